Source: an optimization exercise on an open RTL-to-GDS flow (aim: small area and a short achievable clock period). Production flows keep margins and buffers that such runs may drop.
Where RTL was checked, it was by simulation tests only, not by an equivalence proof against the original.
Runs are listed by start time; runs that overlapped did not see each other's results, and the first one shown may already differ from the original design.
The series may have gaps, and a smaller design here may also do less where the tests do not look.
Only the layout flow was run in runs 2 to 5, 8 and 10 to 15; the RTL was not checked for function there.
No activity file was given, so power comes from the tool's default toggle rates.

[design/flow/run.sh]
#!/bin/bash
# synth_recipe.tcl (not shown) runs the flow's synth.tcl, then flattens the netlist and writes it again
# the make line also repeats each setting of config.mk as NAME=value (left out here)
make -C /OpenROAD-flow-scripts/flow DESIGN_CONFIG=/design/flow/config.mk WORK_HOME=/design/flow/orfs CLKGATE_MAP_FILE= SYNTH_SCRIPT=/design/flow/synth_recipe.tcl finish
[design/flow/config.mk]
export PLATFORM = sky130hd
export DESIGN_NAME = musb_mult_accum
export DESIGN_NICKNAME = musb_mult_accum
export VERILOG_FILES = /design/flow/design.v
export SDC_FILE = /design/flow/constraint.sdc
export NUM_CORES = 4
export LEC_CHECK = 0
export CAP_MARGIN = 20
export CORE_MARGIN = 2
export CORE_UTILIZATION = 40
export SLEW_MARGIN = 20
[design/flow/constraint.sdc]
create_clock -name core_clock -period 8.0 [get_ports {clk}]
set_input_delay 1.6000 -clock core_clock [delete_from_list [all_inputs] [get_ports {clk}]]
set_output_delay 1.6000 -clock core_clock [all_outputs]
set_load 0.01 [all_outputs]
[design/flow/design.v]
`default_nettype none
module musb_mult_accum #(
  parameter int WIDTH = 32
) (
  input  logic                 clk,
  input  logic                 rst,
  input  logic [WIDTH-1:0]     input_a,
  input  logic [WIDTH-1:0]     input_b,
  input  logic [2*WIDTH-1:0]   accum_in,
  input  logic                 signed_operation,
  input  logic [1:0]           op,
  input  logic                 enable_op,
  input  logic                 stall,
  input  logic                 flush,
  output logic [2*WIDTH-1:0]   mult_result,
  output logic                 active,
  output logic                 ready
);
  localparam int HALF = WIDTH / 2;
  localparam int DW   = 2 * WIDTH;
  logic w_adv;
  assign w_adv = ~stall & ~flush;
  logic             w_sign_a, w_sign_b;
  logic [WIDTH:0]   w_a_ext, w_b_ext, w_mag_a, w_mag_b;
  assign w_sign_a = signed_operation & input_a[WIDTH-1];
  assign w_sign_b = signed_operation & input_b[WIDTH-1];
  assign w_a_ext  = {w_sign_a, input_a};
  assign w_b_ext  = {w_sign_b, input_b};
  assign w_mag_a  = w_sign_a ? -w_a_ext : w_a_ext;
  assign w_mag_b  = w_sign_b ? -w_b_ext : w_b_ext;
  logic [3:0]       r_valid;
  logic [WIDTH:0]   r_mag_a, r_mag_b;
  logic             r_sign_p1, r_sign_p2, r_sign_p3;
  logic [WIDTH-1:0] w_ll, w_hh;
  logic [WIDTH:0]   w_lh, w_hl;
  assign w_ll = {{HALF{1'b0}}, r_mag_a[HALF-1:0]} * {{HALF{1'b0}}, r_mag_b[HALF-1:0]};
  assign w_lh = {{(HALF+1){1'b0}}, r_mag_a[HALF-1:0]} * {{HALF{1'b0}}, r_mag_b[WIDTH:HALF]};
  assign w_hl = {{HALF{1'b0}}, r_mag_a[WIDTH:HALF]} * {{(HALF+1){1'b0}}, r_mag_b[HALF-1:0]};
  assign w_hh = {{HALF{1'b0}}, r_mag_a[WIDTH-1:HALF]} * {{HALF{1'b0}}, r_mag_b[WIDTH-1:HALF]};
  logic [WIDTH-1:0] r_ll2, r_hh2;
  logic [WIDTH:0]   r_lh2, r_hl2;
  logic [WIDTH-1:0] r_ll3, r_hh3;
  logic [WIDTH:0]   r_mid3;
  logic [WIDTH+HALF-1:0] w_upper;
  logic [DW-1:0]         w_p, w_sp, w_res;
  assign w_upper = {r_hh3, r_ll3[WIDTH-1:HALF]} + {{(HALF-1){1'b0}}, r_mid3};
  assign w_p     = {w_upper, r_ll3[HALF-1:0]};
  assign w_sp    = r_sign_p3 ? -w_p : w_p;
  logic [1:0]    r_op1, r_op2, r_op3;
  logic [DW-1:0] r_acc1, r_acc2, r_acc3;
  always_comb begin
    w_res = w_sp;
    case (r_op3)
      2'b01:   w_res = r_acc3 + w_sp;
      2'b10:   w_res = r_acc3 - w_sp;
      default: w_res = w_sp;
    endcase
  end
  always_ff @(posedge clk) begin
    if (w_adv) begin
      r_acc1 <= accum_in;
      r_acc2 <= r_acc1;
      r_acc3 <= r_acc2;
    end
  end
  always_ff @(posedge clk or posedge rst) begin
    if (rst) begin
      r_valid     <= '0;
      r_sign_p1   <= 1'b0;
      r_sign_p2   <= 1'b0;
      r_sign_p3   <= 1'b0;
      mult_result <= '0;
      r_op1       <= 2'b00;
      r_op2       <= 2'b00;
      r_op3       <= 2'b00;
    end else begin
      if (flush) begin
        r_valid <= '0;
      end else if (!stall) begin
        r_valid <= {r_valid[2:0], enable_op};
      end
      if (w_adv) begin
        r_sign_p1   <= w_sign_a ^ w_sign_b;
        r_sign_p2   <= r_sign_p1;
        r_sign_p3   <= r_sign_p2;
        mult_result <= w_res;
        r_op1       <= op;
        r_op2       <= r_op1;
        r_op3       <= r_op2;
      end
    end
  end
  always_ff @(posedge clk) begin
    if (w_adv) begin
      r_mag_a <= w_mag_a;
      r_mag_b <= w_mag_b;
      r_ll2   <= w_ll;
      r_lh2   <= w_lh;
      r_hl2   <= w_hl;
      r_hh2   <= w_hh;
      r_ll3   <= r_ll2;
      r_hh3   <= r_hh2;
      r_mid3  <= r_lh2 + r_hl2;
    end
  end
  assign active = |r_valid;
  assign ready  = r_valid[3];
endmodule
`default_nettype wire
==> key figures, run 1 <==
Min path
  – Worst Hold Class: register to register

Synth
  – Flops & latches, synth: 562
  – EDFF count, synth: 485
  – Post-synth top area share: 0.251
  – Warnings, synthesis: 1
  – Gate Count Post-Synth: 6,685
  – Top cells by area, synth: fa_1, edfxtp_1, ha_1
  – Leading register cell type out of synthesis: edfxtp_1
  – Sequential-to-total area share from yosys stat: 0.256
  – FFs w/ async S/R, synth: 0.137
  – Post-synthesis cell type count: between 100 and 150
  – Syn_area_per_cell: 9.64 um2
  – Yosys top cell by area: fa_1
  – Synth Cell Area: 64,400 um2

Routing
  – Detailed Routing Iterations Pass 1: 8
  – Top Layer Used: met5
  – Met2 routed WL: 75,400 um
  – Vias post-DR: between 40k and 50k
  – Routed wl met3: 10,300 um
  – Wire length per cell: 18.5 um
  – Iteration-0 DRC Markers: 3,274
  – DRT met1 WL: 77,600 um
  – Drt via density: slightly above 5
  – Post-DRT Antenna Nets: 0
  – Routed Wire Length: 168,000 um
  – DRC errors left: 0

Setup path
  – Crit Path Category: register to register
  – Startpoint types: register
  – Crit path max-delay family: simple AND/OR/NAND/NOR gates
  – Worst Setup End Kind: register
  – Worst path required time: between 8 and 9 ns
  – Critical path arrival: 8.13 ns
  – Slowest cell on crit path: or4_1
  – Most used cell, CP: a21oi_1
  – Max incr delay on CP: 0.50 ns
  – Critical path buffers and inverters: 3
  – Max Fanout on Critical Path: 6
  – Setup slack, reg-to-reg: 0.38 ns

Die
  – Total die area: approximately 160,000 um2
  – Floorplan row count: 147
  – Initial Utilization: 0.402
  – Die Y: ~410 um
  – Core area: between 150,000 and 200,000 um2
  – Chip Width: 405 um
  – Top Ports: 202

Clock tree
  – Max Root-Sink Buffers: 3
  – CTS tree: built
  – Later-pin clock latency in the skew report: between 0.6 and 0.7 ns
  – CTS clk-pin slew, worst paths: 0.07 ns
  – Total CTS buffers: 68
  – CTS root buffer: clkbuf_16
  – Max H-tree Level: 3
  – Sink Count: 562

Placement
  – # port buffers: roughly 200
  – Final HPWL DP: between 100,000 and 150,000 um
  – Placed Area: roughly 69,000 um2
  – Routability Congestion: 0.897

Status
  – Outcome: finished clean

Cells and area
  – Finished Cell Area: 71,900 um2
  – Share of layout cells above drive strength 1: 0.0560
  – Nets: 8,338
  – Filler cells: 15.2k
  – Area overhead of the layout relative to synthesis: 11.6%

Timing
  – Fmax: between 100 and 150 MHz
  – Relative slew slack: 0.226
  – Worst hold margin: roughly 0.40 ns
  – Final setup fails: 0
  – Final Max Tran Viols: 0
  – Worst-Margin Slew: around 1.2 ns
  – Setup Skew: 0.0390 ns
  – Final hold violation count: 0
  – Final period util: 0.953
  – Final Critical Period: 7.62 ns

Global route
  – Antenna violations before repair: 6
  – Grt ovf: 0
  – Vias in the first global route: 48.2k
  – First-pass GRT wire length: 269,000 um
  – Largest net degree at the start of global routing: 148
  – Tot GR Track Use: 0.208

Run
  – Max-Cap Viols: 0
-- kinds of logic (layout without fill, tap and decap cells) --
family / after synthesis / count (layout) / synth area share
flops: 562 / 562 / 0.256
xor+xnor: 395 / 395 / 0.0540
compound gates: 933 / 933 / 0.0940
other cells: 1 / 3 / 0.0000582
fa+ha+maj: 1357 / 1357 / 0.358
simple gates: 2114 / 2114 / 0.158
buf+inv: 1294 / 1507 / 0.0760
mux: 29 / 29 / 0.00472
-- flip-flops by register name (all words and copies together), names as in the netlist, 64 cells and up --
| signal | count |
|---|---|
| r_acc2 | 64 |
| r_acc3 | 64 |
| mult_result | 64 |
| r_acc1 | 64 |
-- cell usage after synthesis (25+ instances only) --
| library cell | count |
|---|---|
| clkbuf_1 | 273 |
| a31oi_1 | 33 |
| xor2_1 | 130 |
| nand3_1 | 90 |
| o211ai_1 | 29 |
| nand2_1 | 953 |
| dfrtp_1 | 77 |
| inv_1 | 1001 |
| a21oi_1 | 289 |
| nor2b_1 | 26 |
| or3_1 | 43 |
| nor3_1 | 80 |
| ha_1 | 550 |
| fa_1 | 807 |
| and3_1 | 35 |
| or2_2 | 26 |
| o21bai_1 | 40 |
| a21o_1 | 79 |
| nand2b_1 | 29 |
| nor4_1 | 33 |
| edfxtp_1 | 485 |
| and2_1 | 403 |
| o21a_1 | 37 |
| o31ai_1 | 44 |
| nor2_1 | 278 |
| xnor2_1 | 263 |
| a211oi_1 | 30 |
| o21ai_0 | 191 |
| nand4_1 | 25 |
-- per-stage QoR --
stage	TNS, ns	setup slack (ns)	utilization	instances
2_1_floorplan	0	1.02	-	6686
3_3_place_gp	0	0.263	0.433	8925
3_5_place_dp	0	0.210	0.433	8925
4_1_cts	0	0.184	0.447	9049
5_1_grt	-0.0571	-0.0571	0.449	9059
6_report	0	0.376	0.449	9060
-- path summary, 6_finish.rpt --
| kind | start | endpoint | cells after the start |
|---|---|---|---|
| worst max-delay path | r_ll3[16]$_DFFE_PP_ | mult_result[63]$_DFFE_PP0P_ | 32 |
| worst min-delay path | r_hh2[6]$_DFFE_PP_ | r_hh3[6]$_DFFE_PP_ | 0 |
| worst max register to register | r_ll3[16]$_DFFE_PP_ | mult_result[63]$_DFFE_PP0P_ | 32 |
| worst min register to register | r_hh2[6]$_DFFE_PP_ | r_hh3[6]$_DFFE_PP_ | 0 |
| max in group asynchronous | rst | mult_result[63]$_DFFE_PP0P_ | 3 |
| min in group asynchronous | rst | r_valid[3]$_DFFE_PP0P_ | 2 |
-- cells in the final DEF (no fill, tap or decap), types with 17 or more instances in the layout --
| cell type | synthesis | final |
|---|---|---|
| nor4_1 | 33 | 29 |
| nand4_1 | 25 | 25 |
| a31oi_1 | 33 | 33 |
| clkbuf_16 | 0 | 68 |
| nand3_1 | 90 | 90 |
| a21oi_1 | 289 | 288 |
| nand2_1 | 953 | 953 |
| fa_1 | 807 | 807 |
| buf_4 | 0 | 167 |
| ha_1 | 550 | 548 |
| nor2b_1 | 26 | 26 |
| or3_1 | 43 | 43 |
| o21a_1 | 37 | 37 |
| xor2_1 | 130 | 130 |
| nor2_1 | 278 | 277 |
| o211ai_1 | 29 | 29 |
| clkdlybuf4s50_1 | 0 | 201 |
| a21o_1 | 79 | 79 |
| o41ai_1 | 18 | 17 |
| or2_2 | 26 | 25 |
| a211oi_1 | 30 | 27 |
| dfrtp_1 | 77 | 76 |
| o21bai_1 | 40 | 40 |
| nor3_1 | 80 | 77 |
| and2_1 | 403 | 403 |
| edfxtp_1 | 485 | 485 |
| inv_1 | 1001 | 1000 |
| mux2i_1 | 18 | 18 |
| nand2b_1 | 29 | 28 |
| o21ai_0 | 191 | 190 |
| or4_1 | 17 | 17 |
| o31ai_1 | 44 | 43 |
| xnor2_1 | 263 | 263 |
| and3_1 | 35 | 35 |
-- per-layer routing --
metal | global-route usage | vias up
li1 | - | 22200
met1 | 0.296 | 23300
met2 | 0.331 | 1374
met3 | 0.0282 | 218
met4 | 0.0564 | 4
met5 | 0 | -
-- repair_timing --
action	CTS	global route
endpoints found under the setup margin	0	13
setup buffers	0	10
hold buffers	0	0
resized for setup	0	27
-- area by class of cell --
cell class	instances	area, um2	share of cell area
sequential	562	16500	0.229
clock buffer	83	1760	0.0245
timing repair buffer	379	3490	0.0485
inverter	1004	3780	0.0526
clock inverter	41	454	0.00632
antenna	1	2.50	0.0000348
multi-input combinational	4830	43200	0.601
tap	2160	2700	0.0376
Power of run 1 is not shown: default switching activity piles up to over one toggle a cycle in this logic, so the estimate is an artifact.
==> run 2: too many edits to list; what changed since run 1 <==
design/flow/design.v: 109 -> 2312 lines; modules unchanged: 0
  musb_mult_accum: edited, 107 -> 2310 lines, shown in part
==> module musb_mult_accum as of run 2, first 51 of 2310 lines <==
module musb_mult_accum #(
  parameter int WIDTH = 32
) (
  input  logic                 clk,
  input  logic                 rst,
  input  logic [WIDTH-1:0]     input_a,
  input  logic [WIDTH-1:0]     input_b,
  input  logic [2*WIDTH-1:0]   accum_in,
  input  logic                 signed_operation,
  input  logic [1:0]           op,
  input  logic                 enable_op,
  input  logic                 stall,
  input  logic                 flush,
  output logic [2*WIDTH-1:0]   mult_result,
  output logic                 active,
  output logic                 ready
);
  logic w_adv;
  assign w_adv = ~stall & ~flush;
  logic        w_msub, w_acc_en;
  logic [33:0] w_b;
  logic [34:0] w_bx;
  logic [16:0] w_one, w_two, w_neg;
  logic [32:0] w_a;
  assign w_msub   = (op == 2'b10);
  assign w_acc_en = (op == 2'b01) | (op == 2'b10);
  assign w_a      = {signed_operation & input_a[31], input_a};
  assign w_b      = {{2{signed_operation & input_b[31]}}, input_b};
  assign w_bx     = {w_b, 1'b0};
  genvar gi;
  generate
    for (gi = 0; gi < 17; gi = gi + 1) begin : g_booth
      assign w_one[gi] = w_bx[2*gi+1] ^ w_bx[2*gi];
      assign w_two[gi] = (w_bx[2*gi+2] & ~w_bx[2*gi+1] & ~w_bx[2*gi]) |
                         (~w_bx[2*gi+2] & w_bx[2*gi+1] & w_bx[2*gi]);
      assign w_neg[gi] = w_bx[2*gi+2] ^ w_msub;
    end
  endgenerate
  logic [32:0] r1_a;
  logic [16:0] r1_one, r1_two, r1_neg;
  logic [63:0] r1_acc;
  always_ff @(posedge clk) begin
    if (w_adv) begin
      r1_a   <= w_a;
      r1_one <= w_one;
      r1_two <= w_two;
      r1_neg <= w_neg;
      r1_acc <= accum_in & {64{w_acc_en}};
    end
  end
  logic pp0_0, pp0_1, pp0_2, pp0_3, pp0_4, pp0_5, pp0_6, pp0_7, pp0_8, pp0_9, pp0_10, pp0_11, pp0_12, pp0_13, pp0_14, pp0_15;
==> key figures, run 2 <==
Status
  – Outcome: finished clean

Die
  – Floorplan row count: 125 (-15%)
  – Core area: 116,000 um2 (-28%)
  – Initial Utilization: 0.402 (about the same)
  – Die Y: 346 um (-15%)
  – Chip Width: 346 um (-15%)
  – Total die area: 120,000 um2 (-27%)
  – Top Ports: 202 (unchanged)

Cells and area
  – # diodes: 0 (-1)
  – Max reg flops: 252
  – Commonest cells after routing, fill and taps aside: inv_1, fa_1, a22oi_1
  – Share of layout cells above drive strength 1: 0.0679 (+0.0120)
  – Reg with most FFs: r2
  – Area overhead of the layout relative to synthesis: 11.7% (about the same)
  – Leading cell type in the layout, fill and taps excluded: inv_1
  – Nets: 5,109 (-39%)

Clock tree
  – Setup Fix Bufs, Post-CTS: 0 (unchanged)
  – Hold_buf cts: 0 (unchanged)
  – Total CTS buffers: 67 (-1.5%)
  – Max H-tree Level: 3 (unchanged)
  – Later-pin clock latency in the skew report: 0.67 ns (about the same)
  – CTS clk-pin slew, worst paths: 0.06 ns (about the same)
  – Max Root-Sink Buffers: 3 (unchanged)
  – Post_cts resized: 0 (unchanged)
  – CTS tree: built
  – Sink Count: 531 (-5.5%)
  – CTS root buffer: clkbuf_16

Synth
  – Post-synth top area share: 0.298 (+0.0470)
  – Syn_area_per_cell: 10.9 um2 (+13%)
  – EDFF count, synth: 463 (-4.5%)
  – Sequential-to-total area share from yosys stat: 0.334 (+0.0782)
  – Top cells by area, synth: edfxtp_1, fa_1, xnor2_1
  – Flops & latches, synth: 531 (-5.5%)
  – Yosys top cell by area: edfxtp_1
  – Commonest cells in the netlist: inv_1, fa_1, a22oi_1, xnor2_1, edfxtp_1
  – Top-count cell post-synth: inv_1
  – Warnings, synthesis: 1 (unchanged)
  – Gate Count Post-Synth: 4,272 (-36%)
  – FFs w/ async S/R, synth: 0.128 (-0.00895)
  – Leading register cell type out of synthesis: edfxtp_1
  – Synth Cell Area: 46,700 um2 (-28%)
  – Post-synthesis cell type count: 74 (-27%)

Setup path
  – Worst Setup End Kind: register
  – Critical path arrival: 4.81 ns (-3.32 ns)
  – Startpoint types: register
  – Worst path required time: 8.39 ns (-0.12 ns)
  – Max Fanout on Critical Path: 7 (+1)
  – Crit Path Category: register to register

Routing
  – Post-DRT Antenna Nets: 0 (unchanged)
  – Iteration-0 DRC Markers: 3,524 (+7.6%)
  – Vias post-DR: 32.6k (-31%)
  – Drt via density: 5.58 (+7.3%)
  – Detailed Routing Iterations Pass 1: 7 (-1)
  – Routed Wire Length: 148,000 um (-12%)
  – DRC errors left: 0 (unchanged)
  – Wire length per cell: 25.3 um (+37%)

Placement
  – Final HPWL DP: 95,400 um (-28%)
  – # port buffers: 201 (unchanged)
  – Routability Congestion: 0.903 (+0.66%)

Global route
  – Grt ovf: 0 (unchanged)
  – Vias in the first global route: 34.0k (-29%)
  – First-pass GRT wire length: 220,000 um (-18%)
  – Antenna violations before repair: 4 (-2)
  – Tot GR Track Use: 0.246 (+0.0380)
  – Largest net degree at the start of global routing: 155 (+4.7%)

Run
  – Max-Cap Viols: 0 (unchanged)

Timing
  – Worst-Margin Slew: 1.25 ns (+0.0878 ns)
  – Final Critical Period: 4.42 ns (-3.20 ns)
  – Final hold violation count: 0 (unchanged)
  – Final Max Tran Viols: 0 (unchanged)
  – Final setup fails: 0 (unchanged)
  – Setup Skew: 0.0530 ns (+0.0140 ns)
  – Relative slew slack: 0.168 (-0.0586)
  – Final period util: 0.552 (-0.400)
  – Fmax: 226 MHz (+72%)
  – RSZ-0062 raised after global routing: false
  – Sum Neg Setup Slack: 0 ns (unchanged)

Min path
  – Worst Hold Class: register to register
-- run 2: cell count changes in the layout (fill, tap and decap cells not counted), moves of 65 or more --
cell,change
a21oi_1,-197
a22oi_1,+509
and2_1,-397
buf_4,-75
fa_1,-283
ha_1,-372
inv_1,-214
nand2_1,-837
nand3_1,-74
nor2_1,-225
nor3_1,-65
o21ai_0,-116
xnor2_1,+217
-- run 2: metrics by stage --
| step | instance area [um2] | utilization | worst slack [ns] | hold slack, ns | cells |
|---|---|---|---|---|---|
| after CTS | 52100 | 0.449 | 3.59 | 0.420 | 5851 |
| after floorplan | 46700 | - | 1.70 | 0.400 | 4272 |
| after global placement | 50000 | 0.431 | 3.60 | 0.404 | 5727 |
| after global routing | 52100 | 0.449 | 3.35 | 0.432 | 5851 |
| after detailed placement | 50000 | 0.431 | 3.61 | 0.407 | 5727 |
| final | 52100 | 0.449 | 3.58 | 0.418 | 5851 |
-- run 2: critical path, stage by stage (launching register included) --
cell and delay [ns]:
edfxtp_1 0.39, inv_1 0.08, fa_1 0.43, fa_1 0.65, inv_1 0.07, ha_1 0.40
a21o_1 0.21, a21o_1 0.18, a21oi_1 0.40, nor3b_1 0.59, o21ai_1 0.30, a221oi_1 0.34
xnor2_1 0.10
-- run 2: cell families after synthesis --
kind of cell,after synthesis,share of synthesized area
buffers and inverters,1160,0.0935
AOI/OAI and AO/OA,780,0.118
adders and majority gates,701,0.272
xor gates and xnor gates,670,0.126
DFF,531,0.334
and+or+nand+nor,360,0.0399
muxes,70,0.0167
-- run 2: worst paths after layout --
path	from	endpoint	slack [ns]	depth (start not counted)
worst min-delay path	r1_acc[1]$_DFFE_PP_	r2[3]$_DFFE_PP_	0.42	0
worst max-delay path	r2[102]$_DFFE_PP_	r3[61]$_DFFE_PP_	3.58	12
min in group asynchronous	rst	r_valid[3]$_DFFE_PP0P_	1.54	3
worst min register to register	r1_acc[1]$_DFFE_PP_	r2[3]$_DFFE_PP_	0.42	0
worst max register to register	r2[102]$_DFFE_PP_	r3[61]$_DFFE_PP_	3.58	12
max in group asynchronous	rst	mult_result[56]$_DFFE_PP0P_	5.82	3
-- run 2: final cells by class --
class / instances / area (um2)
Multi-Input combinational cell: 2581 / 26800
Tap cell: 1524 / 1910
Clock buffer: 78 / 1760
Fill cell: 10800 / 63900
Timing Repair Buffer: 296 / 2760
Sequential cell: 531 / 15600
Clock inverter: 46 / 378
Inverter: 795 / 2980
-- run 2: metal layers --
metal  GRT usage  share of wire  vias up
met1       0.336           0.41    16200
met2       0.363           0.42     2013
met3      0.0650           0.11      453
met4       0.117          0.049       10
li1            -              -    14000
met5     0.00440        0.00093        -
Power of run 2 is not shown: the default activity estimate is doubtful for this run.
--- run 3: outline of the changes from run 2 ---
design/flow/design.v: 2312 -> 1452 lines; modules unchanged: 0
  musb_mult_accum: edited, 2310 -> 1431 lines, shown in part
  musb_fa: new, 10 lines
  musb_ha: new, 9 lines
==> module musb_mult_accum as of run 3, first 51 of 1431 lines <==
module musb_mult_accum #(
  parameter int WIDTH = 32
) (
  input  logic                 clk,
  input  logic                 rst,
  input  logic [WIDTH-1:0]     input_a,
  input  logic [WIDTH-1:0]     input_b,
  input  logic [2*WIDTH-1:0]   accum_in,
  input  logic                 signed_operation,
  input  logic [1:0]           op,
  input  logic                 enable_op,
  input  logic                 stall,
  input  logic                 flush,
  output logic [2*WIDTH-1:0]   mult_result,
  output logic                 active,
  output logic                 ready
);
  logic w_adv;
  assign w_adv = ~stall & ~flush;
  logic        w_msub, w_acc_en;
  logic [33:0] w_b;
  logic [34:0] w_bx;
  logic [16:0] w_one, w_two, w_neg;
  logic [32:0] w_a;
  assign w_msub   = (op == 2'b10);
  assign w_acc_en = (op == 2'b01) | (op == 2'b10);
  assign w_a      = {signed_operation & input_a[31], input_a};
  assign w_b      = {{2{signed_operation & input_b[31]}}, input_b};
  assign w_bx     = {w_b, 1'b0};
  genvar gi;
  generate
    for (gi = 0; gi < 17; gi = gi + 1) begin : g_booth
      assign w_one[gi] = w_bx[2*gi+1] ^ w_bx[2*gi];
      assign w_two[gi] = (w_bx[2*gi+2] & ~w_bx[2*gi+1] & ~w_bx[2*gi]) |
                         (~w_bx[2*gi+2] & w_bx[2*gi+1] & w_bx[2*gi]);
      assign w_neg[gi] = w_bx[2*gi+2] ^ w_msub;
    end
  endgenerate
  logic [32:0] r1_a;
  logic [16:0] r1_one, r1_two, r1_neg;
  logic [63:0] r1_acc;
  always_ff @(posedge clk) begin
    if (w_adv) begin
      r1_a   <= w_a;
      r1_one <= w_one;
      r1_two <= w_two;
      r1_neg <= w_neg;
      r1_acc <= accum_in & {64{w_acc_en}};
    end
  end
  logic pp0_0, pp0_1, pp0_2, pp0_3, pp0_4, pp0_5, pp0_6, pp0_7, pp0_8, pp0_9, pp0_10, pp0_11;
==> module musb_fa as of run 3 <==
module musb_fa (
  input  logic a,
  input  logic b,
  input  logic ci,
  output logic s,
  output logic co
);
  assign s  = a ^ b ^ ci;
  assign co = (a & b) | (a & ci) | (b & ci);
endmodule
==> module musb_ha as of run 3 <==
module musb_ha (
  input  logic a,
  input  logic b,
  output logic s,
  output logic co
);
  assign s  = a ^ b;
  assign co = a & b;
endmodule
--- a/design/flow/config.mk
+++ b/design/flow/config.mk
@@ -11 +11,3 @@
 export SLEW_MARGIN = 20
+export SYNTH_HIERARCHICAL = 1
+export SYNTH_MINIMUM_KEEP_SIZE = 0
==> key figures, run 3 <==
Global route
  – Largest net degree at the start of global routing: 142 (-8.4%)
  – Tot GR Track Use: 0.245 (-0.00122)
  – Antenna violations before repair: 4 (unchanged)
  – Grt ovf: 0 (unchanged)
  – Vias in the first global route: 29.5k (-13%)
  – First-pass GRT wire length: 196,000 um (-11%)

Routing
  – Post-DRT Antenna Nets: 0 (unchanged)
  – Iteration-0 DRC Markers: 3,290 (-6.6%)
  – Routed Wire Length: 132,000 um (-11%)
  – Wire length per cell: 27.5 um (+8.5%)
  – Drt via density: 5.95 (+6.7%)
  – Detailed Routing Iterations Pass 1: 7 (unchanged)
  – DRC errors left: 0 (unchanged)
  – Vias post-DR: 28.6k (-12%)

Setup path
  – Worst path required time: 8.33 ns (-0.06 ns)
  – Reg2reg path depth: 7 (-5)
  – Max Fanout on Critical Path: 18 (+11)
  – Crit Path Category: register to register
  – Setup slack, reg-to-reg: 3.56 ns (-0.02 ns)
  – Critical path arrival: 4.77 ns (-0.04 ns)
  – Startpoint types: register
  – Worst Setup End Kind: register

Die
  – Top Ports: 202 (unchanged)
  – Floorplan row count: 118 (-5.6%)
  – Total die area: 107,000 um2 (-11%)
  – Chip Width: 327 um (-5.5%)
  – Initial Utilization: 0.403 (about the same)
  – Die Y: 327 um (-5.5%)
  – Core area: 103,000 um2 (-11%)

Cells and area
  – Max reg flops: 184 (-27%)
  – Reg with most FFs: r2
  – Nets: 4,182 (-18%)
  – Leading cell type in the layout, fill and taps excluded: xnor2_1
  – Commonest cells after routing, fill and taps aside: xnor2_1, fa_1, a22oi_1
  – Filler cells: 9,579 (-12%)
  – Share of layout cells above drive strength 1: 0.0722 (+0.00430)
  – Area overhead of the layout relative to synthesis: 11.3%

Synth
  – Top cells by area, synth: edfxtp_1, fa_1, xnor2_1
  – Post-synth top area share: 0.285 (-0.0127)
  – Gate Count Post-Synth: 3,414 (-20%)
  – Syn_area_per_cell: 12.2 um2 (+12%)
  – Flops & latches, synth: 463 (-13%)
  – Sequential-to-total area share from yosys stat: 0.326 (-0.00822)
  – EDFF count, synth: 395 (-15%)
  – Post-synthesis cell type count: 66 (-11%)
  – Yosys top cell by area: edfxtp_1
  – Synth Cell Area: 41,600 um2 (-11%)
  – Commonest cells in the netlist: xnor2_1, fa_1, a22oi_1, edfxtp_1, clkbuf_1
  – Leading register cell type out of synthesis: edfxtp_1
  – FFs w/ async S/R, synth: 0.147 (+0.0188)
  – Warnings, synthesis: 7 (+6)
  – Top-count cell post-synth: xnor2_1

Clock tree
  – Hold_buf cts: 0 (unchanged)
  – Later-pin clock latency in the skew report: 0.66 ns (about the same)
  – Max H-tree Level: 2 (-1)
  – Setup Fix Bufs, Post-CTS: 0 (unchanged)
  – Total CTS buffers: 52 (-22%)
  – CTS tree: built
  – CTS clk-pin slew, worst paths: 0.08 ns (+0.02 ns)
  – Max Root-Sink Buffers: 3 (unchanged)
  – CTS root buffer: clkbuf_16
  – Sink Count: 463 (-13%)
  – Post_cts resized: 0 (unchanged)

Timing
  – Worst-Margin Slew: 1.13 ns (-0.124 ns)
  – Worst setup margin: 3.56 ns (-0.0188 ns)
  – Sum Neg Setup Slack: 0 ns (unchanged)
  – Final hold violation count: 0 (unchanged)
  – Final period util: 0.555 (+0.00235)
  – Final setup fails: 0 (unchanged)
  – Relative slew slack: 0.250 (+0.0824)
  – Fmax: 225 MHz (-0.42%)
  – Final Max Tran Viols: 0 (unchanged)
  – RSZ-0062 raised after global routing: false
  – Final Critical Period: 4.44 ns (+0.0188 ns)
  – Setup Skew: 0.0489 ns (-0.00408 ns)

Placement
  – # port buffers: 201 (unchanged)
  – Post-Place Worst Slack: 3.61 ns (+0.00104 ns)
  – Routability Congestion: 0.889 (-1.6%)
  – Final HPWL DP: 85,600 um (-10%)

Min path
  – Worst Hold Class: register to register
  – Hold path depth: 0 (unchanged)

Run
  – Max-Cap Viols: 0 (unchanged)

Status
  – Outcome: finished clean
[run 3: changes by cell type in the layout (fill, tap and decap cells not counted), sizes merged, moves of 14 or more]
cell	change
inv	-754
xor2	-121
xnor2	+113
edfxtp	-68
ha	-51
clkbuf	-23
fa	+20
a21o	+18
a21oi	-16
nor2	-14
[run 3: critical path: stages, from the launching register on]
cell      delay (ns)
edfxtp_1        1.10
a22oi_1         0.24
xnor2_1         0.22
fa_1            0.51
fa_1            0.57
fa_1            0.42
fa_1            0.44
fa_1            0.59
[run 3: path summary, 6_finish.rpt]
path                                     start                     endpoint
max                         r1_a[28]$_DFFE_PP_            r2[109]$_DFFE_PP_
min                        r1_acc[0]$_DFFE_PP_              r2[1]$_DFFE_PP_
max reg2reg                 r1_a[28]$_DFFE_PP_            r2[109]$_DFFE_PP_
min reg2reg                r1_acc[0]$_DFFE_PP_              r2[1]$_DFFE_PP_
max in group asynchronous                  rst  mult_result[59]$_DFFE_PP0P_
min in group asynchronous                  rst  mult_result[29]$_DFFE_PP0P_
[run 3: Yosys stat by module (local to each module, per instance)]
module,cells inside,flip-flops and latches
musb_fa,1,0
musb_mult_accum,2808,463
musb_ha,1,0
[run 3: layer usage]
metal,global-route usage,routed length (um),up-vias,share of wire
li1,-,-,12000,-
met4,0.0890,4870,4,0.037
met2,0.355,56200,1775,0.43
met3,0.0888,16900,338,0.13
met5,0,27,-,0.00020
met1,0.337,53900,14500,0.41
[run 3: kinds of logic (layout without fill, tap and decap cells)]
logic type | after synthesis | count (layout) | synth area share
compound gates | 775 | 775 | 0.134
xor+xnor | 662 | 662 | 0.139
fa+ha+maj | 670 | 670 | 0.300
buf+inv | 422 | 427 | 0.0386
flops | 463 | 463 | 0.326
mux | 70 | 70 | 0.0188
other cells | 0 | 1 | 0
simple gates | 352 | 352 | 0.0438
[run 3: final cells by class]
| class | count | area [um2] | share of cell area |
|---|---|---|---|
| Multi-Input combinational cell | 2529 | 26500 | 0.571 |
| Tap cell | 1380 | 1730 | 0.0373 |
| Antenna cell | 1 | 2.50 | 0.0000540 |
| Timing Repair Buffer | 291 | 2730 | 0.0588 |
| Clock inverter | 42 | 404 | 0.00872 |
| Inverter | 39 | 148 | 0.00319 |
| Clock buffer | 55 | 1310 | 0.0283 |
| Sequential cell | 463 | 13600 | 0.293 |
[run 3: through the flow]
step           hold slack, ns   util  area [um2]  std cells
6_report                0.430  0.448       46300       4800
3_3_place_gp            0.412  0.432       44600       4702
4_1_cts                 0.434  0.448       46300       4799
2_1_floorplan           0.400      -       41600       3414
3_5_place_dp            0.421  0.432       44600       4702
5_1_grt                 0.437  0.448       46300       4800
Power of run 3 is not shown: the default activity estimate is doubtful for this run.
==> run 4, diff against run 3 <==
--- a/design/flow/design.v
+++ b/design/flow/design.v
@@ -773,13 +773,2 @@
   logic bs475, bc475, bs476, bc476, bs477, bc477, bs478, bc478, bs479, bc479, bs480, bc480;
-  logic bs481, bc481, bs482, bc482, bs483, bc483, bs484, bc484, bs485, bc485, bs486, bc486;
-  logic bs487, bc487, bs488, bc488, bs489, bc489, bs490, bc490, bs491, bc491, bs492, bc492;
-  logic bs493, bc493, bs494, bc494, bs495, bc495, bs496, bc496, bs497, bc497, bs498, bc498;
-  logic bs499, bc499, bs500, bc500, bs501, bc501, bs502, bc502, bs503, bc503, bs504, bc504;
-  logic bs505, bc505, bs506, bc506, bs507, bc507, bs508, bc508, bs509, bc509, bs510, bc510;
-  logic bs511, bc511, bs512, bc512, bs513, bc513, bs514, bc514, bs515, bc515, bs516, bc516;
-  logic bs517, bc517, bs518, bc518, bs519, bc519, bs520, bc520, bs521, bc521, bs522, bc522;
-  logic bs523, bc523, bs524, bc524, bs525, bc525, bs526, bc526, bs527, bc527, bs528, bc528;
-  logic bs529, bc529, bs530, bc530, bs531, bc531, bs532, bc532, bs533, bc533, bs534, bc534;
-  logic bs535, bc535, bs536, bc536, bs537, bc537, bs538, bc538, bs539, bc539, bs540, bc540;
-  logic bs541, bc541, bs542, bc542;
   musb_fa u_bs1 (.a(r1_neg[11]), .b(r1_acc[22]), .ci(pp0_22), .s(bs1), .co(bc1));
@@ -1264,143 +1253,153 @@
   musb_fa u_bs480 (.a(r1_acc[63]), .b(pp15_33), .ci(pp16_31), .s(bs480), .co(bc480));
-  musb_fa u_bs481 (.a(r1_neg[1]), .b(r1_acc[2]), .ci(pp0_2), .s(bs481), .co(bc481));
-  musb_fa u_bs482 (.a(r1_acc[3]), .b(pp0_3), .ci(pp1_1), .s(bs482), .co(bc482));
-  musb_fa u_bs483 (.a(pp1_2), .b(pp2_0), .ci(bs365), .s(bs483), .co(bc483));
-  musb_fa u_bs484 (.a(pp2_1), .b(bc365), .ci(bs366), .s(bs484), .co(bc484));
-  musb_fa u_bs485 (.a(bc366), .b(bs367), .ci(bs368), .s(bs485), .co(bc485));
-  musb_fa u_bs486 (.a(bs370), .b(bc367), .ci(bc368), .s(bs486), .co(bc486));
-  musb_fa u_bs487 (.a(bc370), .b(bc369), .ci(bs371), .s(bs487), .co(bc487));
-  musb_fa u_bs488 (.a(bc371), .b(bs373), .ci(bc372), .s(bs488), .co(bc488));
-  musb_fa u_bs489 (.a(bc373), .b(bc374), .ci(bs376), .s(bs489), .co(bc489));
-  musb_fa u_bs490 (.a(bc376), .b(bs378), .ci(bc375), .s(bs490), .co(bc490));
-  musb_fa u_bs491 (.a(bc378), .b(bs380), .ci(bc377), .s(bs491), .co(bc491));
-  musb_fa u_bs492 (.a(bc380), .b(bc379), .ci(bs381), .s(bs492), .co(bc492));
-  musb_fa u_bs493 (.a(bc381), .b(bc382), .ci(bs383), .s(bs493), .co(bc493));
-  musb_fa u_bs494 (.a(bc383), .b(bs385), .ci(bc384), .s(bs494), .co(bc494));
-  musb_fa u_bs495 (.a(bc385), .b(bs387), .ci(bc386), .s(bs495), .co(bc495));
-  musb_fa u_bs496 (.a(bc387), .b(bs389), .ci(bc388), .s(bs496), .co(bc496));
-  musb_fa u_bs497 (.a(bc389), .b(bs391), .ci(bc390), .s(bs497), .co(bc497));
-  musb_fa u_bs498 (.a(bc391), .b(bs393), .ci(bc392), .s(bs498), .co(bc498));
-  musb_fa u_bs499 (.a(bc393), .b(bs395), .ci(bc394), .s(bs499), .co(bc499));
-  musb_fa u_bs500 (.a(bc395), .b(bs397), .ci(bc396), .s(bs500), .co(bc500));
-  musb_fa u_bs501 (.a(bc397), .b(bc398), .ci(bs399), .s(bs501), .co(bc501));
-  musb_fa u_bs502 (.a(bc399), .b(bs401), .ci(bc400), .s(bs502), .co(bc502));
-  musb_fa u_bs503 (.a(bc401), .b(bs403), .ci(bc402), .s(bs503), .co(bc503));
-  musb_fa u_bs504 (.a(bc403), .b(bs405), .ci(bc404), .s(bs504), .co(bc504));
-  musb_fa u_bs505 (.a(bc405), .b(bs407), .ci(bc406), .s(bs505), .co(bc505));
-  musb_fa u_bs506 (.a(bc407), .b(bs409), .ci(bc408), .s(bs506), .co(bc506));
-  musb_fa u_bs507 (.a(bc409), .b(bs411), .ci(bc410), .s(bs507), .co(bc507));
-  musb_fa u_bs508 (.a(bc411), .b(bs413), .ci(bc412), .s(bs508), .co(bc508));
-  musb_fa u_bs509 (.a(bc413), .b(bs415), .ci(bc414), .s(bs509), .co(bc509));
-  musb_fa u_bs510 (.a(bc415), .b(bs417), .ci(bc416), .s(bs510), .co(bc510));
-  musb_fa u_bs511 (.a(bc417), .b(bc418), .ci(bs419), .s(bs511), .co(bc511));
-  musb_fa u_bs512 (.a(bc419), .b(bc420), .ci(bs421), .s(bs512), .co(bc512));
-  musb_fa u_bs513 (.a(bc421), .b(bc422), .ci(bs423), .s(bs513), .co(bc513));
-  musb_fa u_bs514 (.a(bc423), .b(bc424), .ci(bs425), .s(bs514), .co(bc514));
-  musb_fa u_bs515 (.a(bc425), .b(bc426), .ci(bs427), .s(bs515), .co(bc515));
-  musb_fa u_bs516 (.a(bc427), .b(bc428), .ci(bs429), .s(bs516), .co(bc516));
-  musb_fa u_bs517 (.a(bc429), .b(bc430), .ci(bs431), .s(bs517), .co(bc517));
-  musb_fa u_bs518 (.a(bc431), .b(bs433), .ci(bc432), .s(bs518), .co(bc518));
-  musb_fa u_bs519 (.a(bc433), .b(bs435), .ci(bc434), .s(bs519), .co(bc519));
-  musb_fa u_bs520 (.a(bc435), .b(bs437), .ci(bc436), .s(bs520), .co(bc520));
-  musb_fa u_bs521 (.a(bc437), .b(bs439), .ci(bc438), .s(bs521), .co(bc521));
-  musb_fa u_bs522 (.a(bc439), .b(bs441), .ci(bc440), .s(bs522), .co(bc522));
-  musb_fa u_bs523 (.a(bc441), .b(bs443), .ci(bc442), .s(bs523), .co(bc523));
-  musb_fa u_bs524 (.a(bs445), .b(bc443), .ci(bc444), .s(bs524), .co(bc524));
-  musb_fa u_bs525 (.a(bc445), .b(bs447), .ci(bc446), .s(bs525), .co(bc525));
-  musb_fa u_bs526 (.a(bc447), .b(bs449), .ci(bs450), .s(bs526), .co(bc526));
-  musb_fa u_bs527 (.a(bc449), .b(bs451), .ci(bc450), .s(bs527), .co(bc527));
-  musb_fa u_bs528 (.a(bc451), .b(bs453), .ci(bc452), .s(bs528), .co(bc528));
-  musb_fa u_bs529 (.a(bc453), .b(bs455), .ci(bc454), .s(bs529), .co(bc529));
-  musb_fa u_bs530 (.a(bc455), .b(bs457), .ci(bc456), .s(bs530), .co(bc530));
-  musb_fa u_bs531 (.a(bc457), .b(bs459), .ci(bc458), .s(bs531), .co(bc531));
-  musb_fa u_bs532 (.a(bs461), .b(bc459), .ci(bc460), .s(bs532), .co(bc532));
-  musb_fa u_bs533 (.a(bc461), .b(bs463), .ci(bs464), .s(bs533), .co(bc533));
-  musb_fa u_bs534 (.a(bc463), .b(bs465), .ci(bc464), .s(bs534), .co(bc534));
-  musb_fa u_bs535 (.a(bs468), .b(bc465), .ci(bs467), .s(bs535), .co(bc535));
-  musb_fa u_bs536 (.a(bc468), .b(bs470), .ci(bc467), .s(bs536), .co(bc536));
-  musb_fa u_bs537 (.a(bc470), .b(bs472), .ci(bc469), .s(bs537), .co(bc537));
-  musb_fa u_bs538 (.a(bs473), .b(bc472), .ci(bs474), .s(bs538), .co(bc538));
-  musb_fa u_bs539 (.a(bc473), .b(bs475), .ci(bs476), .s(bs539), .co(bc539));
-  musb_fa u_bs540 (.a(bs478), .b(bc475), .ci(bs477), .s(bs540), .co(bc540));
-  musb_fa u_bs541 (.a(bc478), .b(bc477), .ci(bs479), .s(bs541), .co(bc541));
-  musb_fa u_bs542 (.a(pp16_30_t), .b(bc479), .ci(bs480), .s(bs542), .co(bc542));
-  logic [183:0] r2;
+  logic [246:0] r2;
   always_ff @(posedge clk) begin
-    if (w_adv) r2 <= {bs542, bc541, bs541, bc540, bc476, bs540, bc539, bc474, bs539, bc538, bc471, bs538, bc537, bs471, bs537, bc536, bs469, bs536, bc535, bc466, bs535, bc534, bs466, bs534, bc533, bc462, bs533, bc532, bs462, bs532, bc531, bs460, bs531, bc530, bs458, bs530, bc529, bs456, bs529, bc528, bs454, bs528, bc527, bs452, bs527, bc526, bc448, bs526, bc525, bs448, bs525, bc524, bs446, bs524, bc523, bs444, bs523, bc522, bs442, bs522, bc521, bs440, bs521, bc520, bs438, bs520, bc519, bs436, bs519, bc518, bs434, bs518, bc517, bs432, bs517, bc516, bs430, bs516, bc515, bs428, bs515, bc514, bs426, bs514, bc513, bs424, bs513, bc512, bs422, bs512, bc511, bs420, bs511, bc510, bs418, bs510, bc509, bs416, bs509, bc508, bs414, bs508, bc507, bs412, bs507, bc506, bs410, bs506, bc505, bs408, bs505, bc504, bs406, bs504, bc503, bs404, bs503, bc502, bs402, bs502, bc501, bs400, bs501, bc500, bs398, bs500, bc499, bs396, bs499, bc498, bs394, bs498, bc497, bs392, bs497, bc496, bs390, bs496, bc495, bs388, bs495, bc494, bs386, bs494, bc493, bs384, bs493, bc492, bs382, bs492, bc491, bs379, bs491, bc490, bs377, bs490, bc489, bs375, bs489, bc488, bs374, bs488, bc487, bs372, bs487, bc486, bs369, bs486, bc485, bs485, bc484, bs484, bc483, bs483, bc482, bs482, bc481, pp1_0, bs481, pp0_1, r1_acc[1], pp0_0, r1_acc[0], r1_neg[0]};
+    if (w_adv) r2 <= {pp16_30_t, bs480, bc479, bs479, bc478, bc477, bs478, bs477, bc476, bc475, bs476, bs475, bc474, bc473, bs474, bs473, bc472, bc471, bs472, bs471, bc470, bc469, bs470, bs469, bc468, bc467, bs468, bs467, bc466, bc465, bs466, bs465, bc464, bc463, bs464, bs463, bc462, bc461, bs462, bs461, bc460, bc459, bs460, bs459, bc458, bc457, bs458, bs457, bc456, bc455, bs456, bs455, bc454, bc453, bs454, bs453, bc452, bc451, bs452, bs451, bc450, bc449, bs450, bs449, bc448, bc447, bs448, bs447, bc446, bc445, bs446, bs445, bc444, bc443, bs444, bs443, bc442, bc441, bs442, bs441, bc440, bc439, bs440, bs439, bc438, bc437, bs438, bs437, bc436, bc435, bs436, bs435, bc434, bc433, bs434, bs433, bc432, bc431, bs432, bs431, bc430, bc429, bs430, bs429, bc428, bc427, bs428, bs427, bc426, bc425, bs426, bs425, bc424, bc423, bs424, bs423, bc422, bc421, bs422, bs421, bc420, bc419, bs420, bs419, bc418, bc417, bs418, bs417, bc416, bc415, bs416, bs415, bc414, bc413, bs414, bs413, bc412, bc411, bs412, bs411, bc410, bc409, bs410, bs409, bc408, bc407, bs408, bs407, bc406, bc405, bs406, bs405, bc404, bc403, bs404, bs403, bc402, bc401, bs402, bs401, bc400, bc399, bs400, bs399, bc398, bc397, bs398, bs397, bc396, bc395, bs396, bs395, bc394, bc393, bs394, bs393, bc392, bc391, bs392, bs391, bc390, bc389, bs390, bs389, bc388, bc387, bs388, bs387, bc386, bc385, bs386, bs385, bc384, bc383, bs384, bs383, bc382, bc381, bs382, bs381, bc380, bc379, bs380, bs379, bc378, bc377, bs378, bs377, bc376, bc375, bs376, bs375, bc374, bc373, bs374, bs373, bc372, bc371, bs372, bs371, bc370, bc369, bs370, bs369, bc368, bc367, bs368, bs367, bc366, pp2_1, bs366, bc365, pp2_0, pp1_2, bs365, pp1_1, pp0_3, r1_acc[3], pp1_0, pp0_2, r1_acc[2], r1_neg[1], pp0_1, r1_acc[1], pp0_0, r1_acc[0], r1_neg[0]};
   end
-  logic cs543, cc543, cs544, cc544, cs545, cc545, cs546, cc546, cs547, cc547, cs548, cc548;
-  logic cs549, cc549, cs550, cc550, cs551, cc551, cs552, cc552, cs553, cc553, cs554, cc554;
-  logic cs555, cc555, cs556, cc556, cs557, cc557, cs558, cc558, cs559, cc559, cs560, cc560;
-  logic cs561, cc561, cs562, cc562, cs563, cc563, cs564, cc564, cs565, cc565, cs566, cc566;
-  logic cs567, cc567, cs568, cc568, cs569, cc569, cs570, cc570, cs571, cc571, cs572, cc572;
-  logic cs573, cc573, cs574, cc574, cs575, cc575, cs576, cc576, cs577, cc577, cs578, cc578;
-  logic cs579, cc579, cs580, cc580, cs581, cc581, cs582, cc582, cs583, cc583, cs584, cc584;
-  logic cs585, cc585, cs586, cc586, cs587, cc587, cs588, cc588, cs589, cc589, cs590, cc590;
-  logic cs591, cc591, cs592, cc592, cs593, cc593, cs594, cc594, cs595, cc595, cs596, cc596;
-  logic cs597, cc597, cs598, cc598, cs599, cc599, cs600, cc600, cs601, cc601, cs602, cc602;
-  logic cs603, cc603, cs604, cc604, cs605, cc605, cs606, cc606;
+  logic cs481, cc481, cs482, cc482, cs483, cc483, cs484, cc484, cs485, cc485, cs486, cc486;
+  logic cs487, cc487, cs488, cc488, cs489, cc489, cs490, cc490, cs491, cc491, cs492, cc492;
+  logic cs493, cc493, cs494, cc494, cs495, cc495, cs496, cc496, cs497, cc497, cs498, cc498;
+  logic cs499, cc499, cs500, cc500, cs501, cc501, cs502, cc502, cs503, cc503, cs504, cc504;
+  logic cs505, cc505, cs506, cc506, cs507, cc507, cs508, cc508, cs509, cc509, cs510, cc510;
+  logic cs511, cc511, cs512, cc512, cs513, cc513, cs514, cc514, cs515, cc515, cs516, cc516;
+  logic cs517, cc517, cs518, cc518, cs519, cc519, cs520, cc520, cs521, cc521, cs522, cc522;
+  logic cs523, cc523, cs524, cc524, cs525, cc525, cs526, cc526, cs527, cc527, cs528, cc528;
+  logic cs529, cc529, cs530, cc530, cs531, cc531, cs532, cc532, cs533, cc533, cs534, cc534;
+  logic cs535, cc535, cs536, cc536, cs537, cc537, cs538, cc538, cs539, cc539, cs540, cc540;
+  logic cs541, cc541, cs542, cc542, cs543, cc543, cs544, cc544, cs545, cc545, cs546, cc546;
+  logic cs547, cc547, cs548, cc548, cs549, cc549, cs550, cc550, cs551, cc551, cs552, cc552;
+  logic cs553, cc553, cs554, cc554, cs555, cc555, cs556, cc556, cs557, cc557, cs558, cc558;
+  logic cs559, cc559, cs560, cc560, cs561, cc561, cs562, cc562, cs563, cc563, cs564, cc564;
+  logic cs565, cc565, cs566, cc566, cs567, cc567, cs568, cc568, cs569, cc569, cs570, cc570;
+  logic cs571, cc571, cs572, cc572, cs573, cc573, cs574, cc574, cs575, cc575, cs576, cc576;
+  logic cs577, cc577, cs578, cc578, cs579, cc579, cs580, cc580, cs581, cc581, cs582, cc582;
+  logic cs583, cc583, cs584, cc584, cs585, cc585, cs586, cc586, cs587, cc587, cs588, cc588;
+  logic cs589, cc589, cs590, cc590, cs591, cc591, cs592, cc592, cs593, cc593, cs594, cc594;
+  logic cs595, cc595, cs596, cc596, cs597, cc597, cs598, cc598, cs599, cc599, cs600, cc600;
+  logic cs601, cc601, cs602, cc602, cs603, cc603, cs604, cc604, cs605, cc605, cs606, cc606;
+  musb_fa u_cs481 (.a(r2[5]), .b(r2[6]), .ci(r2[7]), .s(cs481), .co(cc481));
+  musb_fa u_cs482 (.a(r2[9]), .b(r2[10]), .ci(r2[11]), .s(cs482), .co(cc482));
+  musb_fa u_cs483 (.a(r2[12]), .b(r2[13]), .ci(r2[14]), .s(cs483), .co(cc483));
+  musb_fa u_cs484 (.a(r2[15]), .b(r2[16]), .ci(r2[17]), .s(cs484), .co(cc484));
+  musb_fa u_cs485 (.a(r2[18]), .b(r2[19]), .ci(r2[20]), .s(cs485), .co(cc485));
+  musb_fa u_cs486 (.a(r2[21]), .b(r2[22]), .ci(r2[23]), .s(cs486), .co(cc486));
+  musb_fa u_cs487 (.a(r2[25]), .b(r2[26]), .ci(r2[27]), .s(cs487), .co(cc487));
+  musb_fa u_cs488 (.a(r2[29]), .b(r2[30]), .ci(r2[31]), .s(cs488), .co(cc488));
+  musb_fa u_cs489 (.a(r2[33]), .b(r2[34]), .ci(r2[35]), .s(cs489), .co(cc489));
+  musb_fa u_cs490 (.a(r2[37]), .b(r2[38]), .ci(r2[39]), .s(cs490), .co(cc490));
+  musb_fa u_cs491 (.a(r2[41]), .b(r2[42]), .ci(r2[43]), .s(cs491), .co(cc491));
+  musb_fa u_cs492 (.a(r2[45]), .b(r2[46]), .ci(r2[47]), .s(cs492), .co(cc492));
+  musb_fa u_cs493 (.a(r2[49]), .b(r2[50]), .ci(r2[51]), .s(cs493), .co(cc493));
+  musb_fa u_cs494 (.a(r2[53]), .b(r2[54]), .ci(r2[55]), .s(cs494), .co(cc494));
+  musb_fa u_cs495 (.a(r2[57]), .b(r2[58]), .ci(r2[59]), .s(cs495), .co(cc495));
+  musb_fa u_cs496 (.a(r2[61]), .b(r2[62]), .ci(r2[63]), .s(cs496), .co(cc496));
+  musb_fa u_cs497 (.a(r2[65]), .b(r2[66]), .ci(r2[67]), .s(cs497), .co(cc497));
+  musb_fa u_cs498 (.a(r2[69]), .b(r2[70]), .ci(r2[71]), .s(cs498), .co(cc498));
+  musb_fa u_cs499 (.a(r2[73]), .b(r2[74]), .ci(r2[75]), .s(cs499), .co(cc499));
+  musb_fa u_cs500 (.a(r2[77]), .b(r2[78]), .ci(r2[79]), .s(cs500), .co(cc500));
+  musb_fa u_cs501 (.a(r2[81]), .b(r2[82]), .ci(r2[83]), .s(cs501), .co(cc501));
+  musb_fa u_cs502 (.a(r2[85]), .b(r2[86]), .ci(r2[87]), .s(cs502), .co(cc502));
+  musb_fa u_cs503 (.a(r2[89]), .b(r2[90]), .ci(r2[91]), .s(cs503), .co(cc503));
+  musb_fa u_cs504 (.a(r2[93]), .b(r2[94]), .ci(r2[95]), .s(cs504), .co(cc504));
+  musb_fa u_cs505 (.a(r2[97]), .b(r2[98]), .ci(r2[99]), .s(cs505), .co(cc505));
+  musb_fa u_cs506 (.a(r2[101]), .b(r2[102]), .ci(r2[103]), .s(cs506), .co(cc506));
+  musb_fa u_cs507 (.a(r2[105]), .b(r2[106]), .ci(r2[107]), .s(cs507), .co(cc507));
+  musb_fa u_cs508 (.a(r2[109]), .b(r2[110]), .ci(r2[111]), .s(cs508), .co(cc508));
+  musb_fa u_cs509 (.a(r2[113]), .b(r2[114]), .ci(r2[115]), .s(cs509), .co(cc509));
+  musb_fa u_cs510 (.a(r2[117]), .b(r2[118]), .ci(r2[119]), .s(cs510), .co(cc510));
+  musb_fa u_cs511 (.a(r2[121]), .b(r2[122]), .ci(r2[123]), .s(cs511), .co(cc511));
+  musb_fa u_cs512 (.a(r2[125]), .b(r2[126]), .ci(r2[127]), .s(cs512), .co(cc512));
+  musb_fa u_cs513 (.a(r2[129]), .b(r2[130]), .ci(r2[131]), .s(cs513), .co(cc513));
+  musb_fa u_cs514 (.a(r2[133]), .b(r2[134]), .ci(r2[135]), .s(cs514), .co(cc514));
+  musb_fa u_cs515 (.a(r2[137]), .b(r2[138]), .ci(r2[139]), .s(cs515), .co(cc515));
+  musb_fa u_cs516 (.a(r2[141]), .b(r2[142]), .ci(r2[143]), .s(cs516), .co(cc516));
+  musb_fa u_cs517 (.a(r2[145]), .b(r2[146]), .ci(r2[147]), .s(cs517), .co(cc517));
+  musb_fa u_cs518 (.a(r2[149]), .b(r2[150]), .ci(r2[151]), .s(cs518), .co(cc518));
+  musb_fa u_cs519 (.a(r2[153]), .b(r2[154]), .ci(r2[155]), .s(cs519), .co(cc519));
+  musb_fa u_cs520 (.a(r2[157]), .b(r2[158]), .ci(r2[159]), .s(cs520), .co(cc520));
+  musb_fa u_cs521 (.a(r2[161]), .b(r2[162]), .ci(r2[163]), .s(cs521), .co(cc521));
+  musb_fa u_cs522 (.a(r2[165]), .b(r2[166]), .ci(r2[167]), .s(cs522), .co(cc522));
+  musb_fa u_cs523 (.a(r2[169]), .b(r2[170]), .ci(r2[171]), .s(cs523), .co(cc523));
+  musb_fa u_cs524 (.a(r2[173]), .b(r2[174]), .ci(r2[175]), .s(cs524), .co(cc524));
+  musb_fa u_cs525 (.a(r2[177]), .b(r2[178]), .ci(r2[179]), .s(cs525), .co(cc525));
+  musb_fa u_cs526 (.a(r2[181]), .b(r2[182]), .ci(r2[183]), .s(cs526), .co(cc526));
+  musb_fa u_cs527 (.a(r2[185]), .b(r2[186]), .ci(r2[187]), .s(cs527), .co(cc527));
+  musb_fa u_cs528 (.a(r2[189]), .b(r2[190]), .ci(r2[191]), .s(cs528), .co(cc528));
+  musb_fa u_cs529 (.a(r2[193]), .b(r2[194]), .ci(r2[195]), .s(cs529), .co(cc529));
+  musb_fa u_cs530 (.a(r2[197]), .b(r2[198]), .ci(r2[199]), .s(cs530), .co(cc530));
+  musb_fa u_cs531 (.a(r2[201]), .b(r2[202]), .ci(r2[203]), .s(cs531), .co(cc531));
+  musb_fa u_cs532 (.a(r2[205]), .b(r2[206]), .ci(r2[207]), .s(cs532), .co(cc532));
+  musb_fa u_cs533 (.a(r2[209]), .b(r2[210]), .ci(r2[211]), .s(cs533), .co(cc533));
+  musb_fa u_cs534 (.a(r2[213]), .b(r2[214]), .ci(r2[215]), .s(cs534), .co(cc534));
+  musb_fa u_cs535 (.a(r2[217]), .b(r2[218]), .ci(r2[219]), .s(cs535), .co(cc535));
+  musb_fa u_cs536 (.a(r2[221]), .b(r2[222]), .ci(r2[223]), .s(cs536), .co(cc536));
+  musb_fa u_cs537 (.a(r2[225]), .b(r2[226]), .ci(r2[227]), .s(cs537), .co(cc537));
+  musb_fa u_cs538 (.a(r2[229]), .b(r2[230]), .ci(r2[231]), .s(cs538), .co(cc538));
+  musb_fa u_cs539 (.a(r2[233]), .b(r2[234]), .ci(r2[235]), .s(cs539), .co(cc539));
+  musb_fa u_cs540 (.a(r2[237]), .b(r2[238]), .ci(r2[239]), .s(cs540), .co(cc540));
+  musb_fa u_cs541 (.a(r2[241]), .b(r2[242]), .ci(r2[243]), .s(cs541), .co(cc541));
+  musb_fa u_cs542 (.a(r2[244]), .b(r2[245]), .ci(r2[246]), .s(cs542), .co(cc542));
   musb_fa u_cs543 (.a(r2[0]), .b(r2[1]), .ci(r2[2]), .s(cs543), .co(cc543));
   musb_ha u_cs544 (.a(r2[3]), .b(r2[4]), .s(cs544), .co(cc544));
-  musb_ha u_cs545 (.a(r2[5]), .b(r2[6]), .s(cs545), .co(cc545));
-  musb_ha u_cs546 (.a(r2[7]), .b(r2[8]), .s(cs546), .co(cc546));
-  musb_ha u_cs547 (.a(r2[9]), .b(r2[10]), .s(cs547), .co(cc547));
-  musb_ha u_cs548 (.a(r2[11]), .b(r2[12]), .s(cs548), .co(cc548));
-  musb_ha u_cs549 (.a(r2[13]), .b(r2[14]), .s(cs549), .co(cc549));
-  musb_fa u_cs550 (.a(r2[15]), .b(r2[16]), .ci(r2[17]), .s(cs550), .co(cc550));
-  musb_fa u_cs551 (.a(r2[18]), .b(r2[19]), .ci(r2[20]), .s(cs551), .co(cc551));
-  musb_fa u_cs552 (.a(r2[21]), .b(r2[22]), .ci(r2[23]), .s(cs552), .co(cc552));
-  musb_fa u_cs553 (.a(r2[24]), .b(r2[25]), .ci(r2[26]), .s(cs553), .co(cc553));
-  musb_fa u_cs554 (.a(r2[27]), .b(r2[28]), .ci(r2[29]), .s(cs554), .co(cc554));
-  musb_fa u_cs555 (.a(r2[30]), .b(r2[31]), .ci(r2[32]), .s(cs555), .co(cc555));
-  musb_fa u_cs556 (.a(r2[33]), .b(r2[34]), .ci(r2[35]), .s(cs556), .co(cc556));
-  musb_fa u_cs557 (.a(r2[36]), .b(r2[37]), .ci(r2[38]), .s(cs557), .co(cc557));
-  musb_fa u_cs558 (.a(r2[39]), .b(r2[40]), .ci(r2[41]), .s(cs558), .co(cc558));
-  musb_fa u_cs559 (.a(r2[42]), .b(r2[43]), .ci(r2[44]), .s(cs559), .co(cc559));
-  musb_fa u_cs560 (.a(r2[45]), .b(r2[46]), .ci(r2[47]), .s(cs560), .co(cc560));
-  musb_fa u_cs561 (.a(r2[48]), .b(r2[49]), .ci(r2[50]), .s(cs561), .co(cc561));
-  musb_fa u_cs562 (.a(r2[51]), .b(r2[52]), .ci(r2[53]), .s(cs562), .co(cc562));
-  musb_fa u_cs563 (.a(r2[54]), .b(r2[55]), .ci(r2[56]), .s(cs563), .co(cc563));
-  musb_fa u_cs564 (.a(r2[57]), .b(r2[58]), .ci(r2[59]), .s(cs564), .co(cc564));
-  musb_fa u_cs565 (.a(r2[60]), .b(r2[61]), .ci(r2[62]), .s(cs565), .co(cc565));
-  musb_fa u_cs566 (.a(r2[63]), .b(r2[64]), .ci(r2[65]), .s(cs566), .co(cc566));
-  musb_fa u_cs567 (.a(r2[66]), .b(r2[67]), .ci(r2[68]), .s(cs567), .co(cc567));
-  musb_fa u_cs568 (.a(r2[69]), .b(r2[70]), .ci(r2[71]), .s(cs568), .co(cc568));
-  musb_fa u_cs569 (.a(r2[72]), .b(r2[73]), .ci(r2[74]), .s(cs569), .co(cc569));
-  musb_fa u_cs570 (.a(r2[75]), .b(r2[76]), .ci(r2[77]), .s(cs570), .co(cc570));
-  musb_fa u_cs571 (.a(r2[78]), .b(r2[79]), .ci(r2[80]), .s(cs571), .co(cc571));
-  musb_fa u_cs572 (.a(r2[81]), .b(r2[82]), .ci(r2[83]), .s(cs572), .co(cc572));
-  musb_fa u_cs573 (.a(r2[84]), .b(r2[85]), .ci(r2[86]), .s(cs573), .co(cc573));
-  musb_fa u_cs574 (.a(r2[87]), .b(r2[88]), .ci(r2[89]), .s(cs574), .co(cc574));
-  musb_fa u_cs575 (.a(r2[90]), .b(r2[91]), .ci(r2[92]), .s(cs575), .co(cc575));
-  musb_fa u_cs576 (.a(r2[93]), .b(r2[94]), .ci(r2[95]), .s(cs576), .co(cc576));
-  musb_fa u_cs577 (.a(r2[96]), .b(r2[97]), .ci(r2[98]), .s(cs577), .co(cc577));
-  musb_fa u_cs578 (.a(r2[99]), .b(r2[100]), .ci(r2[101]), .s(cs578), .co(cc578));
-  musb_fa u_cs579 (.a(r2[102]), .b(r2[103]), .ci(r2[104]), .s(cs579), .co(cc579));
-  musb_fa u_cs580 (.a(r2[105]), .b(r2[106]), .ci(r2[107]), .s(cs580), .co(cc580));
-  musb_fa u_cs581 (.a(r2[108]), .b(r2[109]), .ci(r2[110]), .s(cs581), .co(cc581));
-  musb_fa u_cs582 (.a(r2[111]), .b(r2[112]), .ci(r2[113]), .s(cs582), .co(cc582));
-  musb_fa u_cs583 (.a(r2[114]), .b(r2[115]), .ci(r2[116]), .s(cs583), .co(cc583));
-  musb_fa u_cs584 (.a(r2[117]), .b(r2[118]), .ci(r2[119]), .s(cs584), .co(cc584));
-  musb_fa u_cs585 (.a(r2[120]), .b(r2[121]), .ci(r2[122]), .s(cs585), .co(cc585));
-  musb_fa u_cs586 (.a(r2[123]), .b(r2[124]), .ci(r2[125]), .s(cs586), .co(cc586));
-  musb_fa u_cs587 (.a(r2[126]), .b(r2[127]), .ci(r2[128]), .s(cs587), .co(cc587));
-  musb_fa u_cs588 (.a(r2[129]), .b(r2[130]), .ci(r2[131]), .s(cs588), .co(cc588));
-  musb_fa u_cs589 (.a(r2[132]), .b(r2[133]), .ci(r2[134]), .s(cs589), .co(cc589));
-  musb_fa u_cs590 (.a(r2[135]), .b(r2[136]), .ci(r2[137]), .s(cs590), .co(cc590));
-  musb_fa u_cs591 (.a(r2[138]), .b(r2[139]), .ci(r2[140]), .s(cs591), .co(cc591));
-  musb_fa u_cs592 (.a(r2[141]), .b(r2[142]), .ci(r2[143]), .s(cs592), .co(cc592));
-  musb_fa u_cs593 (.a(r2[144]), .b(r2[145]), .ci(r2[146]), .s(cs593), .co(cc593));
-  musb_fa u_cs594 (.a(r2[147]), .b(r2[148]), .ci(r2[149]), .s(cs594), .co(cc594));
-  musb_fa u_cs595 (.a(r2[150]), .b(r2[151]), .ci(r2[152]), .s(cs595), .co(cc595));
-  musb_fa u_cs596 (.a(r2[153]), .b(r2[154]), .ci(r2[155]), .s(cs596), .co(cc596));
-  musb_fa u_cs597 (.a(r2[156]), .b(r2[157]), .ci(r2[158]), .s(cs597), .co(cc597));
-  musb_fa u_cs598 (.a(r2[159]), .b(r2[160]), .ci(r2[161]), .s(cs598), .co(cc598));
-  musb_fa u_cs599 (.a(r2[162]), .b(r2[163]), .ci(r2[164]), .s(cs599), .co(cc599));
-  musb_fa u_cs600 (.a(r2[165]), .b(r2[166]), .ci(r2[167]), .s(cs600), .co(cc600));
-  musb_fa u_cs601 (.a(r2[168]), .b(r2[169]), .ci(r2[170]), .s(cs601), .co(cc601));
-  musb_fa u_cs602 (.a(r2[171]), .b(r2[172]), .ci(r2[173]), .s(cs602), .co(cc602));
-  musb_fa u_cs603 (.a(r2[174]), .b(r2[175]), .ci(r2[176]), .s(cs603), .co(cc603));
-  musb_fa u_cs604 (.a(r2[177]), .b(r2[178]), .ci(r2[179]), .s(cs604), .co(cc604));
-  musb_ha u_cs605 (.a(r2[180]), .b(r2[181]), .s(cs605), .co(cc605));
-  musb_ha u_cs606 (.a(r2[182]), .b(r2[183]), .s(cs606), .co(cc606));
+  musb_ha u_cs545 (.a(r2[8]), .b(cs481), .s(cs545), .co(cc545));
+  musb_ha u_cs546 (.a(cc481), .b(cs482), .s(cs546), .co(cc546));
+  musb_ha u_cs547 (.a(cc482), .b(cs483), .s(cs547), .co(cc547));
+  musb_ha u_cs548 (.a(cc483), .b(cs484), .s(cs548), .co(cc548));
+  musb_ha u_cs549 (.a(cc484), .b(cs485), .s(cs549), .co(cc549));
+  musb_fa u_cs550 (.a(r2[24]), .b(cc485), .ci(cs486), .s(cs550), .co(cc550));
+  musb_fa u_cs551 (.a(r2[28]), .b(cc486), .ci(cs487), .s(cs551), .co(cc551));
+  musb_fa u_cs552 (.a(r2[32]), .b(cc487), .ci(cs488), .s(cs552), .co(cc552));
+  musb_fa u_cs553 (.a(r2[36]), .b(cc488), .ci(cs489), .s(cs553), .co(cc553));
+  musb_fa u_cs554 (.a(r2[40]), .b(cc489), .ci(cs490), .s(cs554), .co(cc554));
+  musb_fa u_cs555 (.a(r2[44]), .b(cc490), .ci(cs491), .s(cs555), .co(cc555));
+  musb_fa u_cs556 (.a(r2[48]), .b(cc491), .ci(cs492), .s(cs556), .co(cc556));
+  musb_fa u_cs557 (.a(r2[52]), .b(cc492), .ci(cs493), .s(cs557), .co(cc557));
+  musb_fa u_cs558 (.a(r2[56]), .b(cc493), .ci(cs494), .s(cs558), .co(cc558));
+  musb_fa u_cs559 (.a(r2[60]), .b(cc494), .ci(cs495), .s(cs559), .co(cc559));
+  musb_fa u_cs560 (.a(r2[64]), .b(cc495), .ci(cs496), .s(cs560), .co(cc560));
+  musb_fa u_cs561 (.a(r2[68]), .b(cc496), .ci(cs497), .s(cs561), .co(cc561));
+  musb_fa u_cs562 (.a(r2[72]), .b(cc497), .ci(cs498), .s(cs562), .co(cc562));
+  musb_fa u_cs563 (.a(r2[76]), .b(cc498), .ci(cs499), .s(cs563), .co(cc563));
+  musb_fa u_cs564 (.a(r2[80]), .b(cc499), .ci(cs500), .s(cs564), .co(cc564));
+  musb_fa u_cs565 (.a(r2[84]), .b(cc500), .ci(cs501), .s(cs565), .co(cc565));
+  musb_fa u_cs566 (.a(r2[88]), .b(cc501), .ci(cs502), .s(cs566), .co(cc566));
+  musb_fa u_cs567 (.a(r2[92]), .b(cc502), .ci(cs503), .s(cs567), .co(cc567));
+  musb_fa u_cs568 (.a(r2[96]), .b(cc503), .ci(cs504), .s(cs568), .co(cc568));
+  musb_fa u_cs569 (.a(r2[100]), .b(cc504), .ci(cs505), .s(cs569), .co(cc569));
+  musb_fa u_cs570 (.a(r2[104]), .b(cc505), .ci(cs506), .s(cs570), .co(cc570));
+  musb_fa u_cs571 (.a(r2[108]), .b(cc506), .ci(cs507), .s(cs571), .co(cc571));
+  musb_fa u_cs572 (.a(r2[112]), .b(cc507), .ci(cs508), .s(cs572), .co(cc572));
+  musb_fa u_cs573 (.a(r2[116]), .b(cc508), .ci(cs509), .s(cs573), .co(cc573));
+  musb_fa u_cs574 (.a(r2[120]), .b(cc509), .ci(cs510), .s(cs574), .co(cc574));
+  musb_fa u_cs575 (.a(r2[124]), .b(cc510), .ci(cs511), .s(cs575), .co(cc575));
+  musb_fa u_cs576 (.a(r2[128]), .b(cc511), .ci(cs512), .s(cs576), .co(cc576));
+  musb_fa u_cs577 (.a(r2[132]), .b(cc512), .ci(cs513), .s(cs577), .co(cc577));
+  musb_fa u_cs578 (.a(r2[136]), .b(cc513), .ci(cs514), .s(cs578), .co(cc578));
+  musb_fa u_cs579 (.a(r2[140]), .b(cc514), .ci(cs515), .s(cs579), .co(cc579));
+  musb_fa u_cs580 (.a(r2[144]), .b(cc515), .ci(cs516), .s(cs580), .co(cc580));
+  musb_fa u_cs581 (.a(r2[148]), .b(cc516), .ci(cs517), .s(cs581), .co(cc581));
+  musb_fa u_cs582 (.a(r2[152]), .b(cc517), .ci(cs518), .s(cs582), .co(cc582));
+  musb_fa u_cs583 (.a(r2[156]), .b(cc518), .ci(cs519), .s(cs583), .co(cc583));
+  musb_fa u_cs584 (.a(r2[160]), .b(cc519), .ci(cs520), .s(cs584), .co(cc584));
+  musb_fa u_cs585 (.a(r2[164]), .b(cc520), .ci(cs521), .s(cs585), .co(cc585));
+  musb_fa u_cs586 (.a(r2[168]), .b(cc521), .ci(cs522), .s(cs586), .co(cc586));
+  musb_fa u_cs587 (.a(r2[172]), .b(cc522), .ci(cs523), .s(cs587), .co(cc587));
+  musb_fa u_cs588 (.a(r2[176]), .b(cc523), .ci(cs524), .s(cs588), .co(cc588));
+  musb_fa u_cs589 (.a(r2[180]), .b(cc524), .ci(cs525), .s(cs589), .co(cc589));
+  musb_fa u_cs590 (.a(r2[184]), .b(cc525), .ci(cs526), .s(cs590), .co(cc590));
+  musb_fa u_cs591 (.a(r2[188]), .b(cc526), .ci(cs527), .s(cs591), .co(cc591));
+  musb_fa u_cs592 (.a(r2[192]), .b(cc527), .ci(cs528), .s(cs592), .co(cc592));
+  musb_fa u_cs593 (.a(r2[196]), .b(cc528), .ci(cs529), .s(cs593), .co(cc593));
+  musb_fa u_cs594 (.a(r2[200]), .b(cc529), .ci(cs530), .s(cs594), .co(cc594));
+  musb_fa u_cs595 (.a(r2[204]), .b(cc530), .ci(cs531), .s(cs595), .co(cc595));
+  musb_fa u_cs596 (.a(r2[208]), .b(cc531), .ci(cs532), .s(cs596), .co(cc596));
+  musb_fa u_cs597 (.a(r2[212]), .b(cc532), .ci(cs533), .s(cs597), .co(cc597));
+  musb_fa u_cs598 (.a(r2[216]), .b(cc533), .ci(cs534), .s(cs598), .co(cc598));
+  musb_fa u_cs599 (.a(r2[220]), .b(cc534), .ci(cs535), .s(cs599), .co(cc599));
+  musb_fa u_cs600 (.a(r2[224]), .b(cc535), .ci(cs536), .s(cs600), .co(cc600));
+  musb_fa u_cs601 (.a(r2[228]), .b(cc536), .ci(cs537), .s(cs601), .co(cc601));
+  musb_fa u_cs602 (.a(r2[232]), .b(cc537), .ci(cs538), .s(cs602), .co(cc602));
+  musb_fa u_cs603 (.a(r2[236]), .b(cc538), .ci(cs539), .s(cs603), .co(cc603));
+  musb_fa u_cs604 (.a(r2[240]), .b(cc539), .ci(cs540), .s(cs604), .co(cc604));
+  musb_ha u_cs605 (.a(cc540), .b(cs541), .s(cs605), .co(cc605));
+  musb_ha u_cs606 (.a(cc541), .b(cs542), .s(cs606), .co(cc606));
   logic [63:0] w_x, w_y, w_sum;
--- a/design/flow/config.mk
+++ b/design/flow/config.mk
@@ -10,2 +10,3 @@
 export CORE_UTILIZATION = 40
+export SETUP_SLACK_MARGIN = 4.7
 export SLEW_MARGIN = 20
==> key figures, run 4 <==
Die
  – Top Ports: 202 (unchanged)
  – Chip Width: 333 um (+1.9%)
  – Die Y: 333 um (+1.9%)
  – Core area: 107,000 um2 (+3.7%)
  – Floorplan row count: 120 (+1.7%)
  – Total die area: 111,000 um2 (+3.9%)
  – Initial Utilization: 0.404 (+0.000861)

Timing
  – Final Max Tran Viols: 0 (unchanged)
  – Setup Skew: 0.0341 ns (-0.0148 ns)
  – Final hold violation count: 0 (unchanged)
  – Final Critical Period: 3.87 ns (-0.568 ns)
  – Relative slew slack: 0.199 (-0.0507)
  – RSZ-0062 raised after global routing: true
  – Sum Neg Setup Slack: 0 ns (unchanged)
  – Final period util: 0.484 (-0.0710)
  – Final setup fails: 0 (unchanged)
  – Fmax: 258 MHz (+15%)
  – Worst-Margin Slew: 1.20 ns (+0.0760 ns)

Global route
  – Vias in the first global route: 31.2k (+5.7%)
  – First-pass GRT wire length: 211,000 um (+7.8%)
  – Tot GR Track Use: 0.257 (+0.0123)
  – Largest net degree at the start of global routing: 175 (+23%)
  – Grt ovf: 0 (unchanged)
  – Antenna violations before repair: 7 (+3)

Min path
  – Worst hold start: r1_acc[2]$_DFFE_PP_
  – Hold path depth: 0 (unchanged)
  – Worst Hold Class: register to register
  – WHS Endpoint: r2[6]$_DFFE_PP_

Clock tree
  – Total CTS buffers: 58 (+12%)
  – CTS tree: built
  – Max Root-Sink Buffers: 3 (unchanged)
  – CTS root buffer: clkbuf_16
  – Max H-tree Level: 2 (unchanged)
  – Later-pin clock latency in the skew report: 0.67 ns (about the same)
  – Sink Count: 526 (+14%)
  – CTS clk-pin slew, worst paths: 0.07 ns (about the same)

Placement
  – # port buffers: 201 (unchanged)
  – Routability Congestion: 0.888 (about the same)
  – Final HPWL DP: 87,700 um (+2.4%)

Cells and area
  – Leading cell type in the layout, fill and taps excluded: xnor2_1
  – Filler cells: 9,165 (-4.3%)
  – Nets: 4,375 (+4.6%)
  – Reg with most FFs: r2
  – Share of layout cells above drive strength 1: 0.235 (+0.163)
  – Commonest cells after routing, fill and taps aside: xnor2_1, edfxtp_1, fa_1
  – Multi-input gate area: 28,700 um2 (+8.4%)
  – Max reg flops: 247 (+34%)
  – Area overhead of the layout relative to synthesis: 23.8%
  – Sequential cell area: 15,500 um2 (+14%)

Synth
  – Top-count cell post-synth: xnor2_1
  – Leading register cell type out of synthesis: edfxtp_1
  – Post-synthesis cell type count: 74 (+12%)
  – Commonest cells in the netlist: xnor2_1, fa_1, a22oi_1, edfxtp_1, clkbuf_1
  – Post-synth top area share: 0.318 (+0.0329)
  – Syn_area_per_cell: 12.7 um2 (+3.9%)
  – Sequential-to-total area share from yosys stat: 0.357 (+0.0313)
  – Top cells by area, synth: edfxtp_1, fa_1, xnor2_1
  – FFs w/ async S/R, synth: 0.129 (-0.0176)
  – Yosys top cell by area: edfxtp_1
  – Warnings, synthesis: 7 (unchanged)
  – EDFF count, synth: 458 (+16%)
  – Gate Count Post-Synth: 3,417 (+0.088%)
  – Flops & latches, synth: 526 (+14%)
  – Synth Cell Area: 43,300 um2 (+4.0%)

Routing
  – Drt via density: 6.03 (+1.4%)
  – Top Layer Used: met5
  – Vias post-DR: 30.3k (+6.1%)
  – Wire length per cell: 29.2 um (+6.3%)
  – Routed Wire Length: 147,000 um (+11%)
  – Detailed Routing Iterations Pass 1: 6 (-1)
  – DRT met1 WL: 59,100 um (+9.7%)
  – DRC errors left: 0 (unchanged)
  – Iteration-0 DRC Markers: 3,657 (+11%)
  – Post-DRT Antenna Nets: 0 (unchanged)
  – Met2 routed WL: 61,000 um (+8.6%)
  – Routed wl met3: 19,100 um (+13%)

Setup path
  – Worst Setup End Kind: register
  – Startpoint types: register
  – Crit Path Category: register to register
  – Critical path arrival: 4.29 ns (-0.48 ns)
  – Reg-to-reg startpoint: r2[41]$_DFFE_PP_
  – Worst path required time: 8.41 ns (+0.08 ns)
  – Max Fanout on Critical Path: 5 (-13)
  – Setup slack, reg-to-reg: 4.13 ns (+0.57 ns)
  – Reg2reg path depth: 15 (+8)
  – RR Endpoint: r3[59]$_DFFE_PP_

Status
  – Outcome: finished clean

Run
  – Max-Cap Viols: 0 (unchanged)
run 4: final cells by class:
type                       instances  area share
antenna                            2   0.0000934
clock buffer                      74      0.0292
clock inverter                    33     0.00864
inverter                          34     0.00245
multi-input combinational       2490       0.535
sequential                       526       0.289
tap                             1403      0.0328
timing repair buffer             459       0.103
run 4: timing repair:
item                       in CTS  in global routing
hold buffers                    0                  0
cloned                         18                  5
resized for setup             475                269
pin swaps                     150                220
setup buffers                  80                 61
setup endpoints to repair     445                109
run 4: per-stage QoR:
step	instance area [um2]	worst slack, ns	util	cells	hold WS [ns]
detailed placement	46400	3.59	0.433	4748	0.407
CTS	51600	4.13	0.482	4953	0.429
global route	53600	4.00	0.500	5021	0.447
global placement	46400	3.62	0.433	4748	0.403
floorplan	43500	4.25	-	3417	0.400
finish	53600	4.13	0.500	5021	0.421
run 4: routing by layer:
| layer | vias up | track usage |
|---|---|---|
| met5 | - | 0 |
| li1 | 12400 | - |
| met3 | 464 | 0.0936 |
| met2 | 2076 | 0.365 |
| met1 | 15400 | 0.351 |
| met4 | 8 | 0.116 |
run 4: cell families (layout without fill, tap and decap cells):
kind of cell,after synthesis,in the layout,share of synthesized area
AO/OA/AOI/OAI,765,765,0.127
XOR/XNOR,668,668,0.135
adder cells (fa/ha/maj),670,670,0.288
buffers and inverters,402,600,0.0353
flip-flops,526,526,0.357
multiplexers,69,69,0.0178
other,0,2,0
AND/OR/NAND/NOR,317,318,0.0395
run 4: worst max path at each step:
stage,from,to,slack [ns],cells past startpoint
final,r2[41]$_DFFE_PP_,r3[59]$_DFFE_PP_,4.13,15
after global placement,stall,r2[62]$_DFFE_PP_,3.62,4
after global routing,r2[41]$_DFFE_PP_,r3[59]$_DFFE_PP_,4.00,15
after floorplan,stall,mult_result[31]$_DFFE_PP0P_,4.25,5
after CTS,r2[7]$_DFFE_PP_,r3[61]$_DFFE_PP_,4.13,13
after detailed placement,stall,r2[60]$_DFFE_PP_,3.59,4
run 4: worst max-delay path, cell delays in order, from the launching register on:
cell and delay [ns]:
edfxtp_1 0.41, fa_1 0.56, fa_1 0.46, ha_4 0.34, and2_4 0.16, o2111ai_2 0.12
o21ai_2 0.14, buf_6 0.13, buf_4 0.12, nand4_1 0.20, a211oi_4 0.27, buf_6 0.16
o31ai_4 0.08, a211oi_2 0.28, nor2b_1 0.08, xnor2_1 0.13
run 4: modules after synthesis (local to each module, per instance):
module	cells inside	times used	flip-flops and latches	cell area, um2
musb_mult_accum	2811	1	526	31600
musb_ha	1	63	0	12.5
musb_fa	1	543	0	20.0
Power of run 4 is not shown: the default activity estimate is doubtful for this run.
## Run 5: large edit since run 4, in outline
design/flow/design.v: 1451 -> 1451 lines; modules unchanged: 2
  musb_mult_accum: edited, 1430 -> 1430 lines, shown in part
==> module musb_mult_accum as of run 5, first 51 of 1430 lines <==
module musb_mult_accum #(
  parameter int WIDTH = 32
) (
  input  logic                 clk,
  input  logic                 rst,
  input  logic [WIDTH-1:0]     input_a,
  input  logic [WIDTH-1:0]     input_b,
  input  logic [2*WIDTH-1:0]   accum_in,
  input  logic                 signed_operation,
  input  logic [1:0]           op,
  input  logic                 enable_op,
  input  logic                 stall,
  input  logic                 flush,
  output logic [2*WIDTH-1:0]   mult_result,
  output logic                 active,
  output logic                 ready
);
  logic w_adv;
  assign w_adv = ~stall & ~flush;
  logic        w_msub, w_acc_en;
  logic [33:0] w_b;
  logic [34:0] w_bx;
  logic [16:0] w_one, w_two, w_neg;
  logic [32:0] w_a;
  assign w_msub   = (op == 2'b10);
  assign w_acc_en = (op == 2'b01) | (op == 2'b10);
  assign w_a      = {signed_operation & input_a[31], input_a};
  assign w_b      = {{2{signed_operation & input_b[31]}}, input_b};
  assign w_bx     = {w_b, 1'b0};
  genvar gi;
  generate
    for (gi = 0; gi < 17; gi = gi + 1) begin : g_booth
      assign w_one[gi] = w_bx[2*gi+1] ^ w_bx[2*gi];
      assign w_two[gi] = (w_bx[2*gi+2] & ~w_bx[2*gi+1] & ~w_bx[2*gi]) |
                         (~w_bx[2*gi+2] & w_bx[2*gi+1] & w_bx[2*gi]);
      assign w_neg[gi] = w_bx[2*gi+2] ^ w_msub;
    end
  endgenerate
  logic [32:0] r1_a;
  logic [16:0] r1_one, r1_two, r1_neg;
  logic [63:0] r1_acc;
  always_ff @(posedge clk) begin
    if (w_adv) begin
      r1_a   <= w_a;
      r1_one <= w_one;
      r1_two <= w_two;
      r1_neg <= w_neg;
      r1_acc <= accum_in & {64{w_acc_en}};
    end
  end
  logic pp0_0, pp0_1, pp0_2, pp0_3, pp0_4, pp0_5, pp0_6, pp0_7, pp0_8, pp0_9, pp0_10, pp0_11;
==> key figures, run 5 <==
Synth
  – Leading register cell type out of synthesis: edfxtp_1
  – Sequential-to-total area share from yosys stat: 0.349 (-0.00856)
  – Yosys top cell by area: edfxtp_1
  – Gate Count Post-Synth: 3,408 (-0.26%)
  – Syn_area_per_cell: 12.6 um2 (-0.87%)
  – Commonest cells in the netlist: xnor2_1, fa_1, a22oi_1, edfxtp_1, clkbuf_1
  – Warnings, synthesis: 7 (unchanged)
  – FFs w/ async S/R, synth: 0.134 (+0.00458)
  – Top-count cell post-synth: xnor2_1
  – Post-synthesis cell type count: 65 (-12%)
  – Synth Cell Area: 42,800 um2 (-1.1%)
  – Top cells by area, synth: edfxtp_1, fa_1, xnor2_1
  – EDFF count, synth: 440 (-3.9%)
  – Flops & latches, synth: 508 (-3.4%)
  – Post-synth top area share: 0.309 (-0.00901)

Setup path
  – Max Fanout on Critical Path: 6 (+1)
  – Crit Path Category: register to register
  – Worst path required time: 8.39 ns (-0.02 ns)
  – Setup slack, reg-to-reg: 3.78 ns (-0.35 ns)
  – Worst Setup End Kind: register
  – Reg2reg path depth: 15 (unchanged)
  – Startpoint types: register
  – Critical path arrival: 4.61 ns (+0.32 ns)

Routing
  – Detailed Routing Iterations Pass 1: 9 (+3)
  – Post-DRT Antenna Nets: 0 (unchanged)
  – Iteration-0 DRC Markers: 3,824 (+4.6%)
  – Wire length per cell: 29.5 um (+1.1%)
  – Vias post-DR: 30.2k (-0.40%)
  – DRC errors left: 0 (unchanged)
  – Drt via density: 6.07 (+0.54%)
  – Routed Wire Length: 147,000 um (+0.13%)

Global route
  – Largest net degree at the start of global routing: 100 (-43%)
  – Vias in the first global route: 31.0k (-0.82%)
  – First-pass GRT wire length: 213,000 um (+0.75%)
  – Antenna violations before repair: 4 (-3)
  – Grt ovf: 0 (unchanged)
  – Tot GR Track Use: 0.266 (+0.00893)

Cells and area
  – Share of layout cells above drive strength 1: 0.255 (+0.0200)
  – Finished Layout Cells: 4,974 (-0.94%)
  – Commonest cells after routing, fill and taps aside: xnor2_1, edfxtp_1, fa_1
  – Area overhead of the layout relative to synthesis: 24.7%
  – Leading cell type in the layout, fill and taps excluded: xnor2_1
  – Nets: 4,340 (-0.80%)
  – Reg with most FFs: r2
  – Max reg flops: 229 (-7.3%)

Clock tree
  – Sink Count: 508 (-3.4%)
  – Max Root-Sink Buffers: 3 (unchanged)
  – Later-pin clock latency in the skew report: 0.64 ns (-0.03 ns)
  – Max H-tree Level: 2 (unchanged)
  – CTS tree: built
  – CTS root buffer: clkbuf_16
  – Total CTS buffers: 55 (-5.2%)
  – CTS clk-pin slew, worst paths: 0.06 ns (about the same)

Min path
  – Worst Hold Class: register to register
  – Hold path depth: 0 (unchanged)

Placement
  – Placed insts: 4,716 (-0.67%)
  – # port buffers: 201 (unchanged)
  – Routability Congestion: 0.880 (-0.88%)
  – Final HPWL DP: 85,800 um (-2.1%)

Die
  – Core area: 106,000 um2 (-1.4%)
  – Die Y: 331 um (-0.56%)
  – Initial Utilization: 0.405 (+0.00107)
  – Chip Width: 331 um (-0.56%)
  – Floorplan row count: 119 (-0.83%)
  – Top Ports: 202 (unchanged)
  – Total die area: 110,000 um2 (-1.1%)

Timing
  – Sum Neg Setup Slack: 0 ns (unchanged)
  – Final period util: 0.527 (+0.0435)
  – Relative slew slack: 0.493 (+0.293)
  – RSZ-0062 raised after global routing: true
  – Final Critical Period: 4.22 ns (+0.348 ns)
  – Final hold violation count: 0 (unchanged)
  – Worst-Margin Slew: 0.760 ns (-0.441 ns)
  – Setup Skew: 0.0135 ns (-0.0206 ns)
  – Fmax: 237 MHz (-8.3%)
  – Final setup fails: 0 (unchanged)
  – Final Max Tran Viols: 0 (unchanged)

Run
  – Max-Cap Viols: 0 (unchanged)

Status
  – Outcome: finished clean
[run 5: cell count changes in the layout (fill, tap and decap cells not counted), moves of 11 or more]
cell      previous run  this run
fa_1               427       373
fa_2               117       170
a22oi_1            418       368
a22oi_2             95       144
buf_4              109        79
xnor2_1            555       530
ha_1                73        93
ha_4                41        21
xnor2_2             45        64
edfxtp_1           458       440
a21oi_2             23        10
buf_16               9        22
a21o_1              31        42
[run 5: kinds of logic after synthesis]
| group | after synthesis | share of synthesized area |
|---|---|---|
| multiplexers | 69 | 0.0180 |
| buffers and inverters | 412 | 0.0364 |
| flip-flops | 508 | 0.349 |
| AO/OA/AOI/OAI | 766 | 0.131 |
| adder cells (fa/ha/maj) | 671 | 0.292 |
| AND/OR/NAND/NOR | 319 | 0.0388 |
| XOR/XNOR | 663 | 0.136 |
[run 5: Yosys stat by module, one instance, submodules excluded]
module           cells  area, um2
musb_fa              1       20.0
musb_mult_accum   2802      31100
musb_ha              1       12.5
[run 5: through the flow]
stage	utilization	instance area [um2]	worst slack (ns)	hold WS [ns]
3_5_place_dp	0.436	46000	3.44	0.407
6_report	0.505	53400	3.78	0.419
5_1_grt	0.505	53400	3.61	0.426
4_1_cts	0.490	51800	3.81	0.419
3_3_place_gp	0.436	46000	3.48	0.401
2_1_floorplan	-	43100	4.17	0.400
[run 5: final timing paths]
| kind | startpoint | to |
|---|---|---|
| worst max-delay path | r2[48]$_DFFE_PP_ | r3[52]$_DFFE_PP_ |
| worst min-delay path | r1_acc[1]$_DFFE_PP_ | r2[3]$_DFFE_PP_ |
| worst max register to register | r2[48]$_DFFE_PP_ | r3[52]$_DFFE_PP_ |
| worst min register to register | r1_acc[1]$_DFFE_PP_ | r2[3]$_DFFE_PP_ |
| max in group asynchronous | rst | mult_result[2]$_DFFE_PP0P_ |
| min in group asynchronous | rst | mult_result[52]$_DFFE_PP0P_ |
[run 5: per-layer routing]
layer  part of all wire  routed length (um)  vias to the layer above  GRT usage
met3               0.14               21200                      539      0.114
met4              0.055                8050                       10      0.127
met1               0.39               56700                    15100      0.351
met5             0.0016                 230                        -          0
li1                   -                   -                    12300          -
met2               0.41               60500                     2227      0.375
[run 5: cell type report]
cell class / count / area [um2]
sequential: 508 / 14900
timing repair buffer: 445 / 5730
multi-input combinational: 2489 / 28900
clock inverter: 24 / 285
inverter: 34 / 131
tap: 1391 / 1740
fill: 8958 / 52400
antenna: 3 / 7.51
clock buffer: 80 / 1620
[run 5: repair_timing]
| action | CTS | global route |
|---|---|---|
| pin swaps | 246 | 245 |
| setup buffers | 90 | 29 |
| hold buffers | 0 | 0 |
| gates cloned | 31 | 1 |
| endpoints found under the setup margin | 440 | 135 |
| resized for setup | 562 | 274 |
[run 5: worst max-delay path: stages, from the launching register on]
cell and delay [ns]:
edfxtp_1 0.40, fa_1 0.57, fa_1 0.46, ha_4 0.30
a21oi_4 0.19, o211ai_1 0.10, buf_4 0.15, a2111oi_4 0.42
a2111oi_4 0.13, buf_6 0.16, o2111ai_4 0.25, a31oi_4 0.15
o2111ai_4 0.33, buf_6 0.15, o21ai_2 0.05, xor2_1 0.15
Power of run 5 is not shown: the default activity estimate is doubtful for this run.
==> run 6, diff against run 5 <==
--- a/design/flow/design.v
+++ b/design/flow/design.v
@@ -1407,3 +1407,3 @@
   assign w_y = {cs606, cs605, cs604, cs603, cs602, cs601, cs600, cs599, cs598, cs597, cs596, cs595, cs594, cs593, cs592, cs591, cs590, cs589, cs588, cs587, cs586, cs585, cs584, cs583, cs582, cs581, cs580, cs579, cs578, cs577, cs576, cs575, cs574, cs573, cs572, cs571, cs570, cs569, cs568, cs567, cs566, cs565, cs564, cs563, cs562, cs561, cs560, cs559, cs558, cs557, cs556, cs555, cs554, cs553, cs552, cs551, cs550, cs549, cs548, cs547, cs546, cs545, cs544, r2[2]};
-  assign w_sum = w_x + w_y;
+  musb_cpa u_cpa (.x(w_x), .y(w_y), .s(w_sum));
   logic [63:0] r3;
@@ -1450,2 +1450,984 @@
 endmodule
+module musb_cpa (
+  input  logic [63:0] x,
+  input  logic [63:0] y,
+  output logic [63:0] s
+);
+  logic k1, k2, k3, k4, k5, k6, k7, k8, k9, k10, k11, k12, k13, k14, k15, k16;
+  logic k17, k18, k19, k20, k21, k22, k23, k24, k25, k26, k27, k28, k29, k30, k31, k32;
+  logic k33, k34, k35, k36, k37, k38, k39, k40, k41, k42, k43, k44, k45, k46, k47, k48;
+  logic k49, k50, k51, k52, k53, k54, k55, k56, k57, k58, k59, k60, k61, k62, k63, k64;
+  logic k65, k66, k67, k68, k69, k70, k71, k72, k73, k74, k75, k76, k77, k78, k79, k80;
+  logic k81, k82, k83, k84, k85, k86, k87, k88, k89, k90, k91, k92, k93, k94, k95, k96;
+  logic k97, k98, k99, k100, k101, k102, k103, k104, k105, k106, k107, k108, k109, k110, k111, k112;
+  logic k113, k114, k115, k116, k117, k118, k119, k120, k121, k122, k123, k124, k125, k126, k127, k128;
+  logic k129, k130, k131, k132, k133, k134, k135, k136, k137, k138, k139, k140, k141, k142, k143, k144;
+  logic k145, k146, k147, k148, k149, k150, k151, k152, k153, k154, k155, k156, k157, k158, k159, k160;
+  logic k161, k162, k163, k164, k165, k166, k167, k168, k169, k170, k171, k172, k173, k174, k175, k176;
+  logic k177, k178, k179, k180, k181, k182, k183, k184, k185, k186, k187, k188, k189, k190, k191, k192;
+  logic k193, k194, k195, k196, k197, k198, k199, k200, k201, k202, k203, k204, k205, k206, k207, k208;
+  logic k209, k210, k211, k212, k213, k214, k215, k216, k217, k218, k219, k220, k221, k222, k223, k224;
+  logic k225, k226, k227, k228, k229, k230, k231, k232, k233, k234, k235, k236, k237, k238, k239, k240;
+  logic k241, k242, k243, k244, k245, k246, k247, k248, k249, k250, k251, k252, k253, k254, k255, k256;
+  logic k257, k258, k259, k260, k261, k262, k263, k264, k265, k266, k267, k268, k269, k270, k271, k272;
+  logic k273, k274, k275, k276, k277, k278, k279, k280, k281, k282, k283, k284, k285, k286, k287, k288;
+  logic k289, k290, k291, k292, k293, k294, k295, k296, k297, k298, k299, k300, k301, k302, k303, k304;
+  logic k305, k306, k307, k308, k309, k310, k311, k312, k313, k314, k315, k316, k317, k318, k319, k320;
+  logic k321, k322, k323, k324, k325, k326, k327, k328, k329, k330, k331, k332, k333, k334, k335, k336;
+  logic k337, k338, k339, k340, k341, k342, k343, k344, k345, k346, k347, k348, k349, k350, k351, k352;
+  logic k353, k354, k355, k356, k357, k358, k359, k360, k361, k362, k363, k364, k365, k366, k367, k368;
+  logic k369, k370, k371, k372, k373, k374, k375, k376, k377, k378, k379, k380, k381, k382, k383, k384;
+  logic k385, k386, k387, k388, k389, k390, k391, k392, k393, k394, k395, k396, k397, k398, k399, k400;
+  logic k401, k402, k403, k404, k405, k406, k407, k408, k409, k410, k411, k412, k413, k414, k415, k416;
+  logic k417, k418, k419, k420, k421, k422, k423, k424, k425, k426, k427, k428, k429, k430, k431, k432;
+  logic k433, k434, k435, k436, k437, k438, k439, k440, k441, k442, k443, k444, k445, k446, k447, k448;
+  logic k449, k450, k451, k452, k453, k454, k455, k456, k457, k458, k459, k460, k461, k462, k463, k464;
+  logic k465, k466, k467, k468, k469, k470, k471, k472, k473, k474, k475, k476, k477, k478, k479, k480;
+  logic k481, k482, k483, k484, k485, k486, k487, k488, k489, k490, k491, k492, k493, k494, k495, k496;
+  logic k497, k498, k499, k500, k501, k502, k503, k504, k505, k506, k507, k508, k509, k510, k511, k512;
+  logic k513, k514, k515, k516, k517, k518, k519, k520, k521, k522, k523, k524, k525, k526, k527, k528;
+  logic k529, k530, k531, k532, k533, k534, k535, k536, k537, k538, k539, k540, k541, k542, k543, k544;
+  logic k545, k546, k547, k548, k549, k550, k551, k552, k553, k554, k555, k556, k557, k558, k559, k560;
+  logic k561, k562, k563, k564, k565, k566, k567, k568, k569, k570, k571, k572, k573, k574, k575, k576;
+  logic k577, k578, k579, k580, k581, k582, k583, k584, k585, k586, k587, k588, k589, k590, k591, k592;
+  logic k593, k594, k595, k596, k597, k598, k599, k600, k601, k602, k603, k604, k605, k606, k607, k608;
+  logic k609, k610, k611, k612, k613, k614, k615, k616, k617, k618, k619, k620, k621, k622, k623, k624;
+  logic k625, k626, k627, k628, k629, k630, k631, k632, k633, k634, k635, k636, k637, k638, k639, k640;
+  logic k641, k642, k643, k644, k645, k646, k647, k648, k649, k650, k651, k652, k653, k654, k655, k656;
+  logic k657, k658, k659, k660, k661, k662, k663, k664, k665, k666, k667, k668, k669, k670, k671, k672;
+  logic k673, k674, k675, k676, k677, k678, k679, k680, k681, k682, k683, k684, k685, k686, k687, k688;
+  logic k689, k690, k691, k692, k693, k694, k695, k696, k697, k698, k699, k700, k701, k702, k703, k704;
+  logic k705, k706, k707, k708, k709, k710, k711, k712, k713, k714, k715, k716, k717, k718, k719, k720;
+  logic k721, k722, k723, k724, k725, k726, k727, k728, k729, k730, k731, k732, k733, k734, k735, k736;
+  logic k737, k738, k739, k740, k741, k742, k743, k744, k745, k746, k747, k748, k749, k750, k751, k752;
+  logic k753, k754, k755, k756, k757, k758, k759, k760, k761, k762, k763, k764, k765, k766, k767, k768;
+  logic k769, k770, k771, k772, k773, k774, k775, k776, k777, k778, k779, k780, k781, k782, k783, k784;
+  logic k785, k786, k787, k788, k789, k790, k791, k792, k793, k794, k795, k796, k797, k798, k799, k800;
+  logic k801, k802, k803, k804, k805, k806, k807, k808, k809, k810, k811, k812, k813, k814, k815, k816;
+  logic k817, k818, k819, k820, k821, k822, k823, k824, k825, k826, k827, k828, k829, k830, k831, k832;
+  logic k833, k834, k835, k836, k837, k838, k839, k840, k841, k842, k843, k844, k845, k846, k847, k848;
+  logic k849, k850, k851, k852, k853, k854, k855, k856, k857, k858, k859, k860, k861, k862, k863, k864;
+  logic k865, k866, k867, k868, k869, k870, k871, k872, k873, k874, k875, k876, k877, k878, k879, k880;
+  logic k881, k882, k883, k884, k885, k886, k887, k888, k889, k890, k891, k892, k893, k894, k895, k896;
+  logic k897;
+  musb_nand2 u_k1 (.a(x[0]), .b(y[0]), .y(k1));
+  musb_nand2 u_k2 (.a(x[1]), .b(y[1]), .y(k2));
+  musb_nand2 u_k3 (.a(x[2]), .b(y[2]), .y(k3));
+  musb_nand2 u_k4 (.a(x[3]), .b(y[3]), .y(k4));
+  musb_nand2 u_k5 (.a(x[4]), .b(y[4]), .y(k5));
+  musb_nand2 u_k6 (.a(x[5]), .b(y[5]), .y(k6));
+  musb_nand2 u_k7 (.a(x[6]), .b(y[6]), .y(k7));
+  musb_nand2 u_k8 (.a(x[7]), .b(y[7]), .y(k8));
+  musb_nand2 u_k9 (.a(x[8]), .b(y[8]), .y(k9));
+  musb_nand2 u_k10 (.a(x[9]), .b(y[9]), .y(k10));
+  musb_nand2 u_k11 (.a(x[10]), .b(y[10]), .y(k11));
+  musb_nand2 u_k12 (.a(x[11]), .b(y[11]), .y(k12));
+  musb_nand2 u_k13 (.a(x[12]), .b(y[12]), .y(k13));
+  musb_nand2 u_k14 (.a(x[13]), .b(y[13]), .y(k14));
+  musb_nand2 u_k15 (.a(x[14]), .b(y[14]), .y(k15));
+  musb_nand2 u_k16 (.a(x[15]), .b(y[15]), .y(k16));
+  musb_nand2 u_k17 (.a(x[16]), .b(y[16]), .y(k17));
+  musb_nand2 u_k18 (.a(x[17]), .b(y[17]), .y(k18));
+  musb_nand2 u_k19 (.a(x[18]), .b(y[18]), .y(k19));
+  musb_nand2 u_k20 (.a(x[19]), .b(y[19]), .y(k20));
+  musb_nand2 u_k21 (.a(x[20]), .b(y[20]), .y(k21));
+  musb_nand2 u_k22 (.a(x[21]), .b(y[21]), .y(k22));
+  musb_nand2 u_k23 (.a(x[22]), .b(y[22]), .y(k23));
+  musb_nand2 u_k24 (.a(x[23]), .b(y[23]), .y(k24));
+  musb_nand2 u_k25 (.a(x[24]), .b(y[24]), .y(k25));
+  musb_nand2 u_k26 (.a(x[25]), .b(y[25]), .y(k26));
+  musb_nand2 u_k27 (.a(x[26]), .b(y[26]), .y(k27));
+  musb_nand2 u_k28 (.a(x[27]), .b(y[27]), .y(k28));
+  musb_nand2 u_k29 (.a(x[28]), .b(y[28]), .y(k29));
+  musb_nand2 u_k30 (.a(x[29]), .b(y[29]), .y(k30));
+  musb_nand2 u_k31 (.a(x[30]), .b(y[30]), .y(k31));
+  musb_nand2 u_k32 (.a(x[31]), .b(y[31]), .y(k32));
+  musb_nand2 u_k33 (.a(x[32]), .b(y[32]), .y(k33));
+  musb_nand2 u_k34 (.a(x[33]), .b(y[33]), .y(k34));
+  musb_nand2 u_k35 (.a(x[34]), .b(y[34]), .y(k35));
+  musb_nand2 u_k36 (.a(x[35]), .b(y[35]), .y(k36));
+  musb_nand2 u_k37 (.a(x[36]), .b(y[36]), .y(k37));
+  musb_nand2 u_k38 (.a(x[37]), .b(y[37]), .y(k38));
+  musb_nand2 u_k39 (.a(x[38]), .b(y[38]), .y(k39));
+  musb_nand2 u_k40 (.a(x[39]), .b(y[39]), .y(k40));
+  musb_nand2 u_k41 (.a(x[40]), .b(y[40]), .y(k41));
+  musb_nand2 u_k42 (.a(x[41]), .b(y[41]), .y(k42));
+  musb_nand2 u_k43 (.a(x[42]), .b(y[42]), .y(k43));
+  musb_nand2 u_k44 (.a(x[43]), .b(y[43]), .y(k44));
+  musb_nand2 u_k45 (.a(x[44]), .b(y[44]), .y(k45));
+  musb_nand2 u_k46 (.a(x[45]), .b(y[45]), .y(k46));
+  musb_nand2 u_k47 (.a(x[46]), .b(y[46]), .y(k47));
+  musb_nand2 u_k48 (.a(x[47]), .b(y[47]), .y(k48));
+  musb_nand2 u_k49 (.a(x[48]), .b(y[48]), .y(k49));
+  musb_nand2 u_k50 (.a(x[49]), .b(y[49]), .y(k50));
+  musb_nand2 u_k51 (.a(x[50]), .b(y[50]), .y(k51));
+  musb_nand2 u_k52 (.a(x[51]), .b(y[51]), .y(k52));
+  musb_nand2 u_k53 (.a(x[52]), .b(y[52]), .y(k53));
+  musb_nand2 u_k54 (.a(x[53]), .b(y[53]), .y(k54));
+  musb_nand2 u_k55 (.a(x[54]), .b(y[54]), .y(k55));
+  musb_nand2 u_k56 (.a(x[55]), .b(y[55]), .y(k56));
+  musb_nand2 u_k57 (.a(x[56]), .b(y[56]), .y(k57));
+  musb_nand2 u_k58 (.a(x[57]), .b(y[57]), .y(k58));
+  musb_nand2 u_k59 (.a(x[58]), .b(y[58]), .y(k59));
+  musb_nand2 u_k60 (.a(x[59]), .b(y[59]), .y(k60));
+  musb_nand2 u_k61 (.a(x[60]), .b(y[60]), .y(k61));
+  musb_nand2 u_k62 (.a(x[61]), .b(y[61]), .y(k62));
+  musb_nand2 u_k63 (.a(x[62]), .b(y[62]), .y(k63));
+  musb_nand2 u_k64 (.a(x[63]), .b(y[63]), .y(k64));
+  musb_nor2 u_k65 (.a(x[0]), .b(y[0]), .y(k65));
+  musb_nor2 u_k66 (.a(x[1]), .b(y[1]), .y(k66));
+  musb_nor2 u_k67 (.a(x[2]), .b(y[2]), .y(k67));
+  musb_nor2 u_k68 (.a(x[3]), .b(y[3]), .y(k68));
+  musb_nor2 u_k69 (.a(x[4]), .b(y[4]), .y(k69));
+  musb_nor2 u_k70 (.a(x[5]), .b(y[5]), .y(k70));
+  musb_nor2 u_k71 (.a(x[6]), .b(y[6]), .y(k71));
+  musb_nor2 u_k72 (.a(x[7]), .b(y[7]), .y(k72));
+  musb_nor2 u_k73 (.a(x[8]), .b(y[8]), .y(k73));
+  musb_nor2 u_k74 (.a(x[9]), .b(y[9]), .y(k74));
+  musb_nor2 u_k75 (.a(x[10]), .b(y[10]), .y(k75));
+  musb_nor2 u_k76 (.a(x[11]), .b(y[11]), .y(k76));
+  musb_nor2 u_k77 (.a(x[12]), .b(y[12]), .y(k77));
+  musb_nor2 u_k78 (.a(x[13]), .b(y[13]), .y(k78));
+  musb_nor2 u_k79 (.a(x[14]), .b(y[14]), .y(k79));
+  musb_nor2 u_k80 (.a(x[15]), .b(y[15]), .y(k80));
+  musb_nor2 u_k81 (.a(x[16]), .b(y[16]), .y(k81));
+  musb_nor2 u_k82 (.a(x[17]), .b(y[17]), .y(k82));
+  musb_nor2 u_k83 (.a(x[18]), .b(y[18]), .y(k83));
+  musb_nor2 u_k84 (.a(x[19]), .b(y[19]), .y(k84));
+  musb_nor2 u_k85 (.a(x[20]), .b(y[20]), .y(k85));
+  musb_nor2 u_k86 (.a(x[21]), .b(y[21]), .y(k86));
+  musb_nor2 u_k87 (.a(x[22]), .b(y[22]), .y(k87));
+  musb_nor2 u_k88 (.a(x[23]), .b(y[23]), .y(k88));
+  musb_nor2 u_k89 (.a(x[24]), .b(y[24]), .y(k89));
+  musb_nor2 u_k90 (.a(x[25]), .b(y[25]), .y(k90));
+  musb_nor2 u_k91 (.a(x[26]), .b(y[26]), .y(k91));
+  musb_nor2 u_k92 (.a(x[27]), .b(y[27]), .y(k92));
+  musb_nor2 u_k93 (.a(x[28]), .b(y[28]), .y(k93));
+  musb_nor2 u_k94 (.a(x[29]), .b(y[29]), .y(k94));
+  musb_nor2 u_k95 (.a(x[30]), .b(y[30]), .y(k95));
+  musb_nor2 u_k96 (.a(x[31]), .b(y[31]), .y(k96));
+  musb_nor2 u_k97 (.a(x[32]), .b(y[32]), .y(k97));
+  musb_nor2 u_k98 (.a(x[33]), .b(y[33]), .y(k98));
+  musb_nor2 u_k99 (.a(x[34]), .b(y[34]), .y(k99));
+  musb_nor2 u_k100 (.a(x[35]), .b(y[35]), .y(k100));
+  musb_nor2 u_k101 (.a(x[36]), .b(y[36]), .y(k101));
+  musb_nor2 u_k102 (.a(x[37]), .b(y[37]), .y(k102));
+  musb_nor2 u_k103 (.a(x[38]), .b(y[38]), .y(k103));
+  musb_nor2 u_k104 (.a(x[39]), .b(y[39]), .y(k104));
+  musb_nor2 u_k105 (.a(x[40]), .b(y[40]), .y(k105));
+  musb_nor2 u_k106 (.a(x[41]), .b(y[41]), .y(k106));
+  musb_nor2 u_k107 (.a(x[42]), .b(y[42]), .y(k107));
+  musb_nor2 u_k108 (.a(x[43]), .b(y[43]), .y(k108));
+  musb_nor2 u_k109 (.a(x[44]), .b(y[44]), .y(k109));
+  musb_nor2 u_k110 (.a(x[45]), .b(y[45]), .y(k110));
+  musb_nor2 u_k111 (.a(x[46]), .b(y[46]), .y(k111));
+  musb_nor2 u_k112 (.a(x[47]), .b(y[47]), .y(k112));
+  musb_nor2 u_k113 (.a(x[48]), .b(y[48]), .y(k113));
+  musb_nor2 u_k114 (.a(x[49]), .b(y[49]), .y(k114));
+  musb_nor2 u_k115 (.a(x[50]), .b(y[50]), .y(k115));
+  musb_nor2 u_k116 (.a(x[51]), .b(y[51]), .y(k116));
+  musb_nor2 u_k117 (.a(x[52]), .b(y[52]), .y(k117));
+  musb_nor2 u_k118 (.a(x[53]), .b(y[53]), .y(k118));
+  musb_nor2 u_k119 (.a(x[54]), .b(y[54]), .y(k119));
+  musb_nor2 u_k120 (.a(x[55]), .b(y[55]), .y(k120));
+  musb_nor2 u_k121 (.a(x[56]), .b(y[56]), .y(k121));
+  musb_nor2 u_k122 (.a(x[57]), .b(y[57]), .y(k122));
+  musb_nor2 u_k123 (.a(x[58]), .b(y[58]), .y(k123));
+  musb_nor2 u_k124 (.a(x[59]), .b(y[59]), .y(k124));
+  musb_nor2 u_k125 (.a(x[60]), .b(y[60]), .y(k125));
+  musb_nor2 u_k126 (.a(x[61]), .b(y[61]), .y(k126));
+  musb_nor2 u_k127 (.a(x[62]), .b(y[62]), .y(k127));
+  musb_nor2 u_k128 (.a(x[63]), .b(y[63]), .y(k128));
+  musb_xor2 u_k129 (.a(x[0]), .b(y[0]), .y(k129));
+  musb_xor2 u_k130 (.a(x[1]), .b(y[1]), .y(k130));
+  musb_xor2 u_k131 (.a(x[2]), .b(y[2]), .y(k131));
+  musb_xor2 u_k132 (.a(x[3]), .b(y[3]), .y(k132));
+  musb_xor2 u_k133 (.a(x[4]), .b(y[4]), .y(k133));
+  musb_xor2 u_k134 (.a(x[5]), .b(y[5]), .y(k134));
+  musb_xor2 u_k135 (.a(x[6]), .b(y[6]), .y(k135));
+  musb_xor2 u_k136 (.a(x[7]), .b(y[7]), .y(k136));
+  musb_xor2 u_k137 (.a(x[8]), .b(y[8]), .y(k137));
+  musb_xor2 u_k138 (.a(x[9]), .b(y[9]), .y(k138));
+  musb_xor2 u_k139 (.a(x[10]), .b(y[10]), .y(k139));
+  musb_xor2 u_k140 (.a(x[11]), .b(y[11]), .y(k140));
+  musb_xor2 u_k141 (.a(x[12]), .b(y[12]), .y(k141));
+  musb_xor2 u_k142 (.a(x[13]), .b(y[13]), .y(k142));
+  musb_xor2 u_k143 (.a(x[14]), .b(y[14]), .y(k143));
+  musb_xor2 u_k144 (.a(x[15]), .b(y[15]), .y(k144));
+  musb_xor2 u_k145 (.a(x[16]), .b(y[16]), .y(k145));
+  musb_xor2 u_k146 (.a(x[17]), .b(y[17]), .y(k146));
+  musb_xor2 u_k147 (.a(x[18]), .b(y[18]), .y(k147));
+  musb_xor2 u_k148 (.a(x[19]), .b(y[19]), .y(k148));
+  musb_xor2 u_k149 (.a(x[20]), .b(y[20]), .y(k149));
+  musb_xor2 u_k150 (.a(x[21]), .b(y[21]), .y(k150));
+  musb_xor2 u_k151 (.a(x[22]), .b(y[22]), .y(k151));
+  musb_xor2 u_k152 (.a(x[23]), .b(y[23]), .y(k152));
+  musb_xor2 u_k153 (.a(x[24]), .b(y[24]), .y(k153));
+  musb_xor2 u_k154 (.a(x[25]), .b(y[25]), .y(k154));
+  musb_xor2 u_k155 (.a(x[26]), .b(y[26]), .y(k155));
+  musb_xor2 u_k156 (.a(x[27]), .b(y[27]), .y(k156));
+  musb_xor2 u_k157 (.a(x[28]), .b(y[28]), .y(k157));
+  musb_xor2 u_k158 (.a(x[29]), .b(y[29]), .y(k158));
+  musb_xor2 u_k159 (.a(x[30]), .b(y[30]), .y(k159));
+  musb_xor2 u_k160 (.a(x[31]), .b(y[31]), .y(k160));
+  musb_xor2 u_k161 (.a(x[32]), .b(y[32]), .y(k161));
+  musb_xor2 u_k162 (.a(x[33]), .b(y[33]), .y(k162));
+  musb_xor2 u_k163 (.a(x[34]), .b(y[34]), .y(k163));
+  musb_xor2 u_k164 (.a(x[35]), .b(y[35]), .y(k164));
+  musb_xor2 u_k165 (.a(x[36]), .b(y[36]), .y(k165));
+  musb_xor2 u_k166 (.a(x[37]), .b(y[37]), .y(k166));
+  musb_xor2 u_k167 (.a(x[38]), .b(y[38]), .y(k167));
+  musb_xor2 u_k168 (.a(x[39]), .b(y[39]), .y(k168));
+  musb_xor2 u_k169 (.a(x[40]), .b(y[40]), .y(k169));
+  musb_xor2 u_k170 (.a(x[41]), .b(y[41]), .y(k170));
+  musb_xor2 u_k171 (.a(x[42]), .b(y[42]), .y(k171));
+  musb_xor2 u_k172 (.a(x[43]), .b(y[43]), .y(k172));
+  musb_xor2 u_k173 (.a(x[44]), .b(y[44]), .y(k173));
+  musb_xor2 u_k174 (.a(x[45]), .b(y[45]), .y(k174));
+  musb_xor2 u_k175 (.a(x[46]), .b(y[46]), .y(k175));
+  musb_xor2 u_k176 (.a(x[47]), .b(y[47]), .y(k176));
+  musb_xor2 u_k177 (.a(x[48]), .b(y[48]), .y(k177));
+  musb_xor2 u_k178 (.a(x[49]), .b(y[49]), .y(k178));
+  musb_xor2 u_k179 (.a(x[50]), .b(y[50]), .y(k179));
+  musb_xor2 u_k180 (.a(x[51]), .b(y[51]), .y(k180));
+  musb_xor2 u_k181 (.a(x[52]), .b(y[52]), .y(k181));
+  musb_xor2 u_k182 (.a(x[53]), .b(y[53]), .y(k182));
+  musb_xor2 u_k183 (.a(x[54]), .b(y[54]), .y(k183));
+  musb_xor2 u_k184 (.a(x[55]), .b(y[55]), .y(k184));
+  musb_xor2 u_k185 (.a(x[56]), .b(y[56]), .y(k185));
+  musb_xor2 u_k186 (.a(x[57]), .b(y[57]), .y(k186));
+  musb_xor2 u_k187 (.a(x[58]), .b(y[58]), .y(k187));
+  musb_xor2 u_k188 (.a(x[59]), .b(y[59]), .y(k188));
+  musb_xor2 u_k189 (.a(x[60]), .b(y[60]), .y(k189));
+  musb_xor2 u_k190 (.a(x[61]), .b(y[61]), .y(k190));
+  musb_xor2 u_k191 (.a(x[62]), .b(y[62]), .y(k191));
+  musb_xor2 u_k192 (.a(x[63]), .b(y[63]), .y(k192));
+  musb_inv u_k193 (.a(k1), .y(k193));
+  musb_o21ai u_k194 (.a(k66), .b(k1), .c(k2), .y(k194));
+  musb_o21ai u_k195 (.a(k67), .b(k2), .c(k3), .y(k195));
+  musb_nor2 u_k196 (.a(k67), .b(k66), .y(k196));
+  musb_o21ai u_k197 (.a(k68), .b(k3), .c(k4), .y(k197));
+  musb_nor2 u_k198 (.a(k68), .b(k67), .y(k198));
+  musb_o21ai u_k199 (.a(k69), .b(k4), .c(k5), .y(k199));
+  musb_nor2 u_k200 (.a(k69), .b(k68), .y(k200));
+  musb_o21ai u_k201 (.a(k70), .b(k5), .c(k6), .y(k201));
+  musb_nor2 u_k202 (.a(k70), .b(k69), .y(k202));
+  musb_o21ai u_k203 (.a(k71), .b(k6), .c(k7), .y(k203));
+  musb_nor2 u_k204 (.a(k71), .b(k70), .y(k204));
+  musb_o21ai u_k205 (.a(k72), .b(k7), .c(k8), .y(k205));
+  musb_nor2 u_k206 (.a(k72), .b(k71), .y(k206));
+  musb_o21ai u_k207 (.a(k73), .b(k8), .c(k9), .y(k207));
+  musb_nor2 u_k208 (.a(k73), .b(k72), .y(k208));
+  musb_o21ai u_k209 (.a(k74), .b(k9), .c(k10), .y(k209));
+  musb_nor2 u_k210 (.a(k74), .b(k73), .y(k210));
+  musb_o21ai u_k211 (.a(k75), .b(k10), .c(k11), .y(k211));
+  musb_nor2 u_k212 (.a(k75), .b(k74), .y(k212));
+  musb_o21ai u_k213 (.a(k76), .b(k11), .c(k12), .y(k213));
+  musb_nor2 u_k214 (.a(k76), .b(k75), .y(k214));
+  musb_o21ai u_k215 (.a(k77), .b(k12), .c(k13), .y(k215));
+  musb_nor2 u_k216 (.a(k77), .b(k76), .y(k216));
+  musb_o21ai u_k217 (.a(k78), .b(k13), .c(k14), .y(k217));
+  musb_nor2 u_k218 (.a(k78), .b(k77), .y(k218));
+  musb_o21ai u_k219 (.a(k79), .b(k14), .c(k15), .y(k219));
+  musb_nor2 u_k220 (.a(k79), .b(k78), .y(k220));
+  musb_o21ai u_k221 (.a(k80), .b(k15), .c(k16), .y(k221));
+  musb_nor2 u_k222 (.a(k80), .b(k79), .y(k222));
+  musb_o21ai u_k223 (.a(k81), .b(k16), .c(k17), .y(k223));
+  musb_nor2 u_k224 (.a(k81), .b(k80), .y(k224));
+  musb_o21ai u_k225 (.a(k82), .b(k17), .c(k18), .y(k225));
+  musb_nor2 u_k226 (.a(k82), .b(k81), .y(k226));
+  musb_o21ai u_k227 (.a(k83), .b(k18), .c(k19), .y(k227));
+  musb_nor2 u_k228 (.a(k83), .b(k82), .y(k228));
+  musb_o21ai u_k229 (.a(k84), .b(k19), .c(k20), .y(k229));
+  musb_nor2 u_k230 (.a(k84), .b(k83), .y(k230));
+  musb_o21ai u_k231 (.a(k85), .b(k20), .c(k21), .y(k231));
+  musb_nor2 u_k232 (.a(k85), .b(k84), .y(k232));
+  musb_o21ai u_k233 (.a(k86), .b(k21), .c(k22), .y(k233));
+  musb_nor2 u_k234 (.a(k86), .b(k85), .y(k234));
+  musb_o21ai u_k235 (.a(k87), .b(k22), .c(k23), .y(k235));
+  musb_nor2 u_k236 (.a(k87), .b(k86), .y(k236));
+  musb_o21ai u_k237 (.a(k88), .b(k23), .c(k24), .y(k237));
+  musb_nor2 u_k238 (.a(k88), .b(k87), .y(k238));
+  musb_o21ai u_k239 (.a(k89), .b(k24), .c(k25), .y(k239));
+  musb_nor2 u_k240 (.a(k89), .b(k88), .y(k240));
+  musb_o21ai u_k241 (.a(k90), .b(k25), .c(k26), .y(k241));
+  musb_nor2 u_k242 (.a(k90), .b(k89), .y(k242));
+  musb_o21ai u_k243 (.a(k91), .b(k26), .c(k27), .y(k243));
+  musb_nor2 u_k244 (.a(k91), .b(k90), .y(k244));
+  musb_o21ai u_k245 (.a(k92), .b(k27), .c(k28), .y(k245));
+  musb_nor2 u_k246 (.a(k92), .b(k91), .y(k246));
+  musb_o21ai u_k247 (.a(k93), .b(k28), .c(k29), .y(k247));
+  musb_nor2 u_k248 (.a(k93), .b(k92), .y(k248));
+  musb_o21ai u_k249 (.a(k94), .b(k29), .c(k30), .y(k249));
+  musb_nor2 u_k250 (.a(k94), .b(k93), .y(k250));
+  musb_o21ai u_k251 (.a(k95), .b(k30), .c(k31), .y(k251));
+  musb_nor2 u_k252 (.a(k95), .b(k94), .y(k252));
+  musb_o21ai u_k253 (.a(k96), .b(k31), .c(k32), .y(k253));
+  musb_nor2 u_k254 (.a(k96), .b(k95), .y(k254));
+  musb_o21ai u_k255 (.a(k97), .b(k32), .c(k33), .y(k255));
+  musb_nor2 u_k256 (.a(k97), .b(k96), .y(k256));
+  musb_o21ai u_k257 (.a(k98), .b(k33), .c(k34), .y(k257));
+  musb_nor2 u_k258 (.a(k98), .b(k97), .y(k258));
+  musb_o21ai u_k259 (.a(k99), .b(k34), .c(k35), .y(k259));
+  musb_nor2 u_k260 (.a(k99), .b(k98), .y(k260));
+  musb_o21ai u_k261 (.a(k100), .b(k35), .c(k36), .y(k261));
+  musb_nor2 u_k262 (.a(k100), .b(k99), .y(k262));
+  musb_o21ai u_k263 (.a(k101), .b(k36), .c(k37), .y(k263));
+  musb_nor2 u_k264 (.a(k101), .b(k100), .y(k264));
+  musb_o21ai u_k265 (.a(k102), .b(k37), .c(k38), .y(k265));
+  musb_nor2 u_k266 (.a(k102), .b(k101), .y(k266));
+  musb_o21ai u_k267 (.a(k103), .b(k38), .c(k39), .y(k267));
+  musb_nor2 u_k268 (.a(k103), .b(k102), .y(k268));
+  musb_o21ai u_k269 (.a(k104), .b(k39), .c(k40), .y(k269));
+  musb_nor2 u_k270 (.a(k104), .b(k103), .y(k270));
+  musb_o21ai u_k271 (.a(k105), .b(k40), .c(k41), .y(k271));
+  musb_nor2 u_k272 (.a(k105), .b(k104), .y(k272));
+  musb_o21ai u_k273 (.a(k106), .b(k41), .c(k42), .y(k273));
+  musb_nor2 u_k274 (.a(k106), .b(k105), .y(k274));
+  musb_o21ai u_k275 (.a(k107), .b(k42), .c(k43), .y(k275));
+  musb_nor2 u_k276 (.a(k107), .b(k106), .y(k276));
+  musb_o21ai u_k277 (.a(k108), .b(k43), .c(k44), .y(k277));
+  musb_nor2 u_k278 (.a(k108), .b(k107), .y(k278));
+  musb_o21ai u_k279 (.a(k109), .b(k44), .c(k45), .y(k279));
+  musb_nor2 u_k280 (.a(k109), .b(k108), .y(k280));
+  musb_o21ai u_k281 (.a(k110), .b(k45), .c(k46), .y(k281));
+  musb_nor2 u_k282 (.a(k110), .b(k109), .y(k282));
+  musb_o21ai u_k283 (.a(k111), .b(k46), .c(k47), .y(k283));
+  musb_nor2 u_k284 (.a(k111), .b(k110), .y(k284));
+  musb_o21ai u_k285 (.a(k112), .b(k47), .c(k48), .y(k285));
+  musb_nor2 u_k286 (.a(k112), .b(k111), .y(k286));
+  musb_o21ai u_k287 (.a(k113), .b(k48), .c(k49), .y(k287));
+  musb_nor2 u_k288 (.a(k113), .b(k112), .y(k288));
+  musb_o21ai u_k289 (.a(k114), .b(k49), .c(k50), .y(k289));
+  musb_nor2 u_k290 (.a(k114), .b(k113), .y(k290));
+  musb_o21ai u_k291 (.a(k115), .b(k50), .c(k51), .y(k291));
+  musb_nor2 u_k292 (.a(k115), .b(k114), .y(k292));
+  musb_o21ai u_k293 (.a(k116), .b(k51), .c(k52), .y(k293));
+  musb_nor2 u_k294 (.a(k116), .b(k115), .y(k294));
+  musb_o21ai u_k295 (.a(k117), .b(k52), .c(k53), .y(k295));
+  musb_nor2 u_k296 (.a(k117), .b(k116), .y(k296));
+  musb_o21ai u_k297 (.a(k118), .b(k53), .c(k54), .y(k297));
+  musb_nor2 u_k298 (.a(k118), .b(k117), .y(k298));
+  musb_o21ai u_k299 (.a(k119), .b(k54), .c(k55), .y(k299));
+  musb_nor2 u_k300 (.a(k119), .b(k118), .y(k300));
+  musb_o21ai u_k301 (.a(k120), .b(k55), .c(k56), .y(k301));
+  musb_nor2 u_k302 (.a(k120), .b(k119), .y(k302));
+  musb_o21ai u_k303 (.a(k121), .b(k56), .c(k57), .y(k303));
+  musb_nor2 u_k304 (.a(k121), .b(k120), .y(k304));
+  musb_o21ai u_k305 (.a(k122), .b(k57), .c(k58), .y(k305));
+  musb_nor2 u_k306 (.a(k122), .b(k121), .y(k306));
+  musb_o21ai u_k307 (.a(k123), .b(k58), .c(k59), .y(k307));
+  musb_nor2 u_k308 (.a(k123), .b(k122), .y(k308));
+  musb_o21ai u_k309 (.a(k124), .b(k59), .c(k60), .y(k309));
+  musb_nor2 u_k310 (.a(k124), .b(k123), .y(k310));
+  musb_o21ai u_k311 (.a(k125), .b(k60), .c(k61), .y(k311));
+  musb_nor2 u_k312 (.a(k125), .b(k124), .y(k312));
+  musb_o21ai u_k313 (.a(k126), .b(k61), .c(k62), .y(k313));
+  musb_nor2 u_k314 (.a(k126), .b(k125), .y(k314));
+  musb_o21ai u_k315 (.a(k127), .b(k62), .c(k63), .y(k315));
+  musb_nor2 u_k316 (.a(k127), .b(k126), .y(k316));
+  musb_o21ai u_k317 (.a(k128), .b(k63), .c(k64), .y(k317));
+  musb_nor2 u_k318 (.a(k128), .b(k127), .y(k318));
+  musb_inv u_k319 (.a(k193), .y(k319));
+  musb_inv u_k320 (.a(k194), .y(k320));
+  musb_a21oi u_k321 (.a(k196), .b(k193), .c(k195), .y(k321));
+  musb_a21oi u_k322 (.a(k198), .b(k194), .c(k197), .y(k322));
+  musb_a21oi u_k323 (.a(k200), .b(k195), .c(k199), .y(k323));
+  musb_nand2 u_k324 (.a(k200), .b(k196), .y(k324));
+  musb_a21oi u_k325 (.a(k202), .b(k197), .c(k201), .y(k325));
+  musb_nand2 u_k326 (.a(k202), .b(k198), .y(k326));
+  musb_a21oi u_k327 (.a(k204), .b(k199), .c(k203), .y(k327));
+  musb_nand2 u_k328 (.a(k204), .b(k200), .y(k328));
+  musb_a21oi u_k329 (.a(k206), .b(k201), .c(k205), .y(k329));
+  musb_nand2 u_k330 (.a(k206), .b(k202), .y(k330));
+  musb_a21oi u_k331 (.a(k208), .b(k203), .c(k207), .y(k331));
+  musb_nand2 u_k332 (.a(k208), .b(k204), .y(k332));
+  musb_a21oi u_k333 (.a(k210), .b(k205), .c(k209), .y(k333));
+  musb_nand2 u_k334 (.a(k210), .b(k206), .y(k334));
+  musb_a21oi u_k335 (.a(k212), .b(k207), .c(k211), .y(k335));
+  musb_nand2 u_k336 (.a(k212), .b(k208), .y(k336));
+  musb_a21oi u_k337 (.a(k214), .b(k209), .c(k213), .y(k337));
+  musb_nand2 u_k338 (.a(k214), .b(k210), .y(k338));
+  musb_a21oi u_k339 (.a(k216), .b(k211), .c(k215), .y(k339));
+  musb_nand2 u_k340 (.a(k216), .b(k212), .y(k340));
+  musb_a21oi u_k341 (.a(k218), .b(k213), .c(k217), .y(k341));
+  musb_nand2 u_k342 (.a(k218), .b(k214), .y(k342));
+  musb_a21oi u_k343 (.a(k220), .b(k215), .c(k219), .y(k343));
+  musb_nand2 u_k344 (.a(k220), .b(k216), .y(k344));
+  musb_a21oi u_k345 (.a(k222), .b(k217), .c(k221), .y(k345));
+  musb_nand2 u_k346 (.a(k222), .b(k218), .y(k346));
+  musb_a21oi u_k347 (.a(k224), .b(k219), .c(k223), .y(k347));
+  musb_nand2 u_k348 (.a(k224), .b(k220), .y(k348));
+  musb_a21oi u_k349 (.a(k226), .b(k221), .c(k225), .y(k349));
+  musb_nand2 u_k350 (.a(k226), .b(k222), .y(k350));
+  musb_a21oi u_k351 (.a(k228), .b(k223), .c(k227), .y(k351));
+  musb_nand2 u_k352 (.a(k228), .b(k224), .y(k352));
+  musb_a21oi u_k353 (.a(k230), .b(k225), .c(k229), .y(k353));
+  musb_nand2 u_k354 (.a(k230), .b(k226), .y(k354));
+  musb_a21oi u_k355 (.a(k232), .b(k227), .c(k231), .y(k355));
+  musb_nand2 u_k356 (.a(k232), .b(k228), .y(k356));
+  musb_a21oi u_k357 (.a(k234), .b(k229), .c(k233), .y(k357));
+  musb_nand2 u_k358 (.a(k234), .b(k230), .y(k358));
+  musb_a21oi u_k359 (.a(k236), .b(k231), .c(k235), .y(k359));
+  musb_nand2 u_k360 (.a(k236), .b(k232), .y(k360));
+  musb_a21oi u_k361 (.a(k238), .b(k233), .c(k237), .y(k361));
+  musb_nand2 u_k362 (.a(k238), .b(k234), .y(k362));
+  musb_a21oi u_k363 (.a(k240), .b(k235), .c(k239), .y(k363));
+  musb_nand2 u_k364 (.a(k240), .b(k236), .y(k364));
+  musb_a21oi u_k365 (.a(k242), .b(k237), .c(k241), .y(k365));
+  musb_nand2 u_k366 (.a(k242), .b(k238), .y(k366));
+  musb_a21oi u_k367 (.a(k244), .b(k239), .c(k243), .y(k367));
+  musb_nand2 u_k368 (.a(k244), .b(k240), .y(k368));
+  musb_a21oi u_k369 (.a(k246), .b(k241), .c(k245), .y(k369));
+  musb_nand2 u_k370 (.a(k246), .b(k242), .y(k370));
+  musb_a21oi u_k371 (.a(k248), .b(k243), .c(k247), .y(k371));
+  musb_nand2 u_k372 (.a(k248), .b(k244), .y(k372));
+  musb_a21oi u_k373 (.a(k250), .b(k245), .c(k249), .y(k373));
+  musb_nand2 u_k374 (.a(k250), .b(k246), .y(k374));
+  musb_a21oi u_k375 (.a(k252), .b(k247), .c(k251), .y(k375));
+  musb_nand2 u_k376 (.a(k252), .b(k248), .y(k376));
+  musb_a21oi u_k377 (.a(k254), .b(k249), .c(k253), .y(k377));
+  musb_nand2 u_k378 (.a(k254), .b(k250), .y(k378));
+  musb_a21oi u_k379 (.a(k256), .b(k251), .c(k255), .y(k379));
+  musb_nand2 u_k380 (.a(k256), .b(k252), .y(k380));
+  musb_a21oi u_k381 (.a(k258), .b(k253), .c(k257), .y(k381));
+  musb_nand2 u_k382 (.a(k258), .b(k254), .y(k382));
+  musb_a21oi u_k383 (.a(k260), .b(k255), .c(k259), .y(k383));
+  musb_nand2 u_k384 (.a(k260), .b(k256), .y(k384));
+  musb_a21oi u_k385 (.a(k262), .b(k257), .c(k261), .y(k385));
+  musb_nand2 u_k386 (.a(k262), .b(k258), .y(k386));
+  musb_a21oi u_k387 (.a(k264), .b(k259), .c(k263), .y(k387));
+  musb_nand2 u_k388 (.a(k264), .b(k260), .y(k388));
+  musb_a21oi u_k389 (.a(k266), .b(k261), .c(k265), .y(k389));
+  musb_nand2 u_k390 (.a(k266), .b(k262), .y(k390));
+  musb_a21oi u_k391 (.a(k268), .b(k263), .c(k267), .y(k391));
+  musb_nand2 u_k392 (.a(k268), .b(k264), .y(k392));
+  musb_a21oi u_k393 (.a(k270), .b(k265), .c(k269), .y(k393));
+  musb_nand2 u_k394 (.a(k270), .b(k266), .y(k394));
+  musb_a21oi u_k395 (.a(k272), .b(k267), .c(k271), .y(k395));
+  musb_nand2 u_k396 (.a(k272), .b(k268), .y(k396));
+  musb_a21oi u_k397 (.a(k274), .b(k269), .c(k273), .y(k397));
+  musb_nand2 u_k398 (.a(k274), .b(k270), .y(k398));
+  musb_a21oi u_k399 (.a(k276), .b(k271), .c(k275), .y(k399));
+  musb_nand2 u_k400 (.a(k276), .b(k272), .y(k400));
+  musb_a21oi u_k401 (.a(k278), .b(k273), .c(k277), .y(k401));
+  musb_nand2 u_k402 (.a(k278), .b(k274), .y(k402));
+  musb_a21oi u_k403 (.a(k280), .b(k275), .c(k279), .y(k403));
+  musb_nand2 u_k404 (.a(k280), .b(k276), .y(k404));
+  musb_a21oi u_k405 (.a(k282), .b(k277), .c(k281), .y(k405));
+  musb_nand2 u_k406 (.a(k282), .b(k278), .y(k406));
+  musb_a21oi u_k407 (.a(k284), .b(k279), .c(k283), .y(k407));
+  musb_nand2 u_k408 (.a(k284), .b(k280), .y(k408));
+  musb_a21oi u_k409 (.a(k286), .b(k281), .c(k285), .y(k409));
+  musb_nand2 u_k410 (.a(k286), .b(k282), .y(k410));
+  musb_a21oi u_k411 (.a(k288), .b(k283), .c(k287), .y(k411));
+  musb_nand2 u_k412 (.a(k288), .b(k284), .y(k412));
+  musb_a21oi u_k413 (.a(k290), .b(k285), .c(k289), .y(k413));
+  musb_nand2 u_k414 (.a(k290), .b(k286), .y(k414));
+  musb_a21oi u_k415 (.a(k292), .b(k287), .c(k291), .y(k415));
+  musb_nand2 u_k416 (.a(k292), .b(k288), .y(k416));
+  musb_a21oi u_k417 (.a(k294), .b(k289), .c(k293), .y(k417));
+  musb_nand2 u_k418 (.a(k294), .b(k290), .y(k418));
+  musb_a21oi u_k419 (.a(k296), .b(k291), .c(k295), .y(k419));
+  musb_nand2 u_k420 (.a(k296), .b(k292), .y(k420));
+  musb_a21oi u_k421 (.a(k298), .b(k293), .c(k297), .y(k421));
+  musb_nand2 u_k422 (.a(k298), .b(k294), .y(k422));
+  musb_a21oi u_k423 (.a(k300), .b(k295), .c(k299), .y(k423));
+  musb_nand2 u_k424 (.a(k300), .b(k296), .y(k424));
+  musb_a21oi u_k425 (.a(k302), .b(k297), .c(k301), .y(k425));
+  musb_nand2 u_k426 (.a(k302), .b(k298), .y(k426));
+  musb_a21oi u_k427 (.a(k304), .b(k299), .c(k303), .y(k427));
+  musb_nand2 u_k428 (.a(k304), .b(k300), .y(k428));
+  musb_a21oi u_k429 (.a(k306), .b(k301), .c(k305), .y(k429));
+  musb_nand2 u_k430 (.a(k306), .b(k302), .y(k430));
+  musb_a21oi u_k431 (.a(k308), .b(k303), .c(k307), .y(k431));
+  musb_nand2 u_k432 (.a(k308), .b(k304), .y(k432));
+  musb_a21oi u_k433 (.a(k310), .b(k305), .c(k309), .y(k433));
+  musb_nand2 u_k434 (.a(k310), .b(k306), .y(k434));
+  musb_a21oi u_k435 (.a(k312), .b(k307), .c(k311), .y(k435));
+  musb_nand2 u_k436 (.a(k312), .b(k308), .y(k436));
+  musb_a21oi u_k437 (.a(k314), .b(k309), .c(k313), .y(k437));
+  musb_nand2 u_k438 (.a(k314), .b(k310), .y(k438));
+  musb_a21oi u_k439 (.a(k316), .b(k311), .c(k315), .y(k439));
+  musb_nand2 u_k440 (.a(k316), .b(k312), .y(k440));
+  musb_a21oi u_k441 (.a(k318), .b(k313), .c(k317), .y(k441));
+  musb_nand2 u_k442 (.a(k318), .b(k314), .y(k442));
+  musb_inv u_k443 (.a(k319), .y(k443));
+  musb_inv u_k444 (.a(k320), .y(k444));
+  musb_inv u_k445 (.a(k321), .y(k445));
+  musb_inv u_k446 (.a(k322), .y(k446));
+  musb_o21ai u_k447 (.a(k324), .b(k319), .c(k323), .y(k447));
+  musb_o21ai u_k448 (.a(k326), .b(k320), .c(k325), .y(k448));
+  musb_o21ai u_k449 (.a(k328), .b(k321), .c(k327), .y(k449));
+  musb_o21ai u_k450 (.a(k330), .b(k322), .c(k329), .y(k450));
+  musb_o21ai u_k451 (.a(k332), .b(k323), .c(k331), .y(k451));
+  musb_nor2 u_k452 (.a(k332), .b(k324), .y(k452));
+  musb_o21ai u_k453 (.a(k334), .b(k325), .c(k333), .y(k453));
+  musb_nor2 u_k454 (.a(k334), .b(k326), .y(k454));
+  musb_o21ai u_k455 (.a(k336), .b(k327), .c(k335), .y(k455));
+  musb_nor2 u_k456 (.a(k336), .b(k328), .y(k456));
+  musb_o21ai u_k457 (.a(k338), .b(k329), .c(k337), .y(k457));
+  musb_nor2 u_k458 (.a(k338), .b(k330), .y(k458));
+  musb_o21ai u_k459 (.a(k340), .b(k331), .c(k339), .y(k459));
+  musb_nor2 u_k460 (.a(k340), .b(k332), .y(k460));
+  musb_o21ai u_k461 (.a(k342), .b(k333), .c(k341), .y(k461));
+  musb_nor2 u_k462 (.a(k342), .b(k334), .y(k462));
+  musb_o21ai u_k463 (.a(k344), .b(k335), .c(k343), .y(k463));
+  musb_nor2 u_k464 (.a(k344), .b(k336), .y(k464));
+  musb_o21ai u_k465 (.a(k346), .b(k337), .c(k345), .y(k465));
+  musb_nor2 u_k466 (.a(k346), .b(k338), .y(k466));
+  musb_o21ai u_k467 (.a(k348), .b(k339), .c(k347), .y(k467));
+  musb_nor2 u_k468 (.a(k348), .b(k340), .y(k468));
+  musb_o21ai u_k469 (.a(k350), .b(k341), .c(k349), .y(k469));
+  musb_nor2 u_k470 (.a(k350), .b(k342), .y(k470));
+  musb_o21ai u_k471 (.a(k352), .b(k343), .c(k351), .y(k471));
+  musb_nor2 u_k472 (.a(k352), .b(k344), .y(k472));
+  musb_o21ai u_k473 (.a(k354), .b(k345), .c(k353), .y(k473));
+  musb_nor2 u_k474 (.a(k354), .b(k346), .y(k474));
+  musb_o21ai u_k475 (.a(k356), .b(k347), .c(k355), .y(k475));
+  musb_nor2 u_k476 (.a(k356), .b(k348), .y(k476));
+  musb_o21ai u_k477 (.a(k358), .b(k349), .c(k357), .y(k477));
+  musb_nor2 u_k478 (.a(k358), .b(k350), .y(k478));
+  musb_o21ai u_k479 (.a(k360), .b(k351), .c(k359), .y(k479));
+  musb_nor2 u_k480 (.a(k360), .b(k352), .y(k480));
+  musb_o21ai u_k481 (.a(k362), .b(k353), .c(k361), .y(k481));
+  musb_nor2 u_k482 (.a(k362), .b(k354), .y(k482));
+  musb_o21ai u_k483 (.a(k364), .b(k355), .c(k363), .y(k483));
+  musb_nor2 u_k484 (.a(k364), .b(k356), .y(k484));
+  musb_o21ai u_k485 (.a(k366), .b(k357), .c(k365), .y(k485));
+  musb_nor2 u_k486 (.a(k366), .b(k358), .y(k486));
+  musb_o21ai u_k487 (.a(k368), .b(k359), .c(k367), .y(k487));
+  musb_nor2 u_k488 (.a(k368), .b(k360), .y(k488));
+  musb_o21ai u_k489 (.a(k370), .b(k361), .c(k369), .y(k489));
+  musb_nor2 u_k490 (.a(k370), .b(k362), .y(k490));
+  musb_o21ai u_k491 (.a(k372), .b(k363), .c(k371), .y(k491));
+  musb_nor2 u_k492 (.a(k372), .b(k364), .y(k492));
+  musb_o21ai u_k493 (.a(k374), .b(k365), .c(k373), .y(k493));
+  musb_nor2 u_k494 (.a(k374), .b(k366), .y(k494));
+  musb_o21ai u_k495 (.a(k376), .b(k367), .c(k375), .y(k495));
+  musb_nor2 u_k496 (.a(k376), .b(k368), .y(k496));
+  musb_o21ai u_k497 (.a(k378), .b(k369), .c(k377), .y(k497));
+  musb_nor2 u_k498 (.a(k378), .b(k370), .y(k498));
+  musb_o21ai u_k499 (.a(k380), .b(k371), .c(k379), .y(k499));
+  musb_nor2 u_k500 (.a(k380), .b(k372), .y(k500));
+  musb_o21ai u_k501 (.a(k382), .b(k373), .c(k381), .y(k501));
+  musb_nor2 u_k502 (.a(k382), .b(k374), .y(k502));
+  musb_o21ai u_k503 (.a(k384), .b(k375), .c(k383), .y(k503));
+  musb_nor2 u_k504 (.a(k384), .b(k376), .y(k504));
+  musb_o21ai u_k505 (.a(k386), .b(k377), .c(k385), .y(k505));
+  musb_nor2 u_k506 (.a(k386), .b(k378), .y(k506));
+  musb_o21ai u_k507 (.a(k388), .b(k379), .c(k387), .y(k507));
+  musb_nor2 u_k508 (.a(k388), .b(k380), .y(k508));
+  musb_o21ai u_k509 (.a(k390), .b(k381), .c(k389), .y(k509));
+  musb_nor2 u_k510 (.a(k390), .b(k382), .y(k510));
+  musb_o21ai u_k511 (.a(k392), .b(k383), .c(k391), .y(k511));
+  musb_nor2 u_k512 (.a(k392), .b(k384), .y(k512));
+  musb_o21ai u_k513 (.a(k394), .b(k385), .c(k393), .y(k513));
+  musb_nor2 u_k514 (.a(k394), .b(k386), .y(k514));
+  musb_o21ai u_k515 (.a(k396), .b(k387), .c(k395), .y(k515));
+  musb_nor2 u_k516 (.a(k396), .b(k388), .y(k516));
+  musb_o21ai u_k517 (.a(k398), .b(k389), .c(k397), .y(k517));
+  musb_nor2 u_k518 (.a(k398), .b(k390), .y(k518));
+  musb_o21ai u_k519 (.a(k400), .b(k391), .c(k399), .y(k519));
+  musb_nor2 u_k520 (.a(k400), .b(k392), .y(k520));
+  musb_o21ai u_k521 (.a(k402), .b(k393), .c(k401), .y(k521));
+  musb_nor2 u_k522 (.a(k402), .b(k394), .y(k522));
+  musb_o21ai u_k523 (.a(k404), .b(k395), .c(k403), .y(k523));
+  musb_nor2 u_k524 (.a(k404), .b(k396), .y(k524));
+  musb_o21ai u_k525 (.a(k406), .b(k397), .c(k405), .y(k525));
+  musb_nor2 u_k526 (.a(k406), .b(k398), .y(k526));
+  musb_o21ai u_k527 (.a(k408), .b(k399), .c(k407), .y(k527));
+  musb_nor2 u_k528 (.a(k408), .b(k400), .y(k528));
+  musb_o21ai u_k529 (.a(k410), .b(k401), .c(k409), .y(k529));
+  musb_nor2 u_k530 (.a(k410), .b(k402), .y(k530));
+  musb_o21ai u_k531 (.a(k412), .b(k403), .c(k411), .y(k531));
+  musb_nor2 u_k532 (.a(k412), .b(k404), .y(k532));
+  musb_o21ai u_k533 (.a(k414), .b(k405), .c(k413), .y(k533));
+  musb_nor2 u_k534 (.a(k414), .b(k406), .y(k534));
+  musb_o21ai u_k535 (.a(k416), .b(k407), .c(k415), .y(k535));
+  musb_nor2 u_k536 (.a(k416), .b(k408), .y(k536));
+  musb_o21ai u_k537 (.a(k418), .b(k409), .c(k417), .y(k537));
+  musb_nor2 u_k538 (.a(k418), .b(k410), .y(k538));
+  musb_o21ai u_k539 (.a(k420), .b(k411), .c(k419), .y(k539));
+  musb_nor2 u_k540 (.a(k420), .b(k412), .y(k540));
+  musb_o21ai u_k541 (.a(k422), .b(k413), .c(k421), .y(k541));
+  musb_nor2 u_k542 (.a(k422), .b(k414), .y(k542));
+  musb_o21ai u_k543 (.a(k424), .b(k415), .c(k423), .y(k543));
+  musb_nor2 u_k544 (.a(k424), .b(k416), .y(k544));
+  musb_o21ai u_k545 (.a(k426), .b(k417), .c(k425), .y(k545));
+  musb_nor2 u_k546 (.a(k426), .b(k418), .y(k546));
+  musb_o21ai u_k547 (.a(k428), .b(k419), .c(k427), .y(k547));
+  musb_nor2 u_k548 (.a(k428), .b(k420), .y(k548));
+  musb_o21ai u_k549 (.a(k430), .b(k421), .c(k429), .y(k549));
+  musb_nor2 u_k550 (.a(k430), .b(k422), .y(k550));
+  musb_o21ai u_k551 (.a(k432), .b(k423), .c(k431), .y(k551));
+  musb_nor2 u_k552 (.a(k432), .b(k424), .y(k552));
+  musb_o21ai u_k553 (.a(k434), .b(k425), .c(k433), .y(k553));
+  musb_nor2 u_k554 (.a(k434), .b(k426), .y(k554));
+  musb_o21ai u_k555 (.a(k436), .b(k427), .c(k435), .y(k555));
+  musb_nor2 u_k556 (.a(k436), .b(k428), .y(k556));
+  musb_o21ai u_k557 (.a(k438), .b(k429), .c(k437), .y(k557));
+  musb_nor2 u_k558 (.a(k438), .b(k430), .y(k558));
+  musb_o21ai u_k559 (.a(k440), .b(k431), .c(k439), .y(k559));
+  musb_nor2 u_k560 (.a(k440), .b(k432), .y(k560));
+  musb_o21ai u_k561 (.a(k442), .b(k433), .c(k441), .y(k561));
+  musb_nor2 u_k562 (.a(k442), .b(k434), .y(k562));
+  musb_inv u_k563 (.a(k443), .y(k563));
+  musb_inv u_k564 (.a(k444), .y(k564));
+  musb_inv u_k565 (.a(k445), .y(k565));
+  musb_inv u_k566 (.a(k446), .y(k566));
+  musb_inv u_k567 (.a(k447), .y(k567));
+  musb_inv u_k568 (.a(k448), .y(k568));
+  musb_inv u_k569 (.a(k449), .y(k569));
+  musb_inv u_k570 (.a(k450), .y(k570));
+  musb_a21oi u_k571 (.a(k452), .b(k443), .c(k451), .y(k571));
+  musb_a21oi u_k572 (.a(k454), .b(k444), .c(k453), .y(k572));
+  musb_a21oi u_k573 (.a(k456), .b(k445), .c(k455), .y(k573));
+  musb_a21oi u_k574 (.a(k458), .b(k446), .c(k457), .y(k574));
+  musb_a21oi u_k575 (.a(k460), .b(k447), .c(k459), .y(k575));
+  musb_a21oi u_k576 (.a(k462), .b(k448), .c(k461), .y(k576));
+  musb_a21oi u_k577 (.a(k464), .b(k449), .c(k463), .y(k577));
+  musb_a21oi u_k578 (.a(k466), .b(k450), .c(k465), .y(k578));
+  musb_a21oi u_k579 (.a(k468), .b(k451), .c(k467), .y(k579));
+  musb_nand2 u_k580 (.a(k468), .b(k452), .y(k580));
+  musb_a21oi u_k581 (.a(k470), .b(k453), .c(k469), .y(k581));
+  musb_nand2 u_k582 (.a(k470), .b(k454), .y(k582));
+  musb_a21oi u_k583 (.a(k472), .b(k455), .c(k471), .y(k583));
+  musb_nand2 u_k584 (.a(k472), .b(k456), .y(k584));
+  musb_a21oi u_k585 (.a(k474), .b(k457), .c(k473), .y(k585));
+  musb_nand2 u_k586 (.a(k474), .b(k458), .y(k586));
+  musb_a21oi u_k587 (.a(k476), .b(k459), .c(k475), .y(k587));
+  musb_nand2 u_k588 (.a(k476), .b(k460), .y(k588));
+  musb_a21oi u_k589 (.a(k478), .b(k461), .c(k477), .y(k589));
+  musb_nand2 u_k590 (.a(k478), .b(k462), .y(k590));
+  musb_a21oi u_k591 (.a(k480), .b(k463), .c(k479), .y(k591));
+  musb_nand2 u_k592 (.a(k480), .b(k464), .y(k592));
+  musb_a21oi u_k593 (.a(k482), .b(k465), .c(k481), .y(k593));
+  musb_nand2 u_k594 (.a(k482), .b(k466), .y(k594));
+  musb_a21oi u_k595 (.a(k484), .b(k467), .c(k483), .y(k595));
+  musb_nand2 u_k596 (.a(k484), .b(k468), .y(k596));
+  musb_a21oi u_k597 (.a(k486), .b(k469), .c(k485), .y(k597));
+  musb_nand2 u_k598 (.a(k486), .b(k470), .y(k598));
+  musb_a21oi u_k599 (.a(k488), .b(k471), .c(k487), .y(k599));
+  musb_nand2 u_k600 (.a(k488), .b(k472), .y(k600));
+  musb_a21oi u_k601 (.a(k490), .b(k473), .c(k489), .y(k601));
+  musb_nand2 u_k602 (.a(k490), .b(k474), .y(k602));
+  musb_a21oi u_k603 (.a(k492), .b(k475), .c(k491), .y(k603));
+  musb_nand2 u_k604 (.a(k492), .b(k476), .y(k604));
+  musb_a21oi u_k605 (.a(k494), .b(k477), .c(k493), .y(k605));
+  musb_nand2 u_k606 (.a(k494), .b(k478), .y(k606));
+  musb_a21oi u_k607 (.a(k496), .b(k479), .c(k495), .y(k607));
+  musb_nand2 u_k608 (.a(k496), .b(k480), .y(k608));
+  musb_a21oi u_k609 (.a(k498), .b(k481), .c(k497), .y(k609));
+  musb_nand2 u_k610 (.a(k498), .b(k482), .y(k610));
+  musb_a21oi u_k611 (.a(k500), .b(k483), .c(k499), .y(k611));
+  musb_nand2 u_k612 (.a(k500), .b(k484), .y(k612));
+  musb_a21oi u_k613 (.a(k502), .b(k485), .c(k501), .y(k613));
+  musb_nand2 u_k614 (.a(k502), .b(k486), .y(k614));
+  musb_a21oi u_k615 (.a(k504), .b(k487), .c(k503), .y(k615));
+  musb_nand2 u_k616 (.a(k504), .b(k488), .y(k616));
+  musb_a21oi u_k617 (.a(k506), .b(k489), .c(k505), .y(k617));
+  musb_nand2 u_k618 (.a(k506), .b(k490), .y(k618));
+  musb_a21oi u_k619 (.a(k508), .b(k491), .c(k507), .y(k619));
+  musb_nand2 u_k620 (.a(k508), .b(k492), .y(k620));
+  musb_a21oi u_k621 (.a(k510), .b(k493), .c(k509), .y(k621));
+  musb_nand2 u_k622 (.a(k510), .b(k494), .y(k622));
+  musb_a21oi u_k623 (.a(k512), .b(k495), .c(k511), .y(k623));
+  musb_nand2 u_k624 (.a(k512), .b(k496), .y(k624));
+  musb_a21oi u_k625 (.a(k514), .b(k497), .c(k513), .y(k625));
+  musb_nand2 u_k626 (.a(k514), .b(k498), .y(k626));
+  musb_a21oi u_k627 (.a(k516), .b(k499), .c(k515), .y(k627));
+  musb_nand2 u_k628 (.a(k516), .b(k500), .y(k628));
+  musb_a21oi u_k629 (.a(k518), .b(k501), .c(k517), .y(k629));
+  musb_nand2 u_k630 (.a(k518), .b(k502), .y(k630));
+  musb_a21oi u_k631 (.a(k520), .b(k503), .c(k519), .y(k631));
+  musb_nand2 u_k632 (.a(k520), .b(k504), .y(k632));
+  musb_a21oi u_k633 (.a(k522), .b(k505), .c(k521), .y(k633));
+  musb_nand2 u_k634 (.a(k522), .b(k506), .y(k634));
+  musb_a21oi u_k635 (.a(k524), .b(k507), .c(k523), .y(k635));
+  musb_nand2 u_k636 (.a(k524), .b(k508), .y(k636));
+  musb_a21oi u_k637 (.a(k526), .b(k509), .c(k525), .y(k637));
+  musb_nand2 u_k638 (.a(k526), .b(k510), .y(k638));
+  musb_a21oi u_k639 (.a(k528), .b(k511), .c(k527), .y(k639));
+  musb_nand2 u_k640 (.a(k528), .b(k512), .y(k640));
+  musb_a21oi u_k641 (.a(k530), .b(k513), .c(k529), .y(k641));
+  musb_nand2 u_k642 (.a(k530), .b(k514), .y(k642));
+  musb_a21oi u_k643 (.a(k532), .b(k515), .c(k531), .y(k643));
+  musb_nand2 u_k644 (.a(k532), .b(k516), .y(k644));
+  musb_a21oi u_k645 (.a(k534), .b(k517), .c(k533), .y(k645));
+  musb_nand2 u_k646 (.a(k534), .b(k518), .y(k646));
+  musb_a21oi u_k647 (.a(k536), .b(k519), .c(k535), .y(k647));
+  musb_nand2 u_k648 (.a(k536), .b(k520), .y(k648));
+  musb_a21oi u_k649 (.a(k538), .b(k521), .c(k537), .y(k649));
+  musb_nand2 u_k650 (.a(k538), .b(k522), .y(k650));
+  musb_a21oi u_k651 (.a(k540), .b(k523), .c(k539), .y(k651));
+  musb_nand2 u_k652 (.a(k540), .b(k524), .y(k652));
+  musb_a21oi u_k653 (.a(k542), .b(k525), .c(k541), .y(k653));
+  musb_nand2 u_k654 (.a(k542), .b(k526), .y(k654));
+  musb_a21oi u_k655 (.a(k544), .b(k527), .c(k543), .y(k655));
+  musb_nand2 u_k656 (.a(k544), .b(k528), .y(k656));
+  musb_a21oi u_k657 (.a(k546), .b(k529), .c(k545), .y(k657));
+  musb_nand2 u_k658 (.a(k546), .b(k530), .y(k658));
+  musb_a21oi u_k659 (.a(k548), .b(k531), .c(k547), .y(k659));
+  musb_nand2 u_k660 (.a(k548), .b(k532), .y(k660));
+  musb_a21oi u_k661 (.a(k550), .b(k533), .c(k549), .y(k661));
+  musb_nand2 u_k662 (.a(k550), .b(k534), .y(k662));
+  musb_a21oi u_k663 (.a(k552), .b(k535), .c(k551), .y(k663));
+  musb_nand2 u_k664 (.a(k552), .b(k536), .y(k664));
+  musb_a21oi u_k665 (.a(k554), .b(k537), .c(k553), .y(k665));
+  musb_nand2 u_k666 (.a(k554), .b(k538), .y(k666));
+  musb_a21oi u_k667 (.a(k556), .b(k539), .c(k555), .y(k667));
+  musb_nand2 u_k668 (.a(k556), .b(k540), .y(k668));
+  musb_a21oi u_k669 (.a(k558), .b(k541), .c(k557), .y(k669));
+  musb_nand2 u_k670 (.a(k558), .b(k542), .y(k670));
+  musb_a21oi u_k671 (.a(k560), .b(k543), .c(k559), .y(k671));
+  musb_nand2 u_k672 (.a(k560), .b(k544), .y(k672));
+  musb_a21oi u_k673 (.a(k562), .b(k545), .c(k561), .y(k673));
+  musb_nand2 u_k674 (.a(k562), .b(k546), .y(k674));
+  musb_inv u_k675 (.a(k563), .y(k675));
+  musb_inv u_k676 (.a(k564), .y(k676));
+  musb_inv u_k677 (.a(k565), .y(k677));
+  musb_inv u_k678 (.a(k566), .y(k678));
+  musb_inv u_k679 (.a(k567), .y(k679));
+  musb_inv u_k680 (.a(k568), .y(k680));
+  musb_inv u_k681 (.a(k569), .y(k681));
+  musb_inv u_k682 (.a(k570), .y(k682));
+  musb_inv u_k683 (.a(k571), .y(k683));
+  musb_inv u_k684 (.a(k572), .y(k684));
+  musb_inv u_k685 (.a(k573), .y(k685));
+  musb_inv u_k686 (.a(k574), .y(k686));
+  musb_inv u_k687 (.a(k575), .y(k687));
+  musb_inv u_k688 (.a(k576), .y(k688));
+  musb_inv u_k689 (.a(k577), .y(k689));
+  musb_inv u_k690 (.a(k578), .y(k690));
+  musb_o21ai u_k691 (.a(k580), .b(k563), .c(k579), .y(k691));
+  musb_o21ai u_k692 (.a(k582), .b(k564), .c(k581), .y(k692));
+  musb_o21ai u_k693 (.a(k584), .b(k565), .c(k583), .y(k693));
+  musb_o21ai u_k694 (.a(k586), .b(k566), .c(k585), .y(k694));
+  musb_o21ai u_k695 (.a(k588), .b(k567), .c(k587), .y(k695));
+  musb_o21ai u_k696 (.a(k590), .b(k568), .c(k589), .y(k696));
+  musb_o21ai u_k697 (.a(k592), .b(k569), .c(k591), .y(k697));
+  musb_o21ai u_k698 (.a(k594), .b(k570), .c(k593), .y(k698));
+  musb_o21ai u_k699 (.a(k596), .b(k571), .c(k595), .y(k699));
+  musb_o21ai u_k700 (.a(k598), .b(k572), .c(k597), .y(k700));
+  musb_o21ai u_k701 (.a(k600), .b(k573), .c(k599), .y(k701));
+  musb_o21ai u_k702 (.a(k602), .b(k574), .c(k601), .y(k702));
+  musb_o21ai u_k703 (.a(k604), .b(k575), .c(k603), .y(k703));
+  musb_o21ai u_k704 (.a(k606), .b(k576), .c(k605), .y(k704));
+  musb_o21ai u_k705 (.a(k608), .b(k577), .c(k607), .y(k705));
+  musb_o21ai u_k706 (.a(k610), .b(k578), .c(k609), .y(k706));
+  musb_o21ai u_k707 (.a(k612), .b(k579), .c(k611), .y(k707));
+  musb_nor2 u_k708 (.a(k612), .b(k580), .y(k708));
+  musb_o21ai u_k709 (.a(k614), .b(k581), .c(k613), .y(k709));
+  musb_nor2 u_k710 (.a(k614), .b(k582), .y(k710));
+  musb_o21ai u_k711 (.a(k616), .b(k583), .c(k615), .y(k711));
+  musb_nor2 u_k712 (.a(k616), .b(k584), .y(k712));
+  musb_o21ai u_k713 (.a(k618), .b(k585), .c(k617), .y(k713));
+  musb_nor2 u_k714 (.a(k618), .b(k586), .y(k714));
+  musb_o21ai u_k715 (.a(k620), .b(k587), .c(k619), .y(k715));
+  musb_nor2 u_k716 (.a(k620), .b(k588), .y(k716));
+  musb_o21ai u_k717 (.a(k622), .b(k589), .c(k621), .y(k717));
+  musb_nor2 u_k718 (.a(k622), .b(k590), .y(k718));
+  musb_o21ai u_k719 (.a(k624), .b(k591), .c(k623), .y(k719));
+  musb_nor2 u_k720 (.a(k624), .b(k592), .y(k720));
+  musb_o21ai u_k721 (.a(k626), .b(k593), .c(k625), .y(k721));
+  musb_nor2 u_k722 (.a(k626), .b(k594), .y(k722));
+  musb_o21ai u_k723 (.a(k628), .b(k595), .c(k627), .y(k723));
+  musb_nor2 u_k724 (.a(k628), .b(k596), .y(k724));
+  musb_o21ai u_k725 (.a(k630), .b(k597), .c(k629), .y(k725));
+  musb_nor2 u_k726 (.a(k630), .b(k598), .y(k726));
+  musb_o21ai u_k727 (.a(k632), .b(k599), .c(k631), .y(k727));
+  musb_nor2 u_k728 (.a(k632), .b(k600), .y(k728));
+  musb_o21ai u_k729 (.a(k634), .b(k601), .c(k633), .y(k729));
+  musb_nor2 u_k730 (.a(k634), .b(k602), .y(k730));
+  musb_o21ai u_k731 (.a(k636), .b(k603), .c(k635), .y(k731));
+  musb_nor2 u_k732 (.a(k636), .b(k604), .y(k732));
+  musb_o21ai u_k733 (.a(k638), .b(k605), .c(k637), .y(k733));
+  musb_nor2 u_k734 (.a(k638), .b(k606), .y(k734));
+  musb_o21ai u_k735 (.a(k640), .b(k607), .c(k639), .y(k735));
+  musb_nor2 u_k736 (.a(k640), .b(k608), .y(k736));
+  musb_o21ai u_k737 (.a(k642), .b(k609), .c(k641), .y(k737));
+  musb_nor2 u_k738 (.a(k642), .b(k610), .y(k738));
+  musb_o21ai u_k739 (.a(k644), .b(k611), .c(k643), .y(k739));
+  musb_nor2 u_k740 (.a(k644), .b(k612), .y(k740));
+  musb_o21ai u_k741 (.a(k646), .b(k613), .c(k645), .y(k741));
+  musb_nor2 u_k742 (.a(k646), .b(k614), .y(k742));
+  musb_o21ai u_k743 (.a(k648), .b(k615), .c(k647), .y(k743));
+  musb_nor2 u_k744 (.a(k648), .b(k616), .y(k744));
+  musb_o21ai u_k745 (.a(k650), .b(k617), .c(k649), .y(k745));
+  musb_nor2 u_k746 (.a(k650), .b(k618), .y(k746));
+  musb_o21ai u_k747 (.a(k652), .b(k619), .c(k651), .y(k747));
+  musb_nor2 u_k748 (.a(k652), .b(k620), .y(k748));
+  musb_o21ai u_k749 (.a(k654), .b(k621), .c(k653), .y(k749));
+  musb_nor2 u_k750 (.a(k654), .b(k622), .y(k750));
+  musb_o21ai u_k751 (.a(k656), .b(k623), .c(k655), .y(k751));
+  musb_nor2 u_k752 (.a(k656), .b(k624), .y(k752));
+  musb_o21ai u_k753 (.a(k658), .b(k625), .c(k657), .y(k753));
+  musb_nor2 u_k754 (.a(k658), .b(k626), .y(k754));
+  musb_o21ai u_k755 (.a(k660), .b(k627), .c(k659), .y(k755));
+  musb_nor2 u_k756 (.a(k660), .b(k628), .y(k756));
+  musb_o21ai u_k757 (.a(k662), .b(k629), .c(k661), .y(k757));
+  musb_nor2 u_k758 (.a(k662), .b(k630), .y(k758));
+  musb_o21ai u_k759 (.a(k664), .b(k631), .c(k663), .y(k759));
+  musb_nor2 u_k760 (.a(k664), .b(k632), .y(k760));
+  musb_o21ai u_k761 (.a(k666), .b(k633), .c(k665), .y(k761));
+  musb_nor2 u_k762 (.a(k666), .b(k634), .y(k762));
+  musb_o21ai u_k763 (.a(k668), .b(k635), .c(k667), .y(k763));
+  musb_nor2 u_k764 (.a(k668), .b(k636), .y(k764));
+  musb_o21ai u_k765 (.a(k670), .b(k637), .c(k669), .y(k765));
+  musb_nor2 u_k766 (.a(k670), .b(k638), .y(k766));
+  musb_o21ai u_k767 (.a(k672), .b(k639), .c(k671), .y(k767));
+  musb_nor2 u_k768 (.a(k672), .b(k640), .y(k768));
+  musb_o21ai u_k769 (.a(k674), .b(k641), .c(k673), .y(k769));
+  musb_nor2 u_k770 (.a(k674), .b(k642), .y(k770));
+  musb_inv u_k771 (.a(k675), .y(k771));
+  musb_inv u_k772 (.a(k676), .y(k772));
+  musb_inv u_k773 (.a(k677), .y(k773));
+  musb_inv u_k774 (.a(k678), .y(k774));
+  musb_inv u_k775 (.a(k679), .y(k775));
+  musb_inv u_k776 (.a(k680), .y(k776));
+  musb_inv u_k777 (.a(k681), .y(k777));
+  musb_inv u_k778 (.a(k682), .y(k778));
+  musb_inv u_k779 (.a(k683), .y(k779));
+  musb_inv u_k780 (.a(k684), .y(k780));
+  musb_inv u_k781 (.a(k685), .y(k781));
+  musb_inv u_k782 (.a(k686), .y(k782));
+  musb_inv u_k783 (.a(k687), .y(k783));
+  musb_inv u_k784 (.a(k688), .y(k784));
+  musb_inv u_k785 (.a(k689), .y(k785));
+  musb_inv u_k786 (.a(k690), .y(k786));
+  musb_inv u_k787 (.a(k691), .y(k787));
+  musb_inv u_k788 (.a(k692), .y(k788));
+  musb_inv u_k789 (.a(k693), .y(k789));
+  musb_inv u_k790 (.a(k694), .y(k790));
+  musb_inv u_k791 (.a(k695), .y(k791));
+  musb_inv u_k792 (.a(k696), .y(k792));
+  musb_inv u_k793 (.a(k697), .y(k793));
+  musb_inv u_k794 (.a(k698), .y(k794));
+  musb_inv u_k795 (.a(k699), .y(k795));
+  musb_inv u_k796 (.a(k700), .y(k796));
+  musb_inv u_k797 (.a(k701), .y(k797));
+  musb_inv u_k798 (.a(k702), .y(k798));
+  musb_inv u_k799 (.a(k703), .y(k799));
+  musb_inv u_k800 (.a(k704), .y(k800));
+  musb_inv u_k801 (.a(k705), .y(k801));
+  musb_inv u_k802 (.a(k706), .y(k802));
+  musb_a21oi u_k803 (.a(k708), .b(k675), .c(k707), .y(k803));
+  musb_a21oi u_k804 (.a(k710), .b(k676), .c(k709), .y(k804));
+  musb_a21oi u_k805 (.a(k712), .b(k677), .c(k711), .y(k805));
+  musb_a21oi u_k806 (.a(k714), .b(k678), .c(k713), .y(k806));
+  musb_a21oi u_k807 (.a(k716), .b(k679), .c(k715), .y(k807));
+  musb_a21oi u_k808 (.a(k718), .b(k680), .c(k717), .y(k808));
+  musb_a21oi u_k809 (.a(k720), .b(k681), .c(k719), .y(k809));
+  musb_a21oi u_k810 (.a(k722), .b(k682), .c(k721), .y(k810));
+  musb_a21oi u_k811 (.a(k724), .b(k683), .c(k723), .y(k811));
+  musb_a21oi u_k812 (.a(k726), .b(k684), .c(k725), .y(k812));
+  musb_a21oi u_k813 (.a(k728), .b(k685), .c(k727), .y(k813));
+  musb_a21oi u_k814 (.a(k730), .b(k686), .c(k729), .y(k814));
+  musb_a21oi u_k815 (.a(k732), .b(k687), .c(k731), .y(k815));
+  musb_a21oi u_k816 (.a(k734), .b(k688), .c(k733), .y(k816));
+  musb_a21oi u_k817 (.a(k736), .b(k689), .c(k735), .y(k817));
+  musb_a21oi u_k818 (.a(k738), .b(k690), .c(k737), .y(k818));
+  musb_a21oi u_k819 (.a(k740), .b(k691), .c(k739), .y(k819));
+  musb_a21oi u_k820 (.a(k742), .b(k692), .c(k741), .y(k820));
+  musb_a21oi u_k821 (.a(k744), .b(k693), .c(k743), .y(k821));
+  musb_a21oi u_k822 (.a(k746), .b(k694), .c(k745), .y(k822));
+  musb_a21oi u_k823 (.a(k748), .b(k695), .c(k747), .y(k823));
+  musb_a21oi u_k824 (.a(k750), .b(k696), .c(k749), .y(k824));
+  musb_a21oi u_k825 (.a(k752), .b(k697), .c(k751), .y(k825));
+  musb_a21oi u_k826 (.a(k754), .b(k698), .c(k753), .y(k826));
+  musb_a21oi u_k827 (.a(k756), .b(k699), .c(k755), .y(k827));
+  musb_a21oi u_k828 (.a(k758), .b(k700), .c(k757), .y(k828));
+  musb_a21oi u_k829 (.a(k760), .b(k701), .c(k759), .y(k829));
+  musb_a21oi u_k830 (.a(k762), .b(k702), .c(k761), .y(k830));
+  musb_a21oi u_k831 (.a(k764), .b(k703), .c(k763), .y(k831));
+  musb_a21oi u_k832 (.a(k766), .b(k704), .c(k765), .y(k832));
+  musb_a21oi u_k833 (.a(k768), .b(k705), .c(k767), .y(k833));
+  musb_a21oi u_k834 (.a(k770), .b(k706), .c(k769), .y(k834));
+  musb_xnor2 u_k835 (.a(k130), .b(k771), .y(k835));
+  musb_xnor2 u_k836 (.a(k131), .b(k772), .y(k836));
+  musb_xnor2 u_k837 (.a(k132), .b(k773), .y(k837));
+  musb_xnor2 u_k838 (.a(k133), .b(k774), .y(k838));
+  musb_xnor2 u_k839 (.a(k134), .b(k775), .y(k839));
+  musb_xnor2 u_k840 (.a(k135), .b(k776), .y(k840));
+  musb_xnor2 u_k841 (.a(k136), .b(k777), .y(k841));
+  musb_xnor2 u_k842 (.a(k137), .b(k778), .y(k842));
+  musb_xnor2 u_k843 (.a(k138), .b(k779), .y(k843));
+  musb_xnor2 u_k844 (.a(k139), .b(k780), .y(k844));
+  musb_xnor2 u_k845 (.a(k140), .b(k781), .y(k845));
+  musb_xnor2 u_k846 (.a(k141), .b(k782), .y(k846));
+  musb_xnor2 u_k847 (.a(k142), .b(k783), .y(k847));
+  musb_xnor2 u_k848 (.a(k143), .b(k784), .y(k848));
+  musb_xnor2 u_k849 (.a(k144), .b(k785), .y(k849));
+  musb_xnor2 u_k850 (.a(k145), .b(k786), .y(k850));
+  musb_xnor2 u_k851 (.a(k146), .b(k787), .y(k851));
+  musb_xnor2 u_k852 (.a(k147), .b(k788), .y(k852));
+  musb_xnor2 u_k853 (.a(k148), .b(k789), .y(k853));
+  musb_xnor2 u_k854 (.a(k149), .b(k790), .y(k854));
+  musb_xnor2 u_k855 (.a(k150), .b(k791), .y(k855));
+  musb_xnor2 u_k856 (.a(k151), .b(k792), .y(k856));
+  musb_xnor2 u_k857 (.a(k152), .b(k793), .y(k857));
+  musb_xnor2 u_k858 (.a(k153), .b(k794), .y(k858));
+  musb_xnor2 u_k859 (.a(k154), .b(k795), .y(k859));
+  musb_xnor2 u_k860 (.a(k155), .b(k796), .y(k860));
+  musb_xnor2 u_k861 (.a(k156), .b(k797), .y(k861));
+  musb_xnor2 u_k862 (.a(k157), .b(k798), .y(k862));
+  musb_xnor2 u_k863 (.a(k158), .b(k799), .y(k863));
+  musb_xnor2 u_k864 (.a(k159), .b(k800), .y(k864));
+  musb_xnor2 u_k865 (.a(k160), .b(k801), .y(k865));
+  musb_xnor2 u_k866 (.a(k161), .b(k802), .y(k866));
+  musb_xnor2 u_k867 (.a(k162), .b(k803), .y(k867));
+  musb_xnor2 u_k868 (.a(k163), .b(k804), .y(k868));
+  musb_xnor2 u_k869 (.a(k164), .b(k805), .y(k869));
+  musb_xnor2 u_k870 (.a(k165), .b(k806), .y(k870));
+  musb_xnor2 u_k871 (.a(k166), .b(k807), .y(k871));
+  musb_xnor2 u_k872 (.a(k167), .b(k808), .y(k872));
+  musb_xnor2 u_k873 (.a(k168), .b(k809), .y(k873));
+  musb_xnor2 u_k874 (.a(k169), .b(k810), .y(k874));
+  musb_xnor2 u_k875 (.a(k170), .b(k811), .y(k875));
+  musb_xnor2 u_k876 (.a(k171), .b(k812), .y(k876));
+  musb_xnor2 u_k877 (.a(k172), .b(k813), .y(k877));
+  musb_xnor2 u_k878 (.a(k173), .b(k814), .y(k878));
+  musb_xnor2 u_k879 (.a(k174), .b(k815), .y(k879));
+  musb_xnor2 u_k880 (.a(k175), .b(k816), .y(k880));
+  musb_xnor2 u_k881 (.a(k176), .b(k817), .y(k881));
+  musb_xnor2 u_k882 (.a(k177), .b(k818), .y(k882));
+  musb_xnor2 u_k883 (.a(k178), .b(k819), .y(k883));
+  musb_xnor2 u_k884 (.a(k179), .b(k820), .y(k884));
+  musb_xnor2 u_k885 (.a(k180), .b(k821), .y(k885));
+  musb_xnor2 u_k886 (.a(k181), .b(k822), .y(k886));
+  musb_xnor2 u_k887 (.a(k182), .b(k823), .y(k887));
+  musb_xnor2 u_k888 (.a(k183), .b(k824), .y(k888));
+  musb_xnor2 u_k889 (.a(k184), .b(k825), .y(k889));
+  musb_xnor2 u_k890 (.a(k185), .b(k826), .y(k890));
+  musb_xnor2 u_k891 (.a(k186), .b(k827), .y(k891));
+  musb_xnor2 u_k892 (.a(k187), .b(k828), .y(k892));
+  musb_xnor2 u_k893 (.a(k188), .b(k829), .y(k893));
+  musb_xnor2 u_k894 (.a(k189), .b(k830), .y(k894));
+  musb_xnor2 u_k895 (.a(k190), .b(k831), .y(k895));
+  musb_xnor2 u_k896 (.a(k191), .b(k832), .y(k896));
+  musb_xnor2 u_k897 (.a(k192), .b(k833), .y(k897));
+  assign s = {k897, k896, k895, k894, k893, k892, k891, k890, k889, k888, k887, k886, k885, k884, k883, k882, k881, k880, k879, k878, k877, k876, k875, k874, k873, k872, k871, k870, k869, k868, k867, k866, k865, k864, k863, k862, k861, k860, k859, k858, k857, k856, k855, k854, k853, k852, k851, k850, k849, k848, k847, k846, k845, k844, k843, k842, k841, k840, k839, k838, k837, k836, k835, k129};
+endmodule
+module musb_nand2 (input logic a, input logic b, output logic y);
+  assign y = ~(a & b);
+endmodule
+module musb_nor2 (input logic a, input logic b, output logic y);
+  assign y = ~(a | b);
+endmodule
+module musb_xor2 (input logic a, input logic b, output logic y);
+  assign y = a ^ b;
+endmodule
+module musb_xnor2 (input logic a, input logic b, output logic y);
+  assign y = ~(a ^ b);
+endmodule
+module musb_inv (input logic a, output logic y);
+  assign y = ~a;
+endmodule
+module musb_o21ai (input logic a, input logic b, input logic c, output logic y);
+  assign y = ~((a | b) & c);
+endmodule
+module musb_a21oi (input logic a, input logic b, input logic c, output logic y);
+  assign y = ~((a & b) | c);
+endmodule
 `default_nettype wire
--- a/design/flow/config.mk
+++ b/design/flow/config.mk
@@ -10,3 +10,2 @@
 export CORE_UTILIZATION = 40
-export SETUP_SLACK_MARGIN = 4.7
 export SLEW_MARGIN = 20
==> key figures, run 6 <==
Timing
  – Setup Skew: 0.0374 ns (+0.0240 ns)
  – Final period util: 0.489 (-0.0386)
  – Fmax: 256 MHz (+7.9%)
  – Sum Neg Setup Slack: 0 ns (unchanged)
  – Final setup fails: 0 (unchanged)
  – Worst-Margin Slew: 0.992 ns (+0.232 ns)
  – RSZ-0062 raised after global routing: false
  – Final Critical Period: 3.91 ns (-0.309 ns)
  – Final Max Tran Viols: 0 (unchanged)
  – Final hold violation count: 0 (unchanged)
  – Relative slew slack: 0.339 (-0.154)

Routing
  – Iteration-0 DRC Markers: 3,740 (-2.2%)
  – Vias post-DR: 31.2k (+3.5%)
  – DRC errors left: 0 (unchanged)
  – Routed Wire Length: 152,000 um (+3.3%)
  – Wire length per cell: 28.7 um (-2.6%)
  – Post-DRT Antenna Nets: 0 (unchanged)
  – Drt via density: 5.92 (-2.5%)
  – Detailed Routing Iterations Pass 1: 7 (-2)

Die
  – Core area: 111,000 um2 (+5.0%)
  – Floorplan row count: 122 (+2.5%)
  – Die Y: 339 um (+2.5%)
  – Initial Utilization: 0.405 (about the same)
  – Chip Width: 339 um (+2.5%)
  – Total die area: 115,000 um2 (+5.0%)
  – Top Ports: 202 (unchanged)

Cells and area
  – Reg with most FFs: r2
  – Sequential cell area: 14,900 um2 (unchanged)
  – Nets: 4,482 (+3.3%)
  – Multi-input gate area: 27,600 um2 (-4.7%)
  – Leading cell type in the layout, fill and taps excluded: xnor2_1
  – Area overhead of the layout relative to synthesis: 9.76%
  – Filler cells: 10.3k (+15%)
  – Max reg flops: 229 (unchanged)
  – Core Util, Final: 0.444 (-0.0604)
  – Commonest cells after routing, fill and taps aside: xnor2_1, fa_1, a22oi_1
  – Share of layout cells above drive strength 1: 0.105 (-0.150)

Clock tree
  – Later-pin clock latency in the skew report: 0.69 ns (+0.05 ns)
  – Post_cts resized: 0 (-100%)
  – CTS root buffer: clkbuf_16
  – CTS clk-pin slew, worst paths: 0.07 ns (about the same)
  – Hold_buf cts: 0 (unchanged)
  – CTS tree: built
  – Setup Fix Bufs, Post-CTS: 0 (-100%)
  – Max H-tree Level: 2 (unchanged)
  – Max Root-Sink Buffers: 3 (unchanged)
  – Total CTS buffers: 59 (+7.3%)
  – Sink Count: 508 (unchanged)

Synth
  – Post-synthesis mux area share: 0.0210 (+0.00298)
  – Top cells by area, synth: edfxtp_1, fa_1, xnor2_1
  – Simple-gate share of the synthesized area: 0.0504 (+0.0115)
  – Top-count cell post-synth: xnor2_1
  – Commonest cells in the netlist: xnor2_1, fa_1, a22oi_1, edfxtp_1, buf_2
  – Largest family of logic cells by synthesized area: adder cells
  – FFs w/ async S/R, synth: 0.134 (unchanged)
  – Warnings, synthesis: 7 (unchanged)
  – Yosys top cell by area: edfxtp_1
  – Post-synthesis cell type count: 26 (-60%)
  – Post-synth top area share: 0.294 (-0.0148)
  – Gate Count Post-Synth: 3,800 (+12%)
  – Fraction of the mapped netlist area in adder cells: 0.260 (-0.0319)
  – Leading register cell type out of synthesis: edfxtp_1
  – Sequential-to-total area share from yosys stat: 0.332 (-0.0167)
  – EDFF count, synth: 440 (unchanged)
  – Syn_area_per_cell: 11.8 um2 (-5.8%)
  – Xor/xnor share of the synthesized area: 0.146 (+0.0107)
  – Post-synthesis compound-gate area fraction: 0.136 (+0.00578)
  – Synth Cell Area: 44,900 um2 (+5.0%)
  – Flops & latches, synth: 508 (unchanged)

Global route
  – Grt ovf: 0 (unchanged)
  – First-pass GRT wire length: 221,000 um (+3.7%)
  – Largest net degree at the start of global routing: 153 (+53%)
  – Antenna violations before repair: 2 (-2)
  – Tot GR Track Use: 0.260 (-0.00608)
  – Vias in the first global route: 33.1k (+7.0%)

Setup path
  – Worst Setup End Kind: register
  – Crit Path Category: register to register
  – Max Fanout on Critical Path: 37 (+31)
  – Reg-to-reg startpoint: r1_neg[16]$_DFFE_PP_
  – Worst path required time: 8.43 ns (+0.04 ns)
  – Reg2reg path depth: 6 (-9)
  – Worst setup path startpoint: r1_neg[16]$_DFFE_PP_
  – Startpoint types: register
  – Critical path arrival: 4.34 ns (-0.27 ns)

Placement
  – Routability Congestion: 0.925 (+5.0%)
  – Final HPWL DP: 97,400 um (+13%)
  – # port buffers: 201 (unchanged)

Min path
  – Worst Hold Class: register to register
  – Hold path depth: 0 (unchanged)
  – Worst hold start: r1_acc[2]$_DFFE_PP_

Run
  – Max-Cap Viols: 0 (unchanged)

Status
  – Outcome: finished clean
[run 6: cell types whose count changed after synthesis, moves of 49 or more]
| cell | change |
|---|---|
| buf_2 | +219 |
| clkbuf_1 | -209 |
| nor2_1 | +175 |
| o21ai_1 | +160 |
| a21oi_2 | +145 |
| nand2_1 | +124 |
| a21oi_1 | -68 |
| buf_4 | +68 |
| ha_1 | -63 |
| xor2_1 | +59 |
| mux2_2 | -50 |
| mux2_4 | +49 |
[run 6: kinds of logic (layout without fill, tap and decap cells)]
| kind of cell | count (synthesis) | after routing |
|---|---|---|
| flip-flops | 508 | 508 |
| XOR/XNOR | 751 | 751 |
| other | 0 | 1 |
| AO/OA/AOI/OAI | 858 | 858 |
| multiplexers | 68 | 68 |
| buffers and inverters | 478 | 468 |
| adder cells (fa/ha/maj) | 607 | 607 |
| AND/OR/NAND/NOR | 530 | 530 |
[run 6: final cells by class]
cell class              instances  area share
multi-input cells            2814       0.559
flip-flops and latches        508       0.302
repair buffers                291      0.0555
well taps                    1488      0.0378
clock buffers                  67      0.0306
clock inverters                45     0.00934
inverters                      65     0.00495
diodes                          1   0.0000508
[run 6: worst paths after layout]
kind	end	slack, ns
worst max register to register	r2[129]$_DFFE_PP_	4.09
worst min-delay path	r2[6]$_DFFE_PP_	0.42
min in group asynchronous	mult_result[38]$_DFFE_PP0P_	1.51
worst min register to register	r2[6]$_DFFE_PP_	0.42
worst max-delay path	r2[129]$_DFFE_PP_	4.09
max in group asynchronous	mult_result[13]$_DFFE_PP0P_	5.94
[run 6: per-layer routing]
layer	share of wire	GRT usage	wire length [um]
met4	0.047	0.113	7140
met3	0.13	0.0847	19600
met1	0.39	0.340	59000
met5	0.00012	0.00245	18
met2	0.43	0.394	65900
[run 6: critical path, stage by stage (launching register included)]
cell and delay (ns):
edfxtp_1 0.76, buf_4 0.69, xor2_1 0.27, fa_1 0.48
fa_1 0.42, fa_1 0.57, fa_1 0.43
[run 6: through the flow]
step                      instance area [um2]  std cells  hold slack, ns  setup slack (ns)
after floorplan                         44900       3800           0.400              4.24
after global placement                  47300       5166           0.406              4.06
after detailed placement                47300       5166           0.406              4.03
after CTS                               49300       5278           0.420              4.10
after global routing                    49300       5278           0.427              3.92
final                                   49300       5279           0.419              4.09
[run 6: modules after synthesis (local to each module, per instance)]
| module | cells | flip-flops and latches | cell area (um2) | times used |
|---|---|---|---|---|
| musb_cpa | 64 | 0 | 480 | 1 |
| musb_nand2 | 1 | 0 | 3.75 | 169 |
| musb_xnor2 | 1 | 0 | 8.76 | 63 |
| musb_o21ai | 1 | 0 | 5.00 | 168 |
| musb_fa | 1 | 0 | 20.0 | 542 |
| musb_mult_accum | 2247 | 508 | 27900 | 1 |
| musb_ha | 1 | 0 | 12.5 | 64 |
| musb_xor2 | 1 | 0 | 8.76 | 64 |
| musb_inv | 1 | 0 | 3.75 | 63 |
| musb_a21oi | 1 | 0 | 8.76 | 147 |
| musb_nor2 | 1 | 0 | 3.75 | 209 |
Power of run 6 is not shown: the default activity estimate is doubtful for this run.
==> run 7, diff against run 6 <==
--- a/design/flow/config.mk
+++ b/design/flow/config.mk
@@ -10,2 +10,3 @@
 export CORE_UTILIZATION = 40
+export SETUP_SLACK_MARGIN = 4.8
 export SLEW_MARGIN = 20
==> key figures, run 7 <==
Cells and area
  – Max reg flops: 229 (unchanged)
  – Commonest cells after routing, fill and taps aside: xnor2_1, edfxtp_1, a22oi_1
  – Core Util, Final: 0.485 (+0.0405)
  – Nets: 4,598 (+2.6%)
  – Area overhead of the layout relative to synthesis: 19.8%
  – Share of layout cells above drive strength 1: 0.255 (+0.150)
  – Leading cell type in the layout, fill and taps excluded: xnor2_1
  – Finished Cell Area: 53,800 um2 (+9.1%)
  – Reg with most FFs: r2

Status
  – Outcome: finished clean

Synth
  – Top cells by area, synth: edfxtp_1, fa_1, xnor2_1
  – Top-count cell post-synth: xnor2_1
  – Sequential-to-total area share from yosys stat: 0.332 (unchanged)
  – Leading register cell type out of synthesis: edfxtp_1
  – Commonest cells in the netlist: xnor2_1, fa_1, a22oi_1, edfxtp_1, buf_2
  – Post-synth top area share: 0.294 (unchanged)
  – FFs w/ async S/R, synth: 0.134 (unchanged)
  – Flops & latches, synth: 508 (unchanged)
  – EDFF count, synth: 440 (unchanged)
  – Gate Count Post-Synth: 3,800 (unchanged)
  – Synth Cell Area: 44,900 um2 (unchanged)
  – Syn_area_per_cell: 11.8 um2 (unchanged)
  – Warnings, synthesis: 7 (unchanged)
  – Yosys top cell by area: edfxtp_1
  – Post-synthesis cell type count: 26 (unchanged)

Timing
  – Final Critical Period: 3.47 ns (-0.440 ns)
  – Fmax: 288 MHz (+13%)
  – Relative slew slack: 0.322 (-0.0171)
  – Worst-Margin Slew: 1.02 ns (+0.0256 ns)
  – Final hold violation count: 0 (unchanged)
  – Final setup fails: 0 (unchanged)
  – RSZ-0062 raised after global routing: true
  – Setup Skew: 0.0487 ns (+0.0113 ns)
  – Sum Neg Setup Slack: 0 ns (unchanged)
  – Final Max Tran Viols: 0 (unchanged)
  – Final period util: 0.434 (-0.0550)

Clock tree
  – Hold_buf cts: 0 (unchanged)
  – Later-pin clock latency in the skew report: 0.72 ns (+0.03 ns)
  – Max H-tree Level: 2 (unchanged)
  – CTS tree: built
  – Total CTS buffers: 60 (+1.7%)
  – CTS root buffer: clkbuf_16
  – Max Root-Sink Buffers: 3 (unchanged)
  – Sink Count: 508 (unchanged)
  – CTS clk-pin slew, worst paths: 0.06 ns (about the same)

Routing
  – Detailed Routing Iterations Pass 1: 6 (-1)
  – DRC errors left: 0 (unchanged)
  – Drt via density: 5.95 (+0.53%)
  – Post-DRT Antenna Nets: 0 (unchanged)
  – Wire length per cell: 29.4 um (+2.5%)
  – Iteration-0 DRC Markers: 4,101 (+9.7%)
  – Routed Wire Length: 159,000 um (+4.8%)
  – Vias post-DR: 32.1k (+2.7%)

Min path
  – Worst Hold Class: register to register
  – Worst hold start: r1_acc[2]$_DFFE_PP_

Global route
  – First-pass GRT wire length: 222,000 um (+0.47%)
  – Tot GR Track Use: 0.260 (about the same)
  – Grt ovf: 0 (unchanged)
  – Vias in the first global route: 33.2k (+0.28%)
  – Antenna violations before repair: 2 (unchanged)
  – Largest net degree at the start of global routing: 146 (-4.6%)

Placement
  – Placed Area: 47,400 um2 (about the same)
  – Routability Congestion: 0.900 (-2.7%)
  – Final HPWL DP: 97,300 um (about the same)
  – # port buffers: 201 (unchanged)

Setup path
  – Worst path required time: 8.42 ns (about the same)
  – Worst setup path startpoint: r1_a[11]$_DFFE_PP_
  – Crit Path Category: register to register
  – Startpoint types: register
  – Worst Setup End Kind: register
  – Reg-to-reg startpoint: r1_a[11]$_DFFE_PP_
  – Critical path arrival: 3.89 ns (-0.45 ns)
  – Max Fanout on Critical Path: 33 (-11%)

Die
  – Total die area: 115,000 um2 (unchanged)
  – Chip Width: 339 um (unchanged)
  – Floorplan row count: 122 (unchanged)
  – Initial Utilization: 0.405 (unchanged)
  – Top Ports: 202 (unchanged)
  – Core area: 111,000 um2 (unchanged)
  – Die Y: 339 um (unchanged)

Run
  – Max-Cap Viols: 0 (unchanged)
==> run 7: cell count changes in the layout (fill, tap and decap cells not counted), moves of 65 or more <==
cell,change
a22oi_1,-120
fa_2,+157
buf_12,+69
fa_1,-157
a22oi_2,+120
nor2_2,+76
clkdlybuf4s50_1,-66
dlygate4sd2_1,+65
nor2_1,-106
==> run 7: per-module statistics from Yosys, one instance, submodules excluded <==
module | cells inside | flops+latches | area, um2 | copies in the design
musb_inv | 1 | 0 | 3.75 | 63
musb_cpa | 64 | 0 | 480 | 1
musb_nor2 | 1 | 0 | 3.75 | 209
musb_o21ai | 1 | 0 | 5.00 | 168
musb_mult_accum | 2247 | 508 | 27900 | 1
musb_fa | 1 | 0 | 20.0 | 542
musb_ha | 1 | 0 | 12.5 | 64
musb_nand2 | 1 | 0 | 3.75 | 169
musb_a21oi | 1 | 0 | 8.76 | 147
musb_xnor2 | 1 | 0 | 8.76 | 63
musb_xor2 | 1 | 0 | 8.76 | 64
==> run 7: path summary, 6_finish.rpt <==
path                       slack (ns)  depth (start not counted)                     endpoint
max                              4.53                          7             r2[86]$_DFFE_PP_
min                              0.42                          0              r2[6]$_DFFE_PP_
max reg2reg                      4.53                          7             r2[86]$_DFFE_PP_
min reg2reg                      0.42                          0              r2[6]$_DFFE_PP_
max in group asynchronous        5.89                          3  mult_result[11]$_DFFE_PP0P_
min in group asynchronous        1.53                          3  mult_result[54]$_DFFE_PP0P_
==> run 7: repair_timing <==
item | CTS | global route
gates resized for setup | 443 | 428
setup endpoints to repair | 621 | 175
hold endpoints to repair | 0 | 0
cloned | 10 | 19
setup buffers | 22 | 60
pin swaps | 50 | 142
==> run 7: cells by family (layout without fill, tap and decap cells) <==
logic type / count (synthesis) / count (layout) / share of synthesized area
buf+inv: 478 / 583 / 0.0541
compound gates: 858 / 858 / 0.136
flops: 508 / 508 / 0.332
xor+xnor: 751 / 751 / 0.146
other cells: 0 / 1 / 0
mux: 68 / 68 / 0.0210
fa+ha+maj: 607 / 607 / 0.260
simple gates: 530 / 531 / 0.0504
==> run 7: critical path, stage by stage, from the launching register on <==
cell and delay (ns):
edfxtp_1 0.41, buf_12 0.20, a22oi_2 0.24, xnor2_1 0.20, fa_1 0.52, fa_2 0.50, fa_2 0.60, fa_2 0.46
==> run 7: layout make-up <==
cell class	instances	area (um2)
Fill cell	9811	57200
Multi-Input combinational cell	2815	29700
Sequential cell	508	14900
Timing Repair Buffer	405	5060
Tap cell	1488	1860
Clock buffer	68	1530
Clock inverter	45	474
Inverter	65	248
Antenna cell	1	2.50
==> run 7: per-layer routing <==
layer,track usage,vias up,part of all wire
met2,0.385,2478,0.43
met5,0,-,0.00084
li1,-,13200,-
met4,0.115,6,0.052
met3,0.0937,559,0.14
met1,0.342,15900,0.38
==> run 7: through the flow <==
stage / hold WS [ns] / std cells / setup slack, ns
finish: 0.421 / 5395 / 4.53
global placement: 0.407 / 5170 / 3.72
detailed placement: 0.412 / 5170 / 3.70
floorplan: 0.400 / 3800 / 4.38
global route: 0.439 / 5394 / 4.55
CTS: 0.423 / 5315 / 4.61
Power of run 7 is left out: the tool's default activity adds up to more than one toggle a clock period on the data nets, which glitch-free logic cannot reach.
==> run 8, diff against run 7 <==
--- a/design/flow/design.v
+++ b/design/flow/design.v
@@ -19,3 +19,3 @@
   logic w_adv;
-  assign w_adv = ~stall & ~flush;
+  assign w_adv = ~stall;
   logic        w_msub, w_acc_en;
--- a/design/flow/config.mk
+++ b/design/flow/config.mk
@@ -9,3 +9,5 @@
 export CORE_MARGIN = 2
-export CORE_UTILIZATION = 40
+export CORE_UTILIZATION = 60
+export CTS_BUF_LIST = sky130_fd_sc_hd__clkbuf_8
+export CTS_CLUSTER_SIZE = 30
 export SETUP_SLACK_MARGIN = 4.8
==> key figures, run 8 <==
Status
  – Outcome: finished clean

Placement
  – # port buffers: 201 (unchanged)
  – Placed Area: 47,100 um2 (-0.64%)
  – Final HPWL DP: 95,100 um (-2.3%)
  – Routability Congestion: 1.00 (+11%)
  – Post-Place Worst Slack: 4.19 ns (+0.499 ns)

Synth
  – Gate Count Post-Synth: 3,800 (unchanged)
  – Post-synthesis mux area share: 0.0170 (-0.00400)
  – Leading register cell type out of synthesis: edfxtp_1
  – Flops & latches, synth: 508 (unchanged)
  – Xor/xnor share of the synthesized area: 0.144 (-0.00274)
  – Fraction of the mapped netlist area in adder cells: 0.255 (-0.00486)
  – Largest family of logic cells by synthesized area: adder cells
  – Sequential-to-total area share from yosys stat: 0.326 (-0.00622)
  – Warnings, synthesis: 7 (unchanged)
  – Post-synthesis cell type count: 27 (+3.8%)
  – Post-synth top area share: 0.289 (-0.00551)
  – Synth Cell Area: 45,800 um2 (+1.9%)
  – Commonest cells in the netlist: xnor2_1, fa_1, edfxtp_1, a22oi_1, buf_2
  – Syn_area_per_cell: 12.0 um2 (+1.9%)
  – Top cells by area, synth: edfxtp_1, fa_1, xnor2_1
  – FFs w/ async S/R, synth: 0.134 (unchanged)
  – Top-count cell post-synth: xnor2_1
  – Yosys top cell by area: edfxtp_1
  – Simple-gate share of the synthesized area: 0.0492 (-0.00119)
  – Post-synthesis compound-gate area fraction: 0.146 (+0.00958)
  – EDFF count, synth: 440 (unchanged)

Timing
  – RSZ-0062 raised after global routing: true
  – Final Max Tran Viols: 0 (unchanged)
  – Setup Skew: 0.0609 ns (+0.0122 ns)
  – Worst-Margin Slew: 1.01 ns (-0.00478 ns)
  – Relative slew slack: 0.325 (+0.00319)
  – Final setup fails: 0 (unchanged)
  – Final period util: 0.428 (-0.00583)
  – Final Critical Period: 3.42 ns (-0.0466 ns)
  – Final hold violation count: 0 (unchanged)
  – Worst setup margin: 4.58 ns (+0.0466 ns)
  – Fmax: 292 MHz (+1.4%)
  – Sum Neg Setup Slack: 0 ns (unchanged)

Setup path
  – Worst Setup End Kind: register
  – Slowest cell on crit path: fa_2
  – Crit path max-delay family: adder cells
  – Startpoint types: register
  – Critical path buffers and inverters: 3 (+2)
  – CP Cell Sequence: buf_6 -> buf_12 -> buf_16 -> a22oi_2 -> xnor2_2 -> fa_2 -> fa_2 -> fa_2 -> fa_2
  – Max Fanout on Critical Path: 4 (-88%)
  – RR Endpoint: r2[137]$_DFFE_PN_
  – Worst path required time: 8.45 ns (+0.03 ns)
  – Setup slack, reg-to-reg: 4.58 ns (+0.05 ns)
  – Max incr delay on CP: 0.60 ns (about the same)
  – Crit Path Category: register to register
  – Reg-to-reg startpoint: r1_one[10]$_DFFE_PN_
  – Reg2reg path depth: 9 (+2)
  – Critical path arrival: 3.87 ns (-0.02 ns)
  – Most used cell, CP: fa_2

Min path
  – Hold path depth: 0 (unchanged)
  – Worst Hold Class: register to register
  – WHS Endpoint: r2[3]$_DFFE_PN_
  – Worst hold start: r1_acc[1]$_DFFE_PN_

Routing
  – DRC errors left: 0 (unchanged)
  – Vias post-DR: 33.6k (+4.8%)
  – Drt via density: 6.84 (+15%)
  – Detailed Routing Iterations Pass 1: 8 (+2)
  – Iteration-0 DRC Markers: 4,715 (+15%)
  – Wire length per cell: 32.8 um (+11%)
  – Routed Wire Length: 162,000 um (+1.7%)
  – Post-DRT Antenna Nets: 0 (unchanged)

Global route
  – First-pass GRT wire length: 227,000 um (+2.5%)
  – Vias in the first global route: 35.3k (+6.2%)
  – Tot GR Track Use: 0.402 (+0.142)
  – Grt ovf: 0 (unchanged)
  – Antenna violations before repair: 3 (+1)
  – Largest net degree at the start of global routing: 151 (+3.4%)

Cells and area
  – Share of layout cells above drive strength 1: 0.321 (+0.0654)
  – Area overhead of the layout relative to synthesis: 18.5%
  – Nets: 4,611 (+0.28%)
  – Finished Cell Area: 54,200 um2 (+0.80%)
  – Max reg flops: 229 (unchanged)
  – Leading cell type in the layout, fill and taps excluded: xnor2_1
  – Filler cells: 5,131 (-48%)
  – Commonest cells after routing, fill and taps aside: xnor2_1, edfxtp_1, fa_1
  – Reg with most FFs: r2

Die
  – Die Y: 280 um (-17%)
  – Chip Width: 280 um (-17%)
  – Total die area: 78,500 um2 (-32%)
  – Floorplan row count: 101 (-17%)
  – Initial Utilization: 0.605 (+0.200)
  – Core area: 75,700 um2 (-32%)
  – Top Ports: 202 (unchanged)

Clock tree
  – Max H-tree Level: 3 (+1)
  – Max Root-Sink Buffers: 3 (unchanged)
  – CTS root buffer: clkbuf_8
  – Sink Count: 508 (unchanged)
  – Total CTS buffers: 92 (+53%)
  – CTS tree: built
  – Later-pin clock latency in the skew report: 0.75 ns (+0.03 ns)
  – CTS clk-pin slew, worst paths: 0.06 ns (about the same)

Run
  – Max-Cap Viols: 0 (unchanged)
==> run 8: cell types whose count changed after synthesis, moves of 44 or more <==
| cell | before | now |
|---|---|---|
| clkbuf_1 | 112 | 9 |
| mux2_2 | 15 | 59 |
| buf_4 | 68 | 112 |
| a22oi_2 | 0 | 111 |
| a22oi_1 | 512 | 401 |
| buf_6 | 0 | 52 |
| mux2_4 | 49 | 5 |
==> run 8: Yosys stat by module (local to each module, per instance), a selection <==
module	times used	cell area, um2	flip-flops and latches
musb_a21oi	147	8.76	0
musb_fa	542	20.0	0
musb_xnor2	63	8.76	0
musb_mult_accum	1	28800	508
musb_inv	63	3.75	0
musb_nand2	169	3.75	0
musb_o21ai	168	5.00	0
musb_nor2	209	3.75	0
==> run 8: metrics by stage <==
step                hold WS (ns)   util  instances
floorplan                  0.400      -       3800
global placement           0.409  0.622       4655
detailed placement         0.416  0.622       4655
CTS                        0.432  0.680       4863
global route               0.437  0.716       4918
finish                     0.425  0.716       4921
==> run 8: layout make-up <==
| type | instances | area, um2 | share of cell area |
|---|---|---|---|
| multi-input cells | 2813 | 31200 | 0.575 |
| flip-flops and latches | 508 | 14900 | 0.275 |
| repair buffers | 387 | 4840 | 0.0892 |
| clock buffers | 94 | 1290 | 0.0239 |
| well taps | 978 | 1220 | 0.0226 |
| clock inverters | 71 | 527 | 0.00971 |
| inverters | 66 | 255 | 0.00471 |
| diodes | 4 | 10.0 | 0.000185 |
==> run 8: metal layers <==
metal  track usage  up-vias  wire [um]
met2         0.610     2957      71500
met3         0.147      854      23300
met1         0.496    16600      55300
met4         0.235        6      11300
met5             0        -        126
li1              -    13200          -
==> run 8: worst max path at each step <==
stage                           startpoint           endpoint  slack (ns)  depth (start not counted)
floorplan                            stall  r1_a[0]$_DFFE_PN_       -0.94                          4
global placement       r1_neg[0]$_DFFE_PN_  r2[125]$_DFFE_PN_        4.17                          6
detailed placement     r1_neg[0]$_DFFE_PN_  r2[125]$_DFFE_PN_        4.19                          6
CTS                 r_valid[1]$_DFFE_PP0P_             active        4.59                          2
global route           r1_one[7]$_DFFE_PN_   r2[86]$_DFFE_PN_        4.55                          8
finish                r1_one[10]$_DFFE_PN_  r2[137]$_DFFE_PN_        4.58                          9
==> run 8: logic make-up after synthesis <==
logic type                 Yosys count
and+or+nand+nor                    529
xor gates and xnor gates           751
DFF                                508
adders and majority gates          607
buffers and inverters              479
muxes                               68
AOI/OAI and AO/OA                  858
==> run 8: repair_timing <==
| action | 4_1_cts | 5_1_grt |
|---|---|---|
| pin swaps | 105 | 185 |
| gates cloned | 13 | 13 |
| gates resized for setup | 599 | 491 |
| setup endpoints to repair | 227 | 140 |
| setup buffers | 30 | 41 |
| hold buffers | 0 | 0 |
Power of run 8 is left out for the same reason.
==> run 9, diff against run 8 <==
--- a/design/flow/design.v
+++ b/design/flow/design.v
@@ -19,3 +19,3 @@
   logic w_adv;
-  assign w_adv = ~stall;
+  assign w_adv = ~stall & ~flush;
   logic        w_msub, w_acc_en;
--- a/design/flow/config.mk
+++ b/design/flow/config.mk
@@ -9,6 +9,4 @@
 export CORE_MARGIN = 2
-export CORE_UTILIZATION = 60
-export CTS_BUF_LIST = sky130_fd_sc_hd__clkbuf_8
-export CTS_CLUSTER_SIZE = 30
-export SETUP_SLACK_MARGIN = 4.8
+export CORE_UTILIZATION = 40
+export SETUP_SLACK_MARGIN = 4.5
 export SLEW_MARGIN = 20
==> key figures, run 9 <==
Placement
  – Post-Place Worst Slack: 3.79 ns (-0.400 ns)
  – # port buffers: 201 (unchanged)
  – Final HPWL DP: 96,500 um (+1.4%)
  – Routability Congestion: 0.932 (-7.0%)

Routing
  – Drt via density: 5.88 (-14%)
  – Routed Wire Length: 150,000 um (-7.4%)
  – Wire length per cell: 28.3 um (-14%)
  – Detailed Routing Iterations Pass 1: 6 (-2)
  – Post-DRT Antenna Nets: 0 (unchanged)
  – Iteration-0 DRC Markers: 3,661 (-22%)
  – Vias post-DR: 31.1k (-7.7%)
  – DRC errors left: 0 (unchanged)

Die
  – Chip Width: 339 um (+21%)
  – Initial Utilization: 0.405 (-0.200)
  – Top Ports: 202 (unchanged)
  – Floorplan row count: 122 (+21%)
  – Total die area: 115,000 um2 (+46%)
  – Core area: 111,000 um2 (+47%)
  – Die Y: 339 um (+21%)

Cells and area
  – Core Util, Final: 0.449 (-0.268)
  – Commonest cells after routing, fill and taps aside: xnor2_1, fa_1, a22oi_1
  – Nets: 4,486 (-2.7%)
  – Share of layout cells above drive strength 1: 0.113 (-0.208)
  – Leading cell type in the layout, fill and taps excluded: xnor2_1
  – # diodes: 0 (-4)
  – Area overhead of the layout relative to synthesis: 10.9%
  – Reg with most FFs: r2
  – Max reg flops: 229 (unchanged)

Timing
  – RSZ-0062 raised after global routing: true
  – Final Max Tran Viols: 0 (unchanged)
  – Final setup fails: 0 (unchanged)
  – Sum Neg Setup Slack: 0 ns (unchanged)
  – Setup Skew: 0.0186 ns (-0.0423 ns)
  – Relative slew slack: 0.390 (+0.0649)
  – Final Critical Period: 3.48 ns (+0.0525 ns)
  – Final period util: 0.435 (+0.00657)
  – Worst-Margin Slew: 0.915 ns (-0.0974 ns)
  – Worst setup margin: 4.52 ns (-0.0525 ns)
  – Final hold violation count: 0 (unchanged)
  – Fmax: 288 MHz (-1.5%)
  – Worst hold margin: 0.426 ns (+0.00101 ns)

Global route
  – Grt ovf: 0 (unchanged)
  – Antenna violations before repair: 1 (-2)
  – First-pass GRT wire length: 218,000 um (-4.2%)
  – Vias in the first global route: 32.8k (-7.0%)
  – Met2 Usage GRT: 0.388 (-0.223)
  – GRT Max-Usage Layer: met2
  – Tot GR Track Use: 0.256 (-0.146)
  – Global routing usage on met1: 0.333 (-0.162)
  – Largest net degree at the start of global routing: 163 (+7.9%)
  – Met3 GRT Util: 0.0958 (-0.0514)

Min path
  – Worst Hold Class: register to register

Setup path
  – Worst path required time: 8.43 ns (-0.02 ns)
  – Max Fanout on Critical Path: 3 (-1)
  – Startpoint types: register
  – Worst Setup End Kind: register
  – Crit Path Category: register to register
  – Critical path arrival: 3.90 ns (+0.03 ns)

Clock tree
  – Max H-tree Level: 2 (-1)
  – Hold_buf cts: 0 (unchanged)
  – CTS root buffer: clkbuf_16
  – Sink Count: 508 (unchanged)
  – CTS clk-pin slew, worst paths: 0.06 ns (about the same)
  – CTS tree: built
  – Max Root-Sink Buffers: 3 (unchanged)
  – Later-pin clock latency in the skew report: 0.68 ns (-0.07 ns)
  – Total CTS buffers: 59 (-36%)
  – Setup Fix Bufs, Post-CTS: 0 (-100%)

Status
  – Outcome: finished clean

Synth
  – Sequential-to-total area share from yosys stat: 0.332 (+0.00622)
  – Post-synth top area share: 0.294 (+0.00551)
  – Syn_area_per_cell: 11.8 um2 (-1.9%)
  – Warnings, synthesis: 7 (unchanged)
  – Synth Cell Area: 44,900 um2 (-1.9%)
  – Top cells by area, synth: edfxtp_1, fa_1, xnor2_1
  – EDFF count, synth: 440 (unchanged)
  – Flops & latches, synth: 508 (unchanged)
  – Top-count cell post-synth: xnor2_1
  – Yosys top cell by area: edfxtp_1
  – Leading register cell type out of synthesis: edfxtp_1
  – FFs w/ async S/R, synth: 0.134 (unchanged)
  – Post-synthesis cell type count: 26 (-3.7%)
  – Gate Count Post-Synth: 3,800 (unchanged)
  – Commonest cells in the netlist: xnor2_1, fa_1, a22oi_1, edfxtp_1, buf_2

Run
  – Max-Cap Viols: 0 (unchanged)
==> run 9: cell count changes after synthesis, moves of 44 or more <==
cell / change
buf_6: -52
mux2_2: -44
mux2_4: +44
a22oi_1: +111
buf_4: -44
clkbuf_1: +103
a22oi_2: -111
==> run 9: Yosys stat by module, one instance, submodules excluded, a selection <==
module	times used	cells
musb_a21oi	147	1
musb_cpa	1	64
musb_fa	542	1
musb_ha	64	1
musb_inv	63	1
musb_mult_accum	1	2247
musb_nor2	209	1
musb_o21ai	168	1
==> run 9: final timing paths <==
kind	to	depth (start not counted)	slack, ns	start
worst max-delay path	r3[60]$_DFFE_PP_	10	4.52	r2[90]$_DFFE_PP_
worst min-delay path	r2[9]$_DFFE_PP_	0	0.43	r1_acc[3]$_DFFE_PP_
worst max register to register	r3[60]$_DFFE_PP_	10	4.52	r2[90]$_DFFE_PP_
worst min register to register	r2[9]$_DFFE_PP_	0	0.43	r1_acc[3]$_DFFE_PP_
max in group asynchronous	mult_result[9]$_DFFE_PP0P_	3	5.94	rst
min in group asynchronous	mult_result[51]$_DFFE_PP0P_	3	1.48	rst
==> run 9: layer usage <==
metal	share of wire	wire, um
met1	0.39	58200
met2	0.44	65600
met3	0.13	19500
met4	0.042	6300
met5	0	0
==> run 9: what timing repair did <==
action                                  in CTS  in global routing
pin swaps                                    0                  1
resized for setup                           17                117
endpoints found under the setup margin      19                365
gates cloned                                 0                  1
==> run 9: critical path, stage by stage, from the launching register on <==
cell and delay [ns]:
edfxtp_1 0.40, fa_1 0.50, fa_1 0.67, nor2_1 0.12, nor2_1 0.33, nand2_1 0.17, nor2_1 0.26, nand2_1 0.20
o21ai_2 0.30, a21oi_2 0.14, xnor2_1 0.14
==> run 9: cell families after synthesis <==
kind of cell,after synthesis,share of synthesized area
AO/OA/AOI/OAI,858,0.136
XOR/XNOR,751,0.146
adder cells (fa/ha/maj),607,0.260
AND/OR/NAND/NOR,530,0.0504
flip-flops,508,0.332
buffers and inverters,478,0.0541
multiplexers,68,0.0210
==> run 9: area by class of cell <==
class                           count  area, um2
Clock inverter                     27        354
Multi-Input combinational cell   2815      27700
Clock buffer                       83       1670
Timing Repair Buffer              294       3090
Fill cell                       10300      61200
Sequential cell                   508      14900
Tap cell                         1488       1860
Inverter                           65        244
==> run 9: stage by stage <==
step                cells  instance area, um2
floorplan            3800               44900
global placement     5169               47300
detailed placement   5169               47300
CTS                  5279               49400
global route         5280               49800
finish               5280               49800
Power of run 9 is left out for the same reason.
==> run 10, diff against run 9 <==
--- a/design/flow/design.v
+++ b/design/flow/design.v
@@ -19,3 +19,3 @@
   logic w_adv;
-  assign w_adv = ~stall & ~flush;
+  assign w_adv = ~stall;
   logic        w_msub, w_acc_en;
==> design/flow/flow/run.sh (new file) <==
#!/bin/bash
# The standard layout (standard.sh, unchanged synthesis and steps), with
# one change: the buffer that placement puts on every input and output port is
# sky130_fd_sc_hd__buf_2 instead of the cell buffer_ports picks by default.
set -euo pipefail
export BUFFER_PORTS_ARGS="-buffer_cell sky130_fd_sc_hd__buf_2"
bash standard.sh > standard.log 2>&1
==> design/flow/standard.sh (new file) <==
#!/bin/bash
# synth_recipe.tcl (not shown) runs the flow's synth.tcl, then flattens the netlist and writes it again
# the make line also repeats each setting of config.mk as NAME=value (left out here)
make -C /OpenROAD-flow-scripts/flow DESIGN_CONFIG=/design/flow/config.mk WORK_HOME=/design/flow/orfs CLKGATE_MAP_FILE= SYNTH_SCRIPT=/design/flow/synth_recipe.tcl "${@:-finish}"
removed: design/flow/run.sh
==> key figures, run 10 <==
Timing
  – Final Max Tran Viols: 0 (unchanged)
  – Setup Skew: 0.0231 ns (+0.00451 ns)
  – Worst-Margin Slew: 1.08 ns (+0.161 ns)
  – Relative slew slack: 0.283 (-0.107)
  – Final hold violation count: 0 (unchanged)
  – Final period util: 0.434 (-0.000985)
  – Final Critical Period: 3.47 ns (-0.00788 ns)
  – Fmax: 288 MHz (+0.23%)
  – RSZ-0062 raised after global routing: true
  – Final setup fails: 0 (unchanged)

Setup path
  – Setup slack, reg-to-reg: 4.53 ns (about the same)
  – Reg-to-reg startpoint: r1_a[17]$_DFFE_PN_
  – Reg2reg path depth: 7 (-3)
  – Slowest cell on crit path: fa_1
  – Critical path arrival: 3.90 ns (about the same)
  – Max incr delay on CP: 0.60 ns (-0.07 ns)
  – RR Endpoint: r2[121]$_DFFE_PN_
  – Max Fanout on Critical Path: 33 (+30)
  – Worst Setup End Kind: register
  – Crit Path Category: register to register
  – Most used cell, CP: fa_1
  – CP Cell Sequence: clkbuf_8 -> a22oi_1 -> xnor2_1 -> fa_1 -> fa_1 -> fa_1 -> fa_1
  – Worst path required time: 8.43 ns (about the same)
  – Startpoint types: register

Synth
  – EDFF count, synth: 440 (unchanged)
  – Top cells by area, synth: edfxtp_1, fa_1, xnor2_1
  – Post-synthesis cell type count: 27 (+3.8%)
  – Warnings, synthesis: 7 (unchanged)
  – Post-synth top area share: 0.289 (-0.00551)
  – Yosys top cell by area: edfxtp_1
  – Post-synthesis mux area share: 0.0170 (-0.00400)
  – Commonest cells in the netlist: xnor2_1, fa_1, edfxtp_1, a22oi_1, buf_2
  – Largest family of logic cells by synthesized area: adder cells
  – Leading register cell type out of synthesis: edfxtp_1
  – Top-count cell post-synth: xnor2_1
  – Flops & latches, synth: 508 (unchanged)
  – Syn_area_per_cell: 12.0 um2 (+1.9%)
  – Simple-gate share of the synthesized area: 0.0492 (-0.00119)
  – Synth Cell Area: 45,800 um2 (+1.9%)
  – FFs w/ async S/R, synth: 0.134 (unchanged)
  – Sequential-to-total area share from yosys stat: 0.326 (-0.00622)
  – Xor/xnor share of the synthesized area: 0.144 (-0.00274)
  – Post-synthesis compound-gate area fraction: 0.146 (+0.00958)
  – Gate Count Post-Synth: 3,800 (unchanged)
  – Fraction of the mapped netlist area in adder cells: 0.255 (-0.00486)

Clock tree
  – Sink Count: 508 (unchanged)
  – Max H-tree Level: 2 (unchanged)
  – Hold_buf cts: 0 (unchanged)
  – CTS root buffer: clkbuf_16
  – CTS tree: built
  – Total CTS buffers: 61 (+3.4%)
  – CTS clk-pin slew, worst paths: 0.07 ns (about the same)
  – Max Root-Sink Buffers: 3 (unchanged)
  – Later-pin clock latency in the skew report: 0.69 ns (about the same)
  – Setup Fix Bufs, Post-CTS: 0 (unchanged)

Cells and area
  – Leading cell type in the layout, fill and taps excluded: xnor2_1
  – Reg with most FFs: r2
  – Filler cells: 10.7k (+3.8%)
  – Share of layout cells above drive strength 1: 0.195 (+0.0826)
  – # diodes: 0 (unchanged)
  – Commonest cells after routing, fill and taps aside: xnor2_1, fa_1, edfxtp_1
  – Area overhead of the layout relative to synthesis: 7.66%
  – Nets: 4,486 (unchanged)
  – Max reg flops: 229 (unchanged)
  – Finished Cell Area: 49,300 um2 (-1.1%)

Placement
  – # port buffers: 201 (unchanged)
  – Final HPWL DP: 97,500 um (+1.1%)
  – Routability Congestion: 0.921 (-1.1%)
  – Placed Area: 46,700 um2 (-1.3%)

Routing
  – Iteration-0 DRC Markers: 3,593 (-1.9%)
  – Drt via density: 5.88 (about the same)
  – DRC errors left: 0 (unchanged)
  – Vias post-DR: 31.2k (+0.48%)
  – Routed Wire Length: 155,000 um (+3.5%)
  – Detailed Routing Iterations Pass 1: 6 (unchanged)
  – Post-DRT Antenna Nets: 0 (unchanged)
  – Wire length per cell: 29.1 um (+2.9%)

Die
  – Chip Width: 342 um (+0.94%)
  – Core area: 114,000 um2 (+2.6%)
  – Total die area: 117,000 um2 (+1.9%)
  – Floorplan row count: 124 (+1.6%)
  – Top Ports: 202 (unchanged)
  – Die Y: 342 um (+0.94%)
  – Initial Utilization: 0.402 (-0.00280)

Min path
  – WHS Endpoint: r2[9]$_DFFE_PN_
  – Worst Hold Class: register to register
  – Hold path depth: 0 (unchanged)
  – Worst hold start: r1_acc[3]$_DFFE_PN_

Global route
  – Antenna violations before repair: 0 (-1)
  – First-pass GRT wire length: 225,000 um (+3.2%)
  – Tot GR Track Use: 0.263 (+0.00697)
  – Largest net degree at the start of global routing: 175 (+7.4%)
  – Vias in the first global route: 33.6k (+2.2%)
  – Grt ovf: 0 (unchanged)

Status
  – Outcome: finished clean

Run
  – Max-Cap Viols: 0 (unchanged)
==> run 10: stage by stage <==
stage | hold slack [ns] | utilization | setup WS [ns] | TNS, ns | std cells
floorplan | 0.400 | - | -0.944 | -415.52 | 3800
global placement | 0.408 | 0.410 | 4.07 | 0 | 5192
detailed placement | 0.407 | 0.410 | 4.05 | 0 | 5192
CTS | 0.416 | 0.430 | 4.48 | 0 | 5308
global route | 0.419 | 0.433 | 4.45 | 0 | 5308
finish | 0.419 | 0.433 | 4.53 | 0 | 5308
==> run 10: cell families after synthesis <==
| logic type | Yosys count |
|---|---|
| AOI/OAI and AO/OA | 858 |
| xor gates and xnor gates | 751 |
| muxes | 68 |
| adders and majority gates | 607 |
| DFF | 508 |
| buffers and inverters | 479 |
| and+or+nand+nor | 529 |
==> run 10: worst max-delay path by stage <==
stage,startpoint,to
after floorplan,stall,r1_a[0]$_DFFE_PN_
after global placement,stall,r1_neg[9]$_DFFE_PN_
after detailed placement,stall,r1_neg[9]$_DFFE_PN_
after CTS,r1_neg[4]$_DFFE_PN_,r2[100]$_DFFE_PN_
after global routing,r2[56]$_DFFE_PN_,r3[30]$_DFFE_PN_
final,r1_a[17]$_DFFE_PN_,r2[121]$_DFFE_PN_
==> run 10: critical path: cells and delay by family, from the launching register on <==
kind                     cells  cell delay, ns
adder cells (fa/ha/maj)      4            1.97
buffers and inverters        1            0.42
flip-flops                   1            0.33
AO/OA/AOI/OAI                1            0.17
XOR/XNOR                     1            0.29
==> run 10: layer usage <==
layer / GRT usage / part of all wire
met5: 0.00204 / 0
met4: 0.103 / 0.046
met3: 0.0843 / 0.12
met2: 0.408 / 0.44
met1: 0.341 / 0.39
==> run 10: area by class of cell <==
type / count / area (um2) / area share
Timing Repair Buffer: 293 / 2110 / 0.0427
Clock buffer: 76 / 1630 / 0.0332
Sequential cell: 508 / 14900 / 0.303
Inverter: 66 / 251 / 0.00510
Tap cell: 1512 / 1890 / 0.0384
Clock inverter: 40 / 434 / 0.00881
Multi-Input combinational cell: 2813 / 28100 / 0.569
==> run 10: timing repair <==
| action | CTS | global route |
|---|---|---|
| gates resized for setup | 45 | 104 |
| endpoints found under the hold margin | 0 | 0 |
| setup endpoints to repair | 31 | 94 |
==> run 10: modules after synthesis, one instance, submodules excluded, excerpt <==
module / cells / copies in the design
musb_a21oi: 1 / 147
musb_cpa: 64 / 1
musb_fa: 1 / 542
musb_ha: 1 / 64
musb_inv: 1 / 63
musb_mult_accum: 2247 / 1
musb_nor2: 1 / 209
musb_o21ai: 1 / 168
musb_xnor2: 1 / 63
Power of run 10 is left out for the same reason.
## Run 11: large edit since run 10, in outline
design/flow/design.v: 2433 -> 2094 lines; modules unchanged: 10
  musb_cpa: edited, 961 -> 622 lines, shown in part
==> module musb_cpa as of run 11, first 22 of 622 lines <==
module musb_cpa (
  input  logic [63:0] x,
  input  logic [63:0] y,
  output logic [63:0] s
);
  logic k1, k2, k3, k4, k5, k6, k7, k8, k9, k10, k11, k12, k13, k14, k15, k16;
  logic k17, k18, k19, k20, k21, k22, k23, k24, k25, k26, k27, k28, k29, k30, k31, k32;
  logic k33, k34, k35, k36, k37, k38, k39, k40, k41, k42, k43, k44, k45, k46, k47, k48;
  logic k49, k50, k51, k52, k53, k54, k55, k56, k57, k58, k59, k60, k61, k62, k63, k66;
  logic k67, k68, k69, k70, k71, k72, k73, k74, k75, k76, k77, k78, k79, k80, k81, k82;
  logic k83, k84, k85, k86, k87, k88, k89, k90, k91, k92, k93, k94, k95, k96, k97, k98;
  logic k99, k100, k101, k102, k103, k104, k105, k106, k107, k108, k109, k110, k111, k112, k113, k114;
  logic k115, k116, k117, k118, k119, k120, k121, k122, k123, k124, k125, k126, k127, k129, k130, k131;
  logic k132, k133, k134, k135, k136, k137, k138, k139, k140, k141, k142, k143, k144, k145, k146, k147;
  logic k148, k149, k150, k151, k152, k153, k154, k155, k156, k157, k158, k159, k160, k161, k162, k163;
  logic k164, k165, k166, k167, k168, k169, k170, k171, k172, k173, k174, k175, k176, k177, k178, k179;
  logic k180, k181, k182, k183, k184, k185, k186, k187, k188, k189, k190, k191, k192, k193, k194, k195;
  logic k196, k197, k198, k199, k200, k201, k202, k203, k204, k205, k206, k207, k208, k209, k210, k211;
  logic k212, k213, k214, k215, k216, k217, k218, k219, k220, k221, k222, k223, k224, k225, k226, k227;
  logic k228, k229, k230, k231, k232, k233, k234, k235, k236, k237, k238, k239, k240, k241, k242, k243;
  logic k244, k245, k246, k247, k248, k249, k250, k251, k252, k253, k256, k257, k258, k259, k260, k261;
  logic k262, k263, k264, k265, k266, k267, k268, k269, k270, k271, k272, k273, k274, k275, k276, k277;
removed: design/flow/flow/run.sh
removed: design/flow/standard.sh
==> design/flow/run.sh (new file) <==
#!/bin/bash
# synth_recipe.tcl (not shown) runs the flow's synth.tcl, then flattens the netlist and writes it again
# the make line also repeats each setting of config.mk as NAME=value (left out here)
make -C /OpenROAD-flow-scripts/flow DESIGN_CONFIG=/design/flow/config.mk WORK_HOME=/design/flow/orfs CLKGATE_MAP_FILE= SYNTH_SCRIPT=/design/flow/synth_recipe.tcl finish
--- a/design/flow/config.mk
+++ b/design/flow/config.mk
@@ -14 +14,2 @@
 export SYNTH_MINIMUM_KEEP_SIZE = 0
+export TNS_END_PERCENT = 0
==> key figures, run 11 <==
Synth
  – Warnings, synthesis: 7 (unchanged)
  – Post-synth top area share: 0.299 (+0.0104)
  – FFs w/ async S/R, synth: 0.134 (unchanged)
  – Gate Count Post-Synth: 3,495 (-8.0%)
  – Syn_area_per_cell: 12.6 um2 (+5.0%)
  – Top cells by area, synth: edfxtp_1, fa_1, xnor2_1
  – Top-count cell post-synth: xnor2_1
  – Post-synthesis cell type count: 27 (unchanged)
  – Flops & latches, synth: 508 (unchanged)
  – Leading register cell type out of synthesis: edfxtp_1
  – Synth Cell Area: 44,200 um2 (-3.5%)
  – Yosys top cell by area: edfxtp_1
  – Sequential-to-total area share from yosys stat: 0.338 (+0.0117)
  – EDFF count, synth: 440 (unchanged)
  – Commonest cells in the netlist: xnor2_1, fa_1, edfxtp_1, a22oi_1, buf_2

Cells and area
  – Leading cell type in the layout, fill and taps excluded: xnor2_1
  – Nets: 4,189 (-6.6%)
  – Area overhead of the layout relative to synthesis: 9.86%
  – Share of layout cells above drive strength 1: 0.135 (-0.0604)
  – Max reg flops: 229 (unchanged)
  – Filler cells: 9,949 (-7.2%)
  – Commonest cells after routing, fill and taps aside: xnor2_1, fa_1, edfxtp_1
  – Reg with most FFs: r2

Timing
  – Sum Neg Setup Slack: 0 ns (unchanged)
  – Final setup fails: 0 (unchanged)
  – Worst-Margin Slew: 1.05 ns (-0.0224 ns)
  – Fmax: 277 MHz (-3.9%)
  – Relative slew slack: 0.298 (+0.0149)
  – Setup Skew: 0.0303 ns (+0.00715 ns)
  – RSZ-0062 raised after global routing: true
  – Final Critical Period: 3.61 ns (+0.140 ns)
  – Final hold violation count: 0 (unchanged)
  – Worst hold margin: 0.419 ns (-0.000736 ns)
  – Final Max Tran Viols: 0 (unchanged)
  – Final period util: 0.451 (+0.0174)

Die
  – Total die area: 113,000 um2 (-3.4%)
  – Top Ports: 202 (unchanged)
  – Die Y: 336 um (-1.7%)
  – Core area: 109,000 um2 (-4.1%)
  – Floorplan row count: 121 (-2.4%)
  – Chip Width: 336 um (-1.7%)
  – Initial Utilization: 0.405 (+0.00285)

Clock tree
  – Hold_buf cts: 0 (unchanged)
  – CTS clk-pin slew, worst paths: 0.06 ns (about the same)
  – Total CTS buffers: 58 (-4.9%)
  – CTS tree: built
  – Max Root-Sink Buffers: 3 (unchanged)
  – Sink Count: 508 (unchanged)
  – CTS root buffer: clkbuf_16
  – Max H-tree Level: 2 (unchanged)
  – Later-pin clock latency in the skew report: 0.65 ns (-0.04 ns)

Global route
  – Largest net degree at the start of global routing: 159 (-9.1%)
  – Grt ovf: 0 (unchanged)
  – First-pass GRT wire length: 210,000 um (-6.7%)
  – Tot GR Track Use: 0.256 (-0.00725)
  – Antenna violations before repair: 6 (+6)
  – Vias in the first global route: 30.7k (-8.6%)

Setup path
  – Slowest cell on crit path: fa_1
  – Critical path buffers and inverters: 1 (unchanged)
  – Max Fanout on Critical Path: 33 (unchanged)
  – Max incr delay on CP: 0.71 ns (+0.11 ns)
  – Crit path max-delay family: adder cells
  – Worst Setup End Kind: register
  – Critical path arrival: 3.99 ns (+0.09 ns)
  – Most used cell, CP: fa_1
  – CP Cell Sequence: buf_6 -> a22oi_1 -> xnor2_1 -> fa_1 -> fa_1 -> fa_1 -> fa_1
  – Startpoint types: register
  – Worst path required time: 8.38 ns (-0.05 ns)
  – Crit Path Category: register to register

Routing
  – Detailed Routing Iterations Pass 1: 6 (unchanged)
  – DRT met1 WL: 57,000 um (-4.5%)
  – Routed wl met3: 18,800 um (-1.9%)
  – Post-DRT Antenna Nets: 0 (unchanged)
  – Top Layer Used: met5
  – DRC errors left: 0 (unchanged)
  – Vias post-DR: 29.0k (-7.1%)
  – Met2 routed WL: 61,600 um (-10%)
  – Iteration-0 DRC Markers: 3,179 (-12%)
  – Wire length per cell: 29.1 um (-0.33%)
  – Drt via density: 5.83 (-0.84%)
  – Routed Wire Length: 144,000 um (-6.6%)

Placement
  – # port buffers: 201 (unchanged)
  – Routability Congestion: 0.924 (+0.31%)
  – Final HPWL DP: 92,300 um (-5.3%)

Run
  – Max-Cap Viols: 0 (unchanged)

Status
  – Outcome: finished clean

Min path
  – Worst Hold Class: register to register
[run 11: changes by cell type after synthesis]
cell	before	now
a21oi_2	147	72
nor2_1	213	138
nand2_1	218	164
o21ai_1	168	114
inv_1	66	19
xnor2_1	624	582
xor2_1	127	169
[run 11: kinds of logic after synthesis]
group / share of synthesized area
muxes: 0.0176
AOI/OAI and AO/OA: 0.130
xor gates and xnor gates: 0.149
adders and majority gates: 0.264
DFF: 0.338
and+or+nand+nor: 0.0400
buffers and inverters: 0.0618
[run 11: per-module statistics from Yosys (local to each module, per instance)]
module | cells | flip-flops and latches | area [um2] | copies in the design
musb_xnor2 | 1 | 0 | 8.76 | 21
musb_xor2 | 1 | 0 | 8.76 | 106
musb_cpa | 64 | 0 | 480 | 1
musb_o21ai | 1 | 0 | 5.00 | 114
musb_mult_accum | 2247 | 508 | 28800 | 1
musb_ha | 1 | 0 | 12.5 | 64
musb_nor2 | 1 | 0 | 3.75 | 134
musb_nand2 | 1 | 0 | 3.75 | 115
musb_a21oi | 1 | 0 | 8.76 | 72
musb_inv | 1 | 0 | 3.75 | 16
musb_fa | 1 | 0 | 20.0 | 542
[run 11: per-stage QoR]
| stage | setup WS [ns] | util | instance area, um2 | std cells |
|---|---|---|---|---|
| after floorplan | -0.944 | - | 44200 | 3495 |
| after global placement | 3.93 | 0.422 | 46100 | 4851 |
| after detailed placement | 3.91 | 0.422 | 46100 | 4851 |
| after CTS | 4.32 | 0.440 | 48000 | 4962 |
| after global routing | 4.41 | 0.445 | 48500 | 4971 |
| final | 4.39 | 0.445 | 48500 | 4973 |
[run 11: layout make-up]
class / count / area [um2] / share of cell area
multi-input cells: 2555 / 26700 / 0.550
diodes: 2 / 5.00 / 0.000103
well taps: 1476 / 1850 / 0.0380
inverters: 19 / 76.3 / 0.00157
repair buffers: 304 / 3120 / 0.0642
clock buffers: 81 / 1590 / 0.0328
flip-flops and latches: 508 / 14900 / 0.307
clock inverters: 28 / 308 / 0.00634
[run 11: final timing paths]
path | startpoint | endpoint | slack [ns] | cells after the start
max reg2reg | r1_a[24]$_DFFE_PN_ | r2[109]$_DFFE_PN_ | 4.39 | 7
min in group asynchronous | rst | mult_result[20]$_DFFE_PP0N_ | 1.52 | 3
max in group asynchronous | rst | r_valid[1]$_DFFE_PP0P_ | 5.81 | 3
min | r1_acc[0]$_DFFE_PN_ | r2[1]$_DFFE_PN_ | 0.42 | 0
max | r1_a[24]$_DFFE_PN_ | r2[109]$_DFFE_PN_ | 4.39 | 7
min reg2reg | r1_acc[0]$_DFFE_PN_ | r2[1]$_DFFE_PN_ | 0.42 | 0
[run 11: worst register-to-register path, stage by stage (launching register included)]
cell,delay (ns)
edfxtp_1,0.34
buf_6,0.42
a22oi_1,0.23
xnor2_1,0.19
fa_1,0.50
fa_1,0.71
fa_1,0.50
fa_1,0.46
[run 11: repair_timing]
action                     CTS  global route
pin swaps                    0             3
setup endpoints to repair  100           179
gates resized for setup      3           126
setup buffers                2             9
[run 11: routing by layer]
layer | up-vias | track usage
li1 | 11900 | -
met1 | 14600 | 0.336
met2 | 1978 | 0.378
met3 | 539 | 0.0940
met4 | 6 | 0.109
met5 | - | 0
Power of run 11 is left out for the same reason.
==> run 12, diff against run 11 <==
--- a/design/flow/design.v
+++ b/design/flow/design.v
@@ -755,20 +755,3 @@
   logic bs367, bc367, bs368, bc368, bs369, bc369, bs370, bc370, bs371, bc371, bs372, bc372;
-  logic bs373, bc373, bs374, bc374, bs375, bc375, bs376, bc376, bs377, bc377, bs378, bc378;
-  logic bs379, bc379, bs380, bc380, bs381, bc381, bs382, bc382, bs383, bc383, bs384, bc384;
-  logic bs385, bc385, bs386, bc386, bs387, bc387, bs388, bc388, bs389, bc389, bs390, bc390;
-  logic bs391, bc391, bs392, bc392, bs393, bc393, bs394, bc394, bs395, bc395, bs396, bc396;
-  logic bs397, bc397, bs398, bc398, bs399, bc399, bs400, bc400, bs401, bc401, bs402, bc402;
-  logic bs403, bc403, bs404, bc404, bs405, bc405, bs406, bc406, bs407, bc407, bs408, bc408;
-  logic bs409, bc409, bs410, bc410, bs411, bc411, bs412, bc412, bs413, bc413, bs414, bc414;
-  logic bs415, bc415, bs416, bc416, bs417, bc417, bs418, bc418, bs419, bc419, bs420, bc420;
-  logic bs421, bc421, bs422, bc422, bs423, bc423, bs424, bc424, bs425, bc425, bs426, bc426;
-  logic bs427, bc427, bs428, bc428, bs429, bc429, bs430, bc430, bs431, bc431, bs432, bc432;
-  logic bs433, bc433, bs434, bc434, bs435, bc435, bs436, bc436, bs437, bc437, bs438, bc438;
-  logic bs439, bc439, bs440, bc440, bs441, bc441, bs442, bc442, bs443, bc443, bs444, bc444;
-  logic bs445, bc445, bs446, bc446, bs447, bc447, bs448, bc448, bs449, bc449, bs450, bc450;
-  logic bs451, bc451, bs452, bc452, bs453, bc453, bs454, bc454, bs455, bc455, bs456, bc456;
-  logic bs457, bc457, bs458, bc458, bs459, bc459, bs460, bc460, bs461, bc461, bs462, bc462;
-  logic bs463, bc463, bs464, bc464, bs465, bc465, bs466, bc466, bs467, bc467, bs468, bc468;
-  logic bs469, bc469, bs470, bc470, bs471, bc471, bs472, bc472, bs473, bc473, bs474, bc474;
-  logic bs475, bc475, bs476, bc476, bs477, bc477, bs478, bc478, bs479, bc479, bs480, bc480;
+  logic bs373, bc373, bs374, bc374, bs375, bc375, bs376, bc376;
   musb_fa u_bs1 (.a(r1_neg[11]), .b(r1_acc[22]), .ci(pp0_22), .s(bs1), .co(bc1));
@@ -1149,193 +1132,211 @@
   musb_fa u_bs376 (.a(pp15_29), .b(pp16_27), .ci(pp16_26_t), .s(bs376), .co(bc376));
-  musb_fa u_bs377 (.a(r1_neg[2]), .b(r1_acc[4]), .ci(pp0_4), .s(bs377), .co(bc377));
-  musb_fa u_bs378 (.a(r1_acc[5]), .b(pp0_5), .ci(pp1_3), .s(bs378), .co(bc378));
-  musb_fa u_bs379 (.a(r1_neg[3]), .b(r1_acc[6]), .ci(pp0_6), .s(bs379), .co(bc379));
-  musb_fa u_bs380 (.a(pp1_4), .b(pp2_2), .ci(pp3_0), .s(bs380), .co(bc380));
-  musb_fa u_bs381 (.a(r1_acc[7]), .b(pp0_7), .ci(pp1_5), .s(bs381), .co(bc381));
-  musb_ha u_bs382 (.a(pp2_3), .b(pp3_1), .s(bs382), .co(bc382));
-  musb_fa u_bs383 (.a(pp4_0), .b(bs261), .ci(bs262), .s(bs383), .co(bc383));
-  musb_fa u_bs384 (.a(bc261), .b(bc262), .ci(bs263), .s(bs384), .co(bc384));
-  musb_fa u_bs385 (.a(pp4_2), .b(pp5_0), .ci(bc263), .s(bs385), .co(bc385));
-  musb_fa u_bs386 (.a(bc264), .b(bs265), .ci(bs266), .s(bs386), .co(bc386));
-  musb_fa u_bs387 (.a(pp5_1), .b(bc265), .ci(bc266), .s(bs387), .co(bc387));
-  musb_ha u_bs388 (.a(bs267), .b(bs268), .s(bs388), .co(bc388));
-  musb_fa u_bs389 (.a(bc267), .b(bc268), .ci(bs269), .s(bs389), .co(bc389));
-  musb_ha u_bs390 (.a(bs270), .b(bs271), .s(bs390), .co(bc390));
-  musb_fa u_bs391 (.a(bs274), .b(bc269), .ci(bc270), .s(bs391), .co(bc391));
-  musb_fa u_bs392 (.a(bc271), .b(bs272), .ci(bs273), .s(bs392), .co(bc392));
-  musb_fa u_bs393 (.a(bc274), .b(bc272), .ci(bc273), .s(bs393), .co(bc393));
-  musb_ha u_bs394 (.a(bs133), .b(bs275), .s(bs394), .co(bc394));
-  musb_fa u_bs395 (.a(bc275), .b(bs276), .ci(bs277), .s(bs395), .co(bc395));
-  musb_fa u_bs396 (.a(bs138), .b(bs139), .ci(bc276), .s(bs396), .co(bc396));
-  musb_fa u_bs397 (.a(bc277), .b(bs278), .ci(bs279), .s(bs397), .co(bc397));
-  musb_fa u_bs398 (.a(bs142), .b(bc278), .ci(bc279), .s(bs398), .co(bc398));
-  musb_ha u_bs399 (.a(bs280), .b(bs281), .s(bs399), .co(bc399));
-  musb_fa u_bs400 (.a(bs146), .b(bc280), .ci(bc281), .s(bs400), .co(bc400));
-  musb_ha u_bs401 (.a(bs282), .b(bs283), .s(bs401), .co(bc401));
-  musb_fa u_bs402 (.a(bc282), .b(bc283), .ci(bs284), .s(bs402), .co(bc402));
-  musb_ha u_bs403 (.a(bs285), .b(bs286), .s(bs403), .co(bc403));
-  musb_fa u_bs404 (.a(bs289), .b(bc284), .ci(bc285), .s(bs404), .co(bc404));
-  musb_fa u_bs405 (.a(bc286), .b(bs287), .ci(bs288), .s(bs405), .co(bc405));
-  musb_fa u_bs406 (.a(bc289), .b(bs292), .ci(bc287), .s(bs406), .co(bc406));
-  musb_fa u_bs407 (.a(bc288), .b(bs290), .ci(bs291), .s(bs407), .co(bc407));
-  musb_fa u_bs408 (.a(bc292), .b(bc290), .ci(bc291), .s(bs408), .co(bc408));
-  musb_ha u_bs409 (.a(bs293), .b(bs294), .s(bs409), .co(bc409));
-  musb_fa u_bs410 (.a(bc293), .b(bs161), .ci(bs162), .s(bs410), .co(bc410));
-  musb_ha u_bs411 (.a(bc294), .b(bs295), .s(bs411), .co(bc411));
-  musb_fa u_bs412 (.a(bc295), .b(bs296), .ci(bs297), .s(bs412), .co(bc412));
-  musb_fa u_bs413 (.a(bs167), .b(bs168), .ci(bc296), .s(bs413), .co(bc413));
-  musb_fa u_bs414 (.a(bs298), .b(bc297), .ci(bs299), .s(bs414), .co(bc414));
-  musb_fa u_bs415 (.a(bs171), .b(bc298), .ci(bc299), .s(bs415), .co(bc415));
-  musb_ha u_bs416 (.a(bs300), .b(bs301), .s(bs416), .co(bc416));
-  musb_fa u_bs417 (.a(bs174), .b(bc300), .ci(bc301), .s(bs417), .co(bc417));
-  musb_ha u_bs418 (.a(bs302), .b(bs303), .s(bs418), .co(bc418));
-  musb_fa u_bs419 (.a(bs178), .b(bc302), .ci(bc303), .s(bs419), .co(bc419));
-  musb_ha u_bs420 (.a(bs304), .b(bs305), .s(bs420), .co(bc420));
-  musb_fa u_bs421 (.a(bc304), .b(bs306), .ci(bc305), .s(bs421), .co(bc421));
-  musb_ha u_bs422 (.a(bs307), .b(bs308), .s(bs422), .co(bc422));
-  musb_fa u_bs423 (.a(bc306), .b(bs311), .ci(bc307), .s(bs423), .co(bc423));
-  musb_fa u_bs424 (.a(bs309), .b(bc308), .ci(bs310), .s(bs424), .co(bc424));
-  musb_fa u_bs425 (.a(bc311), .b(bc309), .ci(bs314), .s(bs425), .co(bc425));
-  musb_fa u_bs426 (.a(bc310), .b(bs312), .ci(bs313), .s(bs426), .co(bc426));
-  musb_fa u_bs427 (.a(bc314), .b(bs317), .ci(bc312), .s(bs427), .co(bc427));
-  musb_fa u_bs428 (.a(bc313), .b(bs315), .ci(bs316), .s(bs428), .co(bc428));
-  musb_fa u_bs429 (.a(bc317), .b(bs320), .ci(bc315), .s(bs429), .co(bc429));
-  musb_fa u_bs430 (.a(bc316), .b(bs318), .ci(bs319), .s(bs430), .co(bc430));
-  musb_fa u_bs431 (.a(bc320), .b(bs323), .ci(bc318), .s(bs431), .co(bc431));
-  musb_fa u_bs432 (.a(bc319), .b(bs321), .ci(bs322), .s(bs432), .co(bc432));
-  musb_fa u_bs433 (.a(bc323), .b(bs326), .ci(bc321), .s(bs433), .co(bc433));
-  musb_fa u_bs434 (.a(bc322), .b(bs324), .ci(bs325), .s(bs434), .co(bc434));
-  musb_fa u_bs435 (.a(bc326), .b(bs329), .ci(bc324), .s(bs435), .co(bc435));
-  musb_fa u_bs436 (.a(bc325), .b(bs327), .ci(bs328), .s(bs436), .co(bc436));
-  musb_fa u_bs437 (.a(bc329), .b(bs332), .ci(bc327), .s(bs437), .co(bc437));
-  musb_fa u_bs438 (.a(bc328), .b(bs330), .ci(bs331), .s(bs438), .co(bc438));
-  musb_fa u_bs439 (.a(bc332), .b(bs335), .ci(bc330), .s(bs439), .co(bc439));
-  musb_fa u_bs440 (.a(bc331), .b(bs333), .ci(bs334), .s(bs440), .co(bc440));
-  musb_fa u_bs441 (.a(bc335), .b(bc333), .ci(bs338), .s(bs441), .co(bc441));
-  musb_fa u_bs442 (.a(bc334), .b(bs336), .ci(bs337), .s(bs442), .co(bc442));
-  musb_fa u_bs443 (.a(bc338), .b(bc336), .ci(bs341), .s(bs443), .co(bc443));
-  musb_fa u_bs444 (.a(bc337), .b(bs339), .ci(bs340), .s(bs444), .co(bc444));
-  musb_fa u_bs445 (.a(bc341), .b(bc339), .ci(bc340), .s(bs445), .co(bc445));
-  musb_ha u_bs446 (.a(bs342), .b(bs343), .s(bs446), .co(bc446));
-  musb_fa u_bs447 (.a(bs227), .b(bc342), .ci(bc343), .s(bs447), .co(bc447));
-  musb_ha u_bs448 (.a(bs344), .b(bs345), .s(bs448), .co(bc448));
-  musb_fa u_bs449 (.a(bs230), .b(bc344), .ci(bc345), .s(bs449), .co(bc449));
-  musb_ha u_bs450 (.a(bs346), .b(bs347), .s(bs450), .co(bc450));
-  musb_fa u_bs451 (.a(bs232), .b(bc346), .ci(bc347), .s(bs451), .co(bc451));
-  musb_ha u_bs452 (.a(bs348), .b(bs349), .s(bs452), .co(bc452));
-  musb_fa u_bs453 (.a(bs234), .b(bs235), .ci(bc348), .s(bs453), .co(bc453));
-  musb_ha u_bs454 (.a(bc349), .b(bs350), .s(bs454), .co(bc454));
-  musb_fa u_bs455 (.a(bc350), .b(bs351), .ci(bs352), .s(bs455), .co(bc455));
-  musb_fa u_bs456 (.a(bc351), .b(bs353), .ci(bc352), .s(bs456), .co(bc456));
-  musb_fa u_bs457 (.a(bc353), .b(bs355), .ci(bc354), .s(bs457), .co(bc457));
-  musb_fa u_bs458 (.a(bc355), .b(bs357), .ci(bc356), .s(bs458), .co(bc458));
-  musb_fa u_bs459 (.a(bs359), .b(bc357), .ci(bc358), .s(bs459), .co(bc459));
-  musb_fa u_bs460 (.a(bs251), .b(bc248), .ci(bc359), .s(bs460), .co(bc460));
-  musb_fa u_bs461 (.a(bs361), .b(bs362), .ci(bc360), .s(bs461), .co(bc461));
-  musb_fa u_bs462 (.a(bs253), .b(bc361), .ci(bc362), .s(bs462), .co(bc462));
-  musb_ha u_bs463 (.a(bs363), .b(bs364), .s(bs463), .co(bc463));
-  musb_fa u_bs464 (.a(bs255), .b(bs256), .ci(bc363), .s(bs464), .co(bc464));
-  musb_ha u_bs465 (.a(bc364), .b(bs365), .s(bs465), .co(bc465));
-  musb_fa u_bs466 (.a(bc365), .b(bs366), .ci(bs367), .s(bs466), .co(bc466));
-  musb_fa u_bs467 (.a(bc366), .b(bc367), .ci(bs368), .s(bs467), .co(bc467));
-  musb_fa u_bs468 (.a(bc259), .b(bc260), .ci(bs370), .s(bs468), .co(bc468));
-  musb_fa u_bs469 (.a(bs371), .b(bc368), .ci(bc369), .s(bs469), .co(bc469));
-  musb_fa u_bs470 (.a(pp16_24_t), .b(bc370), .ci(bc371), .s(bs470), .co(bc470));
-  musb_ha u_bs471 (.a(bs372), .b(bs373), .s(bs471), .co(bc471));
-  musb_fa u_bs472 (.a(pp15_28), .b(pp16_26), .ci(bc372), .s(bs472), .co(bc472));
-  musb_ha u_bs473 (.a(bc373), .b(bs374), .s(bs473), .co(bc473));
-  musb_fa u_bs474 (.a(bc374), .b(bs375), .ci(bs376), .s(bs474), .co(bc474));
-  musb_fa u_bs475 (.a(r1_acc[60]), .b(pp14_32), .ci(pp15_30), .s(bs475), .co(bc475));
-  musb_fa u_bs476 (.a(pp16_28), .b(bc375), .ci(bc376), .s(bs476), .co(bc476));
-  musb_fa u_bs477 (.a(r1_acc[61]), .b(pp14_33), .ci(pp15_31), .s(bs477), .co(bc477));
-  musb_ha u_bs478 (.a(pp16_29), .b(pp16_28_t), .s(bs478), .co(bc478));
-  musb_fa u_bs479 (.a(r1_acc[62]), .b(pp15_32), .ci(pp16_30), .s(bs479), .co(bc479));
-  musb_fa u_bs480 (.a(r1_acc[63]), .b(pp15_33), .ci(pp16_31), .s(bs480), .co(bc480));
-  logic [228:0] r2;
+  logic [310:0] r2;
   always_ff @(posedge clk) begin
-    if (w_adv) r2 <= {pp16_30_t, bs480, bc479, bs479, bc478, bc477, bs478, bs477, bc476, bc475, bs476, bs475, bc474, bs474, bc473, bc472, bs473, bs472, bc471, bc470, bs471, bs470, bc469, bc468, bs469, bs468, bc467, bs369, bs467, bc466, bs466, bc465, bc464, bs465, bs464, bc463, bc462, bs463, bs462, bc461, bc460, bs461, bs460, bc459, bs360, bs459, bc458, bs358, bs458, bc457, bs356, bs457, bc456, bs354, bs456, bc455, bs455, bc454, bc453, bs454, bs453, bc452, bc451, bs452, bs451, bc450, bc449, bs450, bs449, bc448, bc447, bs448, bs447, bc446, bc445, bs446, bs445, bc444, bc443, bs444, bs443, bc442, bc441, bs442, bs441, bc440, bc439, bs440, bs439, bc438, bc437, bs438, bs437, bc436, bc435, bs436, bs435, bc434, bc433, bs434, bs433, bc432, bc431, bs432, bs431, bc430, bc429, bs430, bs429, bc428, bc427, bs428, bs427, bc426, bc425, bs426, bs425, bc424, bc423, bs424, bs423, bc422, bc421, bs422, bs421, bc420, bc419, bs420, bs419, bc418, bc417, bs418, bs417, bc416, bc415, bs416, bs415, bc414, bc413, bs414, bs413, bc412, bs412, bc411, bc410, bs411, bs410, bc409, bc408, bs409, bs408, bc407, bc406, bs407, bs406, bc405, bc404, bs405, bs404, bc403, bc402, bs403, bs402, bc401, bc400, bs401, bs400, bc399, bc398, bs399, bs398, bc397, bc396, bs397, bs396, bc395, bs395, bc394, bc393, bs394, bs393, bc392, bc391, bs392, bs391, bc390, bc389, bs390, bs389, bc388, bc387, bs388, bs387, bc386, bc385, bs386, bs385, bc384, bs264, bs384, bc383, bs383, bc382, bc381, bs382, bs381, bc380, bc379, bs380, bs379, bc378, pp2_1, bs378, bc377, pp2_0, pp1_2, bs377, pp1_1, pp0_3, r1_acc[3], pp1_0, pp0_2, r1_acc[2], r1_neg[1], pp0_1, r1_acc[1], pp0_0, r1_acc[0], r1_neg[0]};
+    if (w_adv) r2 <= {pp16_30_t, pp16_31, pp15_33, r1_acc[63], pp16_30, pp15_32, r1_acc[62], pp16_28_t, pp16_29, pp15_31, pp14_33, r1_acc[61], pp16_28, pp15_30, pp14_32, r1_acc[60], bc376, bc375, bs376, bs375, bc374, pp16_26, pp15_28, bs374, bc373, bc372, pp16_24_t, bs373, bs372, bc371, bc370, bc260, bc259, bs371, bs370, bc369, bc368, bs369, bs368, bc367, bc366, bs367, bs366, bc365, bs256, bs255, bs365, bc364, bc363, bs253, bs364, bs363, bc362, bc361, bc248, bs251, bs362, bs361, bc360, bc359, bs360, bs359, bc358, bc357, bs358, bs357, bc356, bc355, bs356, bs355, bc354, bc353, bs354, bs353, bc352, bc351, bs352, bs351, bc350, bs235, bs234, bs350, bc349, bc348, bs232, bs349, bs348, bc347, bc346, bs230, bs347, bs346, bc345, bc344, bs227, bs345, bs344, bc343, bc342, bs343, bs342, bc341, bc340, bc339, bs341, bs340, bs339, bc338, bc337, bc336, bs338, bs337, bs336, bc335, bc334, bc333, bs335, bs334, bs333, bc332, bc331, bc330, bs332, bs331, bs330, bc329, bc328, bc327, bs329, bs328, bs327, bc326, bc325, bc324, bs326, bs325, bs324, bc323, bc322, bc321, bs323, bs322, bs321, bc320, bc319, bc318, bs320, bs319, bs318, bc317, bc316, bc315, bs317, bs316, bs315, bc314, bc313, bc312, bs314, bs313, bs312, bc311, bc310, bc309, bs311, bs310, bs309, bc308, bc307, bc306, bs308, bs307, bs306, bc305, bc304, bs178, bs305, bs304, bc303, bc302, bs174, bs303, bs302, bc301, bc300, bs171, bs301, bs300, bc299, bc298, bs168, bs167, bs299, bs298, bc297, bc296, bs297, bs296, bc295, bs162, bs161, bs295, bc294, bc293, bs294, bs293, bc292, bc291, bc290, bs292, bs291, bs290, bc289, bc288, bc287, bs289, bs288, bs287, bc286, bc285, bc284, bs286, bs285, bs284, bc283, bc282, bs146, bs283, bs282, bc281, bc280, bs142, bs281, bs280, bc279, bc278, bs139, bs138, bs279, bs278, bc277, bc276, bs277, bs276, bc275, bs133, bs275, bc274, bc273, bc272, bs274, bs273, bs272, bc271, bc270, bc269, bs271, bs270, bs269, bc268, bc267, pp5_1, bs268, bs267, bc266, bc265, pp5_0, pp4_2, bs266, bs265, bc264, bc263, bs264, bs263, bc262, bc261, pp4_0, bs262, bs261, pp3_1, pp2_3, pp1_5, pp0_7, r1_acc[7], pp3_0, pp2_2, pp1_4, pp0_6, r1_acc[6], r1_neg[3], pp2_1, pp1_3, pp0_5, r1_acc[5], pp2_0, pp1_2, pp0_4, r1_acc[4], r1_neg[2], pp1_1, pp0_3, r1_acc[3], pp1_0, pp0_2, r1_acc[2], r1_neg[1], pp0_1, r1_acc[1], pp0_0, r1_acc[0], r1_neg[0]};
   end
-  logic cs481, cc481, cs482, cc482, cs483, cc483, cs484, cc484, cs485, cc485, cs486, cc486;
-  logic cs487, cc487, cs488, cc488, cs489, cc489, cs490, cc490, cs491, cc491, cs492, cc492;
-  logic cs493, cc493, cs494, cc494, cs495, cc495, cs496, cc496, cs497, cc497, cs498, cc498;
-  logic cs499, cc499, cs500, cc500, cs501, cc501, cs502, cc502, cs503, cc503, cs504, cc504;
-  logic cs505, cc505, cs506, cc506, cs507, cc507, cs508, cc508, cs509, cc509, cs510, cc510;
-  logic cs511, cc511, cs512, cc512, cs513, cc513, cs514, cc514, cs515, cc515, cs516, cc516;
-  logic cs517, cc517, cs518, cc518, cs519, cc519, cs520, cc520, cs521, cc521, cs522, cc522;
-  logic cs523, cc523, cs524, cc524, cs525, cc525, cs526, cc526, cs527, cc527, cs528, cc528;
-  logic cs529, cc529, cs530, cc530, cs531, cc531, cs532, cc532, cs533, cc533, cs534, cc534;
-  logic cs535, cc535, cs536, cc536, cs537, cc537, cs538, cc538, cs539, cc539, cs540, cc540;
-  logic cs541, cc541, cs542, cc542, cs543, cc543, cs544, cc544, cs545, cc545, cs546, cc546;
-  logic cs547, cc547, cs548, cc548, cs549, cc549, cs550, cc550, cs551, cc551, cs552, cc552;
-  logic cs553, cc553, cs554, cc554, cs555, cc555, cs556, cc556, cs557, cc557, cs558, cc558;
-  logic cs559, cc559, cs560, cc560, cs561, cc561, cs562, cc562, cs563, cc563, cs564, cc564;
-  logic cs565, cc565, cs566, cc566, cs567, cc567, cs568, cc568, cs569, cc569, cs570, cc570;
-  logic cs571, cc571, cs572, cc572, cs573, cc573, cs574, cc574, cs575, cc575, cs576, cc576;
-  logic cs577, cc577, cs578, cc578, cs579, cc579, cs580, cc580, cs581, cc581, cs582, cc582;
-  logic cs583, cc583, cs584, cc584, cs585, cc585, cs586, cc586, cs587, cc587, cs588, cc588;
-  logic cs589, cc589, cs590, cc590, cs591, cc591, cs592, cc592, cs593, cc593, cs594, cc594;
-  logic cs595, cc595, cs596, cc596, cs597, cc597, cs598, cc598, cs599, cc599, cs600, cc600;
-  logic cs601, cc601, cs602, cc602, cs603, cc603, cs604, cc604, cs605, cc605, cs606, cc606;
+  logic cs377, cc377, cs378, cc378, cs379, cc379, cs380, cc380, cs381, cc381, cs382, cc382;
+  logic cs383, cc383, cs384, cc384, cs385, cc385, cs386, cc386, cs387, cc387, cs388, cc388;
+  logic cs389, cc389, cs390, cc390, cs391, cc391, cs392, cc392, cs393, cc393, cs394, cc394;
+  logic cs395, cc395, cs396, cc396, cs397, cc397, cs398, cc398, cs399, cc399, cs400, cc400;
+  logic cs401, cc401, cs402, cc402, cs403, cc403, cs404, cc404, cs405, cc405, cs406, cc406;
+  logic cs407, cc407, cs408, cc408, cs409, cc409, cs410, cc410, cs411, cc411, cs412, cc412;
+  logic cs413, cc413, cs414, cc414, cs415, cc415, cs416, cc416, cs417, cc417, cs418, cc418;
+  logic cs419, cc419, cs420, cc420, cs421, cc421, cs422, cc422, cs423, cc423, cs424, cc424;
+  logic cs425, cc425, cs426, cc426, cs427, cc427, cs428, cc428, cs429, cc429, cs430, cc430;
+  logic cs431, cc431, cs432, cc432, cs433, cc433, cs434, cc434, cs435, cc435, cs436, cc436;
+  logic cs437, cc437, cs438, cc438, cs439, cc439, cs440, cc440, cs441, cc441, cs442, cc442;
+  logic cs443, cc443, cs444, cc444, cs445, cc445, cs446, cc446, cs447, cc447, cs448, cc448;
+  logic cs449, cc449, cs450, cc450, cs451, cc451, cs452, cc452, cs453, cc453, cs454, cc454;
+  logic cs455, cc455, cs456, cc456, cs457, cc457, cs458, cc458, cs459, cc459, cs460, cc460;
+  logic cs461, cc461, cs462, cc462, cs463, cc463, cs464, cc464, cs465, cc465, cs466, cc466;
+  logic cs467, cc467, cs468, cc468, cs469, cc469, cs470, cc470, cs471, cc471, cs472, cc472;
+  logic cs473, cc473, cs474, cc474, cs475, cc475, cs476, cc476, cs477, cc477, cs478, cc478;
+  logic cs479, cc479, cs480, cc480, cs481, cc481, cs482, cc482, cs483, cc483, cs484, cc484;
+  logic cs485, cc485, cs486, cc486, cs487, cc487, cs488, cc488, cs489, cc489, cs490, cc490;
+  logic cs491, cc491, cs492, cc492, cs493, cc493, cs494, cc494, cs495, cc495, cs496, cc496;
+  logic cs497, cc497, cs498, cc498, cs499, cc499, cs500, cc500, cs501, cc501, cs502, cc502;
+  logic cs503, cc503, cs504, cc504, cs505, cc505, cs506, cc506, cs507, cc507, cs508, cc508;
+  logic cs509, cc509, cs510, cc510, cs511, cc511, cs512, cc512, cs513, cc513, cs514, cc514;
+  logic cs515, cc515, cs516, cc516, cs517, cc517, cs518, cc518, cs519, cc519, cs520, cc520;
+  logic cs521, cc521, cs522, cc522, cs523, cc523, cs524, cc524, cs525, cc525, cs526, cc526;
+  logic cs527, cc527, cs528, cc528, cs529, cc529, cs530, cc530, cs531, cc531, cs532, cc532;
+  logic cs533, cc533, cs534, cc534, cs535, cc535, cs536, cc536, cs537, cc537, cs538, cc538;
+  logic cs539, cc539, cs540, cc540, cs541, cc541, cs542, cc542, cs543, cc543, cs544, cc544;
+  logic cs545, cc545, cs546, cc546, cs547, cc547, cs548, cc548, cs549, cc549, cs550, cc550;
+  logic cs551, cc551, cs552, cc552, cs553, cc553, cs554, cc554, cs555, cc555, cs556, cc556;
+  logic cs557, cc557, cs558, cc558, cs559, cc559, cs560, cc560, cs561, cc561, cs562, cc562;
+  logic cs563, cc563, cs564, cc564, cs565, cc565, cs566, cc566, cs567, cc567, cs568, cc568;
+  logic cs569, cc569, cs570, cc570, cs571, cc571, cs572, cc572, cs573, cc573, cs574, cc574;
+  logic cs575, cc575, cs576, cc576, cs577, cc577, cs578, cc578, cs579, cc579, cs580, cc580;
+  logic cs581, cc581, cs582, cc582, cs583, cc583, cs584, cc584, cs585, cc585, cs586, cc586;
+  logic cs587, cc587, cs588, cc588, cs589, cc589, cs590, cc590, cs591, cc591, cs592, cc592;
+  logic cs593, cc593, cs594, cc594, cs595, cc595, cs596, cc596, cs597, cc597, cs598, cc598;
+  logic cs599, cc599, cs600, cc600, cs601, cc601, cs602, cc602, cs603, cc603, cs604, cc604;
+  logic cs605, cc605, cs606, cc606;
+  musb_ha u_cs377 (.a(r2[12]), .b(r2[13]), .s(cs377), .co(cc377));
+  musb_ha u_cs378 (.a(r2[17]), .b(r2[18]), .s(cs378), .co(cc378));
+  musb_fa u_cs379 (.a(r2[21]), .b(r2[22]), .ci(r2[23]), .s(cs379), .co(cc379));
+  musb_ha u_cs380 (.a(r2[24]), .b(r2[25]), .s(cs380), .co(cc380));
+  musb_fa u_cs381 (.a(r2[27]), .b(r2[28]), .ci(r2[29]), .s(cs381), .co(cc381));
+  musb_ha u_cs382 (.a(r2[30]), .b(r2[31]), .s(cs382), .co(cc382));
+  musb_ha u_cs383 (.a(r2[32]), .b(r2[33]), .s(cs383), .co(cc383));
+  musb_ha u_cs384 (.a(r2[35]), .b(r2[36]), .s(cs384), .co(cc384));
+  musb_fa u_cs385 (.a(r2[39]), .b(r2[40]), .ci(r2[41]), .s(cs385), .co(cc385));
+  musb_ha u_cs386 (.a(r2[42]), .b(r2[43]), .s(cs386), .co(cc386));
+  musb_fa u_cs387 (.a(r2[45]), .b(r2[46]), .ci(r2[47]), .s(cs387), .co(cc387));
+  musb_ha u_cs388 (.a(r2[48]), .b(r2[49]), .s(cs388), .co(cc388));
+  musb_fa u_cs389 (.a(r2[50]), .b(r2[51]), .ci(r2[52]), .s(cs389), .co(cc389));
+  musb_ha u_cs390 (.a(r2[53]), .b(r2[54]), .s(cs390), .co(cc390));
+  musb_fa u_cs391 (.a(r2[55]), .b(r2[56]), .ci(r2[57]), .s(cs391), .co(cc391));
+  musb_fa u_cs392 (.a(r2[58]), .b(r2[59]), .ci(r2[60]), .s(cs392), .co(cc392));
+  musb_fa u_cs393 (.a(r2[61]), .b(r2[62]), .ci(r2[63]), .s(cs393), .co(cc393));
+  musb_ha u_cs394 (.a(r2[64]), .b(r2[65]), .s(cs394), .co(cc394));
+  musb_ha u_cs395 (.a(r2[66]), .b(r2[67]), .s(cs395), .co(cc395));
+  musb_fa u_cs396 (.a(r2[69]), .b(r2[70]), .ci(r2[71]), .s(cs396), .co(cc396));
+  musb_ha u_cs397 (.a(r2[72]), .b(r2[73]), .s(cs397), .co(cc397));
+  musb_fa u_cs398 (.a(r2[75]), .b(r2[76]), .ci(r2[77]), .s(cs398), .co(cc398));
+  musb_ha u_cs399 (.a(r2[78]), .b(r2[79]), .s(cs399), .co(cc399));
+  musb_fa u_cs400 (.a(r2[80]), .b(r2[81]), .ci(r2[82]), .s(cs400), .co(cc400));
+  musb_ha u_cs401 (.a(r2[83]), .b(r2[84]), .s(cs401), .co(cc401));
+  musb_fa u_cs402 (.a(r2[85]), .b(r2[86]), .ci(r2[87]), .s(cs402), .co(cc402));
+  musb_ha u_cs403 (.a(r2[88]), .b(r2[89]), .s(cs403), .co(cc403));
+  musb_fa u_cs404 (.a(r2[90]), .b(r2[91]), .ci(r2[92]), .s(cs404), .co(cc404));
+  musb_fa u_cs405 (.a(r2[93]), .b(r2[94]), .ci(r2[95]), .s(cs405), .co(cc405));
+  musb_fa u_cs406 (.a(r2[96]), .b(r2[97]), .ci(r2[98]), .s(cs406), .co(cc406));
+  musb_fa u_cs407 (.a(r2[99]), .b(r2[100]), .ci(r2[101]), .s(cs407), .co(cc407));
+  musb_fa u_cs408 (.a(r2[102]), .b(r2[103]), .ci(r2[104]), .s(cs408), .co(cc408));
+  musb_ha u_cs409 (.a(r2[105]), .b(r2[106]), .s(cs409), .co(cc409));
+  musb_fa u_cs410 (.a(r2[107]), .b(r2[108]), .ci(r2[109]), .s(cs410), .co(cc410));
+  musb_ha u_cs411 (.a(r2[110]), .b(r2[111]), .s(cs411), .co(cc411));
+  musb_ha u_cs412 (.a(r2[112]), .b(r2[113]), .s(cs412), .co(cc412));
+  musb_fa u_cs413 (.a(r2[115]), .b(r2[116]), .ci(r2[117]), .s(cs413), .co(cc413));
+  musb_ha u_cs414 (.a(r2[118]), .b(r2[119]), .s(cs414), .co(cc414));
+  musb_fa u_cs415 (.a(r2[121]), .b(r2[122]), .ci(r2[123]), .s(cs415), .co(cc415));
+  musb_ha u_cs416 (.a(r2[124]), .b(r2[125]), .s(cs416), .co(cc416));
+  musb_fa u_cs417 (.a(r2[126]), .b(r2[127]), .ci(r2[128]), .s(cs417), .co(cc417));
+  musb_ha u_cs418 (.a(r2[129]), .b(r2[130]), .s(cs418), .co(cc418));
+  musb_fa u_cs419 (.a(r2[131]), .b(r2[132]), .ci(r2[133]), .s(cs419), .co(cc419));
+  musb_ha u_cs420 (.a(r2[134]), .b(r2[135]), .s(cs420), .co(cc420));
+  musb_fa u_cs421 (.a(r2[136]), .b(r2[137]), .ci(r2[138]), .s(cs421), .co(cc421));
+  musb_ha u_cs422 (.a(r2[139]), .b(r2[140]), .s(cs422), .co(cc422));
+  musb_fa u_cs423 (.a(r2[141]), .b(r2[142]), .ci(r2[143]), .s(cs423), .co(cc423));
+  musb_fa u_cs424 (.a(r2[144]), .b(r2[145]), .ci(r2[146]), .s(cs424), .co(cc424));
+  musb_fa u_cs425 (.a(r2[147]), .b(r2[148]), .ci(r2[149]), .s(cs425), .co(cc425));
+  musb_fa u_cs426 (.a(r2[150]), .b(r2[151]), .ci(r2[152]), .s(cs426), .co(cc426));
+  musb_fa u_cs427 (.a(r2[153]), .b(r2[154]), .ci(r2[155]), .s(cs427), .co(cc427));
+  musb_fa u_cs428 (.a(r2[156]), .b(r2[157]), .ci(r2[158]), .s(cs428), .co(cc428));
+  musb_fa u_cs429 (.a(r2[159]), .b(r2[160]), .ci(r2[161]), .s(cs429), .co(cc429));
+  musb_fa u_cs430 (.a(r2[162]), .b(r2[163]), .ci(r2[164]), .s(cs430), .co(cc430));
+  musb_fa u_cs431 (.a(r2[165]), .b(r2[166]), .ci(r2[167]), .s(cs431), .co(cc431));
+  musb_fa u_cs432 (.a(r2[168]), .b(r2[169]), .ci(r2[170]), .s(cs432), .co(cc432));
+  musb_fa u_cs433 (.a(r2[171]), .b(r2[172]), .ci(r2[173]), .s(cs433), .co(cc433));
+  musb_fa u_cs434 (.a(r2[174]), .b(r2[175]), .ci(r2[176]), .s(cs434), .co(cc434));
+  musb_fa u_cs435 (.a(r2[177]), .b(r2[178]), .ci(r2[179]), .s(cs435), .co(cc435));
+  musb_fa u_cs436 (.a(r2[180]), .b(r2[181]), .ci(r2[182]), .s(cs436), .co(cc436));
+  musb_fa u_cs437 (.a(r2[183]), .b(r2[184]), .ci(r2[185]), .s(cs437), .co(cc437));
+  musb_fa u_cs438 (.a(r2[186]), .b(r2[187]), .ci(r2[188]), .s(cs438), .co(cc438));
+  musb_fa u_cs439 (.a(r2[189]), .b(r2[190]), .ci(r2[191]), .s(cs439), .co(cc439));
+  musb_fa u_cs440 (.a(r2[192]), .b(r2[193]), .ci(r2[194]), .s(cs440), .co(cc440));
+  musb_fa u_cs441 (.a(r2[195]), .b(r2[196]), .ci(r2[197]), .s(cs441), .co(cc441));
+  musb_fa u_cs442 (.a(r2[198]), .b(r2[199]), .ci(r2[200]), .s(cs442), .co(cc442));
+  musb_fa u_cs443 (.a(r2[201]), .b(r2[202]), .ci(r2[203]), .s(cs443), .co(cc443));
+  musb_fa u_cs444 (.a(r2[204]), .b(r2[205]), .ci(r2[206]), .s(cs444), .co(cc444));
+  musb_fa u_cs445 (.a(r2[207]), .b(r2[208]), .ci(r2[209]), .s(cs445), .co(cc445));
+  musb_ha u_cs446 (.a(r2[210]), .b(r2[211]), .s(cs446), .co(cc446));
+  musb_fa u_cs447 (.a(r2[212]), .b(r2[213]), .ci(r2[214]), .s(cs447), .co(cc447));
+  musb_ha u_cs448 (.a(r2[215]), .b(r2[216]), .s(cs448), .co(cc448));
+  musb_fa u_cs449 (.a(r2[217]), .b(r2[218]), .ci(r2[219]), .s(cs449), .co(cc449));
+  musb_ha u_cs450 (.a(r2[220]), .b(r2[221]), .s(cs450), .co(cc450));
+  musb_fa u_cs451 (.a(r2[222]), .b(r2[223]), .ci(r2[224]), .s(cs451), .co(cc451));
+  musb_ha u_cs452 (.a(r2[225]), .b(r2[226]), .s(cs452), .co(cc452));
+  musb_fa u_cs453 (.a(r2[227]), .b(r2[228]), .ci(r2[229]), .s(cs453), .co(cc453));
+  musb_ha u_cs454 (.a(r2[230]), .b(r2[231]), .s(cs454), .co(cc454));
+  musb_ha u_cs455 (.a(r2[232]), .b(r2[233]), .s(cs455), .co(cc455));
+  musb_ha u_cs456 (.a(r2[235]), .b(r2[236]), .s(cs456), .co(cc456));
+  musb_ha u_cs457 (.a(r2[239]), .b(r2[240]), .s(cs457), .co(cc457));
+  musb_ha u_cs458 (.a(r2[243]), .b(r2[244]), .s(cs458), .co(cc458));
+  musb_ha u_cs459 (.a(r2[247]), .b(r2[248]), .s(cs459), .co(cc459));
+  musb_fa u_cs460 (.a(r2[251]), .b(r2[252]), .ci(r2[253]), .s(cs460), .co(cc460));
+  musb_ha u_cs461 (.a(r2[254]), .b(r2[255]), .s(cs461), .co(cc461));
+  musb_fa u_cs462 (.a(r2[257]), .b(r2[258]), .ci(r2[259]), .s(cs462), .co(cc462));
+  musb_ha u_cs463 (.a(r2[260]), .b(r2[261]), .s(cs463), .co(cc463));
+  musb_fa u_cs464 (.a(r2[262]), .b(r2[263]), .ci(r2[264]), .s(cs464), .co(cc464));
+  musb_ha u_cs465 (.a(r2[265]), .b(r2[266]), .s(cs465), .co(cc465));
+  musb_ha u_cs466 (.a(r2[267]), .b(r2[268]), .s(cs466), .co(cc466));
+  musb_ha u_cs467 (.a(r2[270]), .b(r2[271]), .s(cs467), .co(cc467));
+  musb_fa u_cs468 (.a(r2[274]), .b(r2[275]), .ci(r2[276]), .s(cs468), .co(cc468));
+  musb_ha u_cs469 (.a(r2[277]), .b(r2[278]), .s(cs469), .co(cc469));
+  musb_fa u_cs470 (.a(r2[280]), .b(r2[281]), .ci(r2[282]), .s(cs470), .co(cc470));
+  musb_ha u_cs471 (.a(r2[283]), .b(r2[284]), .s(cs471), .co(cc471));
+  musb_fa u_cs472 (.a(r2[285]), .b(r2[286]), .ci(r2[287]), .s(cs472), .co(cc472));
+  musb_ha u_cs473 (.a(r2[288]), .b(r2[289]), .s(cs473), .co(cc473));
+  musb_ha u_cs474 (.a(r2[290]), .b(r2[291]), .s(cs474), .co(cc474));
+  musb_fa u_cs475 (.a(r2[293]), .b(r2[294]), .ci(r2[295]), .s(cs475), .co(cc475));
+  musb_ha u_cs476 (.a(r2[296]), .b(r2[297]), .s(cs476), .co(cc476));
+  musb_fa u_cs477 (.a(r2[299]), .b(r2[300]), .ci(r2[301]), .s(cs477), .co(cc477));
+  musb_ha u_cs478 (.a(r2[302]), .b(r2[303]), .s(cs478), .co(cc478));
+  musb_ha u_cs479 (.a(r2[304]), .b(r2[305]), .s(cs479), .co(cc479));
+  musb_ha u_cs480 (.a(r2[307]), .b(r2[308]), .s(cs480), .co(cc480));
   musb_ha u_cs481 (.a(r2[5]), .b(r2[6]), .s(cs481), .co(cc481));
   musb_ha u_cs482 (.a(r2[9]), .b(r2[10]), .s(cs482), .co(cc482));
-  musb_ha u_cs483 (.a(r2[12]), .b(r2[13]), .s(cs483), .co(cc483));
-  musb_ha u_cs484 (.a(r2[15]), .b(r2[16]), .s(cs484), .co(cc484));
-  musb_ha u_cs485 (.a(r2[18]), .b(r2[19]), .s(cs485), .co(cc485));
-  musb_fa u_cs486 (.a(r2[21]), .b(r2[22]), .ci(r2[23]), .s(cs486), .co(cc486));
-  musb_ha u_cs487 (.a(r2[25]), .b(r2[26]), .s(cs487), .co(cc487));
-  musb_ha u_cs488 (.a(r2[28]), .b(r2[29]), .s(cs488), .co(cc488));
-  musb_ha u_cs489 (.a(r2[31]), .b(r2[32]), .s(cs489), .co(cc489));
-  musb_fa u_cs490 (.a(r2[34]), .b(r2[35]), .ci(r2[36]), .s(cs490), .co(cc490));
-  musb_fa u_cs491 (.a(r2[38]), .b(r2[39]), .ci(r2[40]), .s(cs491), .co(cc491));
-  musb_fa u_cs492 (.a(r2[42]), .b(r2[43]), .ci(r2[44]), .s(cs492), .co(cc492));
-  musb_fa u_cs493 (.a(r2[46]), .b(r2[47]), .ci(r2[48]), .s(cs493), .co(cc493));
-  musb_ha u_cs494 (.a(r2[50]), .b(r2[51]), .s(cs494), .co(cc494));
-  musb_ha u_cs495 (.a(r2[53]), .b(r2[54]), .s(cs495), .co(cc495));
-  musb_fa u_cs496 (.a(r2[56]), .b(r2[57]), .ci(r2[58]), .s(cs496), .co(cc496));
-  musb_fa u_cs497 (.a(r2[60]), .b(r2[61]), .ci(r2[62]), .s(cs497), .co(cc497));
-  musb_fa u_cs498 (.a(r2[64]), .b(r2[65]), .ci(r2[66]), .s(cs498), .co(cc498));
-  musb_fa u_cs499 (.a(r2[68]), .b(r2[69]), .ci(r2[70]), .s(cs499), .co(cc499));
-  musb_fa u_cs500 (.a(r2[72]), .b(r2[73]), .ci(r2[74]), .s(cs500), .co(cc500));
-  musb_fa u_cs501 (.a(r2[76]), .b(r2[77]), .ci(r2[78]), .s(cs501), .co(cc501));
-  musb_fa u_cs502 (.a(r2[80]), .b(r2[81]), .ci(r2[82]), .s(cs502), .co(cc502));
-  musb_ha u_cs503 (.a(r2[84]), .b(r2[85]), .s(cs503), .co(cc503));
-  musb_ha u_cs504 (.a(r2[87]), .b(r2[88]), .s(cs504), .co(cc504));
-  musb_fa u_cs505 (.a(r2[90]), .b(r2[91]), .ci(r2[92]), .s(cs505), .co(cc505));
-  musb_fa u_cs506 (.a(r2[94]), .b(r2[95]), .ci(r2[96]), .s(cs506), .co(cc506));
-  musb_fa u_cs507 (.a(r2[98]), .b(r2[99]), .ci(r2[100]), .s(cs507), .co(cc507));
-  musb_fa u_cs508 (.a(r2[102]), .b(r2[103]), .ci(r2[104]), .s(cs508), .co(cc508));
-  musb_fa u_cs509 (.a(r2[106]), .b(r2[107]), .ci(r2[108]), .s(cs509), .co(cc509));
-  musb_fa u_cs510 (.a(r2[110]), .b(r2[111]), .ci(r2[112]), .s(cs510), .co(cc510));
-  musb_fa u_cs511 (.a(r2[114]), .b(r2[115]), .ci(r2[116]), .s(cs511), .co(cc511));
-  musb_fa u_cs512 (.a(r2[118]), .b(r2[119]), .ci(r2[120]), .s(cs512), .co(cc512));
-  musb_fa u_cs513 (.a(r2[122]), .b(r2[123]), .ci(r2[124]), .s(cs513), .co(cc513));
-  musb_fa u_cs514 (.a(r2[126]), .b(r2[127]), .ci(r2[128]), .s(cs514), .co(cc514));
-  musb_fa u_cs515 (.a(r2[130]), .b(r2[131]), .ci(r2[132]), .s(cs515), .co(cc515));
-  musb_fa u_cs516 (.a(r2[134]), .b(r2[135]), .ci(r2[136]), .s(cs516), .co(cc516));
-  musb_fa u_cs517 (.a(r2[138]), .b(r2[139]), .ci(r2[140]), .s(cs517), .co(cc517));
-  musb_fa u_cs518 (.a(r2[142]), .b(r2[143]), .ci(r2[144]), .s(cs518), .co(cc518));
-  musb_fa u_cs519 (.a(r2[146]), .b(r2[147]), .ci(r2[148]), .s(cs519), .co(cc519));
-  musb_fa u_cs520 (.a(r2[150]), .b(r2[151]), .ci(r2[152]), .s(cs520), .co(cc520));
-  musb_fa u_cs521 (.a(r2[154]), .b(r2[155]), .ci(r2[156]), .s(cs521), .co(cc521));
-  musb_fa u_cs522 (.a(r2[158]), .b(r2[159]), .ci(r2[160]), .s(cs522), .co(cc522));
-  musb_fa u_cs523 (.a(r2[162]), .b(r2[163]), .ci(r2[164]), .s(cs523), .co(cc523));
-  musb_fa u_cs524 (.a(r2[166]), .b(r2[167]), .ci(r2[168]), .s(cs524), .co(cc524));
-  musb_ha u_cs525 (.a(r2[170]), .b(r2[171]), .s(cs525), .co(cc525));
-  musb_ha u_cs526 (.a(r2[173]), .b(r2[174]), .s(cs526), .co(cc526));
-  musb_ha u_cs527 (.a(r2[176]), .b(r2[177]), .s(cs527), .co(cc527));
-  musb_ha u_cs528 (.a(r2[179]), .b(r2[180]), .s(cs528), .co(cc528));
-  musb_ha u_cs529 (.a(r2[182]), .b(r2[183]), .s(cs529), .co(cc529));
-  musb_ha u_cs530 (.a(r2[185]), .b(r2[186]), .s(cs530), .co(cc530));
-  musb_fa u_cs531 (.a(r2[188]), .b(r2[189]), .ci(r2[190]), .s(cs531), .co(cc531));
-  musb_fa u_cs532 (.a(r2[192]), .b(r2[193]), .ci(r2[194]), .s(cs532), .co(cc532));
-  musb_ha u_cs533 (.a(r2[196]), .b(r2[197]), .s(cs533), .co(cc533));
-  musb_ha u_cs534 (.a(r2[199]), .b(r2[200]), .s(cs534), .co(cc534));
-  musb_ha u_cs535 (.a(r2[202]), .b(r2[203]), .s(cs535), .co(cc535));
-  musb_fa u_cs536 (.a(r2[205]), .b(r2[206]), .ci(r2[207]), .s(cs536), .co(cc536));
-  musb_fa u_cs537 (.a(r2[209]), .b(r2[210]), .ci(r2[211]), .s(cs537), .co(cc537));
-  musb_ha u_cs538 (.a(r2[213]), .b(r2[214]), .s(cs538), .co(cc538));
-  musb_ha u_cs539 (.a(r2[216]), .b(r2[217]), .s(cs539), .co(cc539));
-  musb_fa u_cs540 (.a(r2[219]), .b(r2[220]), .ci(r2[221]), .s(cs540), .co(cc540));
-  musb_ha u_cs541 (.a(r2[223]), .b(r2[224]), .s(cs541), .co(cc541));
-  musb_ha u_cs542 (.a(r2[226]), .b(r2[227]), .s(cs542), .co(cc542));
+  musb_fa u_cs483 (.a(r2[14]), .b(r2[15]), .ci(r2[16]), .s(cs483), .co(cc483));
+  musb_fa u_cs484 (.a(r2[19]), .b(r2[20]), .ci(cc377), .s(cs484), .co(cc484));
+  musb_fa u_cs485 (.a(r2[26]), .b(cc378), .ci(cs380), .s(cs485), .co(cc485));
+  musb_fa u_cs486 (.a(cc380), .b(cs382), .ci(cc379), .s(cs486), .co(cc486));
+  musb_fa u_cs487 (.a(r2[34]), .b(cc382), .ci(cs383), .s(cs487), .co(cc487));
+  musb_fa u_cs488 (.a(r2[37]), .b(r2[38]), .ci(cc383), .s(cs488), .co(cc488));
+  musb_fa u_cs489 (.a(r2[44]), .b(cc384), .ci(cs386), .s(cs489), .co(cc489));
+  musb_fa u_cs490 (.a(cc386), .b(cs388), .ci(cc385), .s(cs490), .co(cc490));
+  musb_fa u_cs491 (.a(cc388), .b(cs390), .ci(cc387), .s(cs491), .co(cc491));
+  musb_fa u_cs492 (.a(cc390), .b(cc389), .ci(cs391), .s(cs492), .co(cc492));
+  musb_fa u_cs493 (.a(cs394), .b(cc391), .ci(cc392), .s(cs493), .co(cc493));
+  musb_fa u_cs494 (.a(r2[68]), .b(cc394), .ci(cs395), .s(cs494), .co(cc494));
+  musb_fa u_cs495 (.a(r2[74]), .b(cc395), .ci(cs397), .s(cs495), .co(cc495));
+  musb_fa u_cs496 (.a(cc397), .b(cs399), .ci(cc396), .s(cs496), .co(cc496));
+  musb_fa u_cs497 (.a(cc399), .b(cs401), .ci(cc398), .s(cs497), .co(cc497));
+  musb_fa u_cs498 (.a(cc401), .b(cs403), .ci(cc400), .s(cs498), .co(cc498));
+  musb_fa u_cs499 (.a(cc403), .b(cc402), .ci(cs404), .s(cs499), .co(cc499));
+  musb_fa u_cs500 (.a(cc404), .b(cc405), .ci(cs406), .s(cs500), .co(cc500));
+  musb_fa u_cs501 (.a(cs409), .b(cc406), .ci(cc407), .s(cs501), .co(cc501));
+  musb_fa u_cs502 (.a(cc409), .b(cs411), .ci(cc408), .s(cs502), .co(cc502));
+  musb_fa u_cs503 (.a(r2[114]), .b(cc411), .ci(cs412), .s(cs503), .co(cc503));
+  musb_fa u_cs504 (.a(r2[120]), .b(cc412), .ci(cs414), .s(cs504), .co(cc504));
+  musb_fa u_cs505 (.a(cc414), .b(cs416), .ci(cc413), .s(cs505), .co(cc505));
+  musb_fa u_cs506 (.a(cc416), .b(cs418), .ci(cc415), .s(cs506), .co(cc506));
+  musb_fa u_cs507 (.a(cc418), .b(cs420), .ci(cc417), .s(cs507), .co(cc507));
+  musb_fa u_cs508 (.a(cc420), .b(cs422), .ci(cc419), .s(cs508), .co(cc508));
+  musb_fa u_cs509 (.a(cc422), .b(cc421), .ci(cs423), .s(cs509), .co(cc509));
+  musb_fa u_cs510 (.a(cc423), .b(cc424), .ci(cs425), .s(cs510), .co(cc510));
+  musb_fa u_cs511 (.a(cc425), .b(cc426), .ci(cs427), .s(cs511), .co(cc511));
+  musb_fa u_cs512 (.a(cc427), .b(cc428), .ci(cs429), .s(cs512), .co(cc512));
+  musb_fa u_cs513 (.a(cc429), .b(cc430), .ci(cs431), .s(cs513), .co(cc513));
+  musb_fa u_cs514 (.a(cc431), .b(cc432), .ci(cs433), .s(cs514), .co(cc514));
+  musb_fa u_cs515 (.a(cc433), .b(cc434), .ci(cs435), .s(cs515), .co(cc515));
+  musb_fa u_cs516 (.a(cc435), .b(cc436), .ci(cs437), .s(cs516), .co(cc516));
+  musb_fa u_cs517 (.a(cc437), .b(cc438), .ci(cs439), .s(cs517), .co(cc517));
+  musb_fa u_cs518 (.a(cc439), .b(cc440), .ci(cs441), .s(cs518), .co(cc518));
+  musb_fa u_cs519 (.a(cc441), .b(cc442), .ci(cs443), .s(cs519), .co(cc519));
+  musb_fa u_cs520 (.a(cs446), .b(cc443), .ci(cc444), .s(cs520), .co(cc520));
+  musb_fa u_cs521 (.a(cc446), .b(cs448), .ci(cc445), .s(cs521), .co(cc521));
+  musb_fa u_cs522 (.a(cc448), .b(cs450), .ci(cc447), .s(cs522), .co(cc522));
+  musb_fa u_cs523 (.a(cc450), .b(cs452), .ci(cc449), .s(cs523), .co(cc523));
+  musb_fa u_cs524 (.a(cc452), .b(cs454), .ci(cc451), .s(cs524), .co(cc524));
+  musb_fa u_cs525 (.a(r2[234]), .b(cc454), .ci(cs455), .s(cs525), .co(cc525));
+  musb_fa u_cs526 (.a(r2[237]), .b(r2[238]), .ci(cc455), .s(cs526), .co(cc526));
+  musb_fa u_cs527 (.a(r2[241]), .b(r2[242]), .ci(cc456), .s(cs527), .co(cc527));
+  musb_fa u_cs528 (.a(r2[245]), .b(r2[246]), .ci(cc457), .s(cs528), .co(cc528));
+  musb_fa u_cs529 (.a(r2[249]), .b(r2[250]), .ci(cc458), .s(cs529), .co(cc529));
+  musb_fa u_cs530 (.a(r2[256]), .b(cc459), .ci(cs461), .s(cs530), .co(cc530));
+  musb_fa u_cs531 (.a(cc461), .b(cs463), .ci(cc460), .s(cs531), .co(cc531));
+  musb_fa u_cs532 (.a(cc463), .b(cs465), .ci(cc462), .s(cs532), .co(cc532));
+  musb_fa u_cs533 (.a(r2[269]), .b(cc465), .ci(cs466), .s(cs533), .co(cc533));
+  musb_fa u_cs534 (.a(r2[272]), .b(r2[273]), .ci(cc466), .s(cs534), .co(cc534));
+  musb_fa u_cs535 (.a(r2[279]), .b(cc467), .ci(cs469), .s(cs535), .co(cc535));
+  musb_fa u_cs536 (.a(cc469), .b(cs471), .ci(cc468), .s(cs536), .co(cc536));
+  musb_fa u_cs537 (.a(cc471), .b(cs473), .ci(cc470), .s(cs537), .co(cc537));
+  musb_fa u_cs538 (.a(r2[292]), .b(cc473), .ci(cs474), .s(cs538), .co(cc538));
+  musb_fa u_cs539 (.a(r2[298]), .b(cc474), .ci(cs476), .s(cs539), .co(cc539));
+  musb_fa u_cs540 (.a(cc476), .b(cs478), .ci(cc475), .s(cs540), .co(cc540));
+  musb_fa u_cs541 (.a(r2[306]), .b(cc478), .ci(cs479), .s(cs541), .co(cc541));
+  musb_fa u_cs542 (.a(r2[309]), .b(r2[310]), .ci(cc479), .s(cs542), .co(cc542));
   musb_ha u_cs543 (.a(r2[0]), .b(r2[1]), .s(cs543), .co(cc543));
@@ -1344,70 +1345,70 @@
   musb_fa u_cs546 (.a(r2[11]), .b(cc481), .ci(cs482), .s(cs546), .co(cc546));
-  musb_fa u_cs547 (.a(r2[14]), .b(cc482), .ci(cs483), .s(cs547), .co(cc547));
-  musb_fa u_cs548 (.a(r2[17]), .b(cc483), .ci(cs484), .s(cs548), .co(cc548));
-  musb_fa u_cs549 (.a(r2[20]), .b(cc484), .ci(cs485), .s(cs549), .co(cc549));
-  musb_fa u_cs550 (.a(r2[24]), .b(cc485), .ci(cs486), .s(cs550), .co(cc550));
-  musb_fa u_cs551 (.a(r2[27]), .b(cs487), .ci(cc486), .s(cs551), .co(cc551));
-  musb_fa u_cs552 (.a(r2[30]), .b(cc487), .ci(cs488), .s(cs552), .co(cc552));
-  musb_fa u_cs553 (.a(r2[33]), .b(cc488), .ci(cs489), .s(cs553), .co(cc553));
-  musb_fa u_cs554 (.a(r2[37]), .b(cc489), .ci(cs490), .s(cs554), .co(cc554));
-  musb_fa u_cs555 (.a(r2[41]), .b(cc490), .ci(cs491), .s(cs555), .co(cc555));
-  musb_fa u_cs556 (.a(r2[45]), .b(cc491), .ci(cs492), .s(cs556), .co(cc556));
-  musb_fa u_cs557 (.a(r2[49]), .b(cc492), .ci(cs493), .s(cs557), .co(cc557));
-  musb_fa u_cs558 (.a(r2[52]), .b(cs494), .ci(cc493), .s(cs558), .co(cc558));
-  musb_fa u_cs559 (.a(r2[55]), .b(cc494), .ci(cs495), .s(cs559), .co(cc559));
-  musb_fa u_cs560 (.a(r2[59]), .b(cc495), .ci(cs496), .s(cs560), .co(cc560));
-  musb_fa u_cs561 (.a(r2[63]), .b(cc496), .ci(cs497), .s(cs561), .co(cc561));
-  musb_fa u_cs562 (.a(r2[67]), .b(cc497), .ci(cs498), .s(cs562), .co(cc562));
-  musb_fa u_cs563 (.a(r2[71]), .b(cc498), .ci(cs499), .s(cs563), .co(cc563));
-  musb_fa u_cs564 (.a(r2[75]), .b(cc499), .ci(cs500), .s(cs564), .co(cc564));
-  musb_fa u_cs565 (.a(r2[79]), .b(cc500), .ci(cs501), .s(cs565), .co(cc565));
-  musb_fa u_cs566 (.a(r2[83]), .b(cc501), .ci(cs502), .s(cs566), .co(cc566));
-  musb_fa u_cs567 (.a(r2[86]), .b(cs503), .ci(cc502), .s(cs567), .co(cc567));
-  musb_fa u_cs568 (.a(r2[89]), .b(cc503), .ci(cs504), .s(cs568), .co(cc568));
-  musb_fa u_cs569 (.a(r2[93]), .b(cc504), .ci(cs505), .s(cs569), .co(cc569));
-  musb_fa u_cs570 (.a(r2[97]), .b(cc505), .ci(cs506), .s(cs570), .co(cc570));
-  musb_fa u_cs571 (.a(r2[101]), .b(cc506), .ci(cs507), .s(cs571), .co(cc571));
-  musb_fa u_cs572 (.a(r2[105]), .b(cc507), .ci(cs508), .s(cs572), .co(cc572));
-  musb_fa u_cs573 (.a(r2[109]), .b(cc508), .ci(cs509), .s(cs573), .co(cc573));
-  musb_fa u_cs574 (.a(r2[113]), .b(cc509), .ci(cs510), .s(cs574), .co(cc574));
-  musb_fa u_cs575 (.a(r2[117]), .b(cc510), .ci(cs511), .s(cs575), .co(cc575));
-  musb_fa u_cs576 (.a(r2[121]), .b(cc511), .ci(cs512), .s(cs576), .co(cc576));
-  musb_fa u_cs577 (.a(r2[125]), .b(cc512), .ci(cs513), .s(cs577), .co(cc577));
-  musb_fa u_cs578 (.a(r2[129]), .b(cc513), .ci(cs514), .s(cs578), .co(cc578));
-  musb_fa u_cs579 (.a(r2[133]), .b(cc514), .ci(cs515), .s(cs579), .co(cc579));
-  musb_fa u_cs580 (.a(r2[137]), .b(cc515), .ci(cs516), .s(cs580), .co(cc580));
-  musb_fa u_cs581 (.a(r2[141]), .b(cc516), .ci(cs517), .s(cs581), .co(cc581));
-  musb_fa u_cs582 (.a(r2[145]), .b(cc517), .ci(cs518), .s(cs582), .co(cc582));
-  musb_fa u_cs583 (.a(r2[149]), .b(cc518), .ci(cs519), .s(cs583), .co(cc583));
-  musb_fa u_cs584 (.a(r2[153]), .b(cc519), .ci(cs520), .s(cs584), .co(cc584));
-  musb_fa u_cs585 (.a(r2[157]), .b(cc520), .ci(cs521), .s(cs585), .co(cc585));
-  musb_fa u_cs586 (.a(r2[161]), .b(cc521), .ci(cs522), .s(cs586), .co(cc586));
-  musb_fa u_cs587 (.a(r2[165]), .b(cc522), .ci(cs523), .s(cs587), .co(cc587));
-  musb_fa u_cs588 (.a(r2[169]), .b(cc523), .ci(cs524), .s(cs588), .co(cc588));
-  musb_fa u_cs589 (.a(r2[172]), .b(cs525), .ci(cc524), .s(cs589), .co(cc589));
-  musb_fa u_cs590 (.a(r2[175]), .b(cc525), .ci(cs526), .s(cs590), .co(cc590));
-  musb_fa u_cs591 (.a(r2[178]), .b(cc526), .ci(cs527), .s(cs591), .co(cc591));
-  musb_fa u_cs592 (.a(r2[181]), .b(cc527), .ci(cs528), .s(cs592), .co(cc592));
-  musb_fa u_cs593 (.a(r2[184]), .b(cc528), .ci(cs529), .s(cs593), .co(cc593));
-  musb_fa u_cs594 (.a(r2[187]), .b(cc529), .ci(cs530), .s(cs594), .co(cc594));
-  musb_fa u_cs595 (.a(r2[191]), .b(cc530), .ci(cs531), .s(cs595), .co(cc595));
-  musb_fa u_cs596 (.a(r2[195]), .b(cc531), .ci(cs532), .s(cs596), .co(cc596));
-  musb_fa u_cs597 (.a(r2[198]), .b(cs533), .ci(cc532), .s(cs597), .co(cc597));
-  musb_fa u_cs598 (.a(r2[201]), .b(cc533), .ci(cs534), .s(cs598), .co(cc598));
-  musb_fa u_cs599 (.a(r2[204]), .b(cc534), .ci(cs535), .s(cs599), .co(cc599));
-  musb_fa u_cs600 (.a(r2[208]), .b(cc535), .ci(cs536), .s(cs600), .co(cc600));
-  musb_fa u_cs601 (.a(r2[212]), .b(cc536), .ci(cs537), .s(cs601), .co(cc601));
-  musb_fa u_cs602 (.a(r2[215]), .b(cs538), .ci(cc537), .s(cs602), .co(cc602));
-  musb_fa u_cs603 (.a(r2[218]), .b(cc538), .ci(cs539), .s(cs603), .co(cc603));
-  musb_fa u_cs604 (.a(r2[222]), .b(cc539), .ci(cs540), .s(cs604), .co(cc604));
-  musb_fa u_cs605 (.a(r2[225]), .b(cs541), .ci(cc540), .s(cs605), .co(cc605));
-  musb_fa u_cs606 (.a(r2[228]), .b(cc541), .ci(cs542), .s(cs606), .co(cc606));
-  logic [63:0] w_x, w_y, w_sum;
-  assign w_x = {cc605, cc604, cc603, cc602, cc601, cc600, cc599, cc598, cc597, cc596, cc595, cc594, cc593, cc592, cc591, cc590, cc589, cc588, cc587, cc586, cc585, cc584, cc583, cc582, cc581, cc580, cc579, cc578, cc577, cc576, cc575, cc574, cc573, cc572, cc571, cc570, cc569, cc568, cc567, cc566, cc565, cc564, cc563, cc562, cc561, cc560, cc559, cc558, cc557, cc556, cc555, cc554, cc553, cc552, cc551, cc550, cc549, cc548, cc547, cc546, cc545, cc544, cc543, cs543};
-  assign w_y = {cs606, cs605, cs604, cs603, cs602, cs601, cs600, cs599, cs598, cs597, cs596, cs595, cs594, cs593, cs592, cs591, cs590, cs589, cs588, cs587, cs586, cs585, cs584, cs583, cs582, cs581, cs580, cs579, cs578, cs577, cs576, cs575, cs574, cs573, cs572, cs571, cs570, cs569, cs568, cs567, cs566, cs565, cs564, cs563, cs562, cs561, cs560, cs559, cs558, cs557, cs556, cs555, cs554, cs553, cs552, cs551, cs550, cs549, cs548, cs547, cs546, cs545, cs544, r2[2]};
-  musb_cpa u_cpa (.x(w_x), .y(w_y), .s(w_sum));
-  logic [63:0] r3;
+  musb_fa u_cs547 (.a(cc482), .b(cs377), .ci(cs483), .s(cs547), .co(cc547));
+  musb_fa u_cs548 (.a(cs378), .b(cc483), .ci(cs484), .s(cs548), .co(cc548));
+  musb_fa u_cs549 (.a(cs379), .b(cc484), .ci(cs485), .s(cs549), .co(cc549));
+  musb_fa u_cs550 (.a(cs381), .b(cc485), .ci(cs486), .s(cs550), .co(cc550));
+  musb_fa u_cs551 (.a(cc381), .b(cs487), .ci(cc486), .s(cs551), .co(cc551));
+  musb_fa u_cs552 (.a(cs384), .b(cc487), .ci(cs488), .s(cs552), .co(cc552));
+  musb_fa u_cs553 (.a(cs385), .b(cc488), .ci(cs489), .s(cs553), .co(cc553));
+  musb_fa u_cs554 (.a(cs387), .b(cc489), .ci(cs490), .s(cs554), .co(cc554));
+  musb_fa u_cs555 (.a(cs389), .b(cc490), .ci(cs491), .s(cs555), .co(cc555));
+  musb_fa u_cs556 (.a(cs392), .b(cc491), .ci(cs492), .s(cs556), .co(cc556));
+  musb_fa u_cs557 (.a(cs393), .b(cc492), .ci(cs493), .s(cs557), .co(cc557));
+  musb_fa u_cs558 (.a(cc393), .b(cs494), .ci(cc493), .s(cs558), .co(cc558));
+  musb_fa u_cs559 (.a(cs396), .b(cc494), .ci(cs495), .s(cs559), .co(cc559));
+  musb_fa u_cs560 (.a(cs398), .b(cc495), .ci(cs496), .s(cs560), .co(cc560));
+  musb_fa u_cs561 (.a(cs400), .b(cc496), .ci(cs497), .s(cs561), .co(cc561));
+  musb_fa u_cs562 (.a(cs402), .b(cc497), .ci(cs498), .s(cs562), .co(cc562));
+  musb_fa u_cs563 (.a(cs405), .b(cc498), .ci(cs499), .s(cs563), .co(cc563));
+  musb_fa u_cs564 (.a(cs407), .b(cc499), .ci(cs500), .s(cs564), .co(cc564));
+  musb_fa u_cs565 (.a(cs408), .b(cc500), .ci(cs501), .s(cs565), .co(cc565));
+  musb_fa u_cs566 (.a(cs410), .b(cc501), .ci(cs502), .s(cs566), .co(cc566));
+  musb_fa u_cs567 (.a(cc410), .b(cs503), .ci(cc502), .s(cs567), .co(cc567));
+  musb_fa u_cs568 (.a(cs413), .b(cc503), .ci(cs504), .s(cs568), .co(cc568));
+  musb_fa u_cs569 (.a(cs415), .b(cc504), .ci(cs505), .s(cs569), .co(cc569));
+  musb_fa u_cs570 (.a(cs417), .b(cc505), .ci(cs506), .s(cs570), .co(cc570));
+  musb_fa u_cs571 (.a(cs419), .b(cc506), .ci(cs507), .s(cs571), .co(cc571));
+  musb_fa u_cs572 (.a(cs421), .b(cc507), .ci(cs508), .s(cs572), .co(cc572));
+  musb_fa u_cs573 (.a(cs424), .b(cc508), .ci(cs509), .s(cs573), .co(cc573));
+  musb_fa u_cs574 (.a(cs426), .b(cc509), .ci(cs510), .s(cs574), .co(cc574));
+  musb_fa u_cs575 (.a(cs428), .b(cc510), .ci(cs511), .s(cs575), .co(cc575));
+  musb_fa u_cs576 (.a(cs430), .b(cc511), .ci(cs512), .s(cs576), .co(cc576));
+  musb_fa u_cs577 (.a(cs432), .b(cc512), .ci(cs513), .s(cs577), .co(cc577));
+  musb_fa u_cs578 (.a(cs434), .b(cc513), .ci(cs514), .s(cs578), .co(cc578));
+  musb_fa u_cs579 (.a(cs436), .b(cc514), .ci(cs515), .s(cs579), .co(cc579));
+  musb_fa u_cs580 (.a(cs438), .b(cc515), .ci(cs516), .s(cs580), .co(cc580));
+  musb_fa u_cs581 (.a(cs440), .b(cc516), .ci(cs517), .s(cs581), .co(cc581));
+  musb_fa u_cs582 (.a(cs442), .b(cc517), .ci(cs518), .s(cs582), .co(cc582));
+  musb_fa u_cs583 (.a(cs444), .b(cc518), .ci(cs519), .s(cs583), .co(cc583));
+  musb_fa u_cs584 (.a(cs445), .b(cc519), .ci(cs520), .s(cs584), .co(cc584));
+  musb_fa u_cs585 (.a(cs447), .b(cc520), .ci(cs521), .s(cs585), .co(cc585));
+  musb_fa u_cs586 (.a(cs449), .b(cc521), .ci(cs522), .s(cs586), .co(cc586));
+  musb_fa u_cs587 (.a(cs451), .b(cc522), .ci(cs523), .s(cs587), .co(cc587));
+  musb_fa u_cs588 (.a(cs453), .b(cc523), .ci(cs524), .s(cs588), .co(cc588));
+  musb_fa u_cs589 (.a(cc453), .b(cs525), .ci(cc524), .s(cs589), .co(cc589));
+  musb_fa u_cs590 (.a(cs456), .b(cc525), .ci(cs526), .s(cs590), .co(cc590));
+  musb_fa u_cs591 (.a(cs457), .b(cc526), .ci(cs527), .s(cs591), .co(cc591));
+  musb_fa u_cs592 (.a(cs458), .b(cc527), .ci(cs528), .s(cs592), .co(cc592));
+  musb_fa u_cs593 (.a(cs459), .b(cc528), .ci(cs529), .s(cs593), .co(cc593));
+  musb_fa u_cs594 (.a(cs460), .b(cc529), .ci(cs530), .s(cs594), .co(cc594));
+  musb_fa u_cs595 (.a(cs462), .b(cc530), .ci(cs531), .s(cs595), .co(cc595));
+  musb_fa u_cs596 (.a(cs464), .b(cc531), .ci(cs532), .s(cs596), .co(cc596));
+  musb_fa u_cs597 (.a(cc464), .b(cs533), .ci(cc532), .s(cs597), .co(cc597));
+  musb_fa u_cs598 (.a(cs467), .b(cc533), .ci(cs534), .s(cs598), .co(cc598));
+  musb_fa u_cs599 (.a(cs468), .b(cc534), .ci(cs535), .s(cs599), .co(cc599));
+  musb_fa u_cs600 (.a(cs470), .b(cc535), .ci(cs536), .s(cs600), .co(cc600));
+  musb_fa u_cs601 (.a(cs472), .b(cc536), .ci(cs537), .s(cs601), .co(cc601));
+  musb_fa u_cs602 (.a(cc472), .b(cs538), .ci(cc537), .s(cs602), .co(cc602));
+  musb_fa u_cs603 (.a(cs475), .b(cc538), .ci(cs539), .s(cs603), .co(cc603));
+  musb_fa u_cs604 (.a(cs477), .b(cc539), .ci(cs540), .s(cs604), .co(cc604));
+  musb_fa u_cs605 (.a(cc477), .b(cs541), .ci(cc540), .s(cs605), .co(cc605));
+  musb_fa u_cs606 (.a(cs480), .b(cc541), .ci(cs542), .s(cs606), .co(cc606));
+  logic [127:0] r3;
   always_ff @(posedge clk) begin
-    if (w_adv) r3 <= w_sum;
+    if (w_adv) r3 <= {cs606, cs605, cs604, cs603, cs602, cs601, cs600, cs599, cs598, cs597, cs596, cs595, cs594, cs593, cs592, cs591, cs590, cs589, cs588, cs587, cs586, cs585, cs584, cs583, cs582, cs581, cs580, cs579, cs578, cs577, cs576, cs575, cs574, cs573, cs572, cs571, cs570, cs569, cs568, cs567, cs566, cs565, cs564, cs563, cs562, cs561, cs560, cs559, cs558, cs557, cs556, cs555, cs554, cs553, cs552, cs551, cs550, cs549, cs548, cs547, cs546, cs545, cs544, r2[2], cc605, cc604, cc603, cc602, cc601, cc600, cc599, cc598, cc597, cc596, cc595, cc594, cc593, cc592, cc591, cc590, cc589, cc588, cc587, cc586, cc585, cc584, cc583, cc582, cc581, cc580, cc579, cc578, cc577, cc576, cc575, cc574, cc573, cc572, cc571, cc570, cc569, cc568, cc567, cc566, cc565, cc564, cc563, cc562, cc561, cc560, cc559, cc558, cc557, cc556, cc555, cc554, cc553, cc552, cc551, cc550, cc549, cc548, cc547, cc546, cc545, cc544, cc543, cs543};
   end
+  logic [63:0] w_x, w_y, w_sum;
+  assign w_x = {r3[63], r3[62], r3[61], r3[60], r3[59], r3[58], r3[57], r3[56], r3[55], r3[54], r3[53], r3[52], r3[51], r3[50], r3[49], r3[48], r3[47], r3[46], r3[45], r3[44], r3[43], r3[42], r3[41], r3[40], r3[39], r3[38], r3[37], r3[36], r3[35], r3[34], r3[33], r3[32], r3[31], r3[30], r3[29], r3[28], r3[27], r3[26], r3[25], r3[24], r3[23], r3[22], r3[21], r3[20], r3[19], r3[18], r3[17], r3[16], r3[15], r3[14], r3[13], r3[12], r3[11], r3[10], r3[9], r3[8], r3[7], r3[6], r3[5], r3[4], r3[3], r3[2], r3[1], r3[0]};
+  assign w_y = {r3[127], r3[126], r3[125], r3[124], r3[123], r3[122], r3[121], r3[120], r3[119], r3[118], r3[117], r3[116], r3[115], r3[114], r3[113], r3[112], r3[111], r3[110], r3[109], r3[108], r3[107], r3[106], r3[105], r3[104], r3[103], r3[102], r3[101], r3[100], r3[99], r3[98], r3[97], r3[96], r3[95], r3[94], r3[93], r3[92], r3[91], r3[90], r3[89], r3[88], r3[87], r3[86], r3[85], r3[84], r3[83], r3[82], r3[81], r3[80], r3[79], r3[78], r3[77], r3[76], r3[75], r3[74], r3[73], r3[72], r3[71], r3[70], r3[69], r3[68], r3[67], r3[66], r3[65], r3[64]};
+  musb_cpa u_cpa (.x(w_x), .y(w_y), .s(w_sum));
   logic [3:0] r_valid;
@@ -1424,3 +1425,3 @@
       if (w_adv) begin
-        mult_result <= r3;
+        mult_result <= w_sum;
       end
--- a/design/flow/config.mk
+++ b/design/flow/config.mk
@@ -10,3 +10,3 @@
 export CORE_UTILIZATION = 40
-export SETUP_SLACK_MARGIN = 4.5
+export SETUP_SLACK_MARGIN = 4.8
 export SLEW_MARGIN = 20
==> key figures, run 12 <==
Die
  – Total die area: 124,000 um2 (+9.8%)
  – Top Ports: 202 (unchanged)
  – Floorplan row count: 127 (+5.0%)
  – Initial Utilization: 0.404 (-0.000498)
  – Die Y: 352 um (+4.8%)
  – Chip Width: 352 um (+4.8%)
  – Core area: 120,000 um2 (+10%)

Setup path
  – Critical path buffers and inverters: 1 (unchanged)
  – Max incr delay on CP: 0.74 ns (+0.03 ns)
  – Max Fanout on Critical Path: 33 (unchanged)
  – Crit path max-delay family: adder cells
  – CP Cell Sequence: buf_4 -> a22oi_1 -> xnor2_1 -> fa_1 -> fa_1 -> fa_1
  – Most used cell, CP: fa_1
  – Slowest cell on crit path: fa_1
  – Critical path arrival: 3.79 ns (-0.20 ns)
  – Crit Path Category: register to register
  – Worst Setup End Kind: register
  – Startpoint types: register
  – Worst path required time: 8.40 ns (+0.02 ns)

Routing
  – Routed Wire Length: 154,000 um (+6.4%)
  – Post-DRT Antenna Nets: 1 (+1)
  – Drt via density: 5.76 (-1.3%)
  – Detailed Routing Iterations Pass 1: 6 (unchanged)
  – Vias post-DR: 30.5k (+5.2%)
  – Wire length per cell: 29.0 um (about the same)
  – DRC errors left: 0 (unchanged)
  – Iteration-0 DRC Markers: 3,360 (+5.7%)

Timing
  – Final Critical Period: 3.39 ns (-0.222 ns)
  – Relative slew slack: 0.288 (-0.00942)
  – Final period util: 0.423 (-0.0278)
  – Worst-Margin Slew: 1.07 ns (+0.0141 ns)
  – Setup Skew: 0.0282 ns (-0.00212 ns)
  – Final hold violation count: 0 (unchanged)
  – Final setup fails: 0 (unchanged)
  – Fmax: 295 MHz (+6.6%)
  – RSZ-0062 raised after global routing: true
  – Final Max Tran Viols: 0 (unchanged)
  – Worst hold margin: 0.418 ns (-0.000363 ns)

Synth
  – FFs w/ async S/R, synth: 0.104 (-0.0299)
  – EDFF count, synth: 586 (+33%)
  – Post-synthesis cell type count: 27 (unchanged)
  – Warnings, synthesis: 7 (unchanged)
  – Top-count cell post-synth: edfxtp_1
  – Yosys top cell by area: edfxtp_1
  – Syn_area_per_cell: 13.3 um2 (+5.5%)
  – Leading register cell type out of synthesis: edfxtp_1
  – Synth Cell Area: 48,600 um2 (+9.9%)
  – Commonest cells in the netlist: edfxtp_1, xnor2_1, fa_1, a22oi_1, buf_2
  – Gate Count Post-Synth: 3,641 (+4.2%)
  – Post-synth top area share: 0.362 (+0.0633)
  – Sequential-to-total area share from yosys stat: 0.397 (+0.0598)
  – Top cells by area, synth: edfxtp_1, fa_1, xnor2_1
  – Flops & latches, synth: 654 (+29%)

Global route
  – Vias in the first global route: 32.5k (+6.0%)
  – Antenna violations before repair: 10 (+4)
  – First-pass GRT wire length: 223,000 um (+6.4%)
  – Largest net degree at the start of global routing: 174 (+9.4%)
  – Tot GR Track Use: 0.246 (-0.0100)
  – Grt ovf: 0 (unchanged)

Cells and area
  – Leading cell type in the layout, fill and taps excluded: edfxtp_1
  – Top Registers: r2: 311 flops, r3: 128 flops
  – Commonest cells after routing, fill and taps aside: edfxtp_1, xnor2_1, fa_1
  – Finished Layout Cells: 5,296 (+6.5%)
  – Max reg flops: 311 (+36%)
  – Reg with most FFs: r2
  – Nets: 4,359 (+4.1%)
  – Finished Cell Area: 53,500 um2 (+10%)
  – Share of layout cells above drive strength 1: 0.130 (-0.00484)
  – Area overhead of the layout relative to synthesis: 10.2%

Placement
  – # port buffers: 201 (unchanged)
  – Routability Congestion: 0.881 (-4.7%)
  – Final HPWL DP: 95,000 um (+2.8%)
  – Placed Area: 50,700 um2 (+9.9%)
  – Placed insts: 5,134 (+5.8%)

Run
  – Max-Cap Viols: 0 (unchanged)

Clock tree
  – Later-pin clock latency in the skew report: 0.68 ns (+0.03 ns)
  – Sink Count: 654 (+29%)
  – Max H-tree Level: 3 (+1)
  – Max Root-Sink Buffers: 3 (unchanged)
  – CTS root buffer: clkbuf_16
  – Total CTS buffers: 79 (+36%)
  – CTS clk-pin slew, worst paths: 0.06 ns (about the same)
  – CTS tree: built

Status
  – Outcome: failed layout checks
  – Violated checks: antenna violations

Min path
  – Worst Hold Class: register to register

Power and ir drop
  – Leak: 18.4 nW
  – VDD IR max: 0.000274 V
  – Power, Total: ~24 mW
  – Pwr dens: 457 nW/um2
-- run 12: cell count changes in the layout (fill, tap and decap cells not counted), moves of 17 or more --
| cell | previous run | this run |
|---|---|---|
| buf_4 | 28 | 102 |
| nor2_1 | 120 | 138 |
| buf_6 | 64 | 1 |
| nor2_2 | 17 | 0 |
| edfxtp_1 | 440 | 586 |
| clkbuf_16 | 60 | 79 |
-- run 12: path summary, 6_finish.rpt --
path                                           from                           to  slack, ns  cells after the start
worst max-delay path             r1_a[28]$_DFFE_PN_            r2[140]$_DFFE_PN_       4.61                      6
worst min-delay path            r1_acc[1]$_DFFE_PN_              r2[3]$_DFFE_PN_       0.42                      0
worst max register to register   r1_a[28]$_DFFE_PN_            r2[140]$_DFFE_PN_       4.61                      6
worst min register to register  r1_acc[1]$_DFFE_PN_              r2[3]$_DFFE_PN_       0.42                      0
max in group asynchronous                       rst  mult_result[52]$_DFFE_PP0N_       5.82                      3
min in group asynchronous                       rst  mult_result[19]$_DFFE_PP0N_       1.53                      3
-- run 12: per-stage QoR --
stage	utilization	setup TNS, ns	worst slack (ns)
2_1_floorplan	-	-1845.58	-3.15
3_3_place_gp	0.422	0	4.41
3_5_place_dp	0.422	0	4.41
4_1_cts	0.444	0	4.64
5_1_grt	0.445	0	4.63
6_report	0.445	0	4.61
-- run 12: power by group --
| group | switching (mW) | internal (mW) |
|---|---|---|
| Combinational | 8.15 | 5.64 |
| Clock | 1.55 | 2.20 |
| Sequential | 0.778 | 6.12 |
| Total | 10.5 | 14.0 |
-- run 12: Yosys stat by module, one instance, submodules excluded --
module           copies in the design  flip-flops and latches  cells
musb_nand2                        115                       0      1
musb_xor2                         106                       0      1
musb_inv                           16                       0      1
musb_o21ai                        114                       0      1
musb_a21oi                         72                       0      1
musb_cpa                            1                       0     64
musb_fa                           542                       0      1
musb_nor2                         134                       0      1
musb_xnor2                         21                       0      1
musb_mult_accum                     1                     654   2393
musb_ha                            64                       0      1
-- run 12: area by class of cell --
class	count	area, um2
antenna	5	12.5
clock buffer	93	2040
clock inverter	51	651
fill	10800	66600
inverter	19	75.1
multi-input combinational	2555	26600
sequential	654	19300
tap	1612	2020
timing repair buffer	307	2860
-- run 12: routing by layer --
metal,wire length (um),GRT usage,up-vias
li1,-,-,12600
met1,62100,0.333,15400
met2,66200,0.363,2042
met3,18700,0.0781,478
met4,6730,0.105,10
met5,61,0,-
-- run 12: repair_timing --
item | 4_1_cts | 5_1_grt
setup buffers | 4 | 8
gates resized for setup | 5 | 1
hold buffers | 0 | 0
endpoints found under the setup margin | 101 | 113
pin swaps | 1 | 0
-- run 12: cells by family after synthesis --
family          after synthesis  share of synthesized area
xor+xnor                    751                      0.135
compound gates              729                      0.119
flops                       654                      0.397
fa+ha+maj                   607                      0.240
buf+inv                     432                     0.0561
simple gates                400                     0.0364
mux                          68                     0.0160
==> run 13, diff against run 12 <==
==> design/flow/design.v: back to that of run 11 <==
--- a/design/flow/config.mk
+++ b/design/flow/config.mk
@@ -10,3 +10,3 @@
 export CORE_UTILIZATION = 40
-export SETUP_SLACK_MARGIN = 4.8
+export SETUP_SLACK_MARGIN = 4.5
 export SLEW_MARGIN = 20
@@ -14,2 +14 @@
 export SYNTH_MINIMUM_KEEP_SIZE = 0
-export TNS_END_PERCENT = 0
==> key figures, run 13 <==
Timing
  – Final Max Tran Viols: 0 (unchanged)
  – RSZ-0062 raised after global routing: true
  – Worst-Margin Slew: 1.06 ns (-0.00285 ns)
  – Worst setup margin: 4.52 ns (-0.0910 ns)
  – Setup Skew: 0.0320 ns (+0.00383 ns)
  – Fmax: 288 MHz (-2.6%)
  – Final period util: 0.435 (+0.0114)
  – Final hold violation count: 0 (unchanged)
  – Final Critical Period: 3.48 ns (+0.0910 ns)
  – Relative slew slack: 0.290 (+0.00190)
  – Final setup fails: 0 (unchanged)
  – Worst hold margin: 0.418 ns (+0.000227 ns)

Synth
  – Post-synthesis cell type count: 27 (unchanged)
  – Top-count cell post-synth: xnor2_1
  – Commonest cells in the netlist: xnor2_1, fa_1, edfxtp_1, a22oi_1, buf_2
  – Syn_area_per_cell: 12.6 um2 (-5.2%)
  – Yosys top cell by area: edfxtp_1
  – FFs w/ async S/R, synth: 0.134 (+0.0299)
  – Post-synth top area share: 0.299 (-0.0633)
  – EDFF count, synth: 440 (-25%)
  – Gate Count Post-Synth: 3,495 (-4.0%)
  – Top cells by area, synth: edfxtp_1, fa_1, xnor2_1
  – Flops & latches, synth: 508 (-22%)
  – Leading register cell type out of synthesis: edfxtp_1
  – Synth Cell Area: 44,200 um2 (-9.0%)
  – Warnings, synthesis: 7 (unchanged)
  – Sequential-to-total area share from yosys stat: 0.338 (-0.0598)

Clock tree
  – CTS root buffer: clkbuf_16
  – Sink Count: 508 (-22%)
  – Max Root-Sink Buffers: 3 (unchanged)
  – Hold_buf cts: 0 (unchanged)
  – CTS tree: built
  – Total CTS buffers: 58 (-27%)
  – CTS clk-pin slew, worst paths: 0.06 ns (about the same)
  – Later-pin clock latency in the skew report: 0.66 ns (-0.02 ns)
  – Max H-tree Level: 2 (-1)

Routing
  – Vias post-DR: 29.0k (-4.9%)
  – Routed Wire Length: 145,000 um (-5.9%)
  – Iteration-0 DRC Markers: 3,290 (-2.1%)
  – Detailed Routing Iterations Pass 1: 6 (unchanged)
  – Drt via density: 5.84 (+1.3%)
  – DRC errors left: 0 (unchanged)
  – Wire length per cell: 29.1 um (+0.20%)
  – Post-DRT Antenna Nets: 0 (-1)

Setup path
  – Critical path arrival: 3.86 ns (+0.07 ns)
  – Worst Setup End Kind: register
  – Reg2reg path depth: 11 (+5)
  – Max Fanout on Critical Path: 4 (-88%)
  – Crit Path Category: register to register
  – Worst path required time: 8.39 ns (about the same)
  – Startpoint types: register

Min path
  – Hold path depth: 0 (unchanged)
  – Worst Hold Class: register to register

Global route
  – Largest net degree at the start of global routing: 159 (-8.6%)
  – First-pass GRT wire length: 210,000 um (-6.1%)
  – Tot GR Track Use: 0.256 (+0.0100)
  – Antenna violations before repair: 4 (-6)
  – Vias in the first global route: 30.7k (-5.6%)
  – Grt ovf: 0 (unchanged)

Cells and area
  – Max reg flops: 229 (-26%)
  – Nets: 4,188 (-3.9%)
  – Leading cell type in the layout, fill and taps excluded: xnor2_1
  – Share of layout cells above drive strength 1: 0.145 (+0.0146)
  – Area overhead of the layout relative to synthesis: 10.5%
  – Commonest cells after routing, fill and taps aside: xnor2_1, fa_1, edfxtp_1
  – Reg with most FFs: r2

Placement
  – Post-Place Worst Slack: 3.91 ns (-0.495 ns)
  – # port buffers: 201 (unchanged)
  – Final HPWL DP: 92,300 um (-2.7%)
  – Routability Congestion: 0.924 (+4.9%)

Die
  – Floorplan row count: 121 (-4.7%)
  – Chip Width: 336 um (-4.6%)
  – Total die area: 113,000 um2 (-8.9%)
  – Initial Utilization: 0.405 (+0.000498)
  – Die Y: 336 um (-4.6%)
  – Core area: 109,000 um2 (-9.1%)
  – Top Ports: 202 (unchanged)

Status
  – Outcome: finished clean

Run
  – Max-Cap Viols: 0 (unchanged)
## run 13: cell count changes after synthesis
cell	previous run	this run
clkbuf_1	8	9
buf_6	54	52
buf_2	231	226
a22oi_1	400	401
buf_4	104	112
a22oi_2	112	111
edfxtp_1	586	440
clkbuf_2	16	14
## run 13: logic make-up (layout without fill, tap and decap cells)
logic type      count (synthesis)  count (layout)  synth area share
xor+xnor                      751             751             0.149
compound gates                729             729             0.130
fa+ha+maj                     607             607             0.264
flops                         508             508             0.338
buf+inv                       432             431            0.0618
simple gates                  400             400            0.0400
mux                            68              68            0.0176
other cells                     0               1                 0
## run 13: what timing repair did
item	4_1_cts	5_1_grt
pin swaps	0	5
gates resized for setup	72	146
gates cloned	0	0
endpoints found under the setup margin	100	123
setup buffers	3	7
## run 13: final timing paths
kind / from / end / slack (ns)
worst max-delay path: r2[21]$_DFFE_PN_ / r3[61]$_DFFE_PN_ / 4.52
worst min-delay path: r1_acc[0]$_DFFE_PN_ / r2[1]$_DFFE_PN_ / 0.42
worst max register to register: r2[21]$_DFFE_PN_ / r3[61]$_DFFE_PN_ / 4.52
worst min register to register: r1_acc[0]$_DFFE_PN_ / r2[1]$_DFFE_PN_ / 0.42
max in group asynchronous: rst / r_valid[1]$_DFFE_PP0P_ / 5.81
min in group asynchronous: rst / mult_result[20]$_DFFE_PP0N_ / 1.52
## run 13: cell type report
class | instances | area [um2]
clock inverters | 28 | 308
diodes | 1 | 2.50
fillers | 9901 | 60300
flip-flops and latches | 508 | 14900
repair buffers | 303 | 3230
clock buffers | 81 | 1590
inverters | 19 | 76.3
well taps | 1476 | 1850
multi-input cells | 2555 | 26800
## run 13: metrics by stage
stage	util	setup TNS, ns	std cells	instance area (um2)
2_1_floorplan	-	-415.52	3495	44200
4_1_cts	0.443	0	4963	48300
6_report	0.447	0	4971	48800
3_3_place_gp	0.422	0	4851	46100
3_5_place_dp	0.422	0	4851	46100
5_1_grt	0.447	0	4970	48800
## run 13: critical path: stages, from the launching register on
cell and delay [ns]:
edfxtp_1 0.40, fa_1 0.62, fa_1 0.48, nor2_1 0.16, o21ai_1 0.12, a21oi_2 0.20, o21ai_1 0.17, a21oi_4 0.31
o21ai_4 0.15, a21oi_2 0.32, o21ai_1 0.13, xor2_1 0.17
## run 13: Yosys stat by module, one instance, submodules excluded, excerpt
module	area, um2	times used	cells inside
musb_xnor2	8.76	21	1
musb_ha	12.5	64	1
musb_o21ai	5.00	114	1
musb_inv	3.75	16	1
musb_a21oi	8.76	72	1
musb_fa	20.0	542	1
musb_nand2	3.75	115	1
musb_xor2	8.76	106	1
## run 13: metal layers
| metal | wire length [um] | vias to the layer above | global-route usage | part of all wire |
|---|---|---|---|---|
| met5 | 27 | - | 0 | 0.00019 |
| met4 | 6390 | 4 | 0.109 | 0.044 |
| met3 | 18600 | 480 | 0.0942 | 0.13 |
| met2 | 62300 | 1965 | 0.379 | 0.43 |
| met1 | 57300 | 14700 | 0.336 | 0.40 |
| li1 | - | 11900 | - | - |
Power of run 13 is not shown: default switching activity piles up to over one toggle a cycle in this logic, so the estimate is an artifact.
==> run 14, diff against run 13 <==
--- a/design/flow/design.v
+++ b/design/flow/design.v
@@ -773,2 +773,9 @@
   logic bs475, bc475, bs476, bc476, bs477, bc477, bs478, bc478, bs479, bc479, bs480, bc480;
+  logic bs481, bc481, bs482, bc482, bs483, bc483, bs484, bc484, bs485, bc485, bs486, bc486;
+  logic bs487, bc487, bs488, bc488, bs489, bc489, bs490, bc490, bs491, bc491, bs492, bc492;
+  logic bs493, bc493, bs494, bc494, bs495, bc495, bs496, bc496, bs497, bc497, bs498, bc498;
+  logic bs499, bc499, bs500, bc500, bs501, bc501, bs502, bc502, bs503, bc503, bs504, bc504;
+  logic bs505, bc505, bs506, bc506, bs507, bc507, bs508, bc508, bs509, bc509, bs510, bc510;
+  logic bs511, bc511, bs512, bc512, bs513, bc513, bs514, bc514, bs515, bc515, bs516, bc516;
+  logic bs517, bc517, bs518, bc518;
   musb_fa u_bs1 (.a(r1_neg[11]), .b(r1_acc[22]), .ci(pp0_22), .s(bs1), .co(bc1));
@@ -1253,156 +1260,150 @@
   musb_fa u_bs480 (.a(r1_acc[63]), .b(pp15_33), .ci(pp16_31), .s(bs480), .co(bc480));
-  logic [228:0] r2;
+  musb_fa u_bs481 (.a(r1_neg[0]), .b(r1_acc[0]), .ci(pp0_0), .s(bs481), .co(bc481));
+  musb_fa u_bs482 (.a(r1_neg[1]), .b(r1_acc[2]), .ci(pp0_2), .s(bs482), .co(bc482));
+  musb_fa u_bs483 (.a(r1_acc[3]), .b(pp0_3), .ci(pp1_1), .s(bs483), .co(bc483));
+  musb_fa u_bs484 (.a(pp1_2), .b(pp2_0), .ci(bc483), .s(bs484), .co(bc484));
+  musb_fa u_bs485 (.a(pp2_1), .b(bc377), .ci(bs378), .s(bs485), .co(bc485));
+  musb_fa u_bs486 (.a(bs382), .b(bc379), .ci(bc380), .s(bs486), .co(bc486));
+  musb_fa u_bs487 (.a(bc382), .b(bc381), .ci(bc486), .s(bs487), .co(bc487));
+  musb_fa u_bs488 (.a(bs264), .b(bc383), .ci(bs384), .s(bs488), .co(bc488));
+  musb_fa u_bs489 (.a(bc391), .b(bc392), .ci(bs393), .s(bs489), .co(bc489));
+  musb_fa u_bs490 (.a(bc393), .b(bc394), .ci(bc489), .s(bs490), .co(bc490));
+  musb_fa u_bs491 (.a(bc463), .b(bs465), .ci(bc462), .s(bs491), .co(bc491));
+  musb_fa u_bs492 (.a(bc465), .b(bc464), .ci(bs466), .s(bs492), .co(bc492));
+  musb_fa u_bs493 (.a(bs369), .b(bc466), .ci(bs467), .s(bs493), .co(bc493));
+  musb_fa u_bs494 (.a(bc471), .b(bs473), .ci(bc470), .s(bs494), .co(bc494));
+  musb_fa u_bs495 (.a(bc473), .b(bc472), .ci(bs474), .s(bs495), .co(bc495));
+  musb_fa u_bs496 (.a(bs478), .b(bc475), .ci(bs477), .s(bs496), .co(bc496));
+  musb_fa u_bs497 (.a(bc478), .b(bc477), .ci(bs479), .s(bs497), .co(bc497));
+  musb_fa u_bs498 (.a(pp16_30_t), .b(bc479), .ci(bs480), .s(bs498), .co(bc498));
+  musb_fa u_bs499 (.a(r1_acc[1]), .b(pp0_1), .ci(bc481), .s(bs499), .co(bc499));
+  musb_fa u_bs500 (.a(pp1_0), .b(bs482), .ci(bc499), .s(bs500), .co(bc500));
+  musb_fa u_bs501 (.a(bc482), .b(bs483), .ci(bc500), .s(bs501), .co(bc501));
+  musb_fa u_bs502 (.a(bc378), .b(bs379), .ci(bs380), .s(bs502), .co(bc502));
+  musb_fa u_bs503 (.a(bs381), .b(bs486), .ci(bc502), .s(bs503), .co(bc503));
+  musb_fa u_bs504 (.a(bs383), .b(bs487), .ci(bc503), .s(bs504), .co(bc504));
+  musb_fa u_bs505 (.a(bc390), .b(bc389), .ci(bs391), .s(bs505), .co(bc505));
+  musb_fa u_bs506 (.a(bs394), .b(bc505), .ci(bs489), .s(bs506), .co(bc506));
+  musb_fa u_bs507 (.a(bs463), .b(bc460), .ci(bs462), .s(bs507), .co(bc507));
+  musb_fa u_bs508 (.a(bs471), .b(bc468), .ci(bs470), .s(bs508), .co(bc508));
+  musb_fa u_bs509 (.a(bs472), .b(bs494), .ci(bc508), .s(bs509), .co(bc509));
+  musb_fa u_bs510 (.a(bs475), .b(bc474), .ci(bs476), .s(bs510), .co(bc510));
+  musb_fa u_bs511 (.a(bc476), .b(bs496), .ci(bc510), .s(bs511), .co(bc511));
+  musb_fa u_bs512 (.a(bc388), .b(bs390), .ci(bc387), .s(bs512), .co(bc512));
+  musb_fa u_bs513 (.a(bs392), .b(bc512), .ci(bs505), .s(bs513), .co(bc513));
+  musb_fa u_bs514 (.a(bs468), .b(bc467), .ci(bs469), .s(bs514), .co(bc514));
+  musb_fa u_bs515 (.a(bs388), .b(bc385), .ci(bc386), .s(bs515), .co(bc515));
+  musb_fa u_bs516 (.a(bs389), .b(bs512), .ci(bc515), .s(bs516), .co(bc516));
+  musb_fa u_bs517 (.a(bc384), .b(bs385), .ci(bs386), .s(bs517), .co(bc517));
+  musb_fa u_bs518 (.a(bs387), .b(bs515), .ci(bc517), .s(bs518), .co(bc518));
+  logic [189:0] r2;
   always_ff @(posedge clk) begin
-    if (w_adv) r2 <= {pp16_30_t, bs480, bc479, bs479, bc478, bc477, bs478, bs477, bc476, bc475, bs476, bs475, bc474, bs474, bc473, bc472, bs473, bs472, bc471, bc470, bs471, bs470, bc469, bc468, bs469, bs468, bc467, bs369, bs467, bc466, bs466, bc465, bc464, bs465, bs464, bc463, bc462, bs463, bs462, bc461, bc460, bs461, bs460, bc459, bs360, bs459, bc458, bs358, bs458, bc457, bs356, bs457, bc456, bs354, bs456, bc455, bs455, bc454, bc453, bs454, bs453, bc452, bc451, bs452, bs451, bc450, bc449, bs450, bs449, bc448, bc447, bs448, bs447, bc446, bc445, bs446, bs445, bc444, bc443, bs444, bs443, bc442, bc441, bs442, bs441, bc440, bc439, bs440, bs439, bc438, bc437, bs438, bs437, bc436, bc435, bs436, bs435, bc434, bc433, bs434, bs433, bc432, bc431, bs432, bs431, bc430, bc429, bs430, bs429, bc428, bc427, bs428, bs427, bc426, bc425, bs426, bs425, bc424, bc423, bs424, bs423, bc422, bc421, bs422, bs421, bc420, bc419, bs420, bs419, bc418, bc417, bs418, bs417, bc416, bc415, bs416, bs415, bc414, bc413, bs414, bs413, bc412, bs412, bc411, bc410, bs411, bs410, bc409, bc408, bs409, bs408, bc407, bc406, bs407, bs406, bc405, bc404, bs405, bs404, bc403, bc402, bs403, bs402, bc401, bc400, bs401, bs400, bc399, bc398, bs399, bs398, bc397, bc396, bs397, bs396, bc395, bs395, bc394, bc393, bs394, bs393, bc392, bc391, bs392, bs391, bc390, bc389, bs390, bs389, bc388, bc387, bs388, bs387, bc386, bc385, bs386, bs385, bc384, bs264, bs384, bc383, bs383, bc382, bc381, bs382, bs381, bc380, bc379, bs380, bs379, bc378, pp2_1, bs378, bc377, pp2_0, pp1_2, bs377, pp1_1, pp0_3, r1_acc[3], pp1_0, pp0_2, r1_acc[2], r1_neg[1], pp0_1, r1_acc[1], pp0_0, r1_acc[0], r1_neg[0]};
+    if (w_adv) r2 <= {bs498, bc497, bc511, bs497, bc496, bs511, bs510, bc495, bc509, bs495, bc494, bs509, bc514, bs508, bc469, bs514, bc493, bs493, bc492, bs492, bc491, bc507, bs491, bs464, bs507, bc461, bs461, bs460, bc459, bs360, bs459, bc458, bs358, bs458, bc457, bs356, bs457, bc456, bs354, bs456, bc455, bs455, bc454, bc453, bs454, bs453, bc452, bc451, bs452, bs451, bc450, bc449, bs450, bs449, bc448, bc447, bs448, bs447, bc446, bc445, bs446, bs445, bc444, bc443, bs444, bs443, bc442, bc441, bs442, bs441, bc440, bc439, bs440, bs439, bc438, bc437, bs438, bs437, bc436, bc435, bs436, bs435, bc434, bc433, bs434, bs433, bc432, bc431, bs432, bs431, bc430, bc429, bs430, bs429, bc428, bc427, bs428, bs427, bc426, bc425, bs426, bs425, bc424, bc423, bs424, bs423, bc422, bc421, bs422, bs421, bc420, bc419, bs420, bs419, bc418, bc417, bs418, bs417, bc416, bc415, bs416, bs415, bc414, bc413, bs414, bs413, bc412, bs412, bc411, bc410, bs411, bs410, bc409, bc408, bs409, bs408, bc407, bc406, bs407, bs406, bc405, bc404, bs405, bs404, bc403, bc402, bs403, bs402, bc401, bc400, bs401, bs400, bc399, bc398, bs399, bs398, bc397, bc396, bc490, bs397, bs396, bc395, bc506, bs490, bs395, bc513, bs506, bc516, bs513, bc518, bs516, bs518, bs517, bc488, bc504, bs488, bc487, bs504, bs503, bs502, bc485, bs485, bc484, bc501, bs484, bs377, bs501, bs500, bs499, bs481};
   end
-  logic cs481, cc481, cs482, cc482, cs483, cc483, cs484, cc484, cs485, cc485, cs486, cc486;
-  logic cs487, cc487, cs488, cc488, cs489, cc489, cs490, cc490, cs491, cc491, cs492, cc492;
-  logic cs493, cc493, cs494, cc494, cs495, cc495, cs496, cc496, cs497, cc497, cs498, cc498;
-  logic cs499, cc499, cs500, cc500, cs501, cc501, cs502, cc502, cs503, cc503, cs504, cc504;
-  logic cs505, cc505, cs506, cc506, cs507, cc507, cs508, cc508, cs509, cc509, cs510, cc510;
-  logic cs511, cc511, cs512, cc512, cs513, cc513, cs514, cc514, cs515, cc515, cs516, cc516;
-  logic cs517, cc517, cs518, cc518, cs519, cc519, cs520, cc520, cs521, cc521, cs522, cc522;
-  logic cs523, cc523, cs524, cc524, cs525, cc525, cs526, cc526, cs527, cc527, cs528, cc528;
-  logic cs529, cc529, cs530, cc530, cs531, cc531, cs532, cc532, cs533, cc533, cs534, cc534;
-  logic cs535, cc535, cs536, cc536, cs537, cc537, cs538, cc538, cs539, cc539, cs540, cc540;
-  logic cs541, cc541, cs542, cc542, cs543, cc543, cs544, cc544, cs545, cc545, cs546, cc546;
-  logic cs547, cc547, cs548, cc548, cs549, cc549, cs550, cc550, cs551, cc551, cs552, cc552;
-  logic cs553, cc553, cs554, cc554, cs555, cc555, cs556, cc556, cs557, cc557, cs558, cc558;
-  logic cs559, cc559, cs560, cc560, cs561, cc561, cs562, cc562, cs563, cc563, cs564, cc564;
-  logic cs565, cc565, cs566, cc566, cs567, cc567, cs568, cc568, cs569, cc569, cs570, cc570;
-  logic cs571, cc571, cs572, cc572, cs573, cc573, cs574, cc574, cs575, cc575, cs576, cc576;
-  logic cs577, cc577, cs578, cc578, cs579, cc579, cs580, cc580, cs581, cc581, cs582, cc582;
-  logic cs583, cc583, cs584, cc584, cs585, cc585, cs586, cc586, cs587, cc587, cs588, cc588;
-  logic cs589, cc589, cs590, cc590, cs591, cc591, cs592, cc592, cs593, cc593, cs594, cc594;
-  logic cs595, cc595, cs596, cc596, cs597, cc597, cs598, cc598, cs599, cc599, cs600, cc600;
-  logic cs601, cc601, cs602, cc602, cs603, cc603, cs604, cc604, cs605, cc605, cs606, cc606;
-  musb_ha u_cs481 (.a(r2[5]), .b(r2[6]), .s(cs481), .co(cc481));
-  musb_ha u_cs482 (.a(r2[9]), .b(r2[10]), .s(cs482), .co(cc482));
-  musb_ha u_cs483 (.a(r2[12]), .b(r2[13]), .s(cs483), .co(cc483));
-  musb_ha u_cs484 (.a(r2[15]), .b(r2[16]), .s(cs484), .co(cc484));
-  musb_ha u_cs485 (.a(r2[18]), .b(r2[19]), .s(cs485), .co(cc485));
-  musb_fa u_cs486 (.a(r2[21]), .b(r2[22]), .ci(r2[23]), .s(cs486), .co(cc486));
-  musb_ha u_cs487 (.a(r2[25]), .b(r2[26]), .s(cs487), .co(cc487));
-  musb_ha u_cs488 (.a(r2[28]), .b(r2[29]), .s(cs488), .co(cc488));
-  musb_ha u_cs489 (.a(r2[31]), .b(r2[32]), .s(cs489), .co(cc489));
-  musb_fa u_cs490 (.a(r2[34]), .b(r2[35]), .ci(r2[36]), .s(cs490), .co(cc490));
-  musb_fa u_cs491 (.a(r2[38]), .b(r2[39]), .ci(r2[40]), .s(cs491), .co(cc491));
-  musb_fa u_cs492 (.a(r2[42]), .b(r2[43]), .ci(r2[44]), .s(cs492), .co(cc492));
-  musb_fa u_cs493 (.a(r2[46]), .b(r2[47]), .ci(r2[48]), .s(cs493), .co(cc493));
-  musb_ha u_cs494 (.a(r2[50]), .b(r2[51]), .s(cs494), .co(cc494));
-  musb_ha u_cs495 (.a(r2[53]), .b(r2[54]), .s(cs495), .co(cc495));
-  musb_fa u_cs496 (.a(r2[56]), .b(r2[57]), .ci(r2[58]), .s(cs496), .co(cc496));
-  musb_fa u_cs497 (.a(r2[60]), .b(r2[61]), .ci(r2[62]), .s(cs497), .co(cc497));
-  musb_fa u_cs498 (.a(r2[64]), .b(r2[65]), .ci(r2[66]), .s(cs498), .co(cc498));
-  musb_fa u_cs499 (.a(r2[68]), .b(r2[69]), .ci(r2[70]), .s(cs499), .co(cc499));
-  musb_fa u_cs500 (.a(r2[72]), .b(r2[73]), .ci(r2[74]), .s(cs500), .co(cc500));
-  musb_fa u_cs501 (.a(r2[76]), .b(r2[77]), .ci(r2[78]), .s(cs501), .co(cc501));
-  musb_fa u_cs502 (.a(r2[80]), .b(r2[81]), .ci(r2[82]), .s(cs502), .co(cc502));
-  musb_ha u_cs503 (.a(r2[84]), .b(r2[85]), .s(cs503), .co(cc503));
-  musb_ha u_cs504 (.a(r2[87]), .b(r2[88]), .s(cs504), .co(cc504));
-  musb_fa u_cs505 (.a(r2[90]), .b(r2[91]), .ci(r2[92]), .s(cs505), .co(cc505));
-  musb_fa u_cs506 (.a(r2[94]), .b(r2[95]), .ci(r2[96]), .s(cs506), .co(cc506));
-  musb_fa u_cs507 (.a(r2[98]), .b(r2[99]), .ci(r2[100]), .s(cs507), .co(cc507));
-  musb_fa u_cs508 (.a(r2[102]), .b(r2[103]), .ci(r2[104]), .s(cs508), .co(cc508));
-  musb_fa u_cs509 (.a(r2[106]), .b(r2[107]), .ci(r2[108]), .s(cs509), .co(cc509));
-  musb_fa u_cs510 (.a(r2[110]), .b(r2[111]), .ci(r2[112]), .s(cs510), .co(cc510));
-  musb_fa u_cs511 (.a(r2[114]), .b(r2[115]), .ci(r2[116]), .s(cs511), .co(cc511));
-  musb_fa u_cs512 (.a(r2[118]), .b(r2[119]), .ci(r2[120]), .s(cs512), .co(cc512));
-  musb_fa u_cs513 (.a(r2[122]), .b(r2[123]), .ci(r2[124]), .s(cs513), .co(cc513));
-  musb_fa u_cs514 (.a(r2[126]), .b(r2[127]), .ci(r2[128]), .s(cs514), .co(cc514));
-  musb_fa u_cs515 (.a(r2[130]), .b(r2[131]), .ci(r2[132]), .s(cs515), .co(cc515));
-  musb_fa u_cs516 (.a(r2[134]), .b(r2[135]), .ci(r2[136]), .s(cs516), .co(cc516));
-  musb_fa u_cs517 (.a(r2[138]), .b(r2[139]), .ci(r2[140]), .s(cs517), .co(cc517));
-  musb_fa u_cs518 (.a(r2[142]), .b(r2[143]), .ci(r2[144]), .s(cs518), .co(cc518));
-  musb_fa u_cs519 (.a(r2[146]), .b(r2[147]), .ci(r2[148]), .s(cs519), .co(cc519));
-  musb_fa u_cs520 (.a(r2[150]), .b(r2[151]), .ci(r2[152]), .s(cs520), .co(cc520));
-  musb_fa u_cs521 (.a(r2[154]), .b(r2[155]), .ci(r2[156]), .s(cs521), .co(cc521));
-  musb_fa u_cs522 (.a(r2[158]), .b(r2[159]), .ci(r2[160]), .s(cs522), .co(cc522));
-  musb_fa u_cs523 (.a(r2[162]), .b(r2[163]), .ci(r2[164]), .s(cs523), .co(cc523));
-  musb_fa u_cs524 (.a(r2[166]), .b(r2[167]), .ci(r2[168]), .s(cs524), .co(cc524));
-  musb_ha u_cs525 (.a(r2[170]), .b(r2[171]), .s(cs525), .co(cc525));
-  musb_ha u_cs526 (.a(r2[173]), .b(r2[174]), .s(cs526), .co(cc526));
-  musb_ha u_cs527 (.a(r2[176]), .b(r2[177]), .s(cs527), .co(cc527));
-  musb_ha u_cs528 (.a(r2[179]), .b(r2[180]), .s(cs528), .co(cc528));
-  musb_ha u_cs529 (.a(r2[182]), .b(r2[183]), .s(cs529), .co(cc529));
-  musb_ha u_cs530 (.a(r2[185]), .b(r2[186]), .s(cs530), .co(cc530));
-  musb_fa u_cs531 (.a(r2[188]), .b(r2[189]), .ci(r2[190]), .s(cs531), .co(cc531));
-  musb_fa u_cs532 (.a(r2[192]), .b(r2[193]), .ci(r2[194]), .s(cs532), .co(cc532));
-  musb_ha u_cs533 (.a(r2[196]), .b(r2[197]), .s(cs533), .co(cc533));
-  musb_ha u_cs534 (.a(r2[199]), .b(r2[200]), .s(cs534), .co(cc534));
-  musb_ha u_cs535 (.a(r2[202]), .b(r2[203]), .s(cs535), .co(cc535));
-  musb_fa u_cs536 (.a(r2[205]), .b(r2[206]), .ci(r2[207]), .s(cs536), .co(cc536));
-  musb_fa u_cs537 (.a(r2[209]), .b(r2[210]), .ci(r2[211]), .s(cs537), .co(cc537));
-  musb_ha u_cs538 (.a(r2[213]), .b(r2[214]), .s(cs538), .co(cc538));
-  musb_ha u_cs539 (.a(r2[216]), .b(r2[217]), .s(cs539), .co(cc539));
-  musb_fa u_cs540 (.a(r2[219]), .b(r2[220]), .ci(r2[221]), .s(cs540), .co(cc540));
-  musb_ha u_cs541 (.a(r2[223]), .b(r2[224]), .s(cs541), .co(cc541));
-  musb_ha u_cs542 (.a(r2[226]), .b(r2[227]), .s(cs542), .co(cc542));
-  musb_ha u_cs543 (.a(r2[0]), .b(r2[1]), .s(cs543), .co(cc543));
-  musb_ha u_cs544 (.a(r2[3]), .b(r2[4]), .s(cs544), .co(cc544));
-  musb_fa u_cs545 (.a(r2[7]), .b(r2[8]), .ci(cs481), .s(cs545), .co(cc545));
-  musb_fa u_cs546 (.a(r2[11]), .b(cc481), .ci(cs482), .s(cs546), .co(cc546));
-  musb_fa u_cs547 (.a(r2[14]), .b(cc482), .ci(cs483), .s(cs547), .co(cc547));
-  musb_fa u_cs548 (.a(r2[17]), .b(cc483), .ci(cs484), .s(cs548), .co(cc548));
-  musb_fa u_cs549 (.a(r2[20]), .b(cc484), .ci(cs485), .s(cs549), .co(cc549));
-  musb_fa u_cs550 (.a(r2[24]), .b(cc485), .ci(cs486), .s(cs550), .co(cc550));
-  musb_fa u_cs551 (.a(r2[27]), .b(cs487), .ci(cc486), .s(cs551), .co(cc551));
-  musb_fa u_cs552 (.a(r2[30]), .b(cc487), .ci(cs488), .s(cs552), .co(cc552));
-  musb_fa u_cs553 (.a(r2[33]), .b(cc488), .ci(cs489), .s(cs553), .co(cc553));
-  musb_fa u_cs554 (.a(r2[37]), .b(cc489), .ci(cs490), .s(cs554), .co(cc554));
-  musb_fa u_cs555 (.a(r2[41]), .b(cc490), .ci(cs491), .s(cs555), .co(cc555));
-  musb_fa u_cs556 (.a(r2[45]), .b(cc491), .ci(cs492), .s(cs556), .co(cc556));
-  musb_fa u_cs557 (.a(r2[49]), .b(cc492), .ci(cs493), .s(cs557), .co(cc557));
-  musb_fa u_cs558 (.a(r2[52]), .b(cs494), .ci(cc493), .s(cs558), .co(cc558));
-  musb_fa u_cs559 (.a(r2[55]), .b(cc494), .ci(cs495), .s(cs559), .co(cc559));
-  musb_fa u_cs560 (.a(r2[59]), .b(cc495), .ci(cs496), .s(cs560), .co(cc560));
-  musb_fa u_cs561 (.a(r2[63]), .b(cc496), .ci(cs497), .s(cs561), .co(cc561));
-  musb_fa u_cs562 (.a(r2[67]), .b(cc497), .ci(cs498), .s(cs562), .co(cc562));
-  musb_fa u_cs563 (.a(r2[71]), .b(cc498), .ci(cs499), .s(cs563), .co(cc563));
-  musb_fa u_cs564 (.a(r2[75]), .b(cc499), .ci(cs500), .s(cs564), .co(cc564));
-  musb_fa u_cs565 (.a(r2[79]), .b(cc500), .ci(cs501), .s(cs565), .co(cc565));
-  musb_fa u_cs566 (.a(r2[83]), .b(cc501), .ci(cs502), .s(cs566), .co(cc566));
-  musb_fa u_cs567 (.a(r2[86]), .b(cs503), .ci(cc502), .s(cs567), .co(cc567));
-  musb_fa u_cs568 (.a(r2[89]), .b(cc503), .ci(cs504), .s(cs568), .co(cc568));
-  musb_fa u_cs569 (.a(r2[93]), .b(cc504), .ci(cs505), .s(cs569), .co(cc569));
-  musb_fa u_cs570 (.a(r2[97]), .b(cc505), .ci(cs506), .s(cs570), .co(cc570));
-  musb_fa u_cs571 (.a(r2[101]), .b(cc506), .ci(cs507), .s(cs571), .co(cc571));
-  musb_fa u_cs572 (.a(r2[105]), .b(cc507), .ci(cs508), .s(cs572), .co(cc572));
-  musb_fa u_cs573 (.a(r2[109]), .b(cc508), .ci(cs509), .s(cs573), .co(cc573));
-  musb_fa u_cs574 (.a(r2[113]), .b(cc509), .ci(cs510), .s(cs574), .co(cc574));
-  musb_fa u_cs575 (.a(r2[117]), .b(cc510), .ci(cs511), .s(cs575), .co(cc575));
-  musb_fa u_cs576 (.a(r2[121]), .b(cc511), .ci(cs512), .s(cs576), .co(cc576));
-  musb_fa u_cs577 (.a(r2[125]), .b(cc512), .ci(cs513), .s(cs577), .co(cc577));
-  musb_fa u_cs578 (.a(r2[129]), .b(cc513), .ci(cs514), .s(cs578), .co(cc578));
-  musb_fa u_cs579 (.a(r2[133]), .b(cc514), .ci(cs515), .s(cs579), .co(cc579));
-  musb_fa u_cs580 (.a(r2[137]), .b(cc515), .ci(cs516), .s(cs580), .co(cc580));
-  musb_fa u_cs581 (.a(r2[141]), .b(cc516), .ci(cs517), .s(cs581), .co(cc581));
-  musb_fa u_cs582 (.a(r2[145]), .b(cc517), .ci(cs518), .s(cs582), .co(cc582));
-  musb_fa u_cs583 (.a(r2[149]), .b(cc518), .ci(cs519), .s(cs583), .co(cc583));
-  musb_fa u_cs584 (.a(r2[153]), .b(cc519), .ci(cs520), .s(cs584), .co(cc584));
-  musb_fa u_cs585 (.a(r2[157]), .b(cc520), .ci(cs521), .s(cs585), .co(cc585));
-  musb_fa u_cs586 (.a(r2[161]), .b(cc521), .ci(cs522), .s(cs586), .co(cc586));
-  musb_fa u_cs587 (.a(r2[165]), .b(cc522), .ci(cs523), .s(cs587), .co(cc587));
-  musb_fa u_cs588 (.a(r2[169]), .b(cc523), .ci(cs524), .s(cs588), .co(cc588));
-  musb_fa u_cs589 (.a(r2[172]), .b(cs525), .ci(cc524), .s(cs589), .co(cc589));
-  musb_fa u_cs590 (.a(r2[175]), .b(cc525), .ci(cs526), .s(cs590), .co(cc590));
-  musb_fa u_cs591 (.a(r2[178]), .b(cc526), .ci(cs527), .s(cs591), .co(cc591));
-  musb_fa u_cs592 (.a(r2[181]), .b(cc527), .ci(cs528), .s(cs592), .co(cc592));
-  musb_fa u_cs593 (.a(r2[184]), .b(cc528), .ci(cs529), .s(cs593), .co(cc593));
-  musb_fa u_cs594 (.a(r2[187]), .b(cc529), .ci(cs530), .s(cs594), .co(cc594));
-  musb_fa u_cs595 (.a(r2[191]), .b(cc530), .ci(cs531), .s(cs595), .co(cc595));
-  musb_fa u_cs596 (.a(r2[195]), .b(cc531), .ci(cs532), .s(cs596), .co(cc596));
-  musb_fa u_cs597 (.a(r2[198]), .b(cs533), .ci(cc532), .s(cs597), .co(cc597));
-  musb_fa u_cs598 (.a(r2[201]), .b(cc533), .ci(cs534), .s(cs598), .co(cc598));
-  musb_fa u_cs599 (.a(r2[204]), .b(cc534), .ci(cs535), .s(cs599), .co(cc599));
-  musb_fa u_cs600 (.a(r2[208]), .b(cc535), .ci(cs536), .s(cs600), .co(cc600));
-  musb_fa u_cs601 (.a(r2[212]), .b(cc536), .ci(cs537), .s(cs601), .co(cc601));
-  musb_fa u_cs602 (.a(r2[215]), .b(cs538), .ci(cc537), .s(cs602), .co(cc602));
-  musb_fa u_cs603 (.a(r2[218]), .b(cc538), .ci(cs539), .s(cs603), .co(cc603));
-  musb_fa u_cs604 (.a(r2[222]), .b(cc539), .ci(cs540), .s(cs604), .co(cc604));
-  musb_fa u_cs605 (.a(r2[225]), .b(cs541), .ci(cc540), .s(cs605), .co(cc605));
-  musb_fa u_cs606 (.a(r2[228]), .b(cc541), .ci(cs542), .s(cs606), .co(cc606));
+  logic cs519, cc519, cs520, cc520, cs521, cc521, cs522, cc522, cs523, cc523, cs524, cc524;
+  logic cs525, cc525, cs526, cc526, cs527, cc527, cs528, cc528, cs529, cc529, cs530, cc530;
+  logic cs531, cc531, cs532, cc532, cs533, cc533, cs534, cc534, cs535, cc535, cs536, cc536;
+  logic cs537, cc537, cs538, cc538, cs539, cc539, cs540, cc540, cs541, cc541, cs542, cc542;
+  logic cs543, cc543, cs544, cc544, cs545, cc545, cs546, cc546, cs547, cc547, cs548, cc548;
+  logic cs549, cc549, cs550, cc550, cs551, cc551, cs552, cc552, cs553, cc553, cs554, cc554;
+  logic cs555, cc555, cs556, cc556, cs557, cc557, cs558, cc558, cs559, cc559, cs560, cc560;
+  logic cs561, cc561, cs562, cc562, cs563, cc563, cs564, cc564, cs565, cc565, cs566, cc566;
+  logic cs567, cc567, cs568, cc568, cs569, cc569, cs570, cc570, cs571, cc571, cs572, cc572;
+  logic cs573, cc573, cs574, cc574, cs575, cc575, cs576, cc576, cs577, cc577, cs578, cc578;
+  logic cs579, cc579, cs580, cc580, cs581, cc581, cs582, cc582, cs583, cc583, cs584, cc584;
+  logic cs585, cc585, cs586, cc586, cs587, cc587, cs588, cc588, cs589, cc589, cs590, cc590;
+  logic cs591, cc591, cs592, cc592, cs593, cc593, cs594, cc594, cs595, cc595, cs596, cc596;
+  logic cs597, cc597, cs598, cc598, cs599, cc599, cs600, cc600, cs601, cc601, cs602, cc602;
+  logic cs603, cc603, cs604, cc604, cs605, cc605, cs606, cc606;
+  musb_ha u_cs519 (.a(r2[28]), .b(r2[29]), .s(cs519), .co(cc519));
+  musb_fa u_cs520 (.a(r2[32]), .b(r2[33]), .ci(r2[34]), .s(cs520), .co(cc520));
+  musb_fa u_cs521 (.a(r2[36]), .b(r2[37]), .ci(r2[38]), .s(cs521), .co(cc521));
+  musb_fa u_cs522 (.a(r2[40]), .b(r2[41]), .ci(r2[42]), .s(cs522), .co(cc522));
+  musb_fa u_cs523 (.a(r2[44]), .b(r2[45]), .ci(r2[46]), .s(cs523), .co(cc523));
+  musb_fa u_cs524 (.a(r2[48]), .b(r2[49]), .ci(r2[50]), .s(cs524), .co(cc524));
+  musb_fa u_cs525 (.a(r2[52]), .b(r2[53]), .ci(r2[54]), .s(cs525), .co(cc525));
+  musb_fa u_cs526 (.a(r2[56]), .b(r2[57]), .ci(r2[58]), .s(cs526), .co(cc526));
+  musb_ha u_cs527 (.a(r2[60]), .b(r2[61]), .s(cs527), .co(cc527));
+  musb_ha u_cs528 (.a(r2[63]), .b(r2[64]), .s(cs528), .co(cc528));
+  musb_fa u_cs529 (.a(r2[66]), .b(r2[67]), .ci(r2[68]), .s(cs529), .co(cc529));
+  musb_fa u_cs530 (.a(r2[70]), .b(r2[71]), .ci(r2[72]), .s(cs530), .co(cc530));
+  musb_fa u_cs531 (.a(r2[74]), .b(r2[75]), .ci(r2[76]), .s(cs531), .co(cc531));
+  musb_fa u_cs532 (.a(r2[78]), .b(r2[79]), .ci(r2[80]), .s(cs532), .co(cc532));
+  musb_fa u_cs533 (.a(r2[82]), .b(r2[83]), .ci(r2[84]), .s(cs533), .co(cc533));
+  musb_fa u_cs534 (.a(r2[86]), .b(r2[87]), .ci(r2[88]), .s(cs534), .co(cc534));
+  musb_fa u_cs535 (.a(r2[90]), .b(r2[91]), .ci(r2[92]), .s(cs535), .co(cc535));
+  musb_fa u_cs536 (.a(r2[94]), .b(r2[95]), .ci(r2[96]), .s(cs536), .co(cc536));
+  musb_fa u_cs537 (.a(r2[98]), .b(r2[99]), .ci(r2[100]), .s(cs537), .co(cc537));
+  musb_fa u_cs538 (.a(r2[102]), .b(r2[103]), .ci(r2[104]), .s(cs538), .co(cc538));
+  musb_fa u_cs539 (.a(r2[106]), .b(r2[107]), .ci(r2[108]), .s(cs539), .co(cc539));
+  musb_fa u_cs540 (.a(r2[110]), .b(r2[111]), .ci(r2[112]), .s(cs540), .co(cc540));
+  musb_fa u_cs541 (.a(r2[114]), .b(r2[115]), .ci(r2[116]), .s(cs541), .co(cc541));
+  musb_fa u_cs542 (.a(r2[118]), .b(r2[119]), .ci(r2[120]), .s(cs542), .co(cc542));
+  musb_fa u_cs543 (.a(r2[122]), .b(r2[123]), .ci(r2[124]), .s(cs543), .co(cc543));
+  musb_fa u_cs544 (.a(r2[126]), .b(r2[127]), .ci(r2[128]), .s(cs544), .co(cc544));
+  musb_fa u_cs545 (.a(r2[130]), .b(r2[131]), .ci(r2[132]), .s(cs545), .co(cc545));
+  musb_fa u_cs546 (.a(r2[134]), .b(r2[135]), .ci(r2[136]), .s(cs546), .co(cc546));
+  musb_fa u_cs547 (.a(r2[138]), .b(r2[139]), .ci(r2[140]), .s(cs547), .co(cc547));
+  musb_fa u_cs548 (.a(r2[142]), .b(r2[143]), .ci(r2[144]), .s(cs548), .co(cc548));
+  musb_ha u_cs549 (.a(r2[146]), .b(r2[147]), .s(cs549), .co(cc549));
+  musb_ha u_cs550 (.a(r2[149]), .b(r2[150]), .s(cs550), .co(cc550));
+  musb_ha u_cs551 (.a(r2[152]), .b(r2[153]), .s(cs551), .co(cc551));
+  musb_ha u_cs552 (.a(r2[155]), .b(r2[156]), .s(cs552), .co(cc552));
+  musb_ha u_cs553 (.a(r2[158]), .b(r2[159]), .s(cs553), .co(cc553));
+  musb_ha u_cs554 (.a(r2[161]), .b(r2[162]), .s(cs554), .co(cc554));
+  musb_ha u_cs555 (.a(r2[4]), .b(r2[5]), .s(cs555), .co(cc555));
+  musb_ha u_cs556 (.a(r2[7]), .b(r2[8]), .s(cs556), .co(cc556));
+  musb_ha u_cs557 (.a(r2[9]), .b(r2[10]), .s(cs557), .co(cc557));
+  musb_ha u_cs558 (.a(r2[13]), .b(r2[14]), .s(cs558), .co(cc558));
+  musb_ha u_cs559 (.a(r2[16]), .b(r2[17]), .s(cs559), .co(cc559));
+  musb_ha u_cs560 (.a(r2[25]), .b(r2[26]), .s(cs560), .co(cc560));
+  musb_fa u_cs561 (.a(r2[30]), .b(r2[31]), .ci(cs519), .s(cs561), .co(cc561));
+  musb_fa u_cs562 (.a(r2[35]), .b(cc519), .ci(cs520), .s(cs562), .co(cc562));
+  musb_fa u_cs563 (.a(r2[39]), .b(cc520), .ci(cs521), .s(cs563), .co(cc563));
+  musb_fa u_cs564 (.a(r2[43]), .b(cc521), .ci(cs522), .s(cs564), .co(cc564));
+  musb_fa u_cs565 (.a(r2[47]), .b(cc522), .ci(cs523), .s(cs565), .co(cc565));
+  musb_fa u_cs566 (.a(r2[51]), .b(cc523), .ci(cs524), .s(cs566), .co(cc566));
+  musb_fa u_cs567 (.a(r2[55]), .b(cc524), .ci(cs525), .s(cs567), .co(cc567));
+  musb_fa u_cs568 (.a(r2[59]), .b(cc525), .ci(cs526), .s(cs568), .co(cc568));
+  musb_fa u_cs569 (.a(r2[62]), .b(cs527), .ci(cc526), .s(cs569), .co(cc569));
+  musb_fa u_cs570 (.a(r2[65]), .b(cc527), .ci(cs528), .s(cs570), .co(cc570));
+  musb_fa u_cs571 (.a(r2[69]), .b(cc528), .ci(cs529), .s(cs571), .co(cc571));
+  musb_fa u_cs572 (.a(r2[73]), .b(cc529), .ci(cs530), .s(cs572), .co(cc572));
+  musb_fa u_cs573 (.a(r2[77]), .b(cc530), .ci(cs531), .s(cs573), .co(cc573));
+  musb_fa u_cs574 (.a(r2[81]), .b(cc531), .ci(cs532), .s(cs574), .co(cc574));
+  musb_fa u_cs575 (.a(r2[85]), .b(cc532), .ci(cs533), .s(cs575), .co(cc575));
+  musb_fa u_cs576 (.a(r2[89]), .b(cc533), .ci(cs534), .s(cs576), .co(cc576));
+  musb_fa u_cs577 (.a(r2[93]), .b(cc534), .ci(cs535), .s(cs577), .co(cc577));
+  musb_fa u_cs578 (.a(r2[97]), .b(cc535), .ci(cs536), .s(cs578), .co(cc578));
+  musb_fa u_cs579 (.a(r2[101]), .b(cc536), .ci(cs537), .s(cs579), .co(cc579));
+  musb_fa u_cs580 (.a(r2[105]), .b(cc537), .ci(cs538), .s(cs580), .co(cc580));
+  musb_fa u_cs581 (.a(r2[109]), .b(cc538), .ci(cs539), .s(cs581), .co(cc581));
+  musb_fa u_cs582 (.a(r2[113]), .b(cc539), .ci(cs540), .s(cs582), .co(cc582));
+  musb_fa u_cs583 (.a(r2[117]), .b(cc540), .ci(cs541), .s(cs583), .co(cc583));
+  musb_fa u_cs584 (.a(r2[121]), .b(cc541), .ci(cs542), .s(cs584), .co(cc584));
+  musb_fa u_cs585 (.a(r2[125]), .b(cc542), .ci(cs543), .s(cs585), .co(cc585));
+  musb_fa u_cs586 (.a(r2[129]), .b(cc543), .ci(cs544), .s(cs586), .co(cc586));
+  musb_fa u_cs587 (.a(r2[133]), .b(cc544), .ci(cs545), .s(cs587), .co(cc587));
+  musb_fa u_cs588 (.a(r2[137]), .b(cc545), .ci(cs546), .s(cs588), .co(cc588));
+  musb_fa u_cs589 (.a(r2[141]), .b(cc546), .ci(cs547), .s(cs589), .co(cc589));
+  musb_fa u_cs590 (.a(r2[145]), .b(cc547), .ci(cs548), .s(cs590), .co(cc590));
+  musb_fa u_cs591 (.a(r2[148]), .b(cs549), .ci(cc548), .s(cs591), .co(cc591));
+  musb_fa u_cs592 (.a(r2[151]), .b(cc549), .ci(cs550), .s(cs592), .co(cc592));
+  musb_fa u_cs593 (.a(r2[154]), .b(cc550), .ci(cs551), .s(cs593), .co(cc593));
+  musb_fa u_cs594 (.a(r2[157]), .b(cc551), .ci(cs552), .s(cs594), .co(cc594));
+  musb_fa u_cs595 (.a(r2[160]), .b(cc552), .ci(cs553), .s(cs595), .co(cc595));
+  musb_fa u_cs596 (.a(r2[163]), .b(cc553), .ci(cs554), .s(cs596), .co(cc596));
+  musb_fa u_cs597 (.a(r2[164]), .b(r2[165]), .ci(cc554), .s(cs597), .co(cc597));
+  musb_fa u_cs598 (.a(r2[166]), .b(r2[167]), .ci(r2[168]), .s(cs598), .co(cc598));
+  musb_ha u_cs599 (.a(r2[169]), .b(r2[170]), .s(cs599), .co(cc599));
+  musb_ha u_cs600 (.a(r2[171]), .b(r2[172]), .s(cs600), .co(cc600));
+  musb_ha u_cs601 (.a(r2[173]), .b(r2[174]), .s(cs601), .co(cc601));
+  musb_fa u_cs602 (.a(r2[175]), .b(r2[176]), .ci(r2[177]), .s(cs602), .co(cc602));
+  musb_ha u_cs603 (.a(r2[179]), .b(r2[180]), .s(cs603), .co(cc603));
+  musb_ha u_cs604 (.a(r2[182]), .b(r2[183]), .s(cs604), .co(cc604));
+  musb_ha u_cs605 (.a(r2[185]), .b(r2[186]), .s(cs605), .co(cc605));
+  musb_ha u_cs606 (.a(r2[188]), .b(r2[189]), .s(cs606), .co(cc606));
   logic [63:0] w_x, w_y, w_sum;
-  assign w_x = {cc605, cc604, cc603, cc602, cc601, cc600, cc599, cc598, cc597, cc596, cc595, cc594, cc593, cc592, cc591, cc590, cc589, cc588, cc587, cc586, cc585, cc584, cc583, cc582, cc581, cc580, cc579, cc578, cc577, cc576, cc575, cc574, cc573, cc572, cc571, cc570, cc569, cc568, cc567, cc566, cc565, cc564, cc563, cc562, cc561, cc560, cc559, cc558, cc557, cc556, cc555, cc554, cc553, cc552, cc551, cc550, cc549, cc548, cc547, cc546, cc545, cc544, cc543, cs543};
-  assign w_y = {cs606, cs605, cs604, cs603, cs602, cs601, cs600, cs599, cs598, cs597, cs596, cs595, cs594, cs593, cs592, cs591, cs590, cs589, cs588, cs587, cs586, cs585, cs584, cs583, cs582, cs581, cs580, cs579, cs578, cs577, cs576, cs575, cs574, cs573, cs572, cs571, cs570, cs569, cs568, cs567, cs566, cs565, cs564, cs563, cs562, cs561, cs560, cs559, cs558, cs557, cs556, cs555, cs554, cs553, cs552, cs551, cs550, cs549, cs548, cs547, cs546, cs545, cs544, r2[2]};
+  assign w_x = {cc605, cs605, cc604, cc603, cs603, cc602, cc601, cc600, cc599, cc598, cc597, cc596, cc595, cc594, cc593, cc592, cc591, cc590, cc589, cc588, cc587, cc586, cc585, cc584, cc583, cc582, cc581, cc580, cc579, cc578, cc577, cc576, cc575, cc574, cc573, cc572, cc571, cc570, cc569, cc568, cc567, cc566, cc565, cc564, cc563, cc562, cc561, cc560, cs560, r2[23], r2[21], r2[19], cc559, cc558, cs558, r2[12], cc557, cc556, cc555, cs555, r2[3], r2[2], r2[1], r2[0]};
+  assign w_y = {cs606, r2[187], r2[184], cs604, r2[181], r2[178], cs602, cs601, cs600, cs599, cs598, cs597, cs596, cs595, cs594, cs593, cs592, cs591, cs590, cs589, cs588, cs587, cs586, cs585, cs584, cs583, cs582, cs581, cs580, cs579, cs578, cs577, cs576, cs575, cs574, cs573, cs572, cs571, cs570, cs569, cs568, cs567, cs566, cs565, cs564, cs563, cs562, cs561, r2[27], r2[24], r2[22], r2[20], r2[18], cs559, r2[15], 1'b0, r2[11], cs557, cs556, r2[6], 1'b0, 1'b0, 1'b0, 1'b0};
   musb_cpa u_cpa (.x(w_x), .y(w_y), .s(w_sum));
==> key figures, run 14 <==
Clock tree
  – Sink Count: 469 (-7.7%)
  – Max H-tree Level: 2 (unchanged)
  – CTS root buffer: clkbuf_16
  – CTS tree: built
  – Hold_buf cts: 0 (unchanged)
  – Later-pin clock latency in the skew report: 0.63 ns (-0.03 ns)
  – CTS clk-pin slew, worst paths: 0.06 ns (about the same)
  – Total CTS buffers: 51 (-12%)
  – Max Root-Sink Buffers: 3 (unchanged)

Routing
  – DRC errors left: 0 (unchanged)
  – Met2 routed WL: 57,700 um (-7.3%)
  – Top Layer Used: met5
  – Post-DRT Antenna Nets: 0 (unchanged)
  – Wire length per cell: 28.0 um (-3.7%)
  – Detailed Routing Iterations Pass 1: 6 (unchanged)
  – Drt via density: 5.83 (about the same)
  – DRT met1 WL: 54,900 um (-4.3%)
  – Routed Wire Length: 136,000 um (-6.1%)
  – Iteration-0 DRC Markers: 3,294 (+0.12%)
  – Routed wl met3: 17,300 um (-7.3%)
  – Vias post-DR: 28.3k (-2.5%)

Global route
  – Tot GR Track Use: 0.243 (-0.0120)
  – Vias in the first global route: 29.7k (-3.4%)
  – First-pass GRT wire length: 199,000 um (-5.0%)
  – Grt ovf: 0 (unchanged)
  – Largest net degree at the start of global routing: 140 (-12%)
  – Antenna violations before repair: 12 (+8)

Die
  – Total die area: 110,000 um2 (-2.5%)
  – Chip Width: 332 um (-1.3%)
  – Core area: 107,000 um2 (-2.1%)
  – Top Ports: 202 (unchanged)
  – Die Y: 332 um (-1.3%)
  – Initial Utilization: 0.403 (-0.00205)
  – Floorplan row count: 120 (-0.83%)

Placement
  – Post-Place Worst Slack: 4.00 ns (+0.0902 ns)
  – Routability Congestion: 0.918 (-0.62%)
  – # port buffers: 201 (unchanged)
  – Final HPWL DP: 86,600 um (-6.2%)
  – Placed Area: 44,900 um2 (-2.6%)
  – Placed insts: 4,753 (-2.0%)

Synth
  – Synth Cell Area: 43,100 um2 (-2.6%)
  – Syn_area_per_cell: 12.5 um2 (-1.5%)
  – FFs w/ async S/R, synth: 0.145 (+0.0111)
  – EDFF count, synth: 401 (-8.9%)
  – Leading register cell type out of synthesis: edfxtp_1
  – Gate Count Post-Synth: 3,457 (-1.1%)
  – Flops & latches, synth: 469 (-7.7%)
  – Warnings, synthesis: 7 (unchanged)
  – Top cells by area, synth: edfxtp_1, fa_1, xnor2_1
  – Post-synth top area share: 0.280 (-0.0193)
  – Post-synthesis cell type count: 28 (+3.7%)
  – Yosys top cell by area: edfxtp_1
  – Top-count cell post-synth: xnor2_1
  – Sequential-to-total area share from yosys stat: 0.319 (-0.0183)
  – Commonest cells in the netlist: xnor2_1, fa_1, a22oi_1, edfxtp_1, buf_2

Cells and area
  – Finished Layout Cells: 4,849 (-2.5%)
  – Leading cell type in the layout, fill and taps excluded: xnor2_1
  – Nets: 4,147 (-0.98%)
  – Commonest cells after routing, fill and taps aside: xnor2_1, fa_1, edfxtp_1
  – Area overhead of the layout relative to synthesis: 9.74%
  – Reg with most FFs: r2
  – Filler cells: 9,858 (-0.43%)
  – Max reg flops: 190 (-17%)
  – Share of layout cells above drive strength 1: 0.127 (-0.0171)
  – # diodes: 0 (-1)
  – Finished Cell Area: 47,300 um2 (-3.2%)

Setup path
  – Max Fanout on Critical Path: 35 (+31)
  – Startpoint types: register
  – Worst Setup End Kind: register
  – Worst path required time: 8.32 ns (-0.07 ns)
  – Critical path arrival: 3.82 ns (-0.04 ns)
  – Crit Path Category: register to register

Run
  – Max-Cap Viols: 0 (unchanged)

Status
  – Outcome: finished clean

Timing
  – Final period util: 0.438 (+0.00319)
  – Relative slew slack: 0.401 (+0.111)
  – RSZ-0062 raised after global routing: true
  – Worst hold margin: 0.472 ns (+0.0531 ns)
  – Final Critical Period: 3.50 ns (+0.0255 ns)
  – Fmax: 285 MHz (-0.73%)
  – Worst setup margin: 4.50 ns (-0.0255 ns)
  – Final hold violation count: 0 (unchanged)
  – Final setup fails: 0 (unchanged)
  – Worst-Margin Slew: 0.899 ns (-0.166 ns)
  – Setup Skew: 0.0214 ns (-0.0106 ns)
  – Final Max Tran Viols: 0 (unchanged)

Min path
  – Worst Hold Class: register to register
-- run 14: worst paths after layout --
kind	slack [ns]	to	start	cells past startpoint
min reg2reg	0.47	mult_result[30]$_DFFE_PP0N_	r3[30]$_DFFE_PN_	1
min	0.47	mult_result[30]$_DFFE_PP0N_	r3[30]$_DFFE_PN_	1
min in group asynchronous	1.26	mult_result[52]$_DFFE_PP0N_	rst	2
max	4.50	r2[125]$_DFFE_PN_	r1_neg[3]$_DFFE_PN_	6
max in group asynchronous	5.77	mult_result[6]$_DFFE_PP0N_	rst	3
max reg2reg	4.50	r2[125]$_DFFE_PN_	r1_neg[3]$_DFFE_PN_	6
-- run 14: timing repair --
| item | CTS | global route |
|---|---|---|
| endpoints found under the setup margin | 44 | 83 |
| pin swaps | 0 | 2 |
| resized for setup | 62 | 139 |
| setup buffers | 0 | 1 |
-- run 14: metal layers --
metal,GRT usage,vias up
met2,0.355,1920
met4,0.105,18
li1,-,11700
met1,0.332,14200
met3,0.0784,427
met5,0,-
-- run 14: through the flow --
stage	utilization	TNS, ns
floorplan	-	-142.49
global placement	0.420	0
detailed placement	0.420	0
CTS	0.438	0
global route	0.442	0
finish	0.442	0
-- run 14: cell families after synthesis --
kind of cell	count (synthesis)	synth area share
xor gates and xnor gates	751	0.153
AOI/OAI and AO/OA	729	0.134
adders and majority gates	607	0.272
DFF	469	0.319
buffers and inverters	432	0.0635
and+or+nand+nor	400	0.0410
muxes	68	0.0181
other	1	0.0000871
-- run 14: area by class of cell --
type / instances / area [um2] / share of cell area
inverter: 19 / 76.3 / 0.00162
timing repair buffer: 294 / 3250 / 0.0688
sequential: 469 / 13700 / 0.291
clock inverter: 30 / 329 / 0.00696
clock buffer: 65 / 1390 / 0.0294
tap: 1403 / 1760 / 0.0371
multi-input combinational: 2569 / 26700 / 0.565
-- run 14: per-module statistics from Yosys (local to each module, per instance) --
module           cells  flops+latches  area [um2]  copies in the design
musb_a21oi           1              0        8.76                    72
musb_nor2            1              0        3.75                   134
musb_nand2           1              0        3.75                   115
musb_xnor2           1              0        8.76                    21
musb_xor2            1              0        8.76                   106
musb_ha              1              0        12.5                    59
musb_cpa            64              0         480                     1
musb_mult_accum   2209            469       27600                     1
musb_fa              1              0        20.0                   547
musb_o21ai           1              0        5.00                   114
musb_inv             1              0        3.75                    16
-- run 14: worst max-delay path, cell delays in order (launching register included) --
cell	delay (ns)
edfxtp_1	0.35
buf_6	0.45
xor2_1	0.34
fa_1	0.49
fa_1	0.47
fa_1	0.54
fa_1	0.52
Power of run 14 is left out for the same reason.
==> run 15, diff against run 14 <==
--- a/design/flow/config.mk
+++ b/design/flow/config.mk
@@ -10,2 +10,3 @@
 export CORE_UTILIZATION = 40
+export PLACE_DENSITY = 0.85
 export SETUP_SLACK_MARGIN = 4.5
==> key figures, run 15 <==
Setup path
  – Reg2reg path depth: 7 (+1)
  – Setup slack, reg-to-reg: 4.47 ns (-0.03 ns)
  – Startpoint types: register
  – Slowest cell on crit path: fa_1
  – CP Cell Sequence: buf_6 -> a22oi_1 -> xnor2_2 -> fa_1 -> fa_1 -> fa_1 -> fa_1
  – Most used cell, CP: fa_1
  – Worst path required time: 8.38 ns (+0.06 ns)
  – Crit path max-delay family: adder cells
  – Crit Path Category: register to register
  – Critical path arrival: 3.92 ns (+0.10 ns)
  – Max incr delay on CP: 0.57 ns (+0.03 ns)
  – Critical path buffers and inverters: 1 (unchanged)
  – Worst Setup End Kind: register
  – RR Endpoint: r2[121]$_DFFE_PN_
  – Reg-to-reg startpoint: r1_a[21]$_DFFE_PN_
  – Max Fanout on Critical Path: 33 (-5.7%)

Routing
  – Vias post-DR: 29.6k (+4.7%)
  – DRC errors left: 0 (unchanged)
  – Wire length per cell: 27.5 um (-1.8%)
  – Iteration-0 DRC Markers: 4,511 (+37%)
  – Routed Wire Length: 133,000 um (-1.8%)
  – Detailed Routing Iterations Pass 1: 8 (+2)
  – Drt via density: 6.11 (+4.7%)
  – Post-DRT Antenna Nets: 0 (unchanged)

Die
  – Top Ports: 202 (unchanged)
  – Floorplan row count: 120 (unchanged)
  – Chip Width: 332 um (unchanged)
  – Core area: 107,000 um2 (unchanged)
  – Initial Utilization: 0.403 (unchanged)
  – Die Y: 332 um (unchanged)
  – Total die area: 110,000 um2 (unchanged)

Synth
  – Sequential-to-total area share from yosys stat: 0.319 (unchanged)
  – Leading register cell type out of synthesis: edfxtp_1
  – Synth Cell Area: 43,100 um2 (unchanged)
  – Commonest cells in the netlist: xnor2_1, fa_1, a22oi_1, edfxtp_1, buf_2
  – Post-synthesis compound-gate area fraction: 0.134 (unchanged)
  – Yosys top cell by area: edfxtp_1
  – Syn_area_per_cell: 12.5 um2 (unchanged)
  – Top-count cell post-synth: xnor2_1
  – Largest family of logic cells by synthesized area: adder cells
  – Top cells by area, synth: edfxtp_1, fa_1, xnor2_1
  – Simple-gate share of the synthesized area: 0.0410 (unchanged)
  – Post-synthesis mux area share: 0.0181 (unchanged)
  – Post-synth top area share: 0.280 (unchanged)
  – Gate Count Post-Synth: 3,457 (unchanged)
  – EDFF count, synth: 401 (unchanged)
  – Post-synthesis cell type count: 28 (unchanged)
  – Flops & latches, synth: 469 (unchanged)
  – Fraction of the mapped netlist area in adder cells: 0.272 (unchanged)
  – Warnings, synthesis: 7 (unchanged)
  – FFs w/ async S/R, synth: 0.145 (unchanged)
  – Xor/xnor share of the synthesized area: 0.153 (unchanged)

Timing
  – Final hold violation count: 0 (unchanged)
  – Sum Neg Setup Slack: 0 ns (unchanged)
  – Final Max Tran Viols: 0 (unchanged)
  – Final period util: 0.441 (+0.00351)
  – RSZ-0062 raised after global routing: true
  – Relative slew slack: 0.240 (-0.160)
  – Final setup fails: 0 (unchanged)
  – Fmax: 283 MHz (-0.80%)
  – Worst-Margin Slew: 1.14 ns (+0.241 ns)
  – Setup Skew: 0.0288 ns (+0.00746 ns)
  – Final Critical Period: 3.53 ns (+0.0281 ns)

Cells and area
  – Leading cell type in the layout, fill and taps excluded: xnor2_1
  – Commonest cells after routing, fill and taps aside: xnor2_1, fa_1, edfxtp_1
  – Max reg flops: 190 (unchanged)
  – Share of layout cells above drive strength 1: 0.134 (+0.00654)
  – Area overhead of the layout relative to synthesis: 9.33%
  – Finished Cell Area: 47,100 um2 (-0.37%)
  – Nets: 4,146 (-0.024%)
  – Reg with most FFs: r2

Global route
  – Vias in the first global route: 31.8k (+7.2%)
  – Antenna violations before repair: 2 (-10)
  – Grt ovf: 0 (unchanged)
  – Largest net degree at the start of global routing: 191 (+36%)
  – First-pass GRT wire length: 197,000 um (-1.1%)
  – Tot GR Track Use: 0.236 (-0.00749)

Clock tree
  – Later-pin clock latency in the skew report: 0.64 ns (about the same)
  – Hold_buf cts: 0 (unchanged)
  – Max H-tree Level: 2 (unchanged)
  – CTS root buffer: clkbuf_16
  – Sink Count: 469 (unchanged)
  – CTS clk-pin slew, worst paths: 0.06 ns (about the same)
  – Max Root-Sink Buffers: 3 (unchanged)
  – CTS tree: built
  – Total CTS buffers: 47 (-7.8%)

Placement
  – Final HPWL DP: 86,100 um (-0.55%)
  – Placed Area: 44,900 um2 (about the same)
  – Routability Congestion: 0.942 (+2.6%)
  – # port buffers: 201 (unchanged)

Min path
  – Worst Hold Class: register to register
  – Hold path depth: 1 (unchanged)
  – Worst hold start: r3[35]$_DFFE_PN_
  – WHS Endpoint: mult_result[35]$_DFFE_PP0N_

Status
  – Outcome: finished clean

Run
  – Max-Cap Viols: 0 (unchanged)
run 15: changes by cell type in the layout (fill, tap and decap cells not counted), sizes merged:
cell / delta
inv: +1
diode: +1
buf: +3
clkbuf: -9
clkinv: -4
clkinvlp: +5
run 15: how the worst max path moves through the flow:
| stage | startpoint | endpoint | slack [ns] | depth (start not counted) |
|---|---|---|---|---|
| finish | r1_a[21]$_DFFE_PN_ | r2[121]$_DFFE_PN_ | 4.47 | 7 |
| global route | r1_a[14]$_DFFE_PN_ | r2[101]$_DFFE_PN_ | 4.43 | 7 |
| CTS | r2[36]$_DFFE_PN_ | r3[55]$_DFFE_PN_ | 4.49 | 11 |
| detailed placement | stall | r1_neg[11]$_DFFE_PN_ | 4.00 | 4 |
| global placement | stall | r1_a[26]$_DFFE_PN_ | 4.05 | 4 |
| floorplan | stall | r1_a[0]$_DFFE_PN_ | -0.36 | 4 |
run 15: per-stage QoR:
stage	setup WS [ns]	hold slack, ns	instances	util
2_1_floorplan	-0.355	0.455	3470	-
3_3_place_gp	4.05	0.459	4751	0.420
3_5_place_dp	4.00	0.465	4751	0.420
4_1_cts	4.49	0.480	4843	0.437
5_1_grt	4.43	0.489	4846	0.440
6_report	4.47	0.477	4846	0.440
run 15: cells by family after synthesis:
| family | count (synthesis) |
|---|---|
| mux | 68 |
| xor+xnor | 751 |
| other cells | 1 |
| buf+inv | 432 |
| fa+ha+maj | 607 |
| flops | 469 |
| simple gates | 400 |
| compound gates | 729 |
run 15: per-layer routing:
layer	GRT usage	routed length, um
met1	0.269	44100
met4	0.139	9420
met3	0.104	20500
met5	0	13
met2	0.367	59400
run 15: layout make-up:
cell class              count  area [um2]
fillers                  9398       59800
multi-input cells        2569       26800
flip-flops and latches    469       13700
repair buffers            297        3070
well taps                1403        1760
clock buffers              56        1270
clock inverters            32         362
inverters                  19        76.3
diodes                      1        2.50
run 15: repair_timing:
item / CTS / global route
cloned: 0 / 0
setup endpoints to repair: 120 / 57
pin swaps: 0 / 0
setup buffers: 4 / 2
endpoints found under the hold margin: 0 / 0
resized for setup: 50 / 89
run 15: per-module statistics from Yosys, one instance, submodules excluded:
module           copies in the design  cells inside  flops+latches  area [um2]
musb_mult_accum                     1          2209            469       27600
musb_cpa                            1            64              0         480
musb_fa                           547             1              0        20.0
musb_ha                            59             1              0        12.5
musb_a21oi                         72             1              0        8.76
musb_xnor2                         21             1              0        8.76
musb_xor2                         106             1              0        8.76
musb_o21ai                        114             1              0        5.00
musb_inv                           16             1              0        3.75
musb_nand2                        115             1              0        3.75
musb_nor2                         134             1              0        3.75
Power of run 15 is not shown: the default activity estimate is doubtful for this run.
--- run 16: outline of the changes from run 15 ---
design/flow/design.v: 2095 -> 2051 lines; modules unchanged: 9
  musb_mult_accum: edited, 1431 -> 2009 lines, shown in part
  removed: musb_cpa
==> module musb_mult_accum, changes in run 16, first 15 of 583 lines <==
@@ -1407,3 +1407,581 @@
   assign w_y = {cs606, r2[187], r2[184], cs604, r2[181], r2[178], cs602, cs601, cs600, cs599, cs598, cs597, cs596, cs595, cs594, cs593, cs592, cs591, cs590, cs589, cs588, cs587, cs586, cs585, cs584, cs583, cs582, cs581, cs580, cs579, cs578, cs577, cs576, cs575, cs574, cs573, cs572, cs571, cs570, cs569, cs568, cs567, cs566, cs565, cs564, cs563, cs562, cs561, r2[27], r2[24], r2[22], r2[20], r2[18], cs559, r2[15], 1'b0, r2[11], cs557, cs556, r2[6], 1'b0, 1'b0, 1'b0, 1'b0};
-  musb_cpa u_cpa (.x(w_x), .y(w_y), .s(w_sum));
+  logic k1, k2, k3, k4, k5, k6, k7, k8, k9, k10, k11, k12, k13, k14, k15, k16;
+  logic k17, k18, k19, k20, k21, k22, k23, k24, k25, k26, k27, k28, k29, k30, k31, k32;
+  logic k33, k34, k35, k36, k37, k38, k39, k40, k41, k42, k43, k44, k45, k46, k47, k48;
+  logic k49, k50, k51, k52, k53, k54, k55, k56, k57, k58, k65, k66, k67, k68, k69, k70;
+  logic k71, k72, k73, k74, k75, k76, k77, k78, k79, k80, k81, k82, k83, k84, k85, k86;
+  logic k87, k88, k89, k90, k91, k92, k93, k94, k95, k96, k97, k98, k99, k100, k101, k102;
+  logic k103, k104, k105, k106, k107, k108, k109, k110, k111, k112, k113, k114, k115, k116, k117, k118;
+  logic k119, k120, k121, k122, k124, k125, k126, k127, k128, k129, k130, k131, k132, k133, k134, k135;
+  logic k136, k137, k138, k139, k140, k141, k142, k143, k144, k145, k146, k147, k148, k149, k150, k151;
+  logic k152, k153, k154, k155, k156, k157, k158, k159, k160, k161, k162, k163, k164, k165, k166, k167;
+  logic k168, k169, k170, k171, k172, k173, k174, k175, k176, k177, k178, k179, k180, k181, k182, k184;
+  logic k186, k187, k188, k189, k190, k191, k192, k193, k194, k195, k196, k197, k198, k199, k200, k201;
--- a/design/flow/config.mk
+++ b/design/flow/config.mk
@@ -10,3 +10,2 @@
 export CORE_UTILIZATION = 40
-export PLACE_DENSITY = 0.85
 export SETUP_SLACK_MARGIN = 4.5
==> key figures, run 16 <==
Status
  – Outcome: finished clean

Setup path
  – Reg2reg path depth: 6 (-1)
  – Max Fanout on Critical Path: 35 (+6.1%)
  – CP Cell Sequence: clkbuf_8 -> xor2_1 -> fa_1 -> fa_1 -> fa_1 -> fa_1
  – Startpoint types: register
  – Worst Setup End Kind: register
  – Reg-to-reg startpoint: r1_neg[3]$_DFFE_PN_
  – Crit Path Category: register to register
  – CP Capture Point: r2[128]$_DFFE_PN_
  – Most used cell, CP: fa_1
  – Setup slack, reg-to-reg: 4.52 ns (+0.05 ns)
  – Worst setup path startpoint: r1_neg[3]$_DFFE_PN_
  – Critical path arrival: 3.80 ns (-0.12 ns)
  – RR Endpoint: r2[128]$_DFFE_PN_
  – Worst path required time: 8.32 ns (-0.06 ns)
  – Slowest cell on crit path: fa_1
  – Max incr delay on CP: 0.56 ns (about the same)

Synth
  – Yosys top cell by area: edfxtp_1
  – Flops & latches, synth: 469 (unchanged)
  – Gate Count Post-Synth: 3,358 (-2.9%)
  – FFs w/ async S/R, synth: 0.145 (unchanged)
  – Post-synth top area share: 0.284 (+0.00462)
  – Top-count cell post-synth: xnor2_1
  – EDFF count, synth: 401 (unchanged)
  – Commonest cells in the netlist: xnor2_1, fa_1, a22oi_1, edfxtp_1, buf_2
  – Leading register cell type out of synthesis: edfxtp_1
  – Syn_area_per_cell: 12.6 um2 (+1.3%)
  – Top cells by area, synth: edfxtp_1, fa_1, xnor2_1
  – Sequential-to-total area share from yosys stat: 0.324 (+0.00527)
  – Warnings, synthesis: 7 (unchanged)
  – Synth Cell Area: 42,400 um2 (-1.6%)
  – Post-synthesis cell type count: 27 (-3.6%)

Global route
  – Tot GR Track Use: 0.252 (+0.0160)
  – Grt ovf: 0 (unchanged)
  – Largest net degree at the start of global routing: 161 (-16%)
  – First-pass GRT wire length: 200,000 um (+1.5%)
  – Antenna violations before repair: 5 (+3)
  – Vias in the first global route: 29.3k (-7.8%)

Cells and area
  – Leading cell type in the layout, fill and taps excluded: xnor2_1
  – Filler cells: 9,719 (+3.4%)
  – Share of layout cells above drive strength 1: 0.133 (-0.000836)
  – Finished Cell Area: 46,900 um2 (-0.32%)
  – Reg with most FFs: r2
  – Area overhead of the layout relative to synthesis: 10.8%
  – # diodes: 0 (-1)
  – Max reg flops: 190 (unchanged)
  – Nets: 4,099 (-1.1%)
  – Commonest cells after routing, fill and taps aside: xnor2_1, fa_1, edfxtp_1

Clock tree
  – Max H-tree Level: 2 (unchanged)
  – Later-pin clock latency in the skew report: 0.64 ns (about the same)
  – Max Root-Sink Buffers: 3 (unchanged)
  – Hold_buf cts: 0 (unchanged)
  – CTS tree: built
  – CTS root buffer: clkbuf_16
  – Total CTS buffers: 49 (+4.3%)
  – Sink Count: 469 (unchanged)
  – CTS clk-pin slew, worst paths: 0.06 ns (about the same)

Placement
  – Final HPWL DP: 86,300 um (+0.23%)
  – # port buffers: 201 (unchanged)
  – Placed Area: 44,600 um2 (-0.60%)
  – Routability Congestion: 0.872 (-7.4%)

Die
  – Total die area: 109,000 um2 (-1.6%)
  – Chip Width: 329 um (-0.81%)
  – Die Y: 329 um (-0.81%)
  – Top Ports: 202 (unchanged)
  – Core area: 105,000 um2 (-1.7%)
  – Floorplan row count: 119 (-0.83%)
  – Initial Utilization: 0.403 (about the same)

Timing
  – Final Max Tran Viols: 0 (unchanged)
  – Final hold violation count: 0 (unchanged)
  – Worst-Margin Slew: 1.18 ns (+0.0430 ns)
  – Final period util: 0.434 (-0.00687)
  – Relative slew slack: 0.212 (-0.0286)
  – Final Critical Period: 3.48 ns (-0.0549 ns)
  – Final setup fails: 0 (unchanged)
  – Sum Neg Setup Slack: 0 ns (unchanged)
  – Setup Skew: 0.0351 ns (+0.00624 ns)
  – RSZ-0062 raised after global routing: true
  – Fmax: 288 MHz (+1.6%)

Min path
  – Worst Hold Class: register to register
  – Worst hold start: r2[3]$_DFFE_PN_

Routing
  – Post-DRT Antenna Nets: 0 (unchanged)
  – Routed Wire Length: 137,000 um (+2.4%)
  – Iteration-0 DRC Markers: 3,076 (-32%)
  – Detailed Routing Iterations Pass 1: 6 (-2)
  – Drt via density: 5.81 (-4.9%)
  – DRC errors left: 0 (unchanged)
  – Vias post-DR: 27.8k (-6.0%)
  – Wire length per cell: 28.5 um (+3.6%)

Run
  – Max-Cap Viols: 0 (unchanged)
==> run 16: cell types whose count changed after synthesis <==
cell / delta
a21oi_2: -6
buf_4: -64
conb_1: -1
inv_1: +10
nand2_1: -9
nor2_1: -10
o21ai_1: -10
xnor2_1: -2
xor2_1: -7
==> run 16: worst min path at each step <==
stage	end	cells past startpoint
6_report	r3[3]$_DFFE_PN_	0
5_1_grt	r3[2]$_DFFE_PN_	0
4_1_cts	r3[3]$_DFFE_PN_	0
3_5_place_dp	r3[3]$_DFFE_PN_	0
3_3_place_gp	r3[0]$_DFFE_PN_	0
2_1_floorplan	r3[0]$_DFFE_PN_	0
==> run 16: modules after synthesis, one instance, submodules excluded <==
module           times used  cell area, um2  cells inside  flip-flops and latches
musb_a21oi               66            8.76             1                       0
musb_o21ai              104            5.00             1                       0
musb_nor2               124            3.75             1                       0
musb_xor2                99            8.76             1                       0
musb_xnor2               19            8.76             1                       0
musb_fa                 547            20.0             1                       0
musb_mult_accum           1           27600          2208                     469
musb_nand2              106            3.75             1                       0
musb_ha                  59            12.5             1                       0
musb_inv                 26            3.75             1                       0
==> run 16: worst max-delay path: cells and delay by family (launching register included) <==
kind / cells / cell delay [ns]
buffers and inverters: 1 / 0.44
DFF: 1 / 0.33
xor gates and xnor gates: 1 / 0.37
adders and majority gates: 4 / 2.00
==> run 16: kinds of logic after synthesis <==
logic type	synth area share
AO/OA/AOI/OAI	0.133
AND/OR/NAND/NOR	0.0400
XOR/XNOR	0.153
adder cells (fa/ha/maj)	0.276
flip-flops	0.324
buffers and inverters	0.0541
multiplexers	0.0184
==> run 16: repair_timing <==
| action | CTS | global route |
|---|---|---|
| endpoints found under the setup margin | 44 | 90 |
| resized for setup | 57 | 140 |
| pin swaps | 0 | 1 |
| setup buffers | 0 | 4 |
| cloned | 0 | 1 |
==> run 16: cell type report <==
cell class,instances,area [um2],share of cell area
flip-flops and latches,469,13700,0.293
clock inverters,28,262,0.00557
multi-input cells,2511,26500,0.564
inverters,29,114,0.00243
clock buffers,63,1330,0.0283
repair buffers,296,3250,0.0693
well taps,1391,1740,0.0371
==> run 16: per-layer routing <==
metal  GRT usage  routed length [um]  share of wire  vias up
met5           0                   0              0        -
li1            -                   -              -    11600
met1       0.342               55700           0.41    14000
met2       0.369               58300           0.43     1839
met4      0.0986                5910          0.043        0
met3      0.0895               16700           0.12      393
==> run 16: through the flow <==
stage               cells   util  setup slack [ns]  hold WS, ns
finish               4787  0.446              4.52        0.421
global route         4787  0.446              4.45        0.435
CTS                  4782  0.442              4.50        0.423
detailed placement   4691  0.425              4.17        0.409
global placement     4691  0.425              4.22        0.403
floorplan            3358      -            -0.355        0.400
Power of run 16 is left out: the tool's default activity adds up to more than one toggle a clock period on the data nets, which glitch-free logic cannot reach.
==> run 17, diff against run 16 <==
--- a/design/flow/config.mk
+++ b/design/flow/config.mk
@@ -10,3 +10,3 @@
 export CORE_UTILIZATION = 40
-export SETUP_SLACK_MARGIN = 4.5
+export SETUP_SLACK_MARGIN = 4.6
 export SLEW_MARGIN = 20
==> key figures, run 17 <==
Timing
  – Fmax: 288 MHz (+0.18%)
  – Relative slew slack: 0.187 (-0.0244)
  – Sum Neg Setup Slack: 0 ns (unchanged)
  – Final period util: 0.434 (-0.000782)
  – Final hold violation count: 0 (unchanged)
  – Final setup fails: 0 (unchanged)
  – Final Max Tran Viols: 0 (unchanged)
  – Final Critical Period: 3.47 ns (-0.00626 ns)
  – Worst-Margin Slew: 1.22 ns (+0.0367 ns)
  – RSZ-0062 raised after global routing: true
  – Worst hold margin: 0.420 ns (-0.000362 ns)
  – Setup Skew: 0.0354 ns (+0.000271 ns)

Routing
  – Drt via density: 5.84 (+0.54%)
  – Wire length per cell: 28.6 um (+0.30%)
  – Detailed Routing Iterations Pass 1: 6 (unchanged)
  – Iteration-0 DRC Markers: 3,512 (+14%)
  – DRC errors left: 0 (unchanged)
  – Routed Wire Length: 137,000 um (+0.51%)
  – Vias post-DR: 28.0k (+0.75%)
  – Post-DRT Antenna Nets: 0 (unchanged)

Synth
  – Post-synthesis compound-gate area fraction: 0.133 (unchanged)
  – Post-synthesis cell type count: 27 (unchanged)
  – Top cells by area, synth: edfxtp_1, fa_1, xnor2_1
  – Flops & latches, synth: 469 (unchanged)
  – Post-synthesis mux area share: 0.0184 (unchanged)
  – Commonest cells in the netlist: xnor2_1, fa_1, a22oi_1, edfxtp_1, buf_2
  – Simple-gate share of the synthesized area: 0.0400 (unchanged)
  – Leading register cell type out of synthesis: edfxtp_1
  – Fraction of the mapped netlist area in adder cells: 0.276 (unchanged)
  – Gate Count Post-Synth: 3,358 (unchanged)
  – Yosys top cell by area: edfxtp_1
  – Post-synth top area share: 0.284 (unchanged)
  – Syn_area_per_cell: 12.6 um2 (unchanged)
  – Synth Cell Area: 42,400 um2 (unchanged)
  – Warnings, synthesis: 7 (unchanged)
  – Sequential-to-total area share from yosys stat: 0.324 (unchanged)
  – Largest family of logic cells by synthesized area: adder cells
  – Xor/xnor share of the synthesized area: 0.153 (unchanged)
  – FFs w/ async S/R, synth: 0.145 (unchanged)
  – EDFF count, synth: 401 (unchanged)
  – Top-count cell post-synth: xnor2_1

Die
  – Total die area: 109,000 um2 (unchanged)
  – Initial Utilization: 0.403 (unchanged)
  – Floorplan row count: 119 (unchanged)
  – Core area: 105,000 um2 (unchanged)
  – Chip Width: 329 um (unchanged)
  – Die Y: 329 um (unchanged)
  – Top Ports: 202 (unchanged)

Setup path
  – Slowest cell on crit path: fa_1
  – Setup slack, reg-to-reg: 4.53 ns (about the same)
  – Crit Path Category: register to register
  – Worst Setup End Kind: register
  – Critical path arrival: 3.83 ns (+0.03 ns)
  – Max incr delay on CP: 0.56 ns (about the same)
  – Startpoint types: register
  – CP Cell Sequence: buf_4 -> clkbuf_16 -> a22oi_2 -> xnor2_2 -> fa_1 -> fa_2 -> fa_1 -> fa_2
  – Max Fanout on Critical Path: 17 (-51%)
  – Worst path required time: 8.36 ns (+0.04 ns)

Cells and area
  – Nets: 4,109 (+0.24%)
  – Reg with most FFs: r2
  – Area overhead of the layout relative to synthesis: 12.5%
  – Share of layout cells above drive strength 1: 0.159 (+0.0254)
  – Max reg flops: 190 (unchanged)
  – # diodes: 0 (unchanged)
  – Commonest cells after routing, fill and taps aside: xnor2_1, fa_1, edfxtp_1
  – Leading cell type in the layout, fill and taps excluded: xnor2_1
  – Core Util, Final: 0.453 (+0.00696)

Global route
  – Vias in the first global route: 29.4k (+0.35%)
  – GRT Max-Usage Layer: met2
  – Largest net degree at the start of global routing: 161 (unchanged)
  – Global routing usage on met1: 0.343 (+0.00107)
  – First-pass GRT wire length: 200,000 um (+0.19%)
  – Met2 Usage GRT: 0.371 (+0.00201)
  – Tot GR Track Use: 0.252 (+0.000315)
  – Grt ovf: 0 (unchanged)
  – Met3 GRT Util: 0.0874 (-0.00205)
  – Antenna violations before repair: 4 (-1)

Placement
  – Final HPWL DP: 86,300 um (unchanged)
  – Routability Congestion: 0.872 (unchanged)
  – # port buffers: 201 (unchanged)

Clock tree
  – CTS tree: built
  – CTS root buffer: clkbuf_16
  – Later-pin clock latency in the skew report: 0.64 ns (about the same)
  – Hold_buf cts: 0 (unchanged)
  – Sink Count: 469 (unchanged)
  – Max H-tree Level: 2 (unchanged)
  – Max Root-Sink Buffers: 3 (unchanged)
  – Total CTS buffers: 49 (unchanged)
  – CTS clk-pin slew, worst paths: 0.08 ns (+0.02 ns)

Status
  – Outcome: finished clean

Min path
  – Worst Hold Class: register to register

Run
  – Max-Cap Viols: 0 (unchanged)
==> run 17: critical path: cells and delay by family, from the launching register on <==
family          cells  cell delay [ns]
compound gates      1             0.23
xor+xnor            1             0.14
flops               1             0.44
fa+ha+maj           4             1.92
buf+inv             2             0.41
==> run 17: through the flow <==
stage	setup WS (ns)	cell area, um2	std cells
after global routing	4.51	47700	4797
after CTS	4.53	46700	4785
after floorplan	-0.355	42400	3358
after detailed placement	4.17	44600	4691
after global placement	4.22	44600	4691
final	4.53	47700	4797
==> run 17: final timing paths <==
path,end,depth (start not counted),from
max,r2[113]$_DFFE_PN_,8,r1_one[7]$_DFFE_PN_
min,r3[3]$_DFFE_PN_,0,r2[3]$_DFFE_PN_
max reg2reg,r2[113]$_DFFE_PN_,8,r1_one[7]$_DFFE_PN_
min reg2reg,r3[3]$_DFFE_PN_,0,r2[3]$_DFFE_PN_
max in group asynchronous,mult_result[63]$_DFFE_PP0N_,3,rst
min in group asynchronous,r_valid[3]$_DFFE_PP0P_,3,rst
==> run 17: timing repair <==
item,CTS,global route
cloned,0,2
endpoints found under the setup margin,101,91
gates resized for setup,122,256
setup buffers,3,10
pin swaps,0,20
==> run 17: final cells by class <==
cell class	instances	area, um2
fillers	9659	57500
multi-input cells	2511	26800
flip-flops and latches	469	13700
repair buffers	306	3640
well taps	1391	1740
clock buffers	63	1330
clock inverters	28	262
inverters	29	114
==> run 17: logic make-up after synthesis <==
group / count (synthesis)
fa+ha+maj: 607
simple gates: 381
flops: 469
xor+xnor: 742
buf+inv: 378
compound gates: 713
mux: 68
==> run 17: per-module statistics from Yosys (local to each module, per instance) <==
module	copies in the design	cells inside	flip-flops and latches
musb_a21oi	66	1	0
musb_fa	547	1	0
musb_ha	59	1	0
musb_inv	26	1	0
musb_mult_accum	1	2208	469
musb_nand2	106	1	0
musb_nor2	124	1	0
musb_o21ai	104	1	0
musb_xnor2	19	1	0
musb_xor2	99	1	0
==> run 17: metal layers <==
metal	wire (um)	vias up
met5	17	-
met3	16700	392
met1	55900	14200
met2	58900	1844
met4	5740	4
li1	-	11600
Power of run 17 is left out for the same reason.
==> run 18, diff against run 17 <==
==> design/flow/flow/run.sh (new file) <==
#!/bin/bash
# The standard layout (standard.sh, unchanged synthesis and steps), with
# one change: the buffer that placement puts on every input and output port is
# sky130_fd_sc_hd__buf_1 instead of the cell buffer_ports picks by default.
set -euo pipefail
export BUFFER_PORTS_ARGS="-buffer_cell sky130_fd_sc_hd__buf_1"
bash standard.sh > standard.log 2>&1
==> design/flow/standard.sh (new file) <==
#!/bin/bash
# synth_recipe.tcl (not shown) runs the flow's synth.tcl, then flattens the netlist and writes it again
# the make line also repeats each setting of config.mk as NAME=value (left out here)
make -C /OpenROAD-flow-scripts/flow DESIGN_CONFIG=/design/flow/config.mk WORK_HOME=/design/flow/orfs CLKGATE_MAP_FILE= SYNTH_SCRIPT=/design/flow/synth_recipe.tcl "${@:-finish}"
--- a/design/flow/config.mk
+++ b/design/flow/config.mk
@@ -10,3 +10,3 @@
 export CORE_UTILIZATION = 40
-export SETUP_SLACK_MARGIN = 4.6
+export SETUP_SLACK_MARGIN = 4.5
 export SLEW_MARGIN = 20
removed: design/flow/run.sh
==> key figures, run 18 <==
Clock tree
  – Later-pin clock latency in the skew report: 0.63 ns (about the same)
  – CTS tree: built
  – Max H-tree Level: 2 (unchanged)
  – Sink Count: 469 (unchanged)
  – Hold_buf cts: 0 (unchanged)
  – Total CTS buffers: 51 (+4.1%)
  – CTS root buffer: clkbuf_16
  – Max Root-Sink Buffers: 3 (unchanged)
  – CTS clk-pin slew, worst paths: 0.06 ns (-0.02 ns)

Synth
  – Top cells by area, synth: edfxtp_1, fa_1, xnor2_1
  – Fraction of the mapped netlist area in adder cells: 0.276 (unchanged)
  – FFs w/ async S/R, synth: 0.145 (unchanged)
  – Xor/xnor share of the synthesized area: 0.153 (unchanged)
  – Synth Cell Area: 42,400 um2 (unchanged)
  – Simple-gate share of the synthesized area: 0.0400 (unchanged)
  – Top-count cell post-synth: xnor2_1
  – Gate Count Post-Synth: 3,358 (unchanged)
  – Post-synthesis cell type count: 27 (unchanged)
  – Largest family of logic cells by synthesized area: adder cells
  – Syn_area_per_cell: 12.6 um2 (unchanged)
  – Post-synthesis compound-gate area fraction: 0.133 (unchanged)
  – Post-synthesis mux area share: 0.0184 (unchanged)
  – Yosys top cell by area: edfxtp_1
  – Commonest cells in the netlist: xnor2_1, fa_1, a22oi_1, edfxtp_1, buf_2
  – Flops & latches, synth: 469 (unchanged)
  – EDFF count, synth: 401 (unchanged)
  – Leading register cell type out of synthesis: edfxtp_1
  – Sequential-to-total area share from yosys stat: 0.324 (unchanged)
  – Post-synth top area share: 0.284 (unchanged)
  – Warnings, synthesis: 7 (unchanged)

Min path
  – Worst hold start: r2[1]$_DFFE_PN_
  – Hold path depth: 0 (unchanged)
  – Worst Hold Class: register to register
  – WHS Endpoint: r3[1]$_DFFE_PN_

Setup path
  – Critical path buffers and inverters: 1 (-1)
  – Max incr delay on CP: 0.60 ns (+0.04 ns)
  – Crit path max-delay family: adder cells
  – Reg2reg path depth: 7 (-1)
  – Slowest cell on crit path: fa_1
  – Startpoint types: register
  – Critical path arrival: 3.83 ns (about the same)
  – Crit Path Category: register to register
  – Worst Setup End Kind: register
  – Max Fanout on Critical Path: 33 (+16)
  – Reg-to-reg startpoint: r1_a[17]$_DFFE_PN_
  – CP Cell Sequence: buf_6 -> a22oi_1 -> xnor2_1 -> fa_1 -> fa_1 -> fa_1 -> fa_1
  – Worst path required time: 8.36 ns (about the same)
  – Setup slack, reg-to-reg: 4.53 ns (about the same)
  – RR Endpoint: r2[97]$_DFFE_PN_
  – Most used cell, CP: fa_1

Die
  – Top Ports: 202 (unchanged)
  – Core area: 105,000 um2 (unchanged)
  – Initial Utilization: 0.403 (unchanged)
  – Total die area: 109,000 um2 (unchanged)
  – Die Y: 329 um (unchanged)
  – Chip Width: 329 um (unchanged)
  – Floorplan row count: 119 (unchanged)

Placement
  – # port buffers: 201 (unchanged)
  – Final HPWL DP: 86,100 um (-0.28%)
  – Routability Congestion: 0.934 (+7.0%)
  – Placed insts: 4,690 (-0.021%)

Timing
  – Setup Skew: 0.0165 ns (-0.0189 ns)
  – Worst-Margin Slew: 1.00 ns (-0.219 ns)
  – Final setup fails: 0 (unchanged)
  – RSZ-0062 raised after global routing: true
  – Final Max Tran Viols: 0 (unchanged)
  – Relative slew slack: 0.333 (+0.146)
  – Final Critical Period: 3.47 ns (-0.00324 ns)
  – Final period util: 0.433 (about the same)
  – Final hold violation count: 0 (unchanged)
  – Fmax: 288 MHz (about the same)

Routing
  – DRC errors left: 0 (unchanged)
  – Drt via density: 5.91 (+1.1%)
  – Routed Wire Length: 138,000 um (+0.58%)
  – Post-DRT Antenna Nets: 0 (unchanged)
  – Iteration-0 DRC Markers: 3,551 (+1.1%)
  – Vias post-DR: 28.3k (+1.1%)
  – Wire length per cell: 28.8 um (+0.58%)
  – Detailed Routing Iterations Pass 1: 6 (unchanged)

Cells and area
  – Leading cell type in the layout, fill and taps excluded: xnor2_1
  – # diodes: 0 (unchanged)
  – Sequential cell area: 13,700 um2 (unchanged)
  – Filler cells: 9,841 (+1.9%)
  – Finished Layout Cells: 4,797 (unchanged)
  – Share of layout cells above drive strength 1: 0.138 (-0.0206)
  – Nets: 4,107 (-0.049%)
  – Area overhead of the layout relative to synthesis: 7.99%
  – Commonest cells after routing, fill and taps aside: xnor2_1, fa_1, a22oi_1
  – Reg with most FFs: r2
  – Multi-input gate area: 26,500 um2 (-1.2%)
  – Max reg flops: 190 (unchanged)

Global route
  – Antenna violations before repair: 2 (-2)
  – Vias in the first global route: 29.5k (+0.11%)
  – First-pass GRT wire length: 200,000 um (about the same)
  – Largest net degree at the start of global routing: 184 (+14%)
  – Tot GR Track Use: 0.252 (about the same)
  – Grt ovf: 0 (unchanged)

Status
  – Outcome: finished clean

Run
  – Max-Cap Viols: 0 (unchanged)
==> run 18: cell counts after synthesis <==
Identical to the previous run, type by type.
==> run 18: per-layer routing <==
layer  global-route usage  part of all wire  up-vias
met4                0.102             0.047        4
met1                0.342              0.40    14200
met5                    0           0.00020        -
met2                0.373              0.43     2055
met3               0.0829              0.13      471
li1                     -                 -    11600
==> run 18: worst max path at each step <==
stage / slack [ns] / end / startpoint / cells past startpoint
final: 4.53 / r2[97]$_DFFE_PN_ / r1_a[17]$_DFFE_PN_ / 7
after global routing: 4.49 / r2[101]$_DFFE_PN_ / r1_two[10]$_DFFE_PN_ / 7
after CTS: 4.50 / r2[127]$_DFFE_PN_ / r1_two[6]$_DFFE_PN_ / 7
after detailed placement: 3.79 / r2[70]$_DFFE_PN_ / stall / 4
after global placement: 3.82 / r2[70]$_DFFE_PN_ / stall / 4
after floorplan: -0.36 / r1_a[0]$_DFFE_PN_ / stall / 4
==> run 18: worst reg2reg max path, cell delays in order, from the launching register on <==
cell	delay, ns
edfxtp_1	0.34
buf_6	0.41
a22oi_1	0.20
xnor2_1	0.19
fa_1	0.56
fa_1	0.48
fa_1	0.60
fa_1	0.43
==> run 18: modules after synthesis, one instance, submodules excluded <==
module           cells inside  flops+latches
musb_a21oi                  1              0
musb_fa                     1              0
musb_ha                     1              0
musb_inv                    1              0
musb_mult_accum          2208            469
musb_nand2                  1              0
musb_nor2                   1              0
musb_o21ai                  1              0
musb_xnor2                  1              0
musb_xor2                   1              0
==> run 18: timing repair <==
item                                    4_1_cts  5_1_grt
resized for setup                            42      124
pin swaps                                     0        6
setup buffers                                 2        9
endpoints found under the setup margin      171       79
gates cloned                                  0        0
==> run 18: logic make-up (layout without fill, tap and decap cells) <==
family,count (synthesis),after routing
XOR/XNOR,742,742
AO/OA/AOI/OAI,713,713
adder cells (fa/ha/maj),607,607
flip-flops,469,469
AND/OR/NAND/NOR,381,381
buffers and inverters,378,426
multiplexers,68,68
==> run 18: cell type report <==
| type | count | area share |
|---|---|---|
| clock buffers | 60 | 0.0298 |
| clock inverters | 35 | 0.00763 |
| inverters | 29 | 0.00249 |
| multi-input cells | 2511 | 0.579 |
| flip-flops and latches | 469 | 0.300 |
| well taps | 1391 | 0.0380 |
| repair buffers | 302 | 0.0423 |
==> run 18: stage by stage <==
step	cell area (um2)	utilization	setup TNS [ns]	hold WS (ns)	setup WS, ns
3_3_place_gp	43400	0.413	0	0.402	3.82
3_5_place_dp	43400	0.413	0	0.405	3.79
6_report	45700	0.435	0	0.420	4.53
2_1_floorplan	42400	-	-142.49	0.400	-0.355
4_1_cts	45300	0.431	0	0.420	4.50
5_1_grt	45700	0.435	0	0.426	4.49
Power of run 18 is not shown: the default activity estimate is doubtful for this run.
==> run 19, diff against run 18 <==
==> design/flow/run.sh (new file) <==
#!/bin/bash
# synth_recipe.tcl (not shown) runs the flow's synth.tcl, then flattens the netlist and writes it again
# the make line also repeats each setting of config.mk as NAME=value (left out here)
make -C /OpenROAD-flow-scripts/flow DESIGN_CONFIG=/design/flow/config.mk WORK_HOME=/design/flow/orfs CLKGATE_MAP_FILE= SYNTH_SCRIPT=/design/flow/synth_recipe.tcl finish
--- a/design/flow/config.mk
+++ b/design/flow/config.mk
@@ -10,2 +10,4 @@
 export CORE_UTILIZATION = 40
+export CTS_CLUSTER_DIAMETER = 120
+export CTS_CLUSTER_SIZE = 25
 export SETUP_SLACK_MARGIN = 4.5
removed: design/flow/flow/run.sh
removed: design/flow/standard.sh
==> key figures, run 19 <==
Run
  – Max-Cap Viols: 0 (unchanged)

Cells and area
  – Area overhead of the layout relative to synthesis: 8.40%
  – Commonest cells after routing, fill and taps aside: xnor2_1, fa_1, edfxtp_1
  – Sequential cell area: 13,700 um2 (unchanged)
  – # diodes: 0 (unchanged)
  – Multi-input gate area: 26,500 um2 (about the same)
  – Reg with most FFs: r2
  – Nets: 4,070 (-0.90%)
  – Max reg flops: 190 (unchanged)
  – Leading cell type in the layout, fill and taps excluded: xnor2_1
  – Filler cells: 9,789 (-0.53%)
  – Share of layout cells above drive strength 1: 0.120 (-0.0180)

Timing
  – Worst setup margin: 4.53 ns (-0.00497 ns)
  – Worst hold margin: 0.433 ns (+0.0131 ns)
  – Final setup fails: 0 (unchanged)
  – Setup Skew: 0.0218 ns (+0.00537 ns)
  – Final period util: 0.434 (+0.000621)
  – Relative slew slack: 0.234 (-0.0989)
  – RSZ-0062 raised after global routing: true
  – Final Critical Period: 3.47 ns (+0.00497 ns)
  – Worst-Margin Slew: 1.15 ns (+0.148 ns)
  – Final Max Tran Viols: 0 (unchanged)
  – Fmax: 288 MHz (-0.14%)
  – Final hold violation count: 0 (unchanged)

Synth
  – Leading register cell type out of synthesis: edfxtp_1
  – Top-count cell post-synth: xnor2_1
  – FFs w/ async S/R, synth: 0.145 (unchanged)
  – Sequential-to-total area share from yosys stat: 0.324 (unchanged)
  – Commonest cells in the netlist: xnor2_1, fa_1, a22oi_1, edfxtp_1, buf_2
  – Syn_area_per_cell: 12.6 um2 (unchanged)
  – Top cells by area, synth: edfxtp_1, fa_1, xnor2_1
  – Gate Count Post-Synth: 3,358 (unchanged)
  – Yosys top cell by area: edfxtp_1
  – Synth Cell Area: 42,400 um2 (unchanged)
  – Post-synthesis cell type count: 27 (unchanged)
  – Post-synth top area share: 0.284 (unchanged)
  – EDFF count, synth: 401 (unchanged)
  – Warnings, synthesis: 7 (unchanged)
  – Flops & latches, synth: 469 (unchanged)

Min path
  – Worst Hold Class: register to register
  – Hold path depth: 0 (unchanged)

Setup path
  – Crit Path Category: register to register
  – Worst path required time: 8.35 ns (about the same)
  – Reg2reg path depth: 7 (unchanged)
  – Critical path arrival: 3.82 ns (about the same)
  – Startpoint types: register
  – Max incr delay on CP: 0.56 ns (-0.04 ns)
  – Max Fanout on Critical Path: 32 (-3.0%)
  – CP Cell Sequence: buf_6 -> o21ai_1 -> xor2_1 -> fa_1 -> fa_1 -> fa_1 -> fa_1
  – Most used cell, CP: fa_1
  – Worst Setup End Kind: register
  – Slowest cell on crit path: fa_1

Die
  – Floorplan row count: 119 (unchanged)
  – Die Y: 329 um (unchanged)
  – Core area: 105,000 um2 (unchanged)
  – Top Ports: 202 (unchanged)
  – Chip Width: 329 um (unchanged)
  – Initial Utilization: 0.403 (unchanged)
  – Total die area: 109,000 um2 (unchanged)

Clock tree
  – CTS root buffer: clkbuf_16
  – Hold_buf cts: 0 (unchanged)
  – Total CTS buffers: 23 (-55%)
  – Max H-tree Level: 1 (-1)
  – Sink Count: 469 (unchanged)
  – Max Root-Sink Buffers: 3 (unchanged)
  – Later-pin clock latency in the skew report: 0.63 ns (about the same)
  – CTS tree: built
  – CTS clk-pin slew, worst paths: 0.10 ns (+0.04 ns)

Routing
  – Vias post-DR: 27.7k (-2.1%)
  – Wire length per cell: 28.6 um (-0.53%)
  – Detailed Routing Iterations Pass 1: 8 (+2)
  – Routed Wire Length: 136,000 um (-1.8%)
  – Iteration-0 DRC Markers: 3,215 (-9.5%)
  – Drt via density: 5.86 (-0.81%)
  – Post-DRT Antenna Nets: 0 (unchanged)
  – DRC errors left: 0 (unchanged)

Status
  – Outcome: finished clean

Placement
  – # port buffers: 201 (unchanged)
  – Final HPWL DP: 86,300 um (+0.28%)
  – Post-Place Worst Slack: 4.17 ns (+0.377 ns)
  – Routability Congestion: 0.872 (-6.6%)

Global route
  – Antenna violations before repair: 4 (+2)
  – Grt ovf: 0 (unchanged)
  – Tot GR Track Use: 0.250 (-0.00247)
  – Largest net degree at the start of global routing: 161 (-13%)
  – First-pass GRT wire length: 199,000 um (-0.76%)
  – Vias in the first global route: 29.1k (-1.3%)
==> run 19: per-module statistics from Yosys, one instance, submodules excluded <==
module | copies in the design | flip-flops and latches | area, um2
musb_nor2 | 124 | 0 | 3.75
musb_mult_accum | 1 | 469 | 27600
musb_a21oi | 66 | 0 | 8.76
musb_xor2 | 99 | 0 | 8.76
musb_fa | 547 | 0 | 20.0
musb_inv | 26 | 0 | 3.75
musb_xnor2 | 19 | 0 | 8.76
musb_ha | 59 | 0 | 12.5
musb_nand2 | 106 | 0 | 3.75
musb_o21ai | 104 | 0 | 5.00
==> run 19: stage by stage <==
step,cell area [um2],std cells,util,setup TNS [ns]
6_report,45900,4734,0.437,0
5_1_grt,45900,4734,0.437,0
4_1_cts,45500,4732,0.433,0
3_5_place_dp,44600,4691,0.425,0
3_3_place_gp,44600,4691,0.425,0
2_1_floorplan,42400,3358,-,-142.49
==> run 19: routing by layer <==
layer	GRT usage	part of all wire	vias up
li1	-	-	11500
met3	0.0826	0.13	346
met4	0.0953	0.039	4
met5	0	0.00049	-
met1	0.343	0.41	14000
met2	0.367	0.43	1936
==> run 19: final timing paths <==
check	startpoint	endpoint	slack (ns)
max	r1_a[32]$_DFFE_PN_	r2[128]$_DFFE_PN_	4.53
max in group asynchronous	rst	mult_result[63]$_DFFE_PP0N_	5.80
min	r2[0]$_DFFE_PN_	r3[0]$_DFFE_PN_	0.43
min reg2reg	r2[0]$_DFFE_PN_	r3[0]$_DFFE_PN_	0.43
min in group asynchronous	rst	mult_result[10]$_DFFE_PP0N_	1.56
max reg2reg	r1_a[32]$_DFFE_PN_	r2[128]$_DFFE_PN_	4.53
==> run 19: logic make-up after synthesis <==
| kind of cell | share of synthesized area |
|---|---|
| xor+xnor | 0.153 |
| compound gates | 0.133 |
| fa+ha+maj | 0.276 |
| flops | 0.324 |
| simple gates | 0.0400 |
| buf+inv | 0.0541 |
| mux | 0.0184 |
==> run 19: final cells by class <==
class                      count  area share
sequential                   469       0.299
clock inverter                 4    0.000790
tap                         1391      0.0379
multi-input combinational   2511       0.577
timing repair buffer         293      0.0690
inverter                      29     0.00248
clock buffer                  37      0.0137
==> run 19: critical path: cells and delay by family (launching register included) <==
family	cells	cell delay [ns]
flip-flops	1	0.36
XOR/XNOR	1	0.34
buffers and inverters	1	0.35
AO/OA/AOI/OAI	1	0.14
adder cells (fa/ha/maj)	4	2.00
==> run 19: repair_timing <==
item,in CTS,in global routing
pin swaps,0,5
resized for setup,62,123
setup buffers,0,2
setup endpoints to repair,46,87
Power of run 19 is left out: the tool's default activity adds up to more than one toggle a clock period on the data nets, which glitch-free logic cannot reach.
==> run 20, diff against run 19 <==
==> design/flow/flow/run.sh (new file) <==
#!/bin/bash
# The standard layout (standard.sh, unchanged synthesis and steps), with
# one change: the buffer that placement puts on every input and output port is
# sky130_fd_sc_hd__buf_1 instead of the cell buffer_ports picks by default.
set -euo pipefail
export BUFFER_PORTS_ARGS="-buffer_cell sky130_fd_sc_hd__buf_1"
bash standard.sh > standard.log 2>&1
==> design/flow/standard.sh (new file) <==
#!/bin/bash
# synth_recipe.tcl (not shown) runs the flow's synth.tcl, then flattens the netlist and writes it again
# the make line also repeats each setting of config.mk as NAME=value (left out here)
make -C /OpenROAD-flow-scripts/flow DESIGN_CONFIG=/design/flow/config.mk WORK_HOME=/design/flow/orfs CLKGATE_MAP_FILE= SYNTH_SCRIPT=/design/flow/synth_recipe.tcl "${@:-finish}"
removed: design/flow/run.sh
==> key figures, run 20 <==
Status
  – Outcome: finished clean

Die
  – Chip Width: 329 um (unchanged)
  – Floorplan row count: 119 (unchanged)
  – Total die area: 109,000 um2 (unchanged)
  – Core area: 105,000 um2 (unchanged)
  – Top Ports: 202 (unchanged)
  – Initial Utilization: 0.403 (unchanged)
  – Die Y: 329 um (unchanged)

Clock tree
  – Sink Count: 469 (unchanged)
  – Later-pin clock latency in the skew report: 0.65 ns (+0.02 ns)
  – CTS root buffer: clkbuf_16
  – Max H-tree Level: 1 (unchanged)
  – CTS clk-pin slew, worst paths: 0.10 ns (about the same)
  – Hold_buf cts: 0 (unchanged)
  – CTS tree: built
  – Max Root-Sink Buffers: 3 (unchanged)
  – Total CTS buffers: 23 (unchanged)

Setup path
  – CP Cell Sequence: buf_6 -> xor2_1 -> fa_1 -> fa_1 -> fa_1 -> fa_1
  – Worst path required time: 8.34 ns (about the same)
  – Crit Path Category: register to register
  – Startpoint types: register
  – Max incr delay on CP: 0.57 ns (about the same)
  – Max Fanout on Critical Path: 35 (+9.4%)
  – Reg2reg path depth: 6 (-1)
  – Worst Setup End Kind: register
  – Critical path arrival: 3.83 ns (about the same)
  – Slowest cell on crit path: fa_1
  – Most used cell, CP: fa_1

Synth
  – Leading register cell type out of synthesis: edfxtp_1
  – Top cells by area, synth: edfxtp_1, fa_1, xnor2_1
  – Warnings, synthesis: 7 (unchanged)
  – Syn_area_per_cell: 12.6 um2 (unchanged)
  – Top-count cell post-synth: xnor2_1
  – Synth Cell Area: 42,400 um2 (unchanged)
  – Post-synthesis cell type count: 27 (unchanged)
  – Sequential-to-total area share from yosys stat: 0.324 (unchanged)
  – EDFF count, synth: 401 (unchanged)
  – FFs w/ async S/R, synth: 0.145 (unchanged)
  – Gate Count Post-Synth: 3,358 (unchanged)
  – Flops & latches, synth: 469 (unchanged)
  – Yosys top cell by area: edfxtp_1
  – Post-synth top area share: 0.284 (unchanged)
  – Commonest cells in the netlist: xnor2_1, fa_1, a22oi_1, edfxtp_1, buf_2

Global route
  – Largest net degree at the start of global routing: 184 (+14%)
  – Tot GR Track Use: 0.251 (+0.000957)
  – Vias in the first global route: 29.2k (+0.45%)
  – Grt ovf: 0 (unchanged)
  – Antenna violations before repair: 2 (-2)
  – First-pass GRT wire length: 199,000 um (+0.26%)

Timing
  – Final hold violation count: 0 (unchanged)
  – Final Critical Period: 3.49 ns (+0.0184 ns)
  – Relative slew slack: 0.248 (+0.0138)
  – Worst-Margin Slew: 1.13 ns (-0.0206 ns)
  – Setup Skew: 0.0433 ns (+0.0215 ns)
  – Final setup fails: 0 (unchanged)
  – Fmax: 287 MHz (-0.53%)
  – Final Max Tran Viols: 0 (unchanged)
  – Final period util: 0.436 (+0.00231)
  – RSZ-0062 raised after global routing: true

Routing
  – Wire length per cell: 29.0 um (+1.4%)
  – Detailed Routing Iterations Pass 1: 8 (unchanged)
  – Vias post-DR: 28.2k (+1.7%)
  – Iteration-0 DRC Markers: 3,534 (+9.9%)
  – Routed Wire Length: 138,000 um (+1.6%)
  – Drt via density: 5.95 (+1.6%)
  – DRC errors left: 0 (unchanged)
  – Post-DRT Antenna Nets: 0 (unchanged)

Placement
  – Final HPWL DP: 86,100 um (-0.28%)
  – Routability Congestion: 0.934 (+7.0%)
  – # port buffers: 201 (unchanged)
  – Placed insts: 4,690 (-0.021%)

Min path
  – Hold path depth: 0 (unchanged)
  – Worst Hold Class: register to register

Cells and area
  – # diodes: 0 (unchanged)
  – Nets: 4,075 (+0.12%)
  – Leading cell type in the layout, fill and taps excluded: xnor2_1
  – Share of layout cells above drive strength 1: 0.122 (+0.00247)
  – Max reg flops: 190 (unchanged)
  – Area overhead of the layout relative to synthesis: 5.38%
  – Commonest cells after routing, fill and taps aside: xnor2_1, fa_1, a22oi_1
  – Reg with most FFs: r2
  – Finished Layout Cells: 4,740 (+0.13%)

Run
  – Max-Cap Viols: 0 (unchanged)
## run 20: cell counts after synthesis
No cell type changed its count.
## run 20: per-layer routing
| metal | wire length, um | track usage | vias up | share of wire |
|---|---|---|---|---|
| li1 | - | - | 11500 | - |
| met1 | 55400 | 0.343 | 14300 | 0.40 |
| met2 | 59000 | 0.373 | 1999 | 0.43 |
| met3 | 17200 | 0.0762 | 452 | 0.12 |
| met4 | 6130 | 0.0990 | 4 | 0.045 |
| met5 | 27 | 0 | - | 0.00020 |
## run 20: final cells by class
type	count	area [um2]
Clock buffer	38	632
Clock inverter	4	45.0
Fill cell	9935	60500
Inverter	29	114
Multi-Input combinational cell	2511	26500
Sequential cell	469	13700
Tap cell	1391	1740
Timing Repair Buffer	298	1880
## run 20: worst paths after layout
path | from | to | slack [ns]
min in group asynchronous | rst | mult_result[5]$_DFFE_PP0N_ | 1.20
max in group asynchronous | rst | mult_result[63]$_DFFE_PP0N_ | 6.14
setup reg to reg | r1_neg[3]$_DFFE_PN_ | r2[128]$_DFFE_PN_ | 4.51
hold reg to reg | r2[1]$_DFFE_PN_ | r3[1]$_DFFE_PN_ | 0.43
setup / recovery | r1_neg[3]$_DFFE_PN_ | r2[128]$_DFFE_PN_ | 4.51
hold / removal | r2[1]$_DFFE_PN_ | r3[1]$_DFFE_PN_ | 0.43
## run 20: worst max-delay path: cells and delay by family, from the launching register on
| family | cells | cell delay [ns] |
|---|---|---|
| XOR/XNOR | 1 | 0.31 |
| adder cells (fa/ha/maj) | 4 | 2.02 |
| buffers and inverters | 1 | 0.49 |
| flip-flops | 1 | 0.36 |
## run 20: kinds of logic (layout without fill, tap and decap cells)
group           count (synthesis)  count (layout)  synth area share
buf+inv                       378             369            0.0541
flops                         469             469             0.324
fa+ha+maj                     607             607             0.276
simple gates                  381             381            0.0400
mux                            68              68            0.0184
compound gates                713             713             0.133
xor+xnor                      742             742             0.153
## run 20: timing repair
item | CTS | global route
endpoints found under the setup margin | 174 | 87
pin swaps | 0 | 6
hold endpoints to repair | 0 | 0
setup buffers | 2 | 6
resized for setup | 45 | 115
## run 20: stage by stage
step	worst slack, ns	utilization	instance area, um2	TNS, ns	hold WS (ns)
after global routing	4.45	0.425	44600	0	0.437
after detailed placement	3.79	0.413	43400	0	0.405
after global placement	3.82	0.413	43400	0	0.402
after CTS	4.50	0.421	44200	0	0.429
final	4.51	0.425	44600	0	0.426
after floorplan	-0.355	-	42400	-142.49	0.400
## run 20: per-module statistics from Yosys (local to each module, per instance)
| module | area (um2) | cells inside | copies in the design |
|---|---|---|---|
| musb_inv | 3.75 | 1 | 26 |
| musb_a21oi | 8.76 | 1 | 66 |
| musb_o21ai | 5.00 | 1 | 104 |
| musb_nor2 | 3.75 | 1 | 124 |
| musb_fa | 20.0 | 1 | 547 |
| musb_mult_accum | 27600 | 2208 | 1 |
| musb_ha | 12.5 | 1 | 59 |
| musb_xor2 | 8.76 | 1 | 99 |
| musb_nand2 | 3.75 | 1 | 106 |
| musb_xnor2 | 8.76 | 1 | 19 |
Power of run 20 is not shown: the default activity estimate is doubtful for this run.
==> run 21, diff against run 20 <==
--- a/design/flow/config.mk
+++ b/design/flow/config.mk
@@ -16 +16,2 @@
 export SYNTH_MINIMUM_KEEP_SIZE = 0
+export TNS_END_PERCENT = 50
==> key figures, run 21 <==
Status
  – Outcome: finished clean

Die
  – Top Ports: 202 (unchanged)
  – Chip Width: 329 um (unchanged)
  – Core area: 105,000 um2 (unchanged)
  – Total die area: 109,000 um2 (unchanged)
  – Floorplan row count: 119 (unchanged)
  – Die Y: 329 um (unchanged)
  – Initial Utilization: 0.403 (unchanged)

Synth
  – Gate Count Post-Synth: 3,358 (unchanged)
  – Commonest cells in the netlist: xnor2_1, fa_1, a22oi_1, edfxtp_1, buf_2
  – Warnings, synthesis: 7 (unchanged)
  – Post-synthesis cell type count: 27 (unchanged)
  – Yosys top cell by area: edfxtp_1
  – Post-synth top area share: 0.284 (unchanged)
  – Leading register cell type out of synthesis: edfxtp_1
  – FFs w/ async S/R, synth: 0.145 (unchanged)
  – EDFF count, synth: 401 (unchanged)
  – Top cells by area, synth: edfxtp_1, fa_1, xnor2_1
  – Sequential-to-total area share from yosys stat: 0.324 (unchanged)
  – Flops & latches, synth: 469 (unchanged)
  – Synth Cell Area: 42,400 um2 (unchanged)
  – Syn_area_per_cell: 12.6 um2 (unchanged)
  – Top-count cell post-synth: xnor2_1

Placement
  – Placed Area: 43,400 um2 (unchanged)
  – Final HPWL DP: 86,100 um (unchanged)
  – # port buffers: 201 (unchanged)
  – Routability Congestion: 0.934 (unchanged)

Timing
  – Final Critical Period: 3.60 ns (+0.114 ns)
  – Final setup fails: 0 (unchanged)
  – RSZ-0062 raised after global routing: true
  – Fmax: 278 MHz (-3.2%)
  – Relative slew slack: 0.245 (-0.00252)
  – Worst hold margin: 0.430 ns (+0.00326 ns)
  – Worst-Margin Slew: 1.13 ns (+0.00378 ns)
  – Final hold violation count: 0 (unchanged)
  – Setup Skew: 0.0407 ns (-0.00266 ns)
  – Final period util: 0.450 (+0.0142)
  – Final Max Tran Viols: 0 (unchanged)

Setup path
  – Critical path arrival: 3.95 ns (+0.12 ns)
  – Startpoint types: register
  – Reg2reg path depth: 7 (+1)
  – CP Cell Sequence: buf_4 -> a22oi_1 -> xnor2_1 -> fa_1 -> fa_1 -> fa_1 -> fa_1
  – Max Fanout on Critical Path: 33 (-5.7%)
  – Worst Setup End Kind: register
  – Critical path buffers and inverters: 1 (unchanged)
  – Slowest cell on crit path: fa_1
  – Crit Path Category: register to register
  – Levels on crit path: 7 (+1)
  – Worst path required time: 8.35 ns (about the same)
  – Crit path max-delay family: adder cells
  – Max incr delay on CP: 0.57 ns (about the same)
  – Most used cell, CP: fa_1

Clock tree
  – Hold_buf cts: 0 (unchanged)
  – Sink Count: 469 (unchanged)
  – Later-pin clock latency in the skew report: 0.65 ns (about the same)
  – CTS clk-pin slew, worst paths: 0.10 ns (about the same)
  – Max Root-Sink Buffers: 3 (unchanged)
  – Total CTS buffers: 23 (unchanged)
  – Max H-tree Level: 1 (unchanged)
  – CTS root buffer: clkbuf_16
  – CTS tree: built

Global route
  – Grt ovf: 0 (unchanged)
  – Antenna violations before repair: 2 (unchanged)
  – Tot GR Track Use: 0.251 (about the same)
  – Vias in the first global route: 29.2k (-0.017%)
  – First-pass GRT wire length: 199,000 um (about the same)
  – Largest net degree at the start of global routing: 184 (unchanged)

Routing
  – Routed Wire Length: 137,000 um (-0.18%)
  – Detailed Routing Iterations Pass 1: 7 (-1)
  – Wire length per cell: 29.0 um (-0.18%)
  – Post-DRT Antenna Nets: 0 (unchanged)
  – Drt via density: 5.93 (-0.32%)
  – Iteration-0 DRC Markers: 3,514 (-0.57%)
  – Vias post-DR: 28.1k (-0.32%)
  – DRC errors left: 0 (unchanged)

Cells and area
  – Filler cells: 9,956 (+0.21%)
  – Commonest cells after routing, fill and taps aside: xnor2_1, fa_1, a22oi_1
  – Finished Cell Area: 44,400 um2 (-0.53%)
  – Nets: 4,075 (unchanged)
  – # diodes: 0 (unchanged)
  – Share of layout cells above drive strength 1: 0.122 (-0.000299)
  – Area overhead of the layout relative to synthesis: 4.83%
  – Max reg flops: 190 (unchanged)
  – Reg with most FFs: r2
  – Leading cell type in the layout, fill and taps excluded: xnor2_1

Run
  – Max-Cap Viols: 0 (unchanged)

Min path
  – Worst Hold Class: register to register
  – Hold path depth: 0 (unchanged)
-- run 21: worst paths after layout --
check	from	end	slack [ns]
max in group asynchronous	rst	mult_result[62]$_DFFE_PP0N_	6.14
worst max register to register	r1_a[21]$_DFFE_PN_	r2[127]$_DFFE_PN_	4.40
worst max-delay path	r1_a[21]$_DFFE_PN_	r2[127]$_DFFE_PN_	4.40
worst min-delay path	r2[0]$_DFFE_PN_	r3[0]$_DFFE_PN_	0.43
min in group asynchronous	rst	mult_result[5]$_DFFE_PP0N_	1.20
worst min register to register	r2[0]$_DFFE_PN_	r3[0]$_DFFE_PN_	0.43
-- run 21: cells by family (layout without fill, tap and decap cells) --
group | after synthesis | in the layout | share of synthesized area
buffers and inverters | 378 | 369 | 0.0541
adder cells (fa/ha/maj) | 607 | 607 | 0.276
XOR/XNOR | 742 | 742 | 0.153
AO/OA/AOI/OAI | 713 | 713 | 0.133
AND/OR/NAND/NOR | 381 | 381 | 0.0400
multiplexers | 68 | 68 | 0.0184
flip-flops | 469 | 469 | 0.324
-- run 21: through the flow --
step / utilization / std cells / TNS [ns] / worst slack, ns
6_report: 0.422 / 4740 / 0 / 4.40
5_1_grt: 0.422 / 4740 / 0 / 4.33
4_1_cts: 0.421 / 4734 / 0 / 4.47
3_5_place_dp: 0.413 / 4690 / 0 / 3.79
3_3_place_gp: 0.413 / 4690 / 0 / 3.82
2_1_floorplan: - / 3358 / -142.49 / -0.355
-- run 21: timing repair --
action | 4_1_cts | 5_1_grt
setup buffers | 2 | 6
cloned | 0 | 0
gates resized for setup | 43 | 40
endpoints found under the setup margin | 174 | 164
pin swaps | 0 | 11
-- run 21: layer usage --
layer	global-route usage	part of all wire
met1	0.343	0.40
met2	0.371	0.43
met3	0.0772	0.12
met4	0.102	0.045
met5	0	0.00018
-- run 21: area by class of cell --
cell class	instances	area (um2)	area share
clock buffer	38	632	0.0142
clock inverter	4	45.0	0.00101
inverter	29	114	0.00256
multi-input combinational	2511	26500	0.596
sequential	469	13700	0.310
tap	1391	1740	0.0392
timing repair buffer	298	1640	0.0370
-- run 21: Yosys stat by module, one instance, submodules excluded, excerpt --
module | cell area (um2) | copies in the design | flip-flops and latches | cells
musb_a21oi | 8.76 | 66 | 0 | 1
musb_mult_accum | 27600 | 1 | 469 | 2208
musb_o21ai | 5.00 | 104 | 0 | 1
musb_nor2 | 3.75 | 124 | 0 | 1
musb_xnor2 | 8.76 | 19 | 0 | 1
musb_ha | 12.5 | 59 | 0 | 1
musb_fa | 20.0 | 547 | 0 | 1
musb_nand2 | 3.75 | 106 | 0 | 1
musb_xor2 | 8.76 | 99 | 0 | 1
Power of run 21 is not shown: the default activity estimate is doubtful for this run.
==> run 22, diff against run 21 <==
--- a/design/flow/config.mk
+++ b/design/flow/config.mk
@@ -12,3 +12,3 @@
 export CTS_CLUSTER_SIZE = 25
-export SETUP_SLACK_MARGIN = 4.5
+export SETUP_SLACK_MARGIN = 4.55
 export SLEW_MARGIN = 20
@@ -16,2 +16 @@
 export SYNTH_MINIMUM_KEEP_SIZE = 0
-export TNS_END_PERCENT = 50
==> key figures, run 22 <==
Clock tree
  – Max H-tree Level: 1 (unchanged)
  – CTS root buffer: clkbuf_16
  – Total CTS buffers: 23 (unchanged)
  – CTS tree: built
  – CTS clk-pin slew, worst paths: 0.10 ns (about the same)
  – Sink Count: 469 (unchanged)
  – Max Root-Sink Buffers: 3 (unchanged)
  – Hold_buf cts: 0 (unchanged)
  – Later-pin clock latency in the skew report: 0.65 ns (about the same)

Cells and area
  – # diodes: 0 (unchanged)
  – Finished Cell Area: 45,000 um2 (+1.4%)
  – Multi-input gate area: 26,600 um2 (+0.43%)
  – Reg with most FFs: r2
  – Share of layout cells above drive strength 1: 0.132 (+0.0103)
  – Area overhead of the layout relative to synthesis: 6.26%
  – Commonest cells after routing, fill and taps aside: xnor2_1, fa_1, edfxtp_1
  – Filler cells: 9,899 (-0.57%)
  – Leading cell type in the layout, fill and taps excluded: xnor2_1
  – Sequential cell area: 13,700 um2 (unchanged)
  – Max reg flops: 190 (unchanged)
  – Nets: 4,080 (+0.12%)
  – Finished Layout Cells: 4,745 (+0.11%)

Routing
  – DRC errors left: 0 (unchanged)
  – Routed Wire Length: 138,000 um (+0.57%)
  – Iteration-0 DRC Markers: 3,470 (-1.3%)
  – Vias post-DR: 28.2k (+0.29%)
  – Post-DRT Antenna Nets: 0 (unchanged)
  – Wire length per cell: 29.1 um (+0.46%)
  – Detailed Routing Iterations Pass 1: 8 (+1)
  – Drt via density: 5.94 (+0.18%)

Placement
  – Placed Area: 43,400 um2 (unchanged)
  – # port buffers: 201 (unchanged)
  – Final HPWL DP: 86,100 um (unchanged)
  – Post-Place Worst Slack: 3.79 ns (unchanged)
  – Placed insts: 4,690 (unchanged)
  – Routability Congestion: 0.934 (unchanged)

Global route
  – Largest net degree at the start of global routing: 184 (unchanged)
  – Vias in the first global route: 29.2k (-0.079%)
  – First-pass GRT wire length: 199,000 um (+0.11%)
  – Grt ovf: 0 (unchanged)
  – Tot GR Track Use: 0.251 (about the same)
  – Antenna violations before repair: 2 (unchanged)

Synth
  – Syn_area_per_cell: 12.6 um2 (unchanged)
  – Top cells by area, synth: edfxtp_1, fa_1, xnor2_1
  – FFs w/ async S/R, synth: 0.145 (unchanged)
  – Yosys top cell by area: edfxtp_1
  – Flops & latches, synth: 469 (unchanged)
  – EDFF count, synth: 401 (unchanged)
  – Post-synth top area share: 0.284 (unchanged)
  – Synth Cell Area: 42,400 um2 (unchanged)
  – Leading register cell type out of synthesis: edfxtp_1
  – Sequential-to-total area share from yosys stat: 0.324 (unchanged)
  – Post-synthesis cell type count: 27 (unchanged)
  – Top-count cell post-synth: xnor2_1
  – Commonest cells in the netlist: xnor2_1, fa_1, a22oi_1, edfxtp_1, buf_2
  – Warnings, synthesis: 7 (unchanged)
  – Gate Count Post-Synth: 3,358 (unchanged)

Timing
  – Sum Neg Setup Slack: 0 ns (unchanged)
  – Fmax: 291 MHz (+5.0%)
  – Final Critical Period: 3.43 ns (-0.172 ns)
  – Worst-Margin Slew: 0.993 ns (-0.139 ns)
  – Worst setup margin: 4.57 ns (+0.172 ns)
  – Final period util: 0.429 (-0.0215)
  – RSZ-0062 raised after global routing: true
  – Relative slew slack: 0.338 (+0.0923)
  – Final hold violation count: 0 (unchanged)
  – Final Max Tran Viols: 0 (unchanged)
  – Final setup fails: 0 (unchanged)
  – Setup Skew: 0.0423 ns (+0.00163 ns)

Status
  – Outcome: finished clean

Setup path
  – Critical path arrival: 3.82 ns (-0.13 ns)
  – Crit Path Category: register to register
  – Most used cell, CP: fa_1
  – Worst Setup End Kind: register
  – Max Fanout on Critical Path: 34 (+3.0%)
  – Startpoint types: register
  – CP Cell Sequence: buf_8 -> a22oi_1 -> xnor2_1 -> fa_1 -> fa_1 -> fa_1 -> fa_1
  – Max incr delay on CP: 0.58 ns (about the same)
  – Slowest cell on crit path: fa_1
  – Worst path required time: 8.38 ns (+0.03 ns)
  – Setup slack, reg-to-reg: 4.57 ns (+0.17 ns)

Die
  – Core area: 105,000 um2 (unchanged)
  – Total die area: 109,000 um2 (unchanged)
  – Floorplan row count: 119 (unchanged)
  – Initial Utilization: 0.403 (unchanged)
  – Die Y: 329 um (unchanged)
  – Top Ports: 202 (unchanged)
  – Chip Width: 329 um (unchanged)

Min path
  – Worst Hold Class: register to register

Run
  – Max-Cap Viols: 0 (unchanged)
## run 22: modules after synthesis, one instance, submodules excluded, excerpt
module | copies in the design | flops+latches | cells inside | cell area (um2)
musb_ha | 59 | 0 | 1 | 12.5
musb_xnor2 | 19 | 0 | 1 | 8.76
musb_mult_accum | 1 | 469 | 2208 | 27600
musb_nor2 | 124 | 0 | 1 | 3.75
musb_nand2 | 106 | 0 | 1 | 3.75
musb_a21oi | 66 | 0 | 1 | 8.76
musb_o21ai | 104 | 0 | 1 | 5.00
musb_inv | 26 | 0 | 1 | 3.75
## run 22: layer usage
layer / wire length, um / track usage / part of all wire
met1: 55800 / 0.343 / 0.40
met5: 27 / 0 / 0.00020
met4: 5900 / 0.0977 / 0.043
met2: 59300 / 0.372 / 0.43
met3: 17100 / 0.0785 / 0.12
## run 22: per-stage QoR
step / utilization / hold slack, ns
2_1_floorplan: - / 0.400
3_3_place_gp: 0.413 / 0.402
3_5_place_dp: 0.413 / 0.405
4_1_cts: 0.422 / 0.429
5_1_grt: 0.428 / 0.437
6_report: 0.428 / 0.426
## run 22: path summary, 6_finish.rpt
kind	start	end	depth (start not counted)
min reg2reg	r2[1]$_DFFE_PN_	r3[1]$_DFFE_PN_	0
max in group asynchronous	rst	mult_result[62]$_DFFE_PP0N_	3
min	r2[1]$_DFFE_PN_	r3[1]$_DFFE_PN_	0
max	r1_one[4]$_DFFE_PN_	r2[132]$_DFFE_PN_	7
max reg2reg	r1_one[4]$_DFFE_PN_	r2[132]$_DFFE_PN_	7
min in group asynchronous	rst	mult_result[5]$_DFFE_PP0N_	3
## run 22: timing repair
item	4_1_cts	5_1_grt
gates cloned	0	1
pin swaps	0	9
gates resized for setup	77	184
setup endpoints to repair	193	86
setup buffers	2	9
## run 22: cells by family after synthesis
logic type,share of synthesized area
AO/OA/AOI/OAI,0.133
XOR/XNOR,0.153
adder cells (fa/ha/maj),0.276
buffers and inverters,0.0541
flip-flops,0.324
multiplexers,0.0184
AND/OR/NAND/NOR,0.0400
## run 22: layout make-up
cell class              instances  area share
clock buffers                  38      0.0140
clock inverters                 4     0.00100
inverters                      29     0.00253
multi-input cells            2511       0.591
flip-flops and latches        469       0.305
well taps                    1391      0.0387
repair buffers                303      0.0475
## run 22: worst max-delay path: cells and delay by family (launching register included)
kind | cells | cell delay (ns)
adder cells (fa/ha/maj) | 4 | 2.08
buffers and inverters | 1 | 0.31
flip-flops | 1 | 0.38
XOR/XNOR | 1 | 0.18
AO/OA/AOI/OAI | 1 | 0.17
Power of run 22 is not shown: the default activity estimate is doubtful for this run.

[re-timing with driven ports]
The flow's constraints put no driver on any port. The routed layouts listed below were extracted and timed again, unchanged, in two steps. Step 1: set_driving_cell puts a clkbuf_16 on clk and a buf_2 on each other input, an assumption about the parent block. Step 2, shift: input delay + t, output delay - t, t = (earliest + latest rising clock arrival at the registers) / 2. This alone moves slack from input paths to output paths. Slacks: no drivers / after step 1 / after step 2; pairs: no drivers / after step 1.
| run | shift t [ns] | setup WS [ns] | clock arrival spread, ns | worst data-port slew with drivers (ns) | cell pins on the clock port's net |
|---|---|---|---|---|---|
| run 1 | 0.728 | 0.376 / 0.376 / 0.376 | 0.039 / 0.039 | 0.06 | 1 |
| run 2 | 0.718 | 3.580 / 3.580 / 3.577 | 0.053 / 0.053 | 0.06 | 1 |
| run 3 | 0.705 | 3.561 / 3.561 / 3.561 | 0.051 / 0.051 | 0.07 | 1 |
| run 4 | 0.722 | 4.129 / 4.129 / 4.129 | 0.035 / 0.035 | 0.12 | 1 |
| run 5 | 0.706 | 3.781 / 3.781 / 3.781 | 0.017 / 0.017 | 0.09 | 1 |
| run 6 | 0.736 | 4.090 / 4.090 / 3.994 | 0.037 / 0.037 | 0.05 | 1 |
| run 7 | 0.767 | 4.529 / 4.529 / 4.153 | 0.052 / 0.052 | 0.06 | 1 |
| run 8 | 0.789 | 4.576 / 4.537 / 4.432 | 0.062 / 0.062 | 0.08 | 1 |
| run 9 | 0.737 | 4.523 / 4.523 / 3.957 | 0.019 / 0.018 | 0.05 | 1 |
| run 10 | 0.745 | 4.531 / 4.531 / 4.074 | 0.025 / 0.024 | 0.05 | 1 |
| run 11 | 0.708 | 4.392 / 4.392 / 3.979 | 0.035 / 0.035 | 0.06 | 1 |
| run 12 | 0.738 | 4.614 / 4.614 / 4.342 | 0.032 / 0.033 | 0.07 | 1 |
| run 13 | 0.711 | 4.523 / 4.523 / 4.076 | 0.037 / 0.036 | 0.06 | 1 |
| run 14 | 0.682 | 4.497 / 4.497 / 4.169 | 0.021 / 0.022 | 0.07 | 1 |
| run 15 | 0.694 | 4.469 / 4.469 / 3.997 | 0.034 / 0.034 | 0.07 | 1 |
| run 16 | 0.688 | 4.524 / 4.489 / 4.267 | 0.035 / 0.035 | 0.06 | 1 |
| run 17 | 0.689 | 4.530 / 4.530 / 4.260 | 0.036 / 0.036 | 0.06 | 1 |
| run 18 | 0.681 | 4.534 / 4.534 / 4.411 | 0.018 / 0.017 | 0.06 | 1 |
| run 19 | 0.682 | 4.529 / 4.529 / 4.250 | 0.025 / 0.024 | 0.06 | 1 |
| run 20 | 0.690 | 4.510 / 4.510 / 4.090 | 0.043 / 0.044 | 0.06 | 1 |
| run 21 | 0.691 | 4.397 / 4.397 / 4.104 | 0.041 / 0.041 | 0.06 | 1 |
| run 22 | 0.690 | 4.569 / 4.569 / 4.492 | 0.042 / 0.042 | 0.06 | 1 |
For run 9, which loses most, drivers alone change the setup slack by 0.000 ns; drivers and shift together by -0.566 ns.
